From an optimization exercise on the open Yosys and OpenROAD flow, aimed at small area, a short achievable clock period and few clock cycles per item; shortcuts taken in it are not production practice. Where RTL was checked, it was by simulation tests only, not by an equivalence proof against the original. Runs are listed by start time; runs that overlapped did not see each other's results, and the first one shown may already differ from the original design. Some runs may be left out. An edit can pass the tests and still lose a function that they never use. Function not checked in runs 3 to 9, 15 to 23, 25 to 28, 30, 35 to 38 and 49: the RTL went through the layout flow alone.

$ cat flow/design.v
package fp_mul_pkg;
    localparam int FP_EXP_DEF  = 8;
    localparam int FP_MAN_DEF  = 23;
    localparam int FP_BIAS_DEF = 2 ** (FP_EXP_DEF - 1) - 1;
    localparam int FLAGS_W     = 5;
    typedef enum logic [1:0] {
        IDLE = 2'd0,
        MUL  = 2'd1,
        RESP = 2'd2
    } state_e;
    typedef struct packed {
        logic inf;
        logic nan;
        logic zero;
        logic overflow;
        logic underflow;
    } flags_t;
    function automatic flags_t flags_clear();
        flags_clear = 5'b00000;
    endfunction
endpackage
import fp_mul_pkg::*;
module fp_mul_pipe
#(
    parameter int EXP  = FP_EXP_DEF,
    parameter int MAN  = FP_MAN_DEF,
    parameter int BITS = MAN + EXP + 1,
    parameter int BIAS = 2 ** (EXP - 1) - 1,
    parameter int LAT  = 2
) (
    input  logic            clk,
    input  logic            reset_n,
    input  logic            in_valid_i,
    input  logic [BITS-1:0] x_i,
    input  logic [BITS-1:0] y_i,
    output logic            out_valid_o,
    output logic [BITS-1:0] data_o,
    output logic [FLAGS_W-1:0] flags_o
);
    localparam int EW = EXP + 2;
    localparam int PW = 2 * (MAN + 1);
    localparam logic [EXP-1:0]       EXP_MAX = '1;
    localparam logic signed [EW-1:0] BIAS_S  = EW'(BIAS);
    localparam int F_INF = 4, F_NAN = 3, F_ZERO = 2, F_OVF = 1, F_UNF = 0;
    logic                 x_sign, y_sign;
    logic [EXP-1:0]       x_exp, y_exp;
    logic [MAN-1:0]       x_man, y_man;
    logic [PW-1:0]        prod;
    logic                 norm;
    logic [MAN-1:0]       man_c;
    logic signed [EW-1:0] exp_c;
    logic [BITS-1:0]      data_c;
    logic [FLAGS_W-1:0]   flags_c;    
    assign {x_sign, x_exp, x_man} = x_i;
    assign {y_sign, y_exp, y_man} = y_i;
    always_comb begin
        flags_c = '0;
        prod    = {{(MAN + 1){1'b0}}, 1'b1, x_man} * {{(MAN + 1){1'b0}}, 1'b1, y_man};
        norm    = prod[PW-1];
        man_c   = norm ? MAN'(prod >> (MAN + 1)) : MAN'(prod >> MAN);
        exp_c   = $signed({2'b00, x_exp}) + $signed({2'b00, y_exp}) - BIAS_S
                + $signed({{(EW - 1){1'b0}}, norm});
        data_c  = {x_sign ^ y_sign, exp_c[EXP-1:0], man_c};
        if (x_exp == '0 || y_exp == '0) begin
            flags_c[F_ZERO] = 1'b1;
        end else if ((x_exp == EXP_MAX && x_man != '0) || (y_exp == EXP_MAX && y_man != '0)) begin
            flags_c[F_NAN] = 1'b1;
        end else if (x_exp == EXP_MAX || y_exp == EXP_MAX) begin
            flags_c[F_INF] = 1'b1;
        end else if (exp_c[EW-1] || exp_c == '0) begin
            flags_c[F_UNF] = 1'b1;
        end else if (exp_c >= $signed({2'b00, EXP_MAX})) begin
            flags_c[F_OVF] = 1'b1;
        end
        if (flags_c[F_ZERO] || flags_c[F_UNF]) begin
            data_c = '0;
        end else if (flags_c[F_NAN] || flags_c[F_INF] || flags_c[F_OVF]) begin
            data_c = {1'b0, EXP_MAX, {MAN{1'b0}}};
        end
    end
    logic   [LAT-1:0]           vld_q;
    logic   [LAT-1:0][BITS-1:0] data_q;
    logic   [LAT-1:0][FLAGS_W-1:0]  flags_q;
    always_ff @(posedge clk or negedge reset_n) begin
        if (!reset_n) begin
            vld_q   <= '0;
            data_q  <= '0;
            flags_q <= '0;
        end else begin
            vld_q[0]   <= in_valid_i;
            data_q[0]  <= data_c;
            flags_q[0] <= flags_c;
            for (int i = 1; i < LAT; i++) begin
                vld_q[i]   <= vld_q[i-1];
                data_q[i]  <= data_q[i-1];
                flags_q[i] <= flags_q[i-1];
            end
        end
    end
    assign out_valid_o = vld_q[LAT-1];
    assign data_o      = data_q[LAT-1];
    assign flags_o     = flags_q[LAT-1];
endmodule
import fp_mul_pkg::*;
module fp_mul_sched
#(
    parameter int EXP  = FP_EXP_DEF,
    parameter int MAN  = FP_MAN_DEF,
    parameter int BITS = MAN + EXP + 1,
    parameter int BIAS = 2 ** (EXP - 1) - 1,
    parameter int NREQ = 4,
    parameter int LAT  = 2,
    localparam int IDW = (NREQ > 1) ? $clog2(NREQ) : 1
) (
    input  logic                      clk,
    input  logic                      reset_n,
    input  logic [NREQ-1:0]           req_valid,
    input  logic [NREQ-1:0][BITS-1:0] req_x,
    input  logic [NREQ-1:0][BITS-1:0] req_y,
    output logic [NREQ-1:0]           req_ready,
    output logic                      res_valid,
    input  logic                      res_ready,
    output logic [IDW-1:0]            res_id,
    output logic [BITS-1:0]           res_data,
    output logic [FLAGS_W-1:0]        res_flags,
    output logic                      busy
);
    fp_mul_pkg::state_e          state_q, state_d;
    logic [IDW-1:0]  last_q, last_d;
    logic [IDW-1:0]  id_q, id_d;
    logic [BITS-1:0] x_q, x_d;
    logic [BITS-1:0] y_q, y_d;
    logic            issued_q, issued_d;
    logic [BITS-1:0] data_q, data_d;
    logic [FLAGS_W-1:0] flags_q, flags_d;
    logic            grant_found;
    logic [IDW-1:0]  grant_idx;
    logic [IDW-1:0]  cand;
    logic            mul_start;
    logic            pipe_valid;
    logic [BITS-1:0] pipe_data;
    logic [FLAGS_W-1:0] pipe_flags;
    always_comb begin
        grant_found = 1'b0;
        grant_idx   = '0;
        cand        = last_q;
        for (int i = 0; i < NREQ; i++) begin
            cand = (cand == IDW'(NREQ - 1)) ? '0 : cand + 1'b1;
            if (!grant_found && req_valid[cand]) begin
                grant_found = 1'b1;
                grant_idx   = cand;
            end
        end
    end
    always_comb begin
        state_d   = state_q;
        last_d    = last_q;
        id_d      = id_q;
        x_d       = x_q;
        y_d       = y_q;
        issued_d  = issued_q;
        data_d    = data_q;
        flags_d   = flags_q;
        req_ready = '0;
        mul_start = 1'b0;
        unique case (state_q)
            IDLE: begin
                if (grant_found) begin
                    req_ready[grant_idx] = 1'b1;
                    last_d   = grant_idx;
                    id_d     = grant_idx;
                    x_d      = req_x[grant_idx];
                    y_d      = req_y[grant_idx];
                    issued_d = 1'b0;
                    state_d  = MUL;
                end
            end
            MUL: begin
                if (!issued_q) begin
                    mul_start = 1'b1;
                    issued_d  = 1'b1;
                end
                if (pipe_valid) begin
                    data_d  = pipe_data;
                    flags_d = pipe_flags;
                    state_d = RESP;
                end
            end
            RESP: begin
                if (res_ready) begin
                    state_d = IDLE;
                end
            end
            default: state_d = IDLE;
        endcase
    end
    always_ff @(posedge clk or negedge reset_n) begin
        if (!reset_n) begin
            state_q  <= IDLE;
            last_q   <= IDW'(NREQ - 1);
            id_q     <= '0;
            x_q      <= '0;
            y_q      <= '0;
            issued_q <= 1'b0;
            data_q   <= '0;
            flags_q  <= '0;
        end else begin
            state_q  <= state_d;
            last_q   <= last_d;
            id_q     <= id_d;
            x_q      <= x_d;
            y_q      <= y_d;
            issued_q <= issued_d;
            data_q   <= data_d;
            flags_q  <= flags_d;
        end
    end
    fp_mul_pipe #(
        .EXP  (EXP),
        .MAN  (MAN),
        .BITS (BITS),
        .BIAS (BIAS),
        .LAT  (LAT)
    ) u_pipe (
        .clk         (clk),
        .reset_n     (reset_n),
        .in_valid_i  (mul_start),
        .x_i         (x_q),
        .y_i         (y_q),
        .out_valid_o (pipe_valid),
        .data_o      (pipe_data),
        .flags_o     (pipe_flags)
    );
    assign res_valid = (state_q == RESP);
    assign res_id    = id_q;
    assign res_data  = data_q;
    assign res_flags = flags_q;
    assign busy      = (state_q != IDLE);
endmodule
module fp_mul_sched_top (
    input  logic         clk,
    input  logic         reset_n,
    input  logic [3:0]   req_valid,
    input  logic [127:0] req_x,
    input  logic [127:0] req_y,
    output logic [3:0]   req_ready,
    output logic         res_valid,
    input  logic         res_ready,
    output logic [1:0]   res_id,
    output logic [31:0]  res_data,
    output logic [4:0]   res_flags,
    output logic         busy
);
    fp_mul_sched #(
        .EXP  (8),
        .MAN  (23),
        .NREQ (4),
        .LAT  (2)
    ) u_sched (
        .clk       (clk),
        .reset_n   (reset_n),
        .req_valid (req_valid),
        .req_x     (req_x),
        .req_y     (req_y),
        .req_ready (req_ready),
        .res_valid (res_valid),
        .res_ready (res_ready),
        .res_id    (res_id),
        .res_data  (res_data),
        .res_flags (res_flags),
        .busy      (busy)
    );
endmodule
$ cat flow/run.sh
#!/bin/bash
# synth_recipe.tcl (not shown) runs the flow's synth.tcl, then flattens the netlist and writes it again
# the make line also repeats each setting of config.mk as NAME=value (left out here)
make -C /OpenROAD-flow-scripts/flow DESIGN_CONFIG=/design/flow/config.mk WORK_HOME=/design/flow/orfs CLKGATE_MAP_FILE= SYNTH_SCRIPT=/design/flow/synth_recipe.tcl finish
$ cat flow/config.mk
export PLATFORM = sky130hd
export DESIGN_NAME = fp_mul_sched_top
export DESIGN_NICKNAME = fp_mul_sched_top
export VERILOG_FILES = /design/flow/design.v
export SDC_FILE = /design/flow/constraint.sdc
export NUM_CORES = 4
export LEC_CHECK = 0
export CAP_MARGIN = 20
export CORE_MARGIN = 2
export CORE_UTILIZATION = 40
export SLEW_MARGIN = 20
$ cat flow/constraint.sdc
create_clock -name core_clock -period 10.5 [get_ports {clk}]
set_input_delay 2.1000 -clock core_clock [delete_from_list [all_inputs] [get_ports {clk}]]
set_output_delay 2.1000 -clock core_clock [all_outputs]
set_load 0.01 [all_outputs]
==> impl_metrics.env, run 1 <==
export IMPL_run_status="finished clean"
export IMPL_syn_instance_count=2960
export IMPL_synth_top_cells_by_count="569 x sky130_fd_sc_hd__inv_1, 536 x sky130_fd_sc_hd__nand2_1, 482 x sky130_fd_sc_hd__fa_1"
export IMPL_drt_iter0_drc=1384
export IMPL_top_level_ports=308
export IMPL_cp_data_required_time_ns=10.83
export IMPL_critPathKind="reg2reg"
export IMPL_worst_slew_margin_rel_pct=32.01
export IMPL_largest_incremental_delay_on_the_critical_path_ns=0.61
export IMPL_filler_cell_count_in_the_final_layout=6380
export IMPL_min_period_ns=10.08
export IMPL_maxUsedRoutingLayer="met5"
export IMPL_most_common_flop_cell_mapped_by_yosys="sky130_fd_sc_hd__dfrtp_1"
export IMPL_yosysSeqAreaShare_pct=17.14
export IMPL_initial_core_util_pct=40.25
export IMPL_fin_worst_hold_slack_ns=0.3434
export IMPL_asyncSetResetFlopFracSynth_pct=100.0
export IMPL_cp_slowest_cell="sky130_fd_sc_hd__dfrtp_1"
export IMPL_rows=95
export IMPL_wl_um=90900
export IMPL_setup_tns_ns=0
export IMPL_final_hold_viol_count=0
export IMPL_maximum_capacitance_violations=0
export IMPL_syn_num_nets=3890
export IMPL_port_buffer_count=307
export IMPL_worst_setup_path_start_kind="register"
export IMPL_clk_path_buf_depth=2
export IMPL_die_w_um=263.3
export IMPL_synth_area_top_cells="sky130_fd_sc_hd__fa_1 36%, sky130_fd_sc_hd__dfrtp_1 17%, sky130_fd_sc_hd__ha_1 8.6%"
export IMPL_fin_worst_skew_ns=0.03324
export IMPL_critical_path_endpoint_type="register"
export IMPL_post_route_cells_drive_above_1_share_pct=6.285
export IMPL_postPlaceCellArea_mm2=0.03127
export IMPL_leading_cell_type_by_number_of_instances_after_synthesis="sky130_fd_sc_hd__inv_1"
export IMPL_rsz0062_at_grt="no"
export IMPL_syn_to_final_growth_pct=18.73
export IMPL_first_pass_iters=5
export IMPL_routed_via_count=21821
export IMPL_globalRouteTotalUtil_pct=26.80
export IMPL_grt_start_max_net_pins=111
export IMPL_worst_path_max_fanout=13
export IMPL_avg_synthesized_cell_area_um2=9.083
export IMPL_critPathArrivalTime_ns=10.41
export IMPL_wl_met3_um=5946
export IMPL_grt_pass1_wl_um=139100
export IMPL_cts_buffers_inserted=17
export IMPL_drc=0
export IMPL_timing_hold_worst_class="reg2reg"
export IMPL_worst_skew_pair_late_latency_ns=0.51
export IMPL_design_area_mm2=0.03192
export IMPL_via_per_inst=5.295
export IMPL_die_y_um=263.3
export IMPL_post_synth_instance_area_mm2=0.02689
export IMPL_grt_remaining_overflow=0
export IMPL_yosysTopAreaCell="sky130_fd_sc_hd__fa_1"
export IMPL_ant_nets=0
export IMPL_route_detailed_wl_per_inst_um=22.06
export IMPL_maxClockFrequency_ghz=0.09923
export IMPL_gpl_final_weighted_congestion=1.043
export IMPL_number_of_h_tree_levels=4
export IMPL_met2RoutedLength_um=45210
export IMPL_yosysWarningCount=2
export IMPL_fin_nets=4163
export IMPL_cts_num_sinks=184
export IMPL_final_min_period_over_clock_period_pct=95.98
export IMPL_post_dp_hpwl_um=75150
export IMPL_final_setup_viol_count=0
export IMPL_cts_tree="done"
export IMPL_worst_pin_slew_ns=1.020
export IMPL_synth_seq_cells=184
export IMPL_met1Wirelength_um=34950
export IMPL_post_synth_num_cell_types=62
export IMPL_number_of_global_route_vias_before_repair=23799
export IMPL_die_area_mm2=0.06930
export IMPL_slew_violations=0
export IMPL_floorplan_core_area_mm2=0.06680
export IMPL_clk_transition_reported_paths_ns=0.08
export IMPL_cts_hold_buf=0
export IMPL_cts_root_buffer_cell="sky130_fd_sc_hd__clkbuf_16"
export IMPL_synth_edff_count=0
export IMPL_synth_top_area_share_pct=35.89
export IMPL_grt_antenna_before_repair=9
export IMPL_worst_path_most_repeated_cell="sky130_fd_sc_hd__fa_1"
[layout make-up]
type                            count  area [um2]  share of cell area [%]
Antenna cell                        2       5.005                 0.01568
Clock buffer                       18       429.2                   1.344
Clock inverter                     14       168.9                  0.5292
Inverter                          573        2155                   6.750
Multi-Input combinational cell   2050       19580                   61.35
Sequential cell                   184        4628                   14.50
Tap cell                          873        1092                   3.422
Timing Repair Buffer              407        3860                   12.09
[critical path: cells and delay by family (launching register included)]
family / cells / cell delay [ns]
xor+xnor: 1 / 0.11
compound gates: 6 / 1.56
fa+ha+maj: 10 / 4.59
buf+inv: 7 / 1.00
simple gates: 9 / 2.06
flops: 1 / 0.61
[what timing repair did]
action	4_1_cts	5_1_grt
resized for setup	0	20
setup buffers	0	1
setup endpoints to repair	0	16
[sequential cells by signal (all words and copies together) (netlist names)]
register / cells
u_sched.u_pipe.flags_q: 10
u_sched.data_q: 32
u_sched.issued_q: 1
u_sched.id_q: 2
u_sched.u_pipe.data_q: 64
u_sched.u_pipe.vld_q: 2
u_sched.state_q: 2
u_sched.last_q: 2
u_sched.flags_q: 5
u_sched.x_q: 32
u_sched.y_q: 32
[path summary, 6_finish.rpt]
path | start | endpoint | slack, ns | cells after the start
max | u_sched.x_q[7]$_DFFE_PN0P_ | u_sched.u_pipe.data_q[8]$_DFF_PN0_ | 0.42 | 33
min | u_sched.u_pipe.data_q[13]$_DFF_PN0_ | u_sched.u_pipe.data_q[45]$_DFF_PN0_ | 0.34 | 0
max reg2reg | u_sched.x_q[7]$_DFFE_PN0P_ | u_sched.u_pipe.data_q[8]$_DFF_PN0_ | 0.42 | 33
min reg2reg | u_sched.u_pipe.data_q[13]$_DFF_PN0_ | u_sched.u_pipe.data_q[45]$_DFF_PN0_ | 0.34 | 0
max in group asynchronous | reset_n | u_sched.y_q[3]$_DFFE_PN0P_ | 7.39 | 2
min in group asynchronous | reset_n | u_sched.id_q[0]$_DFFE_PN0P_ | 1.72 | 1
[layout by cell type (no fill, tap or decap), types with 24 or more instances in the layout]
cell type                         netlist  layout
sky130_fd_sc_hd__inv_1                569     569
sky130_fd_sc_hd__a21o_1                26      26
sky130_fd_sc_hd__nand3_1               52      52
sky130_fd_sc_hd__a21oi_1               45      45
sky130_fd_sc_hd__and2_1               218     217
sky130_fd_sc_hd__clkdlybuf4s50_1        0     306
sky130_fd_sc_hd__mux2i_1               44      44
sky130_fd_sc_hd__fa_1                 482     482
sky130_fd_sc_hd__a221o_1               24      24
sky130_fd_sc_hd__nand2_1              536     534
sky130_fd_sc_hd__buf_4                  1      96
sky130_fd_sc_hd__mux2_2                37      37
sky130_fd_sc_hd__o21ai_0              114     114
sky130_fd_sc_hd__ha_1                 185     185
sky130_fd_sc_hd__dfrtp_1              182     165
sky130_fd_sc_hd__nor2_1                76      74
[layer usage]
metal  up-vias  track usage, %
met5         -               0
met2       876           46.48
met4        12           12.90
li1       9656               -
met1     11074           32.04
met3       203           5.079
[through the flow]
step | std cells | setup slack, ns | utilization, %
final | 4121 | 0.4222 | 47.78
after global routing | 4119 | 0.03318 | 47.78
after CTS | 4118 | 0.2906 | 47.71
after detailed placement | 4086 | 0.3466 | 46.81
after global placement | 4086 | 0.4922 | 46.81
after floorplan | 2960 | 0.8114 | -
[logic make-up after synthesis]
kind of cell | synth area share, %
simple gates | 16.70
flops | 17.14
compound gates | 7.460
buf+inv | 10.20
fa+ha+maj | 44.50
mux | 3.188
xor+xnor | 0.8144
Testbench counts, summed over its fixed seeds: cycles 10,240, items 2,048.
Power of run 1 is left out: the tool's default activity adds up to more than one toggle a clock period on the data nets, which glitch-free logic cannot reach.
==> inputs of run 2 (changes only) <==
==> flow/design.v (replaced) <==
package fp_mul_pkg;
    localparam int FP_EXP_DEF  = 8;
    localparam int FP_MAN_DEF  = 23;
    localparam int FP_BIAS_DEF = 2 ** (FP_EXP_DEF - 1) - 1;
    localparam int FLAGS_W     = 5;
    typedef enum logic [1:0] {
        IDLE = 2'd0,
        MUL  = 2'd1,
        RESP = 2'd2
    } state_e;
    typedef struct packed {
        logic inf;
        logic nan;
        logic zero;
        logic overflow;
        logic underflow;
    } flags_t;
    function automatic flags_t flags_clear();
        flags_clear = 5'b00000;
    endfunction
endpackage
import fp_mul_pkg::*;
module fp_mul_pipe
#(
    parameter int EXP  = FP_EXP_DEF,
    parameter int MAN  = FP_MAN_DEF,
    parameter int BITS = MAN + EXP + 1,
    parameter int BIAS = 2 ** (EXP - 1) - 1
) (
    input  logic [BITS-1:0]    x_i,
    input  logic [BITS-1:0]    y_i,
    output logic [BITS-1:0]    data_o,
    output logic [FLAGS_W-1:0] flags_o
);
    localparam int EW = EXP + 2;
    localparam int PW = 2 * (MAN + 1);
    localparam logic [EXP-1:0]       EXP_MAX = '1;
    localparam logic signed [EW-1:0] BIAS_S  = EW'(BIAS);
    localparam int F_INF = 4, F_NAN = 3, F_ZERO = 2, F_OVF = 1, F_UNF = 0;
    logic                 x_sign, y_sign;
    logic [EXP-1:0]       x_exp, y_exp;
    logic [MAN-1:0]       x_man, y_man;
    logic [PW-1:0]        prod;
    logic                 norm;
    logic [MAN-1:0]       man_c;
    logic signed [EW-1:0] exp_c;
    logic [BITS-1:0]      data_c;
    logic [FLAGS_W-1:0]   flags_c;
    assign {x_sign, x_exp, x_man} = x_i;
    assign {y_sign, y_exp, y_man} = y_i;
    always_comb begin
        flags_c = '0;
        prod    = {{(MAN + 1){1'b0}}, 1'b1, x_man} * {{(MAN + 1){1'b0}}, 1'b1, y_man};
        norm    = prod[PW-1];
        man_c   = norm ? MAN'(prod >> (MAN + 1)) : MAN'(prod >> MAN);
        exp_c   = $signed({2'b00, x_exp}) + $signed({2'b00, y_exp}) - BIAS_S
                + $signed({{(EW - 1){1'b0}}, norm});
        data_c  = {x_sign ^ y_sign, exp_c[EXP-1:0], man_c};
        if (x_exp == '0 || y_exp == '0) begin
            flags_c[F_ZERO] = 1'b1;
        end else if ((x_exp == EXP_MAX && x_man != '0) || (y_exp == EXP_MAX && y_man != '0)) begin
            flags_c[F_NAN] = 1'b1;
        end else if (x_exp == EXP_MAX || y_exp == EXP_MAX) begin
            flags_c[F_INF] = 1'b1;
        end else if (exp_c[EW-1] || exp_c == '0) begin
            flags_c[F_UNF] = 1'b1;
        end else if (exp_c >= $signed({2'b00, EXP_MAX})) begin
            flags_c[F_OVF] = 1'b1;
        end
        if (flags_c[F_ZERO] || flags_c[F_UNF]) begin
            data_c = '0;
        end else if (flags_c[F_NAN] || flags_c[F_INF] || flags_c[F_OVF]) begin
            data_c = {1'b0, EXP_MAX, {MAN{1'b0}}};
        end
    end
    assign data_o  = data_c;
    assign flags_o = flags_c;
endmodule
import fp_mul_pkg::*;
module fp_mul_sched
#(
    parameter int EXP  = FP_EXP_DEF,
    parameter int MAN  = FP_MAN_DEF,
    parameter int BITS = MAN + EXP + 1,
    parameter int BIAS = 2 ** (EXP - 1) - 1,
    parameter int NREQ = 4,
    localparam int IDW = (NREQ > 1) ? $clog2(NREQ) : 1
) (
    input  logic                      clk,
    input  logic                      reset_n,
    input  logic [NREQ-1:0]           req_valid,
    input  logic [NREQ-1:0][BITS-1:0] req_x,
    input  logic [NREQ-1:0][BITS-1:0] req_y,
    output logic [NREQ-1:0]           req_ready,
    output logic                      res_valid,
    input  logic                      res_ready,
    output logic [IDW-1:0]            res_id,
    output logic [BITS-1:0]           res_data,
    output logic [FLAGS_W-1:0]        res_flags,
    output logic                      busy
);
    logic [IDW-1:0]     last_q;
    logic               vld_q;
    logic [IDW-1:0]     id_q;
    logic [BITS-1:0]    data_q;
    logic [FLAGS_W-1:0] flags_q;
    logic [NREQ-1:0]    gnt;        
    logic [IDW-1:0]     gnt_idx;
    logic               accept;     
    logic [BITS-1:0]    x_sel, y_sel;
    logic [BITS-1:0]    mul_data;
    logic [FLAGS_W-1:0] mul_flags;
    always_comb begin
        logic found;
        logic [IDW-1:0] cand;
        found   = 1'b0;
        gnt     = '0;
        gnt_idx = '0;
        cand    = last_q;
        for (int i = 0; i < NREQ; i++) begin
            cand = (cand == IDW'(NREQ - 1)) ? '0 : cand + 1'b1;
            if (!found && req_valid[cand]) begin
                found        = 1'b1;
                gnt[cand]    = 1'b1;
                gnt_idx      = cand;
            end
        end
    end
    assign accept    = !vld_q || res_ready;
    assign req_ready = accept ? gnt : '0;
    always_comb begin
        x_sel = '0;
        y_sel = '0;
        for (int i = 0; i < NREQ; i++) begin
            x_sel = x_sel | (req_x[i] & {BITS{gnt[i]}});
            y_sel = y_sel | (req_y[i] & {BITS{gnt[i]}});
        end
    end
    fp_mul_pipe #(
        .EXP  (EXP),
        .MAN  (MAN),
        .BITS (BITS),
        .BIAS (BIAS)
    ) u_mul (
        .x_i     (x_sel),
        .y_i     (y_sel),
        .data_o  (mul_data),
        .flags_o (mul_flags)
    );
    always_ff @(posedge clk or negedge reset_n) begin
        if (!reset_n) begin
            vld_q  <= 1'b0;
            last_q <= IDW'(NREQ - 1);
        end else begin
            if (accept) vld_q <= |gnt;
            if (accept && |gnt) last_q <= gnt_idx;
        end
    end
    always_ff @(posedge clk) begin
        if (accept) begin
            id_q    <= gnt_idx;
            data_q  <= mul_data;
            flags_q <= mul_flags;
        end
    end
    assign res_valid = vld_q;
    assign res_id    = id_q;
    assign res_data  = data_q;
    assign res_flags = flags_q;
    assign busy      = vld_q;
endmodule
module fp_mul_sched_top (
    input  logic         clk,
    input  logic         reset_n,
    input  logic [3:0]   req_valid,
    input  logic [127:0] req_x,
    input  logic [127:0] req_y,
    output logic [3:0]   req_ready,
    output logic         res_valid,
    input  logic         res_ready,
    output logic [1:0]   res_id,
    output logic [31:0]  res_data,
    output logic [4:0]   res_flags,
    output logic         busy
);
    fp_mul_sched #(
        .EXP  (8),
        .MAN  (23),
        .NREQ (4)
    ) u_sched (
        .clk       (clk),
        .reset_n   (reset_n),
        .req_valid (req_valid),
        .req_x     (req_x),
        .req_y     (req_y),
        .req_ready (req_ready),
        .res_valid (res_valid),
        .res_ready (res_ready),
        .res_id    (res_id),
        .res_data  (res_data),
        .res_flags (res_flags),
        .busy      (busy)
    );
endmodule
==> run 2 against run 1 <==
Effect of this change:
- now fails the layout checks on setup timing
- worst setup slack worse by 2.9 ns
- final area up 1.3%
- synthesized area down 15%
- register-to-register slack worse by 2.0 ns
- first-iteration DRC count up 35%
==> impl_metrics.env, run 2 <==
export IMPL_post_synth_num_cell_types=88
export IMPL_grt_busiest_layer="met2"
export IMPL_run_status="finished with violations"
export IMPL_routed_via_count=22102
export IMPL_final_hold_viol_count=0
export IMPL_worst_path_max_fanout=8
export IMPL_grt_start_max_net_pins=39
export IMPL_cts_hold_buf=0
export IMPL_slew_violations=0
export IMPL_die_w_um=242.5
export IMPL_worst_slew_margin_rel_pct=28.59
export IMPL_final_min_period_over_clock_period_pct=123.7
export IMPL_grt_remaining_overflow=0
export IMPL_groute_layer_met3_usage_pct=5.284
export IMPL_met2RoutedLength_um=45430
export IMPL_worst_pin_slew_ns=1.071
export IMPL_gpl_final_weighted_congestion=1.010
export IMPL_post_synth_instance_area_mm2=0.02275
export IMPL_post_dp_hpwl_um=83010
export IMPL_final_cell_mix="543 x sky130_fd_sc_hd__inv_1, 487 x sky130_fd_sc_hd__buf_4, 456 x sky130_fd_sc_hd__fa_1"
export IMPL_via_per_inst=5.288
export IMPL_reg2regPathDepth=51
export IMPL_timing_hold_worst_class="reg2reg"
export IMPL_maxUsedRoutingLayer="met4"
export IMPL_worst_path_most_repeated_cell="sky130_fd_sc_hd__fa_1"
export IMPL_resized_gates_after_cts=187
export IMPL_maximum_capacitance_violations=0
export IMPL_met1Wirelength_um=37600
export IMPL_top_register="u_sched.data_q"
export IMPL_grt_pass1_wl_um=142100
export IMPL_cp_slowest_cell="sky130_fd_sc_hd__fa_1"
export IMPL_path_delay_family="adder cells"
export IMPL_mostFrequentLayoutCell="sky130_fd_sc_hd__inv_1"
export IMPL_yosysSeqAreaShare_pct=5.490
export IMPL_cts_root_buffer_cell="sky130_fd_sc_hd__clkbuf_16"
export IMPL_preCtsSetupSlack_ns=-3.955
export IMPL_yosysWarningCount=2
export IMPL_final_setup_viol_count=34
export IMPL_ant_nets=0
export IMPL_first_pass_iters=8
export IMPL_largest_incremental_delay_on_the_critical_path_ns=0.53
export IMPL_port_buffer_count=307
export IMPL_top_level_ports=308
export IMPL_fin_worst_skew_ns=0.006732
export IMPL_critical_path_endpoint_type="register"
export IMPL_number_of_global_route_vias_before_repair=23759
export IMPL_floorplan_core_area_mm2=0.05628
export IMPL_cp_buffers_inverters=11
export IMPL_globalRouteTotalUtil_pct=32.46
export IMPL_drt_iter0_drc=1867
export IMPL_cts_buffers_inserted=5
export IMPL_worst_slack_ns=-2.492
export IMPL_largest_reg_flops=32
export IMPL_die_y_um=242.5
export IMPL_worst_skew_pair_late_latency_ns=0.29
export IMPL_die_area_mm2=0.05879
export IMPL_drc=0
export IMPL_yosysTopAreaCell="sky130_fd_sc_hd__fa_1"
export IMPL_cts_tree="done"
export IMPL_min_delay_path_depth=3
export IMPL_syn_num_nets=3615
export IMPL_initial_core_util_pct=40.42
export IMPL_layout_failed_checks="setup timing"
export IMPL_route_detailed_wl_per_inst_um=22.91
export IMPL_layout_cells_non_filler=4180
export IMPL_design_area_mm2=0.03232
export IMPL_number_of_h_tree_levels=2
export IMPL_critPathArrivalTime_ns=13.11
export IMPL_post_route_cells_drive_above_1_share_pct=23.20
export IMPL_asyncSetResetFlopFracSynth_pct=7.143
export IMPL_clk_transition_reported_paths_ns=0.07
export IMPL_rows=87
export IMPL_gr_usage_met1_pct=40.71
export IMPL_dp_cells=4114
export IMPL_wl_met3_um=7255
export IMPL_critPathKind="in2reg"
export IMPL_maxClockFrequency_ghz=0.07697
export IMPL_cp_data_required_time_ns=10.62
export IMPL_cts_num_sinks=42
export IMPL_rsz0062_at_grt="yes"
export IMPL_leading_cell_type_by_number_of_instances_after_synthesis="sky130_fd_sc_hd__inv_1"
export IMPL_synth_seq_cells=42
export IMPL_syn_instance_count=2678
export IMPL_postPlaceCellArea_mm2=0.03070
export IMPL_synth_edff_count=39
export IMPL_setup_tns_ns=-82.20
export IMPL_path_depth=50
export IMPL_avg_synthesized_cell_area_um2=8.493
export IMPL_groute_layer_met2_usage_pct=54.56
export IMPL_layout_top_registers="u_sched.data_q (32), u_sched.flags_q (5)"
export IMPL_synth_area_top_cells="sky130_fd_sc_hd__fa_1 42%, sky130_fd_sc_hd__ha_1 11%, sky130_fd_sc_hd__inv_1 9.5%"
export IMPL_grt_antenna_before_repair=2
export IMPL_most_common_flop_cell_mapped_by_yosys="sky130_fd_sc_hd__edfxtp_1"
export IMPL_min_period_ns=12.99
export IMPL_synth_top_area_share_pct=42.42
export IMPL_synth_top_cells_by_count="573 x sky130_fd_sc_hd__inv_1, 482 x sky130_fd_sc_hd__fa_1, 432 x sky130_fd_sc_hd__nand2_1"
export IMPL_fin_nets=4358
export IMPL_clk_path_buf_depth=2
export IMPL_syn_to_final_growth_pct=42.11
export IMPL_cts_setup_buffers=36
export IMPL_wl_um=95770
export IMPL_worst_setup_path_start_kind="input pin"
[run 2: cell types whose count changed after synthesis, moves of 39 or more]
| cell | change |
|---|---|
| sky130_fd_sc_hd__clkbuf_1 | -42 |
| sky130_fd_sc_hd__and2_1 | -191 |
| sky130_fd_sc_hd__edfxtp_1 | +39 |
| sky130_fd_sc_hd__o21ai_0 | -89 |
| sky130_fd_sc_hd__nor2_1 | +194 |
| sky130_fd_sc_hd__a222oi_1 | +43 |
| sky130_fd_sc_hd__dfrtp_1 | -181 |
| sky130_fd_sc_hd__nand2_1 | -104 |
[run 2: layout make-up]
class	count	area, um2
fill	5212	23950
tap	756	945.9
multi-input combinational	1907	19530
inverter	591	2261
timing repair buffer	874	8182
clock inverter	3	23.77
clock buffer	5	125.1
antenna	2	5.005
sequential	42	1249
[run 2: kinds of logic (layout without fill, tap and decap cells)]
| family | after synthesis | in the layout | share of synthesized area, % |
|---|---|---|---|
| and+or+nand+nor | 845 | 845 | 15.69 |
| AOI/OAI and AO/OA | 327 | 327 | 10.57 |
| DFF | 42 | 42 | 5.490 |
| other | 0 | 2 | 0 |
| adders and majority gates | 674 | 674 | 52.98 |
| buffers and inverters | 729 | 1473 | 12.59 |
| muxes | 29 | 29 | 1.447 |
| xor gates and xnor gates | 32 | 32 | 1.232 |
[run 2: worst paths after layout]
path	from	end	slack, ns
worst max-delay path	req_valid[0]	u_sched.data_q[17]$_SDFFCE_PP0P_	-2.49
worst min-delay path	u_sched.last_q[1]$_DFFE_PN1P_	u_sched.last_q[1]$_DFFE_PN1P_	0.66
worst max register to register	u_sched.last_q[0]$_DFFE_PN1P_	u_sched.data_q[17]$_SDFFCE_PP0P_	-1.58
worst min register to register	u_sched.last_q[1]$_DFFE_PN1P_	u_sched.last_q[1]$_DFFE_PN1P_	0.66
max in group asynchronous	reset_n	u_sched.last_q[0]$_DFFE_PN1P_	8.28
min in group asynchronous	reset_n	u_sched.vld_q$_DFFE_PN0P_	1.99
[run 2: worst reg2reg max path, delay by kind of cell, from the launching register on]
family | cells | cell delay (ns)
compound gates | 16 | 2.86
simple gates | 9 | 1.84
mux | 2 | 0.45
fa+ha+maj | 11 | 4.70
xor+xnor | 2 | 0.39
buf+inv | 11 | 1.14
flops | 1 | 0.54
[run 2: per-stage QoR]
| stage | hold slack (ns) | utilization, % |
|---|---|---|
| finish | 0.6609 | 57.44 |
| global route | 0.6895 | 57.44 |
| CTS | 0.6658 | 56.67 |
| detailed placement | 0.6534 | 54.55 |
| global placement | 0.6459 | 54.55 |
| floorplan | 0.5845 | - |
Testbench counts for the RTL of run 2, summed over its fixed seeds: cycles 2,056, items 2,048.
Power of run 2 is left out for the same reason.
## Run 3: large edit since run 2, in outline
flow/design.v: 204 -> 2051 lines; modules unchanged: 1
  fp_mul_pipe: edited, 56 -> 1910 lines, shown in part
  fp_mul_sched: edited, 92 -> 85 lines
==> module fp_mul_pipe, changes in run 3, first 37 of 1961 lines <==
@@ -1,56 +1,1910 @@
-module fp_mul_pipe
-#(
-    parameter int EXP  = FP_EXP_DEF,
-    parameter int MAN  = FP_MAN_DEF,
-    parameter int BITS = MAN + EXP + 1,
-    parameter int BIAS = 2 ** (EXP - 1) - 1
-) (
-    input  logic [BITS-1:0]    x_i,
-    input  logic [BITS-1:0]    y_i,
-    output logic [BITS-1:0]    data_o,
+module fp_mul_pipe (
+    input  logic               clk,
+    input  logic               en_i,
+    input  logic [31:0]        x_i,
+    input  logic [31:0]        y_i,
+    output logic [31:0]        data_o,
     output logic [FLAGS_W-1:0] flags_o
 );
-    localparam int EW = EXP + 2;
-    localparam int PW = 2 * (MAN + 1);
-    localparam logic [EXP-1:0]       EXP_MAX = '1;
-    localparam logic signed [EW-1:0] BIAS_S  = EW'(BIAS);
-    localparam int F_INF = 4, F_NAN = 3, F_ZERO = 2, F_OVF = 1, F_UNF = 0;
-    logic                 x_sign, y_sign;
-    logic [EXP-1:0]       x_exp, y_exp;
-    logic [MAN-1:0]       x_man, y_man;
-    logic [PW-1:0]        prod;
-    logic                 norm;
-    logic [MAN-1:0]       man_c;
-    logic signed [EW-1:0] exp_c;
-    logic [BITS-1:0]      data_c;
-    logic [FLAGS_W-1:0]   flags_c;
-    assign {x_sign, x_exp, x_man} = x_i;
-    assign {y_sign, y_exp, y_man} = y_i;
+    logic [23:0] a, b;
+    logic [11:0] one, two, neg;
==> module fp_mul_sched, changes in run 3 <==
@@ -25,4 +25,2 @@
     logic [IDW-1:0]     id_q;
-    logic [BITS-1:0]    data_q;
-    logic [FLAGS_W-1:0] flags_q;
     logic [NREQ-1:0]    gnt;        
@@ -59,8 +57,5 @@
     end
-    fp_mul_pipe #(
-        .EXP  (EXP),
-        .MAN  (MAN),
-        .BITS (BITS),
-        .BIAS (BIAS)
-    ) u_mul (
+    fp_mul_pipe u_mul (
+        .clk     (clk),
+        .en_i    (accept),
         .x_i     (x_sel),
@@ -82,4 +77,2 @@
             id_q    <= gnt_idx;
-            data_q  <= mul_data;
-            flags_q <= mul_flags;
         end
@@ -88,4 +81,4 @@
     assign res_id    = id_q;
-    assign res_data  = data_q;
-    assign res_flags = flags_q;
+    assign res_data  = mul_data;
+    assign res_flags = mul_flags;
     assign busy      = vld_q;
==> run 3 against run 2 <==
Effect of this change:
- the run now finishes clean
- global-route usage is 3.9 points lower
- via count is 12% lower
- register-to-register slack better by 3.8 ns
- critical path depth is 25 lower
- fmax is 35% higher
- critical path type is now reg2out
- sequential share of layout area is 9.3 points higher
- hold slack better by 0.017 ns
==> impl_metrics.env, run 3 <==
export IMPL_run_status="finished clean"
export IMPL_post_synth_instance_area_mm2=0.02160
export IMPL_die_y_um=236.4
export IMPL_layout_top_registers="u_sched.u_mul.mq (95), u_sched.u_mul.esum_q (10)"
export IMPL_leading_cell_type_by_number_of_instances_after_synthesis="sky130_fd_sc_hd__inv_1"
export IMPL_synth_seq_cells=114
export IMPL_cts_setup_buffers=0
export IMPL_rsz0062_at_grt="no"
export IMPL_worst_skew_pair_late_latency_ns=0.46
export IMPL_wl_um=80510
export IMPL_yosysWarningCount=2
export IMPL_most_common_flop_cell_mapped_by_yosys="sky130_fd_sc_hd__edfxtp_1"
export IMPL_cp_data_required_time_ns=8.40
export IMPL_syn_instance_count=2390
export IMPL_final_cell_mix="344 x sky130_fd_sc_hd__inv_1, 307 x sky130_fd_sc_hd__clkdlybuf4s50_1, 244 x sky130_fd_sc_hd__xnor2_1"
export IMPL_synth_comb_area_leader="adder cells"
export IMPL_ant_nets=0
export IMPL_cts_root_buffer_cell="sky130_fd_sc_hd__clkbuf_16"
export IMPL_layout_cells_non_filler=3311
export IMPL_grt_start_max_net_pins=63
export IMPL_worst_pin_slew_ns=1.170
export IMPL_min_period_ns=9.660
export IMPL_fin_nets=3228
export IMPL_cts_num_sinks=114
export IMPL_synthMuxAreaShare_pct=2.178
export IMPL_grt_pass1_wl_um=121700
export IMPL_postPlaceCellArea_mm2=0.02540
export IMPL_final_min_period_over_clock_period_pct=92.00
export IMPL_drt_iter0_drc=2142
export IMPL_route_detailed_wl_per_inst_um=24.32
export IMPL_clk_transition_reported_paths_ns=0.06
export IMPL_avg_synthesized_cell_area_um2=9.038
export IMPL_synth_edff_count=111
export IMPL_drc=0
export IMPL_final_setup_viol_count=0
export IMPL_critPathArrivalTime_ns=7.56
export IMPL_syn_to_final_growth_pct=20.28
export IMPL_yosysTopAreaCell="sky130_fd_sc_hd__fa_1"
export IMPL_cts_buffers_inserted=17
export IMPL_cts_hold_buf=0
export IMPL_synthSimpleGateAreaFrac_pct=7.883
export IMPL_synth_compound_gate_area_share_pct=21.59
export IMPL_number_of_h_tree_levels=4
export IMPL_cp_buffers_inverters=4
export IMPL_maximum_capacitance_violations=0
export IMPL_cts_tree="done"
export IMPL_asyncSetResetFlopFracSynth_pct=2.632
export IMPL_final_hold_viol_count=0
export IMPL_clk_path_buf_depth=2
export IMPL_post_route_cells_drive_above_1_share_pct=6.434
export IMPL_slew_violations=0
export IMPL_port_buffer_count=307
export IMPL_routed_via_count=19395
export IMPL_largest_incremental_delay_on_the_critical_path_ns=0.58
export IMPL_critical_path_endpoint_type="output port"
export IMPL_post_dp_hpwl_um=63630
export IMPL_largest_reg_flops=95
export IMPL_fin_worst_skew_ns=0.01157
export IMPL_cp_slowest_cell="sky130_fd_sc_hd__o41ai_1"
export IMPL_synth_area_top_cells="sky130_fd_sc_hd__fa_1 23%, sky130_fd_sc_hd__edfxtp_1 15%, sky130_fd_sc_hd__xnor2_1 9.9%"
export IMPL_dp_cells=3275
export IMPL_worst_setup_path_start_kind="register"
export IMPL_worst_path_most_repeated_cell="sky130_fd_sc_hd__ha_1"
export IMPL_grt_remaining_overflow=0
export IMPL_first_pass_iters=11
export IMPL_die_w_um=236.4
export IMPL_yosysSeqAreaShare_pct=15.79
export IMPL_worst_path_max_fanout=14
export IMPL_globalRouteTotalUtil_pct=28.61
export IMPL_synth_top_area_share_pct=22.52
export IMPL_design_area_mm2=0.02598
export IMPL_timing_hold_worst_class="reg2reg"
export IMPL_synth_xor_xnor_area_share_pct=12.65
export IMPL_critPathKind="reg2out"
export IMPL_mostFrequentLayoutCell="sky130_fd_sc_hd__inv_1"
export IMPL_grt_antenna_before_repair=6
export IMPL_worst_slew_margin_rel_pct=21.97
export IMPL_finalCoreUtilization_pct=48.48
export IMPL_floorplan_core_area_mm2=0.05360
export IMPL_path_delay_family="compound AO/OA/AOI/OAI gates"
export IMPL_post_synth_num_cell_types=89
export IMPL_rows=85
export IMPL_resized_gates_after_cts=0
export IMPL_syn_num_nets=3020
export IMPL_top_register="u_sched.u_mul.mq"
export IMPL_top_level_ports=308
export IMPL_setup_tns_ns=0
export IMPL_initial_core_util_pct=40.30
export IMPL_number_of_global_route_vias_before_repair=19393
export IMPL_gpl_final_weighted_congestion=0.9582
export IMPL_share_of_synthesized_cell_area_in_full_adder_half_adder_and_majority_cells_pct=29.79
export IMPL_synth_top_cells_by_count="345 x sky130_fd_sc_hd__inv_1, 244 x sky130_fd_sc_hd__xnor2_1, 243 x sky130_fd_sc_hd__fa_1"
export IMPL_via_per_inst=5.858
export IMPL_die_area_mm2=0.05588
export IMPL_maxClockFrequency_ghz=0.1035
[run 3: cell types whose count changed after synthesis, moves of 72 or more]
cell / before / now
sky130_fd_sc_hd__a22oi_1: 38 / 242
sky130_fd_sc_hd__edfxtp_1: 39 / 111
sky130_fd_sc_hd__fa_1: 482 / 243
sky130_fd_sc_hd__inv_1: 573 / 345
sky130_fd_sc_hd__nand2_1: 432 / 107
sky130_fd_sc_hd__nor2_1: 270 / 79
sky130_fd_sc_hd__o21ai_0: 25 / 109
sky130_fd_sc_hd__xnor2_1: 22 / 244
[run 3: final timing paths]
kind,from,end,slack [ns],cells past startpoint
min reg2reg,u_sched.last_q[1]$_DFFE_PN1P_,u_sched.last_q[1]$_DFFE_PN1P_,0.68,1
min in group asynchronous,reset_n,u_sched.vld_q$_DFFE_PN0N_,1.81,1
min,u_sched.last_q[1]$_DFFE_PN1P_,u_sched.last_q[1]$_DFFE_PN1P_,0.68,1
max in group asynchronous,reset_n,u_sched.last_q[1]$_DFFE_PN1P_,8.47,1
max,u_sched.u_mul.mq[15]$_DFFE_PN_,res_data[11],0.84,25
max reg2reg,u_sched.last_q[0]$_DFFE_PN1P_,u_sched.u_mul.mq[52]$_DFFE_PN_,2.20,20
[run 3: cells by family after synthesis]
kind of cell / after synthesis
compound gates: 661
xor+xnor: 312
fa+ha+maj: 369
buf+inv: 544
flops: 114
mux: 43
simple gates: 347
[run 3: area by class of cell]
| class | instances | area, um2 |
|---|---|---|
| Multi-Input combinational cell | 1732 | 16180 |
| Fill cell | 5149 | 27620 |
| Sequential cell | 114 | 3411 |
| Clock inverter | 11 | 113.9 |
| Timing Repair Buffer | 382 | 3636 |
| Tap cell | 696 | 870.8 |
| Antenna cell | 4 | 10.01 |
| Clock buffer | 21 | 440.4 |
| Inverter | 351 | 1321 |
[run 3: routing by layer]
layer,vias up,wire (um),GRT usage [%]
met1,9548,34770,39.82
met4,4,1930,7.710
met5,-,28,0
li1,8706,-,-
met3,119,7689,6.940
met2,1018,36090,44.35
[run 3: metrics by stage]
| stage | worst slack [ns] | hold slack [ns] |
|---|---|---|
| 2_1_floorplan | 2.513 | 0.6379 |
| 3_3_place_gp | 0.7757 | 0.6493 |
| 3_5_place_dp | 0.6028 | 0.6641 |
| 4_1_cts | 0.6835 | 0.6771 |
| 5_1_grt | 0.2942 | 0.6924 |
| 6_report | 0.8404 | 0.6781 |
Power of run 3 is left out for the same reason.
==> inputs of run 4 (changes only) <==
--- a/flow/config.mk
+++ b/flow/config.mk
@@ -7,2 +7,3 @@
 export LEC_CHECK = 0
+export ABC_CLOCK_PERIOD_IN_PS = 5000
 export CAP_MARGIN = 20
@@ -10,2 +11,3 @@
 export CORE_UTILIZATION = 40
+export SETUP_SLACK_MARGIN = 4
 export SLEW_MARGIN = 20
==> run 4 against run 3 <==
Effect of this change:
- still clean
- core utilization rose by 13 points
- synthesized area stayed put
- sequential share of layout area fell by 2.8 points
- flip-flop and latch count is the same
- cell count increased by 10%
- critical path depth increased by 2
- first-iteration DRC count rose by 15%
- die area unchanged
- synthesized cell count unchanged
- highest routed layer unchanged
==> impl_metrics.env, run 4 <==
export IMPL_avg_synthesized_cell_area_um2=9.038
export IMPL_mostFrequentLayoutCell="sky130_fd_sc_hd__clkdlybuf4s50_1"
export IMPL_grt_remaining_overflow=0
export IMPL_largest_incremental_delay_on_the_critical_path_ns=0.44
export IMPL_floorplan_core_area_mm2=0.05360
export IMPL_cp_data_required_time_ns=8.40
export IMPL_synth_top_cells_by_count="345 x sky130_fd_sc_hd__inv_1, 244 x sky130_fd_sc_hd__xnor2_1, 243 x sky130_fd_sc_hd__fa_1"
export IMPL_final_min_period_over_clock_period_pct=76.26
export IMPL_setup_tns_ns=0
export IMPL_timing_hold_worst_class="reg2reg"
export IMPL_initial_core_util_pct=40.30
export IMPL_synth_compound_gate_area_share_pct=21.59
export IMPL_post_synth_num_cell_types=89
export IMPL_top_level_ports=308
export IMPL_grt_antenna_before_repair=10
export IMPL_rsz0062_at_grt="yes"
export IMPL_route_detailed_wl_per_inst_um=26.43
export IMPL_maximum_capacitance_violations=0
export IMPL_filler_cell_count_in_the_final_layout=4306
export IMPL_slew_violations=0
export IMPL_leading_cell_type_by_number_of_instances_after_synthesis="sky130_fd_sc_hd__inv_1"
export IMPL_finalCoreUtilization_pct=61.37
export IMPL_cts_tree="done"
export IMPL_synth_xor_xnor_area_share_pct=12.65
export IMPL_die_y_um=236.4
export IMPL_cts_hold_buf=0
export IMPL_synth_comb_area_leader="adder cells"
export IMPL_most_common_flop_cell_mapped_by_yosys="sky130_fd_sc_hd__edfxtp_1"
export IMPL_cp_slowest_cell="sky130_fd_sc_hd__edfxtp_1"
export IMPL_wl_um=96560
export IMPL_syn_instance_count=2390
export IMPL_layout_top_registers="u_sched.u_mul.mq (95), u_sched.u_mul.esum_q (10)"
export IMPL_final_hold_viol_count=0
export IMPL_worst_pin_slew_ns=0.8906
export IMPL_grt_start_max_net_pins=64
export IMPL_clk_transition_reported_paths_ns=0.07
export IMPL_yosysSeqAreaShare_pct=15.79
export IMPL_share_of_synthesized_cell_area_in_full_adder_half_adder_and_majority_cells_pct=29.79
export IMPL_asyncSetResetFlopFracSynth_pct=2.632
export IMPL_yosysWarningCount=2
export IMPL_yosysTopAreaCell="sky130_fd_sc_hd__fa_1"
export IMPL_ant_nets=0
export IMPL_maxClockFrequency_ghz=0.1249
export IMPL_fin_worst_skew_ns=0.01415
export IMPL_min_period_ns=8.007
export IMPL_synth_seq_cells=114
export IMPL_worst_path_most_repeated_cell="sky130_fd_sc_hd__ha_4"
export IMPL_cts_buffers_inserted=17
export IMPL_worst_skew_pair_late_latency_ns=0.46
export IMPL_run_status="finished clean"
export IMPL_clk_path_buf_depth=2
export IMPL_post_synth_instance_area_mm2=0.02160
export IMPL_reg2reg_slack_ns=3.26
export IMPL_timing_hold_worst_start="u_sched.last_q[1]$_DFFE_PN1P_"
export IMPL_number_of_global_route_vias_before_repair=23053
export IMPL_post_dp_hpwl_um=62940
export IMPL_syn_to_final_growth_pct=52.27
export IMPL_rows=85
export IMPL_synth_area_top_cells="sky130_fd_sc_hd__fa_1 23%, sky130_fd_sc_hd__edfxtp_1 15%, sky130_fd_sc_hd__xnor2_1 9.9%"
export IMPL_worst_setup_path_start_kind="register"
export IMPL_critPathArrivalTime_ns=5.91
export IMPL_cts_num_sinks=114
export IMPL_die_area_mm2=0.05588
export IMPL_critPathKind="reg2out"
export IMPL_cp_buffers_inverters=6
export IMPL_path_delay_family="compound AO/OA/AOI/OAI gates"
export IMPL_startpoint="u_sched.u_mul.mq[15]$_DFFE_PN_"
export IMPL_first_pass_iters=10
export IMPL_port_buffer_count=307
export IMPL_gpl_final_weighted_congestion=0.9668
export IMPL_worst_slew_margin_rel_pct=40.62
==> run 4: changes by cell type in the layout (fill, tap and decap cells not counted), moves of 75 or more <==
cell and change:
sky130_fd_sc_hd__a22oi_1 -75, sky130_fd_sc_hd__a22oi_2 +75, sky130_fd_sc_hd__buf_4 +175, sky130_fd_sc_hd__buf_6 +105
sky130_fd_sc_hd__fa_1 -133, sky130_fd_sc_hd__fa_2 +133, sky130_fd_sc_hd__inv_1 -99, sky130_fd_sc_hd__inv_2 +88
==> run 4: stage by stage <==
stage	cell area [um2]	setup slack, ns	hold slack, ns	instances
after floorplan	23170	2.967	0.6379	2390
final	32890	2.493	0.6700	3653
after CTS	31620	2.484	0.6711	3584
after global routing	32880	2.358	0.6797	3649
after detailed placement	26490	1.031	0.6615	3270
after global placement	26480	1.094	0.6491	3270
==> run 4: logic make-up after synthesis <==
| family | Yosys count |
|---|---|
| AOI/OAI and AO/OA | 661 |
| buffers and inverters | 544 |
| adders and majority gates | 369 |
| and+or+nand+nor | 347 |
| xor gates and xnor gates | 312 |
| DFF | 114 |
| muxes | 43 |
==> run 4: final cells by class <==
| cell class | count | area share (%) |
|---|---|---|
| antenna | 10 | 0.07608 |
| clock buffer | 17 | 1.293 |
| clock inverter | 14 | 0.4983 |
| inverter | 351 | 4.249 |
| multi-input combinational | 1748 | 59.10 |
| sequential | 114 | 10.37 |
| tap | 696 | 2.647 |
| timing repair buffer | 702 | 21.74 |
| timing repair inverter | 1 | 0.02663 |
==> run 4: routing by layer <==
layer | part of all wire, % | track usage (%) | wire [um] | vias to the layer above
met5 | 0.039 | 0.4329 | 38 | -
met4 | 6.3 | 17.89 | 6120 | 2
met3 | 12 | 11.32 | 11210 | 430
met2 | 44 | 52.34 | 42550 | 1436
met1 | 38 | 41.99 | 36640 | 10944
li1 | - | - | - | 9455
==> run 4: repair_timing <==
action | 4_1_cts | 5_1_grt
cloned | 25 | 0
setup buffers | 258 | 59
setup endpoints to repair | 136 | 120
pin swaps | 295 | 142
gates resized for setup | 637 | 187
==> run 4: path summary, 6_finish.rpt <==
check,end,cells past startpoint
max,res_data[7],27
min,u_sched.last_q[1]$_DFFE_PN1P_,1
max reg2reg,u_sched.u_mul.mq[54]$_DFFE_PN_,26
min reg2reg,u_sched.last_q[1]$_DFFE_PN1P_,1
max in group asynchronous,u_sched.last_q[0]$_DFFE_PN1P_,1
min in group asynchronous,u_sched.vld_q$_DFFE_PN0N_,1
Power of run 4 is left out for the same reason.
==> inputs of run 5 (changes only) <==
--- a/flow/config.mk
+++ b/flow/config.mk
@@ -11,3 +11,2 @@
 export CORE_UTILIZATION = 40
-export SETUP_SLACK_MARGIN = 4
 export SLEW_MARGIN = 20
==> run 5 against run 4 <==
Effect of this change:
- still clean
- register-to-register slack got worse by 1.1 ns
- die area unchanged
- count of clock-buffer cells in the layout increased by 4
- flip-flop and latch count did not move
- synthesized cell count unchanged
- via count decreased by 13%
- synthesized area did not move
- non-clock buffer count down 320
- cell count down 9.4%
- core utilization shrank 13 points
- routed wire length down 17%
- worst setup slack got worse by 1.7 ns
==> impl_metrics.env, run 5 <==
export IMPL_run_status="finished clean"
export IMPL_final_hold_viol_count=0
export IMPL_cts_tree="done"
export IMPL_path_delay_family="compound AO/OA/AOI/OAI gates"
export IMPL_cp_data_required_time_ns=8.40
export IMPL_synth_top_cells_by_count="345 x sky130_fd_sc_hd__inv_1, 244 x sky130_fd_sc_hd__xnor2_1, 243 x sky130_fd_sc_hd__fa_1"
export IMPL_synthSimpleGateAreaFrac_pct=7.883
export IMPL_top_register="u_sched.u_mul.mq"
export IMPL_first_pass_iters=11
export IMPL_wl_um=80510
export IMPL_rows=85
export IMPL_clk_path_buf_depth=2
export IMPL_worst_path_max_fanout=14
export IMPL_worst_slew_margin_rel_pct=21.97
export IMPL_post_route_cells_drive_above_1_share_pct=6.434
export IMPL_synth_edff_count=111
export IMPL_grt_pass1_wl_um=121700
export IMPL_gpl_final_weighted_congestion=0.9582
export IMPL_final_min_period_over_clock_period_pct=92.00
export IMPL_slew_violations=0
export IMPL_postPlaceCellArea_mm2=0.02540
export IMPL_fin_worst_hold_slack_ns=0.6781
export IMPL_asyncSetResetFlopFracSynth_pct=2.632
export IMPL_mostFrequentLayoutCell="sky130_fd_sc_hd__inv_1"
export IMPL_cts_num_sinks=114
export IMPL_port_buffer_count=307
export IMPL_synth_seq_cells=114
export IMPL_post_synth_num_cell_types=89
export IMPL_synthMuxAreaShare_pct=2.178
export IMPL_timing_hold_worst_start="u_sched.last_q[1]$_DFFE_PN1P_"
export IMPL_preCtsSetupSlack_ns=0.6028
export IMPL_number_of_h_tree_levels=4
export IMPL_synth_compound_gate_area_share_pct=21.59
export IMPL_grt_remaining_overflow=0
export IMPL_synth_comb_area_leader="adder cells"
export IMPL_worst_path_most_repeated_cell="sky130_fd_sc_hd__ha_1"
export IMPL_reg2regPathDepth=20
export IMPL_cp_buffers_inverters=4
export IMPL_min_delay_path_depth=1
export IMPL_critical_path_endpoint_type="output port"
export IMPL_drc=0
export IMPL_reg2reg_from="u_sched.last_q[0]$_DFFE_PN1P_"
export IMPL_grt_antenna_before_repair=6
export IMPL_fin_worst_skew_ns=0.01157
export IMPL_cts_buffers_inserted=17
export IMPL_setup_tns_ns=0
export IMPL_critPathArrivalTime_ns=7.56
export IMPL_leading_cell_type_by_number_of_instances_after_synthesis="sky130_fd_sc_hd__inv_1"
export IMPL_synth_xor_xnor_area_share_pct=12.65
export IMPL_yosysWarningCount=2
export IMPL_syn_num_nets=3020
export IMPL_synth_area_top_cells="sky130_fd_sc_hd__fa_1 23%, sky130_fd_sc_hd__edfxtp_1 15%, sky130_fd_sc_hd__xnor2_1 9.9%"
export IMPL_largest_reg_flops=95
export IMPL_largest_incremental_delay_on_the_critical_path_ns=0.58
export IMPL_reg2reg_slack_ns=2.20
export IMPL_die_area_mm2=0.05588
export IMPL_final_setup_viol_count=0
export IMPL_routed_via_count=19395
export IMPL_worst_setup_path_start_kind="register"
export IMPL_yosysSeqAreaShare_pct=15.79
export IMPL_share_of_synthesized_cell_area_in_full_adder_half_adder_and_majority_cells_pct=29.79
export IMPL_cts_root_buffer_cell="sky130_fd_sc_hd__clkbuf_16"
export IMPL_yosysTopAreaCell="sky130_fd_sc_hd__fa_1"
export IMPL_floorplan_core_area_mm2=0.05360
export IMPL_worst_pin_slew_ns=1.170
export IMPL_hold_path_endpoint="u_sched.last_q[1]$_DFFE_PN1P_"
export IMPL_final_cell_mix="344 x sky130_fd_sc_hd__inv_1, 307 x sky130_fd_sc_hd__clkdlybuf4s50_1, 244 x sky130_fd_sc_hd__xnor2_1"
export IMPL_timing_hold_worst_class="reg2reg"
export IMPL_clk_transition_reported_paths_ns=0.06
export IMPL_maxClockFrequency_ghz=0.1035
export IMPL_die_w_um=236.4
export IMPL_ant_nets=0
export IMPL_cp_slowest_cell="sky130_fd_sc_hd__o41ai_1"
export IMPL_number_of_global_route_vias_before_repair=19393
export IMPL_critPathKind="reg2out"
export IMPL_avg_synthesized_cell_area_um2=9.038
export IMPL_layout_top_registers="u_sched.u_mul.mq (95), u_sched.u_mul.esum_q (10)"
export IMPL_crit_reg2reg_capture="u_sched.u_mul.mq[52]$_DFFE_PN_"
export IMPL_globalRouteTotalUtil_pct=28.61
export IMPL_most_common_flop_cell_mapped_by_yosys="sky130_fd_sc_hd__edfxtp_1"
export IMPL_rsz0062_at_grt="no"
export IMPL_cts_setup_buffers=0
export IMPL_post_dp_hpwl_um=63630
export IMPL_via_per_inst=5.858
export IMPL_syn_instance_count=2390
export IMPL_min_period_ns=9.660
export IMPL_syn_to_final_growth_pct=20.28
export IMPL_worst_skew_pair_late_latency_ns=0.46
export IMPL_design_area_mm2=0.02598
export IMPL_synth_top_area_share_pct=22.52
export IMPL_fin_nets=3228
export IMPL_maximum_capacitance_violations=0
export IMPL_route_detailed_wl_per_inst_um=24.32
export IMPL_drt_iter0_drc=2142
export IMPL_grt_start_max_net_pins=63
export IMPL_post_synth_instance_area_mm2=0.02160
export IMPL_worst_slack_ns=0.8404
export IMPL_die_y_um=236.4
export IMPL_top_level_ports=308
export IMPL_initial_core_util_pct=40.30
[run 5: cell counts after synthesis]
No cell type changed its count.
[run 5: how the worst max path moves through the flow]
| stage | start | to | slack [ns] | cells past startpoint |
|---|---|---|---|---|
| floorplan | req_valid[0] | u_sched.u_mul.mq[56]$_DFFE_PN_ | 2.51 | 19 |
| global placement | req_valid[1] | u_sched.u_mul.mq[52]$_DFFE_PN_ | 0.78 | 20 |
| detailed placement | req_valid[1] | u_sched.u_mul.mq[52]$_DFFE_PN_ | 0.60 | 20 |
| CTS | u_sched.u_mul.mq[15]$_DFFE_PN_ | res_data[22] | 0.68 | 21 |
| global route | u_sched.u_mul.mq[39]$_DFFE_PN_ | res_data[20] | 0.29 | 26 |
| finish | u_sched.u_mul.mq[15]$_DFFE_PN_ | res_data[11] | 0.84 | 25 |
[run 5: final cells by class]
type / count / area [um2]
diodes: 4 / 10.01
clock buffers: 21 / 440.4
clock inverters: 11 / 113.9
fillers: 5149 / 27620
inverters: 351 / 1321
multi-input cells: 1732 / 16180
flip-flops and latches: 114 / 3411
well taps: 696 / 870.8
repair buffers: 382 / 3636
[run 5: cells by family (layout without fill, tap and decap cells)]
family	count (synthesis)	in the layout
adders and majority gates	369	369
DFF	114	114
and+or+nand+nor	347	347
buffers and inverters	544	765
muxes	43	43
xor gates and xnor gates	312	312
other	0	4
AOI/OAI and AO/OA	661	661
[run 5: per-layer routing]
metal	part of all wire, %	routed length [um]	vias to the layer above	global-route usage [%]
met5	0.035	28	-	0
met4	2.4	1930	4	7.710
met3	9.6	7689	119	6.940
met2	45	36090	1018	44.35
met1	43	34770	9548	39.82
li1	-	-	8706	-
[run 5: repair_timing]
item	4_1_cts	5_1_grt
hold buffers	0	0
resized for setup	0	1
setup endpoints to repair	0	1
hold endpoints to repair	0	0
[run 5: metrics by stage]
| stage | utilization (%) | std cells |
|---|---|---|
| finish | 48.48 | 3311 |
| global route | 48.47 | 3310 |
| CTS | 48.43 | 3307 |
| detailed placement | 47.39 | 3275 |
| global placement | 47.37 | 3275 |
| floorplan | - | 2390 |
Power of run 5 is left out for the same reason.
==> inputs of run 6 (changes only) <==
--- a/flow/design.v
+++ b/flow/design.v
@@ -1939,3 +1939,3 @@
     parameter int BIAS = 2 ** (EXP - 1) - 1,
-    parameter int NREQ = 4,
+    parameter int NREQ = 4,    
     localparam int IDW = (NREQ > 1) ? $clog2(NREQ) : 1
@@ -1965,16 +1965,11 @@
     always_comb begin
-        logic found;
-        logic [IDW-1:0] cand;
-        found   = 1'b0;
-        gnt     = '0;
-        gnt_idx = '0;
-        cand    = last_q;
-        for (int i = 0; i < NREQ; i++) begin
-            cand = (cand == IDW'(NREQ - 1)) ? '0 : cand + 1'b1;
-            if (!found && req_valid[cand]) begin
-                found        = 1'b1;
-                gnt[cand]    = 1'b1;
-                gnt_idx      = cand;
-            end
-        end
+        logic [3:0] v;
+        v = req_valid;
+        unique case (last_q)
+            2'd0:    gnt = v[1] ? 4'b0010 : v[2] ? 4'b0100 : v[3] ? 4'b1000 : v[0] ? 4'b0001 : 4'b0000;
+            2'd1:    gnt = v[2] ? 4'b0100 : v[3] ? 4'b1000 : v[0] ? 4'b0001 : v[1] ? 4'b0010 : 4'b0000;
+            2'd2:    gnt = v[3] ? 4'b1000 : v[0] ? 4'b0001 : v[1] ? 4'b0010 : v[2] ? 4'b0100 : 4'b0000;
+            default: gnt = v[0] ? 4'b0001 : v[1] ? 4'b0010 : v[2] ? 4'b0100 : v[3] ? 4'b1000 : 4'b0000;
+        endcase
+        gnt_idx = {gnt[3] | gnt[2], gnt[3] | gnt[1]};
     end
--- a/flow/config.mk
+++ b/flow/config.mk
@@ -7,3 +7,2 @@
 export LEC_CHECK = 0
-export ABC_CLOCK_PERIOD_IN_PS = 5000
 export CAP_MARGIN = 20
==> run 6 against run 5 <==
Effect of this change:
- critical endpoint is now res_data[22]
- final area down 3.3%
- synthesized area down 3.4%
- count of clock-buffer cells in the layout shrank 3
- fmax decreased by 2.9%
- critical path type unchanged
- highest routed layer is now met4
- core utilization is 0.38 points higher
- global-route usage is 0.80 points lower
- clock skew up 0.0017 ns
- first-iteration DRC count up 7.0%
==> impl_metrics.env, run 6 <==
export IMPL_fin_nets=3128
export IMPL_final_hold_viol_count=0
export IMPL_first_pass_iters=7
export IMPL_finalCoreUtilization_pct=48.86
export IMPL_post_synth_instance_area_mm2=0.02086
export IMPL_post_dp_hpwl_um=56850
export IMPL_routed_via_count=18867
export IMPL_globalRouteTotalUtil_pct=27.81
export IMPL_ant_nets=0
export IMPL_run_status="finished clean"
export IMPL_post_synth_num_cell_types=75
export IMPL_clk_transition_reported_paths_ns=0.06
export IMPL_post_route_cells_drive_above_1_share_pct=5.240
export IMPL_final_min_period_over_clock_period_pct=94.74
export IMPL_cts_tree="done"
export IMPL_reg2reg_slack_ns=3.35
export IMPL_leading_cell_type_by_number_of_instances_after_synthesis="sky130_fd_sc_hd__inv_1"
export IMPL_critical_path_endpoint_type="output port"
export IMPL_maxClockFrequency_ghz=0.1005
export IMPL_layout_top_registers="u_sched.u_mul.mq (95), u_sched.u_mul.esum_q (10)"
export IMPL_filler_cell_count_in_the_final_layout=4889
export IMPL_final_cell_mix="321 x sky130_fd_sc_hd__inv_1, 307 x sky130_fd_sc_hd__clkdlybuf4s50_1, 244 x sky130_fd_sc_hd__a22oi_1"
export IMPL_number_of_global_route_vias_before_repair=19282
export IMPL_cp_buffers_inverters=3
export IMPL_worst_path_most_repeated_cell="sky130_fd_sc_hd__ha_1"
export IMPL_maximum_capacitance_violations=0
export IMPL_path_delay_family="compound AO/OA/AOI/OAI gates"
export IMPL_worst_slew_margin_rel_pct=21.38
export IMPL_largest_incremental_delay_on_the_critical_path_ns=0.79
export IMPL_synth_edff_count=111
export IMPL_worstPathCellList="ha_1, a21o_1, a221oi_1, o22ai_1, o311a_1, nor2_1, a21boi_2, a31oi_1, xnor2_4, clkinvlp_4, buf_4, ha_1, ha_1, and3_1, nand3_1, xor2_1, nand4_1, nor3_1, o21ai_0, nand3_1, or3_1, a221o_1, a211oi_1, clkdlybuf4s50_1"
export IMPL_timing_hold_worst_class="reg2reg"
export IMPL_avg_synthesized_cell_area_um2=9.088
export IMPL_number_of_h_tree_levels=4
export IMPL_fin_worst_skew_ns=0.01331
export IMPL_yosysTopAreaCell="sky130_fd_sc_hd__fa_1"
export IMPL_cp_slowest_cell="sky130_fd_sc_hd__or3_1"
export IMPL_largest_reg_flops=95
export IMPL_drc=0
export IMPL_worst_path_max_fanout=26
export IMPL_worst_pin_slew_ns=1.179
export IMPL_final_setup_viol_count=0
export IMPL_synth_area_top_cells="sky130_fd_sc_hd__fa_1 23%, sky130_fd_sc_hd__edfxtp_1 16%, sky130_fd_sc_hd__xnor2_1 9.3%"
export IMPL_syn_num_nets=2917
export IMPL_min_period_ns=9.948
export IMPL_synth_seq_cells=114
export IMPL_cp_data_required_time_ns=8.40
export IMPL_cts_hold_buf=0
export IMPL_syn_to_final_growth_pct=20.42
export IMPL_worst_setup_path_start_kind="register"
export IMPL_mostFrequentLayoutCell="sky130_fd_sc_hd__inv_1"
export IMPL_route_detailed_wl_per_inst_um=23.23
export IMPL_die_area_mm2=0.05399
export IMPL_num_antenna_cells=0
export IMPL_initial_core_util_pct=40.57
export IMPL_via_per_inst=5.898
export IMPL_grt_start_max_net_pins=69
export IMPL_gpl_final_weighted_congestion=0.8980
export IMPL_cts_root_buffer_cell="sky130_fd_sc_hd__clkbuf_16"
export IMPL_cts_num_sinks=114
export IMPL_critPathKind="reg2out"
export IMPL_rsz0062_at_grt="no"
export IMPL_rows=83
export IMPL_die_y_um=232.4
export IMPL_wl_um=74300
export IMPL_top_register="u_sched.u_mul.mq"
export IMPL_floorplan_core_area_mm2=0.05141
export IMPL_die_w_um=232.4
export IMPL_yosysWarningCount=2
export IMPL_synth_top_area_share_pct=23.32
export IMPL_synth_top_cells_by_count="323 x sky130_fd_sc_hd__inv_1, 244 x sky130_fd_sc_hd__a22oi_1, 243 x sky130_fd_sc_hd__fa_1"
export IMPL_setup_tns_ns=0
export IMPL_syn_instance_count=2295
export IMPL_grt_remaining_overflow=0
export IMPL_worst_skew_pair_late_latency_ns=0.47
export IMPL_critPathArrivalTime_ns=7.85
export IMPL_grt_antenna_before_repair=0
export IMPL_clk_path_buf_depth=2
export IMPL_cts_buffers_inserted=17
export IMPL_port_buffer_count=307
export IMPL_asyncSetResetFlopFracSynth_pct=2.632
export IMPL_drt_iter0_drc=2291
export IMPL_yosysSeqAreaShare_pct=16.35
export IMPL_most_common_flop_cell_mapped_by_yosys="sky130_fd_sc_hd__edfxtp_1"
export IMPL_top_level_ports=308
export IMPL_grt_pass1_wl_um=114000
export IMPL_slew_violations=0
[run 6: final cells by class]
class | instances | area [um2] | share of cell area, %
Timing Repair Buffer | 370 | 3553 | 14.15
Clock buffer | 18 | 429.2 | 1.709
Multi-Input combinational cell | 1675 | 15500 | 61.73
Inverter | 327 | 1234 | 4.912
Sequential cell | 114 | 3411 | 13.58
Tap cell | 680 | 850.8 | 3.387
Clock inverter | 14 | 128.9 | 0.5131
Timing Repair inverter | 1 | 5.005 | 0.01993
[run 6: path summary, 6_finish.rpt]
| check | to | depth (start not counted) | from |
|---|---|---|---|
| setup reg to reg | u_sched.u_mul.mq[54]$_DFFE_PN_ | 20 | u_sched.last_q[1]$_DFFE_PN1P_ |
| setup / recovery | res_data[22] | 24 | u_sched.u_mul.mq[5]$_DFFE_PN_ |
| hold / removal | u_sched.last_q[0]$_DFFE_PN1P_ | 2 | u_sched.last_q[0]$_DFFE_PN1P_ |
| min in group asynchronous | u_sched.vld_q$_DFFE_PN0N_ | 1 | reset_n |
| hold reg to reg | u_sched.last_q[0]$_DFFE_PN1P_ | 2 | u_sched.last_q[0]$_DFFE_PN1P_ |
| max in group asynchronous | u_sched.last_q[0]$_DFFE_PN1P_ | 1 | reset_n |
[run 6: cells by family after synthesis]
| family | share of synthesized area [%] |
|---|---|
| compound gates | 20.86 |
| buf+inv | 9.622 |
| simple gates | 8.686 |
| fa+ha+maj | 30.43 |
| xor+xnor | 12.84 |
| flops | 16.35 |
| mux | 1.206 |
[run 6: metal layers]
layer | track usage (%) | wire (um)
met3 | 5.697 | 6331
met2 | 46.11 | 35240
met1 | 35.70 | 30110
met4 | 10.26 | 2619
met5 | 0 | 0
[run 6: through the flow]
step	hold slack, ns	setup WS, ns	cell area (um2)	cells
global route	0.6435	0.02510	25120	3199
detailed placement	0.5869	0.5368	24490	3162
CTS	0.5966	0.003264	25060	3195
floorplan	0.5289	2.927	20860	2295
finish	0.5935	0.5520	25120	3199
global placement	0.5834	0.7751	24490	3162
[run 6: tightest hold or removal path, delay by kind of cell (launching register included)]
family	cells	cell delay, ns
AOI/OAI and AO/OA	2	0.15
DFF	1	0.43
[run 6: what timing repair did]
item                                    4_1_cts  5_1_grt
gates resized for setup                       1        0
setup buffers                                 0        3
gates cloned                                  1        0
endpoints found under the setup margin        1        7
pin swaps                                     0        0
Power of run 6 is left out for the same reason.
==> inputs of run 7 (changes only) <==
--- a/flow/design.v
+++ b/flow/design.v
@@ -942,3 +942,75 @@
     logic c596;
-    logic [94:0] m_c, mq;
+    logic s597;
+    logic c598;
+    logic s599;
+    logic c600;
+    logic s601;
+    logic c602;
+    logic s603;
+    logic c604;
+    logic s605;
+    logic c606;
+    logic s607;
+    logic c608;
+    logic s609;
+    logic c610;
+    logic s611;
+    logic c612;
+    logic s613;
+    logic c614;
+    logic s615;
+    logic c616;
+    logic s617;
+    logic c618;
+    logic s619;
+    logic c620;
+    logic s621;
+    logic c622;
+    logic s623;
+    logic c624;
+    logic s625;
+    logic c626;
+    logic s627;
+    logic c628;
+    logic s629;
+    logic c630;
+    logic s631;
+    logic c632;
+    logic s633;
+    logic c634;
+    logic s635;
+    logic c636;
+    logic s637;
+    logic c638;
+    logic s639;
+    logic c640;
+    logic s641;
+    logic c642;
+    logic s643;
+    logic c644;
+    logic s645;
+    logic c646;
+    logic s647;
+    logic c648;
+    logic s649;
+    logic c650;
+    logic s651;
+    logic c652;
+    logic s653;
+    logic c654;
+    logic s655;
+    logic c656;
+    logic s657;
+    logic c658;
+    logic s659;
+    logic c660;
+    logic s661;
+    logic c662;
+    logic s663;
+    logic c664;
+    logic s665;
+    logic c666;
+    logic s667;
+    logic c668;
+    logic [71:0] m_c, mq;
     logic        sgn_q, zero_q, nan_q, inf_q, lcq;
@@ -1899,3 +1971,5 @@
     assign c596 = (c504 & nneg11) | (c504 & a[23]) | (nneg11 & a[23]);
-    assign m_c = {s595, c594, s593, c592, s591, c590, s589, c588, s587, c586, s585, c584, s583, c582, s581, c580, s579, c578, s577, c576, s575, c574, s573, c572, s571, c570, s569, c568, s567, c566, s565, c564, s563, c562, s561, c560, s559, c558, s557, c556, s555, c554, s553, c552, s551, c550, s549, c548, s547, c546, s545, c544, s543, c542, s541, c540, s539, c538, s537, c536, s535, c534, s533, c532, s531, c530, s529, c528, s527, c526, s525, c524, s523, c522, s521, c520, s519, c518, s517, c516, s515, c514, s513, c512, s511, c510, s509, c508, s507, c506, neg[1], s505, pp0_1, neg[0], pp0_0};
+    logic [12:0] lowsum;
+    assign lowsum = {1'b0, c522, c520, c518, c516, c514, c512, c510, c508, c506, s505, pp0_1, pp0_0} + {1'b0, s523, s521, s519, s517, s515, s513, s511, s509, s507, neg[1], 1'b0, neg[0]};
+    assign m_c = {s595, c594, s593, c592, s591, c590, s589, c588, s587, c586, s585, c584, s583, c582, s581, c580, s579, c578, s577, c576, s575, c574, s573, c572, s571, c570, s569, c568, s567, c566, s565, c564, s563, c562, s561, c560, s559, c558, s557, c556, s555, c554, s553, c552, s551, c550, s549, c548, s547, c546, s545, c544, s543, c542, s541, c540, s539, c538, s537, c536, s535, c534, s533, c532, s531, c530, s529, c528, s527, c526, s525, c524};
     always_ff @(posedge clk) begin
@@ -1908,7 +1982,79 @@
             esum_q <= esum_c;
-            lcq    <= 1'b0;
+            lcq    <= lowsum[12];
         end
     end
+    assign s597 = mq[0] ^ mq[1];
+    assign c598 = mq[0] & mq[1];
+    assign s599 = mq[2] ^ mq[3];
+    assign c600 = mq[2] & mq[3];
+    assign s601 = mq[4] ^ mq[5];
+    assign c602 = mq[4] & mq[5];
+    assign s603 = mq[6] ^ mq[7];
+    assign c604 = mq[6] & mq[7];
+    assign s605 = mq[8] ^ mq[9];
+    assign c606 = mq[8] & mq[9];
+    assign s607 = mq[10] ^ mq[11];
+    assign c608 = mq[10] & mq[11];
+    assign s609 = mq[12] ^ mq[13];
+    assign c610 = mq[12] & mq[13];
+    assign s611 = mq[14] ^ mq[15];
+    assign c612 = mq[14] & mq[15];
+    assign s613 = mq[16] ^ mq[17];
+    assign c614 = mq[16] & mq[17];
+    assign s615 = mq[18] ^ mq[19];
+    assign c616 = mq[18] & mq[19];
+    assign s617 = mq[20] ^ mq[21];
+    assign c618 = mq[20] & mq[21];
+    assign s619 = mq[22] ^ mq[23];
+    assign c620 = mq[22] & mq[23];
+    assign s621 = mq[24] ^ mq[25];
+    assign c622 = mq[24] & mq[25];
+    assign s623 = mq[26] ^ mq[27];
+    assign c624 = mq[26] & mq[27];
+    assign s625 = mq[28] ^ mq[29];
+    assign c626 = mq[28] & mq[29];
+    assign s627 = mq[30] ^ mq[31];
+    assign c628 = mq[30] & mq[31];
+    assign s629 = mq[32] ^ mq[33];
+    assign c630 = mq[32] & mq[33];
+    assign s631 = mq[34] ^ mq[35];
+    assign c632 = mq[34] & mq[35];
+    assign s633 = mq[36] ^ mq[37];
+    assign c634 = mq[36] & mq[37];
+    assign s635 = mq[38] ^ mq[39];
+    assign c636 = mq[38] & mq[39];
+    assign s637 = mq[40] ^ mq[41];
+    assign c638 = mq[40] & mq[41];
+    assign s639 = mq[42] ^ mq[43];
+    assign c640 = mq[42] & mq[43];
+    assign s641 = mq[44] ^ mq[45];
+    assign c642 = mq[44] & mq[45];
+    assign s643 = mq[46] ^ mq[47];
+    assign c644 = mq[46] & mq[47];
+    assign s645 = mq[48] ^ mq[49];
+    assign c646 = mq[48] & mq[49];
+    assign s647 = mq[50] ^ mq[51];
+    assign c648 = mq[50] & mq[51];
+    assign s649 = mq[52] ^ mq[53];
+    assign c650 = mq[52] & mq[53];
+    assign s651 = mq[54] ^ mq[55];
+    assign c652 = mq[54] & mq[55];
+    assign s653 = mq[56] ^ mq[57];
+    assign c654 = mq[56] & mq[57];
+    assign s655 = mq[58] ^ mq[59];
+    assign c656 = mq[58] & mq[59];
+    assign s657 = mq[60] ^ mq[61];
+    assign c658 = mq[60] & mq[61];
+    assign s659 = mq[62] ^ mq[63];
+    assign c660 = mq[62] & mq[63];
+    assign s661 = mq[64] ^ mq[65];
+    assign c662 = mq[64] & mq[65];
+    assign s663 = mq[66] ^ mq[67];
+    assign c664 = mq[66] & mq[67];
+    assign s665 = mq[68] ^ mq[69];
+    assign c666 = mq[68] & mq[69];
+    assign s667 = mq[70] ^ mq[71];
+    assign c668 = mq[70] & mq[71];
     logic [47:0] prod;
-    assign prod = {mq[93], mq[91], mq[89], mq[87], mq[85], mq[83], mq[81], mq[79], mq[77], mq[75], mq[73], mq[71], mq[69], mq[67], mq[65], mq[63], mq[61], mq[59], mq[57], mq[55], mq[53], mq[51], mq[49], mq[47], mq[45], mq[43], mq[41], mq[39], mq[37], mq[35], mq[33], mq[31], mq[29], mq[27], mq[25], mq[23], mq[21], mq[19], mq[17], mq[15], mq[13], mq[11], mq[9], mq[7], mq[5], mq[3], mq[2], mq[0]} + {mq[94], mq[92], mq[90], mq[88], mq[86], mq[84], mq[82], mq[80], mq[78], mq[76], mq[74], mq[72], mq[70], mq[68], mq[66], mq[64], mq[62], mq[60], mq[58], mq[56], mq[54], mq[52], mq[50], mq[48], mq[46], mq[44], mq[42], mq[40], mq[38], mq[36], mq[34], mq[32], mq[30], mq[28], mq[26], mq[24], mq[22], mq[20], mq[18], mq[16], mq[14], mq[12], mq[10], mq[8], mq[6], mq[4], 1'b0, mq[1]};
+    assign prod = {c666, c664, c662, c660, c658, c656, c654, c652, c650, c648, c646, c644, c642, c640, c638, c636, c634, c632, c630, c628, c626, c624, c622, c620, c618, c616, c614, c612, c610, c608, c606, c604, c602, c600, c598, s597, 1'b0, 1'b0, 1'b0, 1'b0, 1'b0, 1'b0, 1'b0, 1'b0, 1'b0, 1'b0, 1'b0, 1'b0} + {s667, s665, s663, s661, s659, s657, s655, s653, s651, s649, s647, s645, s643, s641, s639, s637, s635, s633, s631, s629, s627, s625, s623, s621, s619, s617, s615, s613, s611, s609, s607, s605, s603, s601, s599, lcq, 1'b0, 1'b0, 1'b0, 1'b0, 1'b0, 1'b0, 1'b0, 1'b0, 1'b0, 1'b0, 1'b0, 1'b0};
     logic        norm, unf, ovf, special;
==> run 7 against run 6 <==
Effect of this change:
- still clean on timing, DRC and antenna
- synthesized area shrank 3.1%
- fmax is 4.2% higher
- synthesized cell count decreased by 3.7%
- clock skew up 0.0084 ns
- flip-flop and latch count fell by 22
- die area is 3.1% lower
- critical path depth stayed put
- global-route usage up 0.53 points
- non-clock buffer count rose by 6
- core utilization decreased by 0.46 points
- critical path type unchanged
- critical endpoint is now res_data[25]
==> impl_metrics.env, run 7 <==
export IMPL_first_pass_iters=8
export IMPL_die_area_mm2=0.05232
export IMPL_drc=0
export IMPL_leading_cell_type_by_number_of_instances_after_synthesis="sky130_fd_sc_hd__inv_1"
export IMPL_syn_num_nets=2866
export IMPL_cts_tree="done"
export IMPL_asyncSetResetFlopFracSynth_pct=3.261
export IMPL_drt_iter0_drc=1763
export IMPL_grt_antenna_before_repair=0
export IMPL_final_setup_viol_count=0
export IMPL_fin_nets=3069
export IMPL_path_delay_family="compound AO/OA/AOI/OAI gates"
export IMPL_largest_incremental_delay_on_the_critical_path_ns=0.61
export IMPL_worst_skew_pair_late_latency_ns=0.40
export IMPL_met1Wirelength_um=32600
export IMPL_critical_path_endpoint_type="output port"
export IMPL_synth_edff_count=89
export IMPL_worstPathCellList="ha_1, ha_1, nand4_1, a2111oi_1, buf_4, o31ai_1, nand4_1, a41oi_1, o31ai_1, xor2_2, inv_1, ha_1, ha_1, nand3_1, nor2_1, or2_2, a211o_1, a2111oi_0, o21ai_0, a21oi_1, nor2b_1, nor3_2, a21oi_1, clkdlybuf4s50_1"
export IMPL_met2RoutedLength_um=33050
export IMPL_wl_met3_um=6594
export IMPL_initial_core_util_pct=40.44
export IMPL_synth_seq_cells=92
export IMPL_filler_cell_count_in_the_final_layout=4756
export IMPL_worst_setup_path_start_kind="register"
export IMPL_cts_buffers_inserted=9
export IMPL_gpl_final_weighted_congestion=0.9288
export IMPL_mostFrequentLayoutCell="sky130_fd_sc_hd__inv_1"
export IMPL_floorplan_core_area_mm2=0.04997
export IMPL_run_status="finished clean"
export IMPL_top_register="u_sched.u_mul.mq"
export IMPL_post_route_cells_drive_above_1_share_pct=5.335
export IMPL_die_w_um=228.7
export IMPL_most_common_flop_cell_mapped_by_yosys="sky130_fd_sc_hd__edfxtp_1"
export IMPL_synth_top_area_share_pct=24.08
export IMPL_setup_tns_ns=0
export IMPL_grt_pass1_wl_um=113800
export IMPL_resized_gates_after_cts=0
export IMPL_final_hold_viol_count=0
export IMPL_die_y_um=228.7
export IMPL_ff_latch_area_mm2=0.002750
export IMPL_layout_top_registers="u_sched.u_mul.mq (72), u_sched.u_mul.esum_q (10)"
export IMPL_final_min_period_over_clock_period_pct=90.89
export IMPL_fin_worst_skew_ns=0.02174
export IMPL_min_delay_path_depth=2
export IMPL_avg_synthesized_cell_area_um2=9.142
export IMPL_clk_transition_reported_paths_ns=0.09
export IMPL_port_buffer_count=307
export IMPL_min_period_ns=9.543
export IMPL_number_of_h_tree_levels=3
export IMPL_ant_nets=0
export IMPL_worst_path_most_repeated_cell="sky130_fd_sc_hd__ha_1"
export IMPL_worst_pin_slew_ns=1.220
export IMPL_cts_root_buffer_cell="sky130_fd_sc_hd__clkbuf_16"
export IMPL_grt_remaining_overflow=0
export IMPL_cp_slowest_cell="sky130_fd_sc_hd__a2111oi_1"
export IMPL_critPathKind="reg2out"
export IMPL_cp_data_required_time_ns=8.40
export IMPL_cts_hold_buf=0
export IMPL_slew_violations=0
export IMPL_worst_slew_margin_rel_pct=18.69
export IMPL_cts_num_sinks=92
export IMPL_route_detailed_wl_per_inst_um=24.12
export IMPL_yosysTopAreaCell="sky130_fd_sc_hd__fa_1"
export IMPL_maxClockFrequency_ghz=0.1048
export IMPL_rows=82
export IMPL_top_level_ports=308
export IMPL_rsz0062_at_grt="no"
export IMPL_yosysWarningCount=2
export IMPL_number_of_global_route_vias_before_repair=18593
export IMPL_post_dp_hpwl_um=58190
export IMPL_multiInputGateArea_mm2=0.01543
export IMPL_yosysSeqAreaShare_pct=13.61
export IMPL_largest_reg_flops=72
export IMPL_post_synth_instance_area_mm2=0.02020
export IMPL_timing_hold_worst_class="reg2reg"
export IMPL_globalRouteTotalUtil_pct=28.34
export IMPL_routed_via_count=17978
export IMPL_clk_path_buf_depth=2
export IMPL_synth_top_cells_by_count="325 x sky130_fd_sc_hd__inv_1, 243 x sky130_fd_sc_hd__fa_1, 240 x sky130_fd_sc_hd__a22oi_1"
export IMPL_final_cell_mix="324 x sky130_fd_sc_hd__inv_1, 307 x sky130_fd_sc_hd__clkdlybuf4s50_1, 243 x sky130_fd_sc_hd__fa_1"
export IMPL_worst_path_max_fanout=8
export IMPL_syn_instance_count=2210
export IMPL_cp_buffers_inverters=3
export IMPL_maxUsedRoutingLayer="met4"
export IMPL_maximum_capacitance_violations=0
export IMPL_cts_setup_buffers=0
export IMPL_reg2regPathDepth=17
export IMPL_grt_start_max_net_pins=62
export IMPL_synth_area_top_cells="sky130_fd_sc_hd__fa_1 24%, sky130_fd_sc_hd__edfxtp_1 13%, sky130_fd_sc_hd__xnor2_1 10%"
export IMPL_syn_to_final_growth_pct=19.70
export IMPL_wl_um=74570
export IMPL_path_depth=24
export IMPL_post_synth_num_cell_types=76
export IMPL_via_per_inst=5.816
export IMPL_critPathArrivalTime_ns=7.44
==> run 7: path summary, 6_finish.rpt <==
| check | from | end | slack (ns) |
|---|---|---|---|
| max in group asynchronous | reset_n | u_sched.last_q[0]$_DFFE_PN1P_ | 8.40 |
| min in group asynchronous | reset_n | u_sched.vld_q$_DFFE_PN0N_ | 1.87 |
| worst min-delay path | u_sched.last_q[0]$_DFFE_PN1P_ | u_sched.last_q[0]$_DFFE_PN1P_ | 0.55 |
| worst max register to register | u_sched.last_q[1]$_DFFE_PN1P_ | u_sched.u_mul.mq[45]$_DFFE_PN_ | 3.63 |
| worst min register to register | u_sched.last_q[0]$_DFFE_PN1P_ | u_sched.last_q[0]$_DFFE_PN1P_ | 0.55 |
| worst max-delay path | u_sched.u_mul.mq[18]$_DFFE_PN_ | res_data[25] | 0.96 |
==> run 7: cells by family after synthesis <==
kind of cell               share of synthesized area [%]
muxes                                              1.170
DFF                                                13.61
xor gates and xnor gates                           13.52
adders and majority gates                          33.52
AOI/OAI and AO/OA                                  21.22
and+or+nand+nor                                    6.806
buffers and inverters                              10.15
==> run 7: worst min-delay path: cells and delay by family (launching register included) <==
family | cells | cell delay, ns
and+or+nand+nor | 1 | 0.06
AOI/OAI and AO/OA | 1 | 0.07
DFF | 1 | 0.42
==> run 7: metal layers <==
layer | up-vias | global-route usage, %
li1 | 8043 | -
met1 | 8885 | 39.12
met2 | 902 | 43.77
met3 | 148 | 6.412
met4 | 0 | 9.457
met5 | - | 0.6434
==> run 7: final cells by class <==
class	instances	area share [%]
multi-input cells	1601	63.82
diodes	1	0.01035
clock inverters	7	0.2845
clock buffers	9	0.9312
inverters	333	5.174
repair buffers	376	14.93
well taps	672	3.477
flip-flops and latches	92	11.37
==> run 7: metrics by stage <==
stage / cell area, um2 / util (%) / cells / hold WS, ns / worst slack [ns]
floorplan: 20200 / - / 2210 / 0.4987 / 2.650
global placement: 23860 / 47.75 / 3073 / 0.5372 / 1.107
detailed placement: 23860 / 47.75 / 3073 / 0.5328 / 1.106
CTS: 24150 / 48.34 / 3089 / 0.5611 / 0.6465
global route: 24180 / 48.40 / 3090 / 0.6007 / 0.1138
finish: 24180 / 48.40 / 3091 / 0.5537 / 0.9569
Power of run 7 is left out for the same reason.
==> inputs of run 8 (changes only) <==
--- a/flow/config.mk
+++ b/flow/config.mk
@@ -7,2 +7,3 @@
 export LEC_CHECK = 0
+export ABC_AREA = 1
 export CAP_MARGIN = 20
==> run 8 against run 7 <==
Effect of this change:
- still clean
- synthesized cell count up 33%
- cell count up 26%
- via count up 15%
- clock skew down 0.0016 ns
- non-clock buffer count down 25
- hold slack better by 0.029 ns
- first-iteration DRC count down 6.3%
- global-route usage about the same
- register-to-register slack better by 0.03 ns
- die area up 11%
==> impl_metrics.env, run 8 <==
export IMPL_cts_hold_buf=0
export IMPL_worst_slew_margin_rel_pct=15.26
export IMPL_critPathKind="in2reg"
export IMPL_grt_antenna_before_repair=3
export IMPL_post_route_cells_drive_above_1_share_pct=7.775
export IMPL_wl_met3_um=6028
export IMPL_design_area_mm2=0.02628
export IMPL_ant_nets=0
export IMPL_slew_violations=0
export IMPL_setup_tns_ns=0
export IMPL_cts_root_buffer_cell="sky130_fd_sc_hd__clkbuf_16"
export IMPL_syn_num_nets=3593
export IMPL_worst_path_max_fanout=41
export IMPL_cts_num_sinks=92
export IMPL_grt_pass1_wl_um=124600
export IMPL_initial_core_util_pct=40.62
export IMPL_via_per_inst=5.284
export IMPL_yosysTopAreaCell="sky130_fd_sc_hd__fa_1"
export IMPL_post_synth_instance_area_mm2=0.02251
export IMPL_run_status="finished clean"
export IMPL_reg2regPathDepth=27
export IMPL_floorplan_core_area_mm2=0.05542
export IMPL_min_period_ns=8.809
export IMPL_reg2reg_slack_ns=3.66
export IMPL_worst_skew_pair_late_latency_ns=0.39
export IMPL_rows=86
export IMPL_rsz0062_at_grt="no"
export IMPL_top_level_ports=308
export IMPL_final_hold_viol_count=0
export IMPL_number_of_global_route_vias_before_repair=21043
export IMPL_timing_hold_worst_start="u_sched.last_q[1]$_DFFE_PN1P_"
export IMPL_die_area_mm2=0.05819
export IMPL_synth_area_top_cells="sky130_fd_sc_hd__fa_1 22%, sky130_fd_sc_hd__edfxtp_1 12%, sky130_fd_sc_hd__xor2_1 11%"
export IMPL_largest_incremental_delay_on_the_critical_path_ns=0.71
export IMPL_grt_start_max_net_pins=78
export IMPL_post_synth_num_cell_types=58
export IMPL_reg2reg_from="u_sched.last_q[1]$_DFFE_PN1P_"
export IMPL_cts_setup_buffers=0
export IMPL_worst_setup_path_start_kind="input pin"
export IMPL_yosysSeqAreaShare_pct=12.22
export IMPL_dp_cells=3882
export IMPL_final_cell_mix="600 x sky130_fd_sc_hd__nand2_1, 518 x sky130_fd_sc_hd__inv_1, 307 x sky130_fd_sc_hd__clkdlybuf4s50_1"
export IMPL_synth_edff_count=89
export IMPL_asyncSetResetFlopFracSynth_pct=3.261
export IMPL_startpoint="req_valid[0]"
export IMPL_clk_transition_reported_paths_ns=0.08
export IMPL_timing_hold_worst_class="reg2reg"
export IMPL_synth_top_cells_by_count="600 x sky130_fd_sc_hd__nand2_1, 519 x sky130_fd_sc_hd__inv_1, 273 x sky130_fd_sc_hd__xor2_1"
export IMPL_worstPathCellList="clkdlybuf4s50_1, o21ai_2, nand2_8, inv_4, nand2_1, nand2_2, nor2_8, inv_2, ha_1, inv_1, buf_4, o21ai_0, xor2_1, ha_1, inv_1, fa_1, inv_1, fa_1, inv_1, fa_1, fa_1, inv_1, fa_1"
export IMPL_mostFrequentLayoutCell="sky130_fd_sc_hd__nand2_1"
export IMPL_gpl_final_weighted_congestion=0.9375
export IMPL_avg_synthesized_cell_area_um2=7.664
export IMPL_maximum_capacitance_violations=0
export IMPL_cts_tree="done"
export IMPL_path_depth=23
export IMPL_final_setup_viol_count=0
export IMPL_final_min_period_over_clock_period_pct=83.89
export IMPL_fin_nets=3802
export IMPL_clk_path_buf_depth=2
export IMPL_largest_reg_flops=72
export IMPL_drc=0
export IMPL_worst_pin_slew_ns=1.258
export IMPL_post_dp_hpwl_um=65620
export IMPL_fin_worst_skew_ns=0.02017
export IMPL_layout_top_registers="u_sched.u_mul.mq (72), u_sched.u_mul.esum_q (10)"
export IMPL_wl_um=81370
export IMPL_port_buffer_count=307
export IMPL_timing_critical_path_to="u_sched.u_mul.mq[29]$_DFFE_PN_"
export IMPL_crit_reg2reg_capture="u_sched.u_mul.mq[29]$_DFFE_PN_"
export IMPL_postPlaceCellArea_mm2=0.02596
export IMPL_maxUsedRoutingLayer="met5"
export IMPL_route_detailed_wl_per_inst_um=20.86
export IMPL_die_y_um=241.2
export IMPL_most_common_flop_cell_mapped_by_yosys="sky130_fd_sc_hd__edfxtp_1"
export IMPL_globalRouteTotalUtil_pct=28.33
export IMPL_leading_cell_type_by_number_of_instances_after_synthesis="sky130_fd_sc_hd__nand2_1"
export IMPL_path_delay_family="adder cells"
export IMPL_number_of_h_tree_levels=3
export IMPL_cp_slowest_cell="sky130_fd_sc_hd__clkdlybuf4s50_1"
export IMPL_met1Wirelength_um=35080
export IMPL_first_pass_iters=8
export IMPL_routed_via_count=20613
export IMPL_grt_remaining_overflow=0
export IMPL_layout_cells_non_filler=3901
export IMPL_synth_top_area_share_pct=21.61
export IMPL_cp_data_required_time_ns=10.61
export IMPL_top_register="u_sched.u_mul.mq"
export IMPL_met2RoutedLength_um=37450
export IMPL_yosysWarningCount=2
export IMPL_syn_instance_count=2937
export IMPL_die_w_um=241.2
export IMPL_critical_path_endpoint_type="register"
export IMPL_cts_buffers_inserted=9
export IMPL_resized_gates_after_cts=0
export IMPL_synth_seq_cells=92
export IMPL_maxClockFrequency_ghz=0.1135
export IMPL_critPathArrivalTime_ns=8.92
export IMPL_syn_to_final_growth_pct=16.75
export IMPL_drt_iter0_drc=1652
export IMPL_cp_buffers_inverters=9
-- run 8: kinds of logic after synthesis --
kind of cell	Yosys count	synth area share (%)
adders and majority gates	393	29.95
DFF	92	12.22
and+or+nand+nor	1026	19.51
buffers and inverters	695	13.10
xor gates and xnor gates	291	11.32
AOI/OAI and AO/OA	440	13.91
-- run 8: stage by stage --
step / setup WS (ns) / hold slack (ns) / util, %
floorplan: 2.912 / 0.5253 / -
global placement: 1.467 / 0.5486 / 46.85
detailed placement: 1.361 / 0.5575 / 46.85
CTS: 1.731 / 0.5786 / 47.40
global route: 1.227 / 0.6165 / 47.42
finish: 1.691 / 0.5828 / 47.42
-- run 8: how the worst min path moves through the flow --
| stage | endpoint | depth (start not counted) |
|---|---|---|
| 2_1_floorplan | u_sched.last_q[1]$_DFFE_PN1P_ | 2 |
| 3_3_place_gp | u_sched.last_q[1]$_DFFE_PN1P_ | 2 |
| 3_5_place_dp | u_sched.last_q[1]$_DFFE_PN1P_ | 2 |
| 4_1_cts | u_sched.last_q[1]$_DFFE_PN1P_ | 2 |
| 5_1_grt | u_sched.last_q[1]$_DFFE_PN1P_ | 2 |
| 6_report | u_sched.last_q[1]$_DFFE_PN1P_ | 2 |
-- run 8: layer usage --
metal,global-route usage [%],vias up
li1,-,9724
met1,38.06,9857
met2,46.06,875
met3,4.900,155
met4,9.839,2
met5,0,-
-- run 8: layout make-up --
cell class,count,area (um2)
antenna,2,5.005
clock buffer,9,225.2
clock inverter,7,80.08
fill,5527,29140
inverter,542,2041
multi-input combinational,2150,16840
sequential,92,2750
tap,748,935.9
timing repair buffer,351,3403
Power of run 8 is left out for the same reason.
==> inputs of run 9 (changes only) <==
--- a/flow/config.mk
+++ b/flow/config.mk
@@ -7,3 +7,2 @@
 export LEC_CHECK = 0
-export ABC_AREA = 1
 export CAP_MARGIN = 20
@@ -11,2 +10,3 @@
 export CORE_UTILIZATION = 40
+export SETUP_SLACK_MARGIN = 1.5
 export SLEW_MARGIN = 20
==> run 9 against run 8 <==
Effect of this change:
- still clean
- worst setup slack improved by 0.097 ns
- routed wire length fell by 8.2%
- clock skew rose by 0.0032 ns
- final area fell by 7.5%
- register-to-register slack got worse by 0.07 ns
- global-route usage barely moved
- synthesized area fell by 10%
- via count fell by 13%
- largest cell class unchanged
==> impl_metrics.env, run 9 <==
export IMPL_cts_tree="done"
export IMPL_cts_buffers_inserted=9
export IMPL_critPathArrivalTime_ns=6.61
export IMPL_post_synth_num_cell_types=76
export IMPL_cp_slowest_cell="sky130_fd_sc_hd__clkdlybuf4s50_1"
export IMPL_maximum_capacitance_violations=0
export IMPL_synthMuxAreaShare_pct=1.170
export IMPL_worst_path_max_fanout=8
export IMPL_cp_data_required_time_ns=8.40
export IMPL_worst_slew_margin_rel_pct=17.67
export IMPL_grt_antenna_before_repair=0
export IMPL_postPlaceCellArea_mm2=0.02386
export IMPL_die_y_um=228.7
export IMPL_largest_incremental_delay_on_the_critical_path_ns=0.58
export IMPL_post_dp_hpwl_um=58190
export IMPL_gpl_final_weighted_congestion=0.9288
export IMPL_fin_worst_skew_ns=0.02340
export IMPL_reg2regPathDepth=20
export IMPL_crit_reg2reg_capture="u_sched.u_mul.mq[29]$_DFFE_PN_"
export IMPL_critical_path_endpoint_type="output port"
export IMPL_synth_edff_count=89
export IMPL_cp_buffers_inverters=3
export IMPL_route_detailed_wl_per_inst_um=24.15
export IMPL_share_of_synthesized_cell_area_in_full_adder_half_adder_and_majority_cells_pct=33.51
export IMPL_synth_top_cells_by_count="325 x sky130_fd_sc_hd__inv_1, 243 x sky130_fd_sc_hd__fa_1, 240 x sky130_fd_sc_hd__a22oi_1"
export IMPL_gr_usage_met1_pct=39.11
export IMPL_initial_core_util_pct=40.44
export IMPL_final_hold_viol_count=0
export IMPL_yosysTopAreaCell="sky130_fd_sc_hd__fa_1"
export IMPL_largest_reg_flops=72
export IMPL_reg2reg_slack_ns=3.59
export IMPL_clk_transition_reported_paths_ns=0.09
export IMPL_timing_hold_worst_start="u_sched.last_q[0]$_DFFE_PN1P_"
export IMPL_cts_hold_buf=0
export IMPL_rows=82
export IMPL_path_depth=24
export IMPL_leading_cell_type_by_number_of_instances_after_synthesis="sky130_fd_sc_hd__inv_1"
export IMPL_worst_setup_path_start_kind="register"
export IMPL_syn_instance_count=2210
export IMPL_final_min_period_over_clock_period_pct=82.97
export IMPL_mostFrequentLayoutCell="sky130_fd_sc_hd__inv_1"
export IMPL_post_route_cells_drive_above_1_share_pct=5.907
export IMPL_worst_slack_ns=1.788
export IMPL_first_pass_iters=10
export IMPL_groute_layer_met2_usage_pct=43.78
export IMPL_grt_start_max_net_pins=62
export IMPL_synthSimpleGateAreaFrac_pct=6.806
export IMPL_layout_top_registers="u_sched.u_mul.mq (72), u_sched.u_mul.esum_q (10)"
export IMPL_slew_violations=0
export IMPL_syn_to_final_growth_pct=20.34
export IMPL_preCtsSetupSlack_ns=1.106
export IMPL_timing_critical_path_to="res_data[29]"
export IMPL_floorplan_core_area_mm2=0.04997
export IMPL_final_setup_viol_count=0
export IMPL_asyncSetResetFlopFracSynth_pct=3.261
export IMPL_cts_num_sinks=92
export IMPL_worst_pin_slew_ns=1.235
export IMPL_min_delay_path_depth=2
export IMPL_min_period_ns=8.712
export IMPL_worstPathCellList="ha_1, ha_1, nand4_1, a2111oi_4, buf_4, o31ai_2, nand4_1, a41oi_2, o31ai_4, xor2_2, inv_1, ha_1, ha_2, nand3_1, nor2_2, or2_2, a211o_1, a2111oi_4, o21ai_0, a21oi_2, nor2b_1, nor3_4, a21oi_1, clkdlybuf4s50_1"
export IMPL_startpoint="u_sched.u_mul.mq[4]$_DFFE_PN_"
export IMPL_maxClockFrequency_ghz=0.1148
export IMPL_routed_via_count=17943
export IMPL_grt_remaining_overflow=0
export IMPL_run_status="finished clean"
export IMPL_die_area_mm2=0.05232
export IMPL_avg_synthesized_cell_area_um2=9.142
export IMPL_number_of_global_route_vias_before_repair=18595
export IMPL_reg2reg_from="u_sched.last_q[0]$_DFFE_PN1P_"
export IMPL_clk_path_buf_depth=2
export IMPL_final_cell_mix="324 x sky130_fd_sc_hd__inv_1, 302 x sky130_fd_sc_hd__clkdlybuf4s50_1, 243 x sky130_fd_sc_hd__fa_1"
## run 9: cell types whose count changed after synthesis, moves of 46 or more
| cell | delta |
|---|---|
| sky130_fd_sc_hd__a22oi_1 | +225 |
| sky130_fd_sc_hd__xnor2_1 | +212 |
| sky130_fd_sc_hd__nand3_1 | -89 |
| sky130_fd_sc_hd__clkbuf_1 | +84 |
| sky130_fd_sc_hd__xor2_1 | -191 |
| sky130_fd_sc_hd__o22ai_2 | -57 |
| sky130_fd_sc_hd__a21oi_1 | +46 |
| sky130_fd_sc_hd__nor2_1 | -137 |
| sky130_fd_sc_hd__nand2_1 | -496 |
| sky130_fd_sc_hd__o22ai_1 | -162 |
| sky130_fd_sc_hd__inv_1 | -194 |
| sky130_fd_sc_hd__a22o_1 | +50 |
## run 9: timing repair
action	4_1_cts	5_1_grt
setup buffers	0	3
pin swaps	0	7
setup endpoints to repair	34	58
resized for setup	11	13
hold endpoints to repair	0	0
## run 9: worst reg2reg max path: stages (launching register included)
cell,delay (ns)
sky130_fd_sc_hd__dfstp_2,0.61
sky130_fd_sc_hd__nor2b_2,0.07
sky130_fd_sc_hd__o22a_1,0.18
sky130_fd_sc_hd__o22ai_1,0.20
sky130_fd_sc_hd__and2_2,0.64
sky130_fd_sc_hd__a221o_1,0.35
sky130_fd_sc_hd__clkinv_1,0.30
sky130_fd_sc_hd__o22ai_2,0.67
sky130_fd_sc_hd__buf_4,0.33
sky130_fd_sc_hd__a21oi_1,0.11
sky130_fd_sc_hd__xnor2_1,0.17
sky130_fd_sc_hd__ha_1,0.31
sky130_fd_sc_hd__inv_1,0.07
sky130_fd_sc_hd__fa_1,0.57
sky130_fd_sc_hd__inv_1,0.09
sky130_fd_sc_hd__fa_1,0.50
sky130_fd_sc_hd__inv_1,0.05
sky130_fd_sc_hd__fa_1,0.42
sky130_fd_sc_hd__fa_1,0.51
sky130_fd_sc_hd__inv_1,0.05
sky130_fd_sc_hd__fa_1,0.44
## run 9: layer usage
layer | share of wire (%) | up-vias | wire (um)
met3 | 8.4 | 163 | 6306
met2 | 44 | 891 | 32960
met1 | 44 | 8844 | 33010
met5 | 0 | - | 0
li1 | - | 8045 | -
met4 | 3.3 | 0 | 2438
## run 9: layout make-up
class                      count  area [um2]
fill                        4741       25650
multi-input combinational   1601       15520
timing repair buffer         379        3646
sequential                    92        2750
inverter                     333        1255
tap                          672       840.8
clock buffer                   9       225.2
clock inverter                 7       68.82
antenna                        1       2.502
Power of run 9 is left out for the same reason.
==> inputs of run 10 (changes only) <==
--- a/flow/design.v
+++ b/flow/design.v
@@ -33,3 +33,5 @@
     logic        sgn_c, zero_c, nan_c, inf_c;
-    logic [9:0]  esum_c;
+    logic [9:0]  esum_c, esum1_c;
+    logic [7:0]  e0_c;
+    logic        unf0_c, unf1_c, ovf0_c, ovf1_c;
     logic pp0_0;
@@ -942,77 +944,6 @@
     logic c596;
-    logic s597;
-    logic c598;
-    logic s599;
-    logic c600;
-    logic s601;
-    logic c602;
-    logic s603;
-    logic c604;
-    logic s605;
-    logic c606;
-    logic s607;
-    logic c608;
-    logic s609;
-    logic c610;
-    logic s611;
-    logic c612;
-    logic s613;
-    logic c614;
-    logic s615;
-    logic c616;
-    logic s617;
-    logic c618;
-    logic s619;
-    logic c620;
-    logic s621;
-    logic c622;
-    logic s623;
-    logic c624;
-    logic s625;
-    logic c626;
-    logic s627;
-    logic c628;
-    logic s629;
-    logic c630;
-    logic s631;
-    logic c632;
-    logic s633;
-    logic c634;
-    logic s635;
-    logic c636;
-    logic s637;
-    logic c638;
-    logic s639;
-    logic c640;
-    logic s641;
-    logic c642;
-    logic s643;
-    logic c644;
-    logic s645;
-    logic c646;
-    logic s647;
-    logic c648;
-    logic s649;
-    logic c650;
-    logic s651;
-    logic c652;
-    logic s653;
-    logic c654;
-    logic s655;
-    logic c656;
-    logic s657;
-    logic c658;
-    logic s659;
-    logic c660;
-    logic s661;
-    logic c662;
-    logic s663;
-    logic c664;
-    logic s665;
-    logic c666;
-    logic s667;
-    logic c668;
     logic [71:0] m_c, mq;
     logic        sgn_q, zero_q, nan_q, inf_q, lcq;
-    logic [9:0]  esum_q;
+    logic [7:0]  e0_q;
+    logic        unf0_q, unf1_q, ovf0_q, ovf1_q;
     assign a = {1'b1, x_i[22:0]};
@@ -1025,3 +956,9 @@
         sgn_c  = x_i[31] ^ y_i[31];
-        esum_c = {2'b00, x_i[30:23]} + {2'b00, y_i[30:23]} - 10'd127;
+        esum_c  = {2'b00, x_i[30:23]} + {2'b00, y_i[30:23]} - 10'd127;
+        esum1_c = {2'b00, x_i[30:23]} + {2'b00, y_i[30:23]} - 10'd126;
+        e0_c    = esum_c[7:0];
+        unf0_c  = !zero_c && !nan_c && !inf_c && (esum_c[9] || esum_c == 10'd0);
+        unf1_c  = !zero_c && !nan_c && !inf_c && (esum1_c[9] || esum1_c == 10'd0);
+        ovf0_c  = !zero_c && !nan_c && !inf_c && !esum_c[9] && (esum_c[8] || esum_c[7:0] == 8'hFF);
+        ovf1_c  = !zero_c && !nan_c && !inf_c && !esum1_c[9] && (esum1_c[8] || esum1_c[7:0] == 8'hFF);
     end
@@ -1981,3 +1918,7 @@
             inf_q  <= inf_c;
-            esum_q <= esum_c;
+            e0_q   <= e0_c;
+            unf0_q <= unf0_c;
+            unf1_q <= unf1_c;
+            ovf0_q <= ovf0_c;
+            ovf1_q <= ovf1_c;
             lcq    <= lowsum[12];
@@ -1985,78 +1926,6 @@
     end
-    assign s597 = mq[0] ^ mq[1];
-    assign c598 = mq[0] & mq[1];
-    assign s599 = mq[2] ^ mq[3];
-    assign c600 = mq[2] & mq[3];
-    assign s601 = mq[4] ^ mq[5];
-    assign c602 = mq[4] & mq[5];
-    assign s603 = mq[6] ^ mq[7];
-    assign c604 = mq[6] & mq[7];
-    assign s605 = mq[8] ^ mq[9];
-    assign c606 = mq[8] & mq[9];
-    assign s607 = mq[10] ^ mq[11];
-    assign c608 = mq[10] & mq[11];
-    assign s609 = mq[12] ^ mq[13];
-    assign c610 = mq[12] & mq[13];
-    assign s611 = mq[14] ^ mq[15];
-    assign c612 = mq[14] & mq[15];
-    assign s613 = mq[16] ^ mq[17];
-    assign c614 = mq[16] & mq[17];
-    assign s615 = mq[18] ^ mq[19];
-    assign c616 = mq[18] & mq[19];
-    assign s617 = mq[20] ^ mq[21];
-    assign c618 = mq[20] & mq[21];
-    assign s619 = mq[22] ^ mq[23];
-    assign c620 = mq[22] & mq[23];
-    assign s621 = mq[24] ^ mq[25];
-    assign c622 = mq[24] & mq[25];
-    assign s623 = mq[26] ^ mq[27];
-    assign c624 = mq[26] & mq[27];
-    assign s625 = mq[28] ^ mq[29];
-    assign c626 = mq[28] & mq[29];
-    assign s627 = mq[30] ^ mq[31];
-    assign c628 = mq[30] & mq[31];
-    assign s629 = mq[32] ^ mq[33];
-    assign c630 = mq[32] & mq[33];
-    assign s631 = mq[34] ^ mq[35];
-    assign c632 = mq[34] & mq[35];
-    assign s633 = mq[36] ^ mq[37];
-    assign c634 = mq[36] & mq[37];
-    assign s635 = mq[38] ^ mq[39];
-    assign c636 = mq[38] & mq[39];
-    assign s637 = mq[40] ^ mq[41];
-    assign c638 = mq[40] & mq[41];
-    assign s639 = mq[42] ^ mq[43];
-    assign c640 = mq[42] & mq[43];
-    assign s641 = mq[44] ^ mq[45];
-    assign c642 = mq[44] & mq[45];
-    assign s643 = mq[46] ^ mq[47];
-    assign c644 = mq[46] & mq[47];
-    assign s645 = mq[48] ^ mq[49];
-    assign c646 = mq[48] & mq[49];
-    assign s647 = mq[50] ^ mq[51];
-    assign c648 = mq[50] & mq[51];
-    assign s649 = mq[52] ^ mq[53];
-    assign c650 = mq[52] & mq[53];
-    assign s651 = mq[54] ^ mq[55];
-    assign c652 = mq[54] & mq[55];
-    assign s653 = mq[56] ^ mq[57];
-    assign c654 = mq[56] & mq[57];
-    assign s655 = mq[58] ^ mq[59];
-    assign c656 = mq[58] & mq[59];
-    assign s657 = mq[60] ^ mq[61];
-    assign c658 = mq[60] & mq[61];
-    assign s659 = mq[62] ^ mq[63];
-    assign c660 = mq[62] & mq[63];
-    assign s661 = mq[64] ^ mq[65];
-    assign c662 = mq[64] & mq[65];
-    assign s663 = mq[66] ^ mq[67];
-    assign c664 = mq[66] & mq[67];
-    assign s665 = mq[68] ^ mq[69];
-    assign c666 = mq[68] & mq[69];
-    assign s667 = mq[70] ^ mq[71];
-    assign c668 = mq[70] & mq[71];
-    logic [47:0] prod;
-    assign prod = {c666, c664, c662, c660, c658, c656, c654, c652, c650, c648, c646, c644, c642, c640, c638, c636, c634, c632, c630, c628, c626, c624, c622, c620, c618, c616, c614, c612, c610, c608, c606, c604, c602, c600, c598, s597, 1'b0, 1'b0, 1'b0, 1'b0, 1'b0, 1'b0, 1'b0, 1'b0, 1'b0, 1'b0, 1'b0, 1'b0} + {s667, s665, s663, s661, s659, s657, s655, s653, s651, s649, s647, s645, s643, s641, s639, s637, s635, s633, s631, s629, s627, s625, s623, s621, s619, s617, s615, s613, s611, s609, s607, s605, s603, s601, s599, lcq, 1'b0, 1'b0, 1'b0, 1'b0, 1'b0, 1'b0, 1'b0, 1'b0, 1'b0, 1'b0, 1'b0, 1'b0};
-    logic        norm, unf, ovf, special;
-    logic [9:0]  e;
+    logic [47:12] prod;
+    assign prod = {mq[70], mq[68], mq[66], mq[64], mq[62], mq[60], mq[58], mq[56], mq[54], mq[52], mq[50], mq[48], mq[46], mq[44], mq[42], mq[40], mq[38], mq[36], mq[34], mq[32], mq[30], mq[28], mq[26], mq[24], mq[22], mq[20], mq[18], mq[16], mq[14], mq[12], mq[10], mq[8], mq[6], mq[4], mq[2], mq[0]} + {mq[71], mq[69], mq[67], mq[65], mq[63], mq[61], mq[59], mq[57], mq[55], mq[53], mq[51], mq[49], mq[47], mq[45], mq[43], mq[41], mq[39], mq[37], mq[35], mq[33], mq[31], mq[29], mq[27], mq[25], mq[23], mq[21], mq[19], mq[17], mq[15], mq[13], mq[11], mq[9], mq[7], mq[5], mq[3], mq[1]} + lcq;
+    logic        norm, unf, ovf, kill;
+    logic [7:0]  e0p1, e;
     logic [22:0] man;
@@ -2064,14 +1933,10 @@
         norm    = prod[47];
+        e0p1    = e0_q + 8'd1;
+        e       = norm ? e0p1 : e0_q;
         man     = norm ? prod[46:24] : prod[45:23];
-        e       = esum_q + {9'd0, norm};
-        unf     = e[9] || (e == 10'd0);
-        ovf     = !unf && (e[8] || e[7:0] == 8'hFF);
-        special = zero_q || nan_q || inf_q;
-        flags_o = {inf_q, nan_q, zero_q, !special && ovf, !special && unf};
-        if (zero_q || (!special && unf))
-            data_o = 32'd0;
-        else if (nan_q || inf_q || ovf)
-            data_o = 32'h7F80_0000;
-        else
-            data_o = {sgn_q, e[7:0], man};
+        unf     = norm ? unf1_q : unf0_q;
+        ovf     = norm ? ovf1_q : ovf0_q;
+        kill    = zero_q || nan_q || inf_q || unf || ovf;
+        flags_o = {inf_q, nan_q, zero_q, ovf, unf};
+        data_o  = kill ? {1'b0, {8{nan_q || inf_q || ovf}}, 23'd0} : {sgn_q, e, man};
     end
--- a/flow/config.mk
+++ b/flow/config.mk
@@ -10,3 +10,3 @@
 export CORE_UTILIZATION = 40
-export SETUP_SLACK_MARGIN = 1.5
+export SETUP_SLACK_MARGIN = 2.5
 export SLEW_MARGIN = 20
==> run 10 against run 9 <==
Effect of this change:
- still clean on timing, DRC and antenna
- sequential share of layout area shrank 0.25 points
- routed wire length grew 7.7%
- clock skew decreased by 0.0027 ns
- flip-flop and latch count increased by 2
- first-iteration DRC count increased by 16%
- highest routed layer unchanged
==> impl_metrics.env, run 10 <==
export IMPL_synth_edff_count=91
export IMPL_initial_core_util_pct=40.59
export IMPL_layout_top_registers="u_sched.u_mul.mq (72), u_sched.u_mul.e0_q (8)"
export IMPL_worst_setup_path_start_kind="input pin"
export IMPL_reg2reg_from="u_sched.last_q[0]$_DFFE_PN1P_"
export IMPL_asyncSetResetFlopFracSynth_pct=3.191
export IMPL_final_hold_viol_count=0
export IMPL_syn_num_nets=2955
export IMPL_worst_skew_pair_late_latency_ns=0.39
export IMPL_post_route_cells_drive_above_1_share_pct=7.611
export IMPL_cts_root_buffer_cell="sky130_fd_sc_hd__clkbuf_16"
export IMPL_post_synth_num_cell_types=82
export IMPL_worst_path_most_repeated_cell="sky130_fd_sc_hd__fa_1"
export IMPL_port_buffer_count=307
export IMPL_cts_hold_buf=0
export IMPL_largest_reg_flops=72
export IMPL_number_of_global_route_vias_before_repair=19980
export IMPL_grt_start_max_net_pins=73
export IMPL_route_detailed_wl_per_inst_um=24.81
export IMPL_worst_path_max_fanout=26
export IMPL_post_dp_hpwl_um=59850
export IMPL_yosysWarningCount=2
export IMPL_preCtsSetupSlack_ns=1.267
export IMPL_min_period_ns=7.840
export IMPL_worstPathCellList="clkdlybuf4s50_1, nor2_1, o21bai_2, a21oi_4, buf_12, buf_4, a221oi_2, inv_1, ha_1, or2_2, a221oi_1, a221o_1, ha_1, fa_1, inv_1, fa_1, fa_1, inv_1, fa_1"
export IMPL_mostFrequentLayoutCell="sky130_fd_sc_hd__inv_1"
export IMPL_post_synth_instance_area_mm2=0.02087
export IMPL_worst_slack_ns=2.660
export IMPL_fin_worst_skew_ns=0.02068
export IMPL_yosysSeqAreaShare_pct=13.47
export IMPL_cp_data_required_time_ns=10.62
export IMPL_finalCoreUtilization_pct=49.41
export IMPL_number_of_h_tree_levels=3
export IMPL_worst_slew_margin_rel_pct=17.78
export IMPL_timing_hold_worst_class="reg2reg"
export IMPL_die_w_um=232.4
export IMPL_grt_remaining_overflow=0
export IMPL_wl_um=80470
export IMPL_synth_top_cells_by_count="373 x sky130_fd_sc_hd__inv_1, 246 x sky130_fd_sc_hd__a22oi_1, 244 x sky130_fd_sc_hd__xnor2_1"
export IMPL_critical_path_endpoint_type="register"
export IMPL_run_status="finished clean"
export IMPL_avg_synthesized_cell_area_um2=8.929
export IMPL_floorplan_core_area_mm2=0.05141
export IMPL_startpoint="req_valid[0]"
export IMPL_final_cell_mix="368 x sky130_fd_sc_hd__inv_1, 304 x sky130_fd_sc_hd__clkdlybuf4s50_1, 246 x sky130_fd_sc_hd__a22oi_1"
export IMPL_critPathArrivalTime_ns=7.96
export IMPL_grt_antenna_before_repair=1
export IMPL_syn_to_final_growth_pct=21.71
export IMPL_setup_tns_ns=0
export IMPL_synth_top_area_share_pct=23.31
export IMPL_gpl_final_weighted_congestion=0.9499
export IMPL_grt_pass1_wl_um=121000
export IMPL_maximum_capacitance_violations=0
export IMPL_fin_nets=3175
export IMPL_most_common_flop_cell_mapped_by_yosys="sky130_fd_sc_hd__edfxtp_1"
export IMPL_cts_num_sinks=94
export IMPL_dp_cells=3191
export IMPL_cts_tree="done"
export IMPL_cp_slowest_cell="sky130_fd_sc_hd__or2_2"
export IMPL_leading_cell_type_by_number_of_instances_after_synthesis="sky130_fd_sc_hd__inv_1"
export IMPL_clk_path_buf_depth=2
export IMPL_first_pass_iters=10
export IMPL_rows=83
export IMPL_worst_pin_slew_ns=1.218
export IMPL_maxClockFrequency_ghz=0.1275
export IMPL_globalRouteTotalUtil_pct=29.46
export IMPL_synth_seq_cells=94
export IMPL_cts_buffers_inserted=9
export IMPL_filler_cell_count_in_the_final_layout=4821
export IMPL_largest_incremental_delay_on_the_critical_path_ns=0.69
export IMPL_drt_iter0_drc=2148
export IMPL_routed_via_count=19426
export IMPL_die_y_um=232.4
export IMPL_ant_nets=0
export IMPL_timing_hold_worst_start="u_sched.last_q[0]$_DFFE_PN1P_"
export IMPL_top_level_ports=308
export IMPL_cp_buffers_inverters=6
export IMPL_syn_instance_count=2337
export IMPL_yosysTopAreaCell="sky130_fd_sc_hd__fa_1"
export IMPL_final_setup_viol_count=0
export IMPL_synth_area_top_cells="sky130_fd_sc_hd__fa_1 23%, sky130_fd_sc_hd__edfxtp_1 13%, sky130_fd_sc_hd__xnor2_1 10%"
export IMPL_die_area_mm2=0.05401
export IMPL_rsz0062_at_grt="yes"
export IMPL_critPathKind="in2reg"
export IMPL_slew_violations=0
export IMPL_final_min_period_over_clock_period_pct=74.67
export IMPL_layout_cells_non_filler=3243
export IMPL_clk_transition_reported_paths_ns=0.09
export IMPL_top_register="u_sched.u_mul.mq"
export IMPL_via_per_inst=5.990
export IMPL_drc=0
export IMPL_path_delay_family="adder cells"
==> run 10: changes by cell type in the layout (fill, tap and decap cells not counted), moves of 14 or more <==
cell | before | now
sky130_fd_sc_hd__o32ai_1 | 1 | 27
sky130_fd_sc_hd__a22o_1 | 50 | 19
sky130_fd_sc_hd__xnor2_1 | 230 | 244
sky130_fd_sc_hd__nor3_1 | 11 | 36
sky130_fd_sc_hd__o21ai_0 | 29 | 51
sky130_fd_sc_hd__inv_1 | 324 | 368
sky130_fd_sc_hd__mux2i_1 | 18 | 41
sky130_fd_sc_hd__a221oi_1 | 22 | 6
sky130_fd_sc_hd__a21oi_1 | 109 | 69
sky130_fd_sc_hd__ha_1 | 149 | 104
==> run 10: routing by layer <==
metal	track usage [%]	vias up	share of wire, %
met2	46.08	1121	45
met5	0	-	0
met4	12.86	0	4.4
li1	-	8552	-
met3	5.797	216	9.6
met1	39.52	9537	41
==> run 10: layout make-up <==
cell class / count / area (um2) / area share, %
Clock buffer: 9 / 225.2 / 0.8867
Clock inverter: 7 / 73.82 / 0.2907
Inverter: 376 / 1430 / 5.631
Tap cell: 680 / 850.8 / 3.350
Multi-Input combinational cell: 1673 / 16120 / 63.48
Antenna cell: 1 / 2.502 / 0.009853
Sequential cell: 94 / 2810 / 11.06
Timing Repair Buffer: 403 / 3884 / 15.29
==> run 10: final timing paths <==
check / end / slack (ns) / depth (start not counted)
max: u_sched.u_mul.mq[47]$_DFFE_PN_ / 2.66 / 19
min: u_sched.last_q[0]$_DFFE_PN1P_ / 0.62 / 2
max reg2reg: u_sched.u_mul.mq[31]$_DFFE_PN_ / 4.26 / 18
min reg2reg: u_sched.last_q[0]$_DFFE_PN1P_ / 0.62 / 2
max in group asynchronous: u_sched.last_q[1]$_DFFE_PN1P_ / 8.39 / 1
min in group asynchronous: u_sched.vld_q$_DFFE_PN0N_ / 1.89 / 1
==> run 10: kinds of logic after synthesis <==
group                      share of synthesized area (%)
AOI/OAI and AO/OA                                  21.47
xor gates and xnor gates                           13.18
adders and majority gates                          30.17
buffers and inverters                              10.83
DFF                                                13.47
muxes                                              2.566
and+or+nand+nor                                    8.316
==> run 10: metrics by stage <==
stage,area (um2),hold WS (ns)
global placement,24470,0.5608
floorplan,20870,0.5183
detailed placement,24470,0.5997
CTS,24990,0.6164
global route,25400,0.6531
finish,25400,0.6215
==> run 10: timing repair <==
item,in CTS,in global routing
setup buffers,10,20
setup endpoints to repair,53,46
pin swaps,4,9
gates resized for setup,30,43
gates cloned,2,3
Testbench counts for the RTL of run 10, summed over its fixed seeds: cycles 2,056, items 2,048.
Power of run 10 is left out for the same reason.
==> inputs of run 11 (changes only) <==
--- a/flow/config.mk
+++ b/flow/config.mk
@@ -10,3 +10,3 @@
 export CORE_UTILIZATION = 40
-export SETUP_SLACK_MARGIN = 2.5
+export SETUP_SLACK_MARGIN = 3.5
 export SLEW_MARGIN = 20
==> run 11 against run 10 <==
Effect of this change:
- worst setup slack better by 0.92 ns
- final area is 7.1% higher
- count of clock-buffer cells in the layout is 1 higher
- critical path type unchanged
- hold slack better by 0.059 ns
- still clean
- non-clock buffer count is 102 higher
- synthesized cell count stayed put
- clock skew is 0.00091 ns lower
- critical endpoint is now u_sched.u_mul.mq[41]$_DFFE_PN_
- critical path depth stayed put
==> impl_metrics.env, run 11 <==
export IMPL_cts_hold_buf=0
export IMPL_synth_area_top_cells="sky130_fd_sc_hd__fa_1 23%, sky130_fd_sc_hd__edfxtp_1 13%, sky130_fd_sc_hd__xnor2_1 10%"
export IMPL_post_synth_num_cell_types=82
export IMPL_globalRouteTotalUtil_pct=31.36
export IMPL_yosysSeqAreaShare_pct=13.47
export IMPL_worstPathCellList="buf_8, nor2_1, o21bai_4, a21oi_4, buf_12, a221oi_2, buf_4, and2_2, mux2_4, a22oi_1, xnor2_1, fa_1, inv_1, fa_1, inv_1, fa_1, fa_1, inv_1, fa_1"
export IMPL_worst_slew_margin_rel_pct=35.34
export IMPL_cts_tree="done"
export IMPL_die_area_mm2=0.05401
export IMPL_routed_via_count=20352
export IMPL_worst_pin_slew_ns=0.9641
export IMPL_syn_num_nets=2955
export IMPL_wl_um=87090
export IMPL_setup_tns_ns=0
export IMPL_drc=0
export IMPL_grt_start_max_net_pins=57
export IMPL_first_pass_iters=7
export IMPL_fin_nets=3281
export IMPL_critPathArrivalTime_ns=7.04
export IMPL_worst_path_most_repeated_cell="sky130_fd_sc_hd__fa_1"
export IMPL_cp_buffers_inverters=6
export IMPL_synth_compound_gate_area_share_pct=21.47
export IMPL_synth_top_area_share_pct=23.31
export IMPL_largest_reg_flops=72
export IMPL_syn_to_final_growth_pct=30.34
export IMPL_syn_instance_count=2337
export IMPL_grt_antenna_before_repair=3
export IMPL_synth_edff_count=91
export IMPL_critPathKind="in2reg"
export IMPL_startpoint="req_valid[1]"
export IMPL_run_status="finished clean"
export IMPL_grt_pass1_wl_um=127000
export IMPL_timing_critical_path_to="u_sched.u_mul.mq[41]$_DFFE_PN_"
export IMPL_final_cell_mix="361 x sky130_fd_sc_hd__inv_1, 303 x sky130_fd_sc_hd__clkdlybuf4s50_1, 243 x sky130_fd_sc_hd__a22oi_1"
export IMPL_worst_path_max_fanout=12
export IMPL_final_setup_viol_count=0
export IMPL_maximum_capacitance_violations=0
export IMPL_min_period_ns=6.924
export IMPL_reg2reg_slack_ns=4.64
export IMPL_die_y_um=232.4
export IMPL_post_route_cells_drive_above_1_share_pct=14.51
export IMPL_synthSimpleGateAreaFrac_pct=8.316
export IMPL_via_per_inst=6.077
export IMPL_synth_comb_area_leader="adder cells"
export IMPL_preCtsSetupSlack_ns=1.435
export IMPL_reg2regPathDepth=18
export IMPL_synthMuxAreaShare_pct=2.566
export IMPL_fin_worst_skew_ns=0.01977
export IMPL_grt_remaining_overflow=0
export IMPL_cp_data_required_time_ns=10.62
export IMPL_path_depth=19
export IMPL_die_w_um=232.4
export IMPL_critical_path_endpoint_type="register"
export IMPL_reg2reg_from="u_sched.last_q[0]$_DFFE_PN1P_"
export IMPL_slew_violations=0
export IMPL_worst_skew_pair_late_latency_ns=0.38
export IMPL_synth_xor_xnor_area_share_pct=13.18
export IMPL_rsz0062_at_grt="yes"
export IMPL_clk_transition_reported_paths_ns=0.09
export IMPL_mostFrequentLayoutCell="sky130_fd_sc_hd__inv_1"
export IMPL_port_buffer_count=307
export IMPL_number_of_h_tree_levels=3
export IMPL_initial_core_util_pct=40.59
export IMPL_yosysTopAreaCell="sky130_fd_sc_hd__fa_1"
export IMPL_worst_slack_ns=3.576
export IMPL_cts_buffers_inserted=9
export IMPL_drt_iter0_drc=2628
export IMPL_cts_root_buffer_cell="sky130_fd_sc_hd__clkbuf_16"
export IMPL_gpl_final_weighted_congestion=0.9978
export IMPL_avg_synthesized_cell_area_um2=8.929
export IMPL_timing_hold_worst_start="u_sched.last_q[0]$_DFFE_PN1P_"
==> run 11: cell families (layout without fill, tap and decap cells) <==
family	after synthesis	after routing
xor+xnor	314	314
mux	52	54
other cells	0	1
compound gates	599	601
buf+inv	573	898
simple gates	347	349
flops	94	94
fa+ha+maj	358	358
==> run 11: layout make-up <==
class	instances	area (um2)
Tap cell	680	850.8
Clock buffer	10	229.0
Timing Repair Buffer	505	5027
Antenna cell	1	2.502
Sequential cell	94	2810
Timing Repair inverter	1	8.758
Multi-Input combinational cell	1676	16750
Inverter	376	1470
Fill cell	4727	24210
Clock inverter	6	50.05
==> run 11: metrics by stage <==
| step | cells | hold slack [ns] | instance area, um2 | util, % |
|---|---|---|---|---|
| floorplan | 2337 | 0.5183 | 21070 | - |
| global placement | 3187 | 0.5571 | 24550 | 47.77 |
| detailed placement | 3187 | 0.6181 | 24570 | 47.80 |
| CTS | 3289 | 0.6576 | 26340 | 51.24 |
| global route | 3348 | 0.6979 | 27200 | 52.91 |
| finish | 3349 | 0.6803 | 27200 | 52.91 |
==> run 11: tightest hold or removal path: stages (launching register included) <==
cell	delay, ns
sky130_fd_sc_hd__dfstp_2	0.46
sky130_fd_sc_hd__o21ai_0	0.11
sky130_fd_sc_hd__o21ai_0	0.10
==> run 11: how the worst min path moves through the flow <==
stage                                    endpoint  slack, ns  cells after the start
floorplan           u_sched.last_q[0]$_DFFE_PN1P_       0.52                      2
global placement    u_sched.last_q[0]$_DFFE_PN1P_       0.56                      2
detailed placement  u_sched.last_q[0]$_DFFE_PN1P_       0.62                      2
CTS                 u_sched.last_q[1]$_DFFE_PN1P_       0.66                      1
global route        u_sched.last_q[1]$_DFFE_PN1P_       0.70                      1
finish              u_sched.last_q[0]$_DFFE_PN1P_       0.68                      2
==> run 11: timing repair <==
action / 4_1_cts / 5_1_grt
cloned: 13 / 6
gates resized for setup: 148 / 88
setup buffers: 73 / 53
endpoints found under the setup margin: 82 / 48
pin swaps: 37 / 50
==> run 11: metal layers <==
metal  share of wire [%]  track usage, %  wire, um
met1                  40           41.86     35170
met2                  44           48.87     38370
met3                 9.9           6.115      8650
met4                 5.6           14.74      4872
met5               0.031               0        27
Power of run 11 is left out for the same reason.
==> inputs of run 12 (changes only) <==
==> flow/flow/run.sh (new file) <==
#!/bin/bash
# Layout flow: the standard flow (standard.sh) with two changes after synthesis:
# the port buffers are the small sky130_fd_sc_hd__buf_1 instead of the delay cell
# buffer_ports picks by default, and timing repair may swap a cell for one with a
# different footprint (MATCH_CELL_FOOTPRINT=0), so those buffers can be resized.
# Synthesis is the standard one, unchanged. Each step's output goes to its own log here.
set -uo pipefail
bash standard.sh synth > synth.log 2>&1 || exit 1
bash standard.sh "BUFFER_PORTS_ARGS=-buffer_cell sky130_fd_sc_hd__buf_1" MATCH_CELL_FOOTPRINT=0 finish > layout.log 2>&1 || exit 1
==> flow/standard.sh (new file) <==
#!/bin/bash
# synth_recipe.tcl (not shown) runs the flow's synth.tcl, then flattens the netlist and writes it again
# the make line also repeats each setting of config.mk as NAME=value (left out here)
make -C /OpenROAD-flow-scripts/flow DESIGN_CONFIG=/design/flow/config.mk WORK_HOME=/design/flow/orfs CLKGATE_MAP_FILE= SYNTH_SCRIPT=/design/flow/synth_recipe.tcl "${@:-finish}"
--- a/flow/config.mk
+++ b/flow/config.mk
@@ -10,3 +10,3 @@
 export CORE_UTILIZATION = 40
-export SETUP_SLACK_MARGIN = 3.5
+export SETUP_SLACK_MARGIN = 4.5
 export SLEW_MARGIN = 20
removed: flow/run.sh
==> run 12 against run 11 <==
Effect of this change:
- global-route usage up 0.85 points
- non-clock buffer count is 172 higher
- final area up 5.3%
- core utilization up 2.8 points
- clock skew rose by 0.0021 ns
- register-to-register slack about the same
- die area stayed put
- count of clock-buffer cells in the layout is 1 lower
- largest cell class unchanged
==> impl_metrics.env, run 12 <==
export IMPL_reg2reg_slack_ns=4.65
export IMPL_gpl_final_weighted_congestion=0.9774
export IMPL_globalRouteTotalUtil_pct=32.21
export IMPL_cts_tree="done"
export IMPL_reg2regPathDepth=20
export IMPL_wl_um=91410
export IMPL_port_buffer_count=307
export IMPL_setup_tns_ns=0
export IMPL_yosysTopAreaCell="sky130_fd_sc_hd__fa_1"
export IMPL_critPathArrivalTime_ns=7.00
export IMPL_synth_area_top_cells="sky130_fd_sc_hd__fa_1 23%, sky130_fd_sc_hd__edfxtp_1 13%, sky130_fd_sc_hd__xnor2_1 10%"
export IMPL_cp_buffers_inverters=9
export IMPL_worst_skew_pair_late_latency_ns=0.40
export IMPL_final_setup_viol_count=0
export IMPL_fin_nets=3463
export IMPL_cp_data_required_time_ns=10.63
export IMPL_grt_pass1_wl_um=130500
export IMPL_synth_edff_count=91
export IMPL_groute_layer_met3_usage_pct=9.240
export IMPL_min_delay_path_depth=2
export IMPL_drc=0
export IMPL_first_pass_iters=8
export IMPL_synth_top_area_share_pct=23.31
export IMPL_cts_buffers_inserted=9
export IMPL_worst_path_max_fanout=13
export IMPL_cts_hold_buf=0
export IMPL_largest_reg_flops=72
export IMPL_slew_violations=0
export IMPL_critPathKind="in2reg"
export IMPL_die_y_um=232.4
export IMPL_initial_core_util_pct=40.59
export IMPL_postPlaceCellArea_mm2=0.02291
export IMPL_timing_hold_worst_class="reg2reg"
export IMPL_worst_slew_margin_rel_pct=19.49
export IMPL_yosysSeqAreaShare_pct=13.47
export IMPL_fin_worst_skew_ns=0.02190
export IMPL_cp_slowest_cell="sky130_fd_sc_hd__fa_1"
export IMPL_leading_cell_type_by_number_of_instances_after_synthesis="sky130_fd_sc_hd__inv_1"
export IMPL_critical_path_endpoint_type="register"
export IMPL_grt_antenna_before_repair=0
export IMPL_rsz0062_at_grt="yes"
export IMPL_syn_to_final_growth_pct=37.29
export IMPL_reg2reg_from="u_sched.last_q[1]$_DFFE_PN1P_"
export IMPL_die_area_mm2=0.05401
export IMPL_gr_usage_met1_pct=40.68
export IMPL_cts_root_buffer_cell="sky130_fd_sc_hd__clkbuf_16"
export IMPL_min_period_ns=6.873
export IMPL_final_cell_mix="327 x sky130_fd_sc_hd__inv_1, 301 x sky130_fd_sc_hd__buf_1, 243 x sky130_fd_sc_hd__buf_4"
export IMPL_crit_reg2reg_capture="u_sched.u_mul.mq[37]$_DFFE_PN_"
export IMPL_hold_path_endpoint="u_sched.last_q[0]$_DFFE_PN1P_"
export IMPL_avg_synthesized_cell_area_um2=8.929
export IMPL_clk_path_buf_depth=2
export IMPL_grt_start_max_net_pins=76
export IMPL_grt_busiest_layer="met2"
export IMPL_run_status="finished clean"
export IMPL_grt_remaining_overflow=0
export IMPL_post_route_cells_drive_above_1_share_pct=28.74
export IMPL_mostFrequentLayoutCell="sky130_fd_sc_hd__inv_1"
export IMPL_num_antenna_cells=0
export IMPL_routed_via_count=21644
export IMPL_post_synth_num_cell_types=82
export IMPL_clk_transition_reported_paths_ns=0.09
export IMPL_groute_layer_met2_usage_pct=49.75
export IMPL_syn_num_nets=2955
export IMPL_number_of_h_tree_levels=3
export IMPL_via_per_inst=6.131
export IMPL_design_area_mm2=0.02865
export IMPL_worst_pin_slew_ns=1.191
export IMPL_drt_iter0_drc=2473
export IMPL_worstPathCellList="buf_8, o21a_1, o22ai_4, buf_4, buf_12, and2_4, a221oi_4, inv_1, ha_1, nor2b_1, buf_6, inv_4, xnor2_1, fa_1, fa_1, inv_1, fa_2, inv_1, fa_2, inv_2, fa_1"
export IMPL_syn_instance_count=2337
==> run 12: cell counts after synthesis <==
No cell type changed its count.
==> run 12: worst max path at each step <==
stage	startpoint	endpoint	slack [ns]	cells past startpoint
3_3_place_gp	req_valid[1]	u_sched.u_mul.mq[31]$_DFFE_PN_	2.16	22
3_5_place_dp	req_valid[1]	u_sched.u_mul.mq[29]$_DFFE_PN_	2.03	24
4_1_cts	req_valid[3]	u_sched.u_mul.mq[31]$_DFFE_PN_	3.81	21
2_1_floorplan	req_valid[3]	u_sched.u_mul.mq[31]$_DFFE_PN_	3.57	23
6_report	req_valid[0]	u_sched.u_mul.mq[37]$_DFFE_PN_	3.63	21
5_1_grt	req_valid[0]	u_sched.u_mul.mq[41]$_DFFE_PN_	3.58	21
==> run 12: cell families (layout without fill, tap and decap cells) <==
group                    Yosys count  count (layout)  synth area share (%)
XOR/XNOR                         314             314                 13.18
AND/OR/NAND/NOR                  347             355                 8.316
adder cells (fa/ha/maj)          358             358                 30.17
buffers and inverters            573            1070                 10.83
multiplexers                      52              55                 2.566
flip-flops                        94              94                 13.47
AO/OA/AOI/OAI                    599             604                 21.47
==> run 12: cell type report <==
cell class | instances | area (um2)
multi-input cells | 1686 | 18060
repair inverters | 1 | 11.26
clock buffers | 9 | 225.2
repair buffers | 677 | 5134
flip-flops and latches | 94 | 2810
clock inverters | 7 | 91.34
well taps | 680 | 850.8
inverters | 376 | 1461
fillers | 4392 | 22760
==> run 12: repair_timing <==
| action | CTS | global route |
|---|---|---|
| pin swaps | 106 | 126 |
| hold endpoints to repair | 0 | 0 |
| setup buffers | 207 | 84 |
| resized for setup | 392 | 170 |
| cloned | 31 | 8 |
| endpoints found under the setup margin | 111 | 93 |
==> run 12: tightest hold or removal path, cell delays in order, from the launching register on <==
cell and delay, ns:
sky130_fd_sc_hd__dfstp_2 0.46, sky130_fd_sc_hd__o21ai_0 0.11, sky130_fd_sc_hd__o21ai_0 0.09
==> run 12: per-stage QoR <==
stage | hold slack, ns | cells | setup WS, ns | util (%)
final | 0.6637 | 3530 | 3.627 | 55.73
after global routing | 0.7060 | 3530 | 3.583 | 55.73
after CTS | 0.6235 | 3438 | 3.806 | 52.74
after detailed placement | 0.5817 | 3184 | 2.032 | 44.57
after global placement | 0.5548 | 3184 | 2.157 | 44.56
after floorplan | 0.5240 | 2337 | 3.570 | -
==> run 12: metal layers <==
layer	part of all wire [%]	wire (um)
met2	43	39460
met5	0	0
met1	38	35000
met4	7.1	6488
met3	11	10470
Power of run 12 is left out for the same reason.
==> inputs of run 13 (changes only) <==
--- a/flow/config.mk
+++ b/flow/config.mk
@@ -10,3 +10,3 @@
 export CORE_UTILIZATION = 40
-export SETUP_SLACK_MARGIN = 4.5
+export SETUP_SLACK_MARGIN = 3.5
 export SLEW_MARGIN = 20
==> run 13 against run 12 <==
Effect of this change:
- final area down 12%
- sequential share of layout area up 1.4 points
- synthesized cell count unchanged
- clock skew down 0.0042 ns
- core utilization down 6.9 points
- critical path type unchanged
- critical endpoint is now u_sched.u_mul.mq[31]$_DFFE_PN_
- via count down 7.2%
- register-to-register slack better by 0.02 ns
- worst setup slack worse by 0.10 ns
==> impl_metrics.env, run 13 <==
export IMPL_die_area_mm2=0.05401
export IMPL_cts_tree="done"
export IMPL_post_synth_instance_area_mm2=0.02087
export IMPL_critPathKind="in2reg"
export IMPL_synth_area_top_cells="sky130_fd_sc_hd__fa_1 23%, sky130_fd_sc_hd__edfxtp_1 13%, sky130_fd_sc_hd__xnor2_1 10%"
export IMPL_preCtsSetupSlack_ns=1.737
export IMPL_min_delay_path_depth=2
export IMPL_most_common_flop_cell_mapped_by_yosys="sky130_fd_sc_hd__edfxtp_1"
export IMPL_cts_buffers_inserted=9
export IMPL_critPathArrivalTime_ns=7.09
export IMPL_syn_to_final_growth_pct=20.19
export IMPL_fin_worst_skew_ns=0.01766
export IMPL_rsz0062_at_grt="yes"
export IMPL_drt_iter0_drc=2449
export IMPL_final_setup_viol_count=0
export IMPL_top_register="u_sched.u_mul.mq"
export IMPL_yosysSeqAreaShare_pct=13.47
export IMPL_post_route_cells_drive_above_1_share_pct=13.87
export IMPL_port_buffer_count=307
export IMPL_postPlaceCellArea_mm2=0.02261
export IMPL_yosysTopAreaCell="sky130_fd_sc_hd__fa_1"
export IMPL_grt_antenna_before_repair=2
export IMPL_syn_instance_count=2337
export IMPL_number_of_h_tree_levels=3
export IMPL_drc=0
export IMPL_ant_nets=0
export IMPL_worst_slew_margin_rel_pct=31.65
export IMPL_yosysWarningCount=2
export IMPL_wl_um=82940
export IMPL_timing_critical_path_to="u_sched.u_mul.mq[31]$_DFFE_PN_"
export IMPL_slew_violations=0
export IMPL_worst_skew_pair_late_latency_ns=0.38
export IMPL_number_of_global_route_vias_before_repair=19752
export IMPL_post_dp_hpwl_um=57760
export IMPL_cts_num_sinks=94
export IMPL_avg_synthesized_cell_area_um2=8.929
export IMPL_worst_setup_path_start_kind="input pin"
export IMPL_worst_path_max_fanout=5
export IMPL_reg2regPathDepth=21
export IMPL_design_area_mm2=0.02508
export IMPL_run_status="finished clean"
export IMPL_route_detailed_wl_per_inst_um=24.78
export IMPL_syn_num_nets=2955
export IMPL_maximum_capacitance_violations=0
export IMPL_worst_pin_slew_ns=1.024
export IMPL_crit_reg2reg_capture="u_sched.u_mul.mq[31]$_DFFE_PN_"
export IMPL_timing_hold_worst_start="u_sched.last_q[0]$_DFFE_PN1P_"
export IMPL_grt_start_max_net_pins=75
export IMPL_routed_via_count=20092
export IMPL_first_pass_iters=7
export IMPL_top_level_ports=308
export IMPL_timing_hold_worst_class="reg2reg"
export IMPL_synth_top_cells_by_count="373 x sky130_fd_sc_hd__inv_1, 246 x sky130_fd_sc_hd__a22oi_1, 244 x sky130_fd_sc_hd__xnor2_1"
export IMPL_num_antenna_cells=0
export IMPL_critical_path_endpoint_type="register"
export IMPL_hold_path_endpoint="u_sched.last_q[0]$_DFFE_PN1P_"
export IMPL_maxClockFrequency_ghz=0.1434
export IMPL_synth_top_area_share_pct=23.31
export IMPL_mostFrequentLayoutCell="sky130_fd_sc_hd__inv_1"
export IMPL_die_w_um=232.4
export IMPL_synth_seq_cells=94
export IMPL_grt_remaining_overflow=0
export IMPL_layout_cells_non_filler=3347
export IMPL_asyncSetResetFlopFracSynth_pct=3.191
export IMPL_fin_nets=3280
export IMPL_clk_path_buf_depth=2
export IMPL_clk_transition_reported_paths_ns=0.09
export IMPL_post_synth_num_cell_types=82
export IMPL_leading_cell_type_by_number_of_instances_after_synthesis="sky130_fd_sc_hd__inv_1"
export IMPL_reg2reg_from="u_sched.last_q[1]$_DFFE_PN1P_"
export IMPL_startpoint="req_valid[0]"
export IMPL_finalCoreUtilization_pct=48.79
export IMPL_setup_tns_ns=0
export IMPL_cts_hold_buf=0
export IMPL_dp_cells=3184
export IMPL_die_y_um=232.4
export IMPL_rows=83
export IMPL_floorplan_core_area_mm2=0.05141
export IMPL_final_hold_viol_count=0
export IMPL_gpl_final_weighted_congestion=0.9734
export IMPL_synth_edff_count=91
export IMPL_cts_root_buffer_cell="sky130_fd_sc_hd__clkbuf_16"
export IMPL_globalRouteTotalUtil_pct=29.50
export IMPL_reg2reg_slack_ns=4.67
export IMPL_fin_worst_hold_slack_ns=0.6115
export IMPL_min_period_ns=6.975
export IMPL_grt_pass1_wl_um=120900
export IMPL_initial_core_util_pct=40.59
export IMPL_largest_reg_flops=72
export IMPL_worst_slack_ns=3.525
export IMPL_final_min_period_over_clock_period_pct=66.42
export IMPL_final_cell_mix="362 x sky130_fd_sc_hd__inv_1, 303 x sky130_fd_sc_hd__buf_1, 243 x sky130_fd_sc_hd__a22oi_1"
export IMPL_cp_data_required_time_ns=10.61
export IMPL_layout_top_registers="u_sched.u_mul.mq (72), u_sched.u_mul.e0_q (8)"
export IMPL_via_per_inst=6.003
## run 13: changes by cell type in the layout (fill, tap and decap cells not counted), moves of 30 or more
cell                      delta
sky130_fd_sc_hd__fa_1       +75
sky130_fd_sc_hd__a22oi_2    -45
sky130_fd_sc_hd__buf_6      -30
sky130_fd_sc_hd__a22oi_1    +45
sky130_fd_sc_hd__buf_4      -93
sky130_fd_sc_hd__inv_1      +35
sky130_fd_sc_hd__inv_2      -32
sky130_fd_sc_hd__fa_2       -75
## run 13: kinds of logic (layout without fill, tap and decap cells)
group | after synthesis | in the layout | synth area share [%]
flip-flops | 94 | 94 | 13.47
adder cells (fa/ha/maj) | 358 | 358 | 30.17
AO/OA/AOI/OAI | 599 | 603 | 21.47
multiplexers | 52 | 54 | 2.566
buffers and inverters | 573 | 894 | 10.83
AND/OR/NAND/NOR | 347 | 350 | 8.316
XOR/XNOR | 314 | 314 | 13.18
## run 13: critical path, stage by stage
cell	delay (ns)
sky130_fd_sc_hd__clkbuf_2	0.15
sky130_fd_sc_hd__nor2_1	0.09
sky130_fd_sc_hd__o21bai_4	0.22
sky130_fd_sc_hd__a21oi_4	0.15
sky130_fd_sc_hd__buf_4	0.19
sky130_fd_sc_hd__a221oi_4	0.40
sky130_fd_sc_hd__buf_4	0.20
sky130_fd_sc_hd__buf_12	0.10
sky130_fd_sc_hd__nor2_4	0.05
sky130_fd_sc_hd__buf_4	0.15
sky130_fd_sc_hd__a221oi_2	0.20
sky130_fd_sc_hd__o22ai_2	0.15
sky130_fd_sc_hd__ha_1	0.31
sky130_fd_sc_hd__inv_1	0.07
sky130_fd_sc_hd__fa_2	0.54
sky130_fd_sc_hd__inv_1	0.08
sky130_fd_sc_hd__fa_1	0.38
sky130_fd_sc_hd__inv_1	0.09
sky130_fd_sc_hd__fa_2	0.46
sky130_fd_sc_hd__fa_1	0.49
sky130_fd_sc_hd__inv_1	0.06
sky130_fd_sc_hd__fa_1	0.46
## run 13: final cells by class
type	count	area, um2
clock inverters	7	86.33
clock buffers	9	225.2
inverters	376	1444
well taps	680	850.8
multi-input cells	1679	16650
fillers	4896	26330
repair buffers	501	3002
flip-flops and latches	94	2810
repair inverters	1	8.758
## run 13: per-layer routing
metal  track usage, %  vias to the layer above  wire length, um
met4            12.02                        4             3891
met1            39.78                     9802            33850
met3            6.213                      229             8576
met5                0                        -               17
met2            46.00                     1279            36610
li1                 -                     8778                -
## run 13: timing repair
action / in CTS / in global routing
setup endpoints to repair: 69 / 46
resized for setup: 109 / 81
pin swaps: 29 / 46
setup buffers: 71 / 62
cloned: 9 / 5
Power of run 13 is left out for the same reason.
==> inputs of run 14 (changes only) <==
--- a/flow/config.mk
+++ b/flow/config.mk
@@ -10,3 +10,3 @@
 export CORE_UTILIZATION = 40
-export SETUP_SLACK_MARGIN = 3.5
+export SETUP_SLACK_MARGIN = 3.0
 export SLEW_MARGIN = 20
==> run 14 against run 13 <==
Effect of this change:
- largest cell class unchanged
- critical path depth increased by 2
- final area down 6.4%
- first-iteration DRC count fell by 20%
- critical endpoint is now u_sched.u_mul.mq[29]$_DFFE_PN_
- critical path type unchanged
- still clean
==> impl_metrics.env, run 14 <==
export IMPL_path_delay_family="adder cells"
export IMPL_clk_path_buf_depth=2
export IMPL_die_area_mm2=0.05401
export IMPL_worst_setup_path_start_kind="input pin"
export IMPL_globalRouteTotalUtil_pct=27.97
export IMPL_synth_comb_area_leader="adder cells"
export IMPL_crit_reg2reg_capture="u_sched.u_mul.mq[41]$_DFFE_PN_"
export IMPL_cts_num_sinks=94
export IMPL_wl_met3_um=6667
export IMPL_clk_transition_reported_paths_ns=0.07
export IMPL_finalCoreUtilization_pct=45.69
export IMPL_wl_um=75980
export IMPL_post_synth_instance_area_mm2=0.02087
export IMPL_most_common_flop_cell_mapped_by_yosys="sky130_fd_sc_hd__edfxtp_1"
export IMPL_timing_hold_worst_start="u_sched.last_q[0]$_DFFE_PN1P_"
export IMPL_grt_busiest_layer="met2"
export IMPL_min_delay_path_depth=2
export IMPL_worst_path_max_fanout=30
export IMPL_fin_worst_skew_ns=0.01220
export IMPL_synth_xor_xnor_area_share_pct=13.18
export IMPL_ant_nets=0
export IMPL_avg_synthesized_cell_area_um2=8.929
export IMPL_top_level_ports=308
export IMPL_grt_antenna_before_repair=1
export IMPL_groute_layer_met2_usage_pct=43.35
export IMPL_gr_usage_met1_pct=39.16
export IMPL_cp_data_required_time_ns=10.60
export IMPL_post_synth_num_cell_types=82
export IMPL_yosysSeqAreaShare_pct=13.47
export IMPL_setup_tns_ns=0
export IMPL_run_status="finished clean"
export IMPL_post_dp_hpwl_um=58360
export IMPL_synth_edff_count=91
export IMPL_rows=83
export IMPL_met1Wirelength_um=32950
export IMPL_syn_to_final_growth_pct=12.54
export IMPL_maximum_capacitance_violations=0
export IMPL_mostFrequentLayoutCell="sky130_fd_sc_hd__inv_1"
export IMPL_synth_seq_cells=94
export IMPL_die_y_um=232.4
export IMPL_layout_top_registers="u_sched.u_mul.mq (72), u_sched.u_mul.e0_q (8)"
export IMPL_initial_core_util_pct=40.59
export IMPL_critical_path_endpoint_type="register"
export IMPL_worstPathCellList="clkbuf_2, a2bb2oi_1, o22ai_1, and2_4, buf_12, a222oi_1, nand2_1, buf_8, clkinvlp_4, nand2b_1, o21ai_2, buf_6, a21oi_1, xnor2_1, ha_1, inv_1, fa_1, inv_1, fa_1, inv_1, fa_1, fa_1, inv_1, fa_1"
export IMPL_critPathKind="in2reg"
export IMPL_synth_area_top_cells="sky130_fd_sc_hd__fa_1 23%, sky130_fd_sc_hd__edfxtp_1 13%, sky130_fd_sc_hd__xnor2_1 10%"
export IMPL_fin_nets=3174
export IMPL_floorplan_core_area_mm2=0.05141
export IMPL_reg2reg_slack_ns=4.43
export IMPL_worst_path_most_repeated_cell="sky130_fd_sc_hd__fa_1"
export IMPL_route_detailed_wl_per_inst_um=23.44
export IMPL_maxClockFrequency_ghz=0.1365
export IMPL_yosysWarningCount=2
export IMPL_yosysTopAreaCell="sky130_fd_sc_hd__fa_1"
export IMPL_min_period_ns=7.326
export IMPL_syn_instance_count=2337
export IMPL_grt_pass1_wl_um=115600
export IMPL_cp_slowest_cell="sky130_fd_sc_hd__fa_1"
export IMPL_routed_via_count=19091
export IMPL_synth_top_area_share_pct=23.31
export IMPL_port_buffer_count=307
export IMPL_die_w_um=232.4
export IMPL_slew_violations=0
export IMPL_synthSimpleGateAreaFrac_pct=8.316
export IMPL_drt_iter0_drc=1959
export IMPL_maxUsedRoutingLayer="met4"
export IMPL_grt_remaining_overflow=0
export IMPL_share_of_synthesized_cell_area_in_full_adder_half_adder_and_majority_cells_pct=30.17
export IMPL_top_register="u_sched.u_mul.mq"
export IMPL_met2RoutedLength_um=33940
export IMPL_drc=0
==> run 14: worst register-to-register path, stage by stage, from the launching register on <==
cell	delay (ns)
sky130_fd_sc_hd__dfstp_2	0.64
sky130_fd_sc_hd__nor2b_1	0.16
sky130_fd_sc_hd__o21bai_1	0.11
sky130_fd_sc_hd__a21oi_4	0.19
sky130_fd_sc_hd__buf_4	0.14
sky130_fd_sc_hd__buf_4	0.30
sky130_fd_sc_hd__a22oi_1	0.17
sky130_fd_sc_hd__nand2_1	0.15
sky130_fd_sc_hd__a21o_1	0.85
sky130_fd_sc_hd__a22oi_1	0.27
sky130_fd_sc_hd__xnor2_1	0.21
sky130_fd_sc_hd__fa_1	0.51
sky130_fd_sc_hd__inv_1	0.05
sky130_fd_sc_hd__fa_1	0.53
sky130_fd_sc_hd__inv_1	0.07
sky130_fd_sc_hd__fa_1	0.47
sky130_fd_sc_hd__fa_1	0.52
sky130_fd_sc_hd__inv_1	0.05
sky130_fd_sc_hd__fa_1	0.43
==> run 14: layout make-up <==
type                       instances  area, um2
inverter                         376       1439
tap                              680      850.8
timing repair buffer             405       2022
clock buffer                      10      229.0
fill                            5037      27920
sequential                        94       2810
clock inverter                     6      75.07
antenna                            1      2.502
multi-input combinational       1670      16060
==> run 14: metrics by stage <==
step           hold WS, ns  setup slack, ns  std cells  instance area (um2)
2_1_floorplan       0.5183            3.014       2337                20870
3_3_place_gp        0.5568            1.673       3189                22530
3_5_place_dp        0.5780            1.453       3190                22540
4_1_cts             0.5825            2.977       3224                23180
5_1_grt             0.6196            2.960       3242                23490
6_report            0.5926            3.174       3242                23490
==> run 14: worst max path at each step <==
stage / cells after the start / slack [ns] / start / to
2_1_floorplan: 19 / 3.01 / req_valid[3] / u_sched.u_mul.mq[29]$_DFFE_PN_
3_3_place_gp: 18 / 1.67 / req_valid[1] / u_sched.u_mul.mq[41]$_DFFE_PN_
3_5_place_dp: 23 / 1.45 / req_valid[1] / u_sched.u_mul.mq[31]$_DFFE_PN_
4_1_cts: 23 / 2.98 / req_valid[1] / u_sched.u_mul.mq[31]$_DFFE_PN_
5_1_grt: 23 / 2.96 / req_valid[2] / u_sched.u_mul.mq[29]$_DFFE_PN_
6_report: 24 / 3.17 / req_valid[2] / u_sched.u_mul.mq[29]$_DFFE_PN_
==> run 14: repair_timing <==
item	4_1_cts	5_1_grt
pin swaps	3	4
setup buffers	18	16
gates cloned	0	1
gates resized for setup	39	37
endpoints found under the setup margin	65	43
Power of run 14 is left out for the same reason.
--- run 15: outline of the changes from run 14 ---
flow/design.v: 2057 -> 3381 lines; modules unchanged: 2
  fp_mul_pipe: edited, 1921 -> 3245 lines, shown in part
==> module fp_mul_pipe, changes in run 15, first 94 of 3314 lines <==
@@ -38,4 +38,2 @@
     logic pp0_23;
-    logic pp0_24;
-    logic nneg0;
     logic pp1_0;
@@ -64,4 +62,2 @@
     logic pp1_23;
-    logic pp1_24;
-    logic nneg1;
     logic pp2_0;
@@ -90,4 +86,2 @@
     logic pp2_23;
-    logic pp2_24;
-    logic nneg2;
     logic pp3_0;
@@ -116,4 +110,2 @@
     logic pp3_23;
-    logic pp3_24;
-    logic nneg3;
     logic pp4_0;
@@ -142,4 +134,2 @@
     logic pp4_23;
-    logic pp4_24;
-    logic nneg4;
     logic pp5_0;
@@ -168,4 +158,2 @@
     logic pp5_23;
-    logic pp5_24;
-    logic nneg5;
     logic pp6_0;
@@ -194,4 +182,2 @@
     logic pp6_23;
-    logic pp6_24;
-    logic nneg6;
     logic pp7_0;
@@ -220,4 +206,2 @@
     logic pp7_23;
-    logic pp7_24;
-    logic nneg7;
     logic pp8_0;
@@ -246,4 +230,2 @@
     logic pp8_23;
-    logic pp8_24;
-    logic nneg8;
     logic pp9_0;
@@ -272,4 +254,2 @@
     logic pp9_23;
-    logic pp9_24;
-    logic nneg9;
     logic pp10_0;
@@ -298,4 +278,2 @@
     logic pp10_23;
-    logic pp10_24;
-    logic nneg10;
     logic pp11_0;
@@ -324,4 +302,290 @@
     logic pp11_23;
-    logic pp11_24;
-    logic nneg11;
+    logic pp12_0;
+    logic pp12_1;
+    logic pp12_2;
+    logic pp12_3;
+    logic pp12_4;
+    logic pp12_5;
+    logic pp12_6;
+    logic pp12_7;
+    logic pp12_8;
+    logic pp12_9;
+    logic pp12_10;
+    logic pp12_11;
+    logic pp12_12;
+    logic pp12_13;
+    logic pp12_14;
+    logic pp12_15;
+    logic pp12_16;
+    logic pp12_17;
+    logic pp12_18;
+    logic pp12_19;
+    logic pp12_20;
+    logic pp12_21;
+    logic pp12_22;
+    logic pp12_23;
+    logic pp13_0;
+    logic pp13_1;
+    logic pp13_2;
+    logic pp13_3;
+    logic pp13_4;
+    logic pp13_5;
+    logic pp13_6;
+    logic pp13_7;
+    logic pp13_8;
+    logic pp13_9;
+    logic pp13_10;
--- a/flow/config.mk
+++ b/flow/config.mk
@@ -10,3 +10,3 @@
 export CORE_UTILIZATION = 40
-export SETUP_SLACK_MARGIN = 3.0
+export SETUP_SLACK_MARGIN = 3.5
 export SLEW_MARGIN = 20
==> run 15 against run 14 <==
Effect of this change:
- still clean
- synthesized cell count increased by 12%
- core utilization grew 5.5 points
- critical path depth increased by 16
- sequential share of layout area down 2.5 points
- cell count up 20%
- worst setup slack better by 0.0023 ns
- routed wire length is 27% higher
- via count grew 14%
- count of clock-buffer cells in the layout is 1 lower
- register-to-register slack got worse by 0.43 ns
- largest cell class unchanged
==> impl_metrics.env, run 15 <==
export IMPL_initial_core_util_pct=40.49
export IMPL_share_of_synthesized_cell_area_in_full_adder_half_adder_and_majority_cells_pct=46.73
export IMPL_asyncSetResetFlopFracSynth_pct=3.297
export IMPL_mostFrequentLayoutCell="sky130_fd_sc_hd__inv_1"
export IMPL_worst_setup_path_start_kind="input pin"
export IMPL_largest_incremental_delay_on_the_critical_path_ns=0.25
export IMPL_cp_data_required_time_ns=10.65
export IMPL_final_setup_viol_count=0
export IMPL_synthSimpleGateAreaFrac_pct=17.47
export IMPL_rsz0062_at_grt="yes"
export IMPL_synth_edff_count=88
export IMPL_route_detailed_wl_per_inst_um=24.85
export IMPL_yosysWarningCount=2
export IMPL_die_area_mm2=0.05901
export IMPL_final_cell_mix="469 x sky130_fd_sc_hd__inv_1, 387 x sky130_fd_sc_hd__fa_1, 378 x sky130_fd_sc_hd__nand2_1"
export IMPL_top_register="u_sched.u_mul.mq"
export IMPL_post_dp_hpwl_um=74070
export IMPL_synth_top_cells_by_count="557 x sky130_fd_sc_hd__inv_1, 482 x sky130_fd_sc_hd__fa_1, 401 x sky130_fd_sc_hd__nand2_1"
export IMPL_critPathArrivalTime_ns=7.48
export IMPL_grt_pass1_wl_um=143000
export IMPL_synth_seq_cells=91
export IMPL_via_per_inst=5.584
export IMPL_worst_slew_margin_rel_pct=31.23
export IMPL_top_level_ports=308
export IMPL_gpl_final_weighted_congestion=1.051
export IMPL_port_buffer_count=307
export IMPL_most_common_flop_cell_mapped_by_yosys="sky130_fd_sc_hd__edfxtp_1"
export IMPL_globalRouteTotalUtil_pct=32.77
export IMPL_number_of_h_tree_levels=3
export IMPL_cts_num_sinks=91
export IMPL_cts_root_buffer_cell="sky130_fd_sc_hd__clkbuf_16"
export IMPL_syn_num_nets=3454
export IMPL_cp_buffers_inverters=31
export IMPL_min_period_ns=7.323
export IMPL_number_of_global_route_vias_before_repair=22318
export IMPL_final_hold_viol_count=0
export IMPL_leading_cell_type_by_number_of_instances_after_synthesis="sky130_fd_sc_hd__inv_1"
export IMPL_post_route_cells_drive_above_1_share_pct=21.14
export IMPL_ant_nets=0
export IMPL_final_min_period_over_clock_period_pct=69.75
export IMPL_worst_pin_slew_ns=1.029
export IMPL_yosysTopAreaCell="sky130_fd_sc_hd__fa_1"
export IMPL_layout_top_registers="u_sched.u_mul.mq (69), u_sched.u_mul.e0_q (8)"
export IMPL_synth_compound_gate_area_share_pct=9.688
export IMPL_maximum_capacitance_violations=0
export IMPL_cp_slowest_cell="sky130_fd_sc_hd__o221a_4"
export IMPL_synth_area_top_cells="sky130_fd_sc_hd__fa_1 42%, sky130_fd_sc_hd__edfxtp_1 12%, sky130_fd_sc_hd__inv_1 9.2%"
export IMPL_maxClockFrequency_ghz=0.1366
export IMPL_worst_path_most_repeated_cell="sky130_fd_sc_hd__buf_4"
export IMPL_largest_reg_flops=69
export IMPL_fin_nets=3952
export IMPL_grt_start_max_net_pins=77
export IMPL_worst_skew_pair_late_latency_ns=0.40
export IMPL_grt_remaining_overflow=0
export IMPL_fin_worst_skew_ns=0.01649
export IMPL_post_synth_instance_area_mm2=0.02283
export IMPL_post_synth_num_cell_types=92
export IMPL_drt_iter0_drc=2420
export IMPL_syn_to_final_growth_pct=26.45
export IMPL_wl_um=96720
export IMPL_clk_transition_reported_paths_ns=0.08
export IMPL_synth_comb_area_leader="adder cells"
export IMPL_cts_tree="done"
export IMPL_critical_path_endpoint_type="register"
export IMPL_die_w_um=242.9
export IMPL_ff_latch_area_mm2=0.002720
export IMPL_die_y_um=242.9
export IMPL_multiInputGateArea_mm2=0.01828
export IMPL_synth_xor_xnor_area_share_pct=1.688
export IMPL_filler_cell_count_in_the_final_layout=5459
export IMPL_path_delay_family="buffers and inverters"
export IMPL_avg_synthesized_cell_area_um2=8.685
export IMPL_cts_buffers_inserted=9
export IMPL_rows=87
export IMPL_yosysSeqAreaShare_pct=11.91
export IMPL_synthMuxAreaShare_pct=0.2356
export IMPL_setup_tns_ns=0
export IMPL_run_status="finished clean"
export IMPL_slew_violations=0
export IMPL_syn_instance_count=2629
export IMPL_worst_path_max_fanout=7
export IMPL_cts_hold_buf=0
export IMPL_drc=0
export IMPL_floorplan_core_area_mm2=0.05639
export IMPL_critPathKind="in2reg"
export IMPL_grt_antenna_before_repair=6
export IMPL_routed_via_count=21734
export IMPL_clk_path_buf_depth=2
export IMPL_synth_top_area_share_pct=42.26
export IMPL_timing_hold_worst_class="reg2reg"
export IMPL_first_pass_iters=9
==> run 15: cell type report <==
| cell class | instances | area share [%] |
|---|---|---|
| diodes | 4 | 0.03467 |
| clock buffers | 9 | 0.7801 |
| clock inverters | 7 | 0.2644 |
| inverters | 576 | 8.247 |
| multi-input cells | 1838 | 63.32 |
| flip-flops and latches | 91 | 9.421 |
| well taps | 756 | 3.276 |
| repair buffers | 611 | 14.66 |
==> run 15: stage by stage <==
stage | std cells | setup slack (ns) | cell area, um2 | util [%] | hold WS, ns
after detailed placement | 3596 | 1.404 | 24810 | 44.00 | 0.5929
after global placement | 3596 | 1.499 | 24810 | 44.00 | 0.5845
after global routing | 3889 | 3.171 | 28860 | 51.19 | 0.7005
final | 3892 | 3.177 | 28870 | 51.20 | 0.6639
after CTS | 3801 | 3.366 | 27440 | 48.66 | 0.6453
after floorplan | 2629 | 3.169 | 23220 | - | 0.6349
==> run 15: metal layers <==
layer	share of wire (%)	vias to the layer above	routed length (um)	track usage, %
met5	0.024	-	23	0
met2	44	1280	42410	49.77
li1	-	9160	-	-
met4	4.6	4	4436	12.45
met1	41	11031	39720	45.49
met3	10	259	10130	7.762
==> run 15: worst register-to-register path, delay by kind of cell (launching register included) <==
kind,cells,cell delay [ns]
compound gates,4,0.78
buf+inv,30,3.77
flops,1,0.77
simple gates,5,0.92
==> run 15: final timing paths <==
kind | startpoint | to | slack (ns) | cells after the start
min in group asynchronous | reset_n | u_sched.vld_q$_DFFE_PN0N_ | 1.51 | 1
max in group asynchronous | reset_n | u_sched.last_q[1]$_DFFE_PN1P_ | 8.74 | 1
worst max-delay path | req_valid[1] | u_sched.u_mul.inf_q$_DFFE_PN_ | 3.18 | 40
worst max register to register | u_sched.last_q[1]$_DFFE_PN1P_ | u_sched.u_mul.inf_q$_DFFE_PN_ | 4.00 | 39
worst min register to register | u_sched.last_q[0]$_DFFE_PN1P_ | u_sched.last_q[0]$_DFFE_PN1P_ | 0.66 | 2
worst min-delay path | u_sched.last_q[0]$_DFFE_PN1P_ | u_sched.last_q[0]$_DFFE_PN1P_ | 0.66 | 2
==> run 15: what timing repair did <==
item	CTS	global route
cloned	13	2
setup buffers	176	84
pin swaps	50	143
resized for setup	211	218
setup endpoints to repair	87	50
endpoints found under the hold margin	0	0
Power of run 15 is left out for the same reason.
## Run 16: large edit since run 15, in outline
flow/design.v: 3381 -> 2057 lines; modules unchanged: 2
  fp_mul_pipe: edited, 3245 -> 1921 lines, shown in part
==> module fp_mul_pipe, changes in run 16, first 94 of 3321 lines <==
@@ -38,2 +38,4 @@
     logic pp0_23;
+    logic pp0_24;
+    logic nneg0;
     logic pp1_0;
@@ -62,2 +64,4 @@
     logic pp1_23;
+    logic pp1_24;
+    logic nneg1;
     logic pp2_0;
@@ -86,2 +90,4 @@
     logic pp2_23;
+    logic pp2_24;
+    logic nneg2;
     logic pp3_0;
@@ -110,2 +116,4 @@
     logic pp3_23;
+    logic pp3_24;
+    logic nneg3;
     logic pp4_0;
@@ -134,2 +142,4 @@
     logic pp4_23;
+    logic pp4_24;
+    logic nneg4;
     logic pp5_0;
@@ -158,2 +168,4 @@
     logic pp5_23;
+    logic pp5_24;
+    logic nneg5;
     logic pp6_0;
@@ -182,2 +194,4 @@
     logic pp6_23;
+    logic pp6_24;
+    logic nneg6;
     logic pp7_0;
@@ -206,2 +220,4 @@
     logic pp7_23;
+    logic pp7_24;
+    logic nneg7;
     logic pp8_0;
@@ -230,2 +246,4 @@
     logic pp8_23;
+    logic pp8_24;
+    logic nneg8;
     logic pp9_0;
@@ -254,2 +272,4 @@
     logic pp9_23;
+    logic pp9_24;
+    logic nneg9;
     logic pp10_0;
@@ -278,2 +298,4 @@
     logic pp10_23;
+    logic pp10_24;
+    logic nneg10;
     logic pp11_0;
@@ -302,290 +324,4 @@
     logic pp11_23;
-    logic pp12_0;
-    logic pp12_1;
-    logic pp12_2;
-    logic pp12_3;
-    logic pp12_4;
-    logic pp12_5;
-    logic pp12_6;
-    logic pp12_7;
-    logic pp12_8;
-    logic pp12_9;
-    logic pp12_10;
-    logic pp12_11;
-    logic pp12_12;
-    logic pp12_13;
-    logic pp12_14;
-    logic pp12_15;
-    logic pp12_16;
-    logic pp12_17;
-    logic pp12_18;
-    logic pp12_19;
-    logic pp12_20;
-    logic pp12_21;
-    logic pp12_22;
-    logic pp12_23;
-    logic pp13_0;
-    logic pp13_1;
-    logic pp13_2;
-    logic pp13_3;
-    logic pp13_4;
-    logic pp13_5;
-    logic pp13_6;
-    logic pp13_7;
-    logic pp13_8;
-    logic pp13_9;
-    logic pp13_10;
-    logic pp13_11;
-    logic pp13_12;
==> run 16 against run 15 <==
Effect of this change:
- still clean on timing, DRC and antenna
- final area fell by 12%
- flip-flop and latch count fell by 9
- synthesized cell count fell by 11%
- fmax rose by 0.79%
- worst setup slack improved by 0.057 ns
- sequential share of layout area rose by 0.19 points
- register-to-register slack improved by 0.28 ns
- cell count fell by 13%
- core utilization fell by 0.49 points
- count of clock-buffer cells in the layout did not move
- die area fell by 10%
- first-iteration DRC count rose by 2.0%
==> impl_metrics.env, run 16 <==
export IMPL_most_common_flop_cell_mapped_by_yosys="sky130_fd_sc_hd__edfxtp_1"
export IMPL_post_synth_num_cell_types=87
export IMPL_hold_path_endpoint="u_sched.last_q[0]$_DFFE_PN1P_"
export IMPL_top_level_ports=308
export IMPL_syn_to_final_growth_pct=24.62
export IMPL_initial_core_util_pct=40.69
export IMPL_cts_buffers_inserted=9
export IMPL_ff_latch_area_mm2=0.002450
export IMPL_critPathArrivalTime_ns=7.42
export IMPL_asyncSetResetFlopFracSynth_pct=3.659
export IMPL_syn_num_nets=2951
export IMPL_worst_path_most_repeated_cell="sky130_fd_sc_hd__fa_1"
export IMPL_clk_transition_reported_paths_ns=0.09
export IMPL_worst_skew_pair_late_latency_ns=0.39
export IMPL_path_delay_family="compound AO/OA/AOI/OAI gates"
export IMPL_wl_um=86860
export IMPL_drt_iter0_drc=2468
export IMPL_final_hold_viol_count=0
export IMPL_grt_remaining_overflow=0
export IMPL_crit_reg2reg_capture="u_sched.u_mul.lcq$_DFFE_PN_"
export IMPL_yosysWarningCount=2
export IMPL_die_area_mm2=0.05297
export IMPL_reg2regPathDepth=24
export IMPL_critPathKind="in2reg"
export IMPL_run_status="finished clean"
export IMPL_final_min_period_over_clock_period_pct=69.20
export IMPL_die_w_um=230.1
export IMPL_slew_violations=0
export IMPL_synth_top_cells_by_count="333 x sky130_fd_sc_hd__inv_1, 249 x sky130_fd_sc_hd__a22oi_1, 243 x sky130_fd_sc_hd__fa_1"
export IMPL_reg2reg_from="u_sched.last_q[1]$_DFFE_PN1P_"
export IMPL_mostFrequentLayoutCell="sky130_fd_sc_hd__buf_1"
export IMPL_multiInputGateArea_mm2=0.01694
export IMPL_synth_seq_cells=82
export IMPL_die_y_um=230.1
export IMPL_post_dp_hpwl_um=63240
export IMPL_number_of_h_tree_levels=3
export IMPL_first_pass_iters=9
export IMPL_timing_hold_worst_start="u_sched.last_q[0]$_DFFE_PN1P_"
export IMPL_min_period_ns=7.266
export IMPL_grt_antenna_before_repair=2
export IMPL_yosysSeqAreaShare_pct=11.98
export IMPL_globalRouteTotalUtil_pct=31.73
export IMPL_grt_pass1_wl_um=127600
export IMPL_cp_buffers_inverters=4
export IMPL_synth_top_area_share_pct=23.78
export IMPL_min_delay_path_depth=2
export IMPL_routed_via_count=20542
export IMPL_port_buffer_count=307
export IMPL_cp_data_required_time_ns=10.65
export IMPL_cp_slowest_cell="sky130_fd_sc_hd__fa_1"
export IMPL_worst_setup_path_start_kind="input pin"
export IMPL_route_detailed_wl_per_inst_um=25.71
export IMPL_largest_incremental_delay_on_the_critical_path_ns=0.50
export IMPL_critical_path_endpoint_type="register"
export IMPL_fin_worst_skew_ns=0.02504
export IMPL_final_cell_mix="303 x sky130_fd_sc_hd__buf_1, 300 x sky130_fd_sc_hd__inv_1, 228 x sky130_fd_sc_hd__a22oi_1"
export IMPL_reg2reg_slack_ns=4.28
export IMPL_cts_num_sinks=82
export IMPL_filler_cell_count_in_the_final_layout=4802
export IMPL_post_synth_instance_area_mm2=0.02046
export IMPL_drc=0
export IMPL_fin_nets=3319
export IMPL_via_per_inst=6.079
export IMPL_clk_path_buf_depth=2
export IMPL_synth_area_top_cells="sky130_fd_sc_hd__fa_1 24%, sky130_fd_sc_hd__edfxtp_1 12%, sky130_fd_sc_hd__xnor2_1 10%"
export IMPL_rows=82
export IMPL_cts_setup_buffers=104
export IMPL_resized_gates_after_cts=173
export IMPL_largest_reg_flops=60
export IMPL_post_route_cells_drive_above_1_share_pct=18.40
export IMPL_worst_slew_margin_rel_pct=23.15
run 16: cell count changes in the layout (fill, tap and decap cells not counted), moves of 40 or more:
cell and delta:
sky130_fd_sc_hd__a21oi_1 +40, sky130_fd_sc_hd__a22oi_1 +215, sky130_fd_sc_hd__buf_4 -49, sky130_fd_sc_hd__fa_1 -186, sky130_fd_sc_hd__fa_2 -53, sky130_fd_sc_hd__inv_1 -169, sky130_fd_sc_hd__inv_2 -41, sky130_fd_sc_hd__nand2_1 -265
sky130_fd_sc_hd__nor2_1 -242, sky130_fd_sc_hd__xnor2_1 +204, sky130_fd_sc_hd__xor2_1 +43
run 16: per-stage QoR:
stage	hold WS (ns)	cells	cell area (um2)	util (%)
3_5_place_dp	0.5595	3182	22290	44.33
4_1_cts	0.5952	3316	24330	48.39
3_3_place_gp	0.5525	3182	22290	44.33
2_1_floorplan	0.5019	2333	20840	-
5_1_grt	0.6681	3379	25490	50.71
6_report	0.6129	3379	25490	50.71
run 16: metal layers:
layer  vias to the layer above  track usage, %  part of all wire, %
li1                       8913               -                    -
met1                     10161           43.78                   42
met2                      1214           49.31                   44
met3                       252           5.952                  9.4
met4                         2           11.92                  4.7
met5                         -               0                0.015
run 16: cell families (layout without fill, tap and decap cells):
| kind of cell | Yosys count | after routing | share of synthesized area [%] |
|---|---|---|---|
| simple gates | 397 | 401 | 9.621 |
| fa+ha+maj | 357 | 357 | 30.73 |
| flops | 82 | 82 | 11.98 |
| other cells | 0 | 1 | 0 |
| buf+inv | 534 | 901 | 10.46 |
| xor+xnor | 302 | 302 | 12.93 |
| mux | 17 | 17 | 0.8624 |
| compound gates | 644 | 646 | 23.43 |
run 16: final cells by class:
type,instances,area share (%)
Antenna cell,1,0.009816
Clock buffer,9,0.8834
Clock inverter,7,0.3092
Inverter,337,5.104
Multi-Input combinational cell,1723,66.43
Sequential cell,82,9.610
Tap cell,672,3.298
Timing Repair Buffer,548,14.35
run 16: worst max-delay path by stage:
stage                            start                          end  cells after the start
final                     req_valid[3]  u_sched.u_mul.lcq$_DFFE_PN_                     25
after global routing      req_valid[3]  u_sched.u_mul.lcq$_DFFE_PN_                     29
after CTS                 req_valid[3]  u_sched.u_mul.lcq$_DFFE_PN_                     25
after detailed placement  req_valid[1]  u_sched.u_mul.lcq$_DFFE_PN_                     23
after global placement    req_valid[3]  u_sched.u_mul.lcq$_DFFE_PN_                     23
after floorplan           req_valid[3]  u_sched.u_mul.lcq$_DFFE_PN_                     28
Power of run 16 is left out for the same reason.
## Run 17: large edit since run 16, in outline
flow/design.v: 2057 -> 2049 lines; modules unchanged: 2
  fp_mul_pipe: edited, 1921 -> 1913 lines, shown in part
==> module fp_mul_pipe as of run 17, first 90 of 1913 lines <==
module fp_mul_pipe (
    input  logic               clk,
    input  logic               en_i,
    input  logic [31:0]        x_i,
    input  logic [31:0]        y_i,
    output logic [31:0]        data_o,
    output logic [FLAGS_W-1:0] flags_o
);
    logic [23:0] a, b;
    logic [11:0] one, two, neg;
    logic        sgn_c, zero_c, nan_c, inf_c;
    logic [9:0]  esum_c, esum1_c;
    logic [7:0]  e0_c;
    logic        unf0_c, unf1_c, ovf0_c, ovf1_c;
    logic pp0_0;
    logic pp0_1;
    logic pp0_2;
    logic pp0_3;
    logic pp0_4;
    logic pp0_5;
    logic pp0_6;
    logic pp0_7;
    logic pp0_8;
    logic pp0_9;
    logic pp0_10;
    logic pp0_11;
    logic pp0_12;
    logic pp0_13;
    logic pp0_14;
    logic pp0_15;
    logic pp0_16;
    logic pp0_17;
    logic pp0_18;
    logic pp0_19;
    logic pp0_20;
    logic pp0_21;
    logic pp0_22;
    logic pp0_23;
    logic pp0_24;
    logic nneg0;
    logic pp1_0;
    logic pp1_1;
    logic pp1_2;
    logic pp1_3;
    logic pp1_4;
    logic pp1_5;
    logic pp1_6;
    logic pp1_7;
    logic pp1_8;
    logic pp1_9;
    logic pp1_10;
    logic pp1_11;
    logic pp1_12;
    logic pp1_13;
    logic pp1_14;
    logic pp1_15;
    logic pp1_16;
    logic pp1_17;
    logic pp1_18;
    logic pp1_19;
    logic pp1_20;
    logic pp1_21;
    logic pp1_22;
    logic pp1_23;
    logic pp1_24;
    logic nneg1;
    logic pp2_0;
    logic pp2_1;
    logic pp2_2;
    logic pp2_3;
    logic pp2_4;
    logic pp2_5;
    logic pp2_6;
    logic pp2_7;
    logic pp2_8;
    logic pp2_9;
    logic pp2_10;
    logic pp2_11;
    logic pp2_12;
    logic pp2_13;
    logic pp2_14;
    logic pp2_15;
    logic pp2_16;
    logic pp2_17;
    logic pp2_18;
    logic pp2_19;
    logic pp2_20;
    logic pp2_21;
    logic pp2_22;
    logic pp2_23;
--- a/flow/config.mk
+++ b/flow/config.mk
@@ -10,3 +10,3 @@
 export CORE_UTILIZATION = 40
-export SETUP_SLACK_MARGIN = 3.5
+export SETUP_SLACK_MARGIN = 3.0
 export SLEW_MARGIN = 20
==> run 17 against run 16 <==
Effect of this change:
- still clean
- sequential share of layout area increased by 2.2 points
- core utilization decreased by 4.5 points
- synthesized cell count decreased by 2.1%
- synthesized area increased by 1.9%
- fmax decreased by 1.9%
- largest cell class unchanged
==> impl_metrics.env, run 17 <==
export IMPL_number_of_h_tree_levels=3
export IMPL_cp_slowest_cell="sky130_fd_sc_hd__fa_1"
export IMPL_die_w_um=232.3
export IMPL_drt_iter0_drc=2560
export IMPL_synth_compound_gate_area_share_pct=22.37
export IMPL_design_area_mm2=0.02378
export IMPL_run_status="finished clean"
export IMPL_die_area_mm2=0.05398
export IMPL_floorplan_core_area_mm2=0.05141
export IMPL_route_detailed_wl_per_inst_um=24.30
export IMPL_timing_hold_worst_class="reg2reg"
export IMPL_first_pass_iters=8
export IMPL_layout_top_registers="u_sched.u_mul.mq (72), u_sched.u_mul.e0_q (8)"
export IMPL_worst_pin_slew_ns=1.069
export IMPL_postPlaceCellArea_mm2=0.02257
export IMPL_synth_area_top_cells="sky130_fd_sc_hd__fa_1 24%, sky130_fd_sc_hd__edfxtp_1 13%, sky130_fd_sc_hd__xnor2_1 11%"
export IMPL_mostFrequentLayoutCell="sky130_fd_sc_hd__inv_1"
export IMPL_cp_data_required_time_ns=10.62
export IMPL_worst_slew_margin_rel_pct=28.76
export IMPL_avg_synthesized_cell_area_um2=9.127
export IMPL_asyncSetResetFlopFracSynth_pct=3.191
export IMPL_worst_slack_ns=3.091
export IMPL_synth_comb_area_leader="adder cells"
export IMPL_yosysTopAreaCell="sky130_fd_sc_hd__fa_1"
export IMPL_largest_reg_flops=72
export IMPL_grt_start_max_net_pins=60
export IMPL_number_of_global_route_vias_before_repair=19637
export IMPL_worst_skew_pair_late_latency_ns=0.39
export IMPL_top_register="u_sched.u_mul.mq"
export IMPL_post_synth_num_cell_types=93
export IMPL_fin_worst_hold_slack_ns=0.6096
export IMPL_synth_top_cells_by_count="337 x sky130_fd_sc_hd__inv_1, 262 x sky130_fd_sc_hd__xnor2_1, 247 x sky130_fd_sc_hd__a22oi_1"
export IMPL_worst_setup_path_start_kind="input pin"
export IMPL_gpl_final_weighted_congestion=0.9610
export IMPL_synthSimpleGateAreaFrac_pct=8.345
export IMPL_yosysWarningCount=2
export IMPL_worst_path_most_repeated_cell="sky130_fd_sc_hd__fa_1"
export IMPL_ant_nets=0
export IMPL_cts_hold_buf=0
export IMPL_final_hold_viol_count=0
export IMPL_grt_antenna_before_repair=4
export IMPL_leading_cell_type_by_number_of_instances_after_synthesis="sky130_fd_sc_hd__inv_1"
export IMPL_initial_core_util_pct=40.57
export IMPL_maxClockFrequency_ghz=0.1350
export IMPL_share_of_synthesized_cell_area_in_full_adder_half_adder_and_majority_cells_pct=30.19
export IMPL_globalRouteTotalUtil_pct=29.16
export IMPL_synth_edff_count=91
export IMPL_synth_seq_cells=94
export IMPL_die_y_um=232.3
export IMPL_cts_buffers_inserted=9
export IMPL_rsz0062_at_grt="yes"
export IMPL_grt_remaining_overflow=0
export IMPL_wl_um=78600
export IMPL_critPathKind="in2reg"
export IMPL_rows=83
export IMPL_worst_path_max_fanout=22
export IMPL_dp_cells=3158
export IMPL_clk_transition_reported_paths_ns=0.08
export IMPL_cts_tree="done"
export IMPL_syn_to_final_growth_pct=14.00
export IMPL_final_min_period_over_clock_period_pct=70.57
export IMPL_most_common_flop_cell_mapped_by_yosys="sky130_fd_sc_hd__edfxtp_1"
export IMPL_post_dp_hpwl_um=58880
export IMPL_min_period_ns=7.409
export IMPL_maximum_capacitance_violations=0
export IMPL_fin_worst_skew_ns=0.01536
export IMPL_yosysSeqAreaShare_pct=13.47
export IMPL_cts_num_sinks=94
export IMPL_port_buffer_count=307
export IMPL_synth_xor_xnor_area_share_pct=13.73
export IMPL_final_setup_viol_count=0
export IMPL_final_cell_mix="335 x sky130_fd_sc_hd__inv_1, 306 x sky130_fd_sc_hd__buf_1, 262 x sky130_fd_sc_hd__xnor2_1"
export IMPL_clk_path_buf_depth=2
export IMPL_drc=0
export IMPL_synthMuxAreaShare_pct=1.584
export IMPL_preCtsSetupSlack_ns=1.820
export IMPL_post_route_cells_drive_above_1_share_pct=9.137
export IMPL_synth_top_area_share_pct=23.61
export IMPL_post_synth_instance_area_mm2=0.02086
export IMPL_grt_pass1_wl_um=119700
export IMPL_finalCoreUtilization_pct=46.25
export IMPL_syn_num_nets=2902
export IMPL_cts_root_buffer_cell="sky130_fd_sc_hd__clkbuf_16"
export IMPL_top_level_ports=308
export IMPL_critPathArrivalTime_ns=7.53
export IMPL_fin_nets=3162
export IMPL_layout_cells_non_filler=3234
export IMPL_setup_tns_ns=0
export IMPL_routed_via_count=19350
export IMPL_largest_incremental_delay_on_the_critical_path_ns=0.56
export IMPL_critical_path_endpoint_type="register"
export IMPL_slew_violations=0
export IMPL_worstPathCellList="buf_1, o21ai_0, o211a_4, buf_4, a222oi_1, buf_4, a21boi_4, inv_1, ha_4, buf_4, a22oi_1, xnor2_1, fa_1, fa_1, fa_1, fa_1, inv_1, fa_1"
export IMPL_via_per_inst=5.983
export IMPL_syn_instance_count=2285
[run 17: cell types whose count changed after synthesis, moves of 15 or more]
cell,before,now
sky130_fd_sc_hd__and3_1,22,6
sky130_fd_sc_hd__mux2i_1,12,27
sky130_fd_sc_hd__buf_1,19,3
sky130_fd_sc_hd__clkbuf_1,114,99
sky130_fd_sc_hd__a222oi_1,9,30
sky130_fd_sc_hd__a21oi_1,101,52
sky130_fd_sc_hd__xnor2_1,237,262
sky130_fd_sc_hd__a221o_1,36,12
[run 17: cells by family (layout without fill, tap and decap cells)]
| kind of cell | after synthesis | in the layout |
|---|---|---|
| adders and majority gates | 356 | 356 |
| buffers and inverters | 525 | 787 |
| other | 0 | 4 |
| AOI/OAI and AO/OA | 596 | 598 |
| xor gates and xnor gates | 326 | 326 |
| and+or+nand+nor | 356 | 357 |
| DFF | 94 | 94 |
| muxes | 32 | 32 |
[run 17: cell type report]
class,count,area [um2]
Timing Repair Buffer,427,2173
Antenna cell,4,10.01
Multi-Input combinational cell,1669,16320
Sequential cell,94,2810
Clock buffer,10,229.0
Tap cell,680,850.8
Clock inverter,6,56.30
Fill cell,5048,27630
Inverter,344,1323
[run 17: timing repair]
action                                  4_1_cts  5_1_grt
gates cloned                                  2        1
setup buffers                                26       27
endpoints found under the setup margin       51       39
gates resized for setup                      43       37
pin swaps                                     6       10
[run 17: worst paths after layout]
check	from	endpoint	slack (ns)	depth (start not counted)
max in group asynchronous	reset_n	u_sched.last_q[1]$_DFFE_PN1P_	8.78	1
setup / recovery	req_valid[1]	u_sched.u_mul.mq[21]$_DFFE_PN_	3.09	18
hold reg to reg	u_sched.last_q[0]$_DFFE_PN1P_	u_sched.last_q[0]$_DFFE_PN1P_	0.61	2
min in group asynchronous	reset_n	u_sched.vld_q$_DFFE_PN0N_	1.49	1
setup reg to reg	u_sched.last_q[1]$_DFFE_PN1P_	u_sched.u_mul.mq[21]$_DFFE_PN_	4.33	17
hold / removal	u_sched.last_q[0]$_DFFE_PN1P_	u_sched.last_q[0]$_DFFE_PN1P_	0.61	2
[run 17: routing by layer]
metal  track usage, %  part of all wire (%)
met1            38.91                    41
met2            46.36                    45
met3            6.238                   9.8
met4            10.72                   4.2
met5                0                 0.011
[run 17: worst max-delay path: cells and delay by family]
family,cells,cell delay [ns]
XOR/XNOR,1,0.29
buffers and inverters,6,1.03
AO/OA/AOI/OAI,5,1.23
adder cells (fa/ha/maj),6,2.85
Power of run 17 is left out for the same reason.
==> inputs of run 18 (changes only) <==
--- a/flow/config.mk
+++ b/flow/config.mk
@@ -10,3 +10,3 @@
 export CORE_UTILIZATION = 40
-export SETUP_SLACK_MARGIN = 3.0
+export SETUP_SLACK_MARGIN = 3.5
 export SLEW_MARGIN = 20
==> run 18 against run 17 <==
Effect of this change:
- synthesized area unchanged
- first-iteration DRC count down 6.0%
- register-to-register slack better by 0.27 ns
- count of clock-buffer cells in the layout down 1
- fmax up 6.4%
- cell count up 2.9%
- clock skew up 0.010 ns
- still clean on timing, DRC and antenna
- hold slack better by 0.013 ns
- core utilization up 2.8 points
==> impl_metrics.env, run 18 <==
export IMPL_wl_um=80530
export IMPL_top_register="u_sched.u_mul.mq"
export IMPL_worst_skew_pair_late_latency_ns=0.41
export IMPL_asyncSetResetFlopFracSynth_pct=3.191
export IMPL_maxClockFrequency_ghz=0.1435
export IMPL_routed_via_count=20014
export IMPL_path_delay_family="adder cells"
export IMPL_cp_buffers_inverters=7
export IMPL_synth_edff_count=91
export IMPL_syn_num_nets=2902
export IMPL_fin_nets=3257
export IMPL_ant_nets=0
export IMPL_die_y_um=232.3
export IMPL_min_delay_path_depth=2
export IMPL_synth_area_top_cells="sky130_fd_sc_hd__fa_1 24%, sky130_fd_sc_hd__edfxtp_1 13%, sky130_fd_sc_hd__xnor2_1 11%"
export IMPL_largest_incremental_delay_on_the_critical_path_ns=0.52
export IMPL_grt_pass1_wl_um=119000
export IMPL_post_synth_instance_area_mm2=0.02086
export IMPL_worst_setup_path_start_kind="input pin"
export IMPL_avg_synthesized_cell_area_um2=9.127
export IMPL_synth_top_area_share_pct=23.61
export IMPL_post_synth_num_cell_types=93
export IMPL_gpl_final_weighted_congestion=0.9535
export IMPL_floorplan_core_area_mm2=0.05141
export IMPL_final_min_period_over_clock_period_pct=66.35
export IMPL_fin_worst_skew_ns=0.02545
export IMPL_final_cell_mix="331 x sky130_fd_sc_hd__inv_1, 303 x sky130_fd_sc_hd__buf_1, 258 x sky130_fd_sc_hd__xnor2_1"
export IMPL_cp_data_required_time_ns=10.64
export IMPL_most_common_flop_cell_mapped_by_yosys="sky130_fd_sc_hd__edfxtp_1"
export IMPL_cts_root_buffer_cell="sky130_fd_sc_hd__clkbuf_16"
export IMPL_first_pass_iters=8
export IMPL_initial_core_util_pct=40.57
export IMPL_number_of_global_route_vias_before_repair=19864
export IMPL_worstPathCellList="buf_4, a21oi_2, o211a_4, buf_12, buf_4, a32o_1, a221oi_4, inv_1, ha_4, buf_4, a22oi_1, xnor2_1, ha_1, fa_1, inv_1, fa_1, inv_1, ha_1, and4_1, a221oi_1, o21ai_1"
export IMPL_syn_instance_count=2285
export IMPL_via_per_inst=6.016
export IMPL_cts_num_sinks=94
export IMPL_number_of_h_tree_levels=3
export IMPL_mostFrequentLayoutCell="sky130_fd_sc_hd__inv_1"
export IMPL_yosysTopAreaCell="sky130_fd_sc_hd__fa_1"
export IMPL_drt_iter0_drc=2407
export IMPL_yosysWarningCount=2
export IMPL_die_w_um=232.3
export IMPL_cts_tree="done"
export IMPL_worst_path_max_fanout=25
export IMPL_port_buffer_count=307
export IMPL_critPathArrivalTime_ns=7.11
export IMPL_synth_seq_cells=94
export IMPL_ff_latch_area_mm2=0.002810
export IMPL_cts_buffers_inserted=9
export IMPL_grt_remaining_overflow=0
export IMPL_cts_hold_buf=0
export IMPL_path_depth=21
export IMPL_slew_violations=0
export IMPL_layout_top_registers="u_sched.u_mul.mq (72), u_sched.u_mul.e0_q (8)"
export IMPL_grt_start_max_net_pins=73
export IMPL_timing_hold_worst_class="reg2reg"
export IMPL_critical_path_endpoint_type="register"
export IMPL_final_setup_viol_count=0
export IMPL_rsz0062_at_grt="yes"
export IMPL_critPathKind="in2reg"
export IMPL_fin_worst_hold_slack_ns=0.6228
export IMPL_yosysSeqAreaShare_pct=13.47
export IMPL_top_level_ports=308
export IMPL_rows=83
export IMPL_syn_to_final_growth_pct=20.83
export IMPL_grt_antenna_before_repair=2
export IMPL_die_area_mm2=0.05398
export IMPL_maximum_capacitance_violations=0
export IMPL_min_period_ns=6.967
export IMPL_post_route_cells_drive_above_1_share_pct=14.59
export IMPL_filler_cell_count_in_the_final_layout=4868
export IMPL_clk_path_buf_depth=2
export IMPL_synth_top_cells_by_count="337 x sky130_fd_sc_hd__inv_1, 262 x sky130_fd_sc_hd__xnor2_1, 247 x sky130_fd_sc_hd__a22oi_1"
export IMPL_clk_transition_reported_paths_ns=0.09
export IMPL_run_status="finished clean"
export IMPL_final_hold_viol_count=0
export IMPL_post_dp_hpwl_um=57300
export IMPL_largest_reg_flops=72
export IMPL_multiInputGateArea_mm2=0.01662
export IMPL_drc=0
export IMPL_worst_slew_margin_rel_pct=38.64
export IMPL_setup_tns_ns=0
export IMPL_reg2regPathDepth=20
export IMPL_leading_cell_type_by_number_of_instances_after_synthesis="sky130_fd_sc_hd__inv_1"
export IMPL_globalRouteTotalUtil_pct=29.04
export IMPL_cp_slowest_cell="sky130_fd_sc_hd__fa_1"
export IMPL_route_detailed_wl_per_inst_um=24.20
export IMPL_worst_pin_slew_ns=0.9204
[run 18: final cells by class]
type	count	area share, %
Multi-Input combinational cell	1670	65.97
Timing Repair Buffer	521	12.92
Sequential cell	94	11.15
Inverter	344	5.298
Tap cell	680	3.376
Clock buffer	9	0.8937
Clock inverter	7	0.3625
Antenna cell	2	0.01986
[run 18: path summary, 6_finish.rpt]
| check | from | endpoint | slack (ns) |
|---|---|---|---|
| max | req_valid[3] | u_sched.u_mul.lcq$_DFFE_PN_ | 3.53 |
| min | u_sched.last_q[0]$_DFFE_PN1P_ | u_sched.last_q[0]$_DFFE_PN1P_ | 0.62 |
| max reg2reg | u_sched.last_q[1]$_DFFE_PN1P_ | u_sched.u_mul.lcq$_DFFE_PN_ | 4.60 |
| min reg2reg | u_sched.last_q[0]$_DFFE_PN1P_ | u_sched.last_q[0]$_DFFE_PN1P_ | 0.62 |
| max in group asynchronous | reset_n | u_sched.last_q[0]$_DFFE_PN1P_ | 8.73 |
| min in group asynchronous | reset_n | u_sched.vld_q$_DFFE_PN0N_ | 1.51 |
[run 18: cell families (layout without fill, tap and decap cells)]
family | after synthesis | count (layout) | share of synthesized area [%]
buffers and inverters | 525 | 881 | 10.31
muxes | 32 | 32 | 1.584
other | 0 | 2 | 0
xor gates and xnor gates | 326 | 326 | 13.73
and+or+nand+nor | 356 | 358 | 8.345
AOI/OAI and AO/OA | 596 | 598 | 22.37
DFF | 94 | 94 | 13.47
adders and majority gates | 356 | 356 | 30.19
[run 18: metrics by stage]
step / worst slack, ns / util [%] / area, um2 / cells
floorplan: 3.493 / - / 21080 / 2285
global placement: 2.076 / 44.09 / 22660 / 3150
detailed placement: 2.028 / 44.09 / 22660 / 3150
CTS: 3.457 / 46.56 / 23940 / 3232
global route: 3.406 / 49.01 / 25190 / 3325
finish: 3.533 / 49.02 / 25200 / 3327
[run 18: layer usage]
metal | share of wire, % | GRT usage, % | up-vias
li1 | - | - | 8690
met1 | 41 | 38.93 | 9805
met2 | 45 | 45.48 | 1296
met3 | 10 | 6.176 | 223
met4 | 4.3 | 11.82 | 0
met5 | 0 | 0 | -
[run 18: repair_timing]
action                     in CTS  in global routing
gates cloned                    5                  4
gates resized for setup        82                 98
setup buffers                  61                 89
setup endpoints to repair      75                 50
pin swaps                      21                 51
[run 18: tightest hold or removal path, cell delays in order (launching register included)]
cell and delay (ns):
sky130_fd_sc_hd__dfstp_2 0.45, sky130_fd_sc_hd__o21ai_0 0.09, sky130_fd_sc_hd__o21ai_0 0.08
Power of run 18 is left out for the same reason.
==> inputs of run 19 (changes only) <==
--- a/flow/design.v
+++ b/flow/design.v
@@ -1919,3 +1919,420 @@
     logic [47:12] prod;
-    assign prod = {mq[70], mq[68], mq[66], mq[64], mq[62], mq[60], mq[58], mq[56], mq[54], mq[52], mq[50], mq[48], mq[46], mq[44], mq[42], mq[40], mq[38], mq[36], mq[34], mq[32], mq[30], mq[28], mq[26], mq[24], mq[22], mq[20], mq[18], mq[16], mq[14], mq[12], mq[10], mq[8], mq[6], mq[4], mq[2], mq[0]} + {mq[71], mq[69], mq[67], mq[65], mq[63], mq[61], mq[59], mq[57], mq[55], mq[53], mq[51], mq[49], mq[47], mq[45], mq[43], mq[41], mq[39], mq[37], mq[35], mq[33], mq[31], mq[29], mq[27], mq[25], mq[23], mq[21], mq[19], mq[17], mq[15], mq[13], mq[11], mq[9], mq[7], mq[5], mq[3], mq[1]} + lcq;
+    logic [36:0] pg, pp_;   
+    logic [35:0] hp;
+    assign pg[0] = lcq;
+    assign pp_[0] = 1'b0;
+    assign hp[0] = mq[0] ^ mq[1];
+    assign pg[1] = mq[0] & mq[1];
+    assign pp_[1] = mq[0] | mq[1];
+    assign hp[1] = mq[2] ^ mq[3];
+    assign pg[2] = mq[2] & mq[3];
+    assign pp_[2] = mq[2] | mq[3];
+    assign hp[2] = mq[4] ^ mq[5];
+    assign pg[3] = mq[4] & mq[5];
+    assign pp_[3] = mq[4] | mq[5];
+    assign hp[3] = mq[6] ^ mq[7];
+    assign pg[4] = mq[6] & mq[7];
+    assign pp_[4] = mq[6] | mq[7];
+    assign hp[4] = mq[8] ^ mq[9];
+    assign pg[5] = mq[8] & mq[9];
+    assign pp_[5] = mq[8] | mq[9];
+    assign hp[5] = mq[10] ^ mq[11];
+    assign pg[6] = mq[10] & mq[11];
+    assign pp_[6] = mq[10] | mq[11];
+    assign hp[6] = mq[12] ^ mq[13];
+    assign pg[7] = mq[12] & mq[13];
+    assign pp_[7] = mq[12] | mq[13];
+    assign hp[7] = mq[14] ^ mq[15];
+    assign pg[8] = mq[14] & mq[15];
+    assign pp_[8] = mq[14] | mq[15];
+    assign hp[8] = mq[16] ^ mq[17];
+    assign pg[9] = mq[16] & mq[17];
+    assign pp_[9] = mq[16] | mq[17];
+    assign hp[9] = mq[18] ^ mq[19];
+    assign pg[10] = mq[18] & mq[19];
+    assign pp_[10] = mq[18] | mq[19];
+    assign hp[10] = mq[20] ^ mq[21];
+    assign pg[11] = mq[20] & mq[21];
+    assign pp_[11] = mq[20] | mq[21];
+    assign hp[11] = mq[22] ^ mq[23];
+    assign pg[12] = mq[22] & mq[23];
+    assign pp_[12] = mq[22] | mq[23];
+    assign hp[12] = mq[24] ^ mq[25];
+    assign pg[13] = mq[24] & mq[25];
+    assign pp_[13] = mq[24] | mq[25];
+    assign hp[13] = mq[26] ^ mq[27];
+    assign pg[14] = mq[26] & mq[27];
+    assign pp_[14] = mq[26] | mq[27];
+    assign hp[14] = mq[28] ^ mq[29];
+    assign pg[15] = mq[28] & mq[29];
+    assign pp_[15] = mq[28] | mq[29];
+    assign hp[15] = mq[30] ^ mq[31];
+    assign pg[16] = mq[30] & mq[31];
+    assign pp_[16] = mq[30] | mq[31];
+    assign hp[16] = mq[32] ^ mq[33];
+    assign pg[17] = mq[32] & mq[33];
+    assign pp_[17] = mq[32] | mq[33];
+    assign hp[17] = mq[34] ^ mq[35];
+    assign pg[18] = mq[34] & mq[35];
+    assign pp_[18] = mq[34] | mq[35];
+    assign hp[18] = mq[36] ^ mq[37];
+    assign pg[19] = mq[36] & mq[37];
+    assign pp_[19] = mq[36] | mq[37];
+    assign hp[19] = mq[38] ^ mq[39];
+    assign pg[20] = mq[38] & mq[39];
+    assign pp_[20] = mq[38] | mq[39];
+    assign hp[20] = mq[40] ^ mq[41];
+    assign pg[21] = mq[40] & mq[41];
+    assign pp_[21] = mq[40] | mq[41];
+    assign hp[21] = mq[42] ^ mq[43];
+    assign pg[22] = mq[42] & mq[43];
+    assign pp_[22] = mq[42] | mq[43];
+    assign hp[22] = mq[44] ^ mq[45];
+    assign pg[23] = mq[44] & mq[45];
+    assign pp_[23] = mq[44] | mq[45];
+    assign hp[23] = mq[46] ^ mq[47];
+    assign pg[24] = mq[46] & mq[47];
+    assign pp_[24] = mq[46] | mq[47];
+    assign hp[24] = mq[48] ^ mq[49];
+    assign pg[25] = mq[48] & mq[49];
+    assign pp_[25] = mq[48] | mq[49];
+    assign hp[25] = mq[50] ^ mq[51];
+    assign pg[26] = mq[50] & mq[51];
+    assign pp_[26] = mq[50] | mq[51];
+    assign hp[26] = mq[52] ^ mq[53];
+    assign pg[27] = mq[52] & mq[53];
+    assign pp_[27] = mq[52] | mq[53];
+    assign hp[27] = mq[54] ^ mq[55];
+    assign pg[28] = mq[54] & mq[55];
+    assign pp_[28] = mq[54] | mq[55];
+    assign hp[28] = mq[56] ^ mq[57];
+    assign pg[29] = mq[56] & mq[57];
+    assign pp_[29] = mq[56] | mq[57];
+    assign hp[29] = mq[58] ^ mq[59];
+    assign pg[30] = mq[58] & mq[59];
+    assign pp_[30] = mq[58] | mq[59];
+    assign hp[30] = mq[60] ^ mq[61];
+    assign pg[31] = mq[60] & mq[61];
+    assign pp_[31] = mq[60] | mq[61];
+    assign hp[31] = mq[62] ^ mq[63];
+    assign pg[32] = mq[62] & mq[63];
+    assign pp_[32] = mq[62] | mq[63];
+    assign hp[32] = mq[64] ^ mq[65];
+    assign pg[33] = mq[64] & mq[65];
+    assign pp_[33] = mq[64] | mq[65];
+    assign hp[33] = mq[66] ^ mq[67];
+    assign pg[34] = mq[66] & mq[67];
+    assign pp_[34] = mq[66] | mq[67];
+    assign hp[34] = mq[68] ^ mq[69];
+    assign pg[35] = mq[68] & mq[69];
+    assign pp_[35] = mq[68] | mq[69];
+    assign hp[35] = mq[70] ^ mq[71];
+    assign pg[36] = mq[70] & mq[71];
+    assign pp_[36] = mq[70] | mq[71];
+    logic cg1, cp1;
+    assign cg1 = pg[1] | (pp_[1] & pg[0]);
+    assign cp1 = pp_[1] & pp_[0];
+    logic cg2, cp2;
+    assign cg2 = pg[3] | (pp_[3] & pg[2]);
+    assign cp2 = pp_[3] & pp_[2];
+    logic cg3, cp3;
+    assign cg3 = pg[5] | (pp_[5] & pg[4]);
+    assign cp3 = pp_[5] & pp_[4];
+    logic cg4, cp4;
+    assign cg4 = pg[7] | (pp_[7] & pg[6]);
+    assign cp4 = pp_[7] & pp_[6];
+    logic cg5, cp5;
+    assign cg5 = pg[9] | (pp_[9] & pg[8]);
+    assign cp5 = pp_[9] & pp_[8];
+    logic cg6, cp6;
+    assign cg6 = pg[11] | (pp_[11] & pg[10]);
+    assign cp6 = pp_[11] & pp_[10];
+    logic cg7, cp7;
+    assign cg7 = pg[13] | (pp_[13] & pg[12]);
+    assign cp7 = pp_[13] & pp_[12];
+    logic cg8, cp8;
+    assign cg8 = pg[15] | (pp_[15] & pg[14]);
+    assign cp8 = pp_[15] & pp_[14];
+    logic cg9, cp9;
+    assign cg9 = pg[17] | (pp_[17] & pg[16]);
+    assign cp9 = pp_[17] & pp_[16];
+    logic cg10, cp10;
+    assign cg10 = pg[19] | (pp_[19] & pg[18]);
+    assign cp10 = pp_[19] & pp_[18];
+    logic cg11, cp11;
+    assign cg11 = pg[21] | (pp_[21] & pg[20]);
+    assign cp11 = pp_[21] & pp_[20];
+    logic cg12, cp12;
+    assign cg12 = pg[23] | (pp_[23] & pg[22]);
+    assign cp12 = pp_[23] & pp_[22];
+    logic cg13, cp13;
+    assign cg13 = pg[25] | (pp_[25] & pg[24]);
+    assign cp13 = pp_[25] & pp_[24];
+    logic cg14, cp14;
+    assign cg14 = pg[27] | (pp_[27] & pg[26]);
+    assign cp14 = pp_[27] & pp_[26];
+    logic cg15, cp15;
+    assign cg15 = pg[29] | (pp_[29] & pg[28]);
+    assign cp15 = pp_[29] & pp_[28];
+    logic cg16, cp16;
+    assign cg16 = pg[31] | (pp_[31] & pg[30]);
+    assign cp16 = pp_[31] & pp_[30];
+    logic cg17, cp17;
+    assign cg17 = pg[33] | (pp_[33] & pg[32]);
+    assign cp17 = pp_[33] & pp_[32];
+    logic cg18, cp18;
+    assign cg18 = pg[35] | (pp_[35] & pg[34]);
+    assign cp18 = pp_[35] & pp_[34];
+    logic cg19, cp19;
+    assign cg19 = pg[2] | (pp_[2] & cg1);
+    assign cp19 = pp_[2] & cp1;
+    logic cg20, cp20;
+    assign cg20 = cg2 | (cp2 & cg1);
+    assign cp20 = cp2 & cp1;
+    logic cg21, cp21;
+    assign cg21 = pg[6] | (pp_[6] & cg3);
+    assign cp21 = pp_[6] & cp3;
+    logic cg22, cp22;
+    assign cg22 = cg4 | (cp4 & cg3);
+    assign cp22 = cp4 & cp3;
+    logic cg23, cp23;
+    assign cg23 = pg[10] | (pp_[10] & cg5);
+    assign cp23 = pp_[10] & cp5;
+    logic cg24, cp24;
+    assign cg24 = cg6 | (cp6 & cg5);
+    assign cp24 = cp6 & cp5;
+    logic cg25, cp25;
+    assign cg25 = pg[14] | (pp_[14] & cg7);
+    assign cp25 = pp_[14] & cp7;
+    logic cg26, cp26;
+    assign cg26 = cg8 | (cp8 & cg7);
+    assign cp26 = cp8 & cp7;
+    logic cg27, cp27;
+    assign cg27 = pg[18] | (pp_[18] & cg9);
+    assign cp27 = pp_[18] & cp9;
+    logic cg28, cp28;
+    assign cg28 = cg10 | (cp10 & cg9);
+    assign cp28 = cp10 & cp9;
+    logic cg29, cp29;
+    assign cg29 = pg[22] | (pp_[22] & cg11);
+    assign cp29 = pp_[22] & cp11;
+    logic cg30, cp30;
+    assign cg30 = cg12 | (cp12 & cg11);
+    assign cp30 = cp12 & cp11;
+    logic cg31, cp31;
+    assign cg31 = pg[26] | (pp_[26] & cg13);
+    assign cp31 = pp_[26] & cp13;
+    logic cg32, cp32;
+    assign cg32 = cg14 | (cp14 & cg13);
+    assign cp32 = cp14 & cp13;
+    logic cg33, cp33;
+    assign cg33 = pg[30] | (pp_[30] & cg15);
+    assign cp33 = pp_[30] & cp15;
+    logic cg34, cp34;
+    assign cg34 = cg16 | (cp16 & cg15);
+    assign cp34 = cp16 & cp15;
+    logic cg35, cp35;
+    assign cg35 = pg[34] | (pp_[34] & cg17);
+    assign cp35 = pp_[34] & cp17;
+    logic cg36, cp36;
+    assign cg36 = cg18 | (cp18 & cg17);
+    assign cp36 = cp18 & cp17;
+    logic cg37, cp37;
+    assign cg37 = pg[4] | (pp_[4] & cg20);
+    assign cp37 = pp_[4] & cp20;
+    logic cg38, cp38;
+    assign cg38 = cg3 | (cp3 & cg20);
+    assign cp38 = cp3 & cp20;
+    logic cg39, cp39;
+    assign cg39 = cg21 | (cp21 & cg20);
+    assign cp39 = cp21 & cp20;
+    logic cg40, cp40;
+    assign cg40 = cg22 | (cp22 & cg20);
+    assign cp40 = cp22 & cp20;
+    logic cg41, cp41;
+    assign cg41 = pg[12] | (pp_[12] & cg24);
+    assign cp41 = pp_[12] & cp24;
+    logic cg42, cp42;
+    assign cg42 = cg7 | (cp7 & cg24);
+    assign cp42 = cp7 & cp24;
+    logic cg43, cp43;
+    assign cg43 = cg25 | (cp25 & cg24);
+    assign cp43 = cp25 & cp24;
+    logic cg44, cp44;
+    assign cg44 = cg26 | (cp26 & cg24);
+    assign cp44 = cp26 & cp24;
+    logic cg45, cp45;
+    assign cg45 = pg[20] | (pp_[20] & cg28);
+    assign cp45 = pp_[20] & cp28;
+    logic cg46, cp46;
+    assign cg46 = cg11 | (cp11 & cg28);
+    assign cp46 = cp11 & cp28;
+    logic cg47, cp47;
+    assign cg47 = cg29 | (cp29 & cg28);
+    assign cp47 = cp29 & cp28;
+    logic cg48, cp48;
+    assign cg48 = cg30 | (cp30 & cg28);
+    assign cp48 = cp30 & cp28;
+    logic cg49, cp49;
+    assign cg49 = pg[28] | (pp_[28] & cg32);
+    assign cp49 = pp_[28] & cp32;
+    logic cg50, cp50;
+    assign cg50 = cg15 | (cp15 & cg32);
+    assign cp50 = cp15 & cp32;
+    logic cg51, cp51;
+    assign cg51 = cg33 | (cp33 & cg32);
+    assign cp51 = cp33 & cp32;
+    logic cg52, cp52;
+    assign cg52 = cg34 | (cp34 & cg32);
+    assign cp52 = cp34 & cp32;
+    logic cg53, cp53;
+    assign cg53 = pg[36] | (pp_[36] & cg36);
+    assign cp53 = pp_[36] & cp36;
+    logic cg54, cp54;
+    assign cg54 = pg[8] | (pp_[8] & cg40);
+    assign cp54 = pp_[8] & cp40;
+    logic cg55, cp55;
+    assign cg55 = cg5 | (cp5 & cg40);
+    assign cp55 = cp5 & cp40;
+    logic cg56, cp56;
+    assign cg56 = cg23 | (cp23 & cg40);
+    assign cp56 = cp23 & cp40;
+    logic cg57, cp57;
+    assign cg57 = cg24 | (cp24 & cg40);
+    assign cp57 = cp24 & cp40;
+    logic cg58, cp58;
+    assign cg58 = cg41 | (cp41 & cg40);
+    assign cp58 = cp41 & cp40;
+    logic cg59, cp59;
+    assign cg59 = cg42 | (cp42 & cg40);
+    assign cp59 = cp42 & cp40;
+    logic cg60, cp60;
+    assign cg60 = cg43 | (cp43 & cg40);
+    assign cp60 = cp43 & cp40;
+    logic cg61, cp61;
+    assign cg61 = cg44 | (cp44 & cg40);
+    assign cp61 = cp44 & cp40;
+    logic cg62, cp62;
+    assign cg62 = pg[24] | (pp_[24] & cg48);
+    assign cp62 = pp_[24] & cp48;
+    logic cg63, cp63;
+    assign cg63 = cg13 | (cp13 & cg48);
+    assign cp63 = cp13 & cp48;
+    logic cg64, cp64;
+    assign cg64 = cg31 | (cp31 & cg48);
+    assign cp64 = cp31 & cp48;
+    logic cg65, cp65;
+    assign cg65 = cg32 | (cp32 & cg48);
+    assign cp65 = cp32 & cp48;
+    logic cg66, cp66;
+    assign cg66 = cg49 | (cp49 & cg48);
+    assign cp66 = cp49 & cp48;
+    logic cg67, cp67;
+    assign cg67 = cg50 | (cp50 & cg48);
+    assign cp67 = cp50 & cp48;
+    logic cg68, cp68;
+    assign cg68 = cg51 | (cp51 & cg48);
+    assign cp68 = cp51 & cp48;
+    logic cg69, cp69;
+    assign cg69 = cg52 | (cp52 & cg48);
+    assign cp69 = cp52 & cp48;
+    logic cg70, cp70;
+    assign cg70 = pg[16] | (pp_[16] & cg61);
+    assign cp70 = pp_[16] & cp61;
+    logic cg71, cp71;
+    assign cg71 = cg9 | (cp9 & cg61);
+    assign cp71 = cp9 & cp61;
+    logic cg72, cp72;
+    assign cg72 = cg27 | (cp27 & cg61);
+    assign cp72 = cp27 & cp61;
+    logic cg73, cp73;
+    assign cg73 = cg28 | (cp28 & cg61);
+    assign cp73 = cp28 & cp61;
+    logic cg74, cp74;
+    assign cg74 = cg45 | (cp45 & cg61);
+    assign cp74 = cp45 & cp61;
+    logic cg75, cp75;
+    assign cg75 = cg46 | (cp46 & cg61);
+    assign cp75 = cp46 & cp61;
+    logic cg76, cp76;
+    assign cg76 = cg47 | (cp47 & cg61);
+    assign cp76 = cp47 & cp61;
+    logic cg77, cp77;
+    assign cg77 = cg48 | (cp48 & cg61);
+    assign cp77 = cp48 & cp61;
+    logic cg78, cp78;
+    assign cg78 = cg62 | (cp62 & cg61);
+    assign cp78 = cp62 & cp61;
+    logic cg79, cp79;
+    assign cg79 = cg63 | (cp63 & cg61);
+    assign cp79 = cp63 & cp61;
+    logic cg80, cp80;
+    assign cg80 = cg64 | (cp64 & cg61);
+    assign cp80 = cp64 & cp61;
+    logic cg81, cp81;
+    assign cg81 = cg65 | (cp65 & cg61);
+    assign cp81 = cp65 & cp61;
+    logic cg82, cp82;
+    assign cg82 = cg66 | (cp66 & cg61);
+    assign cp82 = cp66 & cp61;
+    logic cg83, cp83;
+    assign cg83 = cg67 | (cp67 & cg61);
+    assign cp83 = cp67 & cp61;
+    logic cg84, cp84;
+    assign cg84 = cg68 | (cp68 & cg61);
+    assign cp84 = cp68 & cp61;
+    logic cg85, cp85;
+    assign cg85 = cg69 | (cp69 & cg61);
+    assign cp85 = cp69 & cp61;
+    logic cg86, cp86;
+    assign cg86 = pg[32] | (pp_[32] & cg85);
+    assign cp86 = pp_[32] & cp85;
+    logic cg87, cp87;
+    assign cg87 = cg17 | (cp17 & cg85);
+    assign cp87 = cp17 & cp85;
+    logic cg88, cp88;
+    assign cg88 = cg35 | (cp35 & cg85);
+    assign cp88 = cp35 & cp85;
+    logic cg89, cp89;
+    assign cg89 = cg36 | (cp36 & cg85);
+    assign cp89 = cp36 & cp85;
+    logic cg90, cp90;
+    assign cg90 = cg53 | (cp53 & cg85);
+    assign cp90 = cp53 & cp85;
+    assign prod[12] = hp[0] ^ pg[0];
+    assign prod[13] = hp[1] ^ cg1;
+    assign prod[14] = hp[2] ^ cg19;
+    assign prod[15] = hp[3] ^ cg20;
+    assign prod[16] = hp[4] ^ cg37;
+    assign prod[17] = hp[5] ^ cg38;
+    assign prod[18] = hp[6] ^ cg39;
+    assign prod[19] = hp[7] ^ cg40;
+    assign prod[20] = hp[8] ^ cg54;
+    assign prod[21] = hp[9] ^ cg55;
+    assign prod[22] = hp[10] ^ cg56;
+    assign prod[23] = hp[11] ^ cg57;
+    assign prod[24] = hp[12] ^ cg58;
+    assign prod[25] = hp[13] ^ cg59;
+    assign prod[26] = hp[14] ^ cg60;
+    assign prod[27] = hp[15] ^ cg61;
+    assign prod[28] = hp[16] ^ cg70;
+    assign prod[29] = hp[17] ^ cg71;
+    assign prod[30] = hp[18] ^ cg72;
+    assign prod[31] = hp[19] ^ cg73;
+    assign prod[32] = hp[20] ^ cg74;
+    assign prod[33] = hp[21] ^ cg75;
+    assign prod[34] = hp[22] ^ cg76;
+    assign prod[35] = hp[23] ^ cg77;
+    assign prod[36] = hp[24] ^ cg78;
+    assign prod[37] = hp[25] ^ cg79;
+    assign prod[38] = hp[26] ^ cg80;
+    assign prod[39] = hp[27] ^ cg81;
+    assign prod[40] = hp[28] ^ cg82;
+    assign prod[41] = hp[29] ^ cg83;
+    assign prod[42] = hp[30] ^ cg84;
+    assign prod[43] = hp[31] ^ cg85;
+    assign prod[44] = hp[32] ^ cg86;
+    assign prod[45] = hp[33] ^ cg87;
+    assign prod[46] = hp[34] ^ cg88;
+    assign prod[47] = hp[35] ^ cg89;
     logic        norm, unf, ovf, kill;
--- a/flow/config.mk
+++ b/flow/config.mk
@@ -10,3 +10,3 @@
 export CORE_UTILIZATION = 40
-export SETUP_SLACK_MARGIN = 3.5
+export SETUP_SLACK_MARGIN = 3.0
 export SLEW_MARGIN = 20
==> run 19 against run 18 <==
Effect of this change:
- highest routed layer is now met5
- fmax shrank 6.3%
- hold slack worse by 0.0049 ns
- critical path depth fell by 1
- non-clock buffer count shrank 106
- flip-flop and latch count did not move
- still clean on timing, DRC and antenna
- count of clock-buffer cells in the layout unchanged
- synthesized area shrank 2.7%
- final area is 7.7% lower
- worst setup slack lost 0.47 ns
- sequential share of layout area is 0.94 points higher
- global-route usage down 1.7 points
- cell count decreased by 3.9%
==> impl_metrics.env, run 19 <==
export IMPL_fin_worst_skew_ns=0.01595
export IMPL_routed_via_count=18583
export IMPL_via_per_inst=5.814
export IMPL_drt_iter0_drc=2022
export IMPL_leading_cell_type_by_number_of_instances_after_synthesis="sky130_fd_sc_hd__inv_1"
export IMPL_clk_path_buf_depth=2
export IMPL_ant_nets=0
export IMPL_path_delay_family="adder cells"
export IMPL_clk_transition_reported_paths_ns=0.08
export IMPL_post_dp_hpwl_um=54690
export IMPL_critPathKind="in2reg"
export IMPL_path_depth=20
export IMPL_timing_critical_path_to="u_sched.u_mul.mq[39]$_DFFE_PN_"
export IMPL_mostFrequentLayoutCell="sky130_fd_sc_hd__inv_1"
export IMPL_initial_core_util_pct=40.51
export IMPL_grt_start_max_net_pins=64
export IMPL_synth_top_area_share_pct=24.48
export IMPL_synth_seq_cells=94
export IMPL_run_status="finished clean"
export IMPL_grt_antenna_before_repair=2
export IMPL_grt_remaining_overflow=0
export IMPL_worstPathCellList="buf_1, nor2_2, a21oi_1, o22ai_2, and2_4, buf_8, a222oi_1, nand2_1, buf_4, ha_1, nor2_4, buf_4, xnor2_1, ha_1, inv_1, fa_1, fa_1, fa_1, inv_1, fa_1"
export IMPL_crit_reg2reg_capture="u_sched.u_mul.mq[39]$_DFFE_PN_"
export IMPL_yosysTopAreaCell="sky130_fd_sc_hd__fa_1"
export IMPL_final_cell_mix="379 x sky130_fd_sc_hd__inv_1, 304 x sky130_fd_sc_hd__buf_1, 250 x sky130_fd_sc_hd__a22oi_1"
export IMPL_yosysWarningCount=2
export IMPL_layout_top_registers="u_sched.u_mul.mq (72), u_sched.u_mul.e0_q (8)"
export IMPL_top_register="u_sched.u_mul.mq"
export IMPL_fin_worst_hold_slack_ns=0.6178
export IMPL_worst_setup_path_start_kind="input pin"
export IMPL_timing_hold_worst_class="reg2reg"
export IMPL_cp_slowest_cell="sky130_fd_sc_hd__a222oi_1"
export IMPL_cts_root_buffer_cell="sky130_fd_sc_hd__clkbuf_16"
export IMPL_route_detailed_wl_per_inst_um=23.19
export IMPL_setup_tns_ns=0
export IMPL_fin_nets=3150
export IMPL_die_area_mm2=0.05252
export IMPL_globalRouteTotalUtil_pct=27.38
export IMPL_cts_tree="done"
export IMPL_reg2regPathDepth=19
export IMPL_post_route_cells_drive_above_1_share_pct=8.641
export IMPL_reg2reg_slack_ns=4.29
export IMPL_cp_buffers_inverters=6
export IMPL_maxClockFrequency_ghz=0.1345
export IMPL_filler_cell_count_in_the_final_layout=4957
export IMPL_design_area_mm2=0.02325
export IMPL_post_synth_instance_area_mm2=0.02028
export IMPL_worst_slew_margin_rel_pct=37.63
export IMPL_maximum_capacitance_violations=0
export IMPL_worst_skew_pair_late_latency_ns=0.41
export IMPL_die_y_um=229.2
export IMPL_wl_um=74110
export IMPL_syn_instance_count=2262
export IMPL_critPathArrivalTime_ns=7.58
export IMPL_most_common_flop_cell_mapped_by_yosys="sky130_fd_sc_hd__edfxtp_1"
export IMPL_largest_incremental_delay_on_the_critical_path_ns=0.58
export IMPL_synth_edff_count=91
export IMPL_cts_num_sinks=94
export IMPL_critical_path_endpoint_type="register"
export IMPL_rows=82
export IMPL_worst_pin_slew_ns=0.9270
export IMPL_min_period_ns=7.435
export IMPL_postPlaceCellArea_mm2=0.02204
export IMPL_cts_buffers_inserted=9
export IMPL_timing_hold_worst_start="u_sched.last_q[0]$_DFFE_PN1P_"
export IMPL_avg_synthesized_cell_area_um2=8.966
export IMPL_final_setup_viol_count=0
export IMPL_min_delay_path_depth=2
export IMPL_number_of_h_tree_levels=3
export IMPL_die_w_um=229.2
export IMPL_syn_to_final_growth_pct=14.63
run 19: changes by cell type after synthesis, moves of 13 or more:
| cell | previous run | this run |
|---|---|---|
| sky130_fd_sc_hd__xnor2_1 | 262 | 247 |
| sky130_fd_sc_hd__a32o_1 | 34 | 0 |
| sky130_fd_sc_hd__a222oi_1 | 30 | 44 |
| sky130_fd_sc_hd__buf_1 | 3 | 22 |
| sky130_fd_sc_hd__a21o_1 | 25 | 5 |
| sky130_fd_sc_hd__clkbuf_1 | 99 | 124 |
| sky130_fd_sc_hd__buf_2 | 59 | 19 |
| sky130_fd_sc_hd__a22o_1 | 17 | 32 |
| sky130_fd_sc_hd__xor2_1 | 63 | 76 |
| sky130_fd_sc_hd__inv_1 | 337 | 380 |
| sky130_fd_sc_hd__ha_1 | 108 | 121 |
run 19: stage by stage:
stage               setup slack (ns)  cells
global placement               1.486   3121
global route                   2.946   3196
finish                         3.065   3196
CTS                            2.882   3168
detailed placement             1.559   3122
floorplan                      2.994   2262
run 19: area by class of cell:
type,count,area share [%]
Tap cell,672,3.616
Clock inverter,7,0.3121
Clock buffer,9,0.9687
Multi-Input combinational cell,1611,67.34
Inverter,387,6.329
Sequential cell,94,12.09
Antenna cell,1,0.01076
Timing Repair Buffer,415,9.337
run 19: repair_timing:
action                     CTS  global route
resized for setup           40            44
setup buffers               28            22
setup endpoints to repair   58            40
cloned                       2             5
pin swaps                    8            10
hold buffers                 0             0
run 19: layer usage:
layer	GRT usage (%)	part of all wire, %
met1	35.23	40
met2	44.28	46
met3	5.017	8.7
met4	13.62	4.9
met5	0	0.018
run 19: logic make-up (layout without fill, tap and decap cells):
group	count (synthesis)	count (layout)	synth area share [%]
buffers and inverters	562	818	10.78
XOR/XNOR	323	323	13.95
adder cells (fa/ha/maj)	370	370	31.99
other	0	1	0
multiplexers	29	31	1.474
AO/OA/AOI/OAI	545	546	20.02
AND/OR/NAND/NOR	339	341	7.927
flip-flops	94	94	13.86
run 19: tightest hold or removal path: cells and delay by family (launching register included):
family,cells,cell delay (ns)
AO/OA/AOI/OAI,1,0.08
AND/OR/NAND/NOR,1,0.08
flip-flops,1,0.45
Power of run 19 is left out for the same reason.
## Run 20: large edit since run 19, in outline
flow/design.v: 2466 -> 2470 lines; modules unchanged: 2
  fp_mul_pipe: edited, 2330 -> 2334 lines, shown in part
==> module fp_mul_pipe as of run 20, first 90 of 2334 lines <==
module fp_mul_pipe (
    input  logic               clk,
    input  logic               en_i,
    input  logic [31:0]        x_i,
    input  logic [31:0]        y_i,
    output logic [31:0]        data_o,
    output logic [FLAGS_W-1:0] flags_o
);
    logic [23:0] a, b;
    logic [11:0] one, two, neg;
    logic        sgn_c, zero_c, nan_c, inf_c;
    logic [9:0]  esum_c, esum1_c;
    logic [7:0]  e0_c;
    logic        unf0_c, unf1_c, ovf0_c, ovf1_c;
    logic pp0_0;
    logic pp0_1;
    logic pp0_2;
    logic pp0_3;
    logic pp0_4;
    logic pp0_5;
    logic pp0_6;
    logic pp0_7;
    logic pp0_8;
    logic pp0_9;
    logic pp0_10;
    logic pp0_11;
    logic pp0_12;
    logic pp0_13;
    logic pp0_14;
    logic pp0_15;
    logic pp0_16;
    logic pp0_17;
    logic pp0_18;
    logic pp0_19;
    logic pp0_20;
    logic pp0_21;
    logic pp0_22;
    logic pp0_23;
    logic pp0_24;
    logic nneg0;
    logic pp1_0;
    logic pp1_1;
    logic pp1_2;
    logic pp1_3;
    logic pp1_4;
    logic pp1_5;
    logic pp1_6;
    logic pp1_7;
    logic pp1_8;
    logic pp1_9;
    logic pp1_10;
    logic pp1_11;
    logic pp1_12;
    logic pp1_13;
    logic pp1_14;
    logic pp1_15;
    logic pp1_16;
    logic pp1_17;
    logic pp1_18;
    logic pp1_19;
    logic pp1_20;
    logic pp1_21;
    logic pp1_22;
    logic pp1_23;
    logic pp1_24;
    logic nneg1;
    logic pp2_0;
    logic pp2_1;
    logic pp2_2;
    logic pp2_3;
    logic pp2_4;
    logic pp2_5;
    logic pp2_6;
    logic pp2_7;
    logic pp2_8;
    logic pp2_9;
    logic pp2_10;
    logic pp2_11;
    logic pp2_12;
    logic pp2_13;
    logic pp2_14;
    logic pp2_15;
    logic pp2_16;
    logic pp2_17;
    logic pp2_18;
    logic pp2_19;
    logic pp2_20;
    logic pp2_21;
    logic pp2_22;
    logic pp2_23;
==> run 20 against run 19 <==
Effect of this change:
- core utilization decreased by 0.67 points
- flip-flop and latch count unchanged
- worst setup slack improved by 0.14 ns
- final area increased by 1.4%
==> impl_metrics.env, run 20 <==
export IMPL_cts_hold_buf=0
export IMPL_run_status="finished clean"
export IMPL_min_delay_path_depth=2
export IMPL_synth_top_area_share_pct=23.89
export IMPL_worst_slew_margin_rel_pct=20.13
export IMPL_yosysTopAreaCell="sky130_fd_sc_hd__fa_1"
export IMPL_synth_edff_count=91
export IMPL_worst_skew_pair_late_latency_ns=0.41
export IMPL_ant_nets=0
export IMPL_cts_setup_buffers=14
export IMPL_top_level_ports=308
export IMPL_most_common_flop_cell_mapped_by_yosys="sky130_fd_sc_hd__edfxtp_1"
export IMPL_cts_num_sinks=94
export IMPL_gr_usage_met1_pct=38.00
export IMPL_critical_path_endpoint_type="register"
export IMPL_fin_nets=3175
export IMPL_clk_transition_reported_paths_ns=0.09
export IMPL_worst_pin_slew_ns=1.175
export IMPL_design_area_mm2=0.02358
export IMPL_syn_instance_count=2303
export IMPL_die_area_mm2=0.05423
export IMPL_groute_layer_met3_usage_pct=5.735
export IMPL_cts_root_buffer_cell="sky130_fd_sc_hd__clkbuf_16"
export IMPL_critPathKind="in2reg"
export IMPL_cp_slowest_cell="sky130_fd_sc_hd__fa_1"
export IMPL_postPlaceCellArea_mm2=0.02260
export IMPL_wl_um=77880
export IMPL_post_dp_hpwl_um=59260
export IMPL_globalRouteTotalUtil_pct=28.76
export IMPL_number_of_h_tree_levels=3
export IMPL_initial_core_util_pct=40.68
export IMPL_drt_iter0_drc=2055
export IMPL_synth_seq_cells=94
export IMPL_mostFrequentLayoutCell="sky130_fd_sc_hd__inv_1"
export IMPL_die_y_um=232.9
export IMPL_layout_cells_non_filler=3228
export IMPL_final_setup_viol_count=0
export IMPL_met1Wirelength_um=32380
export IMPL_die_w_um=232.9
export IMPL_grt_start_max_net_pins=73
export IMPL_cts_buffers_inserted=9
export IMPL_fin_worst_skew_ns=0.01791
export IMPL_yosysWarningCount=2
export IMPL_met2RoutedLength_um=35090
export IMPL_grt_busiest_layer="met2"
export IMPL_largest_incremental_delay_on_the_critical_path_ns=0.55
export IMPL_post_route_cells_drive_above_1_share_pct=9.116
export IMPL_path_delay_family="adder cells"
export IMPL_maximum_capacitance_violations=0
export IMPL_cts_tree="done"
export IMPL_final_cell_mix="390 x sky130_fd_sc_hd__inv_1, 306 x sky130_fd_sc_hd__buf_1, 271 x sky130_fd_sc_hd__xnor2_1"
export IMPL_syn_to_final_growth_pct=12.52
export IMPL_timing_hold_worst_class="reg2reg"
export IMPL_routed_via_count=18887
export IMPL_top_register="u_sched.u_mul.mq"
export IMPL_route_detailed_wl_per_inst_um=24.13
export IMPL_layout_top_registers="u_sched.u_mul.mq (72), u_sched.u_mul.e0_q (8)"
export IMPL_cp_buffers_inverters=6
export IMPL_wl_met3_um=7021
export IMPL_critPathArrivalTime_ns=7.44
export IMPL_clk_path_buf_depth=2
export IMPL_reg2regPathDepth=18
export IMPL_grt_antenna_before_repair=2
export IMPL_worst_setup_path_start_kind="input pin"
export IMPL_crit_reg2reg_capture="u_sched.u_mul.mq[37]$_DFFE_PN_"
export IMPL_worstPathCellList="buf_1, o21ai_1, o211a_4, buf_4, a222oi_1, a21boi_4, inv_1, nor3_1, o21bai_4, buf_12, buf_12, a22oi_1, xnor2_1, fa_1, fa_1, fa_1, fa_1, inv_1, fa_1"
export IMPL_via_per_inst=5.851
export IMPL_min_period_ns=7.292
export IMPL_groute_layer_met2_usage_pct=45.94
export IMPL_maxClockFrequency_ghz=0.1371
export IMPL_dp_cells=3172
==> run 20: cell families (layout without fill, tap and decap cells) <==
family	after synthesis	count (layout)	synth area share [%]
adder cells (fa/ha/maj)	373	373	31.22
AO/OA/AOI/OAI	558	558	20.20
other	0	3	0
AND/OR/NAND/NOR	338	341	8.444
multiplexers	38	39	1.875
XOR/XNOR	318	318	13.29
flip-flops	94	94	13.41
buffers and inverters	584	822	11.56
==> run 20: worst max path at each step <==
stage | to | slack [ns] | cells past startpoint
after global routing | u_sched.u_mul.mq[21]$_DFFE_PN_ | 3.00 | 18
final | u_sched.u_mul.mq[37]$_DFFE_PN_ | 3.21 | 19
after detailed placement | u_sched.u_mul.mq[21]$_DFFE_PN_ | 1.83 | 20
after global placement | u_sched.u_mul.mq[41]$_DFFE_PN_ | 1.94 | 18
after floorplan | u_sched.u_mul.mq[21]$_DFFE_PN_ | 3.04 | 21
after CTS | u_sched.u_mul.mq[15]$_DFFE_PN_ | 3.01 | 17
==> run 20: final cells by class <==
cell class,count,area [um2]
antenna,3,7.507
clock buffer,9,225.2
clock inverter,7,78.83
fill,5084,27930
inverter,397,1505
multi-input combinational,1629,16040
sequential,94,2810
tap,680,850.8
timing repair buffer,409,2061
==> run 20: per-stage QoR <==
stage          hold WS (ns)  setup WS [ns]
2_1_floorplan        0.6363          3.043
3_3_place_gp         0.5636          1.941
3_5_place_dp         0.5787          1.831
4_1_cts              0.6064          3.011
5_1_grt              0.6338          2.996
6_report             0.6113          3.208
==> run 20: worst register-to-register path: stages (launching register included) <==
cell	delay, ns
sky130_fd_sc_hd__dfstp_2	0.67
sky130_fd_sc_hd__a21oi_1	0.16
sky130_fd_sc_hd__o211a_4	0.34
sky130_fd_sc_hd__buf_4	0.23
sky130_fd_sc_hd__a222oi_1	0.32
sky130_fd_sc_hd__a21boi_4	0.35
sky130_fd_sc_hd__inv_1	0.16
sky130_fd_sc_hd__nor3_1	0.30
sky130_fd_sc_hd__o21bai_4	0.19
sky130_fd_sc_hd__buf_12	0.17
sky130_fd_sc_hd__buf_12	0.13
sky130_fd_sc_hd__a22oi_1	0.07
sky130_fd_sc_hd__xnor2_1	0.18
sky130_fd_sc_hd__fa_1	0.49
sky130_fd_sc_hd__fa_1	0.51
sky130_fd_sc_hd__fa_1	0.53
sky130_fd_sc_hd__fa_1	0.55
sky130_fd_sc_hd__inv_1	0.05
sky130_fd_sc_hd__fa_1	0.43
Power of run 20 is left out for the same reason.
## Run 21: large edit since run 20, in outline
flow/design.v: 2470 -> 2522 lines; modules unchanged: 2
  fp_mul_pipe: edited, 2334 -> 2386 lines, shown in part
==> module fp_mul_pipe as of run 21, first 90 of 2386 lines <==
module fp_mul_pipe (
    input  logic               clk,
    input  logic               en_i,
    input  logic [31:0]        x_i,
    input  logic [31:0]        y_i,
    output logic [31:0]        data_o,
    output logic [FLAGS_W-1:0] flags_o
);
    logic [23:0] a, b;
    logic [11:0] one, two, neg;
    logic        sgn_c, zero_c, nan_c, inf_c;
    logic [9:0]  esum_c, esum1_c;
    logic [7:0]  e0_c;
    logic        unf0_c, unf1_c, ovf0_c, ovf1_c;
    logic pp0_0;
    logic pp0_1;
    logic pp0_2;
    logic pp0_3;
    logic pp0_4;
    logic pp0_5;
    logic pp0_6;
    logic pp0_7;
    logic pp0_8;
    logic pp0_9;
    logic pp0_10;
    logic pp0_11;
    logic pp0_12;
    logic pp0_13;
    logic pp0_14;
    logic pp0_15;
    logic pp0_16;
    logic pp0_17;
    logic pp0_18;
    logic pp0_19;
    logic pp0_20;
    logic pp0_21;
    logic pp0_22;
    logic pp0_23;
    logic pp0_24;
    logic nneg0;
    logic pp1_0;
    logic pp1_1;
    logic pp1_2;
    logic pp1_3;
    logic pp1_4;
    logic pp1_5;
    logic pp1_6;
    logic pp1_7;
    logic pp1_8;
    logic pp1_9;
    logic pp1_10;
    logic pp1_11;
    logic pp1_12;
    logic pp1_13;
    logic pp1_14;
    logic pp1_15;
    logic pp1_16;
    logic pp1_17;
    logic pp1_18;
    logic pp1_19;
    logic pp1_20;
    logic pp1_21;
    logic pp1_22;
    logic pp1_23;
    logic pp1_24;
    logic nneg1;
    logic pp2_0;
    logic pp2_1;
    logic pp2_2;
    logic pp2_3;
    logic pp2_4;
    logic pp2_5;
    logic pp2_6;
    logic pp2_7;
    logic pp2_8;
    logic pp2_9;
    logic pp2_10;
    logic pp2_11;
    logic pp2_12;
    logic pp2_13;
    logic pp2_14;
    logic pp2_15;
    logic pp2_16;
    logic pp2_17;
    logic pp2_18;
    logic pp2_19;
    logic pp2_20;
    logic pp2_21;
    logic pp2_22;
    logic pp2_23;
==> run 21 against run 20 <==
Effect of this change:
- still clean on timing, DRC and antenna
- global-route usage down 1.6 points
- via count up 2.5%
- first-iteration DRC count down 1.8%
- synthesized area up 2.6%
- critical path depth down 1
- fmax about the same
- clock skew up 0.0020 ns
- cell count up 1.5%
- die area up 2.5%
- register-to-register slack worse by 0.05 ns
- non-clock buffer count down 8
- critical path type unchanged
==> impl_metrics.env, run 21 <==
export IMPL_run_status="finished clean"
export IMPL_syn_instance_count=2343
export IMPL_filler_cell_count_in_the_final_layout=5164
export IMPL_number_of_h_tree_levels=3
export IMPL_globalRouteTotalUtil_pct=27.19
export IMPL_worst_slack_ns=3.205
export IMPL_top_level_ports=308
export IMPL_n_tap_cell=688
export IMPL_synth_xor_xnor_area_share_pct=12.58
export IMPL_fin_nets=3210
export IMPL_post_dp_hpwl_um=57850
export IMPL_critPathKind="in2reg"
export IMPL_layout_cells_non_filler=3275
export IMPL_synth_top_area_share_pct=23.19
export IMPL_clockBufferCount=9
export IMPL_avg_synthesized_cell_area_um2=9.174
export IMPL_synth_comb_area_leader="adder cells"
export IMPL_critPathArrivalTime_ns=7.45
export IMPL_synth_compound_gate_area_share_pct=20.49
export IMPL_cts_tree="done"
export IMPL_clock_tree_area_fraction_pct=1.167
export IMPL_signal_inverters=377
export IMPL_clk_path_buf_depth=2
export IMPL_mostFrequentLayoutCell="sky130_fd_sc_hd__inv_1"
export IMPL_post_route_cells_drive_above_1_share_pct=7.969
export IMPL_multiInputGateArea_mm2=0.01634
export IMPL_num_antenna_cells=2
export IMPL_design_area_mm2=0.02391
export IMPL_maximum_capacitance_violations=0
export IMPL_multi_input_gate_count=1690
export IMPL_multi_input_area_share_pct=68.36
export IMPL_die_area_mm2=0.05561
export IMPL_worst_skew_pair_late_latency_ns=0.41
export IMPL_clk_transition_reported_paths_ns=0.09
export IMPL_die_w_um=235.8
export IMPL_layout_top_registers="u_sched.u_mul.mq (80), u_sched.u_mul.e0_q (8)"
export IMPL_timing_hold_worst_class="reg2reg"
export IMPL_seq_cell_share_pct=12.76
export IMPL_most_common_flop_cell_mapped_by_yosys="sky130_fd_sc_hd__edfxtp_1"
export IMPL_layout_cells_largest_class="multi-input combinational cells"
export IMPL_wl_um=76730
export IMPL_postPlaceCellArea_mm2=0.02315
export IMPL_layout_buffer_nonclock_area_share_pct=8.069
export IMPL_worst_setup_path_start_kind="input pin"
export IMPL_final_cell_mix="365 x sky130_fd_sc_hd__inv_1, 305 x sky130_fd_sc_hd__buf_1, 249 x sky130_fd_sc_hd__a22oi_1, 249 x sky130_fd_sc_hd__fa_1, 239 x sky130_fd_sc_hd__xnor2_1"
export IMPL_cts_buffers_inserted=9
export IMPL_met2RoutedLength_um=35250
export IMPL_ant_nets=0
export IMPL_number_of_flip_flops_and_latches=102
export IMPL_synthMuxAreaShare_pct=2.526
export IMPL_via_per_inst=5.911
export IMPL_min_period_ns=7.295
export IMPL_share_of_synthesized_cell_area_in_full_adder_half_adder_and_majority_cells_pct=30.10
export IMPL_die_y_um=235.8
export IMPL_fin_worst_hold_slack_ns=0.6283
export IMPL_wl_met3_um=6954
export IMPL_top_register="u_sched.u_mul.mq"
export IMPL_yosysTopAreaCell="sky130_fd_sc_hd__fa_1"
export IMPL_critical_path_endpoint_type="register"
export IMPL_met1Wirelength_um=31990
export IMPL_route_detailed_wl_per_inst_um=23.43
export IMPL_worst_pin_slew_ns=0.9219
export IMPL_cts_root_buffer_cell="sky130_fd_sc_hd__clkbuf_16"
export IMPL_synth_seq_cells=102
export IMPL_ff_latch_area_mm2=0.003050
export IMPL_routed_via_count=19360
export IMPL_initial_core_util_pct=40.66
export IMPL_dp_cells=3228
export IMPL_drt_iter0_drc=2019
export IMPL_grt_start_max_net_pins=66
export IMPL_grt_antenna_before_repair=3
==> run 21: cells by family (layout without fill, tap and decap cells) <==
| family | after synthesis | in the layout |
|---|---|---|
| and+or+nand+nor | 396 | 398 |
| xor gates and xnor gates | 308 | 308 |
| adders and majority gates | 368 | 368 |
| DFF | 102 | 102 |
| buffers and inverters | 554 | 793 |
| other | 0 | 2 |
| AOI/OAI and AO/OA | 562 | 563 |
| muxes | 53 | 53 |
==> run 21: worst paths after layout <==
check                      slack [ns]  cells past startpoint                        endpoint                          start
max                              3.20                     18  u_sched.u_mul.mq[37]$_DFFE_PN_                   req_valid[0]
min in group asynchronous        1.53                      1       u_sched.vld_q$_DFFE_PN0N_                        reset_n
max reg2reg                      4.35                     18  u_sched.u_mul.mq[25]$_DFFE_PN_  u_sched.last_q[0]$_DFFE_PN1P_
min                              0.63                      2   u_sched.last_q[0]$_DFFE_PN1P_  u_sched.last_q[0]$_DFFE_PN1P_
min reg2reg                      0.63                      2   u_sched.last_q[0]$_DFFE_PN1P_  u_sched.last_q[0]$_DFFE_PN1P_
max in group asynchronous        8.68                      1   u_sched.last_q[1]$_DFFE_PN1P_                        reset_n
==> run 21: timing repair <==
action	4_1_cts	5_1_grt
cloned	2	1
hold buffers	0	0
gates resized for setup	26	39
setup buffers	13	14
setup endpoints to repair	57	48
pin swaps	4	4
==> run 21: worst max-delay path: stages <==
cell and delay, ns:
sky130_fd_sc_hd__buf_1 0.21, sky130_fd_sc_hd__o21ai_0 0.16, sky130_fd_sc_hd__nand2_1 0.24, sky130_fd_sc_hd__nor2_4 0.10
sky130_fd_sc_hd__buf_4 0.27, sky130_fd_sc_hd__a222oi_1 0.42, sky130_fd_sc_hd__nand2_1 0.49, sky130_fd_sc_hd__buf_4 0.42
sky130_fd_sc_hd__a22oi_1 0.24, sky130_fd_sc_hd__xnor2_1 0.12, sky130_fd_sc_hd__fa_1 0.58, sky130_fd_sc_hd__inv_1 0.06
sky130_fd_sc_hd__fa_1 0.51, sky130_fd_sc_hd__inv_1 0.06, sky130_fd_sc_hd__fa_1 0.39, sky130_fd_sc_hd__fa_1 0.54
sky130_fd_sc_hd__inv_1 0.06, sky130_fd_sc_hd__fa_1 0.43
==> run 21: per-layer routing <==
layer | up-vias | global-route usage (%)
li1 | 8584 | -
met1 | 9573 | 36.51
met2 | 1051 | 43.72
met3 | 152 | 5.091
met4 | 0 | 9.979
met5 | - | 0
Power of run 21 is left out for the same reason.
==> inputs of run 22 (changes only) <==
==> flow/design.v: back to that of run 19 <==
--- a/flow/config.mk
+++ b/flow/config.mk
@@ -9,3 +9,3 @@
 export CORE_MARGIN = 2
-export CORE_UTILIZATION = 40
+export CORE_UTILIZATION = 60
 export SETUP_SLACK_MARGIN = 3.0
==> run 22 against run 21 <==
Effect of this change:
- still clean on timing, DRC and antenna
- synthesized area is 5.6% lower
- flip-flop and latch count decreased by 8
- hold slack lost 0.078 ns
- routed wire length up 0.98%
- critical path depth decreased by 2
- global-route usage rose by 16 points
- non-clock buffer count shrank 8
- first-iteration DRC count is 39% higher
- worst setup slack worse by 0.14 ns
- die area decreased by 37%
- critical path type unchanged
==> impl_metrics.env, run 22 <==
export IMPL_die_area_mm2=0.03529
export IMPL_post_dp_hpwl_um=57300
export IMPL_cp_buffers_inverters=3
export IMPL_cts_root_buffer_cell="sky130_fd_sc_hd__clkbuf_16"
export IMPL_yosysWarningCount=2
export IMPL_critPathKind="in2reg"
export IMPL_worst_setup_path_start_kind="input pin"
export IMPL_reg2reg_from="u_sched.last_q[1]$_DFFE_PN1P_"
export IMPL_min_period_ns=7.432
export IMPL_yosysSeqAreaShare_pct=13.86
export IMPL_final_setup_viol_count=0
export IMPL_largest_incremental_delay_on_the_critical_path_ns=0.62
export IMPL_final_cell_mix="379 x sky130_fd_sc_hd__inv_1, 305 x sky130_fd_sc_hd__buf_1, 249 x sky130_fd_sc_hd__a22oi_1"
export IMPL_reg2reg_slack_ns=4.37
export IMPL_cts_buffers_inserted=9
export IMPL_maximum_capacitance_violations=0
export IMPL_worst_pin_slew_ns=1.149
export IMPL_grt_antenna_before_repair=16
export IMPL_worstPathCellList="clkbuf_2, nor2_1, a21oi_1, o22ai_1, and2_2, buf_12, a222oi_1, nand2_2, xnor2_1, a21oi_1, fa_1, fa_1, fa_1, fa_1, inv_1, fa_1"
export IMPL_path_depth=16
export IMPL_leading_cell_type_by_number_of_instances_after_synthesis="sky130_fd_sc_hd__inv_1"
export IMPL_filler_cell_count_in_the_final_layout=2792
export IMPL_number_of_h_tree_levels=3
export IMPL_syn_instance_count=2262
export IMPL_fin_worst_skew_ns=0.01073
export IMPL_yosysTopAreaCell="sky130_fd_sc_hd__fa_1"
export IMPL_mostFrequentLayoutCell="sky130_fd_sc_hd__inv_1"
export IMPL_maxClockFrequency_ghz=0.1346
export IMPL_reg2regPathDepth=17
export IMPL_post_route_cells_drive_above_1_share_pct=7.794
export IMPL_most_common_flop_cell_mapped_by_yosys="sky130_fd_sc_hd__edfxtp_1"
export IMPL_drc=0
export IMPL_timing_critical_path_to="u_sched.u_mul.mq[25]$_DFFE_PN_"
export IMPL_top_register="u_sched.u_mul.mq"
export IMPL_worst_path_max_fanout=38
export IMPL_clk_path_buf_depth=2
export IMPL_crit_reg2reg_capture="u_sched.u_mul.mq[29]$_DFFE_PN_"
export IMPL_cts_tree="done"
export IMPL_worst_path_most_repeated_cell="sky130_fd_sc_hd__fa_1"
export IMPL_wl_um=77480
export IMPL_ant_nets=0
export IMPL_startpoint="req_valid[3]"
export IMPL_run_status="finished clean"
export IMPL_fin_worst_hold_slack_ns=0.5504
export IMPL_synth_seq_cells=94
export IMPL_synth_top_area_share_pct=24.48
export IMPL_route_detailed_wl_per_inst_um=26.13
export IMPL_die_y_um=187.9
export IMPL_drt_iter0_drc=2800
export IMPL_fin_nets=3129
export IMPL_cts_hold_buf=0
export IMPL_syn_num_nets=2894
export IMPL_slew_violations=0
export IMPL_initial_core_util_pct=60.64
export IMPL_layout_top_registers="u_sched.u_mul.mq (72), u_sched.u_mul.e0_q (8)"
export IMPL_ff_latch_area_mm2=0.002810
export IMPL_top_level_ports=308
export IMPL_timing_hold_worst_class="reg2reg"
export IMPL_cp_slowest_cell="sky130_fd_sc_hd__nand2_2"
export IMPL_critical_path_endpoint_type="register"
export IMPL_routed_via_count=19348
export IMPL_worst_skew_pair_late_latency_ns=0.39
export IMPL_grt_start_max_net_pins=57
export IMPL_globalRouteTotalUtil_pct=43.23
export IMPL_path_delay_family="adder cells"
export IMPL_clk_transition_reported_paths_ns=0.08
export IMPL_via_per_inst=6.525
export IMPL_critPathArrivalTime_ns=7.56
export IMPL_avg_synthesized_cell_area_um2=8.966
export IMPL_die_w_um=187.9
export IMPL_multiInputGateArea_mm2=0.01566
run 22: changes by cell type after synthesis, moves of 15 or more:
cell,delta
sky130_fd_sc_hd__buf_1,+16
sky130_fd_sc_hd__buf_2,-69
sky130_fd_sc_hd__nor3_1,-28
sky130_fd_sc_hd__a22o_1,+18
sky130_fd_sc_hd__a32o_1,-26
sky130_fd_sc_hd__nand2_1,+17
sky130_fd_sc_hd__mux2i_1,-20
sky130_fd_sc_hd__clkbuf_1,+64
sky130_fd_sc_hd__nor3b_1,-15
run 22: metrics by stage:
| step | instances | setup WS (ns) | instance area (um2) |
|---|---|---|---|
| floorplan | 2262 | 2.994 | 20300 |
| global placement | 2895 | 2.010 | 21730 |
| detailed placement | 2895 | 1.834 | 21730 |
| CTS | 2930 | 2.958 | 22410 |
| global route | 2963 | 2.874 | 22800 |
| finish | 2965 | 3.068 | 22810 |
run 22: cell families after synthesis:
kind of cell / count (synthesis) / synth area share [%]
compound gates: 545 / 20.02
mux: 29 / 1.474
xor+xnor: 323 / 13.95
fa+ha+maj: 370 / 31.99
simple gates: 339 / 7.927
buf+inv: 562 / 10.78
flops: 94 / 13.86
run 22: how the worst min path moves through the flow:
stage,startpoint,endpoint,cells past startpoint
floorplan,u_sched.last_q[0]$_DFFE_PN1P_,u_sched.last_q[0]$_DFFE_PN1P_,2
global placement,u_sched.last_q[0]$_DFFE_PN1P_,u_sched.last_q[0]$_DFFE_PN1P_,2
detailed placement,u_sched.last_q[0]$_DFFE_PN1P_,u_sched.last_q[0]$_DFFE_PN1P_,2
CTS,u_sched.last_q[0]$_DFFE_PN1P_,u_sched.last_q[0]$_DFFE_PN1P_,2
global route,u_sched.last_q[0]$_DFFE_PN1P_,u_sched.last_q[0]$_DFFE_PN1P_,2
finish,u_sched.last_q[0]$_DFFE_PN1P_,u_sched.last_q[0]$_DFFE_PN1P_,2
run 22: what timing repair did:
item                                    CTS  global route
gates resized for setup                  36            44
gates cloned                              2             4
pin swaps                                 4             8
endpoints found under the setup margin   54            38
setup buffers                            17            16
run 22: per-layer routing:
metal  routed length [um]  track usage [%]
met1                28330            55.38
met2                34290            67.71
met3                 9646            10.33
met4                 5134            23.83
met5                   75           0.5495
run 22: final cells by class:
class	count	share of cell area, %
multi-input combinational	1612	68.65
sequential	94	12.32
clock buffer	10	1.004
timing repair buffer	393	8.531
tap	448	2.458
antenna	15	0.1646
clock inverter	6	0.4115
inverter	387	6.457
Power of run 22 is left out for the same reason.
==> inputs of run 23 (changes only) <==
--- a/flow/config.mk
+++ b/flow/config.mk
@@ -9,4 +9,5 @@
 export CORE_MARGIN = 2
-export CORE_UTILIZATION = 60
+export CORE_UTILIZATION = 40
 export SETUP_SLACK_MARGIN = 3.0
 export SLEW_MARGIN = 20
+export TNS_END_PERCENT = 20
==> run 23 against run 22 <==
Effect of this change:
- critical path type unchanged
- count of clock-buffer cells in the layout down 1
- cell count up 7.8%
- register-to-register slack about the same
==> impl_metrics.env, run 23 <==
export IMPL_post_route_cells_drive_above_1_share_pct=8.565
export IMPL_cp_slowest_cell="sky130_fd_sc_hd__fa_1"
export IMPL_reg2reg_slack_ns=4.37
export IMPL_synth_area_top_cells="sky130_fd_sc_hd__fa_1 24%, sky130_fd_sc_hd__edfxtp_1 13%, sky130_fd_sc_hd__xnor2_1 11%"
export IMPL_yosysTopAreaCell="sky130_fd_sc_hd__fa_1"
export IMPL_worst_path_most_repeated_cell="sky130_fd_sc_hd__fa_1"
export IMPL_worst_pin_slew_ns=0.9131
export IMPL_syn_to_final_growth_pct=14.65
export IMPL_port_buffer_count=307
export IMPL_drc=0
export IMPL_ff_latch_area_mm2=0.002810
export IMPL_syn_instance_count=2262
export IMPL_cts_tree="done"
export IMPL_drt_iter0_drc=2134
export IMPL_first_pass_iters=8
export IMPL_cts_root_buffer_cell="sky130_fd_sc_hd__clkbuf_16"
export IMPL_mostFrequentLayoutCell="sky130_fd_sc_hd__inv_1"
export IMPL_grt_start_max_net_pins=64
export IMPL_maximum_capacitance_violations=0
export IMPL_final_hold_viol_count=0
export IMPL_largest_incremental_delay_on_the_critical_path_ns=0.52
export IMPL_cts_buffers_inserted=9
export IMPL_filler_cell_count_in_the_final_layout=4964
export IMPL_number_of_global_route_vias_before_repair=18934
export IMPL_initial_core_util_pct=40.51
export IMPL_via_per_inst=5.819
export IMPL_largest_reg_flops=72
export IMPL_critPathArrivalTime_ns=7.51
export IMPL_rows=82
export IMPL_post_synth_num_cell_types=80
export IMPL_min_delay_path_depth=2
export IMPL_maxClockFrequency_ghz=0.1358
export IMPL_top_level_ports=308
export IMPL_timing_hold_worst_class="reg2reg"
export IMPL_grt_antenna_before_repair=2
export IMPL_post_synth_instance_area_mm2=0.02028
export IMPL_path_delay_family="adder cells"
export IMPL_clk_transition_reported_paths_ns=0.08
export IMPL_synth_top_area_share_pct=24.48
export IMPL_rsz0062_at_grt="yes"
export IMPL_yosysSeqAreaShare_pct=13.86
export IMPL_final_cell_mix="379 x sky130_fd_sc_hd__inv_1, 304 x sky130_fd_sc_hd__buf_1, 250 x sky130_fd_sc_hd__a22oi_1"
export IMPL_most_common_flop_cell_mapped_by_yosys="sky130_fd_sc_hd__edfxtp_1"
export IMPL_path_depth=19
export IMPL_critical_path_endpoint_type="register"
export IMPL_min_period_ns=7.364
export IMPL_worst_path_max_fanout=22
export IMPL_globalRouteTotalUtil_pct=27.35
export IMPL_avg_synthesized_cell_area_um2=8.966
export IMPL_routed_via_count=18593
export IMPL_worst_setup_path_start_kind="input pin"
export IMPL_top_register="u_sched.u_mul.mq"
export IMPL_cts_num_sinks=94
export IMPL_fin_worst_skew_ns=0.01618
export IMPL_number_of_h_tree_levels=3
export IMPL_worst_slew_margin_rel_pct=38.57
export IMPL_asyncSetResetFlopFracSynth_pct=3.191
export IMPL_die_y_um=229.2
export IMPL_wl_um=73930
export IMPL_post_dp_hpwl_um=54690
export IMPL_synth_top_cells_by_count="380 x sky130_fd_sc_hd__inv_1, 250 x sky130_fd_sc_hd__a22oi_1, 248 x sky130_fd_sc_hd__fa_1"
export IMPL_syn_num_nets=2894
export IMPL_fin_nets=3149
export IMPL_die_area_mm2=0.05252
export IMPL_final_min_period_over_clock_period_pct=70.13
export IMPL_synth_edff_count=91
export IMPL_route_detailed_wl_per_inst_um=23.14
export IMPL_die_w_um=229.2
export IMPL_ant_nets=0
export IMPL_slew_violations=0
export IMPL_cts_hold_buf=0
export IMPL_layout_top_registers="u_sched.u_mul.mq (72), u_sched.u_mul.e0_q (8)"
export IMPL_grt_pass1_wl_um=111000
export IMPL_cp_data_required_time_ns=10.65
export IMPL_grt_remaining_overflow=0
export IMPL_yosysWarningCount=2
export IMPL_final_setup_viol_count=0
export IMPL_synth_seq_cells=94
export IMPL_reg2regPathDepth=21
export IMPL_gpl_final_weighted_congestion=0.9695
export IMPL_worstPathCellList="clkbuf_2, nand2b_1, a21oi_4, nor2_4, buf_4, buf_4, a222oi_1, nand2_1, ha_1, nor2_4, buf_4, xnor2_1, ha_1, inv_1, fa_1, fa_1, fa_1, inv_1, fa_1"
export IMPL_cp_buffers_inverters=6
export IMPL_run_status="finished clean"
export IMPL_clk_path_buf_depth=2
export IMPL_critPathKind="in2reg"
export IMPL_setup_tns_ns=0
export IMPL_multiInputGateArea_mm2=0.01565
export IMPL_leading_cell_type_by_number_of_instances_after_synthesis="sky130_fd_sc_hd__inv_1"
export IMPL_worst_skew_pair_late_latency_ns=0.41
export IMPL_floorplan_core_area_mm2=0.05007
## run 23: logic make-up after synthesis
family | after synthesis | share of synthesized area (%)
buffers and inverters | 562 | 10.78
AOI/OAI and AO/OA | 545 | 20.02
adders and majority gates | 370 | 31.99
and+or+nand+nor | 339 | 7.927
xor gates and xnor gates | 323 | 13.95
DFF | 94 | 13.86
muxes | 29 | 1.474
## run 23: layout make-up
type                            instances  area share [%]
Antenna cell                            1         0.01076
Clock buffer                            9          0.9686
Clock inverter                          7          0.3121
Inverter                              387           6.328
Multi-Input combinational cell       1611           67.32
Sequential cell                        94           12.09
Tap cell                              672           3.616
Timing Repair Buffer                  414           9.358
## run 23: repair_timing
action	4_1_cts	5_1_grt
endpoints found under the setup margin	58	42
pin swaps	8	11
gates cloned	2	5
resized for setup	38	45
setup buffers	26	23
## run 23: per-stage QoR
step | utilization (%) | setup slack [ns] | hold WS [ns] | cell area (um2) | std cells
2_1_floorplan | - | 2.994 | 0.4904 | 20300 | 2262
3_3_place_gp | 43.99 | 1.486 | 0.5205 | 22020 | 3121
3_5_place_dp | 44.02 | 1.559 | 0.5608 | 22040 | 3122
4_1_cts | 45.55 | 2.882 | 0.5690 | 22810 | 3166
5_1_grt | 46.44 | 2.958 | 0.6318 | 23250 | 3195
6_report | 46.44 | 3.136 | 0.6148 | 23250 | 3195
## run 23: final timing paths
path                                               start                        endpoint
min in group asynchronous                        reset_n       u_sched.vld_q$_DFFE_PN0N_
max in group asynchronous                        reset_n   u_sched.last_q[0]$_DFFE_PN1P_
max                                         req_valid[1]  u_sched.u_mul.mq[39]$_DFFE_PN_
min                        u_sched.last_q[0]$_DFFE_PN1P_   u_sched.last_q[0]$_DFFE_PN1P_
max reg2reg                u_sched.last_q[1]$_DFFE_PN1P_  u_sched.u_mul.mq[33]$_DFFE_PN_
min reg2reg                u_sched.last_q[0]$_DFFE_PN1P_   u_sched.last_q[0]$_DFFE_PN1P_
## run 23: layer usage
layer | GRT usage, % | routed length, um | part of all wire, % | vias to the layer above
li1 | - | - | - | 8200
met1 | 35.27 | 29380 | 40 | 9076
met2 | 44.34 | 34100 | 46 | 1105
met3 | 4.905 | 6804 | 9.2 | 210
met4 | 13.35 | 3635 | 4.9 | 2
met5 | 0 | 13 | 0.018 | -
Power of run 23 is left out for the same reason.
## Run 24: large edit since run 23, in outline
flow/design.v: 2466 -> 2199 lines; modules unchanged: 2
  fp_mul_pipe: edited, 2330 -> 2044 lines, not shown
  fp_mul_fa: new, 10 lines
  fp_mul_ha: new, 9 lines
==> module fp_mul_fa as of run 24 <==
module fp_mul_fa (
    input  logic a,
    input  logic b,
    input  logic c,
    output logic s,
    output logic co
);
    assign s  = a ^ b ^ c;
    assign co = (a & b) | (a & c) | (b & c);
endmodule
==> module fp_mul_ha as of run 24 <==
module fp_mul_ha (
    input  logic a,
    input  logic b,
    output logic s,
    output logic co
);
    assign s  = a ^ b;
    assign co = a & b;
endmodule
--- a/flow/config.mk
+++ b/flow/config.mk
@@ -12,2 +12,2 @@
 export SLEW_MARGIN = 20
-export TNS_END_PERCENT = 20
+export SYNTH_HIERARCHICAL = 1
==> run 24 against run 23 <==
Effect of this change:
- die area is 2.1% lower
- critical path type unchanged
- final area is 6.2% lower
- non-clock buffer count is 55 lower
- hold slack worse by 0.011 ns
- highest routed layer is now met4
- synthesized cell count is 9.9% lower
- critical path depth is 4 lower
- still clean on timing, DRC and antenna
==> impl_metrics.env, run 24 <==
export IMPL_run_status="finished clean"
export IMPL_final_setup_viol_count=0
export IMPL_syn_to_final_growth_pct=9.880
export IMPL_critPathKind="in2reg"
export IMPL_leading_cell_type_by_number_of_instances_after_synthesis="sky130_fd_sc_hd__xnor2_1"
export IMPL_maxClockFrequency_ghz=0.1357
export IMPL_final_cell_mix="305 x sky130_fd_sc_hd__buf_1, 287 x sky130_fd_sc_hd__xnor2_1, 259 x sky130_fd_sc_hd__fa_1"
export IMPL_floorplan_core_area_mm2=0.04895
export IMPL_yosysWarningCount=8
export IMPL_cp_data_required_time_ns=10.62
export IMPL_gpl_final_weighted_congestion=0.9715
export IMPL_reg2reg_slack_ns=4.46
export IMPL_timing_critical_path_to="u_sched.u_mul.mq[29]$_DFFE_PP_"
export IMPL_synth_edff_count=91
export IMPL_mostFrequentLayoutCell="sky130_fd_sc_hd__buf_1"
export IMPL_wl_um=70460
export IMPL_cts_tree="done"
export IMPL_timing_hold_worst_start="u_sched.last_q[1]$_DFFE_PN1P_"
export IMPL_post_synth_num_cell_types=77
export IMPL_post_synth_instance_area_mm2=0.01986
export IMPL_number_of_global_route_vias_before_repair=17796
export IMPL_critical_path_endpoint_type="register"
export IMPL_share_of_synthesized_cell_area_in_full_adder_half_adder_and_majority_cells_pct=33.74
export IMPL_cts_num_sinks=94
export IMPL_worst_slew_margin_rel_pct=36.87
export IMPL_first_pass_iters=6
export IMPL_final_min_period_over_clock_period_pct=70.19
export IMPL_reg2reg_from="u_sched.last_q[1]$_DFFE_PN1P_"
export IMPL_min_delay_path_depth=2
export IMPL_reg2regPathDepth=14
export IMPL_worst_setup_path_start_kind="input pin"
export IMPL_synth_seq_cells=94
export IMPL_avg_synthesized_cell_area_um2=9.738
export IMPL_post_route_cells_drive_above_1_share_pct=5.904
export IMPL_via_per_inst=6.074
export IMPL_drt_iter0_drc=1825
export IMPL_yosysTopAreaCell="sky130_fd_sc_hd__fa_1"
export IMPL_critPathArrivalTime_ns=7.49
export IMPL_rsz0062_at_grt="yes"
export IMPL_die_area_mm2=0.05144
export IMPL_top_register="u_sched.u_mul.mq"
export IMPL_most_common_flop_cell_mapped_by_yosys="sky130_fd_sc_hd__edfxtp_1"
export IMPL_grt_pass1_wl_um=106300
export IMPL_startpoint="req_valid[2]"
export IMPL_drc=0
export IMPL_syn_num_nets=2682
export IMPL_cts_buffers_inserted=9
export IMPL_crit_reg2reg_capture="u_sched.u_mul.mq[29]$_DFFE_PP_"
export IMPL_synth_comb_area_leader="adder cells"
export IMPL_maximum_capacitance_violations=0
export IMPL_clk_transition_reported_paths_ns=0.08
export IMPL_initial_core_util_pct=40.56
export IMPL_grt_antenna_before_repair=1
export IMPL_slew_violations=0
export IMPL_routed_via_count=17421
export IMPL_largest_reg_flops=72
export IMPL_asyncSetResetFlopFracSynth_pct=3.191
export IMPL_synth_xor_xnor_area_share_pct=14.73
export IMPL_die_y_um=226.8
export IMPL_route_detailed_wl_per_inst_um=24.57
export IMPL_synth_area_top_cells="sky130_fd_sc_hd__fa_1 26%, sky130_fd_sc_hd__edfxtp_1 14%, sky130_fd_sc_hd__xnor2_1 13%"
export IMPL_fin_nets=2840
export IMPL_rows=81
export IMPL_top_level_ports=308
export IMPL_number_of_h_tree_levels=3
export IMPL_clk_path_buf_depth=2
export IMPL_die_w_um=226.8
export IMPL_worst_path_max_fanout=43
export IMPL_final_hold_viol_count=0
export IMPL_port_buffer_count=307
export IMPL_timing_hold_worst_class="reg2reg"
export IMPL_worst_skew_pair_late_latency_ns=0.40
export IMPL_min_period_ns=7.370
export IMPL_synth_compound_gate_area_share_pct=21.26
export IMPL_grt_remaining_overflow=0
export IMPL_ant_nets=0
export IMPL_worst_pin_slew_ns=0.9469
export IMPL_layout_top_registers="u_sched.u_mul.mq (72), u_sched.u_mul.e0_q (8)"
export IMPL_hold_path_endpoint="u_sched.last_q[1]$_DFFE_PN1P_"
export IMPL_synthMuxAreaShare_pct=1.071
export IMPL_synth_top_cells_by_count="287 x sky130_fd_sc_hd__xnor2_1, 259 x sky130_fd_sc_hd__fa_1, 243 x sky130_fd_sc_hd__a22oi_1"
export IMPL_yosysSeqAreaShare_pct=14.15
export IMPL_globalRouteTotalUtil_pct=27.39
export IMPL_post_dp_hpwl_um=51340
export IMPL_cts_root_buffer_cell="sky130_fd_sc_hd__clkbuf_16"
export IMPL_synth_top_area_share_pct=26.11
export IMPL_setup_tns_ns=0
export IMPL_syn_instance_count=2039
export IMPL_grt_start_max_net_pins=74
export IMPL_fin_worst_skew_ns=0.01673
export IMPL_synthSimpleGateAreaFrac_pct=7.958
==> run 24: worst max-delay path: stages <==
cell	delay, ns
sky130_fd_sc_hd__buf_1	0.29
sky130_fd_sc_hd__nor2_1	0.09
sky130_fd_sc_hd__a221o_1	0.38
sky130_fd_sc_hd__and2_4	0.27
sky130_fd_sc_hd__buf_8	0.22
sky130_fd_sc_hd__a221o_1	0.54
sky130_fd_sc_hd__ha_1	0.26
sky130_fd_sc_hd__nand2b_1	0.33
sky130_fd_sc_hd__bufinv_16	0.40
sky130_fd_sc_hd__xnor2_1	0.13
sky130_fd_sc_hd__fa_1	0.57
sky130_fd_sc_hd__fa_1	0.45
sky130_fd_sc_hd__fa_1	0.42
sky130_fd_sc_hd__fa_1	0.57
sky130_fd_sc_hd__fa_1	0.43
==> run 24: through the flow <==
stage	util (%)	area, um2	setup slack (ns)	instances	hold WS (ns)
6_report	44.57	21820	3.130	2868	0.6043
5_1_grt	44.57	21820	2.974	2867	0.6143
4_1_cts	44.18	21630	3.001	2864	0.5976
3_5_place_dp	43.52	21310	2.253	2848	0.5831
3_3_place_gp	43.52	21300	2.276	2848	0.5634
2_1_floorplan	-	19860	3.112	2039	0.5681
==> run 24: final cells by class <==
| type | instances | area [um2] |
|---|---|---|
| diodes | 2 | 5.005 |
| clock buffers | 11 | 232.7 |
| clock inverters | 5 | 42.54 |
| fillers | 4748 | 27130 |
| inverters | 121 | 558.0 |
| multi-input cells | 1612 | 15770 |
| flip-flops and latches | 94 | 2810 |
| well taps | 664 | 830.8 |
| repair buffers | 359 | 1570 |
==> run 24: kinds of logic after synthesis <==
family | after synthesis
other cells | 1
mux | 21
compound gates | 563
flops | 94
buf+inv | 335
simple gates | 311
fa+ha+maj | 380
xor+xnor | 334
==> run 24: what timing repair did <==
| item | CTS | global route |
|---|---|---|
| endpoints found under the setup margin | 41 | 40 |
| hold endpoints to repair | 0 | 0 |
| gates cloned | 0 | 2 |
| pin swaps | 0 | 2 |
| resized for setup | 21 | 45 |
| hold buffers | 0 | 0 |
| setup buffers | 0 | 0 |
==> run 24: routing by layer <==
layer  share of wire (%)  track usage, %  up-vias
met4                 4.4           13.62        0
li1                    -               -     7594
met5                   0               0        -
met2                  46           43.84     1037
met3                 9.0           4.717      166
met1                  40           35.73     8624
==> run 24: modules after synthesis (local to each module, per instance), a selection <==
module       times used  cells
fp_mul_fa           256      1
fp_mul_ha            30      1
fp_mul_pipe           1   1467
Testbench counts for the RTL of run 24, summed over its fixed seeds: cycles 2,056, items 2,048.
Power of run 24 is left out for the same reason.
## Run 25: large edit since run 24, in outline
flow/design.v: 2199 -> 2202 lines; modules unchanged: 4
  fp_mul_pipe: edited, 2044 -> 2047 lines, shown in part
==> module fp_mul_pipe as of run 25, first 90 of 2047 lines <==
module fp_mul_pipe (
    input  logic               clk,
    input  logic               en_i,
    input  logic [31:0]        x_i,
    input  logic [31:0]        y_i,
    output logic [31:0]        data_o,
    output logic [FLAGS_W-1:0] flags_o
);
    logic [23:0] a, b;
    logic [11:0] one, two, neg;
    logic        sgn_c, zero_c, nan_c, inf_c;
    logic [9:0]  esum_c, esum1_c;
    logic [7:0]  e0_c;
    logic        unf0_c, unf1_c, ovf0_c, ovf1_c;
    logic pp0_0;
    logic pp0_1;
    logic pp0_2;
    logic pp0_3;
    logic pp0_4;
    logic pp0_5;
    logic pp0_6;
    logic pp0_7;
    logic pp0_8;
    logic pp0_9;
    logic pp0_10;
    logic pp0_11;
    logic pp0_12;
    logic pp0_13;
    logic pp0_14;
    logic pp0_15;
    logic pp0_16;
    logic pp0_17;
    logic pp0_18;
    logic pp0_19;
    logic pp0_20;
    logic pp0_21;
    logic pp0_22;
    logic pp0_23;
    logic pp0_24;
    logic nneg0;
    logic pp1_0;
    logic pp1_1;
    logic pp1_2;
    logic pp1_3;
    logic pp1_4;
    logic pp1_5;
    logic pp1_6;
    logic pp1_7;
    logic pp1_8;
    logic pp1_9;
    logic pp1_10;
    logic pp1_11;
    logic pp1_12;
    logic pp1_13;
    logic pp1_14;
    logic pp1_15;
    logic pp1_16;
    logic pp1_17;
    logic pp1_18;
    logic pp1_19;
    logic pp1_20;
    logic pp1_21;
    logic pp1_22;
    logic pp1_23;
    logic pp1_24;
    logic nneg1;
    logic pp2_0;
    logic pp2_1;
    logic pp2_2;
    logic pp2_3;
    logic pp2_4;
    logic pp2_5;
    logic pp2_6;
    logic pp2_7;
    logic pp2_8;
    logic pp2_9;
    logic pp2_10;
    logic pp2_11;
    logic pp2_12;
    logic pp2_13;
    logic pp2_14;
    logic pp2_15;
    logic pp2_16;
    logic pp2_17;
    logic pp2_18;
    logic pp2_19;
    logic pp2_20;
    logic pp2_21;
    logic pp2_22;
    logic pp2_23;
==> run 25 against run 24 <==
Effect of this change:
- flip-flop and latch count rose by 33
- clock skew increased by 0.0025 ns
- critical path depth did not move
- synthesized area increased by 6.9%
- count of clock-buffer cells in the layout up 6
- register-to-register slack worse by 0.11 ns
- cell count increased by 4.4%
- fmax fell by 0.66%
- sequential share of layout area increased by 3.4 points
- worst setup slack worse by 0.049 ns
- global-route usage down 0.22 points
- critical path type unchanged
==> impl_metrics.env, run 25 <==
export IMPL_globalRouteTotalUtil_pct=27.16
export IMPL_finalCoreUtilization_pct=44.44
export IMPL_maximum_capacitance_violations=0
export IMPL_synth_area_top_cells="sky130_fd_sc_hd__fa_1 24%, sky130_fd_sc_hd__edfxtp_1 18%, sky130_fd_sc_hd__xnor2_1 12%"
export IMPL_crit_reg2reg_capture="u_sched.u_mul.lcq$_DFFE_PP_"
export IMPL_path_depth=15
export IMPL_worst_pin_slew_ns=1.053
export IMPL_clk_path_buf_depth=2
export IMPL_fin_nets=2937
export IMPL_final_cell_mix="306 x sky130_fd_sc_hd__buf_1, 289 x sky130_fd_sc_hd__xnor2_1, 259 x sky130_fd_sc_hd__fa_1"
export IMPL_wl_met3_um=6149
export IMPL_die_y_um=234.4
export IMPL_clk_transition_reported_paths_ns=0.07
export IMPL_drt_iter0_drc=1678
export IMPL_initial_core_util_pct=40.39
export IMPL_min_period_ns=7.419
export IMPL_critPathArrivalTime_ns=7.63
export IMPL_ant_nets=0
export IMPL_wl_um=74710
export IMPL_floorplan_core_area_mm2=0.05255
export IMPL_worst_setup_path_start_kind="input pin"
export IMPL_layout_top_registers="u_sched.u_mul.mq (105), u_sched.u_mul.e0_q (8)"
export IMPL_worst_path_max_fanout=64
export IMPL_num_antenna_cells=0
export IMPL_grt_antenna_before_repair=1
export IMPL_cts_root_buffer_cell="sky130_fd_sc_hd__clkbuf_16"
export IMPL_cp_slowest_cell="sky130_fd_sc_hd__a221o_4"
export IMPL_port_buffer_count=307
export IMPL_timing_hold_worst_class="reg2reg"
export IMPL_timing_hold_worst_start="u_sched.last_q[1]$_DFFE_PN1P_"
export IMPL_first_pass_iters=6
export IMPL_post_dp_hpwl_um=55660
export IMPL_synth_top_area_share_pct=24.43
export IMPL_worst_path_most_repeated_cell="sky130_fd_sc_hd__fa_1"
export IMPL_yosysSeqAreaShare_pct=17.91
export IMPL_post_synth_instance_area_mm2=0.02123
export IMPL_fin_worst_skew_ns=0.01919
export IMPL_route_detailed_wl_per_inst_um=24.96
export IMPL_yosysWarningCount=8
export IMPL_cts_buffers_inserted=17
export IMPL_post_synth_num_cell_types=83
export IMPL_asyncSetResetFlopFracSynth_pct=2.362
export IMPL_cp_buffers_inverters=2
export IMPL_number_of_global_route_vias_before_repair=18196
export IMPL_critPathKind="in2reg"
export IMPL_groute_layer_met3_usage_pct=5.642
export IMPL_groute_layer_met2_usage_pct=42.99
export IMPL_grt_remaining_overflow=0
export IMPL_reg2reg_slack_ns=4.35
export IMPL_yosysTopAreaCell="sky130_fd_sc_hd__fa_1"
export IMPL_drc=0
export IMPL_worst_skew_pair_late_latency_ns=0.46
export IMPL_reg2regPathDepth=14
export IMPL_final_hold_viol_count=0
export IMPL_most_common_flop_cell_mapped_by_yosys="sky130_fd_sc_hd__edfxtp_1"
export IMPL_hold_path_endpoint="u_sched.last_q[1]$_DFFE_PN1P_"
export IMPL_number_of_h_tree_levels=4
export IMPL_grt_busiest_layer="met2"
export IMPL_filler_cell_count_in_the_final_layout=5121
export IMPL_reg2reg_from="u_sched.last_q[1]$_DFFE_PN1P_"
export IMPL_met2RoutedLength_um=34500
export IMPL_slew_violations=0
export IMPL_cts_hold_buf=0
export IMPL_gr_usage_met1_pct=37.89
export IMPL_min_delay_path_depth=2
export IMPL_rsz0062_at_grt="yes"
export IMPL_run_status="finished clean"
export IMPL_worstPathCellList="buf_1, nor2_1, a221o_1, and2_4, a221o_4, ha_2, nand2b_1, inv_2, xnor2_1, fa_1, fa_1, fa_1, ha_1, ha_1, o41a_1"
export IMPL_syn_to_final_growth_pct=10.01
export IMPL_via_per_inst=6.053
export IMPL_syn_instance_count=2129
## run 25: changes by cell type after synthesis, moves of 16 or more
cell and change:
sky130_fd_sc_hd__a21oi_2 +18, sky130_fd_sc_hd__edfxtp_1 +33, sky130_fd_sc_hd__mux2i_1 -17, sky130_fd_sc_hd__nand3_1 +16, sky130_fd_sc_hd__o21ai_0 +20
## run 25: layout make-up
cell class | count | area [um2] | area share, %
timing repair buffer | 359 | 1544 | 6.612
clock inverter | 14 | 148.9 | 0.6376
sequential | 127 | 3801 | 16.28
inverter | 119 | 451.7 | 1.934
multi-input combinational | 1669 | 16120 | 69.03
tap | 688 | 860.8 | 3.686
clock buffer | 17 | 425.4 | 1.822
## run 25: per-module statistics from Yosys, one instance, submodules excluded, a selection
module,flops+latches,copies in the design,cells,area (um2)
fp_mul_fa,0,256,1,20.02
fp_mul_pipe,122,1,1556,13520
fp_mul_ha,0,31,1,12.51
## run 25: kinds of logic (layout without fill, tap and decap cells)
logic type               count (synthesis)  after routing  share of synthesized area, %
AO/OA/AOI/OAI                          601            602                         21.66
buffers and inverters                  334            509                         6.561
other                                    1              1                       0.01767
adder cells (fa/ha/maj)                381            381                         31.62
multiplexers                             3              3                        0.1474
flip-flops                             127            127                         17.91
AND/OR/NAND/NOR                        358            358                         8.724
XOR/XNOR                               324            324                         13.37
## run 25: how the worst max path moves through the flow
| stage | from | end | slack [ns] |
|---|---|---|---|
| 2_1_floorplan | res_ready | req_ready[3] | 3.23 |
| 4_1_cts | u_sched.u_mul.mq[39]$_DFFE_PP_ | res_data[20] | 2.95 |
| 3_3_place_gp | req_valid[0] | u_sched.u_mul.lcq$_DFFE_PP_ | 2.60 |
| 6_report | req_valid[2] | u_sched.u_mul.lcq$_DFFE_PP_ | 3.08 |
| 5_1_grt | req_valid[1] | u_sched.u_mul.lcq$_DFFE_PP_ | 2.85 |
| 3_5_place_dp | req_valid[2] | u_sched.u_mul.lcq$_DFFE_PP_ | 2.40 |
## run 25: metrics by stage
| stage | cell area [um2] | hold slack (ns) | setup slack, ns | cells |
|---|---|---|---|---|
| 2_1_floorplan | 21230 | 0.5681 | 3.234 | 2129 |
| 3_3_place_gp | 22700 | 0.5694 | 2.604 | 2960 |
| 3_5_place_dp | 22700 | 0.5947 | 2.397 | 2960 |
| 4_1_cts | 23290 | 0.6011 | 2.953 | 2991 |
| 5_1_grt | 23350 | 0.6279 | 2.851 | 2993 |
| 6_report | 23350 | 0.6139 | 3.081 | 2993 |
Power of run 25 is left out for the same reason.
## Run 26: large edit since run 25, in outline
flow/design.v: 2202 -> 2214 lines; modules unchanged: 3
  fp_mul_pipe: edited, 2047 -> 2015 lines, shown in part
  fp_mul_benc: new, 18 lines
  fp_mul_sched: edited, 80 -> 106 lines, not shown
==> module fp_mul_pipe, changes in run 26, first 35 of 953 lines <==
@@ -4,3 +4,7 @@
     input  logic [31:0]        x_i,
-    input  logic [31:0]        y_i,
+    input  logic [8:0]         yse_i,    
+    input  logic               ymz_i,    
+    input  logic [11:0]        bone_i,   
+    input  logic [11:0]        btwo_i,   
+    input  logic [11:0]        bneg_i,   
     output logic [31:0]        data_o,
@@ -918,5 +922,3 @@
     logic c592;
-    logic s593;
-    logic c594;
-    logic [105:0] m_c, mq;
+    logic [71:0] m_c, mq;
     logic        sgn_q, zero_q, nan_q, inf_q, lcq;
@@ -925,11 +927,14 @@
     assign a = {1'b1, x_i[22:0]};
-    assign b = {1'b1, y_i[22:0]};
+    assign b = '0;
+    assign one = bone_i;
+    assign two = btwo_i;
+    assign neg = bneg_i;
     always_comb begin
-        zero_c = (x_i[30:23] == 8'd0) || (y_i[30:23] == 8'd0);
+        zero_c = (x_i[30:23] == 8'd0) || (yse_i[7:0] == 8'd0);
         nan_c  = !zero_c && ((x_i[30:23] == 8'hFF && x_i[22:0] != 23'd0) ||
-                             (y_i[30:23] == 8'hFF && y_i[22:0] != 23'd0));
-        inf_c  = !zero_c && !nan_c && (x_i[30:23] == 8'hFF || y_i[30:23] == 8'hFF);
-        sgn_c  = x_i[31] ^ y_i[31];
-        esum_c  = {2'b00, x_i[30:23]} + {2'b00, y_i[30:23]} - 10'd127;
-        esum1_c = {2'b00, x_i[30:23]} + {2'b00, y_i[30:23]} - 10'd126;
+                             (yse_i[7:0] == 8'hFF && ymz_i));
+        inf_c  = !zero_c && !nan_c && (x_i[30:23] == 8'hFF || yse_i[7:0] == 8'hFF);
+        sgn_c  = x_i[31] ^ yse_i[8];
==> module fp_mul_benc as of run 26 <==
module fp_mul_benc (
    input  logic [22:0] m,
    output logic [11:0] one,
    output logic [11:0] two,
    output logic [11:0] neg,
    output logic        nz
);
    logic [24:0] b;
    assign b  = {1'b1, m, 1'b0};    
    assign nz = m != 23'd0;
    always_comb begin
        for (int k = 0; k < 12; k++) begin
            one[k] = b[2*k+1] ^ b[2*k];
            two[k] = (b[2*k+2] & ~b[2*k+1] & ~b[2*k]) | (~b[2*k+2] & b[2*k+1] & b[2*k]);
            neg[k] = b[2*k+2] & ~(b[2*k+1] & b[2*k]);
        end
    end
endmodule
==> run 26 against run 25 <==
Effect of this change:
- largest cell class unchanged
- via count grew 6.5%
- critical endpoint is now u_sched.u_mul.mq[29]$_DFFE_PP_
- core utilization shrank 0.25 points
- non-clock buffer count grew 23
- sequential share of layout area shrank 4.4 points
==> impl_metrics.env, run 26 <==
export IMPL_min_period_ns=7.338
export IMPL_postPlaceCellArea_mm2=0.02326
export IMPL_drt_iter0_drc=1966
export IMPL_grt_start_max_net_pins=75
export IMPL_post_synth_num_cell_types=76
export IMPL_initial_core_util_pct=40.32
export IMPL_worstPathCellList="clkbuf_2, a21oi_1, o211a_4, buf_4, o2bb2ai_1, a221o_2, a22oi_1, xnor2_1, fa_1, fa_1, fa_1, fa_1, fa_1"
export IMPL_fin_nets=3111
export IMPL_design_area_mm2=0.02369
export IMPL_cp_slowest_cell="sky130_fd_sc_hd__a221o_2"
export IMPL_number_of_h_tree_levels=3
export IMPL_final_setup_viol_count=0
export IMPL_worst_slack_ns=3.162
export IMPL_reg2regPathDepth=12
export IMPL_fin_worst_skew_ns=0.02533
export IMPL_final_cell_mix="310 x sky130_fd_sc_hd__xnor2_1, 304 x sky130_fd_sc_hd__buf_1, 265 x sky130_fd_sc_hd__a22oi_1"
export IMPL_finalCoreUtilization_pct=44.19
export IMPL_run_status="finished clean"
export IMPL_mostFrequentLayoutCell="sky130_fd_sc_hd__xnor2_1"
export IMPL_floorplan_core_area_mm2=0.05360
export IMPL_worst_setup_path_start_kind="input pin"
export IMPL_layout_cells_non_filler=3133
export IMPL_synth_top_area_share_pct=23.99
export IMPL_ant_nets=0
export IMPL_number_of_global_route_vias_before_repair=19445
export IMPL_worst_pin_slew_ns=1.018
export IMPL_via_per_inst=6.155
export IMPL_port_buffer_count=307
export IMPL_worst_path_most_repeated_cell="sky130_fd_sc_hd__fa_1"
export IMPL_timing_critical_path_to="u_sched.u_mul.mq[29]$_DFFE_PP_"
export IMPL_layout_top_registers="u_sched.u_mul.mq (72), u_sched.u_mul.e0_q (8)"
export IMPL_crit_reg2reg_capture="u_sched.u_mul.mq[29]$_DFFE_PP_"
export IMPL_cts_buffers_inserted=9
export IMPL_yosysSeqAreaShare_pct=13.00
export IMPL_clk_transition_reported_paths_ns=0.09
export IMPL_route_detailed_wl_per_inst_um=25.27
export IMPL_die_y_um=236.5
export IMPL_rsz0062_at_grt="no"
export IMPL_slew_violations=0
export IMPL_synth_area_top_cells="sky130_fd_sc_hd__fa_1 24%, sky130_fd_sc_hd__edfxtp_1 13%, sky130_fd_sc_hd__xnor2_1 13%"
export IMPL_drc=0
export IMPL_maximum_capacitance_violations=0
export IMPL_worst_skew_pair_late_latency_ns=0.40
export IMPL_globalRouteTotalUtil_pct=27.85
export IMPL_startpoint="req_valid[3]"
export IMPL_cts_hold_buf=0
export IMPL_grt_antenna_before_repair=1
export IMPL_path_depth=13
export IMPL_asyncSetResetFlopFracSynth_pct=3.191
export IMPL_critPathArrivalTime_ns=7.46
export IMPL_fin_worst_hold_slack_ns=0.6441
export IMPL_clk_path_buf_depth=2
export IMPL_critPathKind="in2reg"
export IMPL_num_antenna_cells=0
export IMPL_syn_to_final_growth_pct=9.598
export IMPL_timing_hold_worst_class="reg2reg"
export IMPL_worst_path_max_fanout=26
export IMPL_cts_root_buffer_cell="sky130_fd_sc_hd__clkbuf_16"
export IMPL_preCtsSetupSlack_ns=2.103
export IMPL_dp_cells=3114
export IMPL_final_hold_viol_count=0
export IMPL_reg2reg_from="u_sched.last_q[1]$_DFFE_PN1P_"
export IMPL_cp_buffers_inverters=2
export IMPL_grt_remaining_overflow=0
export IMPL_reg2reg_slack_ns=4.61
export IMPL_die_area_mm2=0.05591
export IMPL_first_pass_iters=8
export IMPL_yosysTopAreaCell="sky130_fd_sc_hd__fa_1"
export IMPL_most_common_flop_cell_mapped_by_yosys="sky130_fd_sc_hd__edfxtp_1"
export IMPL_post_dp_hpwl_um=59790
export IMPL_yosysWarningCount=9
==> run 26: cell types whose count changed after synthesis, sizes merged, moves of 21 or more <==
cell and delta:
a21oi -28, a22oi +22, clkbuf +28, edfxtp -33
ha +35, nand2 -27, nand3b +23, nor2b +41
xnor2 +21
==> run 26: cell families after synthesis <==
kind of cell / count (synthesis) / synth area share (%)
adders and majority gates: 417 / 33.12
buffers and inverters: 364 / 6.796
muxes: 16 / 0.7989
xor gates and xnor gates: 342 / 13.89
and+or+nand+nor: 419 / 10.70
AOI/OAI and AO/OA: 614 / 21.67
other: 1 / 0.01735
DFF: 94 / 13.00
==> run 26: how the worst min path moves through the flow <==
stage | from | end | slack, ns | cells past startpoint
6_report | u_sched.last_q[1]$_DFFE_PN1P_ | u_sched.last_q[1]$_DFFE_PN1P_ | 0.64 | 2
5_1_grt | u_sched.last_q[1]$_DFFE_PN1P_ | u_sched.last_q[1]$_DFFE_PN1P_ | 0.69 | 2
4_1_cts | u_sched.last_q[1]$_DFFE_PN1P_ | u_sched.last_q[1]$_DFFE_PN1P_ | 0.65 | 2
3_5_place_dp | u_sched.last_q[1]$_DFFE_PN1P_ | u_sched.last_q[1]$_DFFE_PN1P_ | 0.59 | 2
3_3_place_gp | u_sched.last_q[1]$_DFFE_PN1P_ | u_sched.last_q[1]$_DFFE_PN1P_ | 0.58 | 2
2_1_floorplan | u_sched.last_q[0]$_DFFE_PN1P_ | u_sched.last_q[0]$_DFFE_PN1P_ | 0.57 | 2
==> run 26: per-module statistics from Yosys, one instance, submodules excluded, excerpt <==
module / times used / cells inside / cell area (um2)
fp_mul_ha: 30 / 1 / 12.51
fp_mul_pipe: 1 / 1374 / 11730
fp_mul_benc: 4 / 67 / 474.2
fp_mul_fa: 256 / 1 / 20.02
==> run 26: metal layers <==
metal  track usage (%)  part of all wire [%]  wire length (um)  vias to the layer above
li1                  -                     -                 -                     8519
met3             7.694                   9.7              7702                      183
met4             10.30                   3.8              2971                        0
met1             36.63                    42             32920                     9584
met5                 0                     0                 0                        -
met2             43.74                    45             35560                      999
==> run 26: cell type report <==
type,count,area [um2]
Multi-Input combinational cell,1811,17450
Timing Repair Buffer,382,1737
Inverter,134,504.2
Fill cell,5327,29910
Clock inverter,7,86.33
Clock buffer,9,225.2
Sequential cell,94,2810
Tap cell,696,870.8
==> run 26: repair_timing <==
| action | CTS | global route |
|---|---|---|
| resized for setup | 19 | 19 |
| endpoints found under the hold margin | 0 | 0 |
| gates cloned | 2 | 0 |
| pin swaps | 1 | 0 |
| setup endpoints to repair | 42 | 43 |
Power of run 26 is left out for the same reason.
==> inputs of run 27 (changes only) <==
--- a/flow/config.mk
+++ b/flow/config.mk
@@ -10,3 +10,3 @@
 export CORE_UTILIZATION = 40
-export SETUP_SLACK_MARGIN = 3.0
+export SETUP_SLACK_MARGIN = 3.5
 export SLEW_MARGIN = 20
==> run 27 against run 26 <==
Effect of this change:
- still clean
- cell count increased by 0.26%
- final area rose by 0.74%
- synthesized cell count did not move
- non-clock buffer count grew 2
- via count rose by 1.6%
- routed wire length increased by 0.23%
- hold slack improved by 0.0032 ns
- count of clock-buffer cells in the layout unchanged
- core utilization up 0.33 points
- fmax grew 6.0%
- sequential share of layout area fell by 0.087 points
- highest routed layer unchanged
==> impl_metrics.env, run 27 <==
export IMPL_synth_seq_cells=94
export IMPL_timing_critical_path_to="u_sched.u_mul.mq[33]$_DFFE_PP_"
export IMPL_path_depth=14
export IMPL_fin_worst_skew_ns=0.02669
export IMPL_finalCoreUtilization_pct=44.52
export IMPL_reg2reg_slack_ns=4.75
export IMPL_worst_setup_path_start_kind="input pin"
export IMPL_worst_path_max_fanout=14
export IMPL_floorplan_core_area_mm2=0.05360
export IMPL_worst_skew_pair_late_latency_ns=0.40
export IMPL_port_buffer_count=307
export IMPL_number_of_h_tree_levels=3
export IMPL_slew_violations=0
export IMPL_top_level_ports=308
export IMPL_cp_slowest_cell="sky130_fd_sc_hd__fa_1"
export IMPL_met1Wirelength_um=33310
export IMPL_maximum_capacitance_violations=0
export IMPL_clk_path_buf_depth=2
export IMPL_rsz0062_at_grt="yes"
export IMPL_route_detailed_wl_per_inst_um=25.26
export IMPL_ant_nets=0
export IMPL_reg2reg_from="u_sched.last_q[0]$_DFFE_PN1P_"
export IMPL_wl_met3_um=6973
export IMPL_startpoint="req_valid[3]"
export IMPL_first_pass_iters=6
export IMPL_grt_start_max_net_pins=75
export IMPL_yosysSeqAreaShare_pct=13.00
export IMPL_initial_core_util_pct=40.32
export IMPL_synth_top_area_share_pct=23.99
export IMPL_maxUsedRoutingLayer="met4"
export IMPL_synth_area_top_cells="sky130_fd_sc_hd__fa_1 24%, sky130_fd_sc_hd__edfxtp_1 13%, sky130_fd_sc_hd__xnor2_1 13%"
export IMPL_worst_path_most_repeated_cell="sky130_fd_sc_hd__fa_1"
export IMPL_preCtsSetupSlack_ns=2.022
export IMPL_syn_to_final_growth_pct=10.41
export IMPL_die_area_mm2=0.05591
export IMPL_post_dp_hpwl_um=57400
export IMPL_cts_root_buffer_cell="sky130_fd_sc_hd__clkbuf_16"
export IMPL_path_delay_family="adder cells"
export IMPL_critPathArrivalTime_ns=7.06
export IMPL_yosysTopAreaCell="sky130_fd_sc_hd__fa_1"
export IMPL_final_hold_viol_count=0
export IMPL_layout_top_registers="u_sched.u_mul.mq (72), u_sched.u_mul.e0_q (8)"
export IMPL_final_setup_viol_count=0
export IMPL_drt_iter0_drc=2010
export IMPL_drc=0
export IMPL_cp_buffers_inverters=3
export IMPL_fin_nets=3119
export IMPL_gpl_final_weighted_congestion=0.9840
export IMPL_critPathKind="in2reg"
export IMPL_filler_cell_count_in_the_final_layout=5244
export IMPL_run_status="finished clean"
export IMPL_cts_tree="done"
export IMPL_die_y_um=236.5
export IMPL_min_period_ns=6.923
export IMPL_worst_pin_slew_ns=0.9787
export IMPL_fin_worst_hold_slack_ns=0.6473
export IMPL_yosysWarningCount=9
export IMPL_post_synth_num_cell_types=76
export IMPL_met2RoutedLength_um=35890
export IMPL_num_antenna_cells=0
export IMPL_grt_remaining_overflow=0
export IMPL_grt_antenna_before_repair=1
export IMPL_timing_hold_worst_class="reg2reg"
export IMPL_final_cell_mix="310 x sky130_fd_sc_hd__xnor2_1, 303 x sky130_fd_sc_hd__buf_1, 265 x sky130_fd_sc_hd__a22oi_1"
export IMPL_clk_transition_reported_paths_ns=0.09
export IMPL_crit_reg2reg_capture="u_sched.u_mul.mq[43]$_DFFE_PP_"
export IMPL_via_per_inst=6.238
export IMPL_number_of_global_route_vias_before_repair=19507
export IMPL_cts_buffers_inserted=9
export IMPL_reg2regPathDepth=13
export IMPL_worstPathCellList="clkbuf_2, nand2b_1, a21oi_2, nor2_4, buf_4, a221o_2, buf_4, a22oi_1, xnor2_1, fa_1, fa_1, fa_1, fa_1, fa_1"
==> run 27: cell counts after synthesis <==
Identical to the previous run, type by type.
==> run 27: worst min-delay path: cells and delay by family, from the launching register on <==
kind / cells / cell delay [ns]
DFF: 1 / 0.47
AOI/OAI and AO/OA: 2 / 0.18
==> run 27: routing by layer <==
metal | vias to the layer above | global-route usage (%)
li1 | 8540 | -
met1 | 9767 | 37.87
met2 | 1086 | 43.80
met3 | 201 | 4.955
met4 | 0 | 11.10
met5 | - | 0
==> run 27: worst min path at each step <==
stage / startpoint / cells after the start / to
6_report: u_sched.last_q[1]$_DFFE_PN1P_ / 2 / u_sched.last_q[1]$_DFFE_PN1P_
5_1_grt: u_sched.last_q[1]$_DFFE_PN1P_ / 2 / u_sched.last_q[1]$_DFFE_PN1P_
4_1_cts: u_sched.last_q[1]$_DFFE_PN1P_ / 2 / u_sched.last_q[1]$_DFFE_PN1P_
3_5_place_dp: u_sched.last_q[1]$_DFFE_PN1P_ / 2 / u_sched.last_q[1]$_DFFE_PN1P_
3_3_place_gp: u_sched.last_q[1]$_DFFE_PN1P_ / 2 / u_sched.last_q[1]$_DFFE_PN1P_
2_1_floorplan: u_sched.last_q[0]$_DFFE_PN1P_ / 2 / u_sched.last_q[0]$_DFFE_PN1P_
==> run 27: area by class of cell <==
class	count	area, um2	area share, %
multi-input cells	1817	17570	73.64
flip-flops and latches	94	2810	11.78
repair buffers	384	1804	7.561
well taps	696	870.8	3.649
inverters	134	504.2	2.113
clock buffers	9	225.2	0.9438
clock inverters	7	75.07	0.3146
==> run 27: modules after synthesis (local to each module, per instance), a selection <==
| module | flip-flops and latches | cell area [um2] |
|---|---|---|
| fp_mul_ha | 0 | 12.51 |
| fp_mul_fa | 0 | 20.02 |
| fp_mul_pipe | 89 | 11730 |
| fp_mul_benc | 0 | 474.2 |
==> run 27: kinds of logic after synthesis <==
group	Yosys count	share of synthesized area [%]
xor+xnor	342	13.89
mux	16	0.7989
fa+ha+maj	417	33.12
other cells	1	0.01735
buf+inv	364	6.796
simple gates	419	10.70
flops	94	13.00
compound gates	614	21.67
==> run 27: through the flow <==
step	std cells	area, um2
3_5_place_dp	3104	23190
3_3_place_gp	3104	23190
2_1_floorplan	2267	21620
6_report	3141	23860
5_1_grt	3141	23860
4_1_cts	3127	23650
==> run 27: what timing repair did <==
action,4_1_cts,5_1_grt
pin swaps,2,4
setup buffers,0,13
cloned,7,1
setup endpoints to repair,68,52
resized for setup,38,29
hold buffers,0,0
Power of run 27 is left out for the same reason.
==> inputs of run 28 (changes only) <==
--- a/flow/config.mk
+++ b/flow/config.mk
@@ -10,3 +10,3 @@
 export CORE_UTILIZATION = 40
-export SETUP_SLACK_MARGIN = 3.5
+export SETUP_SLACK_MARGIN = 4.0
 export SLEW_MARGIN = 20
==> run 28 against run 27 <==
Effect of this change:
- hold slack lost 0.020 ns
- register-to-register slack gained 0.45 ns
- routed wire length grew 1.2%
- via count shrank 0.92%
- die area is the same
- critical endpoint is now u_sched.u_mul.mq[29]$_DFFE_PP_
==> impl_metrics.env, run 28 <==
export IMPL_run_status="finished clean"
export IMPL_crit_reg2reg_capture="u_sched.u_mul.mq[47]$_DFFE_PP_"
export IMPL_ff_latch_area_mm2=0.002810
export IMPL_multiInputGateArea_mm2=0.01854
export IMPL_port_buffer_count=307
export IMPL_top_level_ports=308
export IMPL_drt_iter0_drc=1880
export IMPL_filler_cell_count_in_the_final_layout=5093
export IMPL_initial_core_util_pct=40.32
export IMPL_maximum_capacitance_violations=0
export IMPL_via_per_inst=6.130
export IMPL_rsz0062_at_grt="yes"
export IMPL_drc=0
export IMPL_syn_to_final_growth_pct=16.99
export IMPL_grt_antenna_before_repair=3
export IMPL_reg2regPathDepth=13
export IMPL_timing_hold_worst_class="reg2reg"
export IMPL_hold_path_endpoint="u_sched.last_q[0]$_DFFE_PN1P_"
export IMPL_die_y_um=236.5
export IMPL_yosysWarningCount=9
export IMPL_final_cell_mix="303 x sky130_fd_sc_hd__buf_1, 274 x sky130_fd_sc_hd__xnor2_1, 213 x sky130_fd_sc_hd__fa_1"
export IMPL_die_area_mm2=0.05591
export IMPL_cts_root_buffer_cell="sky130_fd_sc_hd__clkbuf_16"
export IMPL_clk_path_buf_depth=2
export IMPL_gpl_final_weighted_congestion=0.9632
export IMPL_mostFrequentLayoutCell="sky130_fd_sc_hd__buf_1"
export IMPL_number_of_h_tree_levels=3
export IMPL_synth_seq_cells=94
export IMPL_layout_top_registers="u_sched.u_mul.mq (72), u_sched.u_mul.e0_q (8)"
export IMPL_timing_hold_worst_start="u_sched.last_q[0]$_DFFE_PN1P_"
export IMPL_route_detailed_wl_per_inst_um=25.36
export IMPL_yosysTopAreaCell="sky130_fd_sc_hd__fa_1"
export IMPL_synth_top_area_share_pct=23.99
export IMPL_cts_tree="done"
export IMPL_worst_setup_path_start_kind="input pin"
export IMPL_grt_start_max_net_pins=76
export IMPL_worst_path_most_repeated_cell="sky130_fd_sc_hd__fa_1"
export IMPL_cp_slowest_cell="sky130_fd_sc_hd__fa_1"
export IMPL_min_delay_path_depth=2
export IMPL_grt_remaining_overflow=0
export IMPL_floorplan_core_area_mm2=0.05360
export IMPL_worstPathCellList="clkbuf_4, a21oi_1, o211a_4, buf_8, o2bb2ai_1, a221o_1, buf_4, a22oi_2, xnor2_2, fa_1, fa_2, fa_2, fa_1, fa_1"
export IMPL_cts_num_sinks=94
export IMPL_fin_worst_skew_ns=0.02331
export IMPL_yosysSeqAreaShare_pct=13.00
export IMPL_most_common_flop_cell_mapped_by_yosys="sky130_fd_sc_hd__edfxtp_1"
export IMPL_synth_edff_count=91
export IMPL_reg2reg_slack_ns=5.20
export IMPL_cts_buffers_inserted=9
export IMPL_design_area_mm2=0.02529
export IMPL_wl_um=80320
export IMPL_critPathArrivalTime_ns=6.60
export IMPL_min_period_ns=6.462
export IMPL_clk_transition_reported_paths_ns=0.10
export IMPL_postPlaceCellArea_mm2=0.02402
export IMPL_fin_nets=3144
export IMPL_critPathKind="in2reg"
export IMPL_worst_skew_pair_late_latency_ns=0.40
export IMPL_number_of_global_route_vias_before_repair=19581
export IMPL_final_setup_viol_count=0
export IMPL_reg2reg_from="u_sched.last_q[1]$_DFFE_PN1P_"
export IMPL_ant_nets=0
export IMPL_post_synth_num_cell_types=76
export IMPL_post_dp_hpwl_um=58570
export IMPL_worst_pin_slew_ns=1.065
export IMPL_first_pass_iters=6
export IMPL_worst_path_max_fanout=37
export IMPL_synth_area_top_cells="sky130_fd_sc_hd__fa_1 24%, sky130_fd_sc_hd__edfxtp_1 13%, sky130_fd_sc_hd__xnor2_1 13%"
export IMPL_final_hold_viol_count=0
export IMPL_preCtsSetupSlack_ns=2.380
export IMPL_slew_violations=0
-- run 28: cell count changes in the layout (fill, tap and decap cells not counted), sizes merged --
cell      previous run  this run
o211a                3         1
o21a                 3         2
inv                136       137
buf                382       409
and2                 5         3
o21bai               8         9
diode                0         1
clkinvlp             1         0
clkbuf              11        13
-- run 28: cell families after synthesis --
| group | after synthesis | synth area share (%) |
|---|---|---|
| multiplexers | 16 | 0.7989 |
| XOR/XNOR | 342 | 13.89 |
| AO/OA/AOI/OAI | 614 | 21.67 |
| adder cells (fa/ha/maj) | 417 | 33.12 |
| AND/OR/NAND/NOR | 419 | 10.70 |
| other | 1 | 0.01735 |
| buffers and inverters | 364 | 6.796 |
| flip-flops | 94 | 13.00 |
-- run 28: worst max path at each step --
stage	start	slack (ns)	end
after floorplan	req_valid[1]	3.99	u_sched.u_mul.mq[27]$_DFFE_PP_
after global routing	req_valid[2]	3.95	u_sched.u_mul.mq[19]$_DFFE_PP_
after detailed placement	req_valid[0]	2.38	u_sched.u_mul.mq[33]$_DFFE_PP_
final	req_valid[3]	4.04	u_sched.u_mul.mq[29]$_DFFE_PP_
after CTS	req_valid[2]	3.95	u_sched.u_mul.mq[19]$_DFFE_PP_
after global placement	req_valid[0]	2.52	u_sched.u_mul.lcq$_DFFE_PP_
-- run 28: per-layer routing --
metal	vias to the layer above	track usage (%)	routed length, um
li1	8582	-	-
met1	9676	39.04	34070
met2	987	43.66	36360
met3	166	5.537	7400
met4	2	9.302	2483
met5	-	0	16
-- run 28: what timing repair did --
item | CTS | global route
pin swaps | 6 | 8
setup endpoints to repair | 100 | 70
setup buffers | 16 | 19
hold buffers | 0 | 0
gates cloned | 2 | 3
resized for setup | 74 | 76
-- run 28: worst max-delay path, delay by kind of cell --
kind	cells	cell delay, ns
AOI/OAI and AO/OA	5	0.99
xor gates and xnor gates	1	0.17
adders and majority gates	5	2.47
buffers and inverters	3	0.84
-- run 28: layout make-up --
| type | count | share of cell area [%] |
|---|---|---|
| Multi-Input combinational cell | 1813 | 73.34 |
| Clock buffer | 9 | 0.8907 |
| Antenna cell | 1 | 0.009897 |
| Sequential cell | 94 | 11.11 |
| Timing Repair Buffer | 413 | 8.877 |
| Inverter | 134 | 1.994 |
| Tap cell | 696 | 3.444 |
| Clock inverter | 7 | 0.3315 |
-- run 28: through the flow --
stage	std cells	util (%)	hold slack [ns]
global placement	3110	44.82	0.5677
detailed placement	3110	44.82	0.5962
finish	3167	47.17	0.6272
floorplan	2267	-	0.5682
CTS	3144	46.20	0.6144
global route	3166	47.17	0.6519
Power of run 28 is left out for the same reason.
==> inputs of run 29 (changes only) <==
==> flow/design.v: back to that of run 24 <==
--- a/flow/config.mk
+++ b/flow/config.mk
@@ -10,3 +10,3 @@
 export CORE_UTILIZATION = 40
-export SETUP_SLACK_MARGIN = 4.0
+export SETUP_SLACK_MARGIN = 3.5
 export SLEW_MARGIN = 20
==> run 29 against run 28 <==
Effect of this change:
- final area shrank 9.5%
- hold slack gained 0.038 ns
- clock skew shrank 0.0087 ns
- fmax shrank 7.3%
- count of clock-buffer cells in the layout is the same
- critical endpoint is now u_sched.u_mul.mq[39]$_DFFE_PP_
- highest routed layer is now met4
==> impl_metrics.env, run 29 <==
export IMPL_run_status="finished clean"
export IMPL_rows=81
export IMPL_synth_top_area_share_pct=26.11
export IMPL_critPathArrivalTime_ns=7.09
export IMPL_drc=0
export IMPL_wl_um=74090
export IMPL_cts_num_sinks=94
export IMPL_worstPathCellList="clkbuf_4, nor2_1, a221o_2, and2_4, a221o_2, or3_4, o21ai_4, buf_12, clkbuf_2, a22oi_1, xnor2_1, fa_1, fa_1, fa_1, fa_1, fa_2"
export IMPL_worst_setup_path_start_kind="input pin"
export IMPL_cts_buffers_inserted=9
export IMPL_top_level_ports=308
export IMPL_synth_seq_cells=94
export IMPL_final_setup_viol_count=0
export IMPL_floorplan_core_area_mm2=0.04895
export IMPL_worst_skew_pair_late_latency_ns=0.39
export IMPL_rsz0062_at_grt="yes"
export IMPL_final_hold_viol_count=0
export IMPL_final_cell_mix="303 x sky130_fd_sc_hd__buf_1, 287 x sky130_fd_sc_hd__xnor2_1, 255 x sky130_fd_sc_hd__fa_1"
export IMPL_cp_data_required_time_ns=10.62
export IMPL_synth_edff_count=91
export IMPL_number_of_global_route_vias_before_repair=18202
export IMPL_layout_cells_non_filler=2917
export IMPL_port_buffer_count=307
export IMPL_die_w_um=226.8
export IMPL_most_common_flop_cell_mapped_by_yosys="sky130_fd_sc_hd__edfxtp_1"
export IMPL_via_per_inst=6.144
export IMPL_first_pass_iters=6
export IMPL_slew_violations=0
export IMPL_yosysTopAreaCell="sky130_fd_sc_hd__fa_1"
export IMPL_critical_path_endpoint_type="register"
export IMPL_path_delay_family="adder cells"
export IMPL_filler_cell_count_in_the_final_layout=4621
export IMPL_syn_num_nets=2682
export IMPL_largest_incremental_delay_on_the_critical_path_ns=0.61
export IMPL_post_dp_hpwl_um=51020
export IMPL_worst_pin_slew_ns=0.8436
export IMPL_yosysSeqAreaShare_pct=14.15
export IMPL_cts_tree="done"
export IMPL_asyncSetResetFlopFracSynth_pct=3.191
export IMPL_largest_reg_flops=72
export IMPL_post_synth_num_cell_types=77
export IMPL_globalRouteTotalUtil_pct=28.16
export IMPL_resized_gates_after_cts=117
export IMPL_die_y_um=226.8
export IMPL_dp_cells=2844
export IMPL_cts_setup_buffers=10
export IMPL_maxClockFrequency_ghz=0.1435
export IMPL_final_min_period_over_clock_period_pct=66.36
export IMPL_ant_nets=0
export IMPL_top_register="u_sched.u_mul.mq"
export IMPL_grt_start_max_net_pins=87
export IMPL_syn_to_final_growth_pct=15.22
export IMPL_synth_area_top_cells="sky130_fd_sc_hd__fa_1 26%, sky130_fd_sc_hd__edfxtp_1 14%, sky130_fd_sc_hd__xnor2_1 13%"
export IMPL_die_area_mm2=0.05144
export IMPL_gr_usage_met1_pct=35.84
export IMPL_setup_tns_ns=0
export IMPL_syn_instance_count=2039
export IMPL_min_period_ns=6.968
export IMPL_routed_via_count=17921
export IMPL_cp_slowest_cell="sky130_fd_sc_hd__fa_1"
export IMPL_grt_antenna_before_repair=2
export IMPL_synth_top_cells_by_count="287 x sky130_fd_sc_hd__xnor2_1, 259 x sky130_fd_sc_hd__fa_1, 243 x sky130_fd_sc_hd__a22oi_1"
export IMPL_clk_path_buf_depth=2
export IMPL_mostFrequentLayoutCell="sky130_fd_sc_hd__buf_1"
export IMPL_drt_iter0_drc=2081
export IMPL_maximum_capacitance_violations=0
export IMPL_number_of_h_tree_levels=3
export IMPL_layout_top_registers="u_sched.u_mul.mq (72), u_sched.u_mul.e0_q (8)"
export IMPL_clk_transition_reported_paths_ns=0.08
export IMPL_post_route_cells_drive_above_1_share_pct=10.04
export IMPL_grt_remaining_overflow=0
export IMPL_fin_nets=2889
export IMPL_initial_core_util_pct=40.56
export IMPL_cts_hold_buf=0
export IMPL_cts_root_buffer_cell="sky130_fd_sc_hd__clkbuf_16"
export IMPL_leading_cell_type_by_number_of_instances_after_synthesis="sky130_fd_sc_hd__xnor2_1"
export IMPL_avg_synthesized_cell_area_um2=9.738
export IMPL_yosysWarningCount=8
export IMPL_worst_slew_margin_rel_pct=43.76
export IMPL_route_detailed_wl_per_inst_um=25.40
export IMPL_grt_busiest_layer="met2"
export IMPL_worst_path_most_repeated_cell="sky130_fd_sc_hd__fa_1"
export IMPL_critPathKind="in2reg"
export IMPL_worst_path_max_fanout=9
export IMPL_grt_pass1_wl_um=108700
export IMPL_fin_worst_skew_ns=0.01462
export IMPL_timing_hold_worst_class="reg2reg"
export IMPL_post_synth_instance_area_mm2=0.01986
export IMPL_groute_layer_met2_usage_pct=45.35
export IMPL_groute_layer_met3_usage_pct=6.324
export IMPL_cp_buffers_inverters=3
export IMPL_gpl_final_weighted_congestion=0.9400
==> run 29: cell count changes after synthesis, moves of 23 or more <==
cell / change
sky130_fd_sc_hd__o21ai_0: -25
sky130_fd_sc_hd__xnor2_1: -23
sky130_fd_sc_hd__nor2b_1: -42
sky130_fd_sc_hd__ha_1: -36
sky130_fd_sc_hd__clkbuf_1: -30
==> run 29: area by class of cell <==
class / count / area, um2 / area share [%]
well taps: 664 / 830.8 / 3.631
multi-input cells: 1617 / 16060 / 70.21
repair buffers: 394 / 2085 / 9.111
clock buffers: 9 / 225.2 / 0.9844
clock inverters: 7 / 78.83 / 0.3445
inverters: 121 / 703.2 / 3.073
diodes: 2 / 5.005 / 0.02187
flip-flops and latches: 94 / 2810 / 12.28
repair inverters: 9 / 78.83 / 0.3445
==> run 29: cells by family after synthesis <==
family / count (synthesis) / share of synthesized area (%)
other cells: 1 / 0.01889
simple gates: 311 / 7.959
flops: 94 / 14.15
xor+xnor: 334 / 14.73
compound gates: 563 / 21.26
mux: 21 / 1.071
buf+inv: 335 / 7.070
fa+ha+maj: 380 / 33.74
==> run 29: metal layers <==
metal | wire, um | part of all wire, % | vias up
met4 | 3515 | 4.7 | 0
met1 | 29100 | 39 | 8940
met3 | 7395 | 10 | 168
met2 | 34070 | 46 | 1102
met5 | 0 | 0 | -
li1 | - | - | 7711
==> run 29: path summary, 6_finish.rpt <==
kind	startpoint	to	slack, ns	cells past startpoint
worst max-delay path	req_valid[2]	u_sched.u_mul.mq[39]$_DFFE_PP_	3.53	16
worst min-delay path	u_sched.last_q[0]$_DFFE_PN1P_	u_sched.last_q[0]$_DFFE_PN1P_	0.67	2
worst max register to register	u_sched.last_q[1]$_DFFE_PN1P_	u_sched.u_mul.mq[39]$_DFFE_PP_	4.68	15
worst min register to register	u_sched.last_q[0]$_DFFE_PN1P_	u_sched.last_q[0]$_DFFE_PN1P_	0.67	2
max in group asynchronous	reset_n	u_sched.last_q[0]$_DFFE_PN1P_	8.66	1
min in group asynchronous	reset_n	u_sched.vld_q$_DFFE_PN0N_	1.56	1
==> run 29: metrics by stage <==
stage	area (um2)	hold slack (ns)	utilization [%]	setup WS, ns
finish	22880	0.6653	46.74	3.532
detailed placement	21280	0.5846	43.48	2.014
global route	22880	0.6875	46.74	3.470
global placement	21280	0.5765	43.48	2.078
floorplan	20030	0.5681	-	3.483
CTS	22220	0.6489	45.39	3.490
==> run 29: per-module statistics from Yosys (local to each module, per instance), excerpt <==
module       flops+latches  cells
fp_mul_pipe             89   1467
fp_mul_fa                0      1
fp_mul_ha                0      1
Testbench counts for the RTL of run 29, summed over its fixed seeds: cycles 2,056, items 2,048.
Power of run 29 is left out for the same reason.
==> inputs of run 30 (changes only) <==
==> flow/design.v: back to that of run 25 <==
==> run 30 against run 29 <==
Effect of this change:
- still clean
- global-route usage down 0.27 points
- hold slack got worse by 0.039 ns
- die area grew 6.8%
- synthesized area grew 6.9%
- final area increased by 3.5%
- routed wire length grew 3.1%
- critical path depth decreased by 4
- critical path type unchanged
==> impl_metrics.env, run 30 <==
export IMPL_run_status="finished clean"
export IMPL_clk_transition_reported_paths_ns=0.07
export IMPL_reg2reg_slack_ns=4.85
export IMPL_groute_layer_met3_usage_pct=5.143
export IMPL_cp_data_required_time_ns=10.67
export IMPL_worst_setup_path_start_kind="input pin"
export IMPL_post_dp_hpwl_um=55390
export IMPL_syn_num_nets=2773
export IMPL_layout_cells_non_filler=3003
export IMPL_synth_compound_gate_area_share_pct=21.66
export IMPL_dp_cells=2958
export IMPL_slew_violations=0
export IMPL_groute_layer_met2_usage_pct=44.15
export IMPL_clk_path_buf_depth=2
export IMPL_seq_cell_share_pct=16.05
export IMPL_asyncSetResetFlopFracSynth_pct=2.362
export IMPL_layout_top_registers="u_sched.u_mul.mq (105), u_sched.u_mul.e0_q (8)"
export IMPL_globalRouteTotalUtil_pct=27.89
export IMPL_critical_path_endpoint_type="register"
export IMPL_final_min_period_over_clock_period_pct=66.40
export IMPL_layout_buffer_nonclock_area_share_pct=6.709
export IMPL_timing_hold_worst_start="u_sched.last_q[1]$_DFFE_PN1P_"
export IMPL_syn_instance_count=2129
export IMPL_synthSimpleGateAreaFrac_pct=8.724
export IMPL_grt_start_max_net_pins=88
export IMPL_drt_iter0_drc=1786
export IMPL_die_y_um=234.4
export IMPL_num_antenna_cells=2
export IMPL_top_register="u_sched.u_mul.mq"
export IMPL_share_of_synthesized_cell_area_in_full_adder_half_adder_and_majority_cells_pct=31.62
export IMPL_rows=84
export IMPL_min_delay_path_depth=2
export IMPL_yosysWarningCount=8
export IMPL_hold_path_endpoint="u_sched.last_q[1]$_DFFE_PN1P_"
export IMPL_mostFrequentLayoutCell="sky130_fd_sc_hd__buf_1"
export IMPL_fin_nets=2944
export IMPL_synthMuxAreaShare_pct=0.1474
export IMPL_post_route_cells_drive_above_1_share_pct=8.042
export IMPL_synth_xor_xnor_area_share_pct=13.37
export IMPL_fin_worst_skew_ns=0.01754
export IMPL_reg2reg_from="u_sched.last_q[0]$_DFFE_PN1P_"
export IMPL_post_synth_num_cell_types=83
export IMPL_drc=0
export IMPL_die_w_um=234.4
export IMPL_synth_top_area_share_pct=24.43
export IMPL_synth_edff_count=124
export IMPL_cts_buffers_inserted=17
export IMPL_reg2regPathDepth=12
export IMPL_layout_cells_largest_class="multi-input combinational cells"
export IMPL_gpl_final_weighted_congestion=0.9498
export IMPL_route_detailed_wl_per_inst_um=25.44
export IMPL_cts_tree="done"
export IMPL_routed_via_count=18349
export IMPL_cts_root_buffer_cell="sky130_fd_sc_hd__clkbuf_16"
export IMPL_synth_seq_cells=127
export IMPL_grt_remaining_overflow=0
export IMPL_yosysSeqAreaShare_pct=17.91
export IMPL_most_common_flop_cell_mapped_by_yosys="sky130_fd_sc_hd__edfxtp_1"
export IMPL_avg_synthesized_cell_area_um2=9.970
export IMPL_fin_worst_hold_slack_ns=0.6268
export IMPL_top_level_ports=308
export IMPL_number_of_global_route_vias_before_repair=18257
export IMPL_clockBufferCount=18
export IMPL_leading_cell_type_by_number_of_instances_after_synthesis="sky130_fd_sc_hd__xnor2_1"
export IMPL_worst_slew_margin_rel_pct=29.39
export IMPL_rsz0062_at_grt="yes"
export IMPL_ff_latch_area_mm2=0.003801
export IMPL_floorplan_core_area_mm2=0.05255
export IMPL_initial_core_util_pct=40.39
export IMPL_maximum_capacitance_violations=0
export IMPL_timing_hold_worst_class="reg2reg"
run 30: changes by cell type in the layout (fill, tap and decap cells not counted), sizes merged, moves of 8 or more:
cell,before,now
a21oi,73,81
nand3,72,88
or3,3,15
o21ai,39,52
buf,385,357
o21bai,17,8
mux2i,19,2
edfxtp,91,124
xor2,47,35
run 30: timing repair:
item / in CTS / in global routing
gates cloned: 3 / 5
resized for setup: 42 / 39
endpoints found under the setup margin: 97 / 65
setup buffers: 1 / 2
pin swaps: 4 / 5
run 30: kinds of logic (layout without fill, tap and decap cells):
logic type,Yosys count,in the layout
AO/OA/AOI/OAI,601,606
adder cells (fa/ha/maj),381,381
AND/OR/NAND/NOR,358,360
buffers and inverters,334,511
XOR/XNOR,324,324
flip-flops,127,127
multiplexers,3,3
other,1,3
run 30: how the worst max path moves through the flow:
stage / startpoint / slack, ns / cells past startpoint / to
finish: req_valid[0] / 3.53 / 12 / u_sched.u_mul.mq[45]$_DFFE_PP_
global route: req_valid[0] / 3.45 / 15 / u_sched.u_mul.lcq$_DFFE_PP_
CTS: req_valid[2] / 3.51 / 15 / u_sched.u_mul.lcq$_DFFE_PP_
detailed placement: req_valid[0] / 2.18 / 14 / u_sched.u_mul.lcq$_DFFE_PP_
global placement: req_valid[0] / 2.25 / 16 / u_sched.u_mul.lcq$_DFFE_PP_
floorplan: res_ready / 3.47 / 3 / req_ready[3]
run 30: per-module statistics from Yosys (local to each module, per instance), excerpt:
module,area (um2),copies in the design,cells inside
fp_mul_pipe,13520,1,1556
fp_mul_ha,12.51,31,1
fp_mul_fa,20.02,256,1
run 30: stage by stage:
stage	util [%]	instance area, um2
after floorplan	-	21240
after global placement	43.17	22690
after detailed placement	43.17	22690
after CTS	44.61	23440
after global routing	45.07	23680
final	45.07	23680
run 30: critical path, stage by stage:
cell	delay, ns
sky130_fd_sc_hd__clkbuf_4	0.27
sky130_fd_sc_hd__o21ai_1	0.40
sky130_fd_sc_hd__o211a_4	0.36
sky130_fd_sc_hd__o2bb2ai_1	0.28
sky130_fd_sc_hd__a221o_1	0.86
sky130_fd_sc_hd__buf_4	0.37
sky130_fd_sc_hd__a22oi_1	0.11
sky130_fd_sc_hd__xnor2_1	0.41
sky130_fd_sc_hd__fa_1	0.54
sky130_fd_sc_hd__fa_1	0.52
sky130_fd_sc_hd__fa_1	0.42
sky130_fd_sc_hd__fa_1	0.47
run 30: routing by layer:
metal | vias to the layer above | share of wire (%)
met3 | 139 | 8.2
li1 | 8049 | -
met1 | 9208 | 43
met2 | 951 | 46
met5 | - | 0.014
met4 | 2 | 2.9
Power of run 30 is left out for the same reason.
==> inputs of run 31 (changes only) <==
==> flow/design.v: back to that of run 24 <==
--- a/flow/config.mk
+++ b/flow/config.mk
@@ -7,2 +7,3 @@
 export LEC_CHECK = 0
+export ABC_AREA = 1
 export CAP_MARGIN = 20
@@ -10,3 +11,3 @@
 export CORE_UTILIZATION = 40
-export SETUP_SLACK_MARGIN = 3.5
+export SETUP_SLACK_MARGIN = 3.0
 export SLEW_MARGIN = 20
==> run 31 against run 30 <==
Effect of this change:
- still clean on timing, DRC and antenna
- final area fell by 8.5%
- die area fell by 7.4%
- critical endpoint is now u_sched.u_mul.mq[29]$_DFFE_PP_
- largest cell class unchanged
- routed wire length fell by 10%
- critical path type unchanged
==> impl_metrics.env, run 31 <==
export IMPL_signal_inverters=223
export IMPL_cts_tree="done"
export IMPL_mostFrequentLayoutCell="sky130_fd_sc_hd__nand2_1"
export IMPL_rows=81
export IMPL_timing_hold_worst_class="reg2reg"
export IMPL_worst_path_most_repeated_cell="sky130_fd_sc_hd__fa_1"
export IMPL_fin_nets=3177
export IMPL_yosysWarningCount=8
export IMPL_top_register="u_sched.u_mul.mq"
export IMPL_wl_met3_um=7093
export IMPL_slew_violations=0
export IMPL_cp_slowest_cell="sky130_fd_sc_hd__fa_1"
export IMPL_maximum_capacitance_violations=0
export IMPL_drc=0
export IMPL_worst_slew_margin_rel_pct=25.78
export IMPL_postPlaceCellArea_mm2=0.02110
export IMPL_most_common_flop_cell_mapped_by_yosys="sky130_fd_sc_hd__edfxtp_1"
export IMPL_floorplan_core_area_mm2=0.04865
export IMPL_grt_start_max_net_pins=80
export IMPL_number_of_global_route_vias_before_repair=18293
export IMPL_ff_latch_area_mm2=0.002810
export IMPL_rsz0062_at_grt="yes"
export IMPL_globalRouteTotalUtil_pct=26.87
export IMPL_syn_instance_count=2322
export IMPL_groute_layer_met3_usage_pct=6.741
export IMPL_layout_buffer_nonclock_area_share_pct=7.163
export IMPL_asyncSetResetFlopFracSynth_pct=3.191
export IMPL_via_per_inst=5.731
export IMPL_layout_cells_largest_class="multi-input combinational cells"
export IMPL_leading_cell_type_by_number_of_instances_after_synthesis="sky130_fd_sc_hd__nand2_1"
export IMPL_routed_via_count=18117
export IMPL_post_dp_hpwl_um=50500
export IMPL_worstPathCellList="buf_1, nand3_1, nand2_2, nor2_4, buf_6, nand2_1, nand4_1, inv_1, ha_1, clkinvlp_4, o22ai_1, xor2_1, fa_1, fa_1, fa_1, fa_1, fa_1"
export IMPL_top_level_ports=308
export IMPL_initial_core_util_pct=40.35
export IMPL_yosysSeqAreaShare_pct=14.31
export IMPL_synth_edff_count=91
export IMPL_layout_top_registers="u_sched.u_mul.mq (72), u_sched.u_mul.e0_q (8)"
export IMPL_route_detailed_wl_per_inst_um=21.72
export IMPL_cts_root_buffer_cell="sky130_fd_sc_hd__clkbuf_16"
export IMPL_synth_seq_cells=94
export IMPL_die_w_um=225.5
export IMPL_grt_remaining_overflow=0
export IMPL_clockBufferCount=9
export IMPL_cp_buffers_inverters=4
export IMPL_post_synth_num_cell_types=47
export IMPL_clk_transition_reported_paths_ns=0.09
export IMPL_die_y_um=225.5
export IMPL_post_route_cells_drive_above_1_share_pct=6.617
export IMPL_design_area_mm2=0.02168
export IMPL_avg_synthesized_cell_area_um2=8.454
export IMPL_met2RoutedLength_um=30900
export IMPL_synth_top_area_share_pct=26.41
export IMPL_met1Wirelength_um=28090
export IMPL_path_delay_family="adder cells"
export IMPL_drt_iter0_drc=1733
export IMPL_run_status="finished clean"
export IMPL_worst_setup_path_start_kind="input pin"
export IMPL_seq_cell_share_pct=12.96
export IMPL_syn_num_nets=2965
export IMPL_num_antenna_cells=0
export IMPL_groute_layer_met2_usage_pct=43.18
export IMPL_clk_path_buf_depth=2
export IMPL_fin_worst_skew_ns=0.02017
export IMPL_final_min_period_over_clock_period_pct=69.58
export IMPL_cp_data_required_time_ns=10.61
export IMPL_cts_buffers_inserted=9
export IMPL_gpl_final_weighted_congestion=0.9507
export IMPL_largest_incremental_delay_on_the_critical_path_ns=0.61
export IMPL_final_setup_viol_count=0
export IMPL_maxUsedRoutingLayer="met4"
==> run 31: cell types whose count changed in the layout (fill, tap and decap cells not counted), moves of 24 or more <==
cell / delta
sky130_fd_sc_hd__xor2_1: +268
sky130_fd_sc_hd__nand3_1: -33
sky130_fd_sc_hd__a22oi_1: -242
sky130_fd_sc_hd__a221o_1: -56
sky130_fd_sc_hd__nand4_1: +68
sky130_fd_sc_hd__nor2_2: +26
sky130_fd_sc_hd__edfxtp_1: -33
sky130_fd_sc_hd__o2bb2ai_1: -64
sky130_fd_sc_hd__a21oi_1: -25
sky130_fd_sc_hd__o22ai_1: +257
sky130_fd_sc_hd__xnor2_1: -258
sky130_fd_sc_hd__nand2b_1: -24
sky130_fd_sc_hd__nand2_1: +413
sky130_fd_sc_hd__inv_1: +76
==> run 31: path summary, 6_finish.rpt <==
check | start | endpoint | slack (ns) | cells after the start
worst min-delay path | u_sched.last_q[0]$_DFFE_PN1P_ | u_sched.last_q[0]$_DFFE_PN1P_ | 0.51 | 2
worst max-delay path | req_valid[1] | u_sched.u_mul.mq[29]$_DFFE_PP_ | 3.19 | 17
min in group asynchronous | reset_n | u_sched.vld_q$_DFFE_PN0N_ | 1.50 | 1
worst min register to register | u_sched.last_q[0]$_DFFE_PN1P_ | u_sched.last_q[0]$_DFFE_PN1P_ | 0.51 | 2
worst max register to register | u_sched.last_q[0]$_DFFE_PN1P_ | u_sched.u_mul.mq[29]$_DFFE_PP_ | 4.32 | 17
max in group asynchronous | reset_n | u_sched.last_q[0]$_DFFE_PN1P_ | 8.77 | 1
==> run 31: cell families after synthesis <==
logic type      count (synthesis)  synth area share, %
simple gates                  772                17.42
fa+ha+maj                     380                34.12
buf+inv                       378                8.043
compound gates                365                11.27
xor+xnor                      332                14.81
flops                          94                14.31
other cells                     1              0.01910
==> run 31: modules after synthesis (local to each module, per instance), excerpt <==
module       area, um2  copies in the design  cells inside
fp_mul_ha        12.51                    30             1
fp_mul_fa        20.02                   256             1
fp_mul_pipe      12210                     1          1636
==> run 31: through the flow <==
| step | utilization [%] | hold WS [ns] | std cells |
|---|---|---|---|
| finish | 44.56 | 0.5061 | 3161 |
| global route | 44.56 | 0.5472 | 3161 |
| detailed placement | 43.37 | 0.4883 | 3126 |
| CTS | 44.11 | 0.4995 | 3145 |
| global placement | 43.37 | 0.4826 | 3126 |
| floorplan | - | 0.4553 | 2322 |
==> run 31: repair_timing <==
item | in CTS | in global routing
setup endpoints to repair | 42 | 42
gates cloned | 3 | 4
pin swaps | 1 | 0
setup buffers | 0 | 12
resized for setup | 9 | 27
Testbench counts for the RTL of run 31, summed over its fixed seeds: cycles 2,056, items 2,048.
Power of run 31 is left out for the same reason.
==> inputs of run 32 (changes only) <==
--- a/flow/config.mk
+++ b/flow/config.mk
@@ -11,3 +11,3 @@
 export CORE_UTILIZATION = 40
-export SETUP_SLACK_MARGIN = 3.0
+export SETUP_SLACK_MARGIN = 4.0
 export SLEW_MARGIN = 20
==> run 32 against run 31 <==
Effect of this change:
- flip-flop and latch count unchanged
- hold slack better by 0.015 ns
- global-route usage up 3.2 points
- worst setup slack improved by 0.68 ns
- cell count grew 5.3%
==> impl_metrics.env, run 32 <==
export IMPL_clk_path_buf_depth=2
export IMPL_final_min_period_over_clock_period_pct=63.14
export IMPL_routed_via_count=19540
export IMPL_slew_violations=0
export IMPL_grt_busiest_layer="met2"
export IMPL_avg_synthesized_cell_area_um2=8.454
export IMPL_die_w_um=225.5
export IMPL_post_route_cells_drive_above_1_share_pct=17.52
export IMPL_timing_hold_worst_class="reg2reg"
export IMPL_critical_path_endpoint_type="register"
export IMPL_synth_top_area_share_pct=26.41
export IMPL_critPathKind="in2reg"
export IMPL_groute_layer_met2_usage_pct=45.91
export IMPL_run_status="finished clean"
export IMPL_met1Wirelength_um=30360
export IMPL_drt_iter0_drc=2325
export IMPL_post_dp_hpwl_um=50500
export IMPL_gr_usage_met1_pct=38.45
export IMPL_grt_antenna_before_repair=0
export IMPL_wl_met3_um=9585
export IMPL_via_per_inst=5.871
export IMPL_worst_skew_pair_late_latency_ns=0.39
export IMPL_cts_num_sinks=94
export IMPL_post_synth_instance_area_mm2=0.01963
export IMPL_filler_cell_count_in_the_final_layout=4543
export IMPL_grt_remaining_overflow=0
export IMPL_top_level_ports=308
export IMPL_final_setup_viol_count=0
export IMPL_rsz0062_at_grt="yes"
export IMPL_num_antenna_cells=0
export IMPL_worstPathCellList="buf_6, a21oi_4, nand2_4, buf_12, nor2_4, buf_4, nand2_1, nand4_1, clkinvlp_2, o22ai_1, xor2_1, fa_1, fa_1, fa_1, fa_1"
export IMPL_final_hold_viol_count=0
export IMPL_grt_pass1_wl_um=115100
export IMPL_port_buffer_count=307
export IMPL_most_common_flop_cell_mapped_by_yosys="sky130_fd_sc_hd__edfxtp_1"
export IMPL_maxClockFrequency_ghz=0.1508
export IMPL_synth_area_top_cells="sky130_fd_sc_hd__fa_1 26%, sky130_fd_sc_hd__edfxtp_1 14%, sky130_fd_sc_hd__xor2_1 13%"
export IMPL_dp_cells=3125
export IMPL_fin_worst_skew_ns=0.02070
export IMPL_rows=81
export IMPL_ff_latch_area_mm2=0.002810
export IMPL_worst_path_most_repeated_cell="sky130_fd_sc_hd__fa_1"
export IMPL_syn_num_nets=2965
export IMPL_route_detailed_wl_per_inst_um=23.60
export IMPL_final_cell_mix="481 x sky130_fd_sc_hd__nand2_1, 303 x sky130_fd_sc_hd__buf_1, 295 x sky130_fd_sc_hd__xor2_1"
export IMPL_largest_reg_flops=72
export IMPL_yosysTopAreaCell="sky130_fd_sc_hd__fa_1"
export IMPL_multiInputGateArea_mm2=0.01603
export IMPL_grt_start_max_net_pins=55
export IMPL_leading_cell_type_by_number_of_instances_after_synthesis="sky130_fd_sc_hd__nand2_1"
export IMPL_worst_pin_slew_ns=0.8490
export IMPL_maxUsedRoutingLayer="met4"
export IMPL_die_area_mm2=0.05087
export IMPL_worst_slew_margin_rel_pct=43.40
export IMPL_floorplan_core_area_mm2=0.04865
export IMPL_cts_root_buffer_cell="sky130_fd_sc_hd__clkbuf_16"
export IMPL_ant_nets=0
export IMPL_layout_top_registers="u_sched.u_mul.mq (72), u_sched.u_mul.e0_q (8)"
export IMPL_yosysWarningCount=8
export IMPL_wl_um=78550
export IMPL_synth_seq_cells=94
export IMPL_worst_setup_path_start_kind="input pin"
export IMPL_cp_data_required_time_ns=10.62
export IMPL_yosysSeqAreaShare_pct=14.31
export IMPL_post_synth_num_cell_types=47
export IMPL_critPathArrivalTime_ns=6.74
export IMPL_initial_core_util_pct=40.35
export IMPL_top_register="u_sched.u_mul.mq"
export IMPL_gpl_final_weighted_congestion=0.9506
export IMPL_asyncSetResetFlopFracSynth_pct=3.191
export IMPL_met2RoutedLength_um=34090
export IMPL_largest_incremental_delay_on_the_critical_path_ns=0.85
export IMPL_number_of_global_route_vias_before_repair=19503
export IMPL_synth_edff_count=91
export IMPL_first_pass_iters=8
export IMPL_drc=0
export IMPL_cp_slowest_cell="sky130_fd_sc_hd__clkinvlp_2"
export IMPL_worst_path_max_fanout=12
export IMPL_synth_top_cells_by_count="490 x sky130_fd_sc_hd__nand2_1, 302 x sky130_fd_sc_hd__xor2_1, 263 x sky130_fd_sc_hd__o22ai_1"
export IMPL_cp_buffers_inverters=4
export IMPL_groute_layer_met3_usage_pct=9.061
export IMPL_cts_buffers_inserted=9
export IMPL_syn_instance_count=2322
export IMPL_maximum_capacitance_violations=0
export IMPL_number_of_h_tree_levels=3
export IMPL_mostFrequentLayoutCell="sky130_fd_sc_hd__nand2_1"
export IMPL_globalRouteTotalUtil_pct=30.12
export IMPL_fin_nets=3344
export IMPL_die_y_um=225.5
export IMPL_layout_cells_non_filler=3328
export IMPL_cts_tree="done"
export IMPL_clk_transition_reported_paths_ns=0.08
export IMPL_min_period_ns=6.629
export IMPL_syn_to_final_growth_pct=23.82
export IMPL_setup_tns_ns=0
export IMPL_path_delay_family="adder cells"
==> run 32: path summary, 6_finish.rpt <==
path	cells past startpoint	slack, ns	start	end
max	15	3.87	req_valid[2]	u_sched.u_mul.mq[13]$_DFFE_PP_
min	2	0.52	u_sched.last_q[0]$_DFFE_PN1P_	u_sched.last_q[0]$_DFFE_PN1P_
max reg2reg	15	4.93	u_sched.last_q[1]$_DFFE_PN1P_	u_sched.u_mul.mq[13]$_DFFE_PP_
min reg2reg	2	0.52	u_sched.last_q[0]$_DFFE_PN1P_	u_sched.last_q[0]$_DFFE_PN1P_
max in group asynchronous	1	8.75	reset_n	u_sched.last_q[0]$_DFFE_PN1P_
min in group asynchronous	1	1.50	reset_n	u_sched.vld_q$_DFFE_PN0N_
==> run 32: timing repair <==
action	in CTS	in global routing
pin swaps	57	79
endpoints found under the setup margin	69	86
gates cloned	34	8
gates resized for setup	194	136
hold buffers	0	0
setup buffers	111	34
endpoints found under the hold margin	0	0
==> run 32: worst min-delay path: stages (launching register included) <==
cell and delay (ns):
sky130_fd_sc_hd__dfstp_2 0.40, sky130_fd_sc_hd__nand2_1 0.07, sky130_fd_sc_hd__nand2_1 0.05
==> run 32: cell families after synthesis <==
group,count (synthesis),share of synthesized area [%]
AOI/OAI and AO/OA,365,11.27
and+or+nand+nor,772,17.42
xor gates and xnor gates,332,14.81
buffers and inverters,378,8.043
DFF,94,14.31
adders and majority gates,380,34.12
other,1,0.01910
==> run 32: final cells by class <==
| class | count | area share (%) |
|---|---|---|
| clock inverters | 6 | 0.2059 |
| repair buffers | 502 | 13.49 |
| clock buffers | 10 | 0.9419 |
| multi-input cells | 1853 | 65.96 |
| repair inverters | 24 | 0.7258 |
| inverters | 217 | 3.922 |
| well taps | 622 | 3.202 |
| flip-flops and latches | 94 | 11.56 |
==> run 32: stage by stage <==
stage | utilization, % | hold slack, ns | setup slack [ns] | area (um2)
2_1_floorplan | - | 0.4553 | 4.000 | 19770
3_3_place_gp | 43.41 | 0.4770 | 2.307 | 21120
3_5_place_dp | 43.41 | 0.4998 | 2.138 | 21120
4_1_cts | 47.92 | 0.5099 | 3.984 | 23310
5_1_grt | 49.97 | 0.5296 | 3.788 | 24310
6_report | 49.97 | 0.5211 | 3.871 | 24310
==> run 32: modules after synthesis, one instance, submodules excluded, excerpt <==
module | times used | cells inside | flip-flops and latches | cell area (um2)
fp_mul_pipe | 1 | 1636 | 89 | 12210
fp_mul_fa | 256 | 1 | 0 | 20.02
fp_mul_ha | 30 | 1 | 0 | 12.51
Power of run 32 is left out for the same reason.
==> inputs of run 33 (changes only) <==
--- a/flow/config.mk
+++ b/flow/config.mk
@@ -11,3 +11,4 @@
 export CORE_UTILIZATION = 40
-export SETUP_SLACK_MARGIN = 4.0
+export PLACE_DENSITY = 0.8
+export SETUP_SLACK_MARGIN = 3.5
 export SLEW_MARGIN = 20
==> run 33 against run 32 <==
Effect of this change:
- still clean on timing, DRC and antenna
- via count decreased by 0.64%
- synthesized area unchanged
- critical path depth increased by 2
- worst setup slack got worse by 0.30 ns
- routed wire length decreased by 12%
- synthesized cell count unchanged
- die area unchanged
- critical path type unchanged
- highest routed layer unchanged
==> impl_metrics.env, run 33 <==
export IMPL_cp_data_required_time_ns=10.60
export IMPL_fin_worst_skew_ns=0.01926
export IMPL_reg2reg_slack_ns=4.77
export IMPL_drt_iter0_drc=2835
export IMPL_maximum_capacitance_violations=0
export IMPL_die_area_mm2=0.05087
export IMPL_grt_antenna_before_repair=0
export IMPL_fin_worst_hold_slack_ns=0.4935
export IMPL_critical_path_endpoint_type="register"
export IMPL_gpl_final_weighted_congestion=0.9790
export IMPL_synth_seq_cells=94
export IMPL_num_antenna_cells=0
export IMPL_met2RoutedLength_um=29440
export IMPL_top_register="u_sched.u_mul.mq"
export IMPL_syn_to_final_growth_pct=14.65
export IMPL_reg2regPathDepth=17
export IMPL_worst_pin_slew_ns=0.9648
export IMPL_preCtsSetupSlack_ns=2.242
export IMPL_filler_cell_count_in_the_final_layout=4551
export IMPL_cp_slowest_cell="sky130_fd_sc_hd__fa_1"
export IMPL_cts_root_buffer_cell="sky130_fd_sc_hd__clkbuf_16"
export IMPL_worst_path_max_fanout=22
export IMPL_hold_path_endpoint="u_sched.last_q[0]$_DFFE_PN1P_"
export IMPL_cp_buffers_inverters=5
export IMPL_post_route_cells_drive_above_1_share_pct=10.18
export IMPL_cts_tree="done"
export IMPL_synth_compound_gate_area_share_pct=11.27
export IMPL_rows=81
export IMPL_worst_setup_path_start_kind="input pin"
export IMPL_final_cell_mix="484 x sky130_fd_sc_hd__nand2_1, 307 x sky130_fd_sc_hd__buf_1, 302 x sky130_fd_sc_hd__xor2_1"
export IMPL_cts_buffers_inserted=9
export IMPL_number_of_h_tree_levels=3
export IMPL_grt_busiest_layer="met2"
export IMPL_layout_top_registers="u_sched.u_mul.mq (72), u_sched.u_mul.e0_q (8)"
export IMPL_min_delay_path_depth=2
export IMPL_top_level_ports=308
export IMPL_cts_num_sinks=94
export IMPL_initial_core_util_pct=40.35
export IMPL_clk_path_buf_depth=2
export IMPL_asyncSetResetFlopFracSynth_pct=3.191
export IMPL_ff_latch_area_mm2=0.002810
export IMPL_maxClockFrequency_ghz=0.1443
export IMPL_worst_slew_margin_rel_pct=35.68
export IMPL_critPathArrivalTime_ns=7.03
export IMPL_postPlaceCellArea_mm2=0.02113
export IMPL_timing_hold_worst_class="reg2reg"
export IMPL_synth_xor_xnor_area_share_pct=14.81
export IMPL_multiInputGateArea_mm2=0.01546
export IMPL_groute_layer_met3_usage_pct=7.366
export IMPL_met1Wirelength_um=25200
export IMPL_synth_top_cells_by_count="490 x sky130_fd_sc_hd__nand2_1, 302 x sky130_fd_sc_hd__xor2_1, 263 x sky130_fd_sc_hd__o22ai_1"
export IMPL_worst_skew_pair_late_latency_ns=0.37
export IMPL_run_status="finished clean"
export IMPL_setup_tns_ns=0
export IMPL_synth_edff_count=91
export IMPL_wl_um=69200
export IMPL_maxUsedRoutingLayer="met4"
export IMPL_final_setup_viol_count=0
export IMPL_slew_violations=0
export IMPL_yosysTopAreaCell="sky130_fd_sc_hd__fa_1"
export IMPL_mostFrequentLayoutCell="sky130_fd_sc_hd__nand2_1"
export IMPL_path_delay_family="adder cells"
export IMPL_final_min_period_over_clock_period_pct=65.99
export IMPL_post_synth_instance_area_mm2=0.01963
export IMPL_layout_cells_non_filler=3236
export IMPL_clk_transition_reported_paths_ns=0.08
export IMPL_syn_instance_count=2322
export IMPL_synthSimpleGateAreaFrac_pct=17.42
export IMPL_reg2reg_from="u_sched.last_q[1]$_DFFE_PN1P_"
export IMPL_crit_reg2reg_capture="u_sched.u_mul.mq[39]$_DFFE_PP_"
export IMPL_share_of_synthesized_cell_area_in_full_adder_half_adder_and_majority_cells_pct=34.12
-- run 33: worst register-to-register path: stages (launching register included) --
cell                         delay, ns
sky130_fd_sc_hd__dfstp_2          0.61
sky130_fd_sc_hd__nand2_1          0.07
sky130_fd_sc_hd__nand2_1          0.12
sky130_fd_sc_hd__clkinvlp_4       0.25
sky130_fd_sc_hd__nor2_4           0.19
sky130_fd_sc_hd__buf_4            0.16
sky130_fd_sc_hd__buf_4            0.26
sky130_fd_sc_hd__nand2_1          0.10
sky130_fd_sc_hd__nand4_1          0.33
sky130_fd_sc_hd__clkinvlp_4       0.27
sky130_fd_sc_hd__buf_12           0.20
sky130_fd_sc_hd__o21ai_0          0.22
sky130_fd_sc_hd__xor2_1           0.24
sky130_fd_sc_hd__fa_1             0.48
sky130_fd_sc_hd__fa_1             0.44
sky130_fd_sc_hd__fa_1             0.48
sky130_fd_sc_hd__fa_1             0.61
sky130_fd_sc_hd__fa_1             0.44
-- run 33: how the worst max path moves through the flow --
stage | from | to | cells after the start
finish | req_valid[2] | u_sched.u_mul.mq[39]$_DFFE_PP_ | 17
global route | req_valid[2] | u_sched.u_mul.mq[29]$_DFFE_PP_ | 18
CTS | req_valid[1] | u_sched.u_mul.mq[39]$_DFFE_PP_ | 18
detailed placement | req_valid[0] | u_sched.u_mul.lcq$_DFFE_PP_ | 19
global placement | req_valid[0] | u_sched.u_mul.lcq$_DFFE_PP_ | 19
floorplan | req_valid[1] | u_sched.u_mul.mq[15]$_DFFE_PP_ | 17
-- run 33: kinds of logic (layout without fill, tap and decap cells) --
logic type / count (synthesis) / after routing
buffers and inverters: 378 / 667
adders and majority gates: 380 / 380
other: 1 / 1
AOI/OAI and AO/OA: 365 / 365
and+or+nand+nor: 772 / 775
xor gates and xnor gates: 332 / 332
DFF: 94 / 94
-- run 33: final cells by class --
type / count / share of cell area (%)
Clock buffer: 10 / 1.017
Timing Repair Buffer: 417 / 9.573
Inverter: 217 / 4.058
Tap cell: 622 / 3.458
Multi-Input combinational cell: 1853 / 68.71
Timing Repair inverter: 17 / 0.4670
Sequential cell: 94 / 12.49
Clock inverter: 6 / 0.2335
-- run 33: timing repair --
item,4_1_cts,5_1_grt
gates resized for setup,39,67
pin swaps,1,22
setup endpoints to repair,60,47
setup buffers,8,58
gates cloned,10,14
hold buffers,0,0
-- run 33: Yosys stat by module, one instance, submodules excluded, excerpt --
module / cell area (um2) / times used
fp_mul_pipe: 12210 / 1
fp_mul_fa: 20.02 / 256
fp_mul_ha: 12.51 / 30
Power of run 33 is left out for the same reason.
==> inputs of run 34 (changes only) <==
--- a/flow/config.mk
+++ b/flow/config.mk
@@ -11,3 +11,2 @@
 export CORE_UTILIZATION = 40
-export PLACE_DENSITY = 0.8
 export SETUP_SLACK_MARGIN = 3.5
==> run 34 against run 33 <==
Effect of this change:
- still clean
- clock skew up 0.0027 ns
- register-to-register slack barely moved
- die area did not move
- synthesized cell count stayed put
- routed wire length grew 3.9%
- final area barely moved
- critical path type unchanged
==> impl_metrics.env, run 34 <==
export IMPL_grt_antenna_before_repair=1
export IMPL_path_delay_family="adder cells"
export IMPL_cts_tree="done"
export IMPL_worstPathCellList="buf_1, inv_1, a21oi_2, nand2_4, nor2_4, nand2_1, nand4_1, clkinvlp_4, o22ai_1, xor2_1, fa_1, fa_1, fa_1, fa_1, fa_1"
export IMPL_cts_num_sinks=94
export IMPL_largest_reg_flops=72
export IMPL_die_y_um=225.5
export IMPL_critical_path_endpoint_type="register"
export IMPL_synth_edff_count=91
export IMPL_gpl_final_weighted_congestion=0.9507
export IMPL_avg_synthesized_cell_area_um2=8.454
export IMPL_final_setup_viol_count=0
export IMPL_leading_cell_type_by_number_of_instances_after_synthesis="sky130_fd_sc_hd__nand2_1"
export IMPL_critPathKind="in2reg"
export IMPL_final_hold_viol_count=0
export IMPL_worst_path_max_fanout=15
export IMPL_path_depth=15
export IMPL_run_status="finished clean"
export IMPL_floorplan_core_area_mm2=0.04865
export IMPL_final_cell_mix="485 x sky130_fd_sc_hd__nand2_1, 306 x sky130_fd_sc_hd__buf_1, 302 x sky130_fd_sc_hd__xor2_1"
export IMPL_resized_gates_after_cts=58
export IMPL_worst_slew_margin_rel_pct=28.56
export IMPL_post_route_cells_drive_above_1_share_pct=10.12
export IMPL_most_common_flop_cell_mapped_by_yosys="sky130_fd_sc_hd__edfxtp_1"
export IMPL_grt_remaining_overflow=0
export IMPL_worst_skew_pair_late_latency_ns=0.39
export IMPL_asyncSetResetFlopFracSynth_pct=3.191
export IMPL_synth_seq_cells=94
export IMPL_timing_critical_path_to="u_sched.u_mul.mq[29]$_DFFE_PP_"
export IMPL_number_of_global_route_vias_before_repair=18619
export IMPL_rsz0062_at_grt="no"
export IMPL_synth_top_cells_by_count="490 x sky130_fd_sc_hd__nand2_1, 302 x sky130_fd_sc_hd__xor2_1, 263 x sky130_fd_sc_hd__o22ai_1"
export IMPL_rows=81
export IMPL_drc=0
export IMPL_setup_tns_ns=0
export IMPL_worst_pin_slew_ns=1.072
export IMPL_cts_hold_buf=0
export IMPL_timing_hold_worst_class="reg2reg"
export IMPL_synth_area_top_cells="sky130_fd_sc_hd__fa_1 26%, sky130_fd_sc_hd__edfxtp_1 14%, sky130_fd_sc_hd__xor2_1 13%"
export IMPL_first_pass_iters=5
export IMPL_worst_setup_path_start_kind="input pin"
export IMPL_cts_root_buffer_cell="sky130_fd_sc_hd__clkbuf_16"
export IMPL_cp_slowest_cell="sky130_fd_sc_hd__fa_1"
export IMPL_cts_buffers_inserted=9
export IMPL_num_antenna_cells=0
export IMPL_layout_top_registers="u_sched.u_mul.mq (72), u_sched.u_mul.e0_q (8)"
export IMPL_grt_start_max_net_pins=80
export IMPL_yosysTopAreaCell="sky130_fd_sc_hd__fa_1"
export IMPL_drt_iter0_drc=2109
export IMPL_number_of_h_tree_levels=3
export IMPL_ant_nets=0
export IMPL_port_buffer_count=307
export IMPL_largest_incremental_delay_on_the_critical_path_ns=0.61
export IMPL_initial_core_util_pct=40.35
export IMPL_via_per_inst=5.752
export IMPL_yosysSeqAreaShare_pct=14.31
export IMPL_fin_nets=3246
export IMPL_maxClockFrequency_ghz=0.1441
export IMPL_reg2regPathDepth=14
export IMPL_clk_transition_reported_paths_ns=0.09
export IMPL_cp_buffers_inverters=3
export IMPL_worst_path_most_repeated_cell="sky130_fd_sc_hd__fa_1"
export IMPL_fin_worst_skew_ns=0.02200
export IMPL_yosysWarningCount=8
export IMPL_reg2reg_from="u_sched.last_q[0]$_DFFE_PN1P_"
export IMPL_cts_setup_buffers=30
export IMPL_die_w_um=225.5
export IMPL_die_area_mm2=0.05087
export IMPL_route_detailed_wl_per_inst_um=22.27
export IMPL_final_min_period_over_clock_period_pct=66.08
export IMPL_post_synth_instance_area_mm2=0.01963
export IMPL_min_period_ns=6.939
export IMPL_wl_um=71920
export IMPL_startpoint="req_valid[0]"
export IMPL_grt_pass1_wl_um=107400
export IMPL_clk_path_buf_depth=2
export IMPL_reg2reg_slack_ns=4.77
export IMPL_synth_top_area_share_pct=26.41
export IMPL_syn_num_nets=2965
export IMPL_top_level_ports=308
export IMPL_syn_to_final_growth_pct=14.55
export IMPL_cp_data_required_time_ns=10.61
export IMPL_mostFrequentLayoutCell="sky130_fd_sc_hd__nand2_1"
export IMPL_globalRouteTotalUtil_pct=27.75
export IMPL_maximum_capacitance_violations=0
export IMPL_post_synth_num_cell_types=47
export IMPL_crit_reg2reg_capture="u_sched.u_mul.mq[29]$_DFFE_PP_"
export IMPL_top_register="u_sched.u_mul.mq"
export IMPL_slew_violations=0
export IMPL_syn_instance_count=2322
export IMPL_routed_via_count=18580
export IMPL_critPathArrivalTime_ns=7.05
export IMPL_post_dp_hpwl_um=50500
==> run 34: stage by stage <==
stage / utilization, % / hold WS, ns / area [um2] / cells / setup slack, ns
after floorplan: - / 0.4553 / 19630 / 2322 / 3.595
after global placement: 43.37 / 0.4826 / 21100 / 3126 / 2.336
after detailed placement: 43.37 / 0.4883 / 21100 / 3126 / 2.164
after CTS: 45.08 / 0.4996 / 21930 / 3186 / 3.493
after global routing: 46.23 / 0.5472 / 22490 / 3230 / 3.469
final: 46.23 / 0.5022 / 22490 / 3230 / 3.561
==> run 34: per-layer routing <==
metal / vias to the layer above / global-route usage, % / part of all wire [%]
li1: 8311 / - / -
met1: 8854 / 35.92 / 40
met2: 1211 / 43.59 / 44
met3: 204 / 7.927 / 11
met4: 0 / 11.41 / 4.3
met5: - / 0 / 0
==> run 34: logic make-up (layout without fill, tap and decap cells) <==
| family | after synthesis | after routing | share of synthesized area [%] |
|---|---|---|---|
| buf+inv | 378 | 662 | 8.043 |
| other cells | 1 | 1 | 0.01910 |
| flops | 94 | 94 | 14.31 |
| compound gates | 365 | 365 | 11.27 |
| simple gates | 772 | 774 | 17.42 |
| xor+xnor | 332 | 332 | 14.81 |
| fa+ha+maj | 380 | 380 | 34.12 |
==> run 34: final cells by class <==
cell class | instances | area (um2)
repair inverters | 17 | 108.9
fillers | 4774 | 26160
clock buffers | 9 | 225.2
well taps | 622 | 778.2
repair buffers | 412 | 2097
inverters | 217 | 893.4
flip-flops and latches | 94 | 2810
clock inverters | 7 | 86.33
multi-input cells | 1852 | 15490
==> run 34: how the worst min path moves through the flow <==
stage	from	to	slack, ns	depth (start not counted)
after detailed placement	u_sched.last_q[0]$_DFFE_PN1P_	u_sched.last_q[0]$_DFFE_PN1P_	0.49	2
after global routing	u_sched.last_q[0]$_DFFE_PN1P_	u_sched.last_q[0]$_DFFE_PN1P_	0.55	2
after global placement	u_sched.last_q[0]$_DFFE_PN1P_	u_sched.last_q[0]$_DFFE_PN1P_	0.48	2
after CTS	u_sched.last_q[0]$_DFFE_PN1P_	u_sched.last_q[0]$_DFFE_PN1P_	0.50	2
after floorplan	u_sched.last_q[0]$_DFFE_PN1P_	u_sched.last_q[0]$_DFFE_PN1P_	0.46	2
final	u_sched.last_q[0]$_DFFE_PN1P_	u_sched.last_q[0]$_DFFE_PN1P_	0.50	2
==> run 34: tightest hold or removal path, cell delays in order, from the launching register on <==
cell and delay [ns]:
sky130_fd_sc_hd__dfstp_2 0.40, sky130_fd_sc_hd__nand2_1 0.06, sky130_fd_sc_hd__nand2_1 0.04
Power of run 34 is left out for the same reason.
==> inputs of run 35 (changes only) <==
--- a/flow/design.v
+++ b/flow/design.v
@@ -33,3 +33,3 @@
     logic        sgn_c, zero_c, nan_c, inf_c;
-    logic [9:0]  esum_c, esum1_c;
+    logic [9:0]  esum_c;
     logic [7:0]  e0_c;
@@ -953,8 +953,7 @@
         esum_c  = {2'b00, x_i[30:23]} + {2'b00, y_i[30:23]} - 10'd127;
-        esum1_c = {2'b00, x_i[30:23]} + {2'b00, y_i[30:23]} - 10'd126;
         e0_c    = esum_c[7:0];
         unf0_c  = !zero_c && !nan_c && !inf_c && (esum_c[9] || esum_c == 10'd0);
-        unf1_c  = !zero_c && !nan_c && !inf_c && (esum1_c[9] || esum1_c == 10'd0);
+        unf1_c  = !zero_c && !nan_c && !inf_c && esum_c[9];
         ovf0_c  = !zero_c && !nan_c && !inf_c && !esum_c[9] && (esum_c[8] || esum_c[7:0] == 8'hFF);
-        ovf1_c  = !zero_c && !nan_c && !inf_c && !esum1_c[9] && (esum1_c[8] || esum1_c[7:0] == 8'hFF);
+        ovf1_c  = !zero_c && !nan_c && !inf_c && !esum_c[9] && (esum_c[8] || esum_c[7:1] == 7'h7F);
     end
==> run 35 against run 34 <==
Effect of this change:
- still clean on timing, DRC and antenna
- non-clock buffer count shrank 7
- first-iteration DRC count decreased by 4.2%
- synthesized cell count decreased by 2.8%
- via count shrank 0.52%
- critical path type unchanged
==> impl_metrics.env, run 35 <==
export IMPL_critPathArrivalTime_ns=7.08
export IMPL_number_of_global_route_vias_before_repair=17812
export IMPL_floorplan_core_area_mm2=0.04785
export IMPL_routed_via_count=18484
export IMPL_fin_worst_skew_ns=0.02328
export IMPL_die_area_mm2=0.05030
export IMPL_slew_violations=0
export IMPL_port_buffer_count=307
export IMPL_clk_path_buf_depth=2
export IMPL_syn_num_nets=2903
export IMPL_synth_top_area_share_pct=26.71
export IMPL_fin_nets=3184
export IMPL_run_status="finished clean"
export IMPL_path_depth=15
export IMPL_globalRouteTotalUtil_pct=27.32
export IMPL_final_hold_viol_count=0
export IMPL_rsz0062_at_grt="no"
export IMPL_maxClockFrequency_ghz=0.1437
export IMPL_layout_top_registers="u_sched.u_mul.mq (72), u_sched.u_mul.e0_q (8)"
export IMPL_die_y_um=224.3
export IMPL_leading_cell_type_by_number_of_instances_after_synthesis="sky130_fd_sc_hd__nand2_1"
export IMPL_first_pass_iters=8
export IMPL_reg2reg_slack_ns=4.77
export IMPL_final_cell_mix="453 x sky130_fd_sc_hd__nand2_1, 306 x sky130_fd_sc_hd__buf_1, 298 x sky130_fd_sc_hd__xor2_1"
export IMPL_most_common_flop_cell_mapped_by_yosys="sky130_fd_sc_hd__edfxtp_1"
export IMPL_syn_instance_count=2257
export IMPL_grt_start_max_net_pins=54
export IMPL_maximum_capacitance_violations=0
export IMPL_worst_skew_pair_late_latency_ns=0.39
export IMPL_hold_path_endpoint="u_sched.last_q[0]$_DFFE_PN1P_"
export IMPL_drt_iter0_drc=2021
export IMPL_post_dp_hpwl_um=49860
export IMPL_setup_tns_ns=0
export IMPL_min_period_ns=6.958
export IMPL_gpl_final_weighted_congestion=0.9525
export IMPL_timing_critical_path_to="u_sched.u_mul.mq[29]$_DFFE_PP_"
export IMPL_post_synth_instance_area_mm2=0.01941
export IMPL_largest_incremental_delay_on_the_critical_path_ns=0.60
export IMPL_worstPathCellList="clkbuf_2, inv_1, nor2_1, nand3_2, nand2_4, nand2_1, nand4_1, clkinvlp_4, o22ai_1, xor2_1, fa_1, fa_1, fa_1, fa_1, fa_1"
export IMPL_post_synth_num_cell_types=46
export IMPL_synth_top_cells_by_count="459 x sky130_fd_sc_hd__nand2_1, 298 x sky130_fd_sc_hd__xor2_1, 263 x sky130_fd_sc_hd__o22ai_1"
export IMPL_post_route_cells_drive_above_1_share_pct=10.18
export IMPL_yosysTopAreaCell="sky130_fd_sc_hd__fa_1"
export IMPL_design_area_mm2=0.02235
export IMPL_cp_slowest_cell="sky130_fd_sc_hd__clkinvlp_4"
export IMPL_die_w_um=224.3
export IMPL_startpoint="req_valid[1]"
export IMPL_min_delay_path_depth=2
export IMPL_synth_edff_count=91
export IMPL_critical_path_endpoint_type="register"
export IMPL_cts_buffers_inserted=9
export IMPL_final_min_period_over_clock_period_pct=66.26
export IMPL_final_setup_viol_count=0
export IMPL_rows=80
export IMPL_initial_core_util_pct=40.57
export IMPL_avg_synthesized_cell_area_um2=8.600
export IMPL_worst_pin_slew_ns=0.9531
export IMPL_top_level_ports=308
export IMPL_largest_reg_flops=72
export IMPL_wl_um=72330
export IMPL_crit_reg2reg_capture="u_sched.u_mul.mq[29]$_DFFE_PP_"
export IMPL_cts_num_sinks=94
export IMPL_cp_data_required_time_ns=10.63
export IMPL_top_register="u_sched.u_mul.mq"
export IMPL_grt_antenna_before_repair=0
export IMPL_worst_path_most_repeated_cell="sky130_fd_sc_hd__fa_1"
export IMPL_timing_hold_worst_start="u_sched.last_q[0]$_DFFE_PN1P_"
export IMPL_postPlaceCellArea_mm2=0.02079
export IMPL_path_delay_family="adder cells"
export IMPL_via_per_inst=5.851
export IMPL_cp_buffers_inverters=3
export IMPL_worst_slew_margin_rel_pct=36.01
export IMPL_worst_path_max_fanout=24
export IMPL_syn_to_final_growth_pct=15.16
export IMPL_asyncSetResetFlopFracSynth_pct=3.191
export IMPL_route_detailed_wl_per_inst_um=22.90
export IMPL_mostFrequentLayoutCell="sky130_fd_sc_hd__nand2_1"
export IMPL_timing_hold_worst_class="reg2reg"
export IMPL_yosysSeqAreaShare_pct=14.48
export IMPL_synth_seq_cells=94
export IMPL_grt_remaining_overflow=0
export IMPL_yosysWarningCount=8
export IMPL_clk_transition_reported_paths_ns=0.09
export IMPL_number_of_h_tree_levels=3
export IMPL_reg2regPathDepth=14
export IMPL_synth_area_top_cells="sky130_fd_sc_hd__fa_1 27%, sky130_fd_sc_hd__edfxtp_1 14%, sky130_fd_sc_hd__xor2_1 13%"
export IMPL_critPathKind="in2reg"
export IMPL_ant_nets=0
export IMPL_grt_pass1_wl_um=105100
export IMPL_reg2reg_from="u_sched.last_q[0]$_DFFE_PN1P_"
export IMPL_worst_setup_path_start_kind="input pin"
export IMPL_cts_tree="done"
export IMPL_drc=0
export IMPL_cts_hold_buf=0
export IMPL_cts_root_buffer_cell="sky130_fd_sc_hd__clkbuf_16"
==> run 35: cell count changes after synthesis, moves of 5 or more <==
cell	change
sky130_fd_sc_hd__nor3_1	-5
sky130_fd_sc_hd__nand4_1	-7
sky130_fd_sc_hd__nand3_1	-12
sky130_fd_sc_hd__a21oi_1	-6
sky130_fd_sc_hd__nand2_1	-31
sky130_fd_sc_hd__o21ai_0	+7
sky130_fd_sc_hd__inv_2	-9
sky130_fd_sc_hd__buf_1	-6
sky130_fd_sc_hd__buf_2	+9
sky130_fd_sc_hd__clkbuf_1	-8
==> run 35: stage by stage <==
stage	setup WS (ns)	util (%)	std cells	hold WS (ns)
5_1_grt	3.457	46.71	3158	0.5049
4_1_cts	3.503	45.44	3119	0.4944
2_1_floorplan	3.590	-	2257	0.4553
3_5_place_dp	2.416	43.44	3049	0.4780
3_3_place_gp	2.386	43.44	3049	0.4780
6_report	3.542	46.72	3159	0.4967
==> run 35: Yosys stat by module, one instance, submodules excluded, a selection <==
| module | flip-flops and latches | cells | cell area, um2 | times used |
|---|---|---|---|---|
| fp_mul_pipe | 89 | 1571 | 11990 | 1 |
| fp_mul_fa | 0 | 1 | 20.02 | 256 |
| fp_mul_ha | 0 | 1 | 12.51 | 30 |
==> run 35: layer usage <==
layer | vias to the layer above | global-route usage, % | wire [um]
li1 | 8092 | - | -
met1 | 8900 | 37.29 | 28930
met2 | 1294 | 43.07 | 32420
met3 | 198 | 5.578 | 8134
met4 | 0 | 9.891 | 2847
met5 | - | 0 | 0
==> run 35: repair_timing <==
action	in CTS	in global routing
setup buffers	38	29
endpoints found under the setup margin	63	48
cloned	16	10
pin swaps	8	10
resized for setup	52	65
==> run 35: cells by family after synthesis <==
| kind of cell | count (synthesis) | synth area share (%) |
|---|---|---|
| other | 1 | 0.01932 |
| buffers and inverters | 370 | 8.193 |
| adders and majority gates | 383 | 34.71 |
| AOI/OAI and AO/OA | 364 | 11.34 |
| xor gates and xnor gates | 324 | 14.62 |
| and+or+nand+nor | 721 | 16.64 |
| DFF | 94 | 14.48 |
==> run 35: final cells by class <==
class / instances / area, um2
Fill cell: 4698 / 25490
Multi-Input combinational cell: 1798 / 15320
Sequential cell: 94 / 2810
Timing Repair Buffer: 405 / 2116
Inverter: 210 / 902.1
Tap cell: 615 / 769.5
Clock buffer: 9 / 225.2
Timing Repair inverter: 20 / 125.1
Clock inverter: 7 / 83.83
Antenna cell: 1 / 2.502
Power of run 35 is left out for the same reason.
## Run 36: large edit since run 35, in outline
flow/design.v: 2198 -> 2264 lines; modules unchanged: 4
  fp_mul_pipe: edited, 2043 -> 2109 lines, shown in part
==> module fp_mul_pipe, changes in run 36, first 63 of 883 lines <==
@@ -918,3 +918,47 @@
     logic c592;
-    logic [71:0] m_c, mq;
+    logic s593;
+    logic c594;
+    logic s595;
+    logic c596;
+    logic s597;
+    logic c598;
+    logic s599;
+    logic c600;
+    logic s601;
+    logic c602;
+    logic s603;
+    logic c604;
+    logic s605;
+    logic c606;
+    logic s607;
+    logic c608;
+    logic s609;
+    logic c610;
+    logic s611;
+    logic c612;
+    logic s613;
+    logic c614;
+    logic s615;
+    logic c616;
+    logic s617;
+    logic c618;
+    logic s619;
+    logic c620;
+    logic s621;
+    logic c622;
+    logic s623;
+    logic c624;
+    logic s625;
+    logic c626;
+    logic s627;
+    logic c628;
+    logic s629;
+    logic c630;
+    logic s631;
+    logic c632;
+    logic s633;
+    logic c634;
+    logic s635;
+    logic c636;
+    logic [92:0] m_c, mq;
     logic        sgn_q, zero_q, nan_q, inf_q, lcq;
@@ -1285,311 +1329,302 @@
     assign nneg11 = ~neg[11];
-    fp_mul_ha u_s1 (.a(pp0_16), .b(pp1_14), .s(s1), .co(c2));
-    fp_mul_ha u_s3 (.a(pp0_17), .b(pp1_15), .s(s3), .co(c4));
-    fp_mul_fa u_s5 (.a(pp0_18), .b(pp1_16), .c(pp2_14), .s(s5), .co(c6));
-    fp_mul_ha u_s7 (.a(pp3_12), .b(pp4_10), .s(s7), .co(c8));
-    fp_mul_fa u_s9 (.a(pp0_19), .b(pp1_17), .c(pp2_15), .s(s9), .co(c10));
-    fp_mul_ha u_s11 (.a(pp3_13), .b(pp4_11), .s(s11), .co(c12));
-    fp_mul_fa u_s13 (.a(pp0_20), .b(pp1_18), .c(pp2_16), .s(s13), .co(c14));
-    fp_mul_fa u_s15 (.a(pp3_14), .b(pp4_12), .c(pp5_10), .s(s15), .co(c16));
-    fp_mul_ha u_s17 (.a(pp6_8), .b(pp7_6), .s(s17), .co(c18));
-    fp_mul_fa u_s19 (.a(pp0_21), .b(pp1_19), .c(pp2_17), .s(s19), .co(c20));
-    fp_mul_fa u_s21 (.a(pp3_15), .b(pp4_13), .c(pp5_11), .s(s21), .co(c22));
-    fp_mul_ha u_s23 (.a(pp6_9), .b(pp7_7), .s(s23), .co(c24));
==> run 36 against run 35 <==
Effect of this change:
- routed wire length fell by 8.4%
- critical path depth rose by 2
- final area rose by 1.5%
- global-route usage fell by 2.8 points
- worst setup slack improved by 0.054 ns
- first-iteration DRC count fell by 10%
- sequential share of layout area rose by 2.6 points
- via count fell by 1.9%
- die area rose by 4.0%
- synthesized cell count rose by 1.8%
- register-to-register slack improved by 0.02 ns
- highest routed layer is now met5
==> impl_metrics.env, run 36 <==
export IMPL_post_synth_num_cell_types=49
export IMPL_port_buffer_count=307
export IMPL_post_route_cells_drive_above_1_share_pct=7.008
export IMPL_num_antenna_cells=1
export IMPL_via_per_inst=5.641
export IMPL_worst_path_max_fanout=63
export IMPL_gr_usage_met1_pct=31.75
export IMPL_cts_hold_buf=0
export IMPL_grt_antenna_before_repair=2
export IMPL_initial_core_util_pct=40.44
export IMPL_layout_top_registers="u_sched.u_mul.mq (93), u_sched.u_mul.e0_q (8)"
export IMPL_final_setup_viol_count=0
export IMPL_reg2reg_from="u_sched.last_q[1]$_DFFE_PN1P_"
export IMPL_asyncSetResetFlopFracSynth_pct=2.609
export IMPL_avg_synthesized_cell_area_um2=8.793
export IMPL_syn_num_nets=2967
export IMPL_worst_path_most_repeated_cell="sky130_fd_sc_hd__fa_1"
export IMPL_ant_nets=0
export IMPL_maxUsedRoutingLayer="met5"
export IMPL_fin_worst_skew_ns=0.01691
export IMPL_filler_cell_count_in_the_final_layout=4907
export IMPL_seq_cell_share_pct=15.16
export IMPL_die_y_um=228.8
export IMPL_worst_pin_slew_ns=1.071
export IMPL_final_hold_viol_count=0
export IMPL_cp_buffers_inverters=5
export IMPL_mostFrequentLayoutCell="sky130_fd_sc_hd__nand2_1"
export IMPL_wl_met3_um=5714
export IMPL_synth_edff_count=112
export IMPL_groute_layer_met2_usage_pct=40.47
export IMPL_gpl_final_weighted_congestion=0.9376
export IMPL_clk_transition_reported_paths_ns=0.06
export IMPL_multiInputGateArea_mm2=0.01528
export IMPL_yosysWarningCount=8
export IMPL_cts_num_sinks=115
export IMPL_synth_top_cells_by_count="451 x sky130_fd_sc_hd__nand2_1, 297 x sky130_fd_sc_hd__xor2_1, 262 x sky130_fd_sc_hd__o22ai_1"
export IMPL_groute_layer_met3_usage_pct=4.790
export IMPL_top_register="u_sched.u_mul.mq"
export IMPL_grt_pass1_wl_um=100900
export IMPL_layout_cells_largest_class="multi-input combinational cells"
export IMPL_top_level_ports=308
export IMPL_grt_busiest_layer="met2"
export IMPL_cts_buffers_inserted=17
export IMPL_fin_nets=3196
export IMPL_rows=82
export IMPL_startpoint="req_valid[1]"
export IMPL_syn_to_final_growth_pct=12.31
export IMPL_route_detailed_wl_per_inst_um=20.63
export IMPL_clk_path_buf_depth=2
export IMPL_clock_tree_area_fraction_pct=2.586
export IMPL_nNonClkBuffers=365
export IMPL_timing_hold_worst_start="u_sched.last_q[0]$_DFFE_PN1P_"
export IMPL_die_area_mm2=0.05233
export IMPL_multi_input_area_share_pct=67.32
export IMPL_grt_start_max_net_pins=73
export IMPL_largest_incremental_delay_on_the_critical_path_ns=0.74
export IMPL_drc=0
export IMPL_met1Wirelength_um=27430
export IMPL_run_status="finished clean"
export IMPL_largest_reg_flops=93
export IMPL_number_of_h_tree_levels=4
export IMPL_wl_um=66280
export IMPL_synth_area_top_cells="sky130_fd_sc_hd__fa_1 25%, sky130_fd_sc_hd__edfxtp_1 17%, sky130_fd_sc_hd__xor2_1 13%"
export IMPL_ff_latch_area_mm2=0.003441
export IMPL_number_of_flip_flops_and_latches=115
export IMPL_min_period_ns=6.904
export IMPL_cts_tree="done"
export IMPL_multi_input_gate_count=1811
export IMPL_floorplan_core_area_mm2=0.04997
export IMPL_worst_skew_pair_late_latency_ns=0.46
export IMPL_first_pass_iters=6
==> run 36: changes by cell type in the layout (fill, tap and decap cells not counted), moves of 8 or more <==
| cell | change |
|---|---|
| sky130_fd_sc_hd__clkbuf_16 | +9 |
| sky130_fd_sc_hd__buf_6 | -9 |
| sky130_fd_sc_hd__ha_4 | -10 |
| sky130_fd_sc_hd__buf_4 | -24 |
| sky130_fd_sc_hd__clkinvlp_4 | -18 |
| sky130_fd_sc_hd__edfxtp_1 | +21 |
| sky130_fd_sc_hd__nor2_1 | +16 |
| sky130_fd_sc_hd__inv_2 | +11 |
| sky130_fd_sc_hd__nor2_2 | -17 |
| sky130_fd_sc_hd__o21ai_0 | -8 |
| sky130_fd_sc_hd__ha_1 | +36 |
| sky130_fd_sc_hd__buf_12 | -11 |
==> run 36: stage by stage <==
stage	cell area, um2	setup WS, ns	utilization, %	hold WS (ns)	cells
after detailed placement	21700	2.627	43.43	0.4797	3146
after CTS	22330	3.507	44.69	0.4865	3179
after global placement	21700	2.721	43.43	0.4758	3146
after floorplan	20210	3.647	-	0.4553	2298
after global routing	22690	3.455	45.42	0.4978	3213
final	22690	3.596	45.42	0.4848	3213
==> run 36: cell families after synthesis <==
group           share of synthesized area [%]
simple gates                            15.57
fa+ha+maj                               34.61
buf+inv                                 7.659
compound gates                          10.89
xor+xnor                                14.22
flops                                   17.03
other cells                           0.01856
==> run 36: path summary, 6_finish.rpt <==
check | to | slack, ns | cells after the start
max | u_sched.u_mul.mq[50]$_DFFE_PP_ | 3.60 | 17
min | u_sched.last_q[0]$_DFFE_PN1P_ | 0.48 | 2
max reg2reg | u_sched.u_mul.mq[50]$_DFFE_PP_ | 4.79 | 16
min reg2reg | u_sched.last_q[0]$_DFFE_PN1P_ | 0.48 | 2
max in group asynchronous | u_sched.last_q[0]$_DFFE_PN1P_ | 8.81 | 1
min in group asynchronous | u_sched.vld_q$_DFFE_PN0N_ | 1.46 | 1
==> run 36: modules after synthesis (local to each module, per instance), excerpt <==
module / flip-flops and latches / area, um2 / times used / cells
fp_mul_fa: 0 / 20.02 / 252 / 1
fp_mul_ha: 0 / 12.51 / 56 / 1
fp_mul_pipe: 110 / 12540 / 1 / 1590
==> run 36: repair_timing <==
action / CTS / global route
resized for setup: 11 / 26
endpoints found under the setup margin: 4 / 43
setup buffers: 0 / 25
pin swaps: 0 / 3
gates cloned: 1 / 7
Power of run 36 is left out for the same reason.
==> inputs of run 37 (changes only) <==
--- a/flow/config.mk
+++ b/flow/config.mk
@@ -11,3 +11,3 @@
 export CORE_UTILIZATION = 40
-export SETUP_SLACK_MARGIN = 3.5
+export SETUP_SLACK_MARGIN = 4.0
 export SLEW_MARGIN = 20
==> run 37 against run 36 <==
Effect of this change:
- via count rose by 2.5%
- synthesized cell count did not move
- routed wire length rose by 7.1%
- cell count grew 1.8%
- count of clock-buffer cells in the layout is 1 higher
- non-clock buffer count increased by 42
- still clean
- synthesized area is the same
- global-route usage increased by 0.69 points
- core utilization is 1.5 points higher
- critical path depth grew 5
- fmax grew 5.2%
==> impl_metrics.env, run 37 <==
export IMPL_run_status="finished clean"
export IMPL_path_depth=22
export IMPL_cts_root_buffer_cell="sky130_fd_sc_hd__clkbuf_16"
export IMPL_gpl_final_weighted_congestion=0.9730
export IMPL_first_pass_iters=8
export IMPL_drc=0
export IMPL_fin_worst_hold_slack_ns=0.4914
export IMPL_finalCoreUtilization_pct=46.88
export IMPL_hold_path_endpoint="u_sched.last_q[0]$_DFFE_PN1P_"
export IMPL_avg_synthesized_cell_area_um2=8.793
export IMPL_post_route_cells_drive_above_1_share_pct=9.927
export IMPL_final_setup_viol_count=0
export IMPL_most_common_flop_cell_mapped_by_yosys="sky130_fd_sc_hd__edfxtp_1"
export IMPL_worst_path_max_fanout=66
export IMPL_asyncSetResetFlopFracSynth_pct=2.609
export IMPL_cts_num_sinks=115
export IMPL_floorplan_core_area_mm2=0.04997
export IMPL_startpoint="req_valid[1]"
export IMPL_groute_layer_met2_usage_pct=41.01
export IMPL_post_synth_instance_area_mm2=0.02021
export IMPL_ant_nets=0
export IMPL_gr_usage_met1_pct=31.68
export IMPL_worst_slack_ns=3.939
export IMPL_top_level_ports=308
export IMPL_final_hold_viol_count=0
export IMPL_fin_worst_skew_ns=0.02386
export IMPL_min_delay_path_depth=2
export IMPL_worst_skew_pair_late_latency_ns=0.45
export IMPL_timing_hold_worst_start="u_sched.last_q[0]$_DFFE_PN1P_"
export IMPL_syn_to_final_growth_pct=15.93
export IMPL_die_y_um=228.8
export IMPL_preCtsSetupSlack_ns=2.532
export IMPL_via_per_inst=5.679
export IMPL_reg2regPathDepth=21
export IMPL_wl_um=70990
export IMPL_port_buffer_count=307
export IMPL_grt_start_max_net_pins=67
export IMPL_syn_num_nets=2967
export IMPL_grt_antenna_before_repair=2
export IMPL_yosysWarningCount=8
export IMPL_timing_critical_path_to="u_sched.u_mul.lcq$_DFFE_PP_"
export IMPL_worst_path_most_repeated_cell="sky130_fd_sc_hd__fa_1"
export IMPL_cp_buffers_inverters=6
export IMPL_rows=82
export IMPL_number_of_h_tree_levels=4
export IMPL_maximum_capacitance_violations=0
export IMPL_groute_layer_met3_usage_pct=5.439
export IMPL_layout_top_registers="u_sched.u_mul.mq (93), u_sched.u_mul.e0_q (8)"
export IMPL_largest_reg_flops=93
export IMPL_filler_cell_count_in_the_final_layout=4873
export IMPL_fin_nets=3255
export IMPL_initial_core_util_pct=40.44
export IMPL_largest_incremental_delay_on_the_critical_path_ns=0.51
export IMPL_synth_top_cells_by_count="451 x sky130_fd_sc_hd__nand2_1, 297 x sky130_fd_sc_hd__xor2_1, 262 x sky130_fd_sc_hd__o22ai_1"
export IMPL_crit_reg2reg_capture="u_sched.u_mul.lcq$_DFFE_PP_"
export IMPL_die_area_mm2=0.05233
export IMPL_reg2reg_slack_ns=5.16
export IMPL_cts_buffers_inserted=17
export IMPL_worstPathCellList="buf_1, inv_1, nor2_1, nand3_1, nand2_2, buf_12, nand2_1, nand4_1, buf_12, inv_1, o21ai_1, o21ai_2, buf_6, o22ai_1, xor2_1, fa_1, fa_1, fa_1, ha_1, ha_1, nand4_1, o41ai_2"
export IMPL_cts_tree="done"
export IMPL_synth_area_top_cells="sky130_fd_sc_hd__fa_1 25%, sky130_fd_sc_hd__edfxtp_1 17%, sky130_fd_sc_hd__xor2_1 13%"
export IMPL_route_detailed_wl_per_inst_um=21.70
export IMPL_reg2reg_from="u_sched.last_q[1]$_DFFE_PN1P_"
export IMPL_clk_transition_reported_paths_ns=0.07
export IMPL_post_synth_num_cell_types=49
export IMPL_grt_busiest_layer="met2"
export IMPL_mostFrequentLayoutCell="sky130_fd_sc_hd__nand2_1"
export IMPL_top_register="u_sched.u_mul.mq"
export IMPL_worst_pin_slew_ns=1.304
export IMPL_min_period_ns=6.561
export IMPL_synth_edff_count=112
## run 37: cell types whose count changed in the layout (fill, tap and decap cells not counted), moves of 5 or more
cell	before	now
sky130_fd_sc_hd__buf_4	50	77
sky130_fd_sc_hd__ha_4	1	6
sky130_fd_sc_hd__buf_6	0	9
sky130_fd_sc_hd__inv_8	5	0
sky130_fd_sc_hd__nor2_4	3	8
sky130_fd_sc_hd__ha_1	148	142
sky130_fd_sc_hd__clkinvlp_4	13	37
sky130_fd_sc_hd__buf_12	3	10
sky130_fd_sc_hd__inv_1	175	167
## run 37: stage by stage
step	instance area, um2	std cells
6_report	23430	3272
5_1_grt	23430	3272
4_1_cts	22620	3210
3_5_place_dp	21710	3147
3_3_place_gp	21710	3147
2_1_floorplan	20250	2298
## run 37: metal layers
metal / part of all wire (%) / up-vias
li1: - / 8277
met1: 40 / 8989
met2: 46 / 1080
met3: 9.4 / 234
met4: 5.3 / 2
met5: 0.018 / -
## run 37: repair_timing
item                                    CTS  global route
endpoints found under the setup margin   89            90
gates cloned                             13            14
gates resized for setup                  56            61
pin swaps                                 5            25
setup buffers                            18            47
hold buffers                              0             0
## run 37: modules after synthesis, one instance, submodules excluded, a selection
module / cell area [um2] / cells inside / copies in the design
fp_mul_fa: 20.02 / 1 / 252
fp_mul_ha: 12.51 / 1 / 56
fp_mul_pipe: 12540 / 1590 / 1
## run 37: area by class of cell
cell class / count / area [um2] / area share (%)
Timing Repair Buffer: 407 / 2113 / 9.021
Antenna cell: 1 / 2.502 / 0.01068
Clock inverter: 14 / 103.9 / 0.4433
Sequential cell: 115 / 3441 / 14.69
Clock buffer: 18 / 429.2 / 1.832
Timing Repair inverter: 19 / 140.1 / 0.5982
Inverter: 211 / 890.9 / 3.803
Multi-Input combinational cell: 1815 / 15460 / 66.01
Tap cell: 672 / 840.8 / 3.589
## run 37: kinds of logic after synthesis
group,count (synthesis),share of synthesized area (%)
other,1,0.01856
XOR/XNOR,328,14.22
adder cells (fa/ha/maj),406,34.61
buffers and inverters,372,7.659
flip-flops,115,17.03
AO/OA/AOI/OAI,362,10.89
AND/OR/NAND/NOR,714,15.57
Power of run 37 is left out for the same reason.
==> inputs of run 38 (changes only) <==
--- a/flow/config.mk
+++ b/flow/config.mk
@@ -11,3 +11,3 @@
 export CORE_UTILIZATION = 40
-export SETUP_SLACK_MARGIN = 4.0
+export SETUP_SLACK_MARGIN = 4.5
 export SLEW_MARGIN = 20
==> run 38 against run 37 <==
Effect of this change:
- hold slack better by 0.0099 ns
- still clean on timing, DRC and antenna
- count of clock-buffer cells in the layout stayed put
- critical endpoint unchanged
- register-to-register slack worse by 0.13 ns
- largest cell class unchanged
- global-route usage is 4.4 points higher
- via count is 10% higher
==> impl_metrics.env, run 38 <==
export IMPL_yosysTopAreaCell="sky130_fd_sc_hd__fa_1"
export IMPL_ant_nets=0
export IMPL_first_pass_iters=8
export IMPL_timing_critical_path_to="u_sched.u_mul.lcq$_DFFE_PP_"
export IMPL_timing_hold_worst_class="reg2reg"
export IMPL_reg2reg_from="u_sched.last_q[1]$_DFFE_PN1P_"
export IMPL_grt_remaining_overflow=0
export IMPL_critPathKind="in2reg"
export IMPL_die_y_um=228.8
export IMPL_final_hold_viol_count=0
export IMPL_avg_synthesized_cell_area_um2=8.793
export IMPL_finalCoreUtilization_pct=54.54
export IMPL_syn_to_final_growth_pct=34.87
export IMPL_layout_top_registers="u_sched.u_mul.mq (93), u_sched.u_mul.e0_q (8)"
export IMPL_clk_transition_reported_paths_ns=0.07
export IMPL_worst_slew_margin_rel_pct=39.18
export IMPL_post_synth_num_cell_types=49
export IMPL_yosysWarningCount=8
export IMPL_cp_buffers_inverters=2
export IMPL_fin_nets=3464
export IMPL_cp_data_required_time_ns=10.77
export IMPL_fin_worst_skew_ns=0.01217
export IMPL_cts_root_buffer_cell="sky130_fd_sc_hd__clkbuf_16"
export IMPL_number_of_h_tree_levels=4
export IMPL_final_cell_mix="430 x sky130_fd_sc_hd__nand2_1, 288 x sky130_fd_sc_hd__buf_1, 276 x sky130_fd_sc_hd__xor2_1"
export IMPL_grt_start_max_net_pins=71
export IMPL_worst_path_max_fanout=25
export IMPL_port_buffer_count=307
export IMPL_path_delay_family="adder cells"
export IMPL_worst_skew_pair_late_latency_ns=0.44
export IMPL_top_level_ports=308
export IMPL_critPathArrivalTime_ns=6.79
export IMPL_yosysSeqAreaShare_pct=17.03
export IMPL_route_detailed_wl_per_inst_um=23.86
export IMPL_rows=82
export IMPL_largest_reg_flops=93
export IMPL_path_depth=17
export IMPL_crit_reg2reg_capture="u_sched.u_mul.lcq$_DFFE_PP_"
export IMPL_fin_worst_hold_slack_ns=0.5012
export IMPL_grt_antenna_before_repair=1
export IMPL_timing_hold_worst_start="u_sched.last_q[0]$_DFFE_PN1P_"
export IMPL_reg2regPathDepth=17
export IMPL_worstPathCellList="buf_6, nand2_2, nand3_4, nand2_2, nand2_1, nand4_1, inv_6, o22ai_2, xor2_1, fa_1, fa_1, fa_1, ha_4, ha_4, nand4_1, o221a_2, o41ai_2"
export IMPL_routed_via_count=20524
export IMPL_post_route_cells_drive_above_1_share_pct=26.78
export IMPL_maximum_capacitance_violations=0
export IMPL_min_period_ns=6.524
export IMPL_synth_seq_cells=115
export IMPL_asyncSetResetFlopFracSynth_pct=2.609
export IMPL_synth_top_area_share_pct=25.26
export IMPL_globalRouteTotalUtil_pct=29.62
export IMPL_top_register="u_sched.u_mul.mq"
export IMPL_syn_num_nets=2967
export IMPL_worst_setup_path_start_kind="input pin"
export IMPL_run_status="finished clean"
export IMPL_multiInputGateArea_mm2=0.01699
export IMPL_drc=0
export IMPL_grt_pass1_wl_um=117500
export IMPL_critical_path_endpoint_type="register"
export IMPL_cts_tree="done"
export IMPL_final_min_period_over_clock_period_pct=62.13
export IMPL_clk_path_buf_depth=2
export IMPL_cp_slowest_cell="sky130_fd_sc_hd__nand4_1"
export IMPL_number_of_global_route_vias_before_repair=20143
export IMPL_design_area_mm2=0.02725
export IMPL_worst_path_most_repeated_cell="sky130_fd_sc_hd__fa_1"
export IMPL_reg2reg_slack_ns=5.03
export IMPL_filler_cell_count_in_the_final_layout=4369
export IMPL_startpoint="req_valid[2]"
export IMPL_cts_buffers_inserted=17
export IMPL_post_synth_instance_area_mm2=0.02021
export IMPL_maxClockFrequency_ghz=0.1533
export IMPL_leading_cell_type_by_number_of_instances_after_synthesis="sky130_fd_sc_hd__nand2_1"
export IMPL_largest_incremental_delay_on_the_critical_path_ns=0.62
export IMPL_floorplan_core_area_mm2=0.04997
export IMPL_postPlaceCellArea_mm2=0.02173
export IMPL_rsz0062_at_grt="yes"
export IMPL_ff_latch_area_mm2=0.003441
export IMPL_worst_pin_slew_ns=0.9123
export IMPL_synth_top_cells_by_count="451 x sky130_fd_sc_hd__nand2_1, 297 x sky130_fd_sc_hd__xor2_1, 262 x sky130_fd_sc_hd__o22ai_1"
export IMPL_setup_tns_ns=0
export IMPL_mostFrequentLayoutCell="sky130_fd_sc_hd__nand2_1"
export IMPL_drt_iter0_drc=2270
export IMPL_syn_instance_count=2298
export IMPL_initial_core_util_pct=40.44
export IMPL_die_area_mm2=0.05233
export IMPL_die_w_um=228.8
export IMPL_most_common_flop_cell_mapped_by_yosys="sky130_fd_sc_hd__edfxtp_1"
export IMPL_cts_num_sinks=115
export IMPL_synth_area_top_cells="sky130_fd_sc_hd__fa_1 25%, sky130_fd_sc_hd__edfxtp_1 17%, sky130_fd_sc_hd__xor2_1 13%"
export IMPL_post_dp_hpwl_um=47840
export IMPL_slew_violations=0
export IMPL_final_setup_viol_count=0
export IMPL_via_per_inst=5.896
export IMPL_wl_um=83060
export IMPL_gpl_final_weighted_congestion=0.9576
export IMPL_synth_edff_count=112
## run 38: cell counts after synthesis
No cell type changed its count.
## run 38: repair_timing
item                                    CTS  global route
pin swaps                               104           147
hold buffers                              0             0
gates cloned                             43             9
setup buffers                           162            95
resized for setup                       286           302
endpoints found under the setup margin  125            98
## run 38: logic make-up after synthesis
group	after synthesis	share of synthesized area, %
AOI/OAI and AO/OA	362	10.89
xor gates and xnor gates	328	14.22
adders and majority gates	406	34.61
buffers and inverters	372	7.659
DFF	115	17.03
other	1	0.01856
and+or+nand+nor	714	15.57
## run 38: worst min path at each step
| stage | endpoint | slack, ns | depth (start not counted) |
|---|---|---|---|
| floorplan | u_sched.last_q[0]$_DFFE_PN1P_ | 0.46 | 2 |
| global placement | u_sched.last_q[0]$_DFFE_PN1P_ | 0.47 | 2 |
| detailed placement | u_sched.last_q[0]$_DFFE_PN1P_ | 0.49 | 2 |
| CTS | u_sched.last_q[0]$_DFFE_PN1P_ | 0.49 | 2 |
| global route | u_sched.last_q[0]$_DFFE_PN1P_ | 0.52 | 2 |
| finish | u_sched.last_q[0]$_DFFE_PN1P_ | 0.50 | 2 |
## run 38: worst min-delay path: cells and delay by family (launching register included)
kind          cells  cell delay (ns)
simple gates      2             0.10
flops             1             0.39
## run 38: layout make-up
type | instances | share of cell area [%]
antenna | 1 | 0.009182
clock buffer | 18 | 1.575
clock inverter | 14 | 0.4637
inverter | 211 | 3.682
multi-input combinational | 1822 | 62.36
sequential | 115 | 12.63
tap | 672 | 3.085
timing repair buffer | 597 | 15.16
timing repair inverter | 31 | 1.047
## run 38: modules after synthesis (local to each module, per instance), a selection
module	cells	copies in the design	area [um2]
fp_mul_pipe	1590	1	12540
fp_mul_fa	1	252	20.02
fp_mul_ha	1	56	12.51
## run 38: per-stage QoR
stage	setup WS [ns]	cells
after global placement	2.675	3139
final	3.976	3481
after CTS	4.301	3376
after global routing	4.039	3481
after detailed placement	2.433	3139
after floorplan	4.217	2298
## run 38: layer usage
metal	routed length, um	part of all wire, %	GRT usage [%]
met5	7	0.0084	0
met4	5881	7.1	20.40
met3	10300	12	8.832
met2	36870	44	45.68
met1	30000	36	35.59
Power of run 38 is left out for the same reason.
## Run 39: large edit since run 38, in outline
flow/design.v: 2264 -> 2316 lines; modules unchanged: 4
  fp_mul_pipe: edited, 2109 -> 2161 lines, shown in part
==> module fp_mul_pipe, changes in run 39, first 12 of 764 lines <==
@@ -962,3 +962,3 @@
     logic c636;
-    logic [92:0] m_c, mq;
+    logic [100:0] m_c, mq;
     logic        sgn_q, zero_q, nan_q, inf_q, lcq;
@@ -1626,5 +1626,5 @@
     fp_mul_ha u_s573 (.a(c498), .b(s499), .s(s573), .co(c574));
-    logic [12:0] lowsum;
-    assign lowsum = {1'b0, s501, c380, c378, c376, s375, c196, c194, s193, c2, s1, pp0_1, pp0_0} + {1'b0, s29, s381, s379, s377, pp3_1, s197, s195, neg[2], s3, neg[1], 1'b0, neg[0]};
-    assign m_c = {s573, c572, s571, c570, s569, c568, s567, c566, s565, c564, s563, c562, s561, c560, s559, c558, s557, c556, s555, c554, s479, s553, c552, s475, s551, c550, s471, s549, c548, s467, s547, c546, s463, s545, c544, s459, s543, c542, s455, s541, c540, s451, s539, c538, s447, s537, c536, s443, s535, c534, s439, s533, c532, s435, s531, c530, s431, s529, c528, s427, s527, c526, s423, s525, c524, s419, s523, c522, s415, s521, c520, s411, s519, c518, s407, s517, c516, s403, s515, c514, s399, s513, c512, s511, c510, s509, c508, s507, c506, s505, c504, s503, c502};
+    logic [8:0] lowsum;
+    assign lowsum = {1'b0, s375, c196, c194, s193, c2, s1, pp0_1, pp0_0} + {1'b0, pp3_1, s197, s195, neg[2], s3, neg[1], 1'b0, neg[0]};
--- a/flow/config.mk
+++ b/flow/config.mk
@@ -11,3 +11,3 @@
 export CORE_UTILIZATION = 40
-export SETUP_SLACK_MARGIN = 4.5
+export SETUP_SLACK_MARGIN = 4.0
 export SLEW_MARGIN = 20
==> run 39 against run 38 <==
Effect of this change:
- flip-flop and latch count increased by 8
- synthesized area is 0.79% higher
- non-clock buffer count is 179 lower
- fmax rose by 1.7%
- via count down 7.9%
- core utilization down 7.0 points
- die area rose by 0.77%
- still clean on timing, DRC and antenna
- clock skew is 0.0045 ns higher
- synthesized cell count is 0.26% lower
- critical endpoint is now u_sched.u_mul.mq[70]$_DFFE_PP_
- critical path type unchanged
==> impl_metrics.env, run 39 <==
export IMPL_run_status="finished clean"
export IMPL_maximum_capacitance_violations=0
export IMPL_synth_seq_cells=123
export IMPL_synthSimpleGateAreaFrac_pct=15.05
export IMPL_reg2reg_from="u_sched.last_q[1]$_DFFE_PN1P_"
export IMPL_ant_nets=0
export IMPL_syn_to_final_growth_pct=17.11
export IMPL_cts_num_sinks=123
export IMPL_cts_buffers_inserted=17
export IMPL_reg2reg_slack_ns=5.29
export IMPL_largest_reg_flops=101
export IMPL_worst_skew_pair_late_latency_ns=0.46
export IMPL_syn_num_nets=2957
export IMPL_floorplan_core_area_mm2=0.05017
export IMPL_synth_area_top_cells="sky130_fd_sc_hd__fa_1 25%, sky130_fd_sc_hd__edfxtp_1 18%, sky130_fd_sc_hd__xor2_1 13%"
export IMPL_worstPathCellList="buf_1, inv_1, o21ai_1, nand2_1, nand2_1, inv_2, buf_12, nand2_1, nand4_1, buf_4, o21ai_4, nand2_4, o21ai_0, xor2_1, fa_1, fa_1, fa_1, fa_1"
export IMPL_final_hold_viol_count=0
export IMPL_grt_start_max_net_pins=73
export IMPL_cp_data_required_time_ns=10.68
export IMPL_crit_reg2reg_capture="u_sched.u_mul.mq[66]$_DFFE_PP_"
export IMPL_top_register="u_sched.u_mul.mq"
export IMPL_number_of_global_route_vias_before_repair=19015
export IMPL_most_common_flop_cell_mapped_by_yosys="sky130_fd_sc_hd__edfxtp_1"
export IMPL_largest_incremental_delay_on_the_critical_path_ns=0.50
export IMPL_startpoint="req_valid[1]"
export IMPL_maxClockFrequency_ghz=0.1558
export IMPL_leading_cell_type_by_number_of_instances_after_synthesis="sky130_fd_sc_hd__nand2_1"
export IMPL_cts_tree="done"
export IMPL_post_synth_num_cell_types=53
export IMPL_synthMuxAreaShare_pct=0
export IMPL_top_level_ports=308
export IMPL_gpl_final_weighted_congestion=0.9846
export IMPL_post_route_cells_drive_above_1_share_pct=11.27
export IMPL_grt_remaining_overflow=0
export IMPL_synth_top_area_share_pct=25.07
export IMPL_final_setup_viol_count=0
export IMPL_yosysTopAreaCell="sky130_fd_sc_hd__fa_1"
export IMPL_wl_um=75350
export IMPL_via_per_inst=5.766
export IMPL_critPathKind="in2reg"
export IMPL_route_detailed_wl_per_inst_um=22.97
export IMPL_reg2regPathDepth=17
export IMPL_die_area_mm2=0.05273
export IMPL_port_buffer_count=307
export IMPL_worst_path_max_fanout=64
export IMPL_avg_synthesized_cell_area_um2=8.886
export IMPL_critical_path_endpoint_type="register"
export IMPL_worst_pin_slew_ns=1.238
export IMPL_synth_top_cells_by_count="440 x sky130_fd_sc_hd__nand2_1, 297 x sky130_fd_sc_hd__xor2_1, 262 x sky130_fd_sc_hd__o22ai_1"
export IMPL_timing_hold_worst_start="u_sched.last_q[0]$_DFFE_PN1P_"
export IMPL_preCtsSetupSlack_ns=2.905
export IMPL_yosysSeqAreaShare_pct=18.07
export IMPL_die_y_um=229.6
export IMPL_synth_edff_count=120
export IMPL_num_antenna_cells=0
export IMPL_synth_xor_xnor_area_share_pct=13.98
export IMPL_clk_transition_reported_paths_ns=0.07
export IMPL_fin_nets=3260
export IMPL_grt_antenna_before_repair=1
export IMPL_grt_pass1_wl_um=109400
export IMPL_finalCoreUtilization_pct=47.54
export IMPL_hold_path_endpoint="u_sched.last_q[0]$_DFFE_PN1P_"
export IMPL_critPathArrivalTime_ns=6.60
export IMPL_timing_hold_worst_class="reg2reg"
export IMPL_fin_worst_skew_ns=0.01666
export IMPL_mostFrequentLayoutCell="sky130_fd_sc_hd__nand2_1"
export IMPL_worst_slack_ns=4.082
export IMPL_design_area_mm2=0.02385
export IMPL_synth_compound_gate_area_share_pct=10.96
export IMPL_clk_path_buf_depth=2
export IMPL_asyncSetResetFlopFracSynth_pct=2.439
==> run 39: layout make-up <==
class / instances / area [um2]
inverters: 220 / 913.4
fillers: 4758 / 26320
clock inverters: 14 / 162.7
repair inverters: 19 / 135.1
multi-input cells: 1796 / 15440
flip-flops and latches: 123 / 3681
repair buffers: 418 / 2243
well taps: 672 / 840.8
clock buffers: 18 / 429.2
==> run 39: logic make-up (layout without fill, tap and decap cells) <==
group,after synthesis,count (layout)
compound gates,367,367
buf+inv,379,689
simple gates,695,701
xor+xnor,325,325
fa+ha+maj,402,402
other cells,1,1
flops,123,123
==> run 39: metrics by stage <==
| stage | cells | hold WS (ns) |
|---|---|---|
| after detailed placement | 3142 | 0.4878 |
| after global placement | 3142 | 0.4746 |
| final | 3280 | 0.4993 |
| after CTS | 3213 | 0.4962 |
| after floorplan | 2292 | 0.4553 |
| after global routing | 3280 | 0.5251 |
==> run 39: worst max-delay path, delay by kind of cell <==
kind,cells,cell delay [ns]
adders and majority gates,4,1.94
and+or+nand+nor,5,0.82
buffers and inverters,5,0.75
AOI/OAI and AO/OA,3,0.71
xor gates and xnor gates,1,0.25
==> run 39: timing repair <==
action / in CTS / in global routing
pin swaps: 3 / 18
endpoints found under the setup margin: 91 / 99
gates cloned: 14 / 13
hold buffers: 0 / 0
resized for setup: 51 / 74
setup buffers: 25 / 54
==> run 39: worst max path at each step <==
stage                                      to  slack [ns]  depth (start not counted)
6_report       u_sched.u_mul.mq[70]$_DFFE_PP_        4.08                         18
5_1_grt                          res_data[27]        3.91                         21
4_1_cts        u_sched.u_mul.mq[57]$_DFFE_PP_        3.95                         17
3_5_place_dp   u_sched.u_mul.mq[13]$_DFFE_PP_        2.91                         16
3_3_place_gp      u_sched.u_mul.lcq$_DFFE_PP_        3.04                         20
2_1_floorplan  u_sched.u_mul.mq[22]$_DFFE_PP_        4.07                         16
==> run 39: routing by layer <==
layer  vias up  GRT usage, %  part of all wire (%)
li1       8293             -                     -
met1      9178         34.22                    39
met2      1177         44.13                    46
met3       260         6.586                    10
met4         4         11.63                   4.8
met5         -             0                 0.073
==> run 39: Yosys stat by module (local to each module, per instance), a selection <==
module | cell area [um2] | flip-flops and latches
fp_mul_pipe | 12700 | 118
fp_mul_ha | 12.51 | 0
fp_mul_fa | 20.02 | 0
Testbench counts for the RTL of run 39, summed over its fixed seeds: cycles 2,056, items 2,048.
Power of run 39 is left out for the same reason.
==> inputs of run 40 (changes only) <==
--- a/flow/config.mk
+++ b/flow/config.mk
@@ -11,3 +11,3 @@
 export CORE_UTILIZATION = 40
-export SETUP_SLACK_MARGIN = 4.0
+export SETUP_SLACK_MARGIN = 4.25
 export SLEW_MARGIN = 20
==> run 40 against run 39 <==
Effect of this change:
- critical path depth grew 1
- sequential share of layout area shrank 0.48 points
- via count up 3.1%
- register-to-register slack improved by 0.16 ns
- clock skew decreased by 0.0024 ns
- largest cell class unchanged
- global-route usage up 1.8 points
- synthesized cell count unchanged
- still clean
- routed wire length grew 5.0%
- core utilization rose by 1.5 points
==> impl_metrics.env, run 40 <==
export IMPL_post_dp_hpwl_um=50680
export IMPL_multiInputGateArea_mm2=0.01567
export IMPL_most_common_flop_cell_mapped_by_yosys="sky130_fd_sc_hd__edfxtp_1"
export IMPL_fin_worst_skew_ns=0.01428
export IMPL_syn_num_nets=2957
export IMPL_ant_nets=0
export IMPL_num_antenna_cells=0
export IMPL_cp_data_required_time_ns=10.68
export IMPL_maxClockFrequency_ghz=0.1607
export IMPL_maximum_capacitance_violations=0
export IMPL_top_register="u_sched.u_mul.mq"
export IMPL_synth_top_area_share_pct=25.07
export IMPL_ff_latch_area_mm2=0.003681
export IMPL_synth_seq_cells=123
export IMPL_port_buffer_count=307
export IMPL_synth_compound_gate_area_share_pct=10.96
export IMPL_grt_remaining_overflow=0
export IMPL_cp_slowest_cell="sky130_fd_sc_hd__fa_1"
export IMPL_post_synth_num_cell_types=53
export IMPL_cts_root_buffer_cell="sky130_fd_sc_hd__clkbuf_16"
export IMPL_timing_hold_worst_class="reg2reg"
export IMPL_grt_start_max_net_pins=62
export IMPL_critical_path_endpoint_type="register"
export IMPL_layout_cells_non_filler=3330
export IMPL_worst_path_max_fanout=15
export IMPL_worst_skew_pair_late_latency_ns=0.46
export IMPL_final_hold_viol_count=0
export IMPL_fin_nets=3310
export IMPL_grt_pass1_wl_um=115300
export IMPL_avg_synthesized_cell_area_um2=8.886
export IMPL_largest_incremental_delay_on_the_critical_path_ns=0.51
export IMPL_worst_pin_slew_ns=0.8283
export IMPL_synth_area_top_cells="sky130_fd_sc_hd__fa_1 25%, sky130_fd_sc_hd__edfxtp_1 18%, sky130_fd_sc_hd__xor2_1 13%"
export IMPL_leading_cell_type_by_number_of_instances_after_synthesis="sky130_fd_sc_hd__nand2_1"
export IMPL_asyncSetResetFlopFracSynth_pct=2.439
export IMPL_cts_hold_buf=0
export IMPL_clk_transition_reported_paths_ns=0.07
export IMPL_fin_worst_hold_slack_ns=0.4986
export IMPL_filler_cell_count_in_the_final_layout=4625
export IMPL_mostFrequentLayoutCell="sky130_fd_sc_hd__nand2_1"
export IMPL_die_area_mm2=0.05273
export IMPL_floorplan_core_area_mm2=0.05017
export IMPL_yosysSeqAreaShare_pct=18.07
export IMPL_clk_path_buf_depth=2
export IMPL_synthSimpleGateAreaFrac_pct=15.05
export IMPL_largest_reg_flops=101
export IMPL_syn_to_final_growth_pct=20.88
export IMPL_grt_antenna_before_repair=2
export IMPL_critPathKind="in2reg"
export IMPL_via_per_inst=5.854
export IMPL_top_level_ports=308
export IMPL_gpl_final_weighted_congestion=0.9498
export IMPL_synthMuxAreaShare_pct=0
export IMPL_finalCoreUtilization_pct=49.07
export IMPL_final_setup_viol_count=0
export IMPL_worstPathCellList="buf_1, inv_1, nand4_1, nand2_1, nand2_2, inv_4, clkbuf_16, nand2_1, nand4_1, buf_4, ha_4, clkinvlp_4, buf_4, o22ai_1, xor2_1, fa_1, fa_1, fa_1, fa_1"
export IMPL_yosysTopAreaCell="sky130_fd_sc_hd__fa_1"
export IMPL_synth_top_cells_by_count="440 x sky130_fd_sc_hd__nand2_1, 297 x sky130_fd_sc_hd__xor2_1, 262 x sky130_fd_sc_hd__o22ai_1"
export IMPL_cts_tree="done"
export IMPL_dp_cells=3141
export IMPL_post_route_cells_drive_above_1_share_pct=14.97
export IMPL_run_status="finished clean"
export IMPL_die_y_um=229.6
export IMPL_synth_xor_xnor_area_share_pct=13.98
export IMPL_cts_buffers_inserted=17
export IMPL_cts_num_sinks=123
export IMPL_critPathArrivalTime_ns=6.41
export IMPL_route_detailed_wl_per_inst_um=23.77
export IMPL_number_of_global_route_vias_before_repair=19301
export IMPL_wl_um=79140
export IMPL_final_min_period_over_clock_period_pct=59.28
[run 40: worst max-delay path: cells and delay by family]
kind | cells | cell delay, ns
buf+inv | 7 | 1.11
simple gates | 5 | 0.43
fa+ha+maj | 5 | 2.23
compound gates | 1 | 0.20
xor+xnor | 1 | 0.32
[run 40: cell type report]
| cell class | count | area share [%] |
|---|---|---|
| flip-flops and latches | 123 | 14.95 |
| clock inverters | 15 | 0.9047 |
| multi-input cells | 1794 | 63.64 |
| well taps | 672 | 3.415 |
| inverters | 220 | 3.857 |
| clock buffers | 17 | 1.728 |
| repair buffers | 467 | 10.85 |
| repair inverters | 22 | 0.6556 |
[run 40: repair_timing]
| item | in CTS | in global routing |
|---|---|---|
| setup buffers | 92 | 34 |
| resized for setup | 115 | 104 |
| gates cloned | 24 | 7 |
| endpoints found under the setup margin | 125 | 103 |
| pin swaps | 25 | 43 |
[run 40: worst paths after layout]
| kind | cells after the start | start | endpoint | slack [ns] |
|---|---|---|---|---|
| min in group asynchronous | 1 | reset_n | u_sched.vld_q$_DFFE_PN0N_ | 1.49 |
| hold reg to reg | 2 | u_sched.last_q[0]$_DFFE_PN1P_ | u_sched.last_q[0]$_DFFE_PN1P_ | 0.50 |
| setup reg to reg | 16 | u_sched.last_q[0]$_DFFE_PN1P_ | u_sched.u_mul.mq[22]$_DFFE_PP_ | 5.45 |
| max in group asynchronous | 1 | reset_n | u_sched.last_q[0]$_DFFE_PN1P_ | 8.74 |
| hold / removal | 2 | u_sched.last_q[0]$_DFFE_PN1P_ | u_sched.last_q[0]$_DFFE_PN1P_ | 0.50 |
| setup / recovery | 19 | req_valid[0] | u_sched.u_mul.mq[34]$_DFFE_PP_ | 4.28 |
[run 40: per-layer routing]
layer,up-vias,routed length [um],GRT usage (%),share of wire (%)
li1,8390,-,-,-
met1,9380,29330,35.67,37
met2,1427,36270,46.36,46
met3,295,9690,8.877,12
met4,2,3836,12.97,4.8
met5,-,12,0,0.015
[run 40: per-stage QoR]
stage / setup WS, ns / instance area, um2
after floorplan: 4.254 / 20380
after global routing: 4.143 / 24620
final: 4.275 / 24620
after detailed placement: 2.677 / 21840
after global placement: 2.702 / 21840
after CTS: 4.224 / 23860
[run 40: Yosys stat by module, one instance, submodules excluded, a selection]
module | cell area, um2 | copies in the design | flip-flops and latches | cells
fp_mul_fa | 20.02 | 252 | 0 | 1
fp_mul_pipe | 12700 | 1 | 118 | 1584
fp_mul_ha | 12.51 | 56 | 0 | 1
Power of run 40 is left out for the same reason.
==> inputs of run 41 (changes only) <==
--- a/flow/config.mk
+++ b/flow/config.mk
@@ -11,3 +11,4 @@
 export CORE_UTILIZATION = 40
-export SETUP_SLACK_MARGIN = 4.25
+export CTS_BUF_LIST = sky130_fd_sc_hd__clkbuf_4 sky130_fd_sc_hd__clkbuf_8
+export SETUP_SLACK_MARGIN = 4.0
 export SLEW_MARGIN = 20
==> run 41 against run 40 <==
Effect of this change:
- count of clock-buffer cells in the layout is 1 higher
- via count is 3.3% lower
- highest routed layer unchanged
- final area is 4.3% lower
- sequential share of layout area is 0.67 points higher
- synthesized cell count stayed put
- first-iteration DRC count is 8.7% lower
- register-to-register slack worse by 0.35 ns
- fmax is 4.1% lower
- largest cell class unchanged
- flip-flop and latch count stayed put
- still clean
==> impl_metrics.env, run 41 <==
export IMPL_largest_reg_flops=101
export IMPL_synth_seq_cells=123
export IMPL_floorplan_core_area_mm2=0.05017
export IMPL_ant_nets=0
export IMPL_most_common_flop_cell_mapped_by_yosys="sky130_fd_sc_hd__edfxtp_1"
export IMPL_layout_cells_non_filler=3275
export IMPL_maxUsedRoutingLayer="met5"
export IMPL_num_antenna_cells=0
export IMPL_cp_buffers_inverters=5
export IMPL_syn_to_final_growth_pct=15.70
export IMPL_design_area_mm2=0.02356
export IMPL_post_dp_hpwl_um=51010
export IMPL_clk_transition_reported_paths_ns=0.10
export IMPL_slew_violations=0
export IMPL_finalCoreUtilization_pct=46.97
export IMPL_reg2reg_slack_ns=5.10
export IMPL_wl_um=74880
export IMPL_yosysTopAreaCell="sky130_fd_sc_hd__fa_1"
export IMPL_gpl_final_weighted_congestion=0.9846
export IMPL_groute_layer_met3_usage_pct=6.711
export IMPL_avg_synthesized_cell_area_um2=8.886
export IMPL_maximum_capacitance_violations=0
export IMPL_yosysSeqAreaShare_pct=18.07
export IMPL_cts_root_buffer_cell="sky130_fd_sc_hd__clkbuf_8"
export IMPL_gr_usage_met1_pct=33.72
export IMPL_number_of_global_route_vias_before_repair=18893
export IMPL_synth_top_cells_by_count="440 x sky130_fd_sc_hd__nand2_1, 297 x sky130_fd_sc_hd__xor2_1, 262 x sky130_fd_sc_hd__o22ai_1"
export IMPL_cp_data_required_time_ns=10.75
export IMPL_final_setup_viol_count=0
export IMPL_post_route_cells_drive_above_1_share_pct=10.80
export IMPL_worst_slew_margin_rel_pct=8.805
export IMPL_post_synth_num_cell_types=53
export IMPL_synth_top_area_share_pct=25.07
export IMPL_groute_layer_met2_usage_pct=43.58
export IMPL_fin_worst_skew_ns=0.02632
export IMPL_path_delay_family="adder cells"
export IMPL_top_level_ports=308
export IMPL_syn_num_nets=2957
export IMPL_critPathArrivalTime_ns=6.74
export IMPL_leading_cell_type_by_number_of_instances_after_synthesis="sky130_fd_sc_hd__nand2_1"
export IMPL_cp_slowest_cell="sky130_fd_sc_hd__fa_1"
export IMPL_grt_busiest_layer="met2"
export IMPL_cts_hold_buf=0
export IMPL_critical_path_endpoint_type="register"
export IMPL_met1Wirelength_um=29240
export IMPL_cts_tree="done"
export IMPL_die_area_mm2=0.05273
export IMPL_wl_met3_um=7966
export IMPL_run_status="finished clean"
export IMPL_top_register="u_sched.u_mul.mq"
export IMPL_grt_remaining_overflow=0
export IMPL_timing_hold_worst_class="reg2reg"
export IMPL_die_y_um=229.6
export IMPL_preCtsSetupSlack_ns=2.905
export IMPL_asyncSetResetFlopFracSynth_pct=2.439
export IMPL_worst_path_max_fanout=12
export IMPL_cts_num_sinks=123
export IMPL_dp_cells=3142
export IMPL_grt_start_max_net_pins=73
export IMPL_fin_nets=3255
export IMPL_route_detailed_wl_per_inst_um=22.86
export IMPL_worst_slack_ns=4.010
export IMPL_met2RoutedLength_um=33960
export IMPL_postPlaceCellArea_mm2=0.02185
export IMPL_final_hold_viol_count=0
export IMPL_maxClockFrequency_ghz=0.1541
export IMPL_grt_pass1_wl_um=108200
export IMPL_fin_worst_hold_slack_ns=0.5021
export IMPL_cts_buffers_inserted=17
export IMPL_clk_path_buf_depth=2
export IMPL_grt_antenna_before_repair=1
-- run 41: changes by cell type in the layout (fill, tap and decap cells not counted), moves of 5 or more --
cell                         previous run  this run
sky130_fd_sc_hd__buf_4                129        87
sky130_fd_sc_hd__fa_1                 232       255
sky130_fd_sc_hd__fa_2                  23         0
sky130_fd_sc_hd__clkbuf_16             21         1
sky130_fd_sc_hd__clkbuf_8               0        18
sky130_fd_sc_hd__o22ai_1              244       262
sky130_fd_sc_hd__o22ai_2               18         0
sky130_fd_sc_hd__buf_6                 10         4
sky130_fd_sc_hd__clkinvlp_4            45        39
sky130_fd_sc_hd__buf_1                302       307
sky130_fd_sc_hd__inv_1                172       177
sky130_fd_sc_hd__o21ai_1               12         7
sky130_fd_sc_hd__xor2_1               292       297
sky130_fd_sc_hd__xor2_2                 5         0
-- run 41: logic make-up after synthesis --
family | count (synthesis) | share of synthesized area (%)
other cells | 1 | 0.01841
xor+xnor | 325 | 13.98
simple gates | 695 | 15.05
flops | 123 | 18.07
fa+ha+maj | 402 | 34.10
compound gates | 367 | 10.96
buf+inv | 379 | 7.821
-- run 41: final timing paths --
path                                                     from  cells after the start                        endpoint
worst max-delay path                             req_valid[0]                     18  u_sched.u_mul.mq[70]$_DFFE_PP_
worst min-delay path            u_sched.last_q[0]$_DFFE_PN1P_                      2   u_sched.last_q[0]$_DFFE_PN1P_
worst max register to register  u_sched.last_q[1]$_DFFE_PN1P_                     17  u_sched.u_mul.mq[70]$_DFFE_PP_
worst min register to register  u_sched.last_q[0]$_DFFE_PN1P_                      2   u_sched.last_q[0]$_DFFE_PN1P_
max in group asynchronous                             reset_n                      1   u_sched.last_q[1]$_DFFE_PN1P_
min in group asynchronous                             reset_n                      1       u_sched.vld_q$_DFFE_PN0N_
-- run 41: final cells by class --
type                            count  area (um2)
Sequential cell                   123        3681
Clock buffer                       18       241.5
Tap cell                          672       840.8
Fill cell                        4788       26610
Multi-Input combinational cell   1796       15440
Timing Repair Buffer              413        2150
Inverter                          220       910.9
Timing Repair inverter             19       135.1
Clock inverter                     14       162.7
-- run 41: repair_timing --
item / in CTS / in global routing
gates resized for setup: 42 / 74
setup buffers: 14 / 61
cloned: 10 / 16
pin swaps: 1 / 16
setup endpoints to repair: 86 / 99
-- run 41: per-module statistics from Yosys (local to each module, per instance), a selection --
module,flops+latches,copies in the design,cells inside
fp_mul_pipe,118,1,1584
fp_mul_ha,0,56,1
fp_mul_fa,0,252,1
Power of run 41 is left out for the same reason.
==> inputs of run 42 (changes only) <==
--- a/flow/config.mk
+++ b/flow/config.mk
@@ -11,3 +11,3 @@
 export CORE_UTILIZATION = 40
-export CTS_BUF_LIST = sky130_fd_sc_hd__clkbuf_4 sky130_fd_sc_hd__clkbuf_8
+export GPL_ROUTABILITY_DRIVEN = 0
 export SETUP_SLACK_MARGIN = 4.0
==> run 42 against run 41 <==
Effect of this change:
- count of clock-buffer cells in the layout grew 1
- still clean on timing, DRC and antenna
- via count grew 2.4%
- worst setup slack lost 0.0076 ns
- critical endpoint is now u_sched.u_mul.mq[64]$_DFFE_PP_
- critical path depth shrank 2
- critical path type unchanged
- synthesized cell count is the same
==> impl_metrics.env, run 42 <==
export IMPL_post_route_cells_drive_above_1_share_pct=10.80
export IMPL_worst_path_max_fanout=12
export IMPL_startpoint="req_valid[1]"
export IMPL_critPathKind="in2reg"
export IMPL_groute_layer_met3_usage_pct=8.217
export IMPL_grt_start_max_net_pins=65
export IMPL_syn_num_nets=2957
export IMPL_cp_slowest_cell="sky130_fd_sc_hd__fa_1"
export IMPL_worst_path_most_repeated_cell="sky130_fd_sc_hd__fa_1"
export IMPL_reg2reg_slack_ns=5.26
export IMPL_min_period_ns=6.498
export IMPL_avg_synthesized_cell_area_um2=8.886
export IMPL_syn_instance_count=2292
export IMPL_worst_skew_pair_late_latency_ns=0.46
export IMPL_timing_hold_worst_class="reg2reg"
export IMPL_grt_antenna_before_repair=0
export IMPL_post_synth_instance_area_mm2=0.02037
export IMPL_syn_to_final_growth_pct=16.67
export IMPL_yosysTopAreaCell="sky130_fd_sc_hd__fa_1"
export IMPL_synth_edff_count=120
export IMPL_min_delay_path_depth=2
export IMPL_first_pass_iters=6
export IMPL_layout_top_registers="u_sched.u_mul.mq (101), u_sched.u_mul.e0_q (8)"
export IMPL_number_of_global_route_vias_before_repair=19231
export IMPL_yosysSeqAreaShare_pct=18.07
export IMPL_final_cell_mix="434 x sky130_fd_sc_hd__nand2_1, 307 x sky130_fd_sc_hd__buf_1, 297 x sky130_fd_sc_hd__xor2_1"
export IMPL_setup_tns_ns=0
export IMPL_synth_top_area_share_pct=25.07
export IMPL_rows=82
export IMPL_crit_reg2reg_capture="u_sched.u_mul.mq[49]$_DFFE_PP_"
export IMPL_num_antenna_cells=0
export IMPL_rsz0062_at_grt="yes"
export IMPL_cts_tree="done"
export IMPL_drt_iter0_drc=2364
export IMPL_die_y_um=229.6
export IMPL_drc=0
export IMPL_preCtsSetupSlack_ns=2.695
export IMPL_port_buffer_count=307
export IMPL_clk_path_buf_depth=2
export IMPL_route_detailed_wl_per_inst_um=23.07
export IMPL_grt_remaining_overflow=0
export IMPL_ant_nets=0
export IMPL_fin_worst_skew_ns=0.02052
export IMPL_worst_setup_path_start_kind="input pin"
export IMPL_initial_core_util_pct=40.59
export IMPL_yosysWarningCount=8
export IMPL_final_hold_viol_count=0
export IMPL_synth_top_cells_by_count="440 x sky130_fd_sc_hd__nand2_1, 297 x sky130_fd_sc_hd__xor2_1, 262 x sky130_fd_sc_hd__o22ai_1"
export IMPL_top_level_ports=308
export IMPL_final_min_period_over_clock_period_pct=61.88
export IMPL_maximum_capacitance_violations=0
export IMPL_run_status="finished clean"
export IMPL_top_register="u_sched.u_mul.mq"
export IMPL_cts_hold_buf=0
export IMPL_timing_hold_worst_start="u_sched.last_q[0]$_DFFE_PN1P_"
export IMPL_clk_transition_reported_paths_ns=0.07
export IMPL_cts_buffers_inserted=17
export IMPL_groute_layer_met2_usage_pct=42.49
export IMPL_floorplan_core_area_mm2=0.05017
export IMPL_routed_via_count=19306
export IMPL_worstPathCellList="buf_1, nand3_2, nand2_2, nor2_4, buf_4, nand2_1, nand4_1, buf_4, o21ai_2, nand2_4, o22ai_1, xor2_1, fa_1, fa_1, fa_1, fa_1"
export IMPL_critPathArrivalTime_ns=6.69
export IMPL_worst_slack_ns=4.002
export IMPL_reg2reg_from="u_sched.last_q[1]$_DFFE_PN1P_"
export IMPL_grt_busiest_layer="met2"
export IMPL_worst_slew_margin_rel_pct=44.21
export IMPL_globalRouteTotalUtil_pct=26.94
export IMPL_cp_data_required_time_ns=10.69
export IMPL_post_dp_hpwl_um=49230
export IMPL_worst_pin_slew_ns=0.8368
export IMPL_cts_root_buffer_cell="sky130_fd_sc_hd__clkbuf_16"
export IMPL_timing_critical_path_to="u_sched.u_mul.mq[64]$_DFFE_PP_"
export IMPL_largest_incremental_delay_on_the_critical_path_ns=0.53
export IMPL_final_setup_viol_count=0
export IMPL_via_per_inst=5.899
export IMPL_slew_violations=0
export IMPL_most_common_flop_cell_mapped_by_yosys="sky130_fd_sc_hd__edfxtp_1"
export IMPL_fin_nets=3253
export IMPL_maxClockFrequency_ghz=0.1539
export IMPL_synth_area_top_cells="sky130_fd_sc_hd__fa_1 25%, sky130_fd_sc_hd__edfxtp_1 18%, sky130_fd_sc_hd__xor2_1 13%"
export IMPL_post_synth_num_cell_types=53
export IMPL_wl_um=75510
export IMPL_number_of_h_tree_levels=4
export IMPL_cts_num_sinks=123
export IMPL_leading_cell_type_by_number_of_instances_after_synthesis="sky130_fd_sc_hd__nand2_1"
export IMPL_synth_seq_cells=123
export IMPL_gr_usage_met1_pct=33.30
export IMPL_largest_reg_flops=101
export IMPL_grt_pass1_wl_um=109500
export IMPL_die_w_um=229.6
export IMPL_reg2regPathDepth=14
export IMPL_die_area_mm2=0.05273
export IMPL_mostFrequentLayoutCell="sky130_fd_sc_hd__nand2_1"
export IMPL_critical_path_endpoint_type="register"
export IMPL_asyncSetResetFlopFracSynth_pct=2.439
## run 42: cell counts after synthesis
No cell type changed its count.
## run 42: worst max-delay path: cells and delay by family
kind                       cells  cell delay (ns)
buffers and inverters          3             0.57
AOI/OAI and AO/OA              2             0.62
xor gates and xnor gates       1             0.23
adders and majority gates      4             2.02
and+or+nand+nor                6             1.12
## run 42: modules after synthesis (local to each module, per instance), a selection
module | cell area (um2) | flops+latches | copies in the design | cells
fp_mul_pipe | 12700 | 118 | 1 | 1584
fp_mul_ha | 12.51 | 0 | 56 | 1
fp_mul_fa | 20.02 | 0 | 252 | 1
## run 42: per-stage QoR
stage | cells | util [%] | hold WS [ns] | instance area (um2)
floorplan | 2292 | - | 0.4553 | 20370
global placement | 3140 | 43.52 | 0.4755 | 21830
finish | 3273 | 47.36 | 0.4915 | 23760
CTS | 3211 | 45.85 | 0.4904 | 23000
detailed placement | 3140 | 43.52 | 0.4847 | 21830
global route | 3273 | 47.36 | 0.5196 | 23760
## run 42: how the worst min path moves through the flow
stage                                    end  slack [ns]
6_report       u_sched.last_q[0]$_DFFE_PN1P_        0.49
5_1_grt        u_sched.last_q[0]$_DFFE_PN1P_        0.52
4_1_cts        u_sched.last_q[0]$_DFFE_PN1P_        0.49
3_5_place_dp   u_sched.last_q[0]$_DFFE_PN1P_        0.48
3_3_place_gp   u_sched.last_q[0]$_DFFE_PN1P_        0.48
2_1_floorplan  u_sched.last_q[0]$_DFFE_PN1P_        0.46
## run 42: logic make-up after synthesis
kind of cell / count (synthesis) / share of synthesized area, %
buffers and inverters: 379 / 7.821
AO/OA/AOI/OAI: 367 / 10.96
AND/OR/NAND/NOR: 695 / 15.05
XOR/XNOR: 325 / 13.98
other: 1 / 0.01841
adder cells (fa/ha/maj): 402 / 34.10
flip-flops: 123 / 18.07
## run 42: per-layer routing
layer	wire length (um)	part of all wire, %
met3	9162	12
met2	33120	44
met1	28700	38
met4	4480	5.9
met5	44	0.058
## run 42: area by class of cell
cell class,count,area (um2)
clock buffer,19,432.9
clock inverter,13,193.9
fill,4726,26410
inverter,220,934.6
multi-input combinational,1795,15400
sequential,123,3681
tap,672,840.8
timing repair buffer,410,2120
timing repair inverter,21,157.7
## run 42: timing repair
item	in CTS	in global routing
resized for setup	69	66
pin swaps	4	16
setup endpoints to repair	94	96
setup buffers	23	50
cloned	16	12
Power of run 42 is left out for the same reason.
==> inputs of run 43 (changes only) <==
--- a/flow/config.mk
+++ b/flow/config.mk
@@ -11,3 +11,3 @@
 export CORE_UTILIZATION = 40
-export GPL_ROUTABILITY_DRIVEN = 0
+export PLACE_DENSITY = 0.75
 export SETUP_SLACK_MARGIN = 4.0
==> run 43 against run 42 <==
Effect of this change:
- cell count decreased by 0.82%
- hold slack improved by 0.0024 ns
- fmax increased by 0.93%
- sequential share of layout area is 0.27 points higher
==> impl_metrics.env, run 43 <==
export IMPL_worst_path_most_repeated_cell="sky130_fd_sc_hd__fa_1"
export IMPL_maximum_capacitance_violations=0
export IMPL_number_of_global_route_vias_before_repair=18489
export IMPL_grt_pass1_wl_um=104000
export IMPL_ant_nets=0
export IMPL_critical_path_endpoint_type="register"
export IMPL_largest_incremental_delay_on_the_critical_path_ns=0.55
export IMPL_grt_start_max_net_pins=85
export IMPL_synth_xor_xnor_area_share_pct=13.98
export IMPL_min_period_ns=6.438
export IMPL_worst_slew_margin_rel_pct=34.92
export IMPL_most_common_flop_cell_mapped_by_yosys="sky130_fd_sc_hd__edfxtp_1"
export IMPL_grt_antenna_before_repair=1
export IMPL_drt_iter0_drc=2647
export IMPL_syn_num_nets=2957
export IMPL_drc=0
export IMPL_synth_top_cells_by_count="440 x sky130_fd_sc_hd__nand2_1, 297 x sky130_fd_sc_hd__xor2_1, 262 x sky130_fd_sc_hd__o22ai_1"
export IMPL_rows=82
export IMPL_worst_path_max_fanout=12
export IMPL_top_level_ports=308
export IMPL_post_synth_instance_area_mm2=0.02037
export IMPL_cp_data_required_time_ns=10.69
export IMPL_fin_worst_skew_ns=0.01795
export IMPL_post_route_cells_drive_above_1_share_pct=9.211
export IMPL_synth_seq_cells=123
export IMPL_yosysWarningCount=8
export IMPL_worst_setup_path_start_kind="input pin"
export IMPL_cts_root_buffer_cell="sky130_fd_sc_hd__clkbuf_16"
export IMPL_timing_hold_worst_class="reg2reg"
export IMPL_routed_via_count=19145
export IMPL_dp_cells=3144
export IMPL_yosysSeqAreaShare_pct=18.07
export IMPL_critPathArrivalTime_ns=6.63
export IMPL_initial_core_util_pct=40.59
export IMPL_critPathKind="in2reg"
export IMPL_grt_remaining_overflow=0
export IMPL_synth_area_top_cells="sky130_fd_sc_hd__fa_1 25%, sky130_fd_sc_hd__edfxtp_1 18%, sky130_fd_sc_hd__xor2_1 13%"
export IMPL_leading_cell_type_by_number_of_instances_after_synthesis="sky130_fd_sc_hd__nand2_1"
export IMPL_fin_nets=3225
export IMPL_final_min_period_over_clock_period_pct=61.31
export IMPL_maxClockFrequency_ghz=0.1553
export IMPL_syn_instance_count=2292
export IMPL_worst_pin_slew_ns=0.9732
export IMPL_syn_to_final_growth_pct=14.71
export IMPL_synth_edff_count=120
export IMPL_slew_violations=0
export IMPL_cts_num_sinks=123
export IMPL_wl_um=70750
export IMPL_design_area_mm2=0.02336
export IMPL_layout_cells_non_filler=3246
export IMPL_clk_transition_reported_paths_ns=0.07
export IMPL_synth_compound_gate_area_share_pct=10.96
export IMPL_clk_path_buf_depth=2
export IMPL_postPlaceCellArea_mm2=0.02186
export IMPL_port_buffer_count=307
export IMPL_mostFrequentLayoutCell="sky130_fd_sc_hd__nand2_1"
export IMPL_cp_buffers_inverters=5
export IMPL_final_setup_viol_count=0
export IMPL_rsz0062_at_grt="yes"
export IMPL_setup_tns_ns=0
export IMPL_path_delay_family="adder cells"
export IMPL_worst_skew_pair_late_latency_ns=0.46
export IMPL_asyncSetResetFlopFracSynth_pct=2.439
export IMPL_die_y_um=229.6
export IMPL_first_pass_iters=8
export IMPL_cp_slowest_cell="sky130_fd_sc_hd__ha_1"
export IMPL_final_cell_mix="434 x sky130_fd_sc_hd__nand2_1, 307 x sky130_fd_sc_hd__buf_1, 297 x sky130_fd_sc_hd__xor2_1"
export IMPL_cts_hold_buf=0
export IMPL_globalRouteTotalUtil_pct=25.41
export IMPL_preCtsSetupSlack_ns=2.714
export IMPL_cts_buffers_inserted=17
export IMPL_number_of_h_tree_levels=4
export IMPL_run_status="finished clean"
export IMPL_synth_comb_area_leader="adder cells"
export IMPL_synthMuxAreaShare_pct=0
export IMPL_layout_top_registers="u_sched.u_mul.mq (101), u_sched.u_mul.e0_q (8)"
export IMPL_synth_top_area_share_pct=25.07
export IMPL_die_w_um=229.6
export IMPL_worstPathCellList="buf_1, nand3b_1, nand2_1, nand2_4, clkinv_4, buf_4, nand2_1, nand4_1, ha_1, clkinvlp_4, buf_12, o22ai_1, xor2_1, fa_1, fa_1, fa_1, fa_1"
export IMPL_worst_slack_ns=4.062
export IMPL_final_hold_viol_count=0
export IMPL_cts_tree="done"
export IMPL_avg_synthesized_cell_area_um2=8.886
export IMPL_via_per_inst=5.898
export IMPL_post_synth_num_cell_types=53
export IMPL_top_register="u_sched.u_mul.mq"
export IMPL_yosysTopAreaCell="sky130_fd_sc_hd__fa_1"
export IMPL_die_area_mm2=0.05273
export IMPL_share_of_synthesized_cell_area_in_full_adder_half_adder_and_majority_cells_pct=34.10
export IMPL_gpl_final_weighted_congestion=0.9421
export IMPL_synthSimpleGateAreaFrac_pct=15.05
export IMPL_floorplan_core_area_mm2=0.05017
export IMPL_largest_reg_flops=101
export IMPL_route_detailed_wl_per_inst_um=21.79
export IMPL_post_dp_hpwl_um=46990
## run 43: cell count changes in the layout (fill, tap and decap cells not counted), sizes merged
cell      change
diode         +1
bufinv        -4
inv           +5
nor2          -1
buf          -16
clkbuf        -3
clkinvlp     -10
clkinv        +5
nand2         -4
## run 43: logic make-up (layout without fill, tap and decap cells)
family,count (synthesis),after routing
other cells,1,2
fa+ha+maj,402,402
flops,123,123
buf+inv,379,660
simple gates,695,695
xor+xnor,325,325
compound gates,367,367
## run 43: routing by layer
metal | wire length [um] | up-vias | track usage (%)
met1 | 26460 | 9039 | 32.31
met3 | 9803 | 327 | 8.230
met2 | 30990 | 1582 | 38.83
li1 | - | 8197 | -
met4 | 3493 | 0 | 12.60
met5 | 0 | - | 0
## run 43: through the flow
stage | util [%] | hold slack (ns)
final | 46.56 | 0.4940
after global routing | 46.56 | 0.5313
after CTS | 45.15 | 0.4935
after detailed placement | 43.58 | 0.4843
after global placement | 43.58 | 0.4792
after floorplan | - | 0.4553
## run 43: path summary, 6_finish.rpt
check / from / to / slack [ns] / depth (start not counted)
setup / recovery: req_valid[2] / u_sched.u_mul.mq[55]$_DFFE_PP_ / 4.06 / 17
setup reg to reg: u_sched.last_q[1]$_DFFE_PN1P_ / u_sched.u_mul.mq[70]$_DFFE_PP_ / 5.19 / 16
hold reg to reg: u_sched.last_q[0]$_DFFE_PN1P_ / u_sched.last_q[0]$_DFFE_PN1P_ / 0.49 / 2
hold / removal: u_sched.last_q[0]$_DFFE_PN1P_ / u_sched.last_q[0]$_DFFE_PN1P_ / 0.49 / 2
max in group asynchronous: reset_n / u_sched.last_q[0]$_DFFE_PN1P_ / 8.83 / 1
min in group asynchronous: reset_n / u_sched.vld_q$_DFFE_PN0N_ / 1.44 / 1
## run 43: layout make-up
| type | count | area, um2 |
|---|---|---|
| fill | 4667 | 26810 |
| multi-input combinational | 1790 | 15260 |
| tap | 672 | 840.8 |
| clock inverter | 15 | 137.6 |
| timing repair inverter | 15 | 106.4 |
| antenna | 1 | 2.502 |
| inverter | 220 | 922.1 |
| timing repair buffer | 393 | 1989 |
| sequential | 123 | 3681 |
| clock buffer | 17 | 425.4 |
## run 43: Yosys stat by module (local to each module, per instance), excerpt
module	cells inside	area [um2]	copies in the design	flip-flops and latches
fp_mul_fa	1	20.02	252	0
fp_mul_pipe	1584	12700	1	118
fp_mul_ha	1	12.51	56	0
## run 43: repair_timing
item	in CTS	in global routing
endpoints found under the setup margin	92	93
resized for setup	38	57
gates cloned	9	7
setup buffers	9	42
endpoints found under the hold margin	0	0
pin swaps	2	8
Power of run 43 is left out for the same reason.
==> inputs of run 44 (changes only) <==
--- a/flow/config.mk
+++ b/flow/config.mk
@@ -8,8 +8,7 @@
 export ABC_AREA = 1
-export CAP_MARGIN = 20
+export CAP_MARGIN = 5
 export CORE_MARGIN = 2
 export CORE_UTILIZATION = 40
-export PLACE_DENSITY = 0.75
 export SETUP_SLACK_MARGIN = 4.0
-export SLEW_MARGIN = 20
+export SLEW_MARGIN = 5
 export SYNTH_HIERARCHICAL = 1
==> run 44 against run 43 <==
Effect of this change:
- fmax up 0.74%
- worst setup slack gained 0.048 ns
- clock skew down 0.0028 ns
- synthesized area stayed put
- flip-flop and latch count did not move
- sequential share of layout area decreased by 0.31 points
- largest cell class unchanged
==> impl_metrics.env, run 44 <==
export IMPL_run_status="finished clean"
export IMPL_fin_worst_hold_slack_ns=0.4920
export IMPL_avg_synthesized_cell_area_um2=8.886
export IMPL_cp_slowest_cell="sky130_fd_sc_hd__fa_1"
export IMPL_post_dp_hpwl_um=50940
export IMPL_preCtsSetupSlack_ns=2.914
export IMPL_reg2regPathDepth=16
export IMPL_worst_path_max_fanout=24
export IMPL_largest_incremental_delay_on_the_critical_path_ns=0.49
export IMPL_critical_path_endpoint_type="register"
export IMPL_min_period_ns=6.390
export IMPL_critPathArrivalTime_ns=6.58
export IMPL_clk_path_buf_depth=2
export IMPL_cts_num_sinks=123
export IMPL_number_of_global_route_vias_before_repair=18954
export IMPL_final_cell_mix="436 x sky130_fd_sc_hd__nand2_1, 307 x sky130_fd_sc_hd__buf_1, 297 x sky130_fd_sc_hd__xor2_1"
export IMPL_synth_edff_count=120
export IMPL_yosysWarningCount=8
export IMPL_port_buffer_count=307
export IMPL_num_antenna_cells=0
export IMPL_final_min_period_over_clock_period_pct=60.86
export IMPL_mostFrequentLayoutCell="sky130_fd_sc_hd__nand2_1"
export IMPL_gpl_final_weighted_congestion=0.9846
export IMPL_cts_root_buffer_cell="sky130_fd_sc_hd__clkbuf_16"
export IMPL_grt_pass1_wl_um=109200
export IMPL_first_pass_iters=6
export IMPL_syn_num_nets=2957
export IMPL_yosysSeqAreaShare_pct=18.07
export IMPL_wl_um=75330
export IMPL_synth_seq_cells=123
export IMPL_finalCoreUtilization_pct=47.50
export IMPL_cts_tree="done"
export IMPL_dp_cells=3142
export IMPL_rsz0062_at_grt="yes"
export IMPL_drc=0
export IMPL_maximum_capacitance_violations=0
export IMPL_maxClockFrequency_ghz=0.1565
export IMPL_die_area_mm2=0.05273
export IMPL_synth_top_area_share_pct=25.07
export IMPL_post_synth_num_cell_types=53
export IMPL_yosysTopAreaCell="sky130_fd_sc_hd__fa_1"
export IMPL_cts_buffers_inserted=17
export IMPL_top_register="u_sched.u_mul.mq"
export IMPL_worst_setup_path_start_kind="input pin"
export IMPL_post_route_cells_drive_above_1_share_pct=11.13
export IMPL_layout_cells_non_filler=3286
export IMPL_worst_skew_pair_late_latency_ns=0.46
export IMPL_worst_path_most_repeated_cell="sky130_fd_sc_hd__fa_1"
export IMPL_worst_slew_margin_rel_pct=9.522
export IMPL_rows=82
export IMPL_post_synth_instance_area_mm2=0.02037
export IMPL_top_level_ports=308
export IMPL_asyncSetResetFlopFracSynth_pct=2.439
export IMPL_design_area_mm2=0.02383
export IMPL_most_common_flop_cell_mapped_by_yosys="sky130_fd_sc_hd__edfxtp_1"
export IMPL_syn_to_final_growth_pct=17.02
export IMPL_routed_via_count=18965
export IMPL_cp_data_required_time_ns=10.69
export IMPL_synth_area_top_cells="sky130_fd_sc_hd__fa_1 25%, sky130_fd_sc_hd__edfxtp_1 18%, sky130_fd_sc_hd__xor2_1 13%"
export IMPL_floorplan_core_area_mm2=0.05017
export IMPL_worst_pin_slew_ns=1.347
export IMPL_number_of_h_tree_levels=4
export IMPL_min_delay_path_depth=2
export IMPL_largest_reg_flops=101
export IMPL_ant_nets=0
export IMPL_postPlaceCellArea_mm2=0.02185
export IMPL_critPathKind="in2reg"
export IMPL_via_per_inst=5.771
export IMPL_synth_top_cells_by_count="440 x sky130_fd_sc_hd__nand2_1, 297 x sky130_fd_sc_hd__xor2_1, 262 x sky130_fd_sc_hd__o22ai_1"
export IMPL_globalRouteTotalUtil_pct=27.13
export IMPL_clk_transition_reported_paths_ns=0.07
export IMPL_grt_remaining_overflow=0
export IMPL_leading_cell_type_by_number_of_instances_after_synthesis="sky130_fd_sc_hd__nand2_1"
export IMPL_layout_top_registers="u_sched.u_mul.mq (101), u_sched.u_mul.e0_q (8)"
export IMPL_final_setup_viol_count=0
export IMPL_grt_start_max_net_pins=73
export IMPL_syn_instance_count=2292
export IMPL_die_y_um=229.6
export IMPL_fin_worst_skew_ns=0.01514
export IMPL_fin_nets=3266
export IMPL_timing_hold_worst_class="reg2reg"
export IMPL_initial_core_util_pct=40.59
export IMPL_worstPathCellList="buf_1, inv_1, nor2_1, nand3_1, nand2_2, buf_6, nand2_1, nand4_1, inv_1, o21ai_1, nand2_4, o21ai_0, xor2_1, fa_1, fa_1, fa_1, fa_1"
export IMPL_setup_tns_ns=0
export IMPL_slew_violations=0
export IMPL_die_w_um=229.6
export IMPL_worst_slack_ns=4.110
export IMPL_grt_antenna_before_repair=0
export IMPL_final_hold_viol_count=0
export IMPL_drt_iter0_drc=1982
export IMPL_route_detailed_wl_per_inst_um=22.92
## run 44: cell counts after synthesis
No cell type changed its count.
## run 44: cells by family (layout without fill, tap and decap cells)
kind of cell               after synthesis  in the layout  share of synthesized area, %
and+or+nand+nor                        695            700                         15.05
adders and majority gates              402            402                         34.10
buffers and inverters                  379            696                         7.821
AOI/OAI and AO/OA                      367            367                         10.96
xor gates and xnor gates               325            325                         13.98
DFF                                    123            123                         18.07
other                                    1              1                       0.01841
## run 44: area by class of cell
| class | instances | area [um2] |
|---|---|---|
| multi-input cells | 1795 | 15400 |
| repair inverters | 21 | 147.6 |
| fillers | 4819 | 26340 |
| inverters | 220 | 910.9 |
| clock buffers | 19 | 432.9 |
| clock inverters | 13 | 167.7 |
| repair buffers | 423 | 2247 |
| flip-flops and latches | 123 | 3681 |
| well taps | 672 | 840.8 |
## run 44: critical path: cells and delay by family
kind / cells / cell delay (ns)
compound gates: 2 / 0.57
simple gates: 6 / 1.11
xor+xnor: 1 / 0.21
fa+ha+maj: 4 / 1.91
buf+inv: 4 / 0.65
## run 44: layer usage
metal / part of all wire, % / up-vias / global-route usage (%)
li1: - / 8304 / -
met1: 39 / 9136 / 34.25
met2: 45 / 1259 / 43.45
met3: 11 / 266 / 6.686
met4: 5.3 / 0 / 13.23
met5: 0 / - / 0
## run 44: per-module statistics from Yosys (local to each module, per instance), excerpt
module       times used  cells inside
fp_mul_fa           252             1
fp_mul_ha            56             1
fp_mul_pipe           1          1584
## run 44: final timing paths
check                                              start                              to  slack [ns]
max                                         req_valid[1]  u_sched.u_mul.mq[70]$_DFFE_PP_        4.11
min                        u_sched.last_q[0]$_DFFE_PN1P_   u_sched.last_q[0]$_DFFE_PN1P_        0.49
max reg2reg                u_sched.last_q[1]$_DFFE_PN1P_  u_sched.u_mul.mq[19]$_DFFE_PP_        5.31
min reg2reg                u_sched.last_q[0]$_DFFE_PN1P_   u_sched.last_q[0]$_DFFE_PN1P_        0.49
max in group asynchronous                        reset_n   u_sched.last_q[1]$_DFFE_PN1P_        8.82
min in group asynchronous                        reset_n       u_sched.vld_q$_DFFE_PN0N_        1.44
## run 44: what timing repair did
| item | in CTS | in global routing |
|---|---|---|
| pin swaps | 2 | 19 |
| cloned | 15 | 13 |
| endpoints found under the setup margin | 92 | 96 |
| hold buffers | 0 | 0 |
| setup buffers | 23 | 61 |
| gates resized for setup | 57 | 58 |
Power of run 44 is left out for the same reason.
==> inputs of run 45 (changes only) <==
--- a/flow/config.mk
+++ b/flow/config.mk
@@ -8,7 +8,8 @@
 export ABC_AREA = 1
-export CAP_MARGIN = 5
+export CAP_MARGIN = 20
 export CORE_MARGIN = 2
 export CORE_UTILIZATION = 40
+export PLACE_DENSITY = 0.82
 export SETUP_SLACK_MARGIN = 4.0
-export SLEW_MARGIN = 5
+export SLEW_MARGIN = 20
 export SYNTH_HIERARCHICAL = 1
==> run 45 against run 44 <==
Effect of this change:
- hold slack gained 0.010 ns
- global-route usage shrank 2.2 points
- register-to-register slack lost 0.17 ns
- clock skew grew 0.0025 ns
- fmax shrank 1.1%
- flip-flop and latch count is the same
- still clean
- critical path type unchanged
==> impl_metrics.env, run 45 <==
export IMPL_floorplan_core_area_mm2=0.05017
export IMPL_finalCoreUtilization_pct=46.45
export IMPL_worst_path_most_repeated_cell="sky130_fd_sc_hd__fa_1"
export IMPL_filler_cell_count_in_the_final_layout=4502
export IMPL_layout_top_registers="u_sched.u_mul.mq (101), u_sched.u_mul.e0_q (8)"
export IMPL_number_of_h_tree_levels=4
export IMPL_timing_hold_worst_class="reg2reg"
export IMPL_design_area_mm2=0.02330
export IMPL_routed_via_count=19572
export IMPL_dp_cells=3141
export IMPL_layout_cells_non_filler=3234
export IMPL_top_level_ports=308
export IMPL_grt_pass1_wl_um=103300
export IMPL_number_of_global_route_vias_before_repair=19066
export IMPL_rows=82
export IMPL_maximum_capacitance_violations=0
export IMPL_fin_worst_hold_slack_ns=0.5021
export IMPL_grt_remaining_overflow=0
export IMPL_cts_root_buffer_cell="sky130_fd_sc_hd__clkbuf_16"
export IMPL_cts_buffers_inserted=17
export IMPL_route_detailed_wl_per_inst_um=21.98
export IMPL_gr_usage_met1_pct=30.28
export IMPL_cts_tree="done"
export IMPL_cp_data_required_time_ns=10.69
export IMPL_final_cell_mix="434 x sky130_fd_sc_hd__nand2_1, 307 x sky130_fd_sc_hd__buf_1, 297 x sky130_fd_sc_hd__xor2_1"
export IMPL_syn_to_final_growth_pct=14.43
export IMPL_initial_core_util_pct=40.59
export IMPL_ant_nets=0
export IMPL_cp_buffers_inverters=3
export IMPL_setup_tns_ns=0
export IMPL_drc=0
export IMPL_run_status="finished clean"
export IMPL_cp_slowest_cell="sky130_fd_sc_hd__clkinvlp_4"
export IMPL_syn_instance_count=2292
export IMPL_post_dp_hpwl_um=45810
export IMPL_via_per_inst=6.052
export IMPL_die_y_um=229.6
export IMPL_worst_skew_pair_late_latency_ns=0.45
export IMPL_largest_reg_flops=101
export IMPL_worst_setup_path_start_kind="input pin"
export IMPL_worst_slack_ns=4.037
export IMPL_gpl_final_weighted_congestion=0.9728
export IMPL_maxClockFrequency_ghz=0.1547
export IMPL_worst_pin_slew_ns=1.147
export IMPL_worst_path_max_fanout=40
export IMPL_die_w_um=229.6
export IMPL_mostFrequentLayoutCell="sky130_fd_sc_hd__nand2_1"
export IMPL_critPathKind="in2reg"
export IMPL_final_setup_viol_count=0
export IMPL_clk_path_buf_depth=2
export IMPL_groute_layer_met3_usage_pct=8.952
export IMPL_synth_area_top_cells="sky130_fd_sc_hd__fa_1 25%, sky130_fd_sc_hd__edfxtp_1 18%, sky130_fd_sc_hd__xor2_1 13%"
export IMPL_globalRouteTotalUtil_pct=24.95
export IMPL_leading_cell_type_by_number_of_instances_after_synthesis="sky130_fd_sc_hd__nand2_1"
export IMPL_postPlaceCellArea_mm2=0.02184
export IMPL_fin_worst_skew_ns=0.01763
export IMPL_min_period_ns=6.463
export IMPL_critical_path_endpoint_type="register"
export IMPL_critPathArrivalTime_ns=6.65
export IMPL_wl_um=71090
export IMPL_post_synth_instance_area_mm2=0.02037
export IMPL_post_route_cells_drive_above_1_share_pct=9.329
export IMPL_grt_antenna_before_repair=0
export IMPL_rsz0062_at_grt="yes"
export IMPL_fin_nets=3214
export IMPL_avg_synthesized_cell_area_um2=8.886
export IMPL_synth_top_area_share_pct=25.07
export IMPL_grt_start_max_net_pins=78
export IMPL_worst_slew_margin_rel_pct=22.85
export IMPL_yosysTopAreaCell="sky130_fd_sc_hd__fa_1"
export IMPL_die_area_mm2=0.05273
export IMPL_yosysSeqAreaShare_pct=18.07
export IMPL_slew_violations=0
export IMPL_yosysWarningCount=8
export IMPL_cts_num_sinks=123
export IMPL_asyncSetResetFlopFracSynth_pct=2.439
export IMPL_largest_incremental_delay_on_the_critical_path_ns=0.60
export IMPL_most_common_flop_cell_mapped_by_yosys="sky130_fd_sc_hd__edfxtp_1"
export IMPL_drt_iter0_drc=3021
export IMPL_groute_layer_met2_usage_pct=38.25
export IMPL_top_register="u_sched.u_mul.mq"
export IMPL_final_hold_viol_count=0
export IMPL_path_delay_family="adder cells"
export IMPL_synth_edff_count=120
export IMPL_preCtsSetupSlack_ns=2.696
export IMPL_first_pass_iters=15
export IMPL_port_buffer_count=307
export IMPL_num_antenna_cells=0
export IMPL_synth_seq_cells=123
export IMPL_grt_busiest_layer="met2"
export IMPL_clk_transition_reported_paths_ns=0.08
export IMPL_synth_top_cells_by_count="440 x sky130_fd_sc_hd__nand2_1, 297 x sky130_fd_sc_hd__xor2_1, 262 x sky130_fd_sc_hd__o22ai_1"
export IMPL_syn_num_nets=2957
export IMPL_post_synth_num_cell_types=53
export IMPL_worstPathCellList="buf_1, a21oi_2, nand2_2, nor2_4, buf_12, nand2_1, nand4_1, clkinvlp_4, o22ai_1, xor2_1, fa_1, fa_1, fa_1, fa_1"
export IMPL_final_min_period_over_clock_period_pct=61.55
run 45: cell counts after synthesis:
Identical to the previous run, type by type.
run 45: what timing repair did:
item | in CTS | in global routing
hold buffers | 0 | 0
setup buffers | 13 | 28
pin swaps | 3 | 10
gates resized for setup | 47 | 67
gates cloned | 10 | 10
endpoints found under the setup margin | 93 | 89
run 45: kinds of logic (layout without fill, tap and decap cells):
kind of cell	Yosys count	after routing	share of synthesized area, %
adder cells (fa/ha/maj)	402	402	34.10
XOR/XNOR	325	325	13.98
other	1	1	0.01841
buffers and inverters	379	647	7.821
AND/OR/NAND/NOR	695	697	15.05
flip-flops	123	123	18.07
AO/OA/AOI/OAI	367	367	10.96
run 45: path summary, 6_finish.rpt:
path / to / depth (start not counted) / slack, ns / from
worst max-delay path: u_sched.u_mul.mq[40]$_DFFE_PP_ / 14 / 4.04 / req_valid[2]
worst min-delay path: u_sched.last_q[0]$_DFFE_PN1P_ / 2 / 0.50 / u_sched.last_q[0]$_DFFE_PN1P_
worst max register to register: u_sched.u_mul.mq[40]$_DFFE_PP_ / 14 / 5.14 / u_sched.last_q[1]$_DFFE_PN1P_
worst min register to register: u_sched.last_q[0]$_DFFE_PN1P_ / 2 / 0.50 / u_sched.last_q[0]$_DFFE_PN1P_
max in group asynchronous: u_sched.last_q[1]$_DFFE_PN1P_ / 1 / 8.83 / reset_n
min in group asynchronous: u_sched.vld_q$_DFFE_PN0N_ / 1 / 1.44 / reset_n
run 45: final cells by class:
class | instances | area [um2] | share of cell area, %
clock buffer | 17 | 425.4 | 1.826
clock inverter | 15 | 170.2 | 0.7302
inverter | 220 | 934.6 | 4.011
multi-input combinational | 1792 | 15320 | 65.74
sequential | 123 | 3681 | 15.80
tap | 672 | 840.8 | 3.608
timing repair buffer | 378 | 1812 | 7.775
timing repair inverter | 17 | 120.1 | 0.5154
run 45: worst reg2reg max path: cells and delay by family (launching register included):
kind	cells	cell delay, ns
flip-flops	1	0.61
adder cells (fa/ha/maj)	4	1.86
buffers and inverters	3	0.92
AND/OR/NAND/NOR	5	0.97
AO/OA/AOI/OAI	1	0.48
XOR/XNOR	1	0.27
run 45: routing by layer:
metal | vias up | part of all wire (%)
met4 | 2 | 7.3
li1 | 8181 | -
met3 | 578 | 15
met5 | - | 0.058
met1 | 8937 | 35
met2 | 1874 | 43
run 45: per-module statistics from Yosys (local to each module, per instance), a selection:
module	cell area [um2]	times used	cells inside
fp_mul_pipe	12700	1	1584
fp_mul_ha	12.51	56	1
fp_mul_fa	20.02	252	1
Power of run 45 is left out for the same reason.
==> inputs of run 46 (changes only) <==
--- a/flow/config.mk
+++ b/flow/config.mk
@@ -11,3 +11,4 @@
 export CORE_UTILIZATION = 40
-export PLACE_DENSITY = 0.82
+export CTS_BUF_LIST = sky130_fd_sc_hd__clkbuf_4 sky130_fd_sc_hd__clkbuf_8
+export PLACE_DENSITY = 0.75
 export SETUP_SLACK_MARGIN = 4.0
==> run 46 against run 45 <==
Effect of this change:
- largest cell class unchanged
- critical path depth rose by 1
- flip-flop and latch count unchanged
- hold slack got worse by 0.0058 ns
- final area is 0.86% lower
- via count fell by 3.4%
- cell count is essentially flat
- critical path type unchanged
- register-to-register slack gained 0.08 ns
- global-route usage rose by 0.071 points
- worst setup slack improved by 0.089 ns
==> impl_metrics.env, run 46 <==
export IMPL_startpoint="req_valid[1]"
export IMPL_initial_core_util_pct=40.59
export IMPL_worst_setup_path_start_kind="input pin"
export IMPL_syn_num_nets=2957
export IMPL_rsz0062_at_grt="yes"
export IMPL_design_area_mm2=0.02310
export IMPL_setup_tns_ns=0
export IMPL_critPathArrivalTime_ns=6.62
export IMPL_die_y_um=229.6
export IMPL_groute_layer_met2_usage_pct=38.55
export IMPL_yosysSeqAreaShare_pct=18.07
export IMPL_die_w_um=229.6
export IMPL_finalCoreUtilization_pct=46.05
export IMPL_layout_top_registers="u_sched.u_mul.mq (101), u_sched.u_mul.e0_q (8)"
export IMPL_most_common_flop_cell_mapped_by_yosys="sky130_fd_sc_hd__edfxtp_1"
export IMPL_post_synth_instance_area_mm2=0.02037
export IMPL_wl_um=69580
export IMPL_synth_edff_count=120
export IMPL_floorplan_core_area_mm2=0.05017
export IMPL_drc=0
export IMPL_number_of_h_tree_levels=4
export IMPL_mostFrequentLayoutCell="sky130_fd_sc_hd__nand2_1"
export IMPL_first_pass_iters=8
export IMPL_syn_to_final_growth_pct=13.44
export IMPL_worst_slew_margin_rel_pct=29.86
export IMPL_yosysTopAreaCell="sky130_fd_sc_hd__fa_1"
export IMPL_clk_path_buf_depth=2
export IMPL_grt_antenna_before_repair=2
export IMPL_worst_slack_ns=4.126
export IMPL_cts_hold_buf=0
export IMPL_postPlaceCellArea_mm2=0.02186
export IMPL_drt_iter0_drc=2591
export IMPL_syn_instance_count=2292
export IMPL_post_dp_hpwl_um=46990
export IMPL_leading_cell_type_by_number_of_instances_after_synthesis="sky130_fd_sc_hd__nand2_1"
export IMPL_ff_latch_area_mm2=0.003681
export IMPL_synth_area_top_cells="sky130_fd_sc_hd__fa_1 25%, sky130_fd_sc_hd__edfxtp_1 18%, sky130_fd_sc_hd__xor2_1 13%"
export IMPL_grt_start_max_net_pins=85
export IMPL_grt_busiest_layer="met2"
export IMPL_dp_cells=3144
export IMPL_final_setup_viol_count=0
export IMPL_cts_buffers_inserted=17
export IMPL_maximum_capacitance_violations=0
export IMPL_port_buffer_count=307
export IMPL_die_area_mm2=0.05273
export IMPL_route_detailed_wl_per_inst_um=21.50
export IMPL_synth_seq_cells=123
export IMPL_synth_top_cells_by_count="440 x sky130_fd_sc_hd__nand2_1, 297 x sky130_fd_sc_hd__xor2_1, 262 x sky130_fd_sc_hd__o22ai_1"
export IMPL_cts_num_sinks=123
export IMPL_cp_data_required_time_ns=10.74
export IMPL_reg2reg_from="u_sched.last_q[1]$_DFFE_PN1P_"
export IMPL_final_min_period_over_clock_period_pct=60.70
export IMPL_worst_skew_pair_late_latency_ns=0.50
export IMPL_ant_nets=0
export IMPL_gr_usage_met1_pct=32.04
export IMPL_final_hold_viol_count=0
export IMPL_largest_reg_flops=101
export IMPL_cts_root_buffer_cell="sky130_fd_sc_hd__clkbuf_8"
export IMPL_run_status="finished clean"
export IMPL_layout_cells_non_filler=3236
export IMPL_top_register="u_sched.u_mul.mq"
export IMPL_min_period_ns=6.374
export IMPL_gpl_final_weighted_congestion=0.9421
export IMPL_critPathKind="in2reg"
export IMPL_timing_hold_worst_class="reg2reg"
export IMPL_final_cell_mix="435 x sky130_fd_sc_hd__nand2_1, 307 x sky130_fd_sc_hd__buf_1, 297 x sky130_fd_sc_hd__xor2_1"
export IMPL_maxClockFrequency_ghz=0.1569
export IMPL_fin_worst_hold_slack_ns=0.4963
export IMPL_timing_hold_worst_start="u_sched.last_q[0]$_DFFE_PN1P_"
export IMPL_grt_pass1_wl_um=102500
export IMPL_via_per_inst=5.840
export IMPL_slew_violations=0
export IMPL_preCtsSetupSlack_ns=2.714
export IMPL_cts_tree="done"
export IMPL_filler_cell_count_in_the_final_layout=4699
export IMPL_avg_synthesized_cell_area_um2=8.886
export IMPL_worst_pin_slew_ns=1.044
export IMPL_top_level_ports=308
export IMPL_worst_path_max_fanout=41
export IMPL_post_synth_num_cell_types=53
export IMPL_groute_layer_met3_usage_pct=7.582
export IMPL_fin_nets=3214
export IMPL_globalRouteTotalUtil_pct=25.02
export IMPL_grt_remaining_overflow=0
export IMPL_asyncSetResetFlopFracSynth_pct=2.439
export IMPL_clk_transition_reported_paths_ns=0.10
export IMPL_number_of_global_route_vias_before_repair=18314
export IMPL_synth_top_area_share_pct=25.07
export IMPL_routed_via_count=18899
export IMPL_rows=82
export IMPL_multiInputGateArea_mm2=0.01527
export IMPL_critical_path_endpoint_type="register"
export IMPL_yosysWarningCount=8
export IMPL_post_route_cells_drive_above_1_share_pct=8.977
export IMPL_fin_worst_skew_ns=0.02181
## run 46: changes by cell type in the layout (fill, tap and decap cells not counted), moves of 4 or more
cell and delta:
sky130_fd_sc_hd__clkbuf_16 -16, sky130_fd_sc_hd__clkinvlp_4 -4, sky130_fd_sc_hd__inv_8 -4, sky130_fd_sc_hd__clkbuf_8 +17
## run 46: routing by layer
metal | part of all wire (%) | wire [um]
met5 | 0 | 0
met4 | 4.9 | 3388
met3 | 14 | 9427
met2 | 44 | 30620
met1 | 38 | 26150
## run 46: path summary, 6_finish.rpt
| kind | depth (start not counted) | to | slack (ns) |
|---|---|---|---|
| max in group asynchronous | 1 | u_sched.last_q[0]$_DFFE_PN1P_ | 8.88 |
| max reg2reg | 14 | u_sched.u_mul.mq[46]$_DFFE_PP_ | 5.22 |
| min reg2reg | 2 | u_sched.last_q[0]$_DFFE_PN1P_ | 0.50 |
| min | 2 | u_sched.last_q[0]$_DFFE_PN1P_ | 0.50 |
| min in group asynchronous | 1 | u_sched.vld_q$_DFFE_PN0N_ | 1.39 |
| max | 15 | u_sched.u_mul.mq[46]$_DFFE_PP_ | 4.13 |
## run 46: worst max-delay path: stages
cell                         delay, ns
sky130_fd_sc_hd__buf_1            0.13
sky130_fd_sc_hd__inv_1            0.08
sky130_fd_sc_hd__nor2_1           0.09
sky130_fd_sc_hd__nand3_1          0.20
sky130_fd_sc_hd__nand2_8          0.22
sky130_fd_sc_hd__buf_12           0.23
sky130_fd_sc_hd__nand2_1          0.08
sky130_fd_sc_hd__nand4_1          0.36
sky130_fd_sc_hd__clkinvlp_2       0.66
sky130_fd_sc_hd__o22ai_1          0.34
sky130_fd_sc_hd__xor2_1           0.22
sky130_fd_sc_hd__fa_1             0.48
sky130_fd_sc_hd__fa_1             0.50
sky130_fd_sc_hd__fa_1             0.43
sky130_fd_sc_hd__fa_1             0.47
## run 46: layout make-up
type                    instances  share of cell area, %
multi-input cells            1791                  66.10
diodes                          2                0.02166
repair inverters               14                 0.4116
repair buffers                382                  8.243
clock inverters                15                 0.5957
well taps                     672                  3.639
inverters                     220                  4.045
clock buffers                  17                  1.013
flip-flops and latches        123                  15.93
## run 46: kinds of logic after synthesis
family | after synthesis | share of synthesized area (%)
xor+xnor | 325 | 13.98
other cells | 1 | 0.01841
flops | 123 | 18.07
fa+ha+maj | 402 | 34.10
compound gates | 367 | 10.96
simple gates | 695 | 15.05
buf+inv | 379 | 7.821
## run 46: timing repair
action	4_1_cts	5_1_grt
cloned	7	9
setup buffers	9	32
setup endpoints to repair	89	95
pin swaps	3	8
resized for setup	34	64
Power of run 46 is left out for the same reason.
==> inputs of run 47 (changes only) <==
--- a/flow/config.mk
+++ b/flow/config.mk
@@ -10,3 +10,3 @@
 export CORE_MARGIN = 2
-export CORE_UTILIZATION = 40
+export CORE_UTILIZATION = 55
 export CTS_BUF_LIST = sky130_fd_sc_hd__clkbuf_4 sky130_fd_sc_hd__clkbuf_8
==> run 47 against run 46 <==
Effect of this change:
- clock skew decreased by 0.0039 ns
- die area decreased by 27%
- via count is 4.4% higher
- first-iteration DRC count increased by 5.7%
- non-clock buffer count up 19
- highest routed layer is now met5
- largest cell class unchanged
==> impl_metrics.env, run 47 <==
export IMPL_dp_cells=2931
export IMPL_floorplan_core_area_mm2=0.03652
export IMPL_reg2reg_slack_ns=5.10
export IMPL_post_dp_hpwl_um=50640
export IMPL_cts_buffers_inserted=17
export IMPL_fin_nets=3242
export IMPL_maximum_capacitance_violations=0
export IMPL_finalCoreUtilization_pct=63.57
export IMPL_yosysWarningCount=8
export IMPL_top_level_ports=308
export IMPL_yosysSeqAreaShare_pct=18.07
export IMPL_globalRouteTotalUtil_pct=37.95
export IMPL_crit_reg2reg_capture="u_sched.u_mul.mq[58]$_DFFE_PP_"
export IMPL_asyncSetResetFlopFracSynth_pct=2.439
export IMPL_ant_nets=0
export IMPL_most_common_flop_cell_mapped_by_yosys="sky130_fd_sc_hd__edfxtp_1"
export IMPL_worst_pin_slew_ns=0.9598
export IMPL_leading_cell_type_by_number_of_instances_after_synthesis="sky130_fd_sc_hd__nand2_1"
export IMPL_initial_core_util_pct=55.76
export IMPL_cp_slowest_cell="sky130_fd_sc_hd__fa_1"
export IMPL_via_per_inst=6.440
export IMPL_clk_transition_reported_paths_ns=0.10
export IMPL_critPathKind="in2reg"
export IMPL_final_cell_mix="433 x sky130_fd_sc_hd__nand2_1, 307 x sky130_fd_sc_hd__buf_1, 297 x sky130_fd_sc_hd__xor2_1"
export IMPL_slew_violations=0
export IMPL_cts_tree="done"
export IMPL_reg2regPathDepth=15
export IMPL_rows=70
export IMPL_post_synth_instance_area_mm2=0.02037
export IMPL_synth_top_cells_by_count="440 x sky130_fd_sc_hd__nand2_1, 297 x sky130_fd_sc_hd__xor2_1, 262 x sky130_fd_sc_hd__o22ai_1"
export IMPL_final_hold_viol_count=0
export IMPL_met2RoutedLength_um=33530
export IMPL_timing_hold_worst_class="reg2reg"
export IMPL_number_of_h_tree_levels=4
export IMPL_maxUsedRoutingLayer="met5"
export IMPL_worst_skew_pair_late_latency_ns=0.50
export IMPL_met1Wirelength_um=25890
export IMPL_syn_num_nets=2957
export IMPL_run_status="finished clean"
export IMPL_grt_pass1_wl_um=110300
export IMPL_critPathArrivalTime_ns=6.77
export IMPL_worstPathCellList="buf_1, inv_1, nor2_1, nand3_1, nand2_8, buf_4, nand2_1, nand4_1, o21ai_0, o21ai_1, buf_4, o22ai_1, xor2_1, fa_1, fa_1, fa_1, fa_1"
export IMPL_largest_incremental_delay_on_the_critical_path_ns=0.55
export IMPL_maxClockFrequency_ghz=0.1534
export IMPL_number_of_global_route_vias_before_repair=19566
export IMPL_drc=0
export IMPL_cts_num_sinks=123
export IMPL_top_register="u_sched.u_mul.mq"
export IMPL_yosysTopAreaCell="sky130_fd_sc_hd__fa_1"
export IMPL_drt_iter0_drc=2739
export IMPL_layout_cells_non_filler=3065
export IMPL_route_detailed_wl_per_inst_um=24.86
export IMPL_first_pass_iters=10
export IMPL_final_min_period_over_clock_period_pct=62.07
export IMPL_layout_top_registers="u_sched.u_mul.mq (101), u_sched.u_mul.e0_q (8)"
export IMPL_mostFrequentLayoutCell="sky130_fd_sc_hd__nand2_1"
export IMPL_reg2reg_from="u_sched.last_q[1]$_DFFE_PN1P_"
export IMPL_avg_synthesized_cell_area_um2=8.886
export IMPL_post_synth_num_cell_types=53
export IMPL_synth_seq_cells=123
export IMPL_gpl_final_weighted_congestion=0.9717
export IMPL_design_area_mm2=0.02322
export IMPL_min_delay_path_depth=2
export IMPL_synth_edff_count=120
export IMPL_die_area_mm2=0.03858
export IMPL_hold_path_endpoint="u_sched.last_q[0]$_DFFE_PN1P_"
export IMPL_postPlaceCellArea_mm2=0.02155
export IMPL_critical_path_endpoint_type="register"
export IMPL_worst_setup_path_start_kind="input pin"
export IMPL_setup_tns_ns=0
export IMPL_die_w_um=196.4
==> run 47: cell counts after synthesis <==
Identical to the previous run, type by type.
==> run 47: metal layers <==
layer	GRT usage (%)	vias up
li1	-	8244
met1	45.52	9236
met2	60.10	1720
met3	11.09	538
met4	24.21	2
met5	0	-
==> run 47: area by class of cell <==
class                      count  area, um2
multi-input combinational   1792      15370
fill                        3027      13300
sequential                   123       3681
timing repair buffer         401       2090
inverter                     220      947.2
tap                          468      585.6
clock buffer                  18      241.5
timing repair inverter        22      151.4
clock inverter                14      138.9
antenna                        7      17.52
==> run 47: worst max-delay path, delay by kind of cell <==
family,cells,cell delay [ns]
fa+ha+maj,4,1.92
buf+inv,4,1.04
simple gates,5,0.91
xor+xnor,1,0.27
compound gates,3,0.50
==> run 47: worst max-delay path by stage <==
stage / start / end / slack [ns] / depth (start not counted)
final: req_valid[1] / u_sched.u_mul.mq[58]$_DFFE_PP_ / 3.98 / 17
after global routing: req_valid[1] / u_sched.u_mul.mq[84]$_DFFE_PP_ / 3.85 / 18
after CTS: req_valid[1] / u_sched.u_mul.mq[64]$_DFFE_PP_ / 3.98 / 16
after floorplan: req_valid[1] / u_sched.u_mul.mq[22]$_DFFE_PP_ / 4.07 / 16
after global placement: req_valid[0] / u_sched.u_mul.mq[64]$_DFFE_PP_ / 2.79 / 17
after detailed placement: req_valid[0] / u_sched.u_mul.mq[64]$_DFFE_PP_ / 2.69 / 17
==> run 47: kinds of logic (layout without fill, tap and decap cells) <==
logic type / count (synthesis) / count (layout) / share of synthesized area [%]
AND/OR/NAND/NOR: 695 / 697 / 15.05
XOR/XNOR: 325 / 325 / 13.98
adder cells (fa/ha/maj): 402 / 402 / 34.10
AO/OA/AOI/OAI: 367 / 367 / 10.96
other: 1 / 8 / 0.01841
flip-flops: 123 / 123 / 18.07
buffers and inverters: 379 / 675 / 7.821
==> run 47: metrics by stage <==
stage                     setup slack (ns)  hold WS [ns]
after floorplan                      4.066        0.4553
after global placement               2.787        0.4767
after detailed placement             2.692        0.4820
after CTS                            3.980        0.4895
after global routing                 3.851        0.5489
final                                3.982        0.4960
==> run 47: modules after synthesis, one instance, submodules excluded, excerpt <==
module       copies in the design  flops+latches  cells  area [um2]
fp_mul_fa                     252              0      1       20.02
fp_mul_ha                      56              0      1       12.51
fp_mul_pipe                     1            118   1584       12700
==> run 47: what timing repair did <==
item	CTS	global route
cloned	13	12
setup buffers	25	44
resized for setup	67	64
pin swaps	5	15
endpoints found under the setup margin	93	98
Power of run 47 is left out for the same reason.
==> inputs of run 48 (changes only) <==
--- a/flow/config.mk
+++ b/flow/config.mk
@@ -10,6 +10,6 @@
 export CORE_MARGIN = 2
-export CORE_UTILIZATION = 55
+export CORE_UTILIZATION = 40
 export CTS_BUF_LIST = sky130_fd_sc_hd__clkbuf_4 sky130_fd_sc_hd__clkbuf_8
 export PLACE_DENSITY = 0.75
-export SETUP_SLACK_MARGIN = 4.0
+export SETUP_SLACK_MARGIN = 4.25
 export SLEW_MARGIN = 20
==> run 48 against run 47 <==
Effect of this change:
- still clean on timing, DRC and antenna
- critical endpoint is now u_sched.u_mul.lcq$_DFFE_PP_
- routed wire length increased by 1.8%
- final area increased by 4.9%
- critical path type unchanged
- synthesized cell count unchanged
==> impl_metrics.env, run 48 <==
export IMPL_maximum_capacitance_violations=0
export IMPL_via_per_inst=6.047
export IMPL_cts_buffers_inserted=17
export IMPL_avg_synthesized_cell_area_um2=8.886
export IMPL_yosysWarningCount=8
export IMPL_worst_pin_slew_ns=0.9316
export IMPL_worst_path_max_fanout=32
export IMPL_port_buffer_count=307
export IMPL_initial_core_util_pct=40.59
export IMPL_yosysTopAreaCell="sky130_fd_sc_hd__fa_1"
export IMPL_ant_nets=0
export IMPL_syn_num_nets=2957
export IMPL_final_cell_mix="433 x sky130_fd_sc_hd__nand2_1, 303 x sky130_fd_sc_hd__buf_1, 295 x sky130_fd_sc_hd__xor2_1"
export IMPL_rows=82
export IMPL_syn_to_final_growth_pct=19.59
export IMPL_die_w_um=229.6
export IMPL_critPathArrivalTime_ns=6.49
export IMPL_route_detailed_wl_per_inst_um=23.32
export IMPL_clk_path_buf_depth=2
export IMPL_syn_instance_count=2292
export IMPL_die_y_um=229.6
export IMPL_setup_tns_ns=0
export IMPL_final_min_period_over_clock_period_pct=59.61
export IMPL_most_common_flop_cell_mapped_by_yosys="sky130_fd_sc_hd__edfxtp_1"
export IMPL_critPathKind="in2reg"
export IMPL_worst_skew_pair_late_latency_ns=0.49
export IMPL_worst_setup_path_start_kind="input pin"
export IMPL_synth_seq_cells=123
export IMPL_drt_iter0_drc=3127
export IMPL_post_synth_instance_area_mm2=0.02037
export IMPL_final_setup_viol_count=0
export IMPL_grt_remaining_overflow=0
export IMPL_synth_area_top_cells="sky130_fd_sc_hd__fa_1 25%, sky130_fd_sc_hd__edfxtp_1 18%, sky130_fd_sc_hd__xor2_1 13%"
export IMPL_layout_top_registers="u_sched.u_mul.mq (101), u_sched.u_mul.e0_q (8)"
export IMPL_clk_transition_reported_paths_ns=0.09
export IMPL_grt_start_max_net_pins=72
export IMPL_cts_tree="done"
export IMPL_critical_path_endpoint_type="register"
export IMPL_mostFrequentLayoutCell="sky130_fd_sc_hd__nand2_1"
export IMPL_largest_reg_flops=101
export IMPL_leading_cell_type_by_number_of_instances_after_synthesis="sky130_fd_sc_hd__nand2_1"
export IMPL_synth_edff_count=120
export IMPL_grt_antenna_before_repair=1
export IMPL_worstPathCellList="clkbuf_2, nand3_1, nand2_2, nor2_4, buf_4, clkbuf_16, nand2_1, nand4_1, inv_2, o22ai_1, xor2_1, fa_1, fa_1, ha_1, ha_1, nand2_1, inv_1, nand3_1, o221ai_1"
export IMPL_number_of_global_route_vias_before_repair=19303
export IMPL_multiInputGateArea_mm2=0.01555
export IMPL_cp_data_required_time_ns=10.73
export IMPL_cp_slowest_cell="sky130_fd_sc_hd__inv_2"
export IMPL_run_status="finished clean"
export IMPL_number_of_h_tree_levels=4
export IMPL_ff_latch_area_mm2=0.003681
export IMPL_cts_num_sinks=123
export IMPL_cts_root_buffer_cell="sky130_fd_sc_hd__clkbuf_8"
export IMPL_filler_cell_count_in_the_final_layout=4588
export IMPL_wl_um=77550
export IMPL_floorplan_core_area_mm2=0.05017
export IMPL_synth_top_area_share_pct=25.07
export IMPL_maxClockFrequency_ghz=0.1598
export IMPL_post_dp_hpwl_um=47820
export IMPL_cp_buffers_inverters=5
export IMPL_slew_violations=0
export IMPL_top_register="u_sched.u_mul.mq"
export IMPL_fin_worst_skew_ns=0.02062
export IMPL_largest_incremental_delay_on_the_critical_path_ns=0.69
export IMPL_worst_slew_margin_rel_pct=37.55
export IMPL_routed_via_count=20111
export IMPL_die_area_mm2=0.05273
export IMPL_fin_nets=3306
export IMPL_final_hold_viol_count=0
export IMPL_rsz0062_at_grt="yes"
export IMPL_globalRouteTotalUtil_pct=27.02
export IMPL_grt_pass1_wl_um=110000
export IMPL_cts_hold_buf=0
export IMPL_synth_top_cells_by_count="440 x sky130_fd_sc_hd__nand2_1, 297 x sky130_fd_sc_hd__xor2_1, 262 x sky130_fd_sc_hd__o22ai_1"
export IMPL_post_route_cells_drive_above_1_share_pct=13.41
export IMPL_gpl_final_weighted_congestion=0.9866
export IMPL_first_pass_iters=11
export IMPL_min_period_ns=6.259
export IMPL_top_level_ports=308
export IMPL_timing_hold_worst_class="reg2reg"
export IMPL_path_delay_family="adder cells"
export IMPL_post_synth_num_cell_types=53
export IMPL_drc=0
export IMPL_asyncSetResetFlopFracSynth_pct=2.439
export IMPL_num_antenna_cells=0
export IMPL_yosysSeqAreaShare_pct=18.07
-- run 48: repair_timing --
action / CTS / global route
setup buffers: 48 / 72
endpoints found under the setup margin: 118 / 100
gates resized for setup: 108 / 74
pin swaps: 13 / 39
gates cloned: 19 / 13
-- run 48: per-layer routing --
layer | GRT usage [%] | routed length, um
met1 | 33.59 | 27800
met2 | 40.60 | 32640
met3 | 9.512 | 11580
met4 | 15.32 | 5357
met5 | 1.379 | 173
-- run 48: final timing paths --
| check | startpoint | endpoint | slack (ns) | cells after the start |
|---|---|---|---|---|
| worst min register to register | u_sched.last_q[0]$_DFFE_PN1P_ | u_sched.last_q[0]$_DFFE_PN1P_ | 0.49 | 2 |
| worst max-delay path | req_valid[1] | u_sched.u_mul.lcq$_DFFE_PP_ | 4.24 | 19 |
| worst max register to register | u_sched.last_q[1]$_DFFE_PN1P_ | u_sched.u_mul.lcq$_DFFE_PP_ | 5.41 | 18 |
| worst min-delay path | u_sched.last_q[0]$_DFFE_PN1P_ | u_sched.last_q[0]$_DFFE_PN1P_ | 0.49 | 2 |
| min in group asynchronous | reset_n | u_sched.vld_q$_DFFE_PN0N_ | 1.40 | 1 |
| max in group asynchronous | reset_n | u_sched.last_q[1]$_DFFE_PN1P_ | 8.87 | 1 |
-- run 48: per-stage QoR --
step	std cells	hold WS [ns]	cell area, um2	util (%)	worst slack [ns]
after detailed placement	3142	0.4798	21850	43.55	2.662
final	3326	0.4931	24360	48.55	4.241
after global routing	3326	0.5197	24360	48.55	4.167
after CTS	3241	0.4918	23260	46.37	4.229
after global placement	3142	0.4757	21850	43.55	2.751
after floorplan	2292	0.4553	20380	-	4.254
-- run 48: area by class of cell --
cell class	count	share of cell area, %
clock buffers	18	0.9915
clock inverters	14	0.9504
inverters	220	3.843
multi-input cells	1796	63.84
flip-flops and latches	123	15.11
well taps	672	3.452
repair buffers	462	11.20
repair inverters	21	0.6062
-- run 48: cell families after synthesis --
family	share of synthesized area [%]
buf+inv	7.821
compound gates	10.96
fa+ha+maj	34.10
flops	18.07
other cells	0.01841
simple gates	15.05
xor+xnor	13.98
-- run 48: Yosys stat by module, one instance, submodules excluded, excerpt --
module       cells  cell area [um2]  times used
fp_mul_fa        1            20.02         252
fp_mul_ha        1            12.51          56
fp_mul_pipe   1584            12700           1
Power of run 48 is left out for the same reason.
==> run 49: too many edits to list; what changed since run 48 <==
flow/design.v: 2316 -> 2290 lines; modules unchanged: 4
  fp_mul_pipe: edited, 2161 -> 2135 lines, shown in part
==> module fp_mul_pipe, changes in run 49, first 12 of 767 lines <==
@@ -962,3 +962,3 @@
     logic c636;
-    logic [100:0] m_c, mq;
+    logic [96:0] m_c, mq;
     logic        sgn_q, zero_q, nan_q, inf_q, lcq;
@@ -1626,5 +1626,5 @@
     fp_mul_ha u_s573 (.a(c498), .b(s499), .s(s573), .co(c574));
-    logic [8:0] lowsum;
-    assign lowsum = {1'b0, s375, c196, c194, s193, c2, s1, pp0_1, pp0_0} + {1'b0, pp3_1, s197, s195, neg[2], s3, neg[1], 1'b0, neg[0]};
-    assign m_c = {s573, c572, s571, c570, s569, c568, s567, c566, s565, c564, s563, c562, s561, c560, s559, c558, s557, c556, s555, c554, s479, s553, c552, s475, s551, c550, s471, s549, c548, s467, s547, c546, s463, s545, c544, s459, s543, c542, s455, s541, c540, s451, s539, c538, s447, s537, c536, s443, s535, c534, s439, s533, c532, s435, s531, c530, s431, s529, c528, s427, s527, c526, s423, s525, c524, s419, s523, c522, s415, s521, c520, s411, s519, c518, s407, s517, c516, s403, s515, c514, s399, s513, c512, s511, c510, s509, c508, s507, c506, s505, c504, s503, c502, s29, s501, s381, c380, s379, c378, s377, c376};
+    logic [10:0] lowsum;
+    assign lowsum = {1'b0, c378, c376, s375, c196, c194, s193, c2, s1, pp0_1, pp0_0} + {1'b0, s379, s377, pp3_1, s197, s195, neg[2], s3, neg[1], 1'b0, neg[0]};
--- a/flow/config.mk
+++ b/flow/config.mk
@@ -13,3 +13,3 @@
 export PLACE_DENSITY = 0.75
-export SETUP_SLACK_MARGIN = 4.25
+export SETUP_SLACK_MARGIN = 4.0
 export SLEW_MARGIN = 20
==> run 49 against run 48 <==
Effect of this change:
- global-route usage is 2.8 points lower
- register-to-register slack worse by 0.38 ns
- fmax is 4.7% lower
- sequential share of layout area hardly changed
- first-iteration DRC count is 25% lower
- die area is 0.75% higher
- count of clock-buffer cells in the layout is 1 higher
- critical path depth is 2 higher
- still clean
==> impl_metrics.env, run 49 <==
export IMPL_run_status="finished clean"
export IMPL_leading_cell_type_by_number_of_instances_after_synthesis="sky130_fd_sc_hd__nand2_1"
export IMPL_rsz0062_at_grt="yes"
export IMPL_filler_cell_count_in_the_final_layout=4753
export IMPL_synth_area_top_cells="sky130_fd_sc_hd__fa_1 25%, sky130_fd_sc_hd__edfxtp_1 17%, sky130_fd_sc_hd__xor2_1 13%"
export IMPL_ant_nets=0
export IMPL_drc=0
export IMPL_route_detailed_wl_per_inst_um=21.51
export IMPL_synth_seq_cells=119
export IMPL_cts_hold_buf=0
export IMPL_grt_remaining_overflow=0
export IMPL_worst_path_max_fanout=64
export IMPL_syn_num_nets=2977
export IMPL_grt_pass1_wl_um=99920
export IMPL_yosysSeqAreaShare_pct=17.35
export IMPL_gpl_final_weighted_congestion=0.9396
export IMPL_cp_buffers_inverters=5
export IMPL_synth_edff_count=116
export IMPL_number_of_global_route_vias_before_repair=18044
export IMPL_hold_path_endpoint="u_sched.last_q[0]$_DFFE_PN1P_"
export IMPL_fin_nets=3264
export IMPL_postPlaceCellArea_mm2=0.02201
export IMPL_drt_iter0_drc=2351
export IMPL_crit_reg2reg_capture="u_sched.u_mul.mq[48]$_DFFE_PP_"
export IMPL_post_synth_num_cell_types=50
export IMPL_min_period_ns=6.571
export IMPL_cp_data_required_time_ns=10.73
export IMPL_preCtsSetupSlack_ns=2.884
export IMPL_die_w_um=230.5
export IMPL_syn_to_final_growth_pct=15.13
export IMPL_initial_core_util_pct=40.25
export IMPL_grt_start_max_net_pins=87
export IMPL_asyncSetResetFlopFracSynth_pct=2.521
export IMPL_layout_top_registers="u_sched.u_mul.mq (97), u_sched.u_mul.e0_q (8)"
export IMPL_design_area_mm2=0.02363
export IMPL_dp_cells=3165
export IMPL_post_dp_hpwl_um=46670
export IMPL_cts_tree="done"
export IMPL_first_pass_iters=7
export IMPL_top_register="u_sched.u_mul.mq"
export IMPL_timing_hold_worst_start="u_sched.last_q[0]$_DFFE_PN1P_"
export IMPL_top_level_ports=308
export IMPL_cts_buffers_inserted=17
export IMPL_grt_antenna_before_repair=4
export IMPL_worst_pin_slew_ns=0.8577
export IMPL_mostFrequentLayoutCell="sky130_fd_sc_hd__nand2_1"
export IMPL_synth_top_cells_by_count="452 x sky130_fd_sc_hd__nand2_1, 299 x sky130_fd_sc_hd__xor2_1, 263 x sky130_fd_sc_hd__o22ai_1"
export IMPL_die_y_um=230.5
export IMPL_maximum_capacitance_violations=0
export IMPL_number_of_h_tree_levels=4
export IMPL_yosysWarningCount=8
export IMPL_critical_path_endpoint_type="register"
export IMPL_rows=83
export IMPL_reg2reg_from="u_sched.last_q[1]$_DFFE_PN1P_"
export IMPL_floorplan_core_area_mm2=0.05099
export IMPL_setup_tns_ns=0
export IMPL_final_cell_mix="449 x sky130_fd_sc_hd__nand2_1, 307 x sky130_fd_sc_hd__buf_1, 299 x sky130_fd_sc_hd__xor2_1"
export IMPL_worst_setup_path_start_kind="input pin"
export IMPL_syn_instance_count=2310
export IMPL_yosysTopAreaCell="sky130_fd_sc_hd__fa_1"
export IMPL_cts_num_sinks=119
export IMPL_cts_root_buffer_cell="sky130_fd_sc_hd__clkbuf_8"
export IMPL_reg2reg_slack_ns=5.03
export IMPL_post_route_cells_drive_above_1_share_pct=11.15
export IMPL_cp_slowest_cell="sky130_fd_sc_hd__fa_1"
export IMPL_most_common_flop_cell_mapped_by_yosys="sky130_fd_sc_hd__edfxtp_1"
export IMPL_maxClockFrequency_ghz=0.1522
export IMPL_layout_cells_non_filler=3292
export IMPL_fin_worst_hold_slack_ns=0.4961
export IMPL_clk_path_buf_depth=2
export IMPL_finalCoreUtilization_pct=46.34
## run 49: cell families (layout without fill, tap and decap cells)
kind of cell    Yosys count  after routing  share of synthesized area (%)
simple gates            721            724                          16.25
fa+ha+maj               404            404                          33.96
buf+inv                 372            669                          7.584
compound gates          366            366                          10.88
xor+xnor                327            327                          13.96
flops                   119            119                          17.35
other cells               1              3                        0.01827
## run 49: what timing repair did
| item | in CTS | in global routing |
|---|---|---|
| gates cloned | 5 | 24 |
| setup buffers | 2 | 61 |
| gates resized for setup | 25 | 83 |
| setup endpoints to repair | 100 | 104 |
| pin swaps | 1 | 10 |
## run 49: layout make-up
cell class	count	area, um2	share of cell area (%)
Sequential cell	119	3561	15.07
Clock buffer	19	249.0	1.054
Tap cell	680	850.8	3.601
Antenna cell	2	5.005	0.02118
Inverter	211	888.4	3.760
Timing Repair inverter	22	157.7	0.6672
Timing Repair Buffer	404	2128	9.008
Multi-Input combinational cell	1822	15620	66.09
Clock inverter	13	171.4	0.7255
## run 49: worst min-delay path, stage by stage (launching register included)
cell and delay [ns]:
sky130_fd_sc_hd__dfstp_2 0.40, sky130_fd_sc_hd__nand2_1 0.06, sky130_fd_sc_hd__nand2_1 0.04
## run 49: metal layers
metal / global-route usage (%) / routed length (um)
met1: 32.18 / 26560
met2: 36.71 / 29810
met3: 5.991 / 9608
met4: 12.12 / 4835
met5: 0 / 14
## run 49: modules after synthesis, one instance, submodules excluded, excerpt
module,cell area [um2],cells inside
fp_mul_pipe,12850,1602
fp_mul_ha,12.51,1
fp_mul_fa,20.02,1
## run 49: worst max path at each step
| stage | from | to | slack [ns] | cells after the start |
|---|---|---|---|---|
| 2_1_floorplan | req_valid[1] | u_sched.u_mul.lcq$_DFFE_PP_ | 4.03 | 20 |
| 3_3_place_gp | req_valid[1] | u_sched.u_mul.lcq$_DFFE_PP_ | 2.89 | 22 |
| 3_5_place_dp | req_valid[1] | u_sched.u_mul.lcq$_DFFE_PP_ | 2.88 | 20 |
| 4_1_cts | req_valid[1] | u_sched.u_mul.lcq$_DFFE_PP_ | 3.78 | 18 |
| 5_1_grt | req_valid[1] | u_sched.u_mul.lcq$_DFFE_PP_ | 3.74 | 19 |
| 6_report | req_valid[1] | u_sched.u_mul.lcq$_DFFE_PP_ | 3.93 | 21 |
Power of run 49 is left out for the same reason.
==> inputs of run 50 (changes only) <==
==> flow/design.v: back to that of run 39 <==
--- a/flow/config.mk
+++ b/flow/config.mk
@@ -12,3 +12,3 @@
 export CTS_BUF_LIST = sky130_fd_sc_hd__clkbuf_4 sky130_fd_sc_hd__clkbuf_8
-export PLACE_DENSITY = 0.75
+export PLACE_DENSITY = 0.7
 export SETUP_SLACK_MARGIN = 4.0
==> run 50 against run 49 <==
Effect of this change:
- global-route usage is 1.9 points higher
- routed wire length is 3.7% higher
- highest routed layer is now met4
- synthesized area is 0.76% lower
- first-iteration DRC count is 0.64% higher
- synthesized cell count is 0.78% lower
- sequential share of layout area is 0.70 points higher
- fmax is 2.1% higher
- final area is 1.2% lower
- clock skew is 0.0089 ns lower
- non-clock buffer count is 11 lower
- core utilization is 0.19 points higher
- count of clock-buffer cells in the layout is 1 lower
==> impl_metrics.env, run 50 <==
export IMPL_synth_comb_area_leader="adder cells"
export IMPL_gr_usage_met1_pct=32.94
export IMPL_first_pass_iters=10
export IMPL_asyncSetResetFlopFracSynth_pct=2.439
export IMPL_syn_to_final_growth_pct=14.61
export IMPL_gpl_final_weighted_congestion=0.9945
export IMPL_die_w_um=229.6
export IMPL_cp_slowest_cell="sky130_fd_sc_hd__fa_1"
export IMPL_fin_nets=3234
export IMPL_syn_num_nets=2957
export IMPL_reg2reg_slack_ns=5.20
export IMPL_cts_setup_buffers=19
export IMPL_preCtsSetupSlack_ns=2.691
export IMPL_timing_critical_path_to="u_sched.u_mul.mq[34]$_DFFE_PP_"
export IMPL_cts_num_sinks=123
export IMPL_mostFrequentLayoutCell="sky130_fd_sc_hd__nand2_1"
export IMPL_top_register="u_sched.u_mul.mq"
export IMPL_grt_antenna_before_repair=1
export IMPL_run_status="finished clean"
export IMPL_grt_start_max_net_pins=87
export IMPL_maxClockFrequency_ghz=0.1554
export IMPL_synthMuxAreaShare_pct=0
export IMPL_layout_top_registers="u_sched.u_mul.mq (101), u_sched.u_mul.e0_q (8)"
export IMPL_crit_reg2reg_capture="u_sched.u_mul.mq[64]$_DFFE_PP_"
export IMPL_layout_cells_non_filler=3256
export IMPL_route_detailed_wl_per_inst_um=22.55
export IMPL_synth_area_top_cells="sky130_fd_sc_hd__fa_1 25%, sky130_fd_sc_hd__edfxtp_1 18%, sky130_fd_sc_hd__xor2_1 13%"
export IMPL_dp_cells=3140
export IMPL_setup_tns_ns=0
export IMPL_floorplan_core_area_mm2=0.05017
export IMPL_worst_setup_path_start_kind="input pin"
export IMPL_hold_path_endpoint="u_sched.last_q[0]$_DFFE_PN1P_"
export IMPL_post_dp_hpwl_um=48990
export IMPL_postPlaceCellArea_mm2=0.02184
export IMPL_synth_edff_count=120
export IMPL_groute_layer_met3_usage_pct=7.433
export IMPL_cts_hold_buf=0
export IMPL_top_level_ports=308
export IMPL_timing_hold_worst_start="u_sched.last_q[0]$_DFFE_PN1P_"
export IMPL_initial_core_util_pct=40.59
export IMPL_most_common_flop_cell_mapped_by_yosys="sky130_fd_sc_hd__edfxtp_1"
export IMPL_post_synth_num_cell_types=53
export IMPL_met1Wirelength_um=27150
export IMPL_die_y_um=229.6
export IMPL_cts_buffers_inserted=17
export IMPL_startpoint="req_valid[1]"
export IMPL_yosysSeqAreaShare_pct=18.07
export IMPL_rows=82
export IMPL_number_of_global_route_vias_before_repair=19051
export IMPL_drt_iter0_drc=2366
export IMPL_rsz0062_at_grt="yes"
export IMPL_leading_cell_type_by_number_of_instances_after_synthesis="sky130_fd_sc_hd__nand2_1"
export IMPL_yosysTopAreaCell="sky130_fd_sc_hd__fa_1"
export IMPL_filler_cell_count_in_the_final_layout=4720
export IMPL_number_of_h_tree_levels=4
export IMPL_maxUsedRoutingLayer="met4"
export IMPL_cp_data_required_time_ns=10.74
export IMPL_clk_path_buf_depth=2
export IMPL_synth_xor_xnor_area_share_pct=13.98
export IMPL_finalCoreUtilization_pct=46.52
export IMPL_fin_worst_hold_slack_ns=0.4942
export IMPL_synthSimpleGateAreaFrac_pct=15.05
export IMPL_grt_busiest_layer="met2"
export IMPL_grt_remaining_overflow=0
export IMPL_ant_nets=0
export IMPL_design_area_mm2=0.02334
export IMPL_reg2reg_from="u_sched.last_q[1]$_DFFE_PN1P_"
export IMPL_maximum_capacitance_violations=0
export IMPL_synth_top_cells_by_count="440 x sky130_fd_sc_hd__nand2_1, 297 x sky130_fd_sc_hd__xor2_1, 262 x sky130_fd_sc_hd__o22ai_1"
export IMPL_cts_tree="done"
export IMPL_groute_layer_met2_usage_pct=40.50
run 50: cell count changes in the layout (fill, tap and decap cells not counted), moves of 5 or more:
cell / previous run / this run
sky130_fd_sc_hd__o21ai_0: 30 / 42
sky130_fd_sc_hd__buf_4: 75 / 67
sky130_fd_sc_hd__nand3_1: 49 / 26
sky130_fd_sc_hd__nor2_1: 49 / 69
sky130_fd_sc_hd__clkinvlp_4: 44 / 39
sky130_fd_sc_hd__nor2_4: 23 / 4
sky130_fd_sc_hd__a21oi_1: 36 / 30
sky130_fd_sc_hd__inv_1: 163 / 176
sky130_fd_sc_hd__inv_2: 21 / 16
sky130_fd_sc_hd__nand2_1: 449 / 436
sky130_fd_sc_hd__nor2_2: 13 / 24
run 50: worst reg2reg max path, stage by stage, from the launching register on:
cell and delay [ns]:
sky130_fd_sc_hd__dfstp_2 0.62, sky130_fd_sc_hd__inv_2 0.08, sky130_fd_sc_hd__nand3_2 0.20, sky130_fd_sc_hd__nand2_4 0.13
sky130_fd_sc_hd__nor2_4 0.19, sky130_fd_sc_hd__buf_4 0.22, sky130_fd_sc_hd__nand2_1 0.13, sky130_fd_sc_hd__nand4_1 0.25
sky130_fd_sc_hd__inv_1 0.14, sky130_fd_sc_hd__nor2_2 0.10, sky130_fd_sc_hd__clkbuf_8 0.32, sky130_fd_sc_hd__inv_1 0.25
sky130_fd_sc_hd__nand2_1 0.12, sky130_fd_sc_hd__o21ai_0 0.14, sky130_fd_sc_hd__fa_1 0.52, sky130_fd_sc_hd__fa_1 0.56
sky130_fd_sc_hd__fa_1 0.61, sky130_fd_sc_hd__fa_1 0.44
run 50: area by class of cell:
class,instances,area [um2],area share [%]
well taps,672,840.8,3.602
inverters,220,940.9,4.031
repair buffers,393,1984,8.502
flip-flops and latches,123,3681,15.77
repair inverters,20,143.9,0.6165
clock inverters,14,138.9,0.5950
multi-input cells,1794,15360,65.83
diodes,2,5.005,0.02144
clock buffers,18,241.5,1.035
run 50: kinds of logic (layout without fill, tap and decap cells):
family,count (synthesis),after routing
and+or+nand+nor,695,699
adders and majority gates,402,402
buffers and inverters,379,665
AOI/OAI and AO/OA,367,367
xor gates and xnor gates,325,325
DFF,123,123
other,1,3
run 50: modules after synthesis, one instance, submodules excluded, a selection:
module       times used  cells
fp_mul_fa           252      1
fp_mul_ha            56      1
fp_mul_pipe           1   1584
Testbench counts for the RTL of run 50, summed over its fixed seeds: cycles 2,056, items 2,048.
Power of run 50 is left out for the same reason.
==> inputs of run 51 (changes only) <==
--- a/flow/config.mk
+++ b/flow/config.mk
@@ -8,3 +8,3 @@
 export ABC_AREA = 1
-export CAP_MARGIN = 20
+export CAP_MARGIN = 5
 export CORE_MARGIN = 2
@@ -12,5 +12,5 @@
 export CTS_BUF_LIST = sky130_fd_sc_hd__clkbuf_4 sky130_fd_sc_hd__clkbuf_8
-export PLACE_DENSITY = 0.7
+export PLACE_DENSITY = 0.75
 export SETUP_SLACK_MARGIN = 4.0
-export SLEW_MARGIN = 20
+export SLEW_MARGIN = 5
 export SYNTH_HIERARCHICAL = 1
==> run 51 against run 50 <==
Effect of this change:
- worst setup slack improved by 0.036 ns
- final area shrank 1.1%
- count of clock-buffer cells in the layout decreased by 1
- first-iteration DRC count rose by 6.4%
- critical path depth is the same
- critical endpoint is now u_sched.u_mul.mq[70]$_DFFE_PP_
- largest cell class unchanged
==> impl_metrics.env, run 51 <==
export IMPL_synth_seq_cells=123
export IMPL_hold_path_endpoint="u_sched.last_q[0]$_DFFE_PN1P_"
export IMPL_grt_antenna_before_repair=2
export IMPL_startpoint="req_valid[1]"
export IMPL_worst_pin_slew_ns=1.100
export IMPL_most_common_flop_cell_mapped_by_yosys="sky130_fd_sc_hd__edfxtp_1"
export IMPL_yosysWarningCount=8
export IMPL_grt_remaining_overflow=0
export IMPL_post_synth_instance_area_mm2=0.02037
export IMPL_post_synth_num_cell_types=53
export IMPL_grt_start_max_net_pins=85
export IMPL_critPathKind="in2reg"
export IMPL_drc=0
export IMPL_floorplan_core_area_mm2=0.05017
export IMPL_post_route_cells_drive_above_1_share_pct=8.906
export IMPL_mostFrequentLayoutCell="sky130_fd_sc_hd__nand2_1"
export IMPL_cts_hold_buf=0
export IMPL_timing_hold_worst_start="u_sched.last_q[0]$_DFFE_PN1P_"
export IMPL_critical_path_endpoint_type="register"
export IMPL_worst_skew_pair_late_latency_ns=0.50
export IMPL_cp_data_required_time_ns=10.74
export IMPL_slew_violations=0
export IMPL_avg_synthesized_cell_area_um2=8.886
export IMPL_final_cell_mix="435 x sky130_fd_sc_hd__nand2_1, 307 x sky130_fd_sc_hd__buf_1, 297 x sky130_fd_sc_hd__xor2_1"
export IMPL_reg2regPathDepth=14
export IMPL_drt_iter0_drc=2517
export IMPL_gpl_final_weighted_congestion=0.9421
export IMPL_syn_to_final_growth_pct=13.33
export IMPL_route_detailed_wl_per_inst_um=21.44
export IMPL_fin_nets=3212
export IMPL_top_register="u_sched.u_mul.mq"
export IMPL_worst_slew_margin_rel_pct=26.69
export IMPL_reg2reg_slack_ns=5.18
export IMPL_timing_critical_path_to="u_sched.u_mul.mq[70]$_DFFE_PP_"
export IMPL_syn_num_nets=2957
export IMPL_leading_cell_type_by_number_of_instances_after_synthesis="sky130_fd_sc_hd__nand2_1"
export IMPL_setup_tns_ns=0
export IMPL_cts_tree="done"
export IMPL_maxClockFrequency_ghz=0.1562
export IMPL_fin_worst_hold_slack_ns=0.4968
export IMPL_maximum_capacitance_violations=0
export IMPL_routed_via_count=18824
export IMPL_number_of_h_tree_levels=4
export IMPL_resized_gates_after_cts=34
export IMPL_initial_core_util_pct=40.59
export IMPL_first_pass_iters=7
export IMPL_ant_nets=0
export IMPL_reg2reg_from="u_sched.last_q[1]$_DFFE_PN1P_"
export IMPL_largest_reg_flops=101
export IMPL_yosysTopAreaCell="sky130_fd_sc_hd__fa_1"
export IMPL_syn_instance_count=2292
export IMPL_timing_hold_worst_class="reg2reg"
export IMPL_cts_buffers_inserted=17
export IMPL_final_hold_viol_count=0
export IMPL_die_area_mm2=0.05273
export IMPL_number_of_global_route_vias_before_repair=18314
export IMPL_cts_root_buffer_cell="sky130_fd_sc_hd__clkbuf_8"
export IMPL_cts_setup_buffers=9
export IMPL_grt_pass1_wl_um=102500
export IMPL_globalRouteTotalUtil_pct=25.02
export IMPL_synth_area_top_cells="sky130_fd_sc_hd__fa_1 25%, sky130_fd_sc_hd__edfxtp_1 18%, sky130_fd_sc_hd__xor2_1 13%"
export IMPL_layout_top_registers="u_sched.u_mul.mq (101), u_sched.u_mul.e0_q (8)"
export IMPL_min_delay_path_depth=2
export IMPL_worst_setup_path_start_kind="input pin"
export IMPL_via_per_inst=5.821
export IMPL_clk_transition_reported_paths_ns=0.10
export IMPL_yosysSeqAreaShare_pct=18.07
export IMPL_asyncSetResetFlopFracSynth_pct=2.439
export IMPL_die_w_um=229.6
export IMPL_rsz0062_at_grt="yes"
export IMPL_final_setup_viol_count=0
export IMPL_rows=82
export IMPL_min_period_ns=6.400
export IMPL_top_level_ports=308
export IMPL_clk_path_buf_depth=2
export IMPL_die_y_um=229.6
export IMPL_worst_path_max_fanout=41
export IMPL_cts_num_sinks=123
export IMPL_post_dp_hpwl_um=46990
export IMPL_port_buffer_count=307
export IMPL_synth_top_area_share_pct=25.07
export IMPL_fin_worst_skew_ns=0.02170
export IMPL_critPathArrivalTime_ns=6.64
export IMPL_crit_reg2reg_capture="u_sched.u_mul.mq[70]$_DFFE_PP_"
export IMPL_wl_um=69340
export IMPL_final_min_period_over_clock_period_pct=60.95
export IMPL_run_status="finished clean"
export IMPL_synth_edff_count=120
export IMPL_synth_top_cells_by_count="440 x sky130_fd_sc_hd__nand2_1, 297 x sky130_fd_sc_hd__xor2_1, 262 x sky130_fd_sc_hd__o22ai_1"
[run 51: logic make-up (layout without fill, tap and decap cells)]
kind of cell             count (synthesis)  in the layout  share of synthesized area, %
buffers and inverters                  379            646                         7.821
flip-flops                             123            123                         18.07
other                                    1              3                       0.01841
AO/OA/AOI/OAI                          367            367                         10.96
adder cells (fa/ha/maj)                402            402                         34.10
AND/OR/NAND/NOR                        695            696                         15.05
XOR/XNOR                               325            325                         13.98
[run 51: area by class of cell]
type                       count  area (um2)
clock inverter                15       137.6
clock buffer                  17       234.0
inverter                     220       934.6
fill                        4705       27090
multi-input combinational   1791       15270
tap                          672       840.8
antenna                        2       5.005
timing repair inverter        14       95.09
timing repair buffer         380        1882
sequential                   123        3681
[run 51: metal layers]
layer  routed length, um  part of all wire (%)  global-route usage (%)  up-vias
met2               30350                    44                   38.55     1469
met4                3655                   5.3                   11.97        0
met5                   0                     0                       0        -
met1               25970                    37                   32.04     8832
li1                    -                     -                       -     8179
met3                9366                    14                   7.582      344
[run 51: Yosys stat by module (local to each module, per instance), excerpt]
module       flip-flops and latches  copies in the design  area, um2
fp_mul_fa                         0                   252      20.02
fp_mul_ha                         0                    56      12.51
fp_mul_pipe                     118                     1      12700
[run 51: through the flow]
| stage | worst slack, ns | area [um2] | util [%] | instances |
|---|---|---|---|---|
| detailed placement | 2.714 | 21860 | 43.58 | 3144 |
| finish | 4.100 | 23080 | 46.00 | 3234 |
| global placement | 2.878 | 21860 | 43.58 | 3144 |
| floorplan | 4.066 | 20370 | - | 2292 |
| global route | 3.923 | 23080 | 46.00 | 3233 |
| CTS | 3.969 | 22440 | 44.73 | 3192 |
[run 51: worst max-delay path, stage by stage]
cell	delay (ns)
sky130_fd_sc_hd__buf_1	0.13
sky130_fd_sc_hd__inv_1	0.08
sky130_fd_sc_hd__nor2_1	0.09
sky130_fd_sc_hd__nand3_1	0.20
sky130_fd_sc_hd__nand2_8	0.22
sky130_fd_sc_hd__buf_12	0.23
sky130_fd_sc_hd__nand2_1	0.08
sky130_fd_sc_hd__nand4_1	0.38
sky130_fd_sc_hd__clkinvlp_2	0.68
sky130_fd_sc_hd__o22ai_1	0.32
sky130_fd_sc_hd__xor2_1	0.20
sky130_fd_sc_hd__fa_1	0.48
sky130_fd_sc_hd__fa_1	0.49
sky130_fd_sc_hd__fa_1	0.46
sky130_fd_sc_hd__fa_1	0.46
Power of run 51 is left out for the same reason.

-- static timing again, ports no longer ideal --
No port has a modelled driver above. Below, the same layouts with a new extraction and two added sets of constraints.
Step 1 (the two cells are an assumption about what drives the block):
set clk [get_ports {clk}]
set_driving_cell -lib_cell sky130_fd_sc_hd__clkbuf_16 $clk
set_driving_cell -lib_cell sky130_fd_sc_hd__buf_2 [delete_from_list [all_inputs] $clk]
Step 2 times the ports against the registers' clock, not the clock port: input delays grow and output delays shrink by t, the midpoint of the rising clock arrivals with the driver on.
Three values: ideal, step 1, step 2; two values: the first two.
| run | shift t [ns] | slack for setup (ns) | worst data-port slew with drivers (ns) |
|---|---|---|---|
| run 1 | 0.553 | 0.422 / 0.422 / 0.422 | 0.10 |
| run 2 | 0.325 | -2.492 / -2.490 / -2.814 | 0.09 |
| run 3 | 0.510 | 0.840 / 0.787 / 0.536 | 0.11 |
| run 4 | 0.510 | 2.493 / 2.442 / 2.437 | 0.12 |
| run 5 | 0.510 | 0.840 / 0.787 / 0.536 | 0.11 |
| run 6 | 0.525 | 0.552 / 0.498 / 1.023 | 0.07 |
| run 7 | 0.446 | 0.957 / 0.904 / 1.281 | 0.13 |
| run 8 | 0.438 | 1.691 / 1.723 / 1.285 | 0.09 |
| run 9 | 0.445 | 1.788 / 1.736 / 1.440 | 0.14 |
| run 10 | 0.427 | 2.660 / 2.680 / 2.253 | 0.08 |
| run 11 | 0.421 | 3.576 / 3.582 / 3.161 | 0.09 |
| run 12 | 0.444 | 3.627 / 3.627 / 3.184 | 0.08 |
| run 13 | 0.433 | 3.525 / 3.554 / 3.121 | 0.09 |
| run 14 | 0.418 | 3.174 / 3.201 / 2.782 | 0.08 |
| run 15 | 0.442 | 3.177 / 3.180 / 2.738 | 0.13 |
| run 16 | 0.436 | 3.234 / 3.094 / 2.658 | 0.22 |
| run 17 | 0.442 | 3.091 / 3.118 / 2.677 | 0.09 |
| run 18 | 0.447 | 3.533 / 3.556 / 3.110 | 0.08 |
| run 19 | 0.452 | 3.065 / 3.030 / 2.578 | 0.11 |
| run 20 | 0.451 | 3.208 / 3.226 / 2.775 | 0.08 |
| run 21 | 0.446 | 3.205 / 3.215 / 2.769 | 0.11 |
| run 22 | 0.441 | 3.068 / 3.104 / 2.663 | 0.15 |
| run 23 | 0.450 | 3.136 / 3.082 / 2.632 | 0.10 |
| run 24 | 0.453 | 3.130 / 3.157 / 2.705 | 0.08 |
| run 25 | 0.502 | 3.081 / 3.086 / 2.583 | 0.10 |
| run 26 | 0.443 | 3.162 / 3.181 / 2.739 | 0.08 |
| run 27 | 0.444 | 3.577 / 3.573 / 3.129 | 0.11 |
| run 28 | 0.447 | 4.038 / 4.048 / 3.601 | 0.08 |
| run 29 | 0.446 | 3.532 / 3.539 / 3.093 | 0.09 |
| run 30 | 0.498 | 3.528 / 3.546 / 3.047 | 0.11 |
| run 31 | 0.431 | 3.195 / 3.211 / 2.780 | 0.08 |
| run 32 | 0.438 | 3.871 / 3.860 / 3.422 | 0.08 |
| run 33 | 0.419 | 3.571 / 3.603 / 3.184 | 0.08 |
| run 34 | 0.431 | 3.561 / 3.577 / 3.146 | 0.08 |
| run 35 | 0.433 | 3.542 / 3.568 / 3.135 | 0.08 |
| run 36 | 0.502 | 3.596 / 3.608 / 3.107 | 0.10 |
| run 37 | 0.493 | 3.939 / 3.969 / 3.476 | 0.08 |
| run 38 | 0.503 | 3.976 / 3.898 / 3.395 | 0.13 |
| run 39 | 0.510 | 4.082 / 4.109 / 3.600 | 0.12 |
| run 40 | 0.510 | 4.275 / 4.309 / 3.799 | 0.11 |
| run 41 | 0.567 | 4.010 / 4.024 / 3.457 | 0.12 |
| run 42 | 0.504 | 4.002 / 4.032 / 3.528 | 0.11 |
| run 43 | 0.509 | 4.062 / 4.082 / 3.573 | 0.07 |
| run 44 | 0.514 | 4.110 / 4.137 / 3.622 | 0.10 |
| run 45 | 0.498 | 4.037 / 4.049 / 3.550 | 0.09 |
| run 46 | 0.542 | 4.126 / 4.158 / 3.616 | 0.07 |
| run 47 | 0.541 | 3.982 / 3.974 / 3.433 | 0.12 |
| run 48 | 0.529 | 4.241 / 4.267 / 3.738 | 0.06 |
| run 49 | 0.528 | 3.929 / 3.929 / 3.402 | 0.08 |
| run 50 | 0.548 | 4.064 / 4.094 / 3.546 | 0.08 |
| run 51 | 0.542 | 4.100 / 4.131 / 3.589 | 0.06 |
For run 38, which loses most, drivers alone change the setup slack by -0.078 ns; drivers and shift together by -0.581 ns.
